Context: an optimization exercise on an open-source flow, tuned for small area, a short achievable clock period and few clock cycles per item. The choices shown serve that exercise and are no tape-out recipe. At most, simulation tests tie the RTL to the original design; equivalence was not proved. Runs are listed by start time; runs that overlapped did not see each other's results, and the first one shown may already differ from the original design. Not every run is shown, and edits may drop behaviour that the tests do not exercise. Only the layout flow was run in runs 1 to 6, 8, 9, 12, 13, 18, 22 and 23; the RTL was not checked for function there. Power and IR drop assume default switching activity.

==> flow/run.sh <==
#!/bin/bash
# synth_recipe.tcl (not shown) runs the flow's synth.tcl, then flattens the netlist and writes it again
# the make line also repeats each setting of config.mk as NAME=value (left out here)
make -C /OpenROAD-flow-scripts/flow DESIGN_CONFIG=/design/flow/config.mk WORK_HOME=/design/flow/orfs CLKGATE_MAP_FILE= SYNTH_SCRIPT=/design/flow/synth_recipe.tcl finish
==> flow/config.mk <==
export PLATFORM = sky130hd
export DESIGN_NAME = led_chain_chase_encoder_unit
export DESIGN_NICKNAME = led_chain_chase_encoder_unit
export VERILOG_FILES = /design/flow/design.v
export SDC_FILE = /design/flow/constraint.sdc
export NUM_CORES = 4
export LEC_CHECK = 0
export CAP_MARGIN = 20
export CORE_MARGIN = 2
export CORE_UTILIZATION = 40
export SLEW_MARGIN = 20
==> flow/constraint.sdc <==
create_clock -name core_clock -period 4.5 [get_ports {clk_i}]
set_input_delay 0.9000 -clock core_clock [delete_from_list [all_inputs] [get_ports {clk_i}]]
set_output_delay 0.9000 -clock core_clock [all_outputs]
set_load 0.01 [all_outputs]
==> flow/design.v <==
`default_nettype none
package lcce_pkg;
  localparam int unsigned CHAIN_LENGTH = 12;
  localparam int unsigned PIX_W        = 24;
  localparam int unsigned STEP_W       = 16;
  localparam int unsigned ADDR_W       = 5;
  localparam int unsigned DATA_W       = 32;
  localparam logic [7:0] RST_BLINK_PERIOD  = 8'd1;
  localparam logic [3:0] RST_ACTIVE_PIXELS = 4'd12;
  localparam logic [2:0] RST_DIM_SHIFT     = 3'd6;
  localparam logic [7:0] RST_ZERO_CODE     = 8'd31;
  localparam logic [7:0] RST_ONE_CODE      = 8'd61;
endpackage
`default_nettype wire
`default_nettype none
module lcce_regs (
  input  logic                          clk_i,
  input  logic                          rst_ni,
  input  logic                          psel,
  input  logic                          penable,
  input  logic                          pwrite,
  input  logic [lcce_pkg::ADDR_W-1:0]   paddr,
  input  logic [lcce_pkg::DATA_W-1:0]   pwdata,
  output logic [lcce_pkg::DATA_W-1:0]   prdata,
  output logic [7:0]                    blink_period_o,
  output logic [3:0]                    active_pixels_o,
  output logic [2:0]                    dim_shift_o,
  output logic [7:0]                    zero_code_o,
  output logic [7:0]                    one_code_o
);
  logic [7:0] bp_q, zc_q, oc_q;
  logic [3:0] ap_q;
  logic [2:0] ds_q;
  logic [7:0] rd_d, rd_q;
  logic       wr_en;
  assign wr_en = psel && penable && pwrite;
  always_ff @(posedge clk_i or negedge rst_ni) begin
    if (!rst_ni) begin
      bp_q <= lcce_pkg::RST_BLINK_PERIOD;
      ap_q <= lcce_pkg::RST_ACTIVE_PIXELS;
      ds_q <= lcce_pkg::RST_DIM_SHIFT;
      zc_q <= lcce_pkg::RST_ZERO_CODE;
      oc_q <= lcce_pkg::RST_ONE_CODE;
    end else if (wr_en) begin
      case (paddr[4:2])
        3'd0: bp_q <= pwdata[7:0];
        3'd1: ap_q <= pwdata[3:0];
        3'd2: ds_q <= pwdata[2:0];
        3'd3: zc_q <= pwdata[7:0];
        3'd4: oc_q <= pwdata[7:0];
        default: ;
      endcase
    end
  end
  always_comb begin
    case (paddr[4:2])
      3'd0:    rd_d = bp_q;
      3'd1:    rd_d = {4'd0, ap_q};
      3'd2:    rd_d = {5'd0, ds_q};
      3'd3:    rd_d = zc_q;
      3'd4:    rd_d = oc_q;
      default: rd_d = 8'd0;
    endcase
  end
  always_ff @(posedge clk_i) begin
    rd_q <= rd_d;
  end
  assign prdata          = {24'd0, rd_q};
  assign blink_period_o  = bp_q;
  assign active_pixels_o = ap_q;
  assign dim_shift_o     = ds_q;
  assign zero_code_o     = zc_q;
  assign one_code_o      = oc_q;
endmodule
`default_nettype wire
`default_nettype none
module lcce_front (
  input  logic                          clk_i,
  input  logic                          rst_ni,
  input  logic [7:0]                    blink_period_i,
  input  logic                          in_valid_i,
  input  logic                          take_i,
  input  logic [lcce_pkg::STEP_W-1:0]   step_index_i,
  output logic                          ready_next_o,
  output logic                          lit_o
);
  logic [7:0] period;
  logic [7:0] rem_q, rem_in, rem_mid, rem_d;
  logic [3:0] cnt_q;
  logic [1:0] bits;
  assign period = (blink_period_i == 8'd0) ? 8'd1 : blink_period_i;
  function automatic logic [7:0] rstep(input logic [7:0] r, input logic b,
                                       input logic [7:0] p);
    logic [8:0] t, d;
    t = {r, b};
    d = t - {1'b0, p};
    if (t >= {1'b0, p}) rstep = d[7:0];
    else                rstep = t[7:0];
  endfunction
  always_comb begin
    case (cnt_q[2:0])
      3'd0: bits = step_index_i[15:14];
      3'd1: bits = step_index_i[13:12];
      3'd2: bits = step_index_i[11:10];
      3'd3: bits = step_index_i[9:8];
      3'd4: bits = step_index_i[7:6];
      3'd5: bits = step_index_i[5:4];
      3'd6: bits = step_index_i[3:2];
      default: bits = step_index_i[1:0];
    endcase
  end
  assign rem_in  = (cnt_q == 4'd0) ? 8'd0 : rem_q;
  assign rem_mid = rstep(rem_in, bits[1], period);
  assign rem_d   = rstep(rem_mid, bits[0], period);
  always_ff @(posedge clk_i or negedge rst_ni) begin
    if (!rst_ni) begin
      cnt_q <= '0;
    end else if (!in_valid_i || take_i) begin
      cnt_q <= '0;
    end else if (!cnt_q[3]) begin
      cnt_q <= cnt_q + 4'd1;
    end
  end
  always_ff @(posedge clk_i) begin
    if (!cnt_q[3]) rem_q <= rem_d;
  end
  assign ready_next_o = in_valid_i && !take_i && (cnt_q[3] || cnt_q[2:0] == 3'd7);
  assign lit_o        = (rem_q == 8'd0);
endmodule
`default_nettype wire
`default_nettype none
module lcce_queue (
  input  logic                clk_i,
  input  logic                rst_ni,
  input  logic                shift_i,
  input  logic                lit_i,
  input  logic [23:0]         pixel_i,
  input  logic [3:0]          pix_i,
  input  logic [1:0]          sel_i,
  output logic [7:0]          byte_o
);
  localparam int N = lcce_pkg::CHAIN_LENGTH;
  logic [N*24-1:0] chain_q;
  logic [N-1:0]    flag_q;
  logic [23:0]     cur;
  logic [7:0]      cur_byte;
  logic            mask;
  always_ff @(posedge clk_i or negedge rst_ni) begin
    if (!rst_ni) begin
      flag_q <= '0;
    end else if (shift_i) begin
      flag_q <= {flag_q[N-2:0], lit_i};
    end
  end
  always_ff @(posedge clk_i) begin
    if (shift_i) chain_q <= {chain_q[(N-1)*24-1:0], pixel_i};
  end
  always_comb begin
    cur  = '0;
    mask = 1'b0;
    for (int i = 0; i < N; i++) begin
      if (int'(pix_i) == i) begin
        cur  = chain_q[i*24 +: 24];
        mask = flag_q[i];
      end
    end
    case (sel_i)
      2'd0:    cur_byte = cur[23:16];
      2'd1:    cur_byte = cur[15:8];
      default: cur_byte = cur[7:0];
    endcase
  end
  assign byte_o = cur_byte & {8{mask & flag_q[0]}};
endmodule
`default_nettype wire
`default_nettype none
module lcce_back (
  input  logic        clk_i,
  input  logic        rst_ni,
  input  logic [3:0]  active_pixels_i,
  input  logic        take_i,
  output logic        reads_done_next_o,
  output logic [3:0]  pix_o,
  output logic [1:0]  sel_o,
  input  logic [7:0]  byte_i,
  output logic        out_valid_o,
  input  logic        out_stall_i,
  output logic [7:0]  bits_o,
  output logic        reset_slot_o
);
  logic [3:0] n;
  logic       busy_q, busy_d, pend_q, pend_d, ov_q, ov_d, rs_q, rs_d;
  logic [3:0] pix_q, pix_d;
  logic [1:0] sel_q, sel_d;
  logic [7:0] e_q, e_d;
  logic       out_free, at_rslot, start;
  assign n        = (active_pixels_i > 4'd12) ? 4'd12 : active_pixels_i;
  assign out_free = !ov_q || !out_stall_i;
  assign at_rslot = (pix_q == n);
  assign start    = take_i || pend_q;
  always_comb begin
    busy_d = busy_q;
    pend_d = pend_q;
    pix_d  = pix_q;
    sel_d  = sel_q;
    ov_d   = ov_q;
    e_d    = e_q;
    rs_d   = rs_q;
    if (!busy_q) begin
      if (out_free) ov_d = 1'b0;
      if (take_i) begin
        busy_d = 1'b1;
        pix_d  = '0;
        sel_d  = '0;
      end
    end else if (out_free) begin
      ov_d = 1'b1;
      if (at_rslot) begin
        e_d  = '0;
        rs_d = 1'b1;
        pend_d = 1'b0;
        if (start) begin
          pix_d = '0;
          sel_d = '0;
        end else begin
          busy_d = 1'b0;
        end
      end else begin
        e_d  = byte_i;
        rs_d = 1'b0;
        if (sel_q == 2'd2) begin
          sel_d = '0;
          pix_d = pix_q + 4'd1;
        end else begin
          sel_d = sel_q + 2'd1;
        end
      end
    end else if (take_i) begin
      pend_d = 1'b1;
    end
  end
  always_ff @(posedge clk_i or negedge rst_ni) begin
    if (!rst_ni) begin
      busy_q <= 1'b0;
      pend_q <= 1'b0;
      ov_q   <= 1'b0;
    end else begin
      busy_q <= busy_d;
      pend_q <= pend_d;
      ov_q   <= ov_d;
    end
  end
  always_ff @(posedge clk_i) begin
    pix_q <= pix_d;
    sel_q <= sel_d;
    e_q   <= e_d;
    rs_q  <= rs_d;
  end
  assign reads_done_next_o = !busy_d || ((pix_d == n) && !pend_d);
  assign pix_o        = pix_q;
  assign sel_o        = sel_q;
  assign out_valid_o  = ov_q;
  assign bits_o       = e_q;
  assign reset_slot_o = rs_q;
endmodule
`default_nettype wire
`default_nettype none
module led_chain_chase_encoder_unit (
  input  logic                          clk_i,
  input  logic                          rst_ni,
  input  logic                          psel,
  input  logic                          penable,
  input  logic                          pwrite,
  input  logic [lcce_pkg::ADDR_W-1:0]   paddr,
  input  logic [lcce_pkg::DATA_W-1:0]   pwdata,
  output logic [lcce_pkg::DATA_W-1:0]   prdata,
  output logic                          pready,
  input  logic                          in_valid_i,
  output logic                          in_stall_o,
  input  logic [lcce_pkg::STEP_W-1:0]   step_index_i,
  input  logic [7:0]                    red_i,
  input  logic [7:0]                    green_i,
  input  logic [7:0]                    blue_i,
  output logic                          out_valid_o,
  input  logic                          out_stall_i,
  output logic [7:0]                    bit7_code_o,
  output logic [7:0]                    bit6_code_o,
  output logic [7:0]                    bit5_code_o,
  output logic [7:0]                    bit4_code_o,
  output logic [7:0]                    bit3_code_o,
  output logic [7:0]                    bit2_code_o,
  output logic [7:0]                    bit1_code_o,
  output logic [7:0]                    bit0_code_o,
  output logic                          reset_slot_o,
  output logic                          last_of_frame_o
);
  logic [7:0]  blink_period, zero_code, one_code, zero_eff;
  logic [3:0]  active_pixels;
  logic [2:0]  dim_shift;
  logic        acc_q, take, ready_next, reads_done_next, lit;
  logic [3:0]  pix;
  logic [1:0]  sel;
  logic [7:0]  rd_byte, bits;
  logic        rslot;
  logic [23:0] pixel;
  assign pready = 1'b1;
  lcce_regs u_regs (
    .clk_i           (clk_i),
    .rst_ni          (rst_ni),
    .psel            (psel),
    .penable         (penable),
    .pwrite          (pwrite),
    .paddr           (paddr),
    .pwdata          (pwdata),
    .prdata          (prdata),
    .blink_period_o  (blink_period),
    .active_pixels_o (active_pixels),
    .dim_shift_o     (dim_shift),
    .zero_code_o     (zero_code),
    .one_code_o      (one_code)
  );
  lcce_front u_front (
    .clk_i          (clk_i),
    .rst_ni         (rst_ni),
    .blink_period_i (blink_period),
    .in_valid_i     (in_valid_i),
    .take_i         (take),
    .step_index_i   (step_index_i),
    .ready_next_o   (ready_next),
    .lit_o          (lit)
  );
  always_ff @(posedge clk_i or negedge rst_ni) begin
    if (!rst_ni) begin
      acc_q <= 1'b0;
    end else begin
      acc_q <= !acc_q && ready_next && reads_done_next;
    end
  end
  assign in_stall_o = !acc_q;
  assign take       = acc_q && in_valid_i;
  assign pixel      = {green_i >> dim_shift, red_i >> dim_shift, blue_i >> dim_shift};
  lcce_queue u_chain (
    .clk_i   (clk_i),
    .rst_ni  (rst_ni),
    .shift_i (take),
    .lit_i   (lit),
    .pixel_i (pixel),
    .pix_i   (pix),
    .sel_i   (sel),
    .byte_o  (rd_byte)
  );
  lcce_back u_back (
    .clk_i             (clk_i),
    .rst_ni            (rst_ni),
    .active_pixels_i   (active_pixels),
    .take_i            (take),
    .reads_done_next_o (reads_done_next),
    .pix_o             (pix),
    .sel_o             (sel),
    .byte_i            (rd_byte),
    .out_valid_o       (out_valid_o),
    .out_stall_i       (out_stall_i),
    .bits_o            (bits),
    .reset_slot_o      (rslot)
  );
  assign zero_eff = zero_code & {8{!rslot}};
  assign bit7_code_o     = bits[7] ? one_code : zero_eff;
  assign bit6_code_o     = bits[6] ? one_code : zero_eff;
  assign bit5_code_o     = bits[5] ? one_code : zero_eff;
  assign bit4_code_o     = bits[4] ? one_code : zero_eff;
  assign bit3_code_o     = bits[3] ? one_code : zero_eff;
  assign bit2_code_o     = bits[2] ? one_code : zero_eff;
  assign bit1_code_o     = bits[1] ? one_code : zero_eff;
  assign bit0_code_o     = bits[0] ? one_code : zero_eff;
  assign reset_slot_o    = rslot;
  assign last_of_frame_o = rslot;
endmodule
`default_nettype wire
==> metrics.md, run 1 <==
| Metric | Value |
|---|---|
| Via count | `12199` |
| First DRT Iteration DRCs | `1020` |
| Io pins | `185` |
| Synth area leader | `edfxtp_1` |
| Max FO, Critical Path | `5` |
| Grt total ovfl | `0` |
| CTS tree | `built` |
| Cell leakage power | `7.37 nW` |
| Status | `failed layout checks` |
| Kind of critical path | `flop to flop` |
| Fin Clk Skew | `0.0218 ns` |
| RSZ-0062 raised after global routing | `yes` |
| RD Place Congestion | `0.864` |
| Arrival @ worst endpoint | `5.17 ns` |
| Post-layout instance area | `0.0212 mm2` |
| # DRC | `0` |
| Slew @ Worst Pin | `1.03 ns` |
| Total track usage | `0.184` |
| Setup-failing EPs final | `8` |
| Power per Cell Area | `534 mW/mm2` |
| Pin count of the biggest net entering global routing | `215` |
| Die height | `213 um` |
| Clk buf depth | `3` |
| Top cells by count, synth | `307 x edfxtp_1, 181 x nand2_1, 152 x o21ai_0` |
| Clock Pin Slew Worst Setup and Hold Paths | `0.06 ns` |
| HP Class | `input port to async pin` |
| Clk sinks | `370` |
| CTS Buf Count | `41` |
| Hpwl dp | `29000 um` |
| Ys flop type | `edfxtp_1` |
| Worst Setup End Kind | `flop` |
| Site Rows | `76` |
| Die width | `213 um` |
| Post-synth EDFFs | `307` |
| Most used cell, CP | `o21ai_2` |
| # port buffers | `133` |
| Share of layout cells above drive strength 1 | `0.153` |
| Critical path cell sequence | `buf_4 > ha_4 > a222oi_1 > nor2_1 > a211o_1 > mux2i_2 > ha_2 > nor2b_2 > o21ai_2 > a21boi_2 > o211ai_1 > a32oi_2 > mux2i_2 > ha_1 > nor2b_4 > o21ai_2 > a21boi_2 > o21a_1 > o21ai_2 > a21oi_2 > a221oi_4 > buf_6 > mux2_4` |
| Yosys cell types | `75` |
| First-pass GRT wire length | `65300 um` |
| Max_cap viols | `0` |
| Most used standard cell by instance count after synthesis | `edfxtp_1` |
| Final slew viol count | `0` |
| Slew HR | `0.314` |
| CORE AREA | `0.0431 mm2` |
| Avg WL per Cell | `18.6 um` |
| Cells after Synth | `1470` |
| Initial antenna violation count | `0` |
| Yosys Warn Count | `5` |
| Fin worst setup slack | `-0.369 ns` |
| CP Data Required Time | `4.80 ns` |
| Worst path slowest cell | `dfrtp_1` |
| Die Footprint | `0.0454 mm2` |
| Final #Nets | `1756` |
| Fmax achieved | `205 MHz` |
| Initial Util | `0.406` |
| Detailed-router iteration count before antenna repair | `5` |
| Crit-path max cell delay | `0.42 ns` |
| SO Faults | `negative setup slack` |
| Area of the multi-input gates | `0.00621 mm2` |
| Sequential Area | `0.0108 mm2` |
| Cell Area, Synth | `0.0175 mm2` |
| Synth top area share | `0.527` |
| Part of the Yosys area used for sequential elements | `0.615` |
| Startpoint Class | `flop` |
| Worst R2R Setup Slack | `-0.37 ns` |
| Final Hold Viols | `0` |
| Maximum vdd drop | `0.000380 V` |
| Crit share post-route | `1.08` |
| Share of flip-flops with an asynchronous set or reset | `0.138` |
| Post-Syn Area per Cell | `11.9 um2` |
| Vias per cell | `5.41` |
| Setup WS pre-CTS | `-1.08 ns` |
| Area post-placement | `0.0197 mm2` |
| Final wirelength | `42100 um` |
| Yosys reg bits | `370` |
| Total power | `11.3 mW` |
| Setup_tns | `-2.77 ns` |
| Hold slack final | `0.263 ns` |
| # H-tree levels | `2` |
| Worst skew pair latency | `0.56 ns` |
| Min cycle time layout | `4.87 ns` |
| P&R area growth vs syn | `21.4%` |
| Root buf cell | `clkbuf_16` |
| Top cells by area, synth | `edfxtp_1 53%, dfrtp_1 5.2%, o21ai_0 4.4%` |
| Antenna Diode Count | `0` |
| DRT antenna net count | `0` |
| Vias in the first global route | `11567` |
| FILL cells | `3810` |
[report_power, final]
part / internal (mW) / switching, mW
registers: 3.91 / 0.190
clock network: 1.91 / 1.34
logic: 2.11 / 1.88
[sequential cells by signal, indices dropped and copies added, names as in the netlist, 2 cells and up]
register and cells:
u_back.sel_q 2, u_regs.oc_q 8, u_regs.bp_q 8, u_regs.ap_q 4
u_back.pix_q 4, u_back.e_q 8, u_regs.zc_q 8, u_front.cnt_q 4
u_front.rem_q 8, u_chain.chain_q 288, u_regs.rd_q 8, u_regs.ds_q 3
u_chain.flag_q 12
[per-stage QoR]
| step | util | instances |
|---|---|---|
| finish | 0.493 | 2255 |
| global route | 0.493 | 2255 |
| CTS | 0.490 | 2251 |
| detailed placement | 0.456 | 2165 |
| global placement | 0.456 | 2165 |
| floorplan | - | 1493 |
[final cells by class]
class / instances / share of cell area
timing repair buffer: 226 / 0.0974
clock inverter: 21 / 0.00949
sequential: 370 / 0.507
multi-input combinational: 963 / 0.293
clock buffer: 52 / 0.0518
tap: 585 / 0.0345
inverter: 38 / 0.00731
[critical path, delay by kind of cell (launching register included)]
family / cells / cell delay [ns]
and+or+nand+nor: 3 / 0.27
adders and majority gates: 3 / 0.66
muxes: 3 / 0.70
buffers and inverters: 2 / 0.33
DFF: 1 / 0.42
AOI/OAI and AO/OA: 12 / 2.22
[timing repair]
item	4_1_cts	5_1_grt
hold buffers	0	0
resized for setup	20	13
endpoints found under the setup margin	8	8
setup buffers	13	3
hold endpoints to repair	0	0
pin swaps	18	13
[worst paths after layout]
path | start | endpoint | cells past startpoint
worst max-delay path | u_front.cnt_q[1] | u_front.rem_q[3] | 23
worst min-delay path | rst_ni | u_regs.bp_q[6] | 1
worst max register to register | u_front.cnt_q[1] | u_front.rem_q[3] | 23
worst min register to register | u_chain.chain_q[166] | u_chain.chain_q[190] | 0
max in group asynchronous | rst_ni | u_regs.ds_q[2] | 2
min in group core_clock | u_chain.chain_q[166] | u_chain.chain_q[190] | 0
[cell usage in the layout, fill, tap and decap left out, drive strengths merged, types with 15 or more instances in the layout]
cell type and count:
edfxtp 307, buf 94, nor2 70, dfrtp 36, a21oi 69, nand2 181
o22ai 31, clkinv 17, nand2b 15, inv 37, dfstp 15, o21ai 153
a22oi 35, mux2 49, clkbuf 52, clkdlybuf4s50 128, a221oi 41, o31ai 15
nor3 34, mux2i 35, conb 25, a211oi 20, ha 30
[per-layer routing]
metal / share of wire / track usage / wire length, um
met2: 0.45 / 0.280 / 19000
met3: 0.058 / 0.0279 / 2440
met1: 0.47 / 0.270 / 19600
met4: 0.023 / 0.0593 / 953
met5: 0 / 0 / 0
[kinds of logic (layout without fill, tap and decap cells)]
kind of cell,after synthesis,after routing,synth area share
buf+inv,160,337,0.0418
fa+ha+maj,32,32,0.0238
simple gates,367,367,0.0929
other cells,2,25,0.000430
mux,87,87,0.0555
compound gates,435,435,0.162
xor+xnor,17,17,0.00852
flops,370,370,0.615
==> inputs of run 2 (changes only) <==
--- a/flow/config.mk
+++ b/flow/config.mk
@@ -5,7 +5,9 @@
 export SDC_FILE = /design/flow/constraint.sdc
 export NUM_CORES = 4
 export LEC_CHECK = 0
+export ABC_CLOCK_PERIOD_IN_PS = 2200
 export CAP_MARGIN = 20
 export CORE_MARGIN = 2
 export CORE_UTILIZATION = 40
+export SETUP_SLACK_MARGIN = 2.3
 export SLEW_MARGIN = 20
==> run 2 against run 1 <==
The layout still fails its checks (negative setup slack). Flip-flop and latch count unchanged. Register-to-register slack about the same. Wire length up 18%. Global-route usage up 2.3 points. Via count up 8.2%. Worst setup slack worse by 0.051 ns. Hold slack better by 0.023 ns. Clock skew up 0.00056 ns. Fmax down 1.0%. Die area unchanged.
==> metrics.md, run 2 <==
| Metric | Value |
|---|---|
| CTS Buf Count | `40 (was 41)` |
| Die Footprint | `0.0454 mm2 (unchanged)` |
| Initial Util | `0.406 (unchanged)` |
| Final Hold Viols | `0 (unchanged)` |
| Largest registers | `u_chain.chain_q x288, u_chain.flag_q x12 (unchanged)` |
| Max FFs per register | `288 (unchanged)` |
| Worst R2R Setup Slack | `-0.38 ns (was -0.37 ns)` |
| Share of layout cells above drive strength 1 | `0.361 (was 0.153)` |
| CTS tree | `built (unchanged)` |
| Hpwl dp | `29800 um (was 29000 um)` |
| Antenna Diode Count | `0 (unchanged)` |
| Vias in the first global route | `12556 (was 11567)` |
| # port buffers | `133 (unchanged)` |
| Most frequent cells in the layout | `307 x edfxtp_1, 176 x nand2_1, 127 x buf_4 (was 307 x edfxtp_1, 179 x nand2_1, 149 x o21ai_0)` |
| Status | `failed layout checks (unchanged)` |
| Arrival @ worst endpoint | `5.22 ns (was 5.17 ns)` |
| Crit path buffers/inverters | `3 (was 2)` |
| XOR/XNOR share of the synthesized area | `0.00852 (unchanged)` |
| Fin Clk Skew | `0.0224 ns (was 0.0218 ns)` |
| Yosys cell types | `75 (unchanged)` |
| # DRC | `0 (unchanged)` |
| DRT antenna net count | `0 (unchanged)` |
| Fmax achieved | `203 MHz (was 205 MHz)` |
| Ys flop type | `edfxtp_1 (unchanged)` |
| Yosys reg bits | `370 (unchanged)` |
| Top cells by area, synth | `edfxtp_1 53%, dfrtp_1 5.2%, o21ai_0 4.4% (unchanged)` |
| Io pins | `185 (unchanged)` |
| Worst path slowest cell | `clkdlybuf4s50_1 (was dfrtp_1)` |
| Clock Pin Slew Worst Setup and Hold Paths | `0.06 ns (about the same)` |
| Post-synthesis compound-gate area fraction | `0.162 (unchanged)` |
| Final #Nets | `1871 (was 1756)` |
| Cell Area, Synth | `0.0175 mm2 (unchanged)` |
| Max_cap viols | `0 (unchanged)` |
| Clk buf depth | `3 (unchanged)` |
| Mux contribution to synthesized area | `0.0555 (unchanged)` |
| Vias per cell | `5.57 (was 5.41)` |
| Crit-path max cell delay | `0.40 ns (was 0.42 ns)` |
| Min cycle time layout | `4.92 ns (was 4.87 ns)` |
| Part of the Yosys area used for sequential elements | `0.615 (unchanged)` |
| Root buf cell | `clkbuf_16 (unchanged)` |
| Initial antenna violation count | `0 (unchanged)` |
| Pin count of the biggest net entering global routing | `197 (was 215)` |
| Hold slack final | `0.286 ns (was 0.263 ns)` |
| CP delay by family, top | `compound AO/OA/AOI/OAI gates (unchanged)` |
| Total track usage | `0.207 (was 0.184)` |
| CP Data Required Time | `4.80 ns (about the same)` |
| SO Faults | `negative setup slack (unchanged)` |
| Biggest register | `u_chain.chain_q (unchanged)` |
| Power per Cell Area | `522 mW/mm2 (was 534 mW/mm2)` |
| Synth top area share | `0.527 (unchanged)` |
| Fin worst setup slack | `-0.420 ns (was -0.369 ns)` |
| Area post-placement | `0.0197 mm2 (about the same)` |
| Critical path cell sequence | `clkdlybuf4s50_1 > a222oi_1 > nor2_1 > a211o_1 > mux2i_2 > ha_2 > nor2b_1 > o21ai_2 > a21boi_2 > o211ai_1 > a32oi_2 > buf_4 > mux2_4 > ha_4 > a21boi_2 > o21a_1 > o21ai_2 > a21oi_2 > a221oi_4 > buf_6 > mux2_4 (was buf_4 > ha_4 > a222oi_1 > nor2_1 > a211o_1 > mux2i_2 > ha_2 > nor2b_2 > o21ai_2 > a21boi_2 > o211ai_1 > a32oi_2 > mux2i_2 > ha_1 > nor2b_4 > o21ai_2 > a21boi_2 > o21a_1 > o21ai_2 > a21oi_2 > a221oi_4 > buf_6 > mux2_4)` |
| Slew HR | `0.493 (was 0.314)` |
| Post-Syn Area per Cell | `11.9 um2 (unchanged)` |
| Grt total ovfl | `0 (unchanged)` |
| Synth area leader | `edfxtp_1 (unchanged)` |
| RD Place Congestion | `0.846 (was 0.864)` |
| Slew @ Worst Pin | `0.760 ns (was 1.03 ns)` |
| Max FO, Critical Path | `4 (was 5)` |
| Top cells by count, synth | `307 x edfxtp_1, 181 x nand2_1, 152 x o21ai_0 (unchanged)` |
| Most used standard cell by instance count after synthesis | `edfxtp_1 (unchanged)` |
| Combinational family with the most area after synthesis | `compound AO/OA/AOI/OAI gates (unchanged)` |
| P&R area growth vs syn | `35.7% (was 21.4%)` |
| Detailed-router iteration count before antenna repair | `8 (was 5)` |
| Cell leakage power | `8.73 nW (was 7.37 nW)` |
| Kind of critical path | `input port to flop (was flop to flop)` |
| Cells after Synth | `1470 (unchanged)` |
| HP Class | `input port to async pin (unchanged)` |
| Reg2Reg Capture Point | `u_front.rem_q[3] (unchanged)` |
| CORE AREA | `0.0431 mm2 (unchanged)` |
| Setup-failing EPs final | `8 (unchanged)` |
| Die height | `213 um (unchanged)` |
| Reg-to-Reg Start | `u_front.cnt_q[0] (was u_front.cnt_q[1])` |
| Via count | `13205 (was 12199)` |
| Crit share post-route | `1.09 (was 1.08)` |
| Commonest non-fill, non-tap cell in the layout | `edfxtp_1 (unchanged)` |
| Worst skew pair latency | `0.56 ns (about the same)` |
| Adder-cell share of the synthesized area | `0.0238 (unchanged)` |
| Yosys Warn Count | `5 (unchanged)` |
| Final slew viol count | `0 (unchanged)` |
| Startpoint Class | `input port (was flop)` |
| Final wirelength | `49800 um (was 42100 um)` |
| Post-layout instance area | `0.0237 mm2 (was 0.0212 mm2)` |
| Maximum vdd drop | `0.000467 V (was 0.000380 V)` |
| Worst Setup End Kind | `flop (unchanged)` |
| Post-synth EDFFs | `307 (unchanged)` |
| First DRT Iteration DRCs | `1265 (was 1020)` |
| Share of flip-flops with an asynchronous set or reset | `0.138 (unchanged)` |
| # H-tree levels | `2 (unchanged)` |
| Die width | `213 um (unchanged)` |
| Simple-Gate Fraction of Synth Area | `0.0929 (unchanged)` |
| Reg2reg path depth | `22 (was 23)` |
| Avg WL per Cell | `21.0 um (was 18.6 um)` |
| First-pass GRT wire length | `72600 um (was 65300 um)` |
| RSZ-0062 raised after global routing | `yes (unchanged)` |
| Clk sinks | `370 (unchanged)` |
| Site Rows | `76 (unchanged)` |
run 2: report_power, final:
group	leakage (nW)	internal, mW	switching (mW)
Combinational	4.60	2.73	2.42
Sequential	3.51	3.91	0.206
Clock	0.613	1.79	1.33
Total	8.73	8.44	3.95
run 2: what timing repair did:
action                                  CTS  global route
gates cloned                              6             3
setup buffers                            87            37
hold buffers                              0             0
gates resized for setup                 606           167
endpoints found under the setup margin  372           310
pin swaps                                96            76
run 2: worst max-delay path by stage:
stage / slack (ns) / startpoint / to / cells after the start
2_1_floorplan: -0.56 / step_index_i[15] / u_front.rem_q[2] / 20
3_3_place_gp: -1.00 / step_index_i[15] / u_front.rem_q[3] / 22
3_5_place_dp: -1.01 / step_index_i[15] / u_front.rem_q[5] / 22
4_1_cts: -0.40 / u_front.cnt_q[0] / u_front.rem_q[7] / 23
5_1_grt: -0.59 / u_front.cnt_q[0] / u_front.rem_q[6] / 23
6_report: -0.42 / step_index_i[15] / u_front.rem_q[3] / 21
run 2: cells by family (layout without fill, tap and decap cells):
kind of cell	Yosys count	count (layout)
flip-flops	370	370
AO/OA/AOI/OAI	435	435
AND/OR/NAND/NOR	367	370
buffers and inverters	160	450
other	2	25
multiplexers	87	87
adder cells (fa/ha/maj)	32	32
XOR/XNOR	17	17
run 2: stage by stage:
| stage | cells | setup WS, ns | setup TNS, ns | total power [mW] | utilization |
|---|---|---|---|---|---|
| 2_1_floorplan | 1493 | -0.561 | -4.20 | 6.35 | - |
| 3_3_place_gp | 2165 | -1.00 | -7.81 | 7.65 | 0.458 |
| 3_5_place_dp | 2165 | -1.01 | -7.88 | 7.71 | 0.458 |
| 4_1_cts | 2331 | -0.402 | -3.05 | 11.8 | 0.523 |
| 5_1_grt | 2371 | -0.585 | -4.55 | 12.9 | 0.551 |
| 6_report | 2371 | -0.420 | -3.17 | 12.4 | 0.551 |
run 2: layer usage:
| layer | routed length (um) | vias to the layer above | track usage |
|---|---|---|---|
| met4 | 1420 | 0 | 0.0904 |
| met5 | 0 | - | 0 |
| met1 | 21500 | 6525 | 0.289 |
| met2 | 24000 | 487 | 0.320 |
| met3 | 2850 | 86 | 0.0328 |
| li1 | - | 6107 | - |
run 2: area by class of cell:
| type | count | area (um2) |
|---|---|---|
| tap | 585 | 732 |
| inverter | 38 | 184 |
| clock buffer | 53 | 1110 |
| sequential | 370 | 10800 |
| multi-input combinational | 966 | 7600 |
| clock inverter | 20 | 125 |
| fill | 3508 | 19400 |
| timing repair buffer | 339 | 3190 |
==> inputs of run 3 (changes only) <==
--- a/flow/design.v
+++ b/flow/design.v
@@ -22,6 +22,7 @@
   input  logic [lcce_pkg::ADDR_W-1:0]   paddr,
   input  logic [lcce_pkg::DATA_W-1:0]   pwdata,
   output logic [lcce_pkg::DATA_W-1:0]   prdata,
+  output logic                          wr_o,
   output logic [7:0]                    blink_period_o,
   output logic [3:0]                    active_pixels_o,
   output logic [2:0]                    dim_shift_o,
@@ -65,6 +66,7 @@
   always_ff @(posedge clk_i) begin
     rd_q <= rd_d;
   end
+  assign wr_o            = wr_en;
   assign prdata          = {24'd0, rd_q};
   assign blink_period_o  = bp_q;
   assign active_pixels_o = ap_q;
@@ -78,24 +80,47 @@
   input  logic                          clk_i,
   input  logic                          rst_ni,
   input  logic [7:0]                    blink_period_i,
+  input  logic                          cfg_wr_i,
   input  logic                          in_valid_i,
   input  logic                          take_i,
   input  logic [lcce_pkg::STEP_W-1:0]   step_index_i,
   output logic                          ready_next_o,
   output logic                          lit_o
 );
-  logic [7:0] period;
-  logic [7:0] rem_q, rem_in, rem_mid, rem_d;
-  logic [3:0] cnt_q;
-  logic [1:0] bits;
-  assign period = (blink_period_i == 8'd0) ? 8'd1 : blink_period_i;
-  function automatic logic [7:0] rstep(input logic [7:0] r, input logic b,
-                                       input logic [7:0] p);
-    logic [8:0] t, d;
-    t = {r, b};
-    d = t - {1'b0, p};
-    if (t >= {1'b0, p}) rstep = d[7:0];
-    else                rstep = t[7:0];
+  logic [7:0]  period;
+  logic [9:0]  p3_q;
+  logic        cfg_ok_q;
+  logic [7:0]  rem_q, rem_d;
+  logic [3:0]  cnt_q;
+  logic [1:0]  bits;
+  logic [9:0]  t, d1, d2, d3;
+  logic        ge1, ge2, ge3;
+  logic        clear;
+  assign period = {blink_period_i[7:1], blink_period_i[0] | (blink_period_i == 8'd0)};
+  function automatic logic [10:0] sub10(input logic [9:0] a, input logic [9:0] b);
+    logic [9:0] g, p, gg, pp, c;
+    logic [9:0] nb;
+    nb = ~b;
+    g  = a & nb;
+    p  = a ^ nb;
+    gg = g;
+    pp = p;
+    gg[0] = g[0] | p[0];
+    for (int s = 1; s < 10; s = s * 2) begin
+      logic [9:0] ng, np;
+      ng = gg;
+      np = pp;
+      for (int i = 0; i < 10; i++) begin
+        if (i >= s) begin
+          ng[i] = gg[i] | (pp[i] & gg[i-s]);
+          np[i] = pp[i] & pp[i-s];
+        end
+      end
+      gg = ng;
+      pp = np;
+    end
+    c = {gg[8:0], 1'b1};
+    sub10 = {gg[9], p ^ c};
   endfunction
   always_comb begin
     case (cnt_q[2:0])
@@ -109,22 +134,37 @@
       default: bits = step_index_i[1:0];
     endcase
   end
-  assign rem_in  = (cnt_q == 4'd0) ? 8'd0 : rem_q;
-  assign rem_mid = rstep(rem_in, bits[1], period);
-  assign rem_d   = rstep(rem_mid, bits[0], period);
+  assign t = {rem_q, bits};
+  assign {ge1, d1} = sub10(t, {2'b00, period});
+  assign {ge2, d2} = sub10(t, {1'b0, period, 1'b0});
+  assign {ge3, d3} = sub10(t, p3_q);
+  always_comb begin
+    if (ge3)      rem_d = d3[7:0];
+    else if (ge2) rem_d = d2[7:0];
+    else if (ge1) rem_d = d1[7:0];
+    else          rem_d = t[7:0];
+  end
+  assign clear = !in_valid_i || take_i || !cfg_ok_q;
   always_ff @(posedge clk_i or negedge rst_ni) begin
     if (!rst_ni) begin
-      cnt_q <= '0;
-    end else if (!in_valid_i || take_i) begin
-      cnt_q <= '0;
-    end else if (!cnt_q[3]) begin
-      cnt_q <= cnt_q + 4'd1;
+      cnt_q    <= '0;
+      rem_q    <= '0;
+      cfg_ok_q <= 1'b0;
+    end else begin
+      cfg_ok_q <= !cfg_wr_i;
+      if (clear) begin
+        cnt_q <= '0;
+        rem_q <= '0;
+      end else if (!cnt_q[3]) begin
+        cnt_q <= cnt_q + 4'd1;
+        rem_q <= rem_d;
+      end
     end
   end
   always_ff @(posedge clk_i) begin
-    if (!cnt_q[3]) rem_q <= rem_d;
+    p3_q <= {2'b00, period} + {1'b0, period, 1'b0};
   end
-  assign ready_next_o = in_valid_i && !take_i && (cnt_q[3] || cnt_q[2:0] == 3'd7);
+  assign ready_next_o = in_valid_i && !take_i && cfg_ok_q && (cnt_q[3] || cnt_q[2:0] == 3'd7);
   assign lit_o        = (rem_q == 8'd0);
 endmodule
 `default_nettype wire
@@ -135,16 +175,15 @@
   input  logic                shift_i,
   input  logic                lit_i,
   input  logic [23:0]         pixel_i,
-  input  logic [3:0]          pix_i,
-  input  logic [1:0]          sel_i,
+  input  logic [11:0]         pix_oh_i,
+  input  logic [2:0]          sel_oh_i,
   output logic [7:0]          byte_o
 );
   localparam int N = lcce_pkg::CHAIN_LENGTH;
   logic [N*24-1:0] chain_q;
   logic [N-1:0]    flag_q;
-  logic [23:0]     cur;
-  logic [7:0]      cur_byte;
-  logic            mask;
+  logic [N-1:0]    pm;
+  logic [2:0]      sm;
   always_ff @(posedge clk_i or negedge rst_ni) begin
     if (!rst_ni) begin
       flag_q <= '0;
@@ -155,22 +194,16 @@
   always_ff @(posedge clk_i) begin
     if (shift_i) chain_q <= {chain_q[(N-1)*24-1:0], pixel_i};
   end
+  assign pm = pix_oh_i & flag_q;
+  assign sm = sel_oh_i & {3{flag_q[0]}};
   always_comb begin
-    cur  = '0;
-    mask = 1'b0;
+    byte_o = '0;
     for (int i = 0; i < N; i++) begin
-      if (int'(pix_i) == i) begin
-        cur  = chain_q[i*24 +: 24];
-        mask = flag_q[i];
-      end
+      byte_o = byte_o | ({8{pm[i] & sm[0]}} & chain_q[i*24+16 +: 8])
+                      | ({8{pm[i] & sm[1]}} & chain_q[i*24+8  +: 8])
+                      | ({8{pm[i] & sm[2]}} & chain_q[i*24    +: 8]);
     end
-    case (sel_i)
-      2'd0:    cur_byte = cur[23:16];
-      2'd1:    cur_byte = cur[15:8];
-      default: cur_byte = cur[7:0];
-    endcase
   end
-  assign byte_o = cur_byte & {8{mask & flag_q[0]}};
 endmodule
 `default_nettype wire
 `default_nettype none
@@ -180,23 +213,29 @@
   input  logic [3:0]  active_pixels_i,
   input  logic        take_i,
   output logic        reads_done_next_o,
-  output logic [3:0]  pix_o,
-  output logic [1:0]  sel_o,
+  output logic [11:0] pix_oh_o,
+  output logic [2:0]  sel_oh_o,
   input  logic [7:0]  byte_i,
   output logic        out_valid_o,
   input  logic        out_stall_i,
   output logic [7:0]  bits_o,
   output logic        reset_slot_o
 );
-  logic [3:0] n;
-  logic       busy_q, busy_d, pend_q, pend_d, ov_q, ov_d, rs_q, rs_d;
-  logic [3:0] pix_q, pix_d;
-  logic [1:0] sel_q, sel_d;
-  logic [7:0] e_q, e_d;
-  logic       out_free, at_rslot, start;
-  assign n        = (active_pixels_i > 4'd12) ? 4'd12 : active_pixels_i;
+  logic [12:0] n_oh;
+  logic        busy_q, busy_d, pend_q, pend_d, ov_q, ov_d, rs_q, rs_d;
+  logic [12:0] pix_q, pix_d;
+  logic [2:0]  sel_q, sel_d;
+  logic [7:0]  e_q, e_d;
+  logic        out_free, at_rslot, at_rslot_d, start;
+  always_comb begin
+    n_oh = '0;
+    for (int i = 0; i < 12; i++) begin
+      if (int'(active_pixels_i) == i) n_oh[i] = 1'b1;
+    end
+    if (active_pixels_i >= 4'd12) n_oh[12] = 1'b1;
+  end
   assign out_free = !ov_q || !out_stall_i;
-  assign at_rslot = (pix_q == n);
+  assign at_rslot = |(pix_q & n_oh);
   assign start    = take_i || pend_q;
   always_comb begin
     busy_d = busy_q;
@@ -210,30 +249,26 @@
       if (out_free) ov_d = 1'b0;
       if (take_i) begin
         busy_d = 1'b1;
-        pix_d  = '0;
-        sel_d  = '0;
+        pix_d  = 13'd1;
+        sel_d  = 3'd1;
       end
     end else if (out_free) begin
       ov_d = 1'b1;
       if (at_rslot) begin
-        e_d  = '0;
-        rs_d = 1'b1;
+        e_d    = '0;
+        rs_d   = 1'b1;
         pend_d = 1'b0;
         if (start) begin
-          pix_d = '0;
-          sel_d = '0;
+          pix_d = 13'd1;
+          sel_d = 3'd1;
         end else begin
           busy_d = 1'b0;
         end
       end else begin
         e_d  = byte_i;
         rs_d = 1'b0;
-        if (sel_q == 2'd2) begin
-          sel_d = '0;
-          pix_d = pix_q + 4'd1;
-        end else begin
-          sel_d = sel_q + 2'd1;
-        end
+        sel_d = {sel_q[1:0], sel_q[2]};
+        if (sel_q[2]) pix_d = {pix_q[11:0], 1'b0};
       end
     end else if (take_i) begin
       pend_d = 1'b1;
@@ -256,9 +291,10 @@
     e_q   <= e_d;
     rs_q  <= rs_d;
   end
-  assign reads_done_next_o = !busy_d || ((pix_d == n) && !pend_d);
-  assign pix_o        = pix_q;
-  assign sel_o        = sel_q;
+  assign at_rslot_d        = |(pix_d & n_oh);
+  assign reads_done_next_o = !busy_d || (at_rslot_d && !pend_d);
+  assign pix_oh_o     = pix_q[11:0];
+  assign sel_oh_o     = sel_q;
   assign out_valid_o  = ov_q;
   assign bits_o       = e_q;
   assign reset_slot_o = rs_q;
@@ -298,8 +334,9 @@
   logic [3:0]  active_pixels;
   logic [2:0]  dim_shift;
   logic        acc_q, take, ready_next, reads_done_next, lit;
-  logic [3:0]  pix;
-  logic [1:0]  sel;
+  logic [11:0] pix_oh;
+  logic [2:0]  sel_oh;
+  logic        cfg_wr;
   logic [7:0]  rd_byte, bits;
   logic        rslot;
   logic [23:0] pixel;
@@ -313,6 +350,7 @@
     .paddr           (paddr),
     .pwdata          (pwdata),
     .prdata          (prdata),
+    .wr_o            (cfg_wr),
     .blink_period_o  (blink_period),
     .active_pixels_o (active_pixels),
     .dim_shift_o     (dim_shift),
@@ -323,6 +361,7 @@
     .clk_i          (clk_i),
     .rst_ni         (rst_ni),
     .blink_period_i (blink_period),
+    .cfg_wr_i       (cfg_wr),
     .in_valid_i     (in_valid_i),
     .take_i         (take),
     .step_index_i   (step_index_i),
@@ -345,8 +384,8 @@
     .shift_i (take),
     .lit_i   (lit),
     .pixel_i (pixel),
-    .pix_i   (pix),
-    .sel_i   (sel),
+    .pix_oh_i (pix_oh),
+    .sel_oh_i (sel_oh),
     .byte_o  (rd_byte)
   );
   lcce_back u_back (
@@ -355,8 +394,8 @@
     .active_pixels_i   (active_pixels),
     .take_i            (take),
     .reads_done_next_o (reads_done_next),
-    .pix_o             (pix),
-    .sel_o             (sel),
+    .pix_oh_o          (pix_oh),
+    .sel_oh_o          (sel_oh),
     .byte_i            (rd_byte),
     .out_valid_o       (out_valid_o),
     .out_stall_i       (out_stall_i),
--- a/flow/config.mk
+++ b/flow/config.mk
@@ -5,9 +5,7 @@
 export SDC_FILE = /design/flow/constraint.sdc
 export NUM_CORES = 4
 export LEC_CHECK = 0
-export ABC_CLOCK_PERIOD_IN_PS = 2200
 export CAP_MARGIN = 20
 export CORE_MARGIN = 2
 export CORE_UTILIZATION = 40
-export SETUP_SLACK_MARGIN = 2.3
 export SLEW_MARGIN = 20
==> run 3 against run 2 <==
Clock-buffer cell count rose by 3. Clock skew fell by 0.0029 ns. First-iteration DRC count rose by 17%. Now clean on timing, DRC and antenna. Fmax rose by 19%. Largest cell class unchanged. Via count fell by 0.61%. Hold slack got worse by 0.073 ns. Combinational power fell by 65%. Die area rose by 3.6%. Total power fell by 21%. Wire length rose by 5.2%. Worst setup slack improved by 0.78 ns. Critical path depth fell by 3.
==> metrics.md, run 3 <==
| Metric | Value |
|---|---|
| Status | `no timing/DRC/antenna violations (was failed layout checks)` |
| Slew @ Worst Pin | `1.07 ns (was 0.760 ns)` |
| Post-Route Utilization | `0.488 (was 0.551)` |
| HP Class | `input port to async pin (unchanged)` |
| Initial antenna violation count | `1 (was 0)` |
| Kind of critical path | `flop to flop (was input port to flop)` |
| Clock Pin Slew Worst Setup and Hold Paths | `0.06 ns (about the same)` |
| Total power | `9.83 mW (was 12.4 mW)` |
| Yosys reg bits | `391 (was 370)` |
| Cells after Synth | `1486 (was 1470)` |
| P&R area growth vs syn | `19.9% (was 35.7%)` |
| Simple-Gate Fraction of Synth Area | `0.0994 (was 0.0929)` |
| Grt total ovfl | `0 (unchanged)` |
| Worst skew pair latency | `0.58 ns (was 0.56 ns)` |
| Crit share post-route | `0.920 (was 1.09)` |
| Die Footprint | `0.0470 mm2 (was 0.0454 mm2)` |
| Antenna Diode Count | `0 (unchanged)` |
| Yosys cell types | `75 (unchanged)` |
| CTS Buf Count | `43 (was 40)` |
| Final wirelength | `52400 um (was 49800 um)` |
| Biggest register | `u_chain.chain_q (unchanged)` |
| Vias in the first global route | `12651 (was 12556)` |
| Die height | `217 um (was 213 um)` |
| # H-tree levels | `2 (unchanged)` |
| Fin Clk Skew | `0.0194 ns (was 0.0224 ns)` |
| Fmax achieved | `241 MHz (was 203 MHz)` |
| First DRT Iteration DRCs | `1477 (was 1265)` |
| Clk sinks | `391 (was 370)` |
| Power per Cell Area | `453 mW/mm2 (was 522 mW/mm2)` |
| Pin count of the biggest net entering global routing | `152 (was 197)` |
| Part of the Yosys area used for sequential elements | `0.615 (about the same)` |
| Min cycle time layout | `4.14 ns (was 4.92 ns)` |
| Placed cells | `2190 (was 2165)` |
| Synth area leader | `edfxtp_1 (unchanged)` |
| Synth top area share | `0.497 (was 0.527)` |
| Share of flip-flops with an asynchronous set or reset | `0.153 (was 0.138)` |
| Final slew viol count | `0 (unchanged)` |
| Setup-failing EPs final | `0 (was 8)` |
| CTS Hold Buffers Added | `0 (unchanged)` |
| First-pass GRT wire length | `77700 um (was 72600 um)` |
| Most frequent cells in the layout | `300 x edfxtp_1, 189 x nand2_1, 132 x clkdlybuf4s50_1 (was 307 x edfxtp_1, 176 x nand2_1, 127 x buf_4)` |
| Io pins | `185 (unchanged)` |
| Site Rows | `77 (was 76)` |
| Cell leakage power | `7.68 nW (was 8.73 nW)` |
| Initial Util | `0.407 (was 0.406)` |
| Final Hold Viols | `0 (unchanged)` |
| Top cells by count, synth | `300 x edfxtp_1, 189 x nand2_1, 116 x o21ai_0 (was 307 x edfxtp_1, 181 x nand2_1, 152 x o21ai_0)` |
| RSZ-0062 raised after global routing | `no (was yes)` |
| Die width | `217 um (was 213 um)` |
| Hpwl dp | `34500 um (was 29800 um)` |
| Yosys Warn Count | `5 (unchanged)` |
| Slew HR | `0.283 (was 0.493)` |
| Avg WL per Cell | `23.1 um (was 21.0 um)` |
| Adder-cell share of the synthesized area | `0.0337 (was 0.0238)` |
| CORE AREA | `0.0445 mm2 (was 0.0431 mm2)` |
| RD Place Congestion | `0.873 (was 0.846)` |
| Root buf cell | `clkbuf_16 (unchanged)` |
| Fin worst setup slack | `0.358 ns (was -0.420 ns)` |
| Ys flop type | `edfxtp_1 (unchanged)` |
| CP Data Required Time | `5.00 ns (was 4.80 ns)` |
| Top cells by area, synth | `edfxtp_1 50%, dfrtp_1 6.2%, nand2_1 3.9% (was edfxtp_1 53%, dfrtp_1 5.2%, o21ai_0 4.4%)` |
| Final #Nets | `1774 (was 1871)` |
| Hold slack final | `0.213 ns (was 0.286 ns)` |
| Post-synthesis compound-gate area fraction | `0.153 (was 0.162)` |
| Max FFs per register | `288 (unchanged)` |
| # port buffers | `133 (unchanged)` |
| Cell Area, Synth | `0.0181 mm2 (was 0.0175 mm2)` |
| Startpoint Class | `flop (was input port)` |
| Post-synth EDFFs | `300 (was 307)` |
| Max FO, Critical Path | `11 (was 4)` |
| Most used standard cell by instance count after synthesis | `edfxtp_1 (unchanged)` |
| Max_cap viols | `0 (unchanged)` |
| Clk buf depth | `3 (unchanged)` |
| DRT antenna net count | `0 (unchanged)` |
| # DRC | `0 (unchanged)` |
| Mux contribution to synthesized area | `0.0540 (was 0.0555)` |
| Total track usage | `0.219 (was 0.207)` |
| Largest registers | `u_chain.chain_q x288, u_back.pix_q x13, u_chain.flag_q x12 (was u_chain.chain_q x288, u_chain.flag_q x12)` |
| Post-CTS resize count | `0 (was 606)` |
| Final Non-Filler Cells | `2270 (was 2371)` |
| Number of setup buffers added after CTS | `0 (was 87)` |
| Setup WS pre-CTS | `-0.122 ns (was -1.01 ns)` |
| Arrival @ worst endpoint | `4.64 ns (was 5.22 ns)` |
| Maximum vdd drop | `0.000269 V (was 0.000467 V)` |
| Worst Setup End Kind | `flop (unchanged)` |
| CTS tree | `built (unchanged)` |
| Vias per cell | `5.78 (was 5.57)` |
| Share of layout cells above drive strength 1 | `0.107 (was 0.361)` |
| Detailed-router iteration count before antenna repair | `7 (was 8)` |
| Combinational family with the most area after synthesis | `compound AO/OA/AOI/OAI gates (unchanged)` |
| Commonest non-fill, non-tap cell in the layout | `edfxtp_1 (unchanged)` |
| Via count | `13125 (was 13205)` |
| XOR/XNOR share of the synthesized area | `0.0102 (was 0.00852)` |
| Post-Syn Area per Cell | `12.2 um2 (was 11.9 um2)` |
-- run 3: cell count changes after synthesis, sizes merged, moves of 20 or more --
cell / before / now
mux2i: 35 / 55
a22o: 1 / 32
a22oi: 35 / 89
clkbuf: 72 / 48
o21ai: 153 / 121
a21oi: 69 / 42
o22ai: 31 / 10
-- run 3: logic make-up (layout without fill, tap and decap cells) --
group / after synthesis / after routing
muxes: 92 / 92
other: 2 / 25
and+or+nand+nor: 391 / 391
xor gates and xnor gates: 21 / 21
buffers and inverters: 135 / 304
DFF: 391 / 391
AOI/OAI and AO/OA: 407 / 407
adders and majority gates: 47 / 47
-- run 3: per-layer routing --
| metal | global-route usage | share of wire | vias to the layer above |
|---|---|---|---|
| li1 | - | - | 5938 |
| met1 | 0.300 | 0.42 | 6376 |
| met2 | 0.336 | 0.44 | 692 |
| met3 | 0.0506 | 0.10 | 119 |
| met4 | 0.0934 | 0.034 | 0 |
| met5 | 0 | 0 | - |
-- run 3: worst paths after layout --
kind | startpoint | end | slack, ns | cells after the start
setup / recovery | u_front.cnt_q[0] | u_front.rem_q[2] | 0.36 | 18
hold / removal | rst_ni | u_front.cnt_q[2] | 0.21 | 1
setup reg to reg | u_front.cnt_q[0] | u_front.rem_q[2] | 0.36 | 18
hold reg to reg | u_chain.chain_q[54] | u_chain.chain_q[78] | 0.44 | 0
max in group asynchronous | rst_ni | u_chain.flag_q[2] | 3.32 | 2
min in group core_clock | u_chain.chain_q[54] | u_chain.chain_q[78] | 0.44 | 0
-- run 3: area by class of cell --
class	instances	area, um2
Inverter	42	165
Fill cell	4019	22800
Clock buffer	56	1160
Tap cell	592	741
Sequential cell	391	11100
Multi-Input combinational cell	983	6440
Clock inverter	24	349
Timing Repair Buffer	182	1720
-- run 3: power breakdown --
group	switching [mW]	internal [mW]	leakage, nW
sequential	0.245	4.03	3.71
clock	1.52	2.26	0.731
combinational	0.930	0.855	3.23
total	2.69	7.14	7.68
-- run 3: critical path, stage by stage (launching register included) --
cell and delay (ns):
dfrtp_1 0.43, inv_1 0.10, ha_1 0.26, a222oi_1 0.37, nand2_1 0.11, nand2_1 0.08, nand3_1 0.07, o21ai_0 0.14
ha_1 0.23, inv_1 0.06, fa_1 0.43, a21o_1 0.20, a21oi_1 0.21, nor2_1 0.09, o311a_1 0.32, o41a_1 0.50
a21oi_1 0.21, o21ai_1 0.10, a21oi_1 0.15
-- run 3: through the flow --
stage,cell area (um2),TNS [ns]
3_5_place_dp,20200,-0.578
2_1_floorplan,18200,0
5_1_grt,21700,0
3_3_place_gp,20200,-0.0107
6_report,21700,0
4_1_cts,21700,0
==> inputs of run 4 (changes only) <==
--- a/flow/config.mk
+++ b/flow/config.mk
@@ -8,4 +8,5 @@
 export CAP_MARGIN = 20
 export CORE_MARGIN = 2
 export CORE_UTILIZATION = 40
+export SETUP_SLACK_MARGIN = 2.0
 export SLEW_MARGIN = 20
==> run 4 against run 3 <==
Register-to-register slack improved by 0.40 ns. Hold slack better by 0.18 ns. Clock-buffer cell count is 3 higher. Die area did not move. Final area up 4.5%. Synthesized cell count is the same.
==> metrics.md, run 4 <==
| Metric | Value |
|---|---|
| Status | `no timing/DRC/antenna violations (unchanged)` |
| Yosys Warn Count | `5 (unchanged)` |
| First-pass GRT wire length | `80500 um (was 77700 um)` |
| CTS Buf Count | `42 (was 43)` |
| Die width | `217 um (unchanged)` |
| Max FFs per register | `288 (unchanged)` |
| Biggest register | `u_chain.chain_q (unchanged)` |
| Synth top area share | `0.497 (unchanged)` |
| Crit path capture | `u_front.rem_q[6] (was u_front.rem_q[2])` |
| First DRT Iteration DRCs | `1613 (was 1477)` |
| Grt total ovfl | `0 (unchanged)` |
| FILL cells | `3895 (was 4019)` |
| Post-Syn Area per Cell | `12.2 um2 (unchanged)` |
| Top cells by count, synth | `300 x edfxtp_1, 189 x nand2_1, 116 x o21ai_0 (unchanged)` |
| # port buffers | `133 (unchanged)` |
| HP Class | `input port to async pin (unchanged)` |
| Site Rows | `77 (unchanged)` |
| Largest registers | `u_chain.chain_q x288, u_back.pix_q x13, u_chain.flag_q x12 (unchanged)` |
| Worst skew pair latency | `0.57 ns (was 0.58 ns)` |
| Synth area leader | `edfxtp_1 (unchanged)` |
| Most used standard cell by instance count after synthesis | `edfxtp_1 (unchanged)` |
| CORE AREA | `0.0445 mm2 (unchanged)` |
| Final #Nets | `1855 (was 1774)` |
| Slew @ Worst Pin | `0.799 ns (was 1.07 ns)` |
| Cell Area, Synth | `0.0181 mm2 (unchanged)` |
| Max FO, Critical Path | `3 (was 11)` |
| Final slew viol count | `0 (unchanged)` |
| Antenna Diode Count | `0 (unchanged)` |
| Clock Pin Slew Worst Setup and Hold Paths | `0.06 ns (about the same)` |
| Crit share post-route | `0.840 (was 0.920)` |
| Maximum vdd drop | `0.000231 V (was 0.000269 V)` |
| Initial Util | `0.407 (unchanged)` |
| Ys flop type | `edfxtp_1 (unchanged)` |
| Vias per cell | `5.86 (was 5.78)` |
| Initial antenna violation count | `0 (was 1)` |
| Max_cap viols | `0 (unchanged)` |
| CP Data Required Time | `4.94 ns (was 5.00 ns)` |
| Arrival @ worst endpoint | `4.22 ns (was 4.64 ns)` |
| Reg2Reg Capture Point | `u_front.rem_q[6] (was u_front.rem_q[2])` |
| Worst R2R Setup Slack | `0.76 ns (was 0.36 ns)` |
| # H-tree levels | `2 (unchanged)` |
| Setup_tns | `0 ns (unchanged)` |
| Post-synth EDFFs | `300 (unchanged)` |
| # DRC | `0 (unchanged)` |
| Root buf cell | `clkbuf_16 (unchanged)` |
| Worst Setup SP | `step_index_i[4] (was u_front.cnt_q[0])` |
| RD Place Congestion | `0.873 (about the same)` |
| Reg-to-Reg Start | `u_front.cnt_q[0] (unchanged)` |
| Share of flip-flops with an asynchronous set or reset | `0.153 (unchanged)` |
| Detailed-router iteration count before antenna repair | `5 (was 7)` |
| Vias in the first global route | `13033 (was 12651)` |
| Met3 wire len | `4780 um (was 5400 um)` |
| Setup-failing EPs final | `0 (unchanged)` |
| Fmax achieved | `265 MHz (was 241 MHz)` |
| DRT antenna net count | `0 (unchanged)` |
| Worst Setup End Kind | `flop (unchanged)` |
| Most frequent cells in the layout | `300 x edfxtp_1, 184 x nand2_1, 87 x a22oi_1 (was 300 x edfxtp_1, 189 x nand2_1, 132 x clkdlybuf4s50_1)` |
| Cells after Synth | `1486 (unchanged)` |
| DRT met1 WL | `23000 um (was 22100 um)` |
| CTS tree | `built (unchanged)` |
| Slew HR | `0.467 (was 0.283)` |
| Fin Clk Skew | `0.0118 ns (was 0.0194 ns)` |
| Yosys reg bits | `391 (unchanged)` |
| RSZ-0062 raised after global routing | `yes (was no)` |
| Startpoint Class | `input port (was flop)` |
| Avg WL per Cell | `23.2 um (was 23.1 um)` |
| Power per Cell Area | `437 mW/mm2 (was 453 mW/mm2)` |
| Total power | `9.92 mW (was 9.83 mW)` |
| P&R area growth vs syn | `25.3% (was 19.9%)` |
| Cell leakage power | `8.44 nW (was 7.68 nW)` |
| Highest metal used | `met4 (unchanged)` |
| Die Footprint | `0.0470 mm2 (unchanged)` |
| Kind of critical path | `input port to flop (was flop to flop)` |
| Reg2reg path depth | `15 (was 18)` |
| Yosys cell types | `75 (unchanged)` |
| Die height | `217 um (unchanged)` |
| Pin count of the biggest net entering global routing | `94 (was 152)` |
| Share of layout cells above drive strength 1 | `0.248 (was 0.107)` |
| Io pins | `185 (unchanged)` |
| Commonest non-fill, non-tap cell in the layout | `edfxtp_1 (unchanged)` |
| Part of the Yosys area used for sequential elements | `0.615 (unchanged)` |
| Hpwl dp | `35500 um (was 34500 um)` |
| Final Hold Viols | `0 (unchanged)` |
| DR WL met2 | `25200 um (was 23100 um)` |
| Total track usage | `0.226 (was 0.219)` |
| Final wirelength | `54500 um (was 52400 um)` |
| Min cycle time layout | `3.78 ns (was 4.14 ns)` |
| Clk sinks | `391 (unchanged)` |
| Top cells by area, synth | `edfxtp_1 50%, dfrtp_1 6.2%, nand2_1 3.9% (unchanged)` |
| Via count | `13775 (was 13125)` |
| Clk buf depth | `3 (unchanged)` |
[run 4: cell counts after synthesis]
Identical to the previous run, type by type.
[run 4: per-layer routing]
metal,vias up,track usage
li1,6138,-
met2,710,0.358
met4,0,0.0719
met5,-,0
met3,111,0.0428
met1,6816,0.314
[run 4: cells by family (layout without fill, tap and decap cells)]
| family | after synthesis | count (layout) | share of synthesized area |
|---|---|---|---|
| AO/OA/AOI/OAI | 407 | 407 | 0.153 |
| XOR/XNOR | 21 | 21 | 0.0102 |
| adder cells (fa/ha/maj) | 47 | 47 | 0.0337 |
| buffers and inverters | 135 | 384 | 0.0342 |
| flip-flops | 391 | 391 | 0.615 |
| multiplexers | 92 | 92 | 0.0540 |
| other | 2 | 25 | 0.000414 |
| AND/OR/NAND/NOR | 391 | 391 | 0.0994 |
[run 4: repair_timing]
item / in CTS / in global routing
setup buffers: 40 / 41
pin swaps: 15 / 23
cloned: 1 / 0
gates resized for setup: 395 / 144
hold buffers: 0 / 0
endpoints found under the setup margin: 389 / 378
[run 4: layout make-up]
| class | instances | area, um2 | area share |
|---|---|---|---|
| flip-flops and latches | 391 | 11200 | 0.492 |
| well taps | 592 | 741 | 0.0326 |
| inverters | 42 | 173 | 0.00761 |
| multi-input cells | 983 | 6990 | 0.308 |
| repair buffers | 264 | 2270 | 0.100 |
| clock buffers | 59 | 1170 | 0.0514 |
| clock inverters | 19 | 185 | 0.00816 |
[run 4: how the worst min path moves through the flow]
stage / start / to / slack (ns) / cells after the start
after floorplan: u_chain.chain_q[96] / u_chain.chain_q[120] / 0.43 / 0
after global placement: u_chain.chain_q[106] / u_chain.chain_q[130] / 0.43 / 0
after detailed placement: u_chain.chain_q[107] / u_chain.chain_q[131] / 0.43 / 0
after CTS: rst_ni / u_front.cnt_q[2] / 0.39 / 1
after global routing: rst_ni / u_front.cnt_q[0] / 0.43 / 1
final: rst_ni / u_front.cnt_q[2] / 0.40 / 1
[run 4: critical path: stages]
cell and delay [ns]:
clkdlybuf4s50_1 0.42, a222oi_1 0.29, nand2_1 0.09, nand2_1 0.08
nand3_1 0.09, o21ai_2 0.10, ha_2 0.21, inv_2 0.04
fa_2 0.35, a21o_1 0.18, a21oi_2 0.17, nor2_2 0.07
o311a_1 0.36, buf_6 0.13, o41ai_4 0.19, buf_4 0.18
a211oi_2 0.04, o311a_1 0.33
[run 4: stage by stage]
step                setup slack [ns]   util  instances  area (um2)  hold WS (ns)
global placement              0.0911  0.454       2190       20200         0.430
detailed placement            0.0790  0.454       2190       20200         0.433
floorplan                      0.790      -       1509       18300         0.426
CTS                            0.840  0.492       2309       21900         0.385
global route                   0.563  0.510       2350       22700         0.428
finish                         0.720  0.510       2350       22700         0.396
[run 4: report_power, final]
group | internal, mW | total [mW] | switching [mW]
registers | 4.03 | 4.28 | 0.247
logic | 1.10 | 2.20 | 1.10
clock network | 1.99 | 3.44 | 1.45
total | 7.12 | 9.92 | 2.80
==> inputs of run 5 (changes only) <==
--- a/flow/design.v
+++ b/flow/design.v
@@ -90,81 +90,76 @@
   logic [7:0]  period;
   logic [9:0]  p3_q;
   logic        cfg_ok_q;
-  logic [7:0]  rem_q, rem_d;
+  logic [7:0]  rem_q, rem_d, rin;
   logic [3:0]  cnt_q;
-  logic [1:0]  bits;
-  logic [9:0]  t, d1, d2, d3;
+  logic        first_q;
+  logic [1:0]  bits_q, bits_d, d;
+  logic [8:0]  c1, c2, c3;
   logic        ge1, ge2, ge3;
   logic        clear;
   assign period = {blink_period_i[7:1], blink_period_i[0] | (blink_period_i == 8'd0)};
-  function automatic logic [10:0] sub10(input logic [9:0] a, input logic [9:0] b);
-    logic [9:0] g, p, gg, pp, c;
-    logic [9:0] nb;
-    nb = ~b;
-    g  = a & nb;
-    p  = a ^ nb;
-    gg = g;
-    pp = p;
-    gg[0] = g[0] | p[0];
-    for (int s = 1; s < 10; s = s * 2) begin
-      logic [9:0] ng, np;
-      ng = gg;
-      np = pp;
-      for (int i = 0; i < 10; i++) begin
-        if (i >= s) begin
-          ng[i] = gg[i] | (pp[i] & gg[i-s]);
-          np[i] = pp[i] & pp[i-s];
-        end
-      end
-      gg = ng;
-      pp = np;
-    end
-    c = {gg[8:0], 1'b1};
-    sub10 = {gg[9], p ^ c};
+  function automatic logic [8:0] ksub(input logic [7:0] r, input logic [1:0] dd,
+                                      input logic [9:0] m);
+    logic [2:0] lo;
+    logic [8:0] h0, h1;
+    lo = {1'b0, dd} - {1'b0, m[1:0]};
+    h0 = {1'b0, r} - {1'b0, m[9:2]};
+    h1 = {1'b0, r} + {1'b0, ~m[9:2]};
+    if (lo[2]) ksub = {h1[8], h1[5:0], lo[1:0]};
+    else       ksub = {!h0[8], h0[5:0], lo[1:0]};
   endfunction
   always_comb begin
     case (cnt_q[2:0])
-      3'd0: bits = step_index_i[15:14];
-      3'd1: bits = step_index_i[13:12];
-      3'd2: bits = step_index_i[11:10];
-      3'd3: bits = step_index_i[9:8];
-      3'd4: bits = step_index_i[7:6];
-      3'd5: bits = step_index_i[5:4];
-      3'd6: bits = step_index_i[3:2];
-      default: bits = step_index_i[1:0];
+      3'd0: bits_d = step_index_i[13:12];
+      3'd1: bits_d = step_index_i[11:10];
+      3'd2: bits_d = step_index_i[9:8];
+      3'd3: bits_d = step_index_i[7:6];
+      3'd4: bits_d = step_index_i[5:4];
+      3'd5: bits_d = step_index_i[3:2];
+      default: bits_d = step_index_i[1:0];
     endcase
   end
-  assign t = {rem_q, bits};
-  assign {ge1, d1} = sub10(t, {2'b00, period});
-  assign {ge2, d2} = sub10(t, {1'b0, period, 1'b0});
-  assign {ge3, d3} = sub10(t, p3_q);
+  assign d   = first_q ? step_index_i[15:14] : bits_q;
+  assign rin = first_q ? 8'd0 : rem_q;
+  assign c1 = ksub(rin, d, {2'b00, period});
+  assign c2 = ksub(rin, d, {1'b0, period, 1'b0});
+  assign c3 = ksub(rin, d, p3_q);
+  assign ge1 = c1[8];
+  assign ge2 = c2[8];
+  assign ge3 = c3[8];
   always_comb begin
-    if (ge3)      rem_d = d3[7:0];
-    else if (ge2) rem_d = d2[7:0];
-    else if (ge1) rem_d = d1[7:0];
-    else          rem_d = t[7:0];
+    if (ge3)      rem_d = c3[7:0];
+    else if (ge2) rem_d = c2[7:0];
+    else if (ge1) rem_d = c1[7:0];
+    else          rem_d = {rin[5:0], d};
   end
-  assign clear = !in_valid_i || take_i || !cfg_ok_q;
+  assign clear = !in_valid_i || !cfg_ok_q;
   always_ff @(posedge clk_i or negedge rst_ni) begin
     if (!rst_ni) begin
       cnt_q    <= '0;
-      rem_q    <= '0;
+      first_q  <= 1'b1;
       cfg_ok_q <= 1'b0;
     end else begin
       cfg_ok_q <= !cfg_wr_i;
-      if (clear) begin
-        cnt_q <= '0;
-        rem_q <= '0;
+      if (clear || take_i) begin
+        cnt_q   <= '0;
+        first_q <= 1'b1;
       end else if (!cnt_q[3]) begin
-        cnt_q <= cnt_q + 4'd1;
-        rem_q <= rem_d;
+        cnt_q   <= cnt_q + 4'd1;
+        first_q <= 1'b0;
       end
     end
   end
   always_ff @(posedge clk_i) begin
+    if (!cnt_q[3]) begin
+      rem_q  <= rem_d;
+      bits_q <= bits_d;
+    end
+  end
+  always_ff @(posedge clk_i) begin
     p3_q <= {2'b00, period} + {1'b0, period, 1'b0};
   end
-  assign ready_next_o = in_valid_i && !take_i && cfg_ok_q && (cnt_q[3] || cnt_q[2:0] == 3'd7);
+  assign ready_next_o = in_valid_i && !take_i && cfg_ok_q && (cnt_q[3] || cnt_q[2:1] == 2'b11);
   assign lit_o        = (rem_q == 8'd0);
 endmodule
 `default_nettype wire
@@ -174,6 +169,7 @@
   input  logic                rst_ni,
   input  logic                shift_i,
   input  logic                lit_i,
+  input  logic                fix_i,
   input  logic [23:0]         pixel_i,
   input  logic [11:0]         pix_oh_i,
   input  logic [2:0]          sel_oh_i,
@@ -184,18 +180,22 @@
   logic [N-1:0]    flag_q;
   logic [N-1:0]    pm;
   logic [2:0]      sm;
+  logic            flag0;
   always_ff @(posedge clk_i or negedge rst_ni) begin
     if (!rst_ni) begin
       flag_q <= '0;
     end else if (shift_i) begin
-      flag_q <= {flag_q[N-2:0], lit_i};
+      flag_q <= {flag_q[N-2:0], 1'b0};
+    end else if (fix_i) begin
+      flag_q[0] <= lit_i;
     end
   end
   always_ff @(posedge clk_i) begin
     if (shift_i) chain_q <= {chain_q[(N-1)*24-1:0], pixel_i};
   end
-  assign pm = pix_oh_i & flag_q;
-  assign sm = sel_oh_i & {3{flag_q[0]}};
+  assign flag0 = fix_i ? lit_i : flag_q[0];
+  assign pm    = pix_oh_i & {flag_q[N-1:1], flag0};
+  assign sm    = sel_oh_i & {3{flag0}};
   always_comb begin
     byte_o = '0;
     for (int i = 0; i < N; i++) begin
@@ -211,6 +211,7 @@
   input  logic        clk_i,
   input  logic        rst_ni,
   input  logic [3:0]  active_pixels_i,
+  input  logic [7:0]  zero_code_i,
   input  logic        take_i,
   output logic        reads_done_next_o,
   output logic [11:0] pix_oh_o,
@@ -219,9 +220,11 @@
   output logic        out_valid_o,
   input  logic        out_stall_i,
   output logic [7:0]  bits_o,
+  output logic [7:0]  zero_code_o,
   output logic        reset_slot_o
 );
-  logic [12:0] n_oh;
+  logic [12:0] n_oh, n_oh_q;
+  logic [7:0]  zc_q, zc_d;
   logic        busy_q, busy_d, pend_q, pend_d, ov_q, ov_d, rs_q, rs_d;
   logic [12:0] pix_q, pix_d;
   logic [2:0]  sel_q, sel_d;
@@ -234,8 +237,11 @@
     end
     if (active_pixels_i >= 4'd12) n_oh[12] = 1'b1;
   end
+  always_ff @(posedge clk_i) begin
+    n_oh_q <= n_oh;
+  end
   assign out_free = !ov_q || !out_stall_i;
-  assign at_rslot = |(pix_q & n_oh);
+  assign at_rslot = |(pix_q & n_oh_q);
   assign start    = take_i || pend_q;
   always_comb begin
     busy_d = busy_q;
@@ -244,6 +250,7 @@
     sel_d  = sel_q;
     ov_d   = ov_q;
     e_d    = e_q;
+    zc_d   = zc_q;
     rs_d   = rs_q;
     if (!busy_q) begin
       if (out_free) ov_d = 1'b0;
@@ -256,6 +263,7 @@
       ov_d = 1'b1;
       if (at_rslot) begin
         e_d    = '0;
+        zc_d   = '0;
         rs_d   = 1'b1;
         pend_d = 1'b0;
         if (start) begin
@@ -266,6 +274,7 @@
         end
       end else begin
         e_d  = byte_i;
+        zc_d = zero_code_i;
         rs_d = 1'b0;
         sel_d = {sel_q[1:0], sel_q[2]};
         if (sel_q[2]) pix_d = {pix_q[11:0], 1'b0};
@@ -289,14 +298,16 @@
     pix_q <= pix_d;
     sel_q <= sel_d;
     e_q   <= e_d;
+    zc_q  <= zc_d;
     rs_q  <= rs_d;
   end
-  assign at_rslot_d        = |(pix_d & n_oh);
+  assign at_rslot_d        = |(pix_d & n_oh_q);
   assign reads_done_next_o = !busy_d || (at_rslot_d && !pend_d);
   assign pix_oh_o     = pix_q[11:0];
   assign sel_oh_o     = sel_q;
   assign out_valid_o  = ov_q;
   assign bits_o       = e_q;
+  assign zero_code_o  = zc_q;
   assign reset_slot_o = rs_q;
 endmodule
 `default_nettype wire
@@ -333,7 +344,7 @@
   logic [7:0]  blink_period, zero_code, one_code, zero_eff;
   logic [3:0]  active_pixels;
   logic [2:0]  dim_shift;
-  logic        acc_q, take, ready_next, reads_done_next, lit;
+  logic        acc_q, fix_q, take, ready_next, reads_done_next, lit;
   logic [11:0] pix_oh;
   logic [2:0]  sel_oh;
   logic        cfg_wr;
@@ -371,8 +382,10 @@
   always_ff @(posedge clk_i or negedge rst_ni) begin
     if (!rst_ni) begin
       acc_q <= 1'b0;
+      fix_q <= 1'b0;
     end else begin
       acc_q <= !acc_q && ready_next && reads_done_next;
+      fix_q <= take;
     end
   end
   assign in_stall_o = !acc_q;
@@ -383,6 +396,7 @@
     .rst_ni  (rst_ni),
     .shift_i (take),
     .lit_i   (lit),
+    .fix_i   (fix_q),
     .pixel_i (pixel),
     .pix_oh_i (pix_oh),
     .sel_oh_i (sel_oh),
@@ -392,6 +406,7 @@
     .clk_i             (clk_i),
     .rst_ni            (rst_ni),
     .active_pixels_i   (active_pixels),
+    .zero_code_i       (zero_code),
     .take_i            (take),
     .reads_done_next_o (reads_done_next),
     .pix_oh_o          (pix_oh),
@@ -400,9 +415,9 @@
     .out_valid_o       (out_valid_o),
     .out_stall_i       (out_stall_i),
     .bits_o            (bits),
+    .zero_code_o       (zero_eff),
     .reset_slot_o      (rslot)
   );
-  assign zero_eff = zero_code & {8{!rslot}};
   assign bit7_code_o     = bits[7] ? one_code : zero_eff;
   assign bit6_code_o     = bits[6] ? one_code : zero_eff;
   assign bit5_code_o     = bits[5] ? one_code : zero_eff;
--- a/flow/config.mk
+++ b/flow/config.mk
@@ -8,5 +8,5 @@
 export CAP_MARGIN = 20
 export CORE_MARGIN = 2
 export CORE_UTILIZATION = 40
-export SETUP_SLACK_MARGIN = 2.0
+export SETUP_SLACK_MARGIN = 2.3
 export SLEW_MARGIN = 20
==> run 5 against run 4 <==
Sequential power up 8.2%. Flip-flop and latch count up 25. Clock skew up 0.020 ns. Synthesized cell count up 1.8%. Clock power up 6.1%. Clock-buffer cell count up 6. First-iteration DRC count up 2.5%. Fmax up 25%. Global-route usage up 1.6 points. Highest routed layer unchanged. Synthesized area up 7.9%. Total power up 23%. Critical path depth down 5. Largest power group unchanged.
==> metrics.md, run 5 <==
| Metric | Value |
|---|---|
| Status | `no timing/DRC/antenna violations (unchanged)` |
| CP Data Required Time | `4.81 ns (was 4.94 ns)` |
| Sequential Power Share | `0.380 (was 0.432)` |
| Total power | `12.2 mW (was 9.92 mW)` |
| Post-synthesis compound-gate area fraction | `0.131 (was 0.153)` |
| # H-tree levels | `2 (unchanged)` |
| Comb power frac | `0.321 (was 0.222)` |
| Fin worst setup slack | `1.48 ns (was 0.720 ns)` |
| Synth area leader | `edfxtp_1 (unchanged)` |
| Commonest non-fill, non-tap cell in the layout | `edfxtp_1 (unchanged)` |
| Io pins | `185 (unchanged)` |
| Worst Setup End Kind | `flop (unchanged)` |
| Most frequent cells in the layout | `318 x edfxtp_1, 140 x buf_4, 107 x buf_6 (was 300 x edfxtp_1, 184 x nand2_1, 87 x a22oi_1)` |
| CTS Hold Buffers Added | `0 (unchanged)` |
| Synth top area share | `0.488 (was 0.497)` |
| Clk sinks | `416 (was 391)` |
| Crit share post-route | `0.672 (was 0.840)` |
| DRT antenna net count | `0 (unchanged)` |
| Avg WL per Cell | `25.1 um (was 23.2 um)` |
| RSZ-0062 raised after global routing | `yes (unchanged)` |
| Share of flip-flops with an asynchronous set or reset | `0.130 (was 0.153)` |
| Top cells by area, synth | `edfxtp_1 49%, mux2_2 6.1%, dfrtp_1 4.9% (was edfxtp_1 50%, dfrtp_1 6.2%, nand2_1 3.9%)` |
| Area post-placement | `0.0216 mm2 (was 0.0202 mm2)` |
| CTS Buf Count | `45 (was 42)` |
| Max_cap viols | `0 (unchanged)` |
| P&R area growth vs syn | `33.7% (was 25.3%)` |
| Slew HR | `0.511 (was 0.467)` |
| Yosys cell types | `75 (unchanged)` |
| Via count | `14962 (was 13775)` |
| RD Place Congestion | `0.866 (was 0.873)` |
| Crit-path max cell delay | `0.44 ns (was 0.42 ns)` |
| Biggest register | `u_chain.chain_q (unchanged)` |
| Grt total ovfl | `0 (unchanged)` |
| Arrival @ worst endpoint | `3.33 ns (was 4.22 ns)` |
| Top cells by count, synth | `318 x edfxtp_1, 106 x mux2_2, 82 x nand2_1 (was 300 x edfxtp_1, 189 x nand2_1, 116 x o21ai_0)` |
| First-pass GRT wire length | `91700 um (was 80500 um)` |
| CORE AREA | `0.0485 mm2 (was 0.0445 mm2)` |
| Cells after Synth | `1513 (was 1486)` |
| Power per Cell Area | `467 mW/mm2 (was 437 mW/mm2)` |
| Cell leakage power | `9.66 nW (was 8.44 nW)` |
| Fin Clk Skew | `0.0322 ns (was 0.0118 ns)` |
| Maximum vdd drop | `0.000288 V (was 0.000231 V)` |
| Total track usage | `0.242 (was 0.226)` |
| Antenna Diode Count | `0 (unchanged)` |
| Initial antenna violation count | `1 (was 0)` |
| Critical path cell sequence | `inv_2 > ha_4 > a41o_1 > ha_4 > fa_2 > buf_6 > nor2b_4 > o31a_1 > buf_4 > nor4_2 > o31a_1 > a211oi_2 > o22ai_1 (was clkdlybuf4s50_1 > a222oi_1 > nand2_1 > nand2_1 > nand3_1 > o21ai_2 > ha_2 > inv_2 > fa_2 > a21o_1 > a21oi_2 > nor2_2 > o311a_1 > buf_6 > o41ai_4 > buf_4 > a211oi_2 > o311a_1)` |
| Min cycle time layout | `3.02 ns (was 3.78 ns)` |
| Post-synth EDFFs | `318 (was 300)` |
| Initial Util | `0.403 (was 0.407)` |
| P_int | `8.42 mW (was 7.12 mW)` |
| Site Rows | `81 (was 77)` |
| Simple-Gate Fraction of Synth Area | `0.0965 (was 0.0994)` |
| Final wirelength | `62600 um (was 54500 um)` |
| Max FO, Critical Path | `4 (was 3)` |
| Combinational family with the most area after synthesis | `compound AO/OA/AOI/OAI gates (unchanged)` |
| Die height | `225 um (was 217 um)` |
| Setup WS pre-CTS | `0.527 ns (was 0.0790 ns)` |
| Part of the Yosys area used for sequential elements | `0.604 (was 0.615)` |
| Kind of critical path | `flop to flop (was input port to flop)` |
| # port buffers | `133 (unchanged)` |
| Largest registers | `u_chain.chain_q x288, u_back.n_oh_q x13, u_back.pix_q x13 (was u_chain.chain_q x288, u_back.pix_q x13, u_chain.flag_q x12)` |
| Worst path slowest cell | `fa_2 (was clkdlybuf4s50_1)` |
| Pin count of the biggest net entering global routing | `59 (was 94)` |
| Mux contribution to synthesized area | `0.0859 (was 0.0540)` |
| # DRC | `0 (unchanged)` |
| Slew @ Worst Pin | `0.734 ns (was 0.799 ns)` |
| Yosys reg bits | `416 (was 391)` |
| Vias per cell | `6.01 (was 5.86)` |
| XOR/XNOR share of the synthesized area | `0.00717 (was 0.0102)` |
| FILL cells | `3929 (was 3895)` |
| Post-Syn Area per Cell | `12.9 um2 (was 12.2 um2)` |
| Fmax achieved | `331 MHz (was 265 MHz)` |
| Adder-cell share of the synthesized area | `0.0367 (was 0.0337)` |
| Post-Route Utilization | `0.539 (was 0.510)` |
| Hpwl dp | `37100 um (was 35500 um)` |
| Die Footprint | `0.0507 mm2 (was 0.0470 mm2)` |
| HP Class | `input port to async pin (unchanged)` |
| First DRT Iteration DRCs | `1653 (was 1613)` |
| Most used standard cell by instance count after synthesis | `edfxtp_1 (unchanged)` |
| Max FFs per register | `288 (unchanged)` |
| Startpoint Class | `flop (was input port)` |
| Worst skew pair latency | `0.59 ns (was 0.57 ns)` |
| Root buf cell | `clkbuf_16 (unchanged)` |
| Final Hold Viols | `0 (unchanged)` |
| Detailed-router iteration count before antenna repair | `6 (was 5)` |
| Die width | `225 um (was 217 um)` |
| Hold slack final | `0.336 ns (was 0.396 ns)` |
| Net Switching | `3.78 mW (was 2.80 mW)` |
| Switching Fraction | `0.310 (was 0.282)` |
| Setup-failing EPs final | `0 (unchanged)` |
| Clk buf depth | `3 (unchanged)` |
| Final slew viol count | `0 (unchanged)` |
| Share of layout cells above drive strength 1 | `0.347 (was 0.248)` |
| Ys flop type | `edfxtp_1 (unchanged)` |
| Post-layout instance area | `0.0262 mm2 (was 0.0227 mm2)` |
| Cell Area, Synth | `0.0196 mm2 (was 0.0181 mm2)` |
| CTS tree | `built (unchanged)` |
| Yosys Warn Count | `5 (unchanged)` |
| Vias in the first global route | `14737 (was 13033)` |
| Final #Nets | `1967 (was 1855)` |
| Clock power share | `0.299 (was 0.347)` |
| Clock Pin Slew Worst Setup and Hold Paths | `0.06 ns (about the same)` |
## run 5: changes by cell type in the layout (fill, tap and decap cells not counted), moves of 14 or more
cell,delta
nand2_1,-104
buf_6,+68
buf_2,-62
buf_4,+59
mux2_2,+52
o21ai_2,-52
nand3_1,+40
a221oi_1,-30
a22oi_1,-20
mux2_4,+19
edfxtp_1,+18
buf_12,+16
dfrtp_1,-14
## run 5: critical path: cells and delay by family (launching register included)
family | cells | cell delay (ns)
compound gates | 5 | 1.12
fa+ha+maj | 3 | 0.79
buf+inv | 3 | 0.35
flops | 1 | 0.37
simple gates | 2 | 0.15
## run 5: cells by family (layout without fill, tap and decap cells)
kind of cell,after synthesis,after routing
buffers and inverters,158,487
XOR/XNOR,16,16
AO/OA/AOI/OAI,359,360
AND/OR/NAND/NOR,358,360
flip-flops,416,416
other,2,25
adder cells (fa/ha/maj),52,52
multiplexers,152,152
## run 5: what timing repair did
item | CTS | global route
endpoints found under the setup margin | 336 | 196
resized for setup | 493 | 148
gates cloned | 9 | 4
pin swaps | 54 | 58
setup buffers | 151 | 34
## run 5: power groups by stage
stage	clock network (mW)	logic, mW	registers (mW)
global route	3.85	4.17	4.66
global placement	0	2.62	4.78
finish	3.65	3.92	4.63
floorplan	0	1.84	4.60
CTS	3.71	3.52	4.63
detailed placement	0	2.64	4.79
## run 5: path summary, 6_finish.rpt
path / slack [ns] / startpoint / to / cells past startpoint
max in group asynchronous: 3.53 / rst_ni / u_chain.flag_q[6] / 2
hold / removal: 0.34 / rst_ni / u_regs.zc_q[7] / 1
setup reg to reg: 1.48 / u_regs.bp_q[4] / u_front.rem_q[7] / 13
min in group core_clock: 0.43 / u_chain.chain_q[29] / u_chain.chain_q[53] / 0
setup / recovery: 1.48 / u_regs.bp_q[4] / u_front.rem_q[7] / 13
hold reg to reg: 0.43 / u_chain.chain_q[29] / u_chain.chain_q[53] / 0
## run 5: metrics by stage
stage / TNS, ns / std cells
2_1_floorplan: -380.29 / 1536
3_3_place_gp: 0 / 2208
3_5_place_dp: 0 / 2208
4_1_cts: 0 / 2452
5_1_grt: 0 / 2490
6_report: 0 / 2490
## run 5: cell type report
cell class                 instances  area [um2]  share of cell area
inverter                          41         171             0.00655
timing repair buffer             362        3850               0.147
clock inverter                    19         181             0.00694
multi-input combinational        965        8080               0.309
clock buffer                      65        1270              0.0486
tap                              622         778              0.0298
sequential                       416       11800               0.452
## run 5: layer usage
| layer | global-route usage | wire length, um | up-vias |
|---|---|---|---|
| met3 | 0.0671 | 6690 | 156 |
| met1 | 0.320 | 25000 | 7393 |
| met4 | 0.0966 | 2500 | 0 |
| met5 | 0 | 0 | - |
| li1 | - | - | 6488 |
| met2 | 0.376 | 28400 | 925 |
==> inputs of run 6 (changes only) <==
--- a/flow/config.mk
+++ b/flow/config.mk
@@ -8,5 +8,5 @@
 export CAP_MARGIN = 20
 export CORE_MARGIN = 2
 export CORE_UTILIZATION = 40
-export SETUP_SLACK_MARGIN = 2.3
+export SETUP_SLACK_MARGIN = 1.5
 export SLEW_MARGIN = 20
==> run 6 against run 5 <==
Still clean. Synthesized cell count did not move. Non-clock buffer count fell by 162. Fmax fell by 0.35%. Cell count fell by 6.7%. Synthesized area did not move. Final area fell by 10%. Highest routed layer unchanged.
==> metrics.md, run 6 <==
| Metric | Value |
|---|---|
| Part of the Yosys area used for sequential elements | `0.604 (unchanged)` |
| CP Data Required Time | `4.81 ns (about the same)` |
| Sequential Power Share | `0.414 (was 0.380)` |
| Worst Setup SP | `u_regs.bp_q[6] (was u_regs.bp_q[4])` |
| Initial Util | `0.403 (unchanged)` |
| First DRT Iteration DRCs | `1509 (was 1653)` |
| Die height | `225 um (unchanged)` |
| Worst skew pair latency | `0.60 ns (was 0.59 ns)` |
| Crit share post-route | `0.674 (was 0.672)` |
| Detailed-router iteration count before antenna repair | `6 (unchanged)` |
| Crit path buffers/inverters | `1 (was 3)` |
| Yosys reg bits | `416 (unchanged)` |
| Die Footprint | `0.0507 mm2 (unchanged)` |
| Final Hold Viols | `0 (unchanged)` |
| Clk sinks | `416 (unchanged)` |
| Largest registers | `u_chain.chain_q x288, u_back.n_oh_q x13, u_back.pix_q x13 (unchanged)` |
| Switching Fraction | `0.306 (was 0.310)` |
| # DRC | `0 (unchanged)` |
| Vias per cell | `5.97 (was 6.01)` |
| Setup-failing EPs final | `0 (unchanged)` |
| Reg-to-Reg Start | `u_regs.bp_q[6] (was u_regs.bp_q[4])` |
| Grt total ovfl | `0 (unchanged)` |
| Arrival @ worst endpoint | `3.34 ns (was 3.33 ns)` |
| Max FO, Critical Path | `6 (was 4)` |
| CORE AREA | `0.0485 mm2 (unchanged)` |
| Worst path slowest cell | `fa_2 (unchanged)` |
| Slew @ Worst Pin | `1.02 ns (was 0.734 ns)` |
| CTS tree | `built (unchanged)` |
| P&R area growth vs syn | `20.2% (was 33.7%)` |
| RD Place Congestion | `0.880 (was 0.866)` |
| Avg WL per Cell | `24.0 um (was 25.1 um)` |
| Total power | `11.3 mW (was 12.2 mW)` |
| Share of layout cells above drive strength 1 | `0.194 (was 0.347)` |
| Placed cells | `2206 (was 2208)` |
| Fmax achieved | `330 MHz (was 331 MHz)` |
| Cell Area, Synth | `0.0196 mm2 (unchanged)` |
| Max_cap viols | `0 (unchanged)` |
| CP delay by family, top | `compound AO/OA/AOI/OAI gates (unchanged)` |
| CTS Buf Count | `44 (was 45)` |
| Ys flop type | `edfxtp_1 (unchanged)` |
| Most used standard cell by instance count after synthesis | `edfxtp_1 (unchanged)` |
| Kind of critical path | `flop to flop (unchanged)` |
| Final Non-Filler Cells | `2323 (was 2490)` |
| Share of flip-flops with an asynchronous set or reset | `0.130 (unchanged)` |
| Maximum vdd drop | `0.000369 V (was 0.000288 V)` |
| Most used cell, CP | `o31a_1` |
| HP Class | `input port to async pin (unchanged)` |
| Synth area leader | `edfxtp_1 (unchanged)` |
| Yosys cell types | `75 (unchanged)` |
| Most frequent cells in the layout | `318 x edfxtp_1, 131 x clkdlybuf4s50_1, 106 x mux2_2 (was 318 x edfxtp_1, 140 x buf_4, 107 x buf_6)` |
| Critical path cell sequence | `inv_2 > ha_4 > a41o_1 > ha_2 > fa_2 > nor2b_4 > o31a_1 > o2111a_1 > o31a_1 > a211oi_2 > o22ai_1 (was inv_2 > ha_4 > a41o_1 > ha_4 > fa_2 > buf_6 > nor2b_4 > o31a_1 > buf_4 > nor4_2 > o31a_1 > a211oi_2 > o22ai_1)` |
| Initial antenna violation count | `1 (unchanged)` |
| Cell leakage power | `8.19 nW (was 9.66 nW)` |
| Via count | `13877 (was 14962)` |
| Top cells by area, synth | `edfxtp_1 49%, mux2_2 6.1%, dfrtp_1 4.9% (unchanged)` |
| DRT antenna net count | `0 (unchanged)` |
| Power per Cell Area | `482 mW/mm2 (was 467 mW/mm2)` |
| Hpwl dp | `37100 um (about the same)` |
| Clock Pin Slew Worst Setup and Hold Paths | `0.06 ns (about the same)` |
| Top cells by count, synth | `318 x edfxtp_1, 106 x mux2_2, 82 x nand2_1 (unchanged)` |
| Cells after Synth | `1513 (unchanged)` |
| Setup WS pre-CTS | `0.549 ns (was 0.527 ns)` |
| Clk buf depth | `3 (unchanged)` |
| Max FFs per register | `288 (unchanged)` |
| # port buffers | `133 (unchanged)` |
| Yosys Warn Count | `5 (unchanged)` |
| Synth top area share | `0.488 (unchanged)` |
| Clock power share | `0.324 (was 0.299)` |
| Pin count of the biggest net entering global routing | `157 (was 59)` |
| Post-Route Utilization | `0.484 (was 0.539)` |
| Slew HR | `0.320 (was 0.511)` |
| Root buf cell | `clkbuf_16 (unchanged)` |
| Min cycle time layout | `3.03 ns (was 3.02 ns)` |
| # H-tree levels | `2 (unchanged)` |
| P_int | `7.87 mW (was 8.42 mW)` |
| Site Rows | `81 (unchanged)` |
| Total track usage | `0.218 (was 0.242)` |
| Post-Syn Area per Cell | `12.9 um2 (unchanged)` |
| Io pins | `185 (unchanged)` |
| Crit-path max cell delay | `0.44 ns (about the same)` |
| Post-synth EDFFs | `318 (unchanged)` |
| FILL cells | `4164 (was 3929)` |
| Status | `no timing/DRC/antenna violations (unchanged)` |
| First-pass GRT wire length | `83300 um (was 91700 um)` |
| RSZ-0062 raised after global routing | `yes (unchanged)` |
| Fin Clk Skew | `0.0295 ns (was 0.0322 ns)` |
| Comb power frac | `0.262 (was 0.321)` |
| Biggest register | `u_chain.chain_q (unchanged)` |
| Die width | `225 um (unchanged)` |
| Fin worst setup slack | `1.47 ns (was 1.48 ns)` |
| Antenna Diode Count | `0 (unchanged)` |
| Setup_tns | `0 ns (unchanged)` |
| Final #Nets | `1801 (was 1967)` |
| Commonest non-fill, non-tap cell in the layout | `edfxtp_1 (unchanged)` |
| Startpoint Class | `flop (unchanged)` |
| Vias in the first global route | `13545 (was 14737)` |
| Final wirelength | `55800 um (was 62600 um)` |
| Final slew viol count | `0 (unchanged)` |
| Worst Setup End Kind | `flop (unchanged)` |
| Net Switching | `3.47 mW (was 3.78 mW)` |
[run 6: kinds of logic (layout without fill, tap and decap cells)]
logic type / count (synthesis) / count (layout) / share of synthesized area
xor+xnor: 16 / 16 / 0.00717
simple gates: 358 / 358 / 0.0965
other cells: 2 / 25 / 0.000384
mux: 152 / 152 / 0.0859
buf+inv: 158 / 323 / 0.0384
fa+ha+maj: 52 / 52 / 0.0367
compound gates: 359 / 359 / 0.131
flops: 416 / 416 / 0.604
[run 6: power groups by stage]
stage | registers (mW) | logic, mW | clock network [mW]
floorplan | 4.60 | 1.84 | 0
global placement | 4.78 | 2.63 | 0
detailed placement | 4.78 | 2.64 | 0
CTS | 4.69 | 2.84 | 3.74
global route | 4.72 | 3.21 | 3.88
finish | 4.70 | 2.97 | 3.68
[run 6: worst paths after layout]
check	end	slack [ns]	cells past startpoint
setup / recovery	u_front.rem_q[7]	1.47	11
hold / removal	u_regs.zc_q[7]	0.34	1
setup reg to reg	u_front.rem_q[7]	1.47	11
hold reg to reg	u_chain.chain_q[193]	0.43	0
max in group asynchronous	u_front.first_q	3.29	2
min in group core_clock	u_chain.chain_q[193]	0.43	0
[run 6: per-stage QoR]
step           cell area [um2]  hold slack [ns]
3_5_place_dp             21500            0.433
3_3_place_gp             21500            0.429
5_1_grt                  23500            0.374
2_1_floorplan            19700            0.418
4_1_cts                  23300            0.340
6_report                 23500            0.341
[run 6: repair_timing]
item,4_1_cts,5_1_grt
gates resized for setup,36,18
setup buffers,24,11
pin swaps,12,15
setup endpoints to repair,12,14
gates cloned,0,0
hold buffers,0,0
[run 6: layout make-up]
type / count / area, um2 / area share
clock buffer: 63 / 1260 / 0.0538
clock inverter: 19 / 213 / 0.00905
inverter: 41 / 165 / 0.00703
multi-input combinational: 962 / 7390 / 0.314
sequential: 416 / 11800 / 0.502
tap: 622 / 778 / 0.0331
timing repair buffer: 200 / 1890 / 0.0806
[run 6: metal layers]
layer  share of wire  vias up  track usage
met5               0        -            0
met4           0.032        0       0.0711
met3            0.10      117       0.0518
met2            0.45      778        0.340
met1            0.42     6846        0.299
li1                -     6136            -
==> inputs of run 7 (changes only) <==
--- a/flow/design.v
+++ b/flow/design.v
@@ -23,7 +23,7 @@
   input  logic [lcce_pkg::DATA_W-1:0]   pwdata,
   output logic [lcce_pkg::DATA_W-1:0]   prdata,
   output logic                          wr_o,
-  output logic [7:0]                    blink_period_o,
+  output logic [7:0]                    period_o,
   output logic [3:0]                    active_pixels_o,
   output logic [2:0]                    dim_shift_o,
   output logic [7:0]                    zero_code_o,
@@ -34,17 +34,22 @@
   logic [2:0] ds_q;
   logic [7:0] rd_d, rd_q;
   logic       wr_en;
+  logic       bz_q;
   assign wr_en = psel && penable && pwrite;
   always_ff @(posedge clk_i or negedge rst_ni) begin
     if (!rst_ni) begin
       bp_q <= lcce_pkg::RST_BLINK_PERIOD;
+      bz_q <= 1'b0;
       ap_q <= lcce_pkg::RST_ACTIVE_PIXELS;
       ds_q <= lcce_pkg::RST_DIM_SHIFT;
       zc_q <= lcce_pkg::RST_ZERO_CODE;
       oc_q <= lcce_pkg::RST_ONE_CODE;
     end else if (wr_en) begin
       case (paddr[4:2])
-        3'd0: bp_q <= pwdata[7:0];
+        3'd0: begin
+          bp_q <= pwdata[7:0];
+          bz_q <= (pwdata[7:0] == 8'd0);
+        end
         3'd1: ap_q <= pwdata[3:0];
         3'd2: ds_q <= pwdata[2:0];
         3'd3: zc_q <= pwdata[7:0];
@@ -68,7 +73,7 @@
   end
   assign wr_o            = wr_en;
   assign prdata          = {24'd0, rd_q};
-  assign blink_period_o  = bp_q;
+  assign period_o        = {bp_q[7:1], bp_q[0] | bz_q};
   assign active_pixels_o = ap_q;
   assign dim_shift_o     = ds_q;
   assign zero_code_o     = zc_q;
@@ -79,7 +84,7 @@
 module lcce_front (
   input  logic                          clk_i,
   input  logic                          rst_ni,
-  input  logic [7:0]                    blink_period_i,
+  input  logic [7:0]                    period_i,
   input  logic                          cfg_wr_i,
   input  logic                          in_valid_i,
   input  logic                          take_i,
@@ -87,27 +92,15 @@
   output logic                          ready_next_o,
   output logic                          lit_o
 );
-  logic [7:0]  period;
   logic [9:0]  p3_q;
   logic        cfg_ok_q;
-  logic [7:0]  rem_q, rem_d, rin;
+  logic [7:0]  rem_q, rem_d, rem_big, rem_top;
   logic [3:0]  cnt_q;
   logic        first_q;
-  logic [1:0]  bits_q, bits_d, d;
-  logic [8:0]  c1, c2, c3;
-  logic        ge1, ge2, ge3;
+  logic [1:0]  bits_q, bits_d, top;
+  logic [9:0]  t;
+  logic [10:0] s1, s2, s3;
   logic        clear;
-  assign period = {blink_period_i[7:1], blink_period_i[0] | (blink_period_i == 8'd0)};
-  function automatic logic [8:0] ksub(input logic [7:0] r, input logic [1:0] dd,
-                                      input logic [9:0] m);
-    logic [2:0] lo;
-    logic [8:0] h0, h1;
-    lo = {1'b0, dd} - {1'b0, m[1:0]};
-    h0 = {1'b0, r} - {1'b0, m[9:2]};
-    h1 = {1'b0, r} + {1'b0, ~m[9:2]};
-    if (lo[2]) ksub = {h1[8], h1[5:0], lo[1:0]};
-    else       ksub = {!h0[8], h0[5:0], lo[1:0]};
-  endfunction
   always_comb begin
     case (cnt_q[2:0])
       3'd0: bits_d = step_index_i[13:12];
@@ -119,20 +112,29 @@
       default: bits_d = step_index_i[1:0];
     endcase
   end
-  assign d   = first_q ? step_index_i[15:14] : bits_q;
-  assign rin = first_q ? 8'd0 : rem_q;
-  assign c1 = ksub(rin, d, {2'b00, period});
-  assign c2 = ksub(rin, d, {1'b0, period, 1'b0});
-  assign c3 = ksub(rin, d, p3_q);
-  assign ge1 = c1[8];
-  assign ge2 = c2[8];
-  assign ge3 = c3[8];
+  assign top = step_index_i[15:14];
   always_comb begin
-    if (ge3)      rem_d = c3[7:0];
-    else if (ge2) rem_d = c2[7:0];
-    else if (ge1) rem_d = c1[7:0];
-    else          rem_d = {rin[5:0], d};
+    rem_top = {6'd0, top};
+    if (period_i[7:2] == 6'd0) begin
+      case (period_i[1:0])
+        2'd1:    rem_top = 8'd0;
+        2'd2:    rem_top = {7'd0, top[0]};
+        2'd3:    rem_top = (top == 2'd3) ? 8'd0 : {6'd0, top};
+        default: rem_top = {6'd0, top};
+      endcase
+    end
   end
+  assign t  = {rem_q, bits_q};
+  assign s1 = {1'b0, t} - {3'b000, period_i};
+  assign s2 = {1'b0, t} - {2'b00, period_i, 1'b0};
+  assign s3 = {1'b0, t} - {1'b0, p3_q};
+  always_comb begin
+    if (!s3[10])      rem_big = s3[7:0];
+    else if (!s2[10]) rem_big = s2[7:0];
+    else if (!s1[10]) rem_big = s1[7:0];
+    else              rem_big = t[7:0];
+  end
+  assign rem_d = first_q ? rem_top : rem_big;
   assign clear = !in_valid_i || !cfg_ok_q;
   always_ff @(posedge clk_i or negedge rst_ni) begin
     if (!rst_ni) begin
@@ -157,7 +159,7 @@
     end
   end
   always_ff @(posedge clk_i) begin
-    p3_q <= {2'b00, period} + {1'b0, period, 1'b0};
+    p3_q <= {2'b00, period_i} + {1'b0, period_i, 1'b0};
   end
   assign ready_next_o = in_valid_i && !take_i && cfg_ok_q && (cnt_q[3] || cnt_q[2:1] == 2'b11);
   assign lit_o        = (rem_q == 8'd0);
@@ -171,16 +173,14 @@
   input  logic                lit_i,
   input  logic                fix_i,
   input  logic [23:0]         pixel_i,
-  input  logic [11:0]         pix_oh_i,
-  input  logic [2:0]          sel_oh_i,
+  input  logic [11:0]         pix_sel_i,
+  input  logic [2:0]          byte_sel_i,
+  output logic [11:0]         flags_o,
   output logic [7:0]          byte_o
 );
   localparam int N = lcce_pkg::CHAIN_LENGTH;
   logic [N*24-1:0] chain_q;
   logic [N-1:0]    flag_q;
-  logic [N-1:0]    pm;
-  logic [2:0]      sm;
-  logic            flag0;
   always_ff @(posedge clk_i or negedge rst_ni) begin
     if (!rst_ni) begin
       flag_q <= '0;
@@ -193,17 +193,15 @@
   always_ff @(posedge clk_i) begin
     if (shift_i) chain_q <= {chain_q[(N-1)*24-1:0], pixel_i};
   end
-  assign flag0 = fix_i ? lit_i : flag_q[0];
-  assign pm    = pix_oh_i & {flag_q[N-1:1], flag0};
-  assign sm    = sel_oh_i & {3{flag0}};
   always_comb begin
     byte_o = '0;
     for (int i = 0; i < N; i++) begin
-      byte_o = byte_o | ({8{pm[i] & sm[0]}} & chain_q[i*24+16 +: 8])
-                      | ({8{pm[i] & sm[1]}} & chain_q[i*24+8  +: 8])
-                      | ({8{pm[i] & sm[2]}} & chain_q[i*24    +: 8]);
+      byte_o = byte_o | ({8{pix_sel_i[i] & byte_sel_i[0]}} & chain_q[i*24+16 +: 8])
+                      | ({8{pix_sel_i[i] & byte_sel_i[1]}} & chain_q[i*24+8  +: 8])
+                      | ({8{pix_sel_i[i] & byte_sel_i[2]}} & chain_q[i*24    +: 8]);
     end
   end
+  assign flags_o = flag_q;
 endmodule
 `default_nettype wire
 `default_nettype none
@@ -213,9 +211,12 @@
   input  logic [3:0]  active_pixels_i,
   input  logic [7:0]  zero_code_i,
   input  logic        take_i,
+  input  logic        fix_i,
+  input  logic        lit_i,
+  input  logic [11:0] flags_i,
   output logic        reads_done_next_o,
-  output logic [11:0] pix_oh_o,
-  output logic [2:0]  sel_oh_o,
+  output logic [11:0] pix_sel_o,
+  output logic [2:0]  byte_sel_o,
   input  logic [7:0]  byte_i,
   output logic        out_valid_o,
   input  logic        out_stall_i,
@@ -223,30 +224,35 @@
   output logic [7:0]  zero_code_o,
   output logic        reset_slot_o
 );
-  logic [12:0] n_oh, n_oh_q;
-  logic [7:0]  zc_q, zc_d;
-  logic        busy_q, busy_d, pend_q, pend_d, ov_q, ov_d, rs_q, rs_d;
-  logic [12:0] pix_q, pix_d;
+  logic [3:0]  n_q, pix_q, pix_d, pix_inc;
+  logic [11:0] pm_q, pm_d, inc_oh;
   logic [2:0]  sel_q, sel_d;
-  logic [7:0]  e_q, e_d;
-  logic        out_free, at_rslot, at_rslot_d, start;
-  always_comb begin
-    n_oh = '0;
-    for (int i = 0; i < 12; i++) begin
-      if (int'(active_pixels_i) == i) n_oh[i] = 1'b1;
-    end
-    if (active_pixels_i >= 4'd12) n_oh[12] = 1'b1;
+  logic        busy_q, busy_d, pend_q, pend_d, ov_q, ov_d, rs_q, rs_d;
+  logic [7:0]  e_q, e_d, zc_q, zc_d;
+  logic        lit_f_q, frame_lit;
+  logic        out_free, at_rslot, start;
+  always_ff @(posedge clk_i) begin
+    n_q <= (active_pixels_i > 4'd12) ? 4'd12 : active_pixels_i;
   end
   always_ff @(posedge clk_i) begin
-    n_oh_q <= n_oh;
+    if (fix_i) lit_f_q <= lit_i;
   end
+  assign frame_lit = fix_i ? lit_i : lit_f_q;
   assign out_free = !ov_q || !out_stall_i;
-  assign at_rslot = |(pix_q & n_oh_q);
+  assign at_rslot = (pix_q == n_q);
   assign start    = take_i || pend_q;
+  assign pix_inc  = pix_q + 4'd1;
+  always_comb begin
+    inc_oh = '0;
+    for (int i = 1; i < 12; i++) begin
+      if (int'(pix_inc) == i) inc_oh[i] = 1'b1;
+    end
+  end
   always_comb begin
     busy_d = busy_q;
     pend_d = pend_q;
     pix_d  = pix_q;
+    pm_d   = pm_q;
     sel_d  = sel_q;
     ov_d   = ov_q;
     e_d    = e_q;
@@ -256,7 +262,8 @@
       if (out_free) ov_d = 1'b0;
       if (take_i) begin
         busy_d = 1'b1;
-        pix_d  = 13'd1;
+        pix_d  = '0;
+        pm_d   = 12'd1;
         sel_d  = 3'd1;
       end
     end else if (out_free) begin
@@ -267,17 +274,21 @@
         rs_d   = 1'b1;
         pend_d = 1'b0;
         if (start) begin
-          pix_d = 13'd1;
+          pix_d = '0;
+          pm_d  = 12'd1;
           sel_d = 3'd1;
         end else begin
           busy_d = 1'b0;
         end
       end else begin
-        e_d  = byte_i;
-        zc_d = zero_code_i;
-        rs_d = 1'b0;
+        e_d   = byte_i & {8{frame_lit}};
+        zc_d  = zero_code_i;
+        rs_d  = 1'b0;
         sel_d = {sel_q[1:0], sel_q[2]};
-        if (sel_q[2]) pix_d = {pix_q[11:0], 1'b0};
+        if (sel_q[2]) begin
+          pix_d = pix_inc;
+          pm_d  = inc_oh & flags_i;
+        end
       end
     end else if (take_i) begin
       pend_d = 1'b1;
@@ -296,15 +307,15 @@
   end
   always_ff @(posedge clk_i) begin
     pix_q <= pix_d;
+    pm_q  <= pm_d;
     sel_q <= sel_d;
     e_q   <= e_d;
     zc_q  <= zc_d;
     rs_q  <= rs_d;
   end
-  assign at_rslot_d        = |(pix_d & n_oh_q);
-  assign reads_done_next_o = !busy_d || (at_rslot_d && !pend_d);
-  assign pix_oh_o     = pix_q[11:0];
-  assign sel_oh_o     = sel_q;
+  assign reads_done_next_o = !busy_d || ((pix_d == n_q) && !pend_d);
+  assign pix_sel_o    = pm_q;
+  assign byte_sel_o   = sel_q;
   assign out_valid_o  = ov_q;
   assign bits_o       = e_q;
   assign zero_code_o  = zc_q;
@@ -341,12 +352,13 @@
   output logic                          reset_slot_o,
   output logic                          last_of_frame_o
 );
-  logic [7:0]  blink_period, zero_code, one_code, zero_eff;
+  logic [7:0]  period, zero_code, one_code, zero_eff;
+  logic [11:0] flags;
   logic [3:0]  active_pixels;
   logic [2:0]  dim_shift;
   logic        acc_q, fix_q, take, ready_next, reads_done_next, lit;
-  logic [11:0] pix_oh;
-  logic [2:0]  sel_oh;
+  logic [11:0] pix_sel;
+  logic [2:0]  byte_sel;
   logic        cfg_wr;
   logic [7:0]  rd_byte, bits;
   logic        rslot;
@@ -362,7 +374,7 @@
     .pwdata          (pwdata),
     .prdata          (prdata),
     .wr_o            (cfg_wr),
-    .blink_period_o  (blink_period),
+    .period_o        (period),
     .active_pixels_o (active_pixels),
     .dim_shift_o     (dim_shift),
     .zero_code_o     (zero_code),
@@ -371,7 +383,7 @@
   lcce_front u_front (
     .clk_i          (clk_i),
     .rst_ni         (rst_ni),
-    .blink_period_i (blink_period),
+    .period_i       (period),
     .cfg_wr_i       (cfg_wr),
     .in_valid_i     (in_valid_i),
     .take_i         (take),
@@ -398,8 +410,9 @@
     .lit_i   (lit),
     .fix_i   (fix_q),
     .pixel_i (pixel),
-    .pix_oh_i (pix_oh),
-    .sel_oh_i (sel_oh),
+    .pix_sel_i  (pix_sel),
+    .byte_sel_i (byte_sel),
+    .flags_o    (flags),
     .byte_o  (rd_byte)
   );
   lcce_back u_back (
@@ -408,9 +421,12 @@
     .active_pixels_i   (active_pixels),
     .zero_code_i       (zero_code),
     .take_i            (take),
+    .fix_i             (fix_q),
+    .lit_i             (lit),
+    .flags_i           (flags),
     .reads_done_next_o (reads_done_next),
-    .pix_oh_o          (pix_oh),
-    .sel_oh_o          (sel_oh),
+    .pix_sel_o         (pix_sel),
+    .byte_sel_o        (byte_sel),
     .byte_i            (rd_byte),
     .out_valid_o       (out_valid_o),
     .out_stall_i       (out_stall_i),
--- a/flow/config.mk
+++ b/flow/config.mk
@@ -8,5 +8,5 @@
 export CAP_MARGIN = 20
 export CORE_MARGIN = 2
 export CORE_UTILIZATION = 40
-export SETUP_SLACK_MARGIN = 1.5
+export SETUP_SLACK_MARGIN = 1.8
 export SLEW_MARGIN = 20
==> run 7 against run 6 <==
Still clean on timing, DRC and antenna. Fmax increased by 6.5%. First-iteration DRC count decreased by 12%. Synthesized area decreased by 5.0%. Via count decreased by 13%. Utilization increased by 0.86 points. Sequential power about the same. Critical path type is now flop to output pin. Critical endpoint is now bit7_code_o[3].
==> metrics.md, run 7 <==
| Metric | Value |
|---|---|
| Fin worst setup slack | `1.65 ns (was 1.47 ns)` |
| Min cycle time layout | `2.85 ns (was 3.03 ns)` |
| Net Switching | `3.20 mW (was 3.47 mW)` |
| Initial Util | `0.408 (was 0.403)` |
| Ys flop type | `edfxtp_1 (unchanged)` |
| First-pass GRT wire length | `72000 um (was 83300 um)` |
| FILL cells | `3940 (was 4164)` |
| Critical path cell sequence | `buf_12 > mux2_2 > clkdlybuf4s50_1 (was inv_2 > ha_4 > a41o_1 > ha_2 > fa_2 > nor2b_4 > o31a_1 > o2111a_1 > o31a_1 > a211oi_2 > o22ai_1)` |
| Sequential Power Share | `0.430 (was 0.414)` |
| Setup WS pre-CTS | `1.14 ns (was 0.549 ns)` |
| Cell Area, Synth | `0.0186 mm2 (was 0.0196 mm2)` |
| Comb power frac | `0.228 (was 0.262)` |
| Switching Fraction | `0.294 (was 0.306)` |
| Commonest non-fill, non-tap cell in the layout | `edfxtp_1 (unchanged)` |
| Worst Setup End Kind | `output pin (was flop)` |
| Crit-path max cell delay | `0.56 ns (was 0.44 ns)` |
| Arrival @ worst endpoint | `1.95 ns (was 3.34 ns)` |
| Worst path slowest cell | `dfstp_2 (was fa_2)` |
| Synth area leader | `edfxtp_1 (unchanged)` |
| Vias per cell | `5.66 (was 5.97)` |
| # H-tree levels | `2 (unchanged)` |
| DRT antenna net count | `0 (unchanged)` |
| RSZ-0062 raised after global routing | `yes (unchanged)` |
| Via count | `12131 (was 13877)` |
| Yosys reg bits | `412 (was 416)` |
| Crit share post-route | `0.633 (was 0.674)` |
| Cells after Synth | `1347 (was 1513)` |
| Max FFs per register | `288 (unchanged)` |
| Hold slack final | `0.314 ns (was 0.341 ns)` |
| CTS tree | `built (unchanged)` |
| Post-synth EDFFs | `330 (was 318)` |
| DR WL met2 | `22200 um (was 25100 um)` |
| Vias in the first global route | `11893 (was 13545)` |
| Hpwl dp | `31100 um (was 37100 um)` |
| Final Hold Viols | `0 (unchanged)` |
| Max_cap viols | `0 (unchanged)` |
| P_int | `7.70 mW (was 7.87 mW)` |
| Part of the Yosys area used for sequential elements | `0.638 (was 0.604)` |
| First DRT Iteration DRCs | `1323 (was 1509)` |
| Avg WL per Cell | `22.5 um (was 24.0 um)` |
| Post-Syn Area per Cell | `13.8 um2 (was 12.9 um2)` |
| Cell leakage power | `8.37 nW (was 8.19 nW)` |
| DRT met1 WL | `20800 um (was 23200 um)` |
| Detailed-router iteration count before antenna repair | `5 (was 6)` |
| Final slew viol count | `0 (unchanged)` |
| Fmax achieved | `351 MHz (was 330 MHz)` |
| # port buffers | `133 (unchanged)` |
| Kind of critical path | `flop to output pin (was flop to flop)` |
| CTS Buf Count | `45 (was 44)` |
| Die height | `219 um (was 225 um)` |
| Setup-failing EPs final | `0 (unchanged)` |
| CORE AREA | `0.0456 mm2 (was 0.0485 mm2)` |
| Clk sinks | `412 (was 416)` |
| Share of flip-flops with an asynchronous set or reset | `0.133 (was 0.130)` |
| HP Class | `input port to async pin (unchanged)` |
| Yosys cell types | `70 (was 75)` |
| Yosys Warn Count | `5 (unchanged)` |
| Root buf cell | `clkbuf_16 (unchanged)` |
| Clock power share | `0.342 (was 0.324)` |
| Io pins | `185 (unchanged)` |
| Post-layout instance area | `0.0225 mm2 (was 0.0235 mm2)` |
| Max FO, Critical Path | `5 (was 6)` |
| Die width | `219 um (was 225 um)` |
| Largest registers | `u_chain.chain_q x288, u_back.pm_q x12, u_chain.flag_q x12 (was u_chain.chain_q x288, u_back.n_oh_q x13, u_back.pix_q x13)` |
| # DRC | `0 (unchanged)` |
| Worst skew pair latency | `0.59 ns (was 0.60 ns)` |
| Synth top area share | `0.533 (was 0.488)` |
| Startpoint Class | `flop (unchanged)` |
| Fin Clk Skew | `0.0342 ns (was 0.0295 ns)` |
| Maximum vdd drop | `0.000350 V (was 0.000369 V)` |
| Slew HR | `0.333 (was 0.320)` |
| Die Footprint | `0.0482 mm2 (was 0.0507 mm2)` |
| Power per Cell Area | `485 mW/mm2 (was 482 mW/mm2)` |
| Pin count of the biggest net entering global routing | `171 (was 157)` |
| Most used standard cell by instance count after synthesis | `edfxtp_1 (unchanged)` |
| RD Place Congestion | `0.831 (was 0.880)` |
| Grt total ovfl | `0 (unchanged)` |
| Area post-placement | `0.0205 mm2 (was 0.0215 mm2)` |
| Initial antenna violation count | `10 (was 1)` |
| CP Data Required Time | `3.60 ns (was 4.81 ns)` |
| Top cells by area, synth | `edfxtp_1 53%, mux2_2 5.9%, dfrtp_1 5.3% (was edfxtp_1 49%, mux2_2 6.1%, dfrtp_1 4.9%)` |
| Slew @ Worst Pin | `0.986 ns (was 1.02 ns)` |
| Clock Pin Slew Worst Setup and Hold Paths | `0.06 ns (about the same)` |
| Setup_tns | `0 ns (unchanged)` |
| Total track usage | `0.198 (was 0.218)` |
| Status | `no timing/DRC/antenna violations (unchanged)` |
| Final #Nets | `1640 (was 1801)` |
| Share of layout cells above drive strength 1 | `0.175 (was 0.194)` |
| Biggest register | `u_chain.chain_q (unchanged)` |
| Clk buf depth | `3 (unchanged)` |
| Post-Route Utilization | `0.493 (was 0.484)` |
| Highest metal used | `met5 (was met4)` |
| P&R area growth vs syn | `20.9% (was 20.2%)` |
| Met3 wire len | `3780 um (was 5700 um)` |
| Top cells by count, synth | `330 x edfxtp_1, 98 x mux2_2, 60 x clkbuf_1, 60 x nand2_1, 58 x a22oi_1 (was 318 x edfxtp_1, 106 x mux2_2, 82 x nand2_1)` |
| Most frequent cells in the layout | `330 x edfxtp_1, 98 x mux2_2, 73 x clkdlybuf4s50_1 (was 318 x edfxtp_1, 131 x clkdlybuf4s50_1, 106 x mux2_2)` |
| Site Rows | `78 (was 81)` |
| Final wirelength | `48200 um (was 55800 um)` |
run 7: changes by cell type after synthesis, moves of 16 or more:
cell / previous run / this run
dfxtp_1: 44 / 27
nand2b_1: 20 / 3
buf_2: 22 / 1
a221oi_1: 5 / 32
clkbuf_1: 44 / 60
a31oi_1: 34 / 9
nand3_1: 53 / 37
nand2_1: 82 / 60
and2_1: 29 / 12
run 7: what timing repair did:
action / CTS / global route
setup buffers: 15 / 15
cloned: 2 / 0
setup endpoints to repair: 73 / 43
resized for setup: 60 / 49
pin swaps: 2 / 12
hold buffers: 0 / 0
run 7: cell type report:
type                            count  area (um2)  share of cell area
Antenna cell                        5        12.5            0.000557
Timing Repair inverter              1        16.3            0.000724
Clock inverter                     25         278              0.0124
Clock buffer                       59        1220              0.0542
Tap cell                          600         751              0.0334
Multi-Input combinational cell    809        6290               0.280
Sequential cell                   412       11800               0.527
Timing Repair Buffer              184        1830              0.0816
Inverter                           49         214             0.00952
run 7: final timing paths:
path	from	end	slack, ns	cells after the start
worst min-delay path	rst_ni	u_regs.bp_q[7]	0.31	1
max in group asynchronous	rst_ni	u_regs.ap_q[2]	3.27	2
worst max register to register	u_regs.bp_q[0]	u_front.rem_q[1]	1.75	10
worst min register to register	u_chain.chain_q[70]	u_chain.chain_q[94]	0.42	0
min in group core_clock	u_chain.chain_q[70]	u_chain.chain_q[94]	0.42	0
worst max-delay path	u_regs.oc_q[3]	bit7_code_o[3]	1.65	3
run 7: worst max-delay path, delay by kind of cell, from the launching register on:
kind	cells	cell delay [ns]
buffers and inverters	2	0.67
multiplexers	1	0.13
flip-flops	1	0.56
run 7: layer usage:
metal,track usage,vias up
met5,0,-
met4,0.0689,12
met3,0.0512,85
met2,0.304,476
met1,0.272,6068
li1,-,5490
run 7: logic make-up (layout without fill, tap and decap cells):
kind of cell             after synthesis  after routing  synth area share
flip-flops                           412            412             0.638
AO/OA/AOI/OAI                        314            314             0.123
AND/OR/NAND/NOR                      243            244            0.0657
buffers and inverters                150            318            0.0360
multiplexers                         146            146            0.0859
adder cells (fa/ha/maj)               54             54            0.0380
XOR/XNOR                              26             26            0.0135
other                                  2             30          0.000404
run 7: through the flow:
step / power [mW] / instances
2_1_floorplan: 6.24 / 1370
3_3_place_gp: 7.06 / 2023
3_5_place_dp: 7.09 / 2023
4_1_cts: 10.9 / 2124
5_1_grt: 11.4 / 2141
6_report: 10.9 / 2144
run 7: power groups by stage:
stage	Clock (mW)	Sequential, mW	Combinational [mW]
after floorplan	0	4.55	1.69
after global placement	0	4.78	2.28
after detailed placement	0	4.78	2.31
after CTS	3.81	4.69	2.37
after global routing	3.94	4.73	2.73
final	3.72	4.69	2.49
Testbench counts for the RTL of run 7, summed over its fixed seeds: cycles 98,032, steps 4,608.
==> inputs of run 8 (changes only) <==
--- a/flow/design.v
+++ b/flow/design.v
@@ -92,14 +92,21 @@
   output logic                          ready_next_o,
   output logic                          lit_o
 );
+  logic [7:0]  pe_q;
   logic [9:0]  p3_q;
   logic        cfg_ok_q;
-  logic [7:0]  rem_q, rem_d, rem_big, rem_top;
+  logic [7:0]  rem_q, rem_d, rem_top;
   logic [3:0]  cnt_q;
   logic        first_q;
   logic [1:0]  bits_q, bits_d, top;
-  logic [9:0]  t;
-  logic [10:0] s1, s2, s3;
+  logic [1:0]  lo1, lo2, lo3;
+  logic [7:0]  q1, q2, q3;
+  logic [2:0]  nl1, nl2, nl3;
+  logic [1:0]  l1_q, l2_q, l3_q;
+  logic        b1_q, b2_q, b3_q;
+  logic [8:0]  u1, u2, u3;
+  logic        ge1, ge2, ge3;
+  logic        s0, s1, s2, s3;
   logic        clear;
   always_comb begin
     case (cnt_q[2:0])
@@ -115,8 +122,8 @@
   assign top = step_index_i[15:14];
   always_comb begin
     rem_top = {6'd0, top};
-    if (period_i[7:2] == 6'd0) begin
-      case (period_i[1:0])
+    if (pe_q[7:2] == 6'd0) begin
+      case (pe_q[1:0])
         2'd1:    rem_top = 8'd0;
         2'd2:    rem_top = {7'd0, top[0]};
         2'd3:    rem_top = (top == 2'd3) ? 8'd0 : {6'd0, top};
@@ -124,17 +131,30 @@
       endcase
     end
   end
-  assign t  = {rem_q, bits_q};
-  assign s1 = {1'b0, t} - {3'b000, period_i};
-  assign s2 = {1'b0, t} - {2'b00, period_i, 1'b0};
-  assign s3 = {1'b0, t} - {1'b0, p3_q};
-  always_comb begin
-    if (!s3[10])      rem_big = s3[7:0];
-    else if (!s2[10]) rem_big = s2[7:0];
-    else if (!s1[10]) rem_big = s1[7:0];
-    else              rem_big = t[7:0];
-  end
-  assign rem_d = first_q ? rem_top : rem_big;
+  assign lo1 = pe_q[1:0];
+  assign lo2 = {pe_q[0], 1'b0};
+  assign lo3 = p3_q[1:0];
+  assign q1  = {2'b00, pe_q[7:2]};
+  assign q2  = {1'b0, pe_q[7:1]};
+  assign q3  = p3_q[9:2];
+  assign nl1 = {1'b0, bits_d} - {1'b0, lo1};
+  assign nl2 = {1'b0, bits_d} - {1'b0, lo2};
+  assign nl3 = {1'b0, bits_d} - {1'b0, lo3};
+  assign u1 = {1'b0, rem_q} + {1'b0, ~q1} + {8'd0, !b1_q};
+  assign u2 = {1'b0, rem_q} + {1'b0, ~q2} + {8'd0, !b2_q};
+  assign u3 = {1'b0, rem_q} + {1'b0, ~q3} + {8'd0, !b3_q};
+  assign ge1 = u1[8];
+  assign ge2 = u2[8];
+  assign ge3 = u3[8];
+  assign s3 = !first_q && ge3;
+  assign s2 = !first_q && ge2 && !ge3;
+  assign s1 = !first_q && ge1 && !ge2;
+  assign s0 = !first_q && !ge1;
+  assign rem_d = ({8{s3}}      & {u3[5:0], l3_q})
+               | ({8{s2}}      & {u2[5:0], l2_q})
+               | ({8{s1}}      & {u1[5:0], l1_q})
+               | ({8{s0}}      & {rem_q[5:0], bits_q})
+               | ({8{first_q}} & rem_top);
   assign clear = !in_valid_i || !cfg_ok_q;
   always_ff @(posedge clk_i or negedge rst_ni) begin
     if (!rst_ni) begin
@@ -156,9 +176,16 @@
     if (!cnt_q[3]) begin
       rem_q  <= rem_d;
       bits_q <= bits_d;
+      b1_q   <= nl1[2];
+      b2_q   <= nl2[2];
+      b3_q   <= nl3[2];
+      l1_q   <= nl1[1:0];
+      l2_q   <= nl2[1:0];
+      l3_q   <= nl3[1:0];
     end
   end
   always_ff @(posedge clk_i) begin
+    pe_q <= period_i;
     p3_q <= {2'b00, period_i} + {1'b0, period_i, 1'b0};
   end
   assign ready_next_o = in_valid_i && !take_i && cfg_ok_q && (cnt_q[3] || cnt_q[2:1] == 2'b11);
@@ -221,6 +248,7 @@
   output logic        out_valid_o,
   input  logic        out_stall_i,
   output logic [7:0]  bits_o,
+  output logic [7:0]  bits_n_o,
   output logic [7:0]  zero_code_o,
   output logic        reset_slot_o
 );
@@ -228,7 +256,7 @@
   logic [11:0] pm_q, pm_d, inc_oh;
   logic [2:0]  sel_q, sel_d;
   logic        busy_q, busy_d, pend_q, pend_d, ov_q, ov_d, rs_q, rs_d;
-  logic [7:0]  e_q, e_d, zc_q, zc_d;
+  logic [7:0]  e_q, e_d, en_q, zc_q, zc_d;
   logic        lit_f_q, frame_lit;
   logic        out_free, at_rslot, start;
   always_ff @(posedge clk_i) begin
@@ -310,6 +338,7 @@
     pm_q  <= pm_d;
     sel_q <= sel_d;
     e_q   <= e_d;
+    en_q  <= ~e_d;
     zc_q  <= zc_d;
     rs_q  <= rs_d;
   end
@@ -318,6 +347,7 @@
   assign byte_sel_o   = sel_q;
   assign out_valid_o  = ov_q;
   assign bits_o       = e_q;
+  assign bits_n_o     = en_q;
   assign zero_code_o  = zc_q;
   assign reset_slot_o = rs_q;
 endmodule
@@ -360,7 +390,7 @@
   logic [11:0] pix_sel;
   logic [2:0]  byte_sel;
   logic        cfg_wr;
-  logic [7:0]  rd_byte, bits;
+  logic [7:0]  rd_byte, bits, bits_n;
   logic        rslot;
   logic [23:0] pixel;
   assign pready = 1'b1;
@@ -431,17 +461,23 @@
     .out_valid_o       (out_valid_o),
     .out_stall_i       (out_stall_i),
     .bits_o            (bits),
+    .bits_n_o          (bits_n),
     .zero_code_o       (zero_eff),
     .reset_slot_o      (rslot)
   );
-  assign bit7_code_o     = bits[7] ? one_code : zero_eff;
-  assign bit6_code_o     = bits[6] ? one_code : zero_eff;
-  assign bit5_code_o     = bits[5] ? one_code : zero_eff;
-  assign bit4_code_o     = bits[4] ? one_code : zero_eff;
-  assign bit3_code_o     = bits[3] ? one_code : zero_eff;
-  assign bit2_code_o     = bits[2] ? one_code : zero_eff;
-  assign bit1_code_o     = bits[1] ? one_code : zero_eff;
-  assign bit0_code_o     = bits[0] ? one_code : zero_eff;
+  function automatic logic [7:0] code(input logic e, input logic en,
+                                      input logic [7:0] one, input logic [7:0] zero);
+    code[3:0] = e  ? one[3:0]  : zero[3:0];
+    code[7:4] = en ? zero[7:4] : one[7:4];
+  endfunction
+  assign bit7_code_o     = code(bits[7], bits_n[7], one_code, zero_eff);
+  assign bit6_code_o     = code(bits[6], bits_n[6], one_code, zero_eff);
+  assign bit5_code_o     = code(bits[5], bits_n[5], one_code, zero_eff);
+  assign bit4_code_o     = code(bits[4], bits_n[4], one_code, zero_eff);
+  assign bit3_code_o     = code(bits[3], bits_n[3], one_code, zero_eff);
+  assign bit2_code_o     = code(bits[2], bits_n[2], one_code, zero_eff);
+  assign bit1_code_o     = code(bits[1], bits_n[1], one_code, zero_eff);
+  assign bit0_code_o     = code(bits[0], bits_n[0], one_code, zero_eff);
   assign reset_slot_o    = rslot;
   assign last_of_frame_o = rslot;
 endmodule
--- a/flow/config.mk
+++ b/flow/config.mk
@@ -8,5 +8,5 @@
 export CAP_MARGIN = 20
 export CORE_MARGIN = 2
 export CORE_UTILIZATION = 40
-export SETUP_SLACK_MARGIN = 1.8
+export SETUP_SLACK_MARGIN = 2.2
 export SLEW_MARGIN = 20
==> run 8 against run 7 <==
Still clean on timing, DRC and antenna. Combinational power rose by 14%. Die area rose by 2.0%. Clock power rose by 5%. Critical path depth rose by 7. Clock skew fell by 0.0046 ns. Hold slack got worse by 0.0022 ns. Synthesized area rose by 2.0%. Wire length rose by 6.2%. Critical endpoint is now u_front.rem_q[7].
==> metrics.md, run 8 <==
| Metric | Value |
|---|---|
| Grt total ovfl | `0 (unchanged)` |
| RD Place Congestion | `0.839 (was 0.831)` |
| Ys flop type | `edfxtp_1 (unchanged)` |
| CTS tree | `built (unchanged)` |
| Root buf cell | `clkbuf_16 (unchanged)` |
| Synth area leader | `edfxtp_1 (unchanged)` |
| Detailed-router iteration count before antenna repair | `6 (was 5)` |
| Max FFs per register | `288 (unchanged)` |
| Via count | `12630 (was 12131)` |
| # port buffers | `133 (unchanged)` |
| Final slew viol count | `0 (unchanged)` |
| Post-Syn Area per Cell | `14.4 um2 (was 13.8 um2)` |
| Status | `no timing/DRC/antenna violations (unchanged)` |
| Power per Cell Area | `477 mW/mm2 (was 485 mW/mm2)` |
| Most used standard cell by instance count after synthesis | `edfxtp_1 (unchanged)` |
| Setup-failing EPs final | `0 (unchanged)` |
| Cell leakage power | `9.42 nW (was 8.37 nW)` |
| Commonest non-fill, non-tap cell in the layout | `edfxtp_1 (unchanged)` |
| Total track usage | `0.203 (was 0.198)` |
| CTS Hold Buffers Added | `0 (unchanged)` |
| Top cells by count, synth | `337 x edfxtp_1, 111 x mux2_2, 62 x a22oi_1 (was 330 x edfxtp_1, 98 x mux2_2, 60 x clkbuf_1, 60 x nand2_1, 58 x a22oi_1)` |
| Initial antenna violation count | `5 (was 10)` |
| Final wirelength | `51200 um (was 48200 um)` |
| Cells after Synth | `1316 (was 1347)` |
| Arrival @ worst endpoint | `3.05 ns (was 1.95 ns)` |
| RSZ-0062 raised after global routing | `yes (unchanged)` |
| Top cells by area, synth | `edfxtp_1 53%, mux2_2 6.6%, dfrtp_1 5.2% (was edfxtp_1 53%, mux2_2 5.9%, dfrtp_1 5.3%)` |
| Cell Area, Synth | `0.0189 mm2 (was 0.0186 mm2)` |
| Min cycle time layout | `2.74 ns (was 2.85 ns)` |
| Worst Setup End Kind | `flop (was output pin)` |
| P&R area growth vs syn | `29.4% (was 20.9%)` |
| Part of the Yosys area used for sequential elements | `0.652 (was 0.638)` |
| Die Footprint | `0.0491 mm2 (was 0.0482 mm2)` |
| Total power | `11.7 mW (was 10.9 mW)` |
| Most frequent cells in the layout | `337 x edfxtp_1, 123 x buf_6, 112 x buf_4 (was 330 x edfxtp_1, 98 x mux2_2, 73 x clkdlybuf4s50_1)` |
| Kind of critical path | `flop to flop (was flop to output pin)` |
| Final #Nets | `1740 (was 1640)` |
| Die width | `222 um (was 219 um)` |
| Initial Util | `0.406 (was 0.408)` |
| Yosys reg bits | `434 (was 412)` |
| Clock Pin Slew Worst Setup and Hold Paths | `0.06 ns (about the same)` |
| # DRC | `0 (unchanged)` |
| DRT antenna net count | `0 (unchanged)` |
| Yosys cell types | `72 (was 70)` |
| Vias in the first global route | `12478 (was 11893)` |
| Crit share post-route | `0.608 (was 0.633)` |
| Clk buf depth | `3 (unchanged)` |
| Hpwl dp | `32900 um (was 31100 um)` |
| Setup WS pre-CTS | `0.957 ns (was 1.14 ns)` |
| Largest registers | `u_chain.chain_q x288, u_back.pm_q x12, u_chain.flag_q x12 (unchanged)` |
| Fin worst setup slack | `1.76 ns (was 1.65 ns)` |
| CORE AREA | `0.0467 mm2 (was 0.0456 mm2)` |
| Max_cap viols | `0 (unchanged)` |
| First DRT Iteration DRCs | `1201 (was 1323)` |
| Slew HR | `0.429 (was 0.333)` |
| CP Data Required Time | `4.81 ns (was 3.60 ns)` |
| Clk sinks | `434 (was 412)` |
| Site Rows | `79 (was 78)` |
| Fmax achieved | `365 MHz (was 351 MHz)` |
| Synth top area share | `0.534 (was 0.533)` |
| Startpoint Class | `flop (unchanged)` |
| Maximum vdd drop | `0.000380 V (was 0.000350 V)` |
| Setup_tns | `0 ns (unchanged)` |
| Slew @ Worst Pin | `0.857 ns (was 0.986 ns)` |
| Share of flip-flops with an asynchronous set or reset | `0.127 (was 0.133)` |
| Avg WL per Cell | `22.7 um (was 22.5 um)` |
| Reg2reg path depth | `10 (unchanged)` |
| Vias per cell | `5.60 (was 5.66)` |
| Fin Clk Skew | `0.0297 ns (was 0.0342 ns)` |
| Post-synth EDFFs | `337 (was 330)` |
| First-pass GRT wire length | `76900 um (was 72000 um)` |
| Area of the multi-input gates | `0.00650 mm2 (was 0.00629 mm2)` |
| CTS Buf Count | `47 (was 45)` |
| FILL cells | `3894 (was 3940)` |
| Final Hold Viols | `0 (unchanged)` |
| Biggest register | `u_chain.chain_q (unchanged)` |
| Post-Route Utilization | `0.526 (was 0.493)` |
| Max FO, Critical Path | `4 (was 5)` |
| Die height | `222 um (was 219 um)` |
| Worst R2R Setup Slack | `1.76 ns (was 1.75 ns)` |
| Share of layout cells above drive strength 1 | `0.328 (was 0.175)` |
| Pin count of the biggest net entering global routing | `122 (was 171)` |
| Hold slack final | `0.311 ns (was 0.314 ns)` |
| Worst skew pair latency | `0.59 ns (about the same)` |
| # H-tree levels | `2 (unchanged)` |
| Yosys Warn Count | `5 (unchanged)` |
| Io pins | `185 (unchanged)` |
| Sequential Area | `0.0124 mm2 (was 0.0118 mm2)` |
| HP Class | `input port to async pin (unchanged)` |
## run 8: per-stage QoR
step | cell area, um2 | cells
finish | 24500 | 2254
global route | 24500 | 2253
CTS | 24000 | 2227
detailed placement | 21000 | 2011
global placement | 21000 | 2011
floorplan | 19100 | 1339
## run 8: cell type report
cell class,count,area share
clock inverters,21,0.0114
flip-flops and latches,434,0.505
repair buffers,312,0.124
clock buffers,65,0.0528
inverters,62,0.0100
diodes,2,0.000204
multi-input cells,751,0.265
well taps,607,0.0310
## run 8: cells by family (layout without fill, tap and decap cells)
family,count (synthesis),after routing,synth area share
compound gates,309,309,0.121
flops,434,434,0.652
other cells,2,27,0.000396
xor+xnor,28,28,0.0129
simple gates,186,186,0.0501
buf+inv,154,460,0.0372
fa+ha+maj,48,48,0.0353
mux,155,155,0.0905
## run 8: final timing paths
kind	startpoint	to
worst max-delay path	u_front.rem_q[0]	u_front.rem_q[7]
min in group core_clock	u_regs.ap_q[2]	u_back.n_q[2]
worst max register to register	u_front.rem_q[0]	u_front.rem_q[7]
worst min-delay path	rst_ni	u_regs.bp_q[7]
worst min register to register	u_regs.ap_q[2]	u_back.n_q[2]
max in group asynchronous	rst_ni	u_front.first_q
## run 8: report_power, final
group / total [mW] / internal [mW] / switching, mW
logic: 2.84 / 1.48 / 1.36
clock network: 3.92 / 2.32 / 1.60
registers: 4.93 / 4.62 / 0.305
total: 11.7 / 8.42 / 3.27
## run 8: timing repair
item | in CTS | in global routing
cloned | 0 | 0
gates resized for setup | 453 | 98
pin swaps | 30 | 24
setup buffers | 130 | 25
endpoints found under the setup margin | 149 | 114
## run 8: metal layers
metal  GRT usage  vias up  routed length [um]
met5           0        -                  28
met4      0.0682        4                1320
met3      0.0371       84                3390
met1       0.280     6394               22400
li1            -     5684                   -
met2       0.326      464               24100
## run 8: critical path, cell delays in order, from the launching register on
cell and delay, ns:
edfxtp_1 0.43, buf_6 0.16, buf_12 0.12, fa_2 0.40, fa_2 0.35, a21o_1 0.17
a21oi_2 0.19, o21ai_1 0.09, o211a_1 0.21, a32oi_2 0.25, o211ai_1 0.11
==> inputs of run 9 (changes only) <==
--- a/flow/config.mk
+++ b/flow/config.mk
@@ -8,5 +8,5 @@
 export CAP_MARGIN = 20
 export CORE_MARGIN = 2
 export CORE_UTILIZATION = 40
-export SETUP_SLACK_MARGIN = 2.2
+export SETUP_SLACK_MARGIN = 2.6
 export SLEW_MARGIN = 20
==> run 9 against run 8 <==
First-iteration DRC count rose by 8.7%. Still clean. Critical path type is now flop to output pin. Final area rose by 4.7%. Combinational power rose by 4%.
==> metrics.md, run 9 <==
| Metric | Value |
|---|---|
| Reg2reg path depth | `9 (was 10)` |
| Max_cap viols | `0 (unchanged)` |
| Worst skew pair latency | `0.60 ns (was 0.59 ns)` |
| Clock Pin Slew Worst Setup and Hold Paths | `0.06 ns (about the same)` |
| Cells after Synth | `1316 (unchanged)` |
| Clk buf depth | `3 (unchanged)` |
| # H-tree levels | `2 (unchanged)` |
| Commonest non-fill, non-tap cell in the layout | `edfxtp_1 (unchanged)` |
| Startpoint Class | `flop (unchanged)` |
| Die Footprint | `0.0491 mm2 (unchanged)` |
| Post-Syn Area per Cell | `14.4 um2 (unchanged)` |
| Yosys reg bits | `434 (unchanged)` |
| First DRT Iteration DRCs | `1305 (was 1201)` |
| Setup_tns | `0 ns (unchanged)` |
| Initial Util | `0.406 (unchanged)` |
| Crit path buffers/inverters | `2 (unchanged)` |
| Top cells by area, synth | `edfxtp_1 53%, mux2_2 6.6%, dfrtp_1 5.2% (unchanged)` |
| Fmax achieved | `376 MHz (was 365 MHz)` |
| Most used standard cell by instance count after synthesis | `edfxtp_1 (unchanged)` |
| Final wirelength | `53100 um (was 51200 um)` |
| Top cells by count, synth | `337 x edfxtp_1, 111 x mux2_2, 62 x a22oi_1 (unchanged)` |
| Most frequent cells in the layout | `337 x edfxtp_1, 157 x buf_6, 134 x buf_4 (was 337 x edfxtp_1, 123 x buf_6, 112 x buf_4)` |
| Arrival @ worst endpoint | `1.76 ns (was 3.05 ns)` |
| Largest registers | `u_chain.chain_q x288, u_back.pm_q x12, u_chain.flag_q x12 (unchanged)` |
| Cell leakage power | `9.91 nW (was 9.42 nW)` |
| Crit share post-route | `0.591 (was 0.608)` |
| FILL cells | `3717 (was 3894)` |
| Yosys Warn Count | `5 (unchanged)` |
| Detailed-router iteration count before antenna repair | `5 (was 6)` |
| Switching Fraction | `0.285 (was 0.280)` |
| Fin Clk Skew | `0.0471 ns (was 0.0297 ns)` |
| Pin count of the biggest net entering global routing | `77 (was 122)` |
| Die height | `222 um (unchanged)` |
| Most used cell, CP | `buf_6 (was fa_2)` |
| Setup WS pre-CTS | `0.969 ns (was 0.957 ns)` |
| CP Data Required Time | `3.60 ns (was 4.81 ns)` |
| Setup-failing EPs final | `0 (unchanged)` |
| Share of layout cells above drive strength 1 | `0.404 (was 0.328)` |
| Die width | `222 um (unchanged)` |
| RD Place Congestion | `0.857 (was 0.839)` |
| P_int | `8.32 mW (was 8.42 mW)` |
| Part of the Yosys area used for sequential elements | `0.652 (unchanged)` |
| Maximum vdd drop | `0.000354 V (was 0.000380 V)` |
| Synth top area share | `0.534 (unchanged)` |
| Initial antenna violation count | `3 (was 5)` |
| Hold Path Sink | `u_chain.chain_q[72]` |
| # DRC | `0 (unchanged)` |
| Root buf cell | `clkbuf_16 (unchanged)` |
| Power per Cell Area | `453 mW/mm2 (was 477 mW/mm2)` |
| Net Switching | `3.32 mW (was 3.27 mW)` |
| Worst path slowest cell | `edfxtp_1 (unchanged)` |
| CP delay by family, top | `flip-flops (was compound AO/OA/AOI/OAI gates)` |
| Worst Hold Depth | `0` |
| Status | `no timing/DRC/antenna violations (unchanged)` |
| Clock power share | `0.323 (was 0.335)` |
| Kind of critical path | `flop to output pin (was flop to flop)` |
| Site Rows | `79 (unchanged)` |
| First-pass GRT wire length | `79400 um (was 76900 um)` |
| Via count | `12836 (was 12630)` |
| Reg-to-Reg Start | `u_front.rem_q[0] (unchanged)` |
| Worst R2R Setup Slack | `1.84 ns (was 1.76 ns)` |
| Critical path cell sequence | `buf_6 > mux2_4 > buf_6 (was buf_6 > buf_12 > fa_2 > fa_2 > a21o_1 > a21oi_2 > o21ai_1 > o211a_1 > a32oi_2 > o211ai_1)` |
| CTS tree | `built (unchanged)` |
| RSZ-0062 raised after global routing | `yes (unchanged)` |
| P&R area growth vs syn | `35.5% (was 29.4%)` |
| Comb power frac | `0.254 (was 0.243)` |
| Fin worst setup slack | `1.84 ns (was 1.76 ns)` |
| Grt total ovfl | `0 (unchanged)` |
| Vias in the first global route | `12936 (was 12478)` |
| Biggest register | `u_chain.chain_q (unchanged)` |
| Synth area leader | `edfxtp_1 (unchanged)` |
| Io pins | `185 (unchanged)` |
| HP Class | `flop to flop (was input port to async pin)` |
| Worst Setup End Kind | `output pin (was flop)` |
| Clk sinks | `434 (unchanged)` |
| Hpwl dp | `33000 um (was 32900 um)` |
| Vias per cell | `5.54 (was 5.60)` |
| CORE AREA | `0.0467 mm2 (unchanged)` |
| Avg WL per Cell | `22.9 um (was 22.7 um)` |
| Max FFs per register | `288 (unchanged)` |
| Share of flip-flops with an asynchronous set or reset | `0.127 (unchanged)` |
| Min cycle time layout | `2.66 ns (was 2.74 ns)` |
| Max FO, Critical Path | `5 (was 4)` |
| Cell Area, Synth | `0.0189 mm2 (unchanged)` |
| Final slew viol count | `0 (unchanged)` |
| Slew @ Worst Pin | `0.996 ns (was 0.857 ns)` |
| Slew HR | `0.336 (was 0.429)` |
| Sequential Power Share | `0.423 (was 0.422)` |
| Reg2Reg Capture Point | `u_front.rem_q[7] (unchanged)` |
| Total track usage | `0.210 (was 0.203)` |
| Crit-path max cell delay | `0.55 ns (was 0.43 ns)` |
| Post-synth EDFFs | `337 (unchanged)` |
| Final #Nets | `1804 (was 1740)` |
| # port buffers | `133 (unchanged)` |
| Ys flop type | `edfxtp_1 (unchanged)` |
| Yosys cell types | `72 (unchanged)` |
| CTS Buf Count | `47 (unchanged)` |
| DRT antenna net count | `0 (unchanged)` |
| Final Hold Viols | `0 (unchanged)` |
| Min-Delay Startpoint | `u_chain.chain_q[48]` |
==> run 9: stage by stage <==
stage | hold slack (ns) | cell area, um2 | power (mW) | util | instances
detailed placement | 0.431 | 21100 | 7.25 | 0.453 | 2016
finish | 0.425 | 25700 | 11.6 | 0.550 | 2315
global placement | 0.429 | 21100 | 7.22 | 0.453 | 2016
global route | 0.441 | 25700 | 12.1 | 0.550 | 2315
CTS | 0.422 | 24700 | 11.4 | 0.529 | 2270
floorplan | 0.411 | 19300 | 6.47 | - | 1339
==> run 9: kinds of logic after synthesis <==
logic type,after synthesis,synth area share
other cells,2,0.000396
flops,434,0.652
buf+inv,154,0.0372
compound gates,309,0.121
mux,155,0.0905
simple gates,186,0.0501
fa+ha+maj,48,0.0353
xor+xnor,28,0.0129
==> run 9: area by class of cell <==
| class | count | area (um2) | share of cell area |
|---|---|---|---|
| Sequential cell | 434 | 12400 | 0.483 |
| Multi-Input combinational cell | 751 | 7000 | 0.273 |
| Timing Repair Buffer | 376 | 3770 | 0.147 |
| Clock buffer | 59 | 1250 | 0.0488 |
| Tap cell | 607 | 759 | 0.0296 |
| Inverter | 62 | 245 | 0.00955 |
| Clock inverter | 25 | 236 | 0.00921 |
| Antenna cell | 1 | 2.50 | 0.0000974 |
==> run 9: what timing repair did <==
item / CTS / global route
setup buffers: 167 / 44
setup endpoints to repair: 498 / 282
hold buffers: 0 / 0
hold endpoints to repair: 0 / 0
pin swaps: 64 / 53
resized for setup: 568 / 171
gates cloned: 3 / 0
==> run 9: power by group through the flow <==
stage | clock (mW) | combinational [mW] | sequential, mW
3_3_place_gp | 0 | 2.18 | 5.03
6_report | 3.76 | 2.95 | 4.93
3_5_place_dp | 0 | 2.21 | 5.04
5_1_grt | 3.97 | 3.21 | 4.96
4_1_cts | 3.81 | 2.73 | 4.91
2_1_floorplan | 0 | 1.62 | 4.85
==> run 9: routing by layer <==
layer  track usage  share of wire  routed length (um)
met1         0.291           0.44               23100
met2         0.343           0.48               25400
met3        0.0333          0.061                3250
met4        0.0595          0.024                1260
met5             0        0.00026                  14
==> run 9: how the worst max path moves through the flow <==
stage | start | to | cells past startpoint
after floorplan | in_valid_i | acc_q | 7
after global placement | out_stall_i | acc_q | 9
after detailed placement | out_stall_i | acc_q | 9
after CTS | u_front.rem_q[0] | u_front.rem_q[5] | 8
after global routing | u_front.rem_q[0] | u_front.rem_q[5] | 8
final | flop | bit4_code_o[3] | 3
==> inputs of run 10 (changes only) <==
==> flow/design.v: back to that of run 7 <==
--- a/flow/config.mk
+++ b/flow/config.mk
@@ -8,5 +8,5 @@
 export CAP_MARGIN = 20
 export CORE_MARGIN = 2
 export CORE_UTILIZATION = 40
-export SETUP_SLACK_MARGIN = 2.6
+export SETUP_SLACK_MARGIN = 2.2
 export SLEW_MARGIN = 20
==> run 10 against run 9 <==
Still clean. Wire length shrank 5.1%. Global-route usage shrank 0.28 points. Sequential power shrank 5.9%. Utilization shrank 4.1 points. Total power shrank 5.8%. Largest cell class unchanged. Highest routed layer unchanged.
==> metrics.md, run 10 <==
| Metric | Value |
|---|---|
| Cell Area, Synth | `0.0186 mm2 (was 0.0189 mm2)` |
| Sequential Power Share | `0.424 (was 0.423)` |
| # DRC | `0 (unchanged)` |
| Worst Setup End Kind | `flop (was output pin)` |
| FILL cells | `3841 (was 3717)` |
| Die height | `219 um (was 222 um)` |
| Fin Clk Skew | `0.0313 ns (was 0.0471 ns)` |
| RSZ-0062 raised after global routing | `yes (unchanged)` |
| Via count | `12426 (was 12836)` |
| Max FFs per register | `288 (unchanged)` |
| Final slew viol count | `0 (unchanged)` |
| Hpwl dp | `30900 um (was 33000 um)` |
| Grt total ovfl | `0 (unchanged)` |
| Post-Syn Area per Cell | `13.8 um2 (was 14.4 um2)` |
| First DRT Iteration DRCs | `1253 (was 1305)` |
| Clock power share | `0.311 (was 0.323)` |
| Arrival @ worst endpoint | `3.01 ns (was 1.76 ns)` |
| Vias in the first global route | `12287 (was 12936)` |
| Initial Util | `0.408 (was 0.406)` |
| Die width | `219 um (was 222 um)` |
| Clk sinks | `412 (was 434)` |
| Root buf cell | `clkbuf_16 (unchanged)` |
| Top cells by count, synth | `330 x edfxtp_1, 98 x mux2_2, 60 x clkbuf_1, 60 x nand2_1, 58 x a22oi_1 (was 337 x edfxtp_1, 111 x mux2_2, 62 x a22oi_1)` |
| Worst skew pair latency | `0.58 ns (was 0.60 ns)` |
| Total track usage | `0.207 (was 0.210)` |
| Ys flop type | `edfxtp_1 (unchanged)` |
| # H-tree levels | `2 (unchanged)` |
| # port buffers | `133 (unchanged)` |
| Fmax achieved | `371 MHz (was 376 MHz)` |
| Final #Nets | `1700 (was 1804)` |
| Kind of critical path | `flop to flop (was flop to output pin)` |
| Commonest non-fill, non-tap cell in the layout | `edfxtp_1 (unchanged)` |
| Biggest register | `u_chain.chain_q (unchanged)` |
| Max_cap viols | `0 (unchanged)` |
| Min cycle time layout | `2.69 ns (was 2.66 ns)` |
| Yosys Warn Count | `5 (unchanged)` |
| CORE AREA | `0.0456 mm2 (was 0.0467 mm2)` |
| Power per Cell Area | `472 mW/mm2 (was 453 mW/mm2)` |
| Clk buf depth | `3 (unchanged)` |
| Cell leakage power | `8.77 nW (was 9.91 nW)` |
| RD Place Congestion | `0.825 (was 0.857)` |
| Share of flip-flops with an asynchronous set or reset | `0.133 (was 0.127)` |
| Post-synth EDFFs | `330 (was 337)` |
| Final Hold Viols | `0 (unchanged)` |
| Maximum vdd drop | `0.000333 V (was 0.000354 V)` |
| CTS Hold Buffers Added | `0 (unchanged)` |
| Cells after Synth | `1347 (was 1316)` |
| Setup-failing EPs final | `0 (unchanged)` |
| Synth area leader | `edfxtp_1 (unchanged)` |
| Io pins | `185 (unchanged)` |
| Post-Route Utilization | `0.509 (was 0.550)` |
| Vias per cell | `5.66 (was 5.54)` |
| Most used standard cell by instance count after synthesis | `edfxtp_1 (unchanged)` |
| Slew HR | `0.259 (was 0.336)` |
| Part of the Yosys area used for sequential elements | `0.638 (was 0.652)` |
| Detailed-router iteration count before antenna repair | `6 (was 5)` |
| Yosys cell types | `70 (was 72)` |
| Comb power frac | `0.265 (was 0.254)` |
| Max FO, Critical Path | `4 (was 5)` |
| Final wirelength | `50400 um (was 53100 um)` |
| Largest registers | `u_chain.chain_q x288, u_back.pm_q x12, u_chain.flag_q x12 (unchanged)` |
| First-pass GRT wire length | `75000 um (was 79400 um)` |
| Share of layout cells above drive strength 1 | `0.264 (was 0.404)` |
| Die Footprint | `0.0482 mm2 (was 0.0491 mm2)` |
| Most frequent cells in the layout | `330 x edfxtp_1, 92 x buf_6, 76 x mux2_2 (was 337 x edfxtp_1, 157 x buf_6, 134 x buf_4)` |
| Switching Fraction | `0.299 (was 0.285)` |
| Pin count of the biggest net entering global routing | `162 (was 77)` |
| DRT antenna net count | `0 (unchanged)` |
| CP Data Required Time | `4.82 ns (was 3.60 ns)` |
| Startpoint Class | `flop (unchanged)` |
| Avg WL per Cell | `22.9 um (about the same)` |
| Setup_tns | `0 ns (unchanged)` |
| Net Switching | `3.28 mW (was 3.32 mW)` |
| Hold slack final | `0.431 ns (was 0.425 ns)` |
| Top cells by area, synth | `edfxtp_1 53%, mux2_2 5.9%, dfrtp_1 5.3% (was edfxtp_1 53%, mux2_2 6.6%, dfrtp_1 5.2%)` |
| Yosys reg bits | `412 (was 434)` |
| HP Class | `flop to flop (unchanged)` |
| Site Rows | `78 (was 79)` |
| CTS Buf Count | `44 (was 47)` |
| Slew @ Worst Pin | `1.11 ns (was 0.996 ns)` |
| Crit share post-route | `0.598 (was 0.591)` |
| Clock Pin Slew Worst Setup and Hold Paths | `0.06 ns (about the same)` |
| P&R area growth vs syn | `24.9% (was 35.5%)` |
| Synth top area share | `0.533 (was 0.534)` |
| Initial antenna violation count | `4 (was 3)` |
| CTS tree | `built (unchanged)` |
| Status | `no timing/DRC/antenna violations (unchanged)` |
| P_int | `7.69 mW (was 8.32 mW)` |
[run 10: changes by cell type after synthesis, sizes merged, moves of 10 or more]
| cell | delta |
|---|---|
| nand2 | +11 |
| ha | +11 |
| xnor2 | +10 |
| a22o | -13 |
| inv | -13 |
| a222oi | +10 |
| nor2 | +19 |
| xor2 | -12 |
| nand3 | +14 |
| nand4 | +12 |
| o21ai | +16 |
| dfxtp | -15 |
[run 10: timing repair]
| action | CTS | global route |
|---|---|---|
| setup buffers | 70 | 23 |
| pin swaps | 10 | 15 |
| gates cloned | 4 | 0 |
| gates resized for setup | 374 | 97 |
| endpoints found under the setup margin | 282 | 96 |
[run 10: worst paths after layout]
check / startpoint / to / cells after the start / slack [ns]
setup / recovery: u_regs.bp_q[0] / u_front.rem_q[1] / 10 / 1.81
hold / removal: u_chain.chain_q[118] / u_chain.chain_q[142] / 0 / 0.43
setup reg to reg: u_regs.bp_q[0] / u_front.rem_q[1] / 10 / 1.81
hold reg to reg: u_chain.chain_q[118] / u_chain.chain_q[142] / 0 / 0.43
max in group asynchronous: rst_ni / u_regs.oc_q[1] / 2 / 3.49
min in group asynchronous: rst_ni / u_chain.flag_q[5] / 2 / 0.46
[run 10: power groups by stage]
| stage | clock (mW) | sequential [mW] | combinational [mW] |
|---|---|---|---|
| global placement | 0 | 4.78 | 2.30 |
| global route | 3.62 | 4.67 | 3.18 |
| finish | 3.41 | 4.64 | 2.91 |
| detailed placement | 0 | 4.78 | 2.34 |
| CTS | 3.48 | 4.63 | 2.69 |
| floorplan | 0 | 4.55 | 1.71 |
[run 10: cell type report]
class / count / area, um2 / share of cell area
Multi-Input combinational cell: 809 / 6480 / 0.279
Timing Repair inverter: 3 / 41.3 / 0.00178
Clock buffer: 54 / 1160 / 0.0499
Antenna cell: 2 / 5.00 / 0.000216
Sequential cell: 412 / 11900 / 0.511
Timing Repair Buffer: 243 / 2520 / 0.109
Tap cell: 600 / 751 / 0.0323
Inverter: 49 / 225 / 0.00970
Clock inverter: 23 / 171 / 0.00739
[run 10: stage by stage]
step / setup slack (ns) / area, um2 / total power [mW] / cells
global placement: 1.12 / 20500 / 7.08 / 2019
floorplan: 1.69 / 18800 / 6.27 / 1370
finish: 1.81 / 23200 / 11.0 / 2195
global route: 1.73 / 23200 / 11.5 / 2193
CTS: 1.79 / 22700 / 10.8 / 2170
detailed placement: 1.09 / 20500 / 7.12 / 2019
[run 10: critical path, cell delays in order (launching register included)]
cell and delay, ns:
dfstp_2 0.37, or2_4 0.28, ha_4 0.17, fa_2 0.36, nor2b_4 0.16, o21ai_4 0.09, a211oi_4 0.27, nor2_4 0.11
mux2_4 0.23, mux2i_1 0.07, a221o_1 0.31
[run 10: logic make-up (layout without fill, tap and decap cells)]
family	count (synthesis)	in the layout	synth area share
compound gates	314	314	0.123
mux	146	146	0.0859
buf+inv	150	372	0.0360
flops	412	412	0.638
simple gates	243	244	0.0657
fa+ha+maj	54	54	0.0380
xor+xnor	26	26	0.0135
other cells	2	27	0.000404
[run 10: routing by layer]
metal | up-vias | global-route usage | wire, um
li1 | 5601 | - | -
met5 | - | 0 | 13
met2 | 505 | 0.324 | 23500
met4 | 2 | 0.0700 | 1290
met3 | 72 | 0.0393 | 3740
met1 | 6246 | 0.291 | 21800
Testbench counts for the RTL of run 10, summed over its fixed seeds: cycles 98,032, steps 4,608.
==> inputs of run 11 (changes only) <==
--- a/flow/config.mk
+++ b/flow/config.mk
@@ -7,6 +7,8 @@
 export LEC_CHECK = 0
 export CAP_MARGIN = 20
 export CORE_MARGIN = 2
-export CORE_UTILIZATION = 40
+export CORE_UTILIZATION = 60
+export CTS_CLUSTER_DIAMETER = 100
+export CTS_CLUSTER_SIZE = 30
 export SETUP_SLACK_MARGIN = 2.2
 export SLEW_MARGIN = 20
==> run 11 against run 10 <==
Still clean. Clock skew down 0.017 ns. Cell count shrank 12%. Critical path type unchanged. Fmax decreased by 1.7%. Global-route usage is 6.4 points higher. Critical endpoint is now u_front.rem_q[4]. Total power decreased by 16%. First-iteration DRC count shrank 0.64%. Die area down 33%. Clock-buffer cell count fell by 26. Synthesized area is the same. Via count fell by 1.7%. Utilization increased by 21 points. Largest cell class unchanged. Non-clock buffer count shrank 3.
==> metrics.md, run 11 <==
| Metric | Value |
|---|---|
| Post-layout instance area | `0.0220 mm2 (was 0.0232 mm2)` |
| Worst skew pair latency | `0.53 ns (was 0.58 ns)` |
| Worst Setup End Kind | `flop (unchanged)` |
| # H-tree levels | `1 (was 2)` |
| Setup-failing EPs final | `0 (unchanged)` |
| Yosys reg bits | `412 (unchanged)` |
| Final wirelength | `45200 um (was 50400 um)` |
| Commonest non-fill, non-tap cell in the layout | `edfxtp_1 (unchanged)` |
| First DRT Iteration DRCs | `1245 (was 1253)` |
| Highest metal used | `met5 (unchanged)` |
| Via count | `12217 (was 12426)` |
| Fin Clk Skew | `0.0147 ns (was 0.0313 ns)` |
| Initial antenna violation count | `3 (was 4)` |
| Synth area leader | `edfxtp_1 (unchanged)` |
| Met3 wire len | `3180 um (was 3740 um)` |
| DRT met1 WL | `17900 um (was 21800 um)` |
| Hpwl dp | `28900 um (was 30900 um)` |
| Cells after Synth | `1347 (unchanged)` |
| Setup_tns | `0 ns (unchanged)` |
| Part of the Yosys area used for sequential elements | `0.638 (unchanged)` |
| Startpoint Class | `flop (unchanged)` |
| Pin count of the biggest net entering global routing | `195 (was 162)` |
| HP Class | `flop to flop (unchanged)` |
| CP Data Required Time | `4.79 ns (was 4.82 ns)` |
| Most used standard cell by instance count after synthesis | `edfxtp_1 (unchanged)` |
| Root buf cell | `clkbuf_16 (unchanged)` |
| Hold slack final | `0.444 ns (was 0.431 ns)` |
| Post-Syn Area per Cell | `13.8 um2 (unchanged)` |
| Initial Util | `0.609 (was 0.408)` |
| Area post-placement | `0.0202 mm2 (was 0.0205 mm2)` |
| P&R area growth vs syn | `18.3% (was 24.9%)` |
| Total track usage | `0.271 (was 0.207)` |
| Slew @ Worst Pin | `1.16 ns (was 1.11 ns)` |
| Maximum vdd drop | `0.000317 V (was 0.000333 V)` |
| Arrival @ worst endpoint | `3.03 ns (was 3.01 ns)` |
| Die height | `180 um (was 219 um)` |
| Ys flop type | `edfxtp_1 (unchanged)` |
| Top cells by count, synth | `330 x edfxtp_1, 98 x mux2_2, 60 x clkbuf_1, 60 x nand2_1, 58 x a22oi_1 (unchanged)` |
| Share of flip-flops with an asynchronous set or reset | `0.133 (unchanged)` |
| # DRC | `0 (unchanged)` |
| Vias in the first global route | `11949 (was 12287)` |
| Post-synth EDFFs | `330 (unchanged)` |
| Status | `no timing/DRC/antenna violations (unchanged)` |
| Site Rows | `64 (was 78)` |
| Area of the multi-input gates | `0.00643 mm2 (was 0.00648 mm2)` |
| RSZ-0062 raised after global routing | `yes (unchanged)` |
| Clock Pin Slew Worst Setup and Hold Paths | `0.12 ns (was 0.06 ns)` |
| Cell Area, Synth | `0.0186 mm2 (unchanged)` |
| Biggest register | `u_chain.chain_q (unchanged)` |
| Synth top area share | `0.533 (unchanged)` |
| Clk buf depth | `3 (unchanged)` |
| Vias per cell | `6.31 (was 5.66)` |
| RD Place Congestion | `0.835 (was 0.825)` |
| Crit share post-route | `0.609 (was 0.598)` |
| Kind of critical path | `flop to flop (unchanged)` |
| Power per Cell Area | `420 mW/mm2 (was 472 mW/mm2)` |
| Yosys Warn Count | `5 (unchanged)` |
| Avg WL per Cell | `23.4 um (was 22.9 um)` |
| Die Footprint | `0.0324 mm2 (was 0.0482 mm2)` |
| Max FO, Critical Path | `6 (was 4)` |
| # port buffers | `133 (unchanged)` |
| Final slew viol count | `0 (unchanged)` |
| CORE AREA | `0.0305 mm2 (was 0.0456 mm2)` |
| Final #Nets | `1668 (was 1700)` |
| DR WL met2 | `23200 um (was 23500 um)` |
| Final Hold Viols | `0 (unchanged)` |
| Top cells by area, synth | `edfxtp_1 53%, mux2_2 5.9%, dfrtp_1 5.3% (unchanged)` |
| Share of layout cells above drive strength 1 | `0.239 (was 0.264)` |
| Grt total ovfl | `0 (unchanged)` |
| Antenna Diode Count | `0 (was 2)` |
| Fmax achieved | `365 MHz (was 371 MHz)` |
| Yosys cell types | `70 (unchanged)` |
| Max_cap viols | `0 (unchanged)` |
| Slew HR | `0.225 (was 0.259)` |
| CTS Buf Count | `17 (was 44)` |
| Worst R2R Setup Slack | `1.76 ns (was 1.81 ns)` |
| Most frequent cells in the layout | `330 x edfxtp_1, 87 x mux2_2, 81 x buf_6 (was 330 x edfxtp_1, 92 x buf_6, 76 x mux2_2)` |
| Sequential Area | `0.0119 mm2 (about the same)` |
| Min cycle time layout | `2.74 ns (was 2.69 ns)` |
| Max FFs per register | `288 (unchanged)` |
| FILL cells | `2002 (was 3841)` |
| Largest registers | `u_chain.chain_q x288, u_back.pm_q x12, u_chain.flag_q x12 (unchanged)` |
| Io pins | `185 (unchanged)` |
| Cell leakage power | `8.27 nW (was 8.77 nW)` |
| Detailed-router iteration count before antenna repair | `6 (unchanged)` |
| First-pass GRT wire length | `68800 um (was 75000 um)` |
| DRT antenna net count | `0 (unchanged)` |
| Die width | `180 um (was 219 um)` |
| Clk sinks | `412 (unchanged)` |
| CTS tree | `built (unchanged)` |
-- run 11: cell counts after synthesis --
Identical to the previous run, type by type.
-- run 11: what timing repair did --
action	4_1_cts	5_1_grt
pin swaps	11	17
setup buffers	60	28
hold buffers	0	0
gates cloned	4	0
resized for setup	363	70
setup endpoints to repair	317	99
-- run 11: worst max-delay path: stages, from the launching register on --
cell and delay (ns):
dfrtp_1 0.40, or2_4 0.30, ha_4 0.18, fa_2 0.41, nor2b_4 0.15, o21ai_4 0.08, a211oi_4 0.26, nor2_4 0.11
buf_6 0.13, mux2i_1 0.13, a21oi_1 0.10, a22o_1 0.25
-- run 11: routing by layer --
layer,up-vias,global-route usage
met5,-,0
met4,6,0.0472
met3,71,0.0342
met2,546,0.486
met1,6083,0.360
li1,5511,-
-- run 11: final timing paths --
path                       depth (start not counted)                to            from
min                                                0     u_back.n_q[2]  u_regs.ap_q[2]
max                                               11  u_front.rem_q[4]     u_regs.bz_q
max reg2reg                                       11  u_front.rem_q[4]     u_regs.bz_q
min reg2reg                                        0     u_back.n_q[2]  u_regs.ap_q[2]
min in group asynchronous                          2    u_regs.zc_q[6]          rst_ni
max in group asynchronous                          2             acc_q          rst_ni
-- run 11: area by class of cell --
| class | instances | share of cell area |
|---|---|---|
| clock buffer | 28 | 0.0212 |
| timing repair buffer | 240 | 0.112 |
| tap | 396 | 0.0225 |
| sequential | 412 | 0.540 |
| multi-input combinational | 808 | 0.293 |
| inverter | 49 | 0.0103 |
| timing repair inverter | 2 | 0.00148 |
| clock inverter | 1 | 0.000399 |
-- run 11: power breakdown --
group	leakage, nW	switching [mW]	internal, mW
logic	4.17	1.39	1.36
registers	3.87	0.283	4.35
clock network	0.227	1.11	0.731
total	8.27	2.78	6.44
-- run 11: cell families (layout without fill, tap and decap cells) --
kind of cell	Yosys count	after routing	synth area share
AOI/OAI and AO/OA	314	314	0.123
xor gates and xnor gates	26	26	0.0135
adders and majority gates	54	54	0.0380
buffers and inverters	150	320	0.0360
DFF	412	412	0.638
muxes	146	146	0.0859
other	2	25	0.000404
and+or+nand+nor	243	243	0.0657
-- run 11: per-stage QoR --
step                      worst slack [ns]  total power [mW]   util  instances
after CTS                             1.77              9.05  0.703       1908
after floorplan                       1.69              6.27      -       1370
after detailed placement              1.13              7.07  0.663       1815
after global placement                1.18              7.04  0.663       1815
after global routing                  1.65              9.66  0.720       1936
final                                 1.76              9.22  0.720       1936
==> inputs of run 12 (changes only) <==
--- a/flow/design.v
+++ b/flow/design.v
@@ -92,14 +92,16 @@
   output logic                          ready_next_o,
   output logic                          lit_o
 );
+  logic [7:0]  pe_q;
   logic [9:0]  p3_q;
   logic        cfg_ok_q;
-  logic [7:0]  rem_q, rem_d, rem_big, rem_top;
+  logic [7:0]  rem_q, rem_d, rem_top;
   logic [3:0]  cnt_q;
-  logic        first_q;
+  logic        first_q, late_q, lit_hold_q;
   logic [1:0]  bits_q, bits_d, top;
   logic [9:0]  t;
   logic [10:0] s1, s2, s3;
+  logic        sel0, sel1, sel2, sel3;
   logic        clear;
   always_comb begin
     case (cnt_q[2:0])
@@ -115,8 +117,8 @@
   assign top = step_index_i[15:14];
   always_comb begin
     rem_top = {6'd0, top};
-    if (period_i[7:2] == 6'd0) begin
-      case (period_i[1:0])
+    if (pe_q[7:2] == 6'd0) begin
+      case (pe_q[1:0])
         2'd1:    rem_top = 8'd0;
         2'd2:    rem_top = {7'd0, top[0]};
         2'd3:    rem_top = (top == 2'd3) ? 8'd0 : {6'd0, top};
@@ -125,16 +127,18 @@
     end
   end
   assign t  = {rem_q, bits_q};
-  assign s1 = {1'b0, t} - {3'b000, period_i};
-  assign s2 = {1'b0, t} - {2'b00, period_i, 1'b0};
+  assign s1 = {1'b0, t} - {3'b000, pe_q};
+  assign s2 = {1'b0, t} - {2'b00, pe_q, 1'b0};
   assign s3 = {1'b0, t} - {1'b0, p3_q};
-  always_comb begin
-    if (!s3[10])      rem_big = s3[7:0];
-    else if (!s2[10]) rem_big = s2[7:0];
-    else if (!s1[10]) rem_big = s1[7:0];
-    else              rem_big = t[7:0];
-  end
-  assign rem_d = first_q ? rem_top : rem_big;
+  assign sel3 = !first_q && !s3[10];
+  assign sel2 = !first_q && s3[10] && !s2[10];
+  assign sel1 = !first_q && s2[10] && !s1[10];
+  assign sel0 = !first_q && s1[10];
+  assign rem_d = ({8{sel3}}    & s3[7:0])
+               | ({8{sel2}}    & s2[7:0])
+               | ({8{sel1}}    & s1[7:0])
+               | ({8{sel0}}    & t[7:0])
+               | ({8{first_q}} & rem_top);
   assign clear = !in_valid_i || !cfg_ok_q;
   always_ff @(posedge clk_i or negedge rst_ni) begin
     if (!rst_ni) begin
@@ -146,23 +150,24 @@
       if (clear || take_i) begin
         cnt_q   <= '0;
         first_q <= 1'b1;
-      end else if (!cnt_q[3]) begin
+      end else if (cnt_q != 4'd9) begin
         cnt_q   <= cnt_q + 4'd1;
         first_q <= 1'b0;
       end
     end
   end
   always_ff @(posedge clk_i) begin
-    if (!cnt_q[3]) begin
-      rem_q  <= rem_d;
-      bits_q <= bits_d;
-    end
+    rem_q  <= rem_d;
+    bits_q <= bits_d;
+    late_q <= cnt_q[3];
+    if (cnt_q == 4'd8) lit_hold_q <= (rem_q == 8'd0);
   end
   always_ff @(posedge clk_i) begin
+    pe_q <= period_i;
     p3_q <= {2'b00, period_i} + {1'b0, period_i, 1'b0};
   end
   assign ready_next_o = in_valid_i && !take_i && cfg_ok_q && (cnt_q[3] || cnt_q[2:1] == 2'b11);
-  assign lit_o        = (rem_q == 8'd0);
+  assign lit_o        = late_q ? lit_hold_q : (rem_q == 8'd0);
 endmodule
 `default_nettype wire
 `default_nettype none
@@ -214,7 +219,7 @@
   input  logic        fix_i,
   input  logic        lit_i,
   input  logic [11:0] flags_i,
-  output logic        reads_done_next_o,
+  output logic        take_ok_next_o,
   output logic [11:0] pix_sel_o,
   output logic [2:0]  byte_sel_o,
   input  logic [7:0]  byte_i,
@@ -224,24 +229,26 @@
   output logic [7:0]  zero_code_o,
   output logic        reset_slot_o
 );
-  logic [3:0]  n_q, pix_q, pix_d, pix_inc;
-  logic [11:0] pm_q, pm_d, inc_oh;
-  logic [2:0]  sel_q, sel_d;
-  logic        busy_q, busy_d, pend_q, pend_d, ov_q, ov_d, rs_q, rs_d;
-  logic [7:0]  e_q, e_d, zc_q, zc_d;
-  logic        lit_f_q, frame_lit;
-  logic        out_free, at_rslot, start;
+  logic [3:0]  n_q;
+  logic        ov_q, ov_d, rs_q, rs_d, pend_q, pend_d;
+  logic [3:0]  pix_q, pix_d, pix_inc;
+  logic [11:0] pm_q, pm_d, pm_nx, inc_oh;
+  logic [2:0]  bs_q, bs_d, bs_nx;
+  logic [3:0]  pix_nx;
+  logic        ov_nx, rs_nx, start_nx;
+  logic        lit_cur_q, lit_cur_d, lit_new_q, lit_new;
+  logic [7:0]  e_q, zc_q;
+  logic        out_free, last_q, last_d;
   always_ff @(posedge clk_i) begin
     n_q <= (active_pixels_i > 4'd12) ? 4'd12 : active_pixels_i;
   end
   always_ff @(posedge clk_i) begin
-    if (fix_i) lit_f_q <= lit_i;
+    if (fix_i) lit_new_q <= lit_i;
   end
-  assign frame_lit = fix_i ? lit_i : lit_f_q;
+  assign lit_new = fix_i ? lit_i : lit_new_q;
   assign out_free = !ov_q || !out_stall_i;
-  assign at_rslot = (pix_q == n_q);
-  assign start    = take_i || pend_q;
   assign pix_inc  = pix_q + 4'd1;
+  assign last_q   = ov_q && !rs_q && bs_q[2] && (pix_inc == n_q);
   always_comb begin
     inc_oh = '0;
     for (int i = 1; i < 12; i++) begin
@@ -249,73 +256,80 @@
     end
   end
   always_comb begin
-    busy_d = busy_q;
-    pend_d = pend_q;
-    pix_d  = pix_q;
-    pm_d   = pm_q;
-    sel_d  = sel_q;
-    ov_d   = ov_q;
-    e_d    = e_q;
-    zc_d   = zc_q;
-    rs_d   = rs_q;
-    if (!busy_q) begin
-      if (out_free) ov_d = 1'b0;
-      if (take_i) begin
-        busy_d = 1'b1;
-        pix_d  = '0;
-        pm_d   = 12'd1;
-        sel_d  = 3'd1;
-      end
-    end else if (out_free) begin
-      ov_d = 1'b1;
-      if (at_rslot) begin
-        e_d    = '0;
-        zc_d   = '0;
-        rs_d   = 1'b1;
-        pend_d = 1'b0;
-        if (start) begin
-          pix_d = '0;
-          pm_d  = 12'd1;
-          sel_d = 3'd1;
+    ov_nx    = 1'b1;
+    rs_nx    = 1'b0;
+    pix_nx   = pix_q;
+    pm_nx    = pm_q;
+    bs_nx    = {bs_q[1:0], 1'b0};
+    start_nx = 1'b0;
+    if (ov_q && !rs_q) begin
+      if (bs_q[2]) begin
+        bs_nx = 3'b001;
+        if (pix_inc == n_q) begin
+          rs_nx = 1'b1;
+          pm_nx = '0;
         end else begin
-          busy_d = 1'b0;
+          pix_nx = pix_inc;
+          pm_nx  = inc_oh & flags_i;
         end
+      end
+    end else if (pend_q) begin
+      start_nx = 1'b1;
+      pix_nx   = '0;
+      bs_nx    = 3'b001;
+      if (n_q == 4'd0) begin
+        rs_nx = 1'b1;
+        pm_nx = '0;
       end else begin
-        e_d   = byte_i & {8{frame_lit}};
-        zc_d  = zero_code_i;
-        rs_d  = 1'b0;
-        sel_d = {sel_q[1:0], sel_q[2]};
-        if (sel_q[2]) begin
-          pix_d = pix_inc;
-          pm_d  = inc_oh & flags_i;
-        end
+        pm_nx = 12'd1;
       end
-    end else if (take_i) begin
-      pend_d = 1'b1;
+    end else begin
+      ov_nx = 1'b0;
+      pm_nx = '0;
+    end
+  end
+  always_comb begin
+    if (out_free) begin
+      ov_d   = ov_nx;
+      rs_d   = rs_nx;
+      pix_d  = pix_nx;
+      pm_d   = pm_nx;
+      bs_d   = bs_nx;
+      pend_d = (pend_q && !start_nx) || take_i;
+      lit_cur_d = start_nx ? lit_new : lit_cur_q;
+    end else begin
+      ov_d   = ov_q;
+      rs_d   = rs_q;
+      pix_d  = pix_q;
+      pm_d   = take_i ? {pm_q[10:0], 1'b0} : pm_q;
+      bs_d   = bs_q;
+      pend_d = pend_q || take_i;
+      lit_cur_d = lit_cur_q;
     end
   end
   always_ff @(posedge clk_i or negedge rst_ni) begin
     if (!rst_ni) begin
-      busy_q <= 1'b0;
-      pend_q <= 1'b0;
       ov_q   <= 1'b0;
+      pend_q <= 1'b0;
     end else begin
-      busy_q <= busy_d;
-      pend_q <= pend_d;
       ov_q   <= ov_d;
+      pend_q <= pend_d;
     end
   end
   always_ff @(posedge clk_i) begin
-    pix_q <= pix_d;
-    pm_q  <= pm_d;
-    sel_q <= sel_d;
-    e_q   <= e_d;
-    zc_q  <= zc_d;
-    rs_q  <= rs_d;
-  end
-  assign reads_done_next_o = !busy_d || ((pix_d == n_q) && !pend_d);
-  assign pix_sel_o    = pm_q;
-  assign byte_sel_o   = sel_q;
+    rs_q      <= rs_d;
+    pix_q     <= pix_d;
+    pm_q      <= pm_d;
+    bs_q      <= bs_d;
+    lit_cur_q <= lit_cur_d;
+    e_q       <= byte_i & {8{lit_cur_d}};
+    zc_q      <= rs_d ? 8'd0 : zero_code_i;
+  end
+  assign pix_sel_o = out_free ? pm_nx : pm_q;
+  assign byte_sel_o = bs_d;
+  assign last_d = ov_d && !rs_d && bs_d[2] && ((pix_d + 4'd1) == n_q);
+  assign take_ok_next_o = !pend_d &&
+                          (!ov_d || rs_d || (last_d && pix_d != 4'd11));
   assign out_valid_o  = ov_q;
   assign bits_o       = e_q;
   assign zero_code_o  = zc_q;
@@ -424,7 +438,7 @@
     .fix_i             (fix_q),
     .lit_i             (lit),
     .flags_i           (flags),
-    .reads_done_next_o (reads_done_next),
+    .take_ok_next_o    (reads_done_next),
     .pix_sel_o         (pix_sel),
     .byte_sel_o        (byte_sel),
     .byte_i            (rd_byte),
--- a/flow/config.mk
+++ b/flow/config.mk
@@ -8,7 +8,7 @@
 export CAP_MARGIN = 20
 export CORE_MARGIN = 2
 export CORE_UTILIZATION = 60
-export CTS_CLUSTER_DIAMETER = 100
-export CTS_CLUSTER_SIZE = 30
-export SETUP_SLACK_MARGIN = 2.2
+export CTS_CLUSTER_DIAMETER = 80
+export CTS_CLUSTER_SIZE = 24
+export SETUP_SLACK_MARGIN = 2.3
 export SLEW_MARGIN = 20
==> run 12 against run 11 <==
Combinational power up 4%. Non-clock buffer count increased by 94. Cell count rose by 11%. Worst setup slack lost 0.24 ns. Still clean. Via count increased by 15%. Clock-buffer cell count rose by 6. Register-to-register slack worse by 0.24 ns. First-iteration DRC count increased by 45%. Flip-flop and latch count increased by 9. Sequential share of layout area shrank 5.5 points. Wire length rose by 25%.
==> metrics.md, run 12 <==
| Metric | Value |
|---|---|
| Total power | `9.82 mW (was 9.22 mW)` |
| Startpoint Class | `flop (unchanged)` |
| Worst path slowest cell | `a32o_2 (was fa_2)` |
| Die width | `182 um (was 180 um)` |
| Grt total ovfl | `0 (unchanged)` |
| Initial Util | `0.606 (was 0.609)` |
| Final wirelength | `56600 um (was 45200 um)` |
| Crit path buffers/inverters | `2 (was 1)` |
| Worst Setup End Kind | `flop (unchanged)` |
| CTS Hold Buffers Added | `0 (unchanged)` |
| Vias in the first global route | `13575 (was 11949)` |
| Final #Nets | `1868 (was 1668)` |
| CTS Buf Count | `22 (was 17)` |
| Largest registers | `u_chain.chain_q x288, u_back.pm_q x12, u_chain.flag_q x12 (unchanged)` |
| P&R area growth vs syn | `27.8% (was 18.3%)` |
| Clock Pin Slew Worst Setup and Hold Paths | `0.09 ns (was 0.12 ns)` |
| Crit share post-route | `0.661 (was 0.609)` |
| Setup_tns | `0 ns (unchanged)` |
| Share of flip-flops with an asynchronous set or reset | `0.128 (was 0.133)` |
| First DRT Iteration DRCs | `1811 (was 1245)` |
| Arrival @ worst endpoint | `3.40 ns (was 3.03 ns)` |
| DRT antenna net count | `0 (unchanged)` |
| HP Class | `input port to async pin (was flop to flop)` |
| Yosys Warn Count | `5 (unchanged)` |
| Slew @ Worst Pin | `0.695 ns (was 1.16 ns)` |
| Most used standard cell by instance count after synthesis | `edfxtp_1 (unchanged)` |
| DRT met1 WL | `22000 um (was 17900 um)` |
| Via count | `14025 (was 12217)` |
| DR WL met2 | `26200 um (was 23200 um)` |
| Met3 wire len | `6050 um (was 3180 um)` |
| Most frequent cells in the layout | `301 x edfxtp_1, 119 x buf_4, 115 x buf_6 (was 330 x edfxtp_1, 87 x mux2_2, 81 x buf_6)` |
| Biggest register | `u_chain.chain_q (unchanged)` |
| Min cycle time layout | `2.98 ns (was 2.74 ns)` |
| Part of the Yosys area used for sequential elements | `0.617 (was 0.638)` |
| Critical path cell sequence | `buf_12 > ha_4 > nand2b_4 > o32a_1 > nor3b_4 > a32o_2 > and2_4 > buf_6 > a22o_1 > a221oi_1 > a31oi_2 (was or2_4 > ha_4 > fa_2 > nor2b_4 > o21ai_4 > a211oi_4 > nor2_4 > buf_6 > mux2i_1 > a21oi_1 > a22o_1)` |
| Setup WS pre-CTS | `0.468 ns (was 1.13 ns)` |
| Final Hold Viols | `0 (unchanged)` |
| Cell leakage power | `9.12 nW (was 8.27 nW)` |
| Pin count of the biggest net entering global routing | `119 (was 195)` |
| Fmax achieved | `336 MHz (was 365 MHz)` |
| Yosys cell types | `80 (was 70)` |
| RD Place Congestion | `0.886 (was 0.835)` |
| # DRC | `0 (unchanged)` |
| Io pins | `185 (unchanged)` |
| Total track usage | `0.330 (was 0.271)` |
| Highest metal used | `met4 (was met5)` |
| # H-tree levels | `1 (unchanged)` |
| Site Rows | `65 (was 64)` |
| Fin Clk Skew | `0.0268 ns (was 0.0147 ns)` |
| Area post-placement | `0.0212 mm2 (was 0.0202 mm2)` |
| CP delay by family, top | `compound AO/OA/AOI/OAI gates (unchanged)` |
| Power per Cell Area | `404 mW/mm2 (was 420 mW/mm2)` |
| Ys flop type | `edfxtp_1 (unchanged)` |
| Die height | `182 um (was 180 um)` |
| Commonest non-fill, non-tap cell in the layout | `edfxtp_1 (unchanged)` |
| Worst skew pair latency | `0.55 ns (was 0.53 ns)` |
| Max FO, Critical Path | `7 (was 6)` |
| Avg WL per Cell | `26.3 um (was 23.4 um)` |
| Synth top area share | `0.475 (was 0.533)` |
| Hpwl dp | `36200 um (was 28900 um)` |
| Status | `no timing/DRC/antenna violations (unchanged)` |
| Clk buf depth | `3 (unchanged)` |
| CTS tree | `built (unchanged)` |
| Die Footprint | `0.0331 mm2 (was 0.0324 mm2)` |
| Vias per cell | `6.51 (was 6.31)` |
| Post-synth EDFFs | `301 (was 330)` |
| Post-Syn Area per Cell | `13.2 um2 (was 13.8 um2)` |
| Final slew viol count | `0 (unchanged)` |
| CP Data Required Time | `4.93 ns (was 4.79 ns)` |
| Antenna Diode Count | `0 (unchanged)` |
| Post-layout instance area | `0.0243 mm2 (was 0.0220 mm2)` |
| Max_cap viols | `0 (unchanged)` |
| Top cells by count, synth | `301 x edfxtp_1, 114 x mux2_2, 94 x nand2_1 (was 330 x edfxtp_1, 98 x mux2_2, 60 x clkbuf_1, 60 x nand2_1, 58 x a22oi_1)` |
| Cell Area, Synth | `0.0190 mm2 (was 0.0186 mm2)` |
| Top cells by area, synth | `edfxtp_1 48%, dfxtp_1 6.9%, mux2_2 6.7% (was edfxtp_1 53%, mux2_2 5.9%, dfrtp_1 5.3%)` |
| Post-Route Utilization | `0.775 (was 0.720)` |
| Detailed-router iteration count before antenna repair | `6 (unchanged)` |
| RSZ-0062 raised after global routing | `yes (unchanged)` |
| Slew HR | `0.537 (was 0.225)` |
| Kind of critical path | `flop to flop (unchanged)` |
| Root buf cell | `clkbuf_16 (unchanged)` |
| Maximum vdd drop | `0.000299 V (was 0.000317 V)` |
| Yosys reg bits | `421 (was 412)` |
| Setup-failing EPs final | `0 (unchanged)` |
| CORE AREA | `0.0314 mm2 (was 0.0305 mm2)` |
| Max FFs per register | `288 (unchanged)` |
| Crit-path max cell delay | `0.39 ns (was 0.41 ns)` |
| Share of layout cells above drive strength 1 | `0.332 (was 0.239)` |
| Clk sinks | `421 (was 412)` |
| Initial antenna violation count | `1 (was 3)` |
| First-pass GRT wire length | `82500 um (was 68800 um)` |
| Cells after Synth | `1441 (was 1347)` |
| Fin worst setup slack | `1.52 ns (was 1.76 ns)` |
| # port buffers | `133 (unchanged)` |
| Synth area leader | `edfxtp_1 (unchanged)` |
## run 12: cell count changes in the layout (fill, tap and decap cells not counted), moves of 23 or more
| cell | change |
|---|---|
| buf_4 | +44 |
| mux2_4 | +36 |
| buf_6 | +34 |
| nand2_1 | +31 |
| edfxtp_1 | -29 |
| dfxtp_1 | +23 |
## run 12: through the flow
stage	std cells	hold slack (ns)
after global routing	2153	0.311
final	2153	0.271
after floorplan	1464	0.399
after detailed placement	1958	0.419
after global placement	1958	0.419
after CTS	2114	0.287
## run 12: cells by family after synthesis
group           Yosys count  synth area share
flops                   421             0.617
buf+inv                 146            0.0352
xor+xnor                 31            0.0162
compound gates          350             0.135
simple gates            291            0.0756
mux                     151            0.0869
fa+ha+maj                49            0.0338
other cells               2          0.000395
## run 12: final timing paths
check / slack, ns / to / cells past startpoint / startpoint
hold reg to reg: 0.43 / u_chain.chain_q[199] / 0 / u_chain.chain_q[175]
setup / recovery: 1.52 / u_back.e_q[1] / 11 / u_back.pix_q[0]
min in group core_clock: 0.43 / u_chain.chain_q[199] / 0 / u_chain.chain_q[175]
hold / removal: 0.27 / u_chain.flag_q[11] / 1 / rst_ni
setup reg to reg: 1.52 / u_back.e_q[1] / 11 / u_back.pix_q[0]
max in group asynchronous: 3.31 / u_regs.oc_q[1] / 2 / rst_ni
## run 12: what timing repair did
action	4_1_cts	5_1_grt
endpoints found under the setup margin	425	213
gates resized for setup	438	115
pin swaps	52	37
cloned	5	1
setup buffers	111	38
## run 12: area by class of cell
| type | count | area (um2) |
|---|---|---|
| timing repair inverter | 1 | 5.00 |
| inverter | 57 | 233 |
| fill | 1868 | 7080 |
| timing repair buffer | 334 | 3370 |
| tap | 402 | 503 |
| clock buffer | 34 | 638 |
| sequential | 421 | 11800 |
| clock inverter | 6 | 58.8 |
| multi-input combinational | 898 | 7720 |
## run 12: power breakdown
part	switching, mW	total [mW]	internal, mW
clock	1.23	2.26	1.03
combinational	1.37	2.86	1.49
sequential	0.326	4.71	4.38
total	2.92	9.82	6.90
## run 12: routing by layer
layer  up-vias  global-route usage
met5         -                   0
met4         0               0.116
met3       155              0.0583
met2       890               0.536
met1      6888               0.454
li1       6092                   -
==> inputs of run 13 (changes only) <==
--- a/flow/config.mk
+++ b/flow/config.mk
@@ -10,5 +10,5 @@
 export CORE_UTILIZATION = 60
 export CTS_CLUSTER_DIAMETER = 80
 export CTS_CLUSTER_SIZE = 24
-export SETUP_SLACK_MARGIN = 2.3
+export SETUP_SLACK_MARGIN = 2.6
 export SLEW_MARGIN = 20
==> run 13 against run 12 <==
Cell count rose by 1.4%. Largest power group unchanged. Non-clock buffer count rose by 31. Worst setup slack improved by 0.032 ns. Still clean on timing, DRC and antenna. First-iteration DRC count fell by 6.4%. Clock-buffer cell count grew 1. Fmax rose by 1.1%. Utilization rose by 1.5 points. Global-route usage grew 0.85 points. Wire length is 3.5% higher. Highest routed layer unchanged. Register-to-register slack improved by 0.03 ns.
==> metrics.md, run 13 <==
| Metric | Value |
|---|---|
| HP Class | `input port to async pin (unchanged)` |
| Synth area leader | `edfxtp_1 (unchanged)` |
| Max_cap viols | `0 (unchanged)` |
| Commonest non-fill, non-tap cell in the layout | `edfxtp_1 (unchanged)` |
| Final wirelength | `58600 um (was 56600 um)` |
| Vias in the first global route | `13751 (was 13575)` |
| Initial antenna violation count | `1 (unchanged)` |
| Share of layout cells above drive strength 1 | `0.363 (was 0.332)` |
| Post-Route Utilization | `0.790 (was 0.775)` |
| Pin count of the biggest net entering global routing | `80 (was 119)` |
| Site Rows | `65 (unchanged)` |
| Setup_tns | `0 ns (unchanged)` |
| Most frequent cells in the layout | `301 x edfxtp_1, 140 x buf_4, 139 x buf_6 (was 301 x edfxtp_1, 119 x buf_4, 115 x buf_6)` |
| Crit share post-route | `0.654 (was 0.661)` |
| Top cells by count, synth | `301 x edfxtp_1, 114 x mux2_2, 94 x nand2_1 (unchanged)` |
| Startpoint Class | `flop (unchanged)` |
| Fin worst setup slack | `1.56 ns (was 1.52 ns)` |
| Arrival @ worst endpoint | `3.40 ns (about the same)` |
| Yosys cell types | `80 (unchanged)` |
| CP Data Required Time | `4.95 ns (was 4.93 ns)` |
| Vias per cell | `6.51 (about the same)` |
| First-pass GRT wire length | `84600 um (was 82500 um)` |
| Cell leakage power | `9.34 nW (was 9.12 nW)` |
| P&R area growth vs syn | `30.3% (was 27.8%)` |
| Final #Nets | `1898 (was 1868)` |
| Max FO, Critical Path | `7 (unchanged)` |
| Hold slack final | `0.323 ns (was 0.271 ns)` |
| Status | `no timing/DRC/antenna violations (unchanged)` |
| Avg WL per Cell | `26.8 um (was 26.3 um)` |
| Top cells by area, synth | `edfxtp_1 48%, dfxtp_1 6.9%, mux2_2 6.7% (unchanged)` |
| Kind of critical path | `flop to flop (unchanged)` |
| Final slew viol count | `0 (unchanged)` |
| Critical path cell sequence | `inv_4 > ha_4 > xnor2_4 > nand4b_1 > nor3b_4 > a32o_2 > and2_4 > a222oi_1 > nand3_1 > nor4_2 > a21oi_1 > buf_4 (was buf_12 > ha_4 > nand2b_4 > o32a_1 > nor3b_4 > a32o_2 > and2_4 > buf_6 > a22o_1 > a221oi_1 > a31oi_2)` |
| Maximum vdd drop | `0.000453 V (was 0.000299 V)` |
| Final Hold Viols | `0 (unchanged)` |
| Most used standard cell by instance count after synthesis | `edfxtp_1 (unchanged)` |
| Worst Setup End Kind | `flop (unchanged)` |
| FILL cells | `1856 (was 1868)` |
| DRT antenna net count | `0 (unchanged)` |
| CTS Hold Buffers Added | `0 (unchanged)` |
| Worst skew pair latency | `0.57 ns (was 0.55 ns)` |
| Antenna Diode Count | `0 (unchanged)` |
| Setup WS pre-CTS | `0.418 ns (was 0.468 ns)` |
| Yosys reg bits | `421 (unchanged)` |
| Die width | `182 um (unchanged)` |
| Yosys Warn Count | `5 (unchanged)` |
| Clk sinks | `421 (unchanged)` |
| Total track usage | `0.339 (was 0.330)` |
| Clk buf depth | `3 (unchanged)` |
| # H-tree levels | `1 (unchanged)` |
| Post-Syn Area per Cell | `13.2 um2 (unchanged)` |
| CTS tree | `built (unchanged)` |
| First DRT Iteration DRCs | `1695 (was 1811)` |
| CORE AREA | `0.0314 mm2 (unchanged)` |
| Grt total ovfl | `0 (unchanged)` |
| # port buffers | `133 (unchanged)` |
| Slew @ Worst Pin | `0.585 ns (was 0.695 ns)` |
| Die height | `182 um (unchanged)` |
| Clock Pin Slew Worst Setup and Hold Paths | `0.10 ns (was 0.09 ns)` |
| Fmax achieved | `340 MHz (was 336 MHz)` |
| Share of flip-flops with an asynchronous set or reset | `0.128 (unchanged)` |
| Largest registers | `u_chain.chain_q x288, u_back.pm_q x12, u_chain.flag_q x12 (unchanged)` |
| RD Place Congestion | `0.862 (was 0.886)` |
| Hpwl dp | `36200 um (about the same)` |
| Min cycle time layout | `2.94 ns (was 2.98 ns)` |
| Slew HR | `0.610 (was 0.537)` |
| Part of the Yosys area used for sequential elements | `0.617 (unchanged)` |
| Biggest register | `u_chain.chain_q (unchanged)` |
| RSZ-0062 raised after global routing | `yes (unchanged)` |
| Via count | `14209 (was 14025)` |
| Setup-failing EPs final | `0 (unchanged)` |
| Worst R2R Setup Slack | `1.56 ns (was 1.52 ns)` |
| Worst path slowest cell | `dfxtp_4 (was a32o_2)` |
| Root buf cell | `clkbuf_16 (unchanged)` |
| Crit-path max cell delay | `0.41 ns (was 0.39 ns)` |
| Cell Area, Synth | `0.0190 mm2 (unchanged)` |
| Cells after Synth | `1441 (unchanged)` |
| Initial Util | `0.606 (unchanged)` |
| Fin Clk Skew | `0.0234 ns (was 0.0268 ns)` |
| CTS Buf Count | `22 (unchanged)` |
| Io pins | `185 (unchanged)` |
| Power per Cell Area | `405 mW/mm2 (was 404 mW/mm2)` |
| Detailed-router iteration count before antenna repair | `7 (was 6)` |
| # DRC | `0 (unchanged)` |
| Max FFs per register | `288 (unchanged)` |
| Synth top area share | `0.475 (unchanged)` |
| Post-synth EDFFs | `301 (unchanged)` |
| Ys flop type | `edfxtp_1 (unchanged)` |
| Die Footprint | `0.0331 mm2 (unchanged)` |
[run 13: cell counts after synthesis]
Identical to the previous run, type by type.
[run 13: power by group]
| group | leakage [nW] | switching [mW] | internal (mW) | total, mW |
|---|---|---|---|---|
| Combinational | 5.05 | 1.45 | 1.64 | 3.09 |
| Clock | 0.323 | 1.26 | 0.976 | 2.24 |
| Sequential | 3.96 | 0.335 | 4.39 | 4.72 |
[run 13: layer usage]
metal | global-route usage | wire length, um | vias up
li1 | - | - | 6155
met1 | 0.470 | 23100 | 6990
met2 | 0.534 | 27200 | 904
met3 | 0.0750 | 6150 | 160
met4 | 0.120 | 2170 | 0
met5 | 0 | 0 | -
[run 13: metrics by stage]
stage                     total power, mW  std cells  area, um2
after floorplan                      6.28       1464      19800
after global placement               7.02       1958      21300
after detailed placement             7.06       1958      21300
after CTS                            9.76       2132      23900
after global routing                 10.5       2183      24800
final                                10.1       2183      24800
[run 13: cell type report]
type                       count  area (um2)  area share
clock buffer                  35         621      0.0250
timing repair buffer         365        3720       0.150
multi-input combinational    898        7860       0.317
sequential                   421       11800       0.476
tap                          402         503      0.0203
inverter                      57         235     0.00949
clock inverter                 5        47.5     0.00192
[run 13: logic make-up (layout without fill, tap and decap cells)]
family	Yosys count	after routing	share of synthesized area
buffers and inverters	146	462	0.0352
other	2	25	0.000395
AOI/OAI and AO/OA	350	350	0.135
and+or+nand+nor	291	291	0.0756
DFF	421	421	0.617
adders and majority gates	49	49	0.0338
xor gates and xnor gates	31	31	0.0162
muxes	151	152	0.0869
[run 13: path summary, 6_finish.rpt]
kind / start / endpoint / depth (start not counted)
hold / removal: rst_ni / u_chain.flag_q[5] / 1
min in group core_clock: u_regs.ap_q[2] / u_back.n_q[2] / 0
hold reg to reg: u_regs.ap_q[2] / u_back.n_q[2] / 0
setup / recovery: u_back.pix_q[0] / u_back.e_q[6] / 12
max in group asynchronous: rst_ni / u_regs.zc_q[4] / 2
setup reg to reg: u_back.pix_q[0] / u_back.e_q[6] / 12
[run 13: critical path: cells and delay by family (launching register included)]
family          cells  cell delay [ns]
simple gates        5             1.02
xor+xnor            1             0.13
flops               1             0.41
fa+ha+maj           1             0.29
compound gates      3             0.75
buf+inv             2             0.23
[run 13: repair_timing]
action / CTS / global route
gates cloned: 8 / 1
setup buffers: 126 / 50
gates resized for setup: 534 / 141
pin swaps: 73 / 35
setup endpoints to repair: 479 / 321
==> inputs of run 14 (changes only) <==
==> flow/design.v: back to that of run 7 <==
--- a/flow/config.mk
+++ b/flow/config.mk
@@ -10,5 +10,5 @@
 export CORE_UTILIZATION = 60
 export CTS_CLUSTER_DIAMETER = 80
 export CTS_CLUSTER_SIZE = 24
-export SETUP_SLACK_MARGIN = 2.6
+export SETUP_SLACK_MARGIN = 2.0
 export SLEW_MARGIN = 20
==> run 14 against run 13 <==
First-iteration DRC count shrank 25%. Sequential share of layout area is 7.7 points higher. Combinational power is 18% lower. Critical path depth fell by 3. Register-to-register slack improved by 0.27 ns. Critical endpoint is now u_front.rem_q[0].
==> metrics.md, run 14 <==
| Metric | Value |
|---|---|
| Status | `no timing/DRC/antenna violations (unchanged)` |
| Pin count of the biggest net entering global routing | `181 (was 80)` |
| P&R area growth vs syn | `15.3% (was 30.3%)` |
| Setup-failing EPs final | `0 (unchanged)` |
| Largest registers | `u_chain.chain_q x288, u_back.pm_q x12, u_chain.flag_q x12 (unchanged)` |
| Die height | `180 um (was 182 um)` |
| Crit-path max cell delay | `0.39 ns (was 0.41 ns)` |
| Clk sinks | `412 (was 421)` |
| Critical path cell sequence | `or2_4 > ha_4 > fa_2 > nor2b_4 > o21ai_4 > a211oi_4 > nor2_4 > o31a_1 > a222oi_1 (was inv_4 > ha_4 > xnor2_4 > nand4b_1 > nor3b_4 > a32o_2 > and2_4 > a222oi_1 > nand3_1 > nor4_2 > a21oi_1 > buf_4)` |
| CORE AREA | `0.0305 mm2 (was 0.0314 mm2)` |
| Vias per cell | `6.30 (was 6.51)` |
| HP Class | `input port to async pin (unchanged)` |
| Max FFs per register | `288 (unchanged)` |
| Post-synth EDFFs | `330 (was 301)` |
| Yosys Warn Count | `5 (unchanged)` |
| Fmax achieved | `373 MHz (was 340 MHz)` |
| CP Data Required Time | `4.84 ns (was 4.95 ns)` |
| Synth area leader | `edfxtp_1 (unchanged)` |
| CTS Hold Buffers Added | `0 (unchanged)` |
| Kind of critical path | `flop to flop (unchanged)` |
| CP delay by family, top | `compound AO/OA/AOI/OAI gates (was simple AND/OR/NAND/NOR gates)` |
| Fin Clk Skew | `0.0207 ns (was 0.0234 ns)` |
| Site Rows | `64 (was 65)` |
| RD Place Congestion | `0.847 (was 0.862)` |
| Clock Pin Slew Worst Setup and Hold Paths | `0.10 ns (about the same)` |
| Post-Route Utilization | `0.702 (was 0.790)` |
| Die Footprint | `0.0324 mm2 (was 0.0331 mm2)` |
| Part of the Yosys area used for sequential elements | `0.638 (was 0.617)` |
| Vias in the first global route | `11651 (was 13751)` |
| Min cycle time layout | `2.68 ns (was 2.94 ns)` |
| Cells after Synth | `1347 (was 1441)` |
| Avg WL per Cell | `23.3 um (was 26.8 um)` |
| DRT antenna net count | `0 (unchanged)` |
| Detailed-router iteration count before antenna repair | `6 (was 7)` |
| Clk buf depth | `3 (unchanged)` |
| Yosys cell types | `70 (was 80)` |
| Final slew viol count | `0 (unchanged)` |
| Worst skew pair latency | `0.55 ns (was 0.57 ns)` |
| Ys flop type | `edfxtp_1 (unchanged)` |
| Max FO, Critical Path | `6 (was 7)` |
| Total power | `9.37 mW (was 10.1 mW)` |
| Cell Area, Synth | `0.0186 mm2 (was 0.0190 mm2)` |
| Top cells by area, synth | `edfxtp_1 53%, mux2_2 5.9%, dfrtp_1 5.3% (was edfxtp_1 48%, dfxtp_1 6.9%, mux2_2 6.7%)` |
| # DRC | `0 (unchanged)` |
| Setup_tns | `0 ns (unchanged)` |
| Post-Syn Area per Cell | `13.8 um2 (was 13.2 um2)` |
| Initial antenna violation count | `4 (was 1)` |
| Arrival @ worst endpoint | `3.02 ns (was 3.40 ns)` |
| Slew HR | `0.313 (was 0.610)` |
| Most used standard cell by instance count after synthesis | `edfxtp_1 (unchanged)` |
| Commonest non-fill, non-tap cell in the layout | `edfxtp_1 (unchanged)` |
| Yosys reg bits | `412 (was 421)` |
| Final Hold Viols | `0 (unchanged)` |
| Max_cap viols | `0 (unchanged)` |
| Crit share post-route | `0.595 (was 0.654)` |
| Sequential Area | `0.0119 mm2 (was 0.0118 mm2)` |
| Reg2reg path depth | `9 (was 12)` |
| Worst Setup End Kind | `flop (unchanged)` |
| Share of layout cells above drive strength 1 | `0.213 (was 0.363)` |
| Maximum vdd drop | `0.000315 V (was 0.000453 V)` |
| Root buf cell | `clkbuf_16 (unchanged)` |
| Top cells by count, synth | `330 x edfxtp_1, 98 x mux2_2, 60 x clkbuf_1, 60 x nand2_1, 58 x a22oi_1 (was 301 x edfxtp_1, 114 x mux2_2, 94 x nand2_1)` |
| Io pins | `185 (unchanged)` |
| Worst R2R Setup Slack | `1.82 ns (was 1.56 ns)` |
| Worst path slowest cell | `dfstp_2 (was dfxtp_4)` |
| Area of the multi-input gates | `0.00636 mm2 (was 0.00786 mm2)` |
| Slew @ Worst Pin | `1.03 ns (was 0.585 ns)` |
| First DRT Iteration DRCs | `1274 (was 1695)` |
| Via count | `12018 (was 14209)` |
| # H-tree levels | `1 (unchanged)` |
| FILL cells | `2097 (was 1856)` |
| Total track usage | `0.269 (was 0.339)` |
| Startpoint Class | `flop (unchanged)` |
| Power per Cell Area | `437 mW/mm2 (was 405 mW/mm2)` |
| Crit path buffers/inverters | `0 (was 2)` |
| Hpwl dp | `29200 um (was 36200 um)` |
| Cell leakage power | `7.97 nW (was 9.34 nW)` |
| CTS Buf Count | `22 (unchanged)` |
| First-pass GRT wire length | `67800 um (was 84600 um)` |
| Most frequent cells in the layout | `330 x edfxtp_1, 92 x mux2_2, 64 x clkdlybuf4s50_1 (was 301 x edfxtp_1, 140 x buf_4, 139 x buf_6)` |
| Share of flip-flops with an asynchronous set or reset | `0.133 (was 0.128)` |
| # port buffers | `133 (unchanged)` |
| Biggest register | `u_chain.chain_q (unchanged)` |
| Die width | `180 um (was 182 um)` |
| Final wirelength | `44400 um (was 58600 um)` |
| CTS tree | `built (unchanged)` |
| Synth top area share | `0.533 (was 0.475)` |
| Critical path depth | `9 (was 12)` |
| Final #Nets | `1633 (was 1898)` |
| Initial Util | `0.609 (was 0.606)` |
| RSZ-0062 raised after global routing | `yes (unchanged)` |
| Grt total ovfl | `0 (unchanged)` |
==> run 14: cell types whose count changed in the layout (fill, tap and decap cells not counted), sizes merged, moves of 11 or more <==
| cell | before | now |
|---|---|---|
| a221oi | 14 | 32 |
| nand2 | 94 | 60 |
| a22oi | 69 | 58 |
| a32oi | 13 | 0 |
| nor2 | 72 | 48 |
| edfxtp | 301 | 330 |
| nand4 | 7 | 19 |
| dfxtp | 66 | 27 |
| buf | 301 | 132 |
| clkdlybuf4s50 | 51 | 64 |
| nand3 | 24 | 37 |
| a22o | 21 | 41 |
==> run 14: where the power goes <==
group / switching, mW / leakage, nW / internal (mW)
sequential: 0.303 / 3.87 / 4.35
clock: 1.22 / 0.319 / 0.958
combinational: 1.33 / 3.78 / 1.20
==> run 14: worst register-to-register path, delay by kind of cell (launching register included) <==
family	cells	cell delay, ns
AO/OA/AOI/OAI	4	1.02
AND/OR/NAND/NOR	3	0.54
adder cells (fa/ha/maj)	2	0.53
flip-flops	1	0.39
==> run 14: stage by stage <==
step | hold slack [ns] | setup WS, ns | cells | cell area [um2]
6_report | 0.328 | 1.82 | 1908 | 21400
5_1_grt | 0.353 | 1.73 | 1908 | 21400
4_1_cts | 0.329 | 1.78 | 1888 | 21000
3_5_place_dp | 0.428 | 1.23 | 1817 | 20200
3_3_place_gp | 0.424 | 1.24 | 1817 | 20200
2_1_floorplan | 0.426 | 1.69 | 1370 | 18700
==> run 14: timing repair <==
item	4_1_cts	5_1_grt
setup buffers	29	19
endpoints found under the setup margin	101	53
cloned	2	0
pin swaps	8	14
resized for setup	277	65
==> run 14: final cells by class <==
cell class                      instances  area share
Clock inverter                          5     0.00321
Timing Repair inverter                  1    0.000760
Antenna cell                            1    0.000117
Tap cell                              396      0.0231
Clock buffer                           35      0.0280
Sequential cell                       412       0.554
Multi-Input combinational cell        809       0.297
Timing Repair Buffer                  200      0.0845
Inverter                               49     0.00987
==> run 14: metal layers <==
layer  routed length (um)  vias to the layer above  track usage
met2                22100                      501        0.458
met5                   37                        -            0
met1                17800                     5988        0.358
met3                 3450                       70       0.0502
li1                     -                     5453            -
met4                 1050                        6       0.0673
==> run 14: cells by family (layout without fill, tap and decap cells) <==
group / after synthesis / in the layout / share of synthesized area
muxes: 146 / 146 / 0.0859
AOI/OAI and AO/OA: 314 / 314 / 0.123
DFF: 412 / 412 / 0.638
other: 2 / 26 / 0.000404
adders and majority gates: 54 / 54 / 0.0380
buffers and inverters: 150 / 290 / 0.0360
and+or+nand+nor: 243 / 244 / 0.0657
xor gates and xnor gates: 26 / 26 / 0.0135
==> run 14: path summary, 6_finish.rpt <==
kind,startpoint,endpoint
max,u_regs.bp_q[0],u_front.rem_q[0]
min,rst_ni,u_regs.zc_q[7]
max reg2reg,u_regs.bp_q[0],u_front.rem_q[0]
min reg2reg,u_regs.ap_q[2],u_back.n_q[2]
max in group asynchronous,rst_ni,u_front.first_q
min in group core_clock,u_regs.ap_q[2],u_back.n_q[2]
Testbench counts for the RTL of run 14, summed over its fixed seeds: cycles 98,032, steps 4,608.
==> inputs of run 15 (changes only) <==
--- a/flow/design.v
+++ b/flow/design.v
@@ -92,14 +92,16 @@
   output logic                          ready_next_o,
   output logic                          lit_o
 );
+  logic [7:0]  pe_q;
   logic [9:0]  p3_q;
   logic        cfg_ok_q;
-  logic [7:0]  rem_q, rem_d, rem_big, rem_top;
+  logic [7:0]  rem_q, rem_d, rem_top;
   logic [3:0]  cnt_q;
-  logic        first_q;
+  logic        first_q, late_q, lit_hold_q;
   logic [1:0]  bits_q, bits_d, top;
   logic [9:0]  t;
   logic [10:0] s1, s2, s3;
+  logic        sel0, sel1, sel2, sel3;
   logic        clear;
   always_comb begin
     case (cnt_q[2:0])
@@ -115,8 +117,8 @@
   assign top = step_index_i[15:14];
   always_comb begin
     rem_top = {6'd0, top};
-    if (period_i[7:2] == 6'd0) begin
-      case (period_i[1:0])
+    if (pe_q[7:2] == 6'd0) begin
+      case (pe_q[1:0])
         2'd1:    rem_top = 8'd0;
         2'd2:    rem_top = {7'd0, top[0]};
         2'd3:    rem_top = (top == 2'd3) ? 8'd0 : {6'd0, top};
@@ -125,16 +127,18 @@
     end
   end
   assign t  = {rem_q, bits_q};
-  assign s1 = {1'b0, t} - {3'b000, period_i};
-  assign s2 = {1'b0, t} - {2'b00, period_i, 1'b0};
+  assign s1 = {1'b0, t} - {3'b000, pe_q};
+  assign s2 = {1'b0, t} - {2'b00, pe_q, 1'b0};
   assign s3 = {1'b0, t} - {1'b0, p3_q};
-  always_comb begin
-    if (!s3[10])      rem_big = s3[7:0];
-    else if (!s2[10]) rem_big = s2[7:0];
-    else if (!s1[10]) rem_big = s1[7:0];
-    else              rem_big = t[7:0];
-  end
-  assign rem_d = first_q ? rem_top : rem_big;
+  assign sel3 = !first_q && !s3[10];
+  assign sel2 = !first_q && s3[10] && !s2[10];
+  assign sel1 = !first_q && s2[10] && !s1[10];
+  assign sel0 = !first_q && s1[10];
+  assign rem_d = ({8{sel3}}    & s3[7:0])
+               | ({8{sel2}}    & s2[7:0])
+               | ({8{sel1}}    & s1[7:0])
+               | ({8{sel0}}    & t[7:0])
+               | ({8{first_q}} & rem_top);
   assign clear = !in_valid_i || !cfg_ok_q;
   always_ff @(posedge clk_i or negedge rst_ni) begin
     if (!rst_ni) begin
@@ -146,23 +150,24 @@
       if (clear || take_i) begin
         cnt_q   <= '0;
         first_q <= 1'b1;
-      end else if (!cnt_q[3]) begin
+      end else if (cnt_q != 4'd9) begin
         cnt_q   <= cnt_q + 4'd1;
         first_q <= 1'b0;
       end
     end
   end
   always_ff @(posedge clk_i) begin
-    if (!cnt_q[3]) begin
-      rem_q  <= rem_d;
-      bits_q <= bits_d;
-    end
+    rem_q  <= rem_d;
+    bits_q <= bits_d;
+    late_q <= cnt_q[3];
+    if (cnt_q == 4'd8) lit_hold_q <= (rem_q == 8'd0);
   end
   always_ff @(posedge clk_i) begin
+    pe_q <= period_i;
     p3_q <= {2'b00, period_i} + {1'b0, period_i, 1'b0};
   end
   assign ready_next_o = in_valid_i && !take_i && cfg_ok_q && (cnt_q[3] || cnt_q[2:1] == 2'b11);
-  assign lit_o        = (rem_q == 8'd0);
+  assign lit_o        = late_q ? lit_hold_q : (rem_q == 8'd0);
 endmodule
 `default_nettype wire
 `default_nettype none
==> run 15 against run 14 <==
Still clean. Clock skew is 0.0010 ns lower. Global-route usage about the same. Worst setup slack gained 0.082 ns. Largest power group unchanged. Highest routed layer unchanged.
==> metrics.md, run 15 <==
| Metric | Value |
|---|---|
| Biggest register | `u_chain.chain_q (unchanged)` |
| # DRC | `0 (unchanged)` |
| Synth area leader | `edfxtp_1 (unchanged)` |
| Ys flop type | `edfxtp_1 (unchanged)` |
| Hold slack final | `0.349 ns (was 0.328 ns)` |
| Cell Area, Synth | `0.0185 mm2 (was 0.0186 mm2)` |
| Final Hold Viols | `0 (unchanged)` |
| Final #Nets | `1670 (was 1633)` |
| # port buffers | `133 (unchanged)` |
| CORE AREA | `0.0305 mm2 (unchanged)` |
| Worst path slowest cell | `edfxtp_1 (was dfstp_2)` |
| Worst skew pair latency | `0.56 ns (was 0.55 ns)` |
| Top cells by count, synth | `321 x edfxtp_1, 98 x mux2_2, 86 x nand2_1 (was 330 x edfxtp_1, 98 x mux2_2, 60 x clkbuf_1, 60 x nand2_1, 58 x a22oi_1)` |
| Grt total ovfl | `0 (unchanged)` |
| Kind of critical path | `flop to output pin (was flop to flop)` |
| First DRT Iteration DRCs | `1394 (was 1274)` |
| Die width | `180 um (about the same)` |
| Vias in the first global route | `11645 (was 11651)` |
| Final slew viol count | `0 (unchanged)` |
| Comb power frac | `0.276 (was 0.270)` |
| Post-Syn Area per Cell | `13.8 um2 (about the same)` |
| Avg WL per Cell | `22.9 um (was 23.3 um)` |
| Share of flip-flops with an asynchronous set or reset | `0.131 (was 0.133)` |
| Area post-placement | `0.0202 mm2 (about the same)` |
| Clk sinks | `421 (was 412)` |
| CP delay by family, top | `flip-flops (was compound AO/OA/AOI/OAI gates)` |
| Total track usage | `0.268 (was 0.269)` |
| Reg-to-Reg Start | `u_front.rem_q[7] (was u_regs.bp_q[0])` |
| Most used cell, CP | `buf_6` |
| Die height | `180 um (about the same)` |
| RSZ-0062 raised after global routing | `yes (unchanged)` |
| Commonest non-fill, non-tap cell in the layout | `edfxtp_1 (unchanged)` |
| Detailed-router iteration count before antenna repair | `7 (was 6)` |
| # H-tree levels | `1 (unchanged)` |
| Yosys Warn Count | `5 (unchanged)` |
| Die Footprint | `0.0323 mm2 (was 0.0324 mm2)` |
| Total power | `9.61 mW (was 9.37 mW)` |
| Post-layout instance area | `0.0218 mm2 (was 0.0214 mm2)` |
| Sequential Power Share | `0.490 (was 0.497)` |
| Crit path buffers/inverters | `3 (was 0)` |
| Most used standard cell by instance count after synthesis | `edfxtp_1 (unchanged)` |
| Min cycle time layout | `2.60 ns (was 2.68 ns)` |
| HP Class | `input port to async pin (unchanged)` |
| Hpwl dp | `28600 um (was 29200 um)` |
| Reg2Reg Capture Point | `u_back.e_q[1] (was u_front.rem_q[0])` |
| Switching Fraction | `0.299 (was 0.305)` |
| Net Switching | `2.87 mW (was 2.86 mW)` |
| Top cells by area, synth | `edfxtp_1 52%, mux2_2 6.0%, dfrtp_1 5.3% (was edfxtp_1 53%, mux2_2 5.9%, dfrtp_1 5.3%)` |
| P&R area growth vs syn | `17.5% (was 15.3%)` |
| Cells after Synth | `1341 (was 1347)` |
| Post-synth EDFFs | `321 (was 330)` |
| Share of layout cells above drive strength 1 | `0.239 (was 0.213)` |
| Status | `no timing/DRC/antenna violations (unchanged)` |
| Crit-path max cell delay | `0.43 ns (was 0.39 ns)` |
| Yosys cell types | `72 (was 70)` |
| Vias per cell | `6.19 (was 6.30)` |
| Worst Setup End Kind | `output pin (was flop)` |
| Maximum vdd drop | `0.000515 V (was 0.000315 V)` |
| Slew @ Worst Pin | `1.01 ns (was 1.03 ns)` |
| CTS tree | `built (unchanged)` |
| Max FO, Critical Path | `7 (was 6)` |
| Part of the Yosys area used for sequential elements | `0.644 (was 0.638)` |
| CTS Buf Count | `22 (unchanged)` |
| Via count | `12094 (was 12018)` |
| Max_cap viols | `0 (unchanged)` |
| Root buf cell | `clkbuf_16 (unchanged)` |
| Pin count of the biggest net entering global routing | `188 (was 181)` |
| Final wirelength | `44700 um (was 44400 um)` |
| Largest registers | `u_chain.chain_q x288, u_back.pm_q x12, u_chain.flag_q x12 (unchanged)` |
| Fmax achieved | `385 MHz (was 373 MHz)` |
| First-pass GRT wire length | `67900 um (was 67800 um)` |
| Setup-failing EPs final | `0 (unchanged)` |
| Slew HR | `0.328 (was 0.313)` |
| Max FFs per register | `288 (unchanged)` |
| Fin Clk Skew | `0.0197 ns (was 0.0207 ns)` |
| Site Rows | `64 (unchanged)` |
| Arrival @ worst endpoint | `1.70 ns (was 3.02 ns)` |
| Clk buf depth | `3 (unchanged)` |
| DRT antenna net count | `0 (unchanged)` |
| CP Data Required Time | `3.60 ns (was 4.84 ns)` |
| P_int | `6.74 mW (was 6.51 mW)` |
| Initial Util | `0.608 (was 0.609)` |
| RD Place Congestion | `0.868 (was 0.847)` |
| Clock power share | `0.234 (was 0.233)` |
| Most frequent cells in the layout | `321 x edfxtp_1, 90 x buf_4, 88 x mux2_2 (was 330 x edfxtp_1, 92 x mux2_2, 64 x clkdlybuf4s50_1)` |
| Io pins | `185 (unchanged)` |
| Power per Cell Area | `441 mW/mm2 (was 437 mW/mm2)` |
| Worst R2R Setup Slack | `2.03 ns (was 1.82 ns)` |
| Startpoint Class | `flop (unchanged)` |
| Clock Pin Slew Worst Setup and Hold Paths | `0.10 ns (about the same)` |
| Initial antenna violation count | `6 (was 4)` |
| Cell leakage power | `8.21 nW (was 7.97 nW)` |
| Critical path cell sequence | `buf_12 > buf_6 > mux2_4 > buf_6 (was or2_4 > ha_4 > fa_2 > nor2b_4 > o21ai_4 > a211oi_4 > nor2_4 > o31a_1 > a222oi_1)` |
| Synth top area share | `0.520 (was 0.533)` |
| Reg2reg path depth | `6 (was 9)` |
| Setup_tns | `0 ns (unchanged)` |
| Crit share post-route | `0.577 (was 0.595)` |
| Yosys reg bits | `421 (was 412)` |
[run 15: cell types whose count changed after synthesis, sizes merged, moves of 6 or more]
cell / change
o21ai: -12
dfxtp: +18
buf: +6
nor2: -12
nand2: +26
mux2: -9
clkbuf: -9
edfxtp: -9
ha: -6
a221oi: +6
nand3: -13
a21oi: -7
[run 15: kinds of logic after synthesis]
| kind of cell | after synthesis | share of synthesized area |
|---|---|---|
| compound gates | 309 | 0.124 |
| xor+xnor | 31 | 0.0146 |
| fa+ha+maj | 48 | 0.0340 |
| buf+inv | 145 | 0.0352 |
| flops | 421 | 0.644 |
| mux | 135 | 0.0802 |
| other cells | 2 | 0.000405 |
| simple gates | 250 | 0.0675 |
[run 15: layout make-up]
type	count	area [um2]
Sequential cell	421	11900
Fill cell	2080	8720
Multi-Input combinational cell	798	6210
Timing Repair Buffer	249	2270
Clock buffer	35	599
Tap cell	396	495
Inverter	46	183
Clock inverter	5	85.1
Antenna cell	4	10.0
[run 15: repair_timing]
item,in CTS,in global routing
pin swaps,11,12
gates resized for setup,276,75
gates cloned,0,1
hold buffers,0,0
setup endpoints to repair,350,72
setup buffers,70,24
[run 15: per-layer routing]
layer / track usage / part of all wire
met4: 0.0751 / 0.024
met5: 0 / 0.00054
met1: 0.370 / 0.41
met2: 0.442 / 0.49
met3: 0.0494 / 0.077
[run 15: how the worst max path moves through the flow]
stage                  start              to  slack (ns)  cells past startpoint
5_1_grt        u_back.e_q[4]  bit4_code_o[3]        1.87                      4
4_1_cts        u_back.e_q[1]  bit1_code_o[3]        1.88                      3
6_report       u_back.e_q[2]  bit2_code_o[6]        1.90                      4
2_1_floorplan    out_stall_i           acc_q        2.03                      6
3_3_place_gp      in_valid_i           acc_q        1.01                     10
3_5_place_dp      in_valid_i           acc_q        1.02                     10
[run 15: through the flow]
stage           util  setup WS [ns]  instances
2_1_floorplan      -           2.03       1364
3_3_place_gp   0.661           1.01       1815
6_report       0.714           1.90       1954
5_1_grt        0.714           1.87       1952
4_1_cts        0.696           1.88       1925
3_5_place_dp   0.661           1.02       1815
[run 15: power by group through the flow]
stage	sequential, mW	combinational [mW]	clock [mW]
floorplan	4.62	1.78	0
finish	4.70	2.65	2.25
detailed placement	4.83	2.30	0
global placement	4.82	2.27	0
global route	4.74	2.92	2.41
CTS	4.70	2.46	2.28
Testbench counts for the RTL of run 15, summed over its fixed seeds: cycles 98,032, steps 4,608.
==> inputs of run 16 (changes only) <==
--- a/flow/design.v
+++ b/flow/design.v
@@ -233,7 +233,7 @@
   logic [11:0] pm_q, pm_d, inc_oh;
   logic [2:0]  sel_q, sel_d;
   logic        busy_q, busy_d, pend_q, pend_d, ov_q, ov_d, rs_q, rs_d;
-  logic [7:0]  e_q, e_d, zc_q, zc_d;
+  logic [7:0]  e_q, e_d, en_q, zc_q, zc_d, zcn_q;
   logic        lit_f_q, frame_lit;
   logic        out_free, at_rslot, start;
   always_ff @(posedge clk_i) begin
@@ -260,8 +260,8 @@
     pm_d   = pm_q;
     sel_d  = sel_q;
     ov_d   = ov_q;
-    e_d    = e_q;
-    zc_d   = zc_q;
+    e_d    = ~en_q;
+    zc_d   = ~zcn_q;
     rs_d   = rs_q;
     if (!busy_q) begin
       if (out_free) ov_d = 1'b0;
@@ -315,7 +315,9 @@
     pm_q  <= pm_d;
     sel_q <= sel_d;
     e_q   <= e_d;
+    en_q  <= ~e_d;
     zc_q  <= zc_d;
+    zcn_q <= ~zc_d;
     rs_q  <= rs_d;
   end
   assign reads_done_next_o = !busy_d || ((pix_d == n_q) && !pend_d);
==> run 16 against run 15 <==
Still clean on timing, DRC and antenna. Sequential power increased by 5.1%. Fmax increased by 3.5%. Cell count increased by 1.2%. Synthesized cell count increased by 4.0%. Final area increased by 0.77%. Via count increased by 1.5%. Register-to-register slack about the same. Sequential share of layout area increased by 0.84 points. Critical path type unchanged. Largest power group unchanged.
==> metrics.md, run 16 <==
| Metric | Value |
|---|---|
| Status | `no timing/DRC/antenna violations (unchanged)` |
| Hpwl dp | `28400 um (was 28600 um)` |
| Vias per cell | `6.21 (was 6.19)` |
| Share of flip-flops with an asynchronous set or reset | `0.126 (was 0.131)` |
| Total power | `10.4 mW (was 9.61 mW)` |
| Vias in the first global route | `11962 (was 11645)` |
| Die width | `183 um (was 180 um)` |
| Kind of critical path | `flop to output pin (unchanged)` |
| Fmax achieved | `399 MHz (was 385 MHz)` |
| Clock Pin Slew Worst Setup and Hold Paths | `0.10 ns (about the same)` |
| Initial antenna violation count | `10 (was 6)` |
| Share of layout cells above drive strength 1 | `0.231 (was 0.239)` |
| Synth top area share | `0.491 (was 0.520)` |
| Total track usage | `0.259 (was 0.268)` |
| RSZ-0062 raised after global routing | `yes (unchanged)` |
| Biggest register | `u_chain.chain_q (unchanged)` |
| Post-Route Utilization | `0.698 (was 0.714)` |
| CTS Hold Buffers Added | `0 (unchanged)` |
| Final slew viol count | `0 (unchanged)` |
| Max FFs per register | `288 (unchanged)` |
| Part of the Yosys area used for sequential elements | `0.636 (was 0.644)` |
| Io pins | `185 (unchanged)` |
| Yosys reg bits | `437 (was 421)` |
| # H-tree levels | `1 (unchanged)` |
| Clk sinks | `437 (was 421)` |
| RD Place Congestion | `0.837 (was 0.868)` |
| CTS tree | `built (unchanged)` |
| DRT antenna net count | `0 (unchanged)` |
| Die height | `183 um (was 180 um)` |
| Via count | `12273 (was 12094)` |
| Die Footprint | `0.0333 mm2 (was 0.0323 mm2)` |
| HP Class | `input port to async pin (unchanged)` |
| Cell leakage power | `8.36 nW (was 8.21 nW)` |
| CTS Buf Count | `23 (was 22)` |
| Post-Syn Area per Cell | `13.7 um2 (was 13.8 um2)` |
| Grt total ovfl | `0 (unchanged)` |
| Worst Setup SP | `u_back.e_q[7] (was u_back.e_q[2])` |
| Most used standard cell by instance count after synthesis | `edfxtp_1 (unchanged)` |
| Top cells by count, synth | `313 x edfxtp_1, 112 x mux2_2, 88 x a22oi_1 (was 321 x edfxtp_1, 98 x mux2_2, 86 x nand2_1)` |
| P&R area growth vs syn | `14.8% (was 17.5%)` |
| # port buffers | `133 (unchanged)` |
| Largest registers | `u_chain.chain_q x288, u_back.pm_q x12, u_chain.flag_q x12 (unchanged)` |
| Ys flop type | `edfxtp_1 (unchanged)` |
| Worst Setup End Kind | `output pin (unchanged)` |
| Worst skew pair latency | `0.55 ns (was 0.56 ns)` |
| Avg WL per Cell | `22.4 um (was 22.9 um)` |
| Fin Clk Skew | `0.0210 ns (was 0.0197 ns)` |
| Slew HR | `0.478 (was 0.328)` |
| Crit share post-route | `0.557 (was 0.577)` |
| Top cells by area, synth | `edfxtp_1 49%, dfxtp_1 7.2%, mux2_2 6.6% (was edfxtp_1 52%, mux2_2 6.0%, dfrtp_1 5.3%)` |
| Cell Area, Synth | `0.0191 mm2 (was 0.0185 mm2)` |
| Initial Util | `0.608 (about the same)` |
| Final #Nets | `1684 (was 1670)` |
| Placed cells | `1867 (was 1815)` |
| Final wirelength | `44400 um (was 44700 um)` |
| CORE AREA | `0.0315 mm2 (was 0.0305 mm2)` |
| Pin count of the biggest net entering global routing | `150 (was 188)` |
| # DRC | `0 (unchanged)` |
| Area post-placement | `0.0207 mm2 (was 0.0202 mm2)` |
| Synth area leader | `edfxtp_1 (unchanged)` |
| CP Data Required Time | `3.60 ns (about the same)` |
| Worst R2R Setup Slack | `2.02 ns (was 2.03 ns)` |
| Max_cap viols | `0 (unchanged)` |
| Setup-failing EPs final | `0 (unchanged)` |
| Root buf cell | `clkbuf_16 (unchanged)` |
| Maximum vdd drop | `0.000487 V (was 0.000515 V)` |
| Startpoint Class | `flop (unchanged)` |
| Fin worst setup slack | `1.99 ns (was 1.90 ns)` |
| Post-synth EDFFs | `313 (was 321)` |
| Cells after Synth | `1394 (was 1341)` |
| Site Rows | `65 (was 64)` |
| Final Non-Filler Cells | `1977 (was 1954)` |
| Detailed-router iteration count before antenna repair | `7 (unchanged)` |
| Post-layout instance area | `0.0220 mm2 (was 0.0218 mm2)` |
| First DRT Iteration DRCs | `1016 (was 1394)` |
| Commonest non-fill, non-tap cell in the layout | `edfxtp_1 (unchanged)` |
| Clk buf depth | `3 (unchanged)` |
| Arrival @ worst endpoint | `1.61 ns (was 1.70 ns)` |
| Slew @ Worst Pin | `0.782 ns (was 1.01 ns)` |
| Power per Cell Area | `473 mW/mm2 (was 441 mW/mm2)` |
| Yosys cell types | `82 (was 72)` |
| Setup WS pre-CTS | `1.22 ns (was 1.02 ns)` |
| Final Hold Viols | `0 (unchanged)` |
| Reg-to-Reg Start | `u_front.pe_q[0] (was u_front.rem_q[7])` |
| First-pass GRT wire length | `67300 um (was 67900 um)` |
| Yosys Warn Count | `5 (unchanged)` |
| Max FO, Critical Path | `5 (was 7)` |
| Most frequent cells in the layout | `313 x edfxtp_1, 101 x mux2_2, 85 x a22oi_1 (was 321 x edfxtp_1, 90 x buf_4, 88 x mux2_2)` |
| Min cycle time layout | `2.51 ns (was 2.60 ns)` |
[run 16: cell types whose count changed after synthesis, moves of 8 or more]
| cell | previous run | this run |
|---|---|---|
| inv_1 | 46 | 57 |
| mux2i_1 | 36 | 45 |
| and2_1 | 12 | 3 |
| nor2_1 | 35 | 49 |
| edfxtp_1 | 321 | 313 |
| nand2_1 | 86 | 69 |
| a221oi_1 | 38 | 17 |
| mux2_2 | 98 | 112 |
| dfxtp_1 | 45 | 69 |
| a22oi_1 | 63 | 88 |
[run 16: area by class of cell]
| class | count | area, um2 |
|---|---|---|
| flip-flops and latches | 437 | 12200 |
| fillers | 2235 | 9510 |
| inverters | 59 | 233 |
| well taps | 402 | 503 |
| diodes | 6 | 15.0 |
| repair buffers | 215 | 1830 |
| clock buffers | 35 | 642 |
| multi-input cells | 816 | 6440 |
| clock inverters | 7 | 71.3 |
[run 16: kinds of logic after synthesis]
| kind of cell | Yosys count | synth area share |
|---|---|---|
| other | 2 | 0.000393 |
| adders and majority gates | 48 | 0.0330 |
| DFF | 437 | 0.636 |
| and+or+nand+nor | 230 | 0.0589 |
| xor gates and xnor gates | 28 | 0.0128 |
| buffers and inverters | 164 | 0.0405 |
| muxes | 158 | 0.0903 |
| AOI/OAI and AO/OA | 327 | 0.128 |
[run 16: worst paths after layout]
path / endpoint / depth (start not counted)
hold / removal: u_chain.flag_q[6] / 1
setup / recovery: bit7_code_o[6] / 4
hold reg to reg: u_back.e_q[3] / 1
min in group core_clock: u_back.e_q[3] / 1
max in group asynchronous: u_regs.oc_q[7] / 2
setup reg to reg: u_front.rem_q[5] / 10
[run 16: routing by layer]
metal  vias up  GRT usage  wire length (um)  part of all wire
li1       5627          -                 -                 -
met1      6118      0.354             18800              0.42
met2       464      0.442             21600              0.49
met3        56     0.0471              3200             0.072
met4         8     0.0474               679             0.015
met5         -          0                53            0.0012
[run 16: worst max-delay path: stages (launching register included)]
cell and delay, ns:
dfxtp_4 0.40, buf_6 0.11, buf_4 0.09, mux2_2 0.31
buf_2 0.14
[run 16: timing repair]
item / in CTS / in global routing
setup buffers: 54 / 8
endpoints found under the setup margin: 101 / 70
pin swaps: 3 / 14
gates resized for setup: 271 / 79
[run 16: where the power goes]
part | internal (mW) | leakage [nW] | switching (mW)
Combinational | 1.57 | 3.96 | 1.58
Clock | 1.05 | 0.353 | 1.26
Sequential | 4.60 | 4.05 | 0.342
[run 16: per-stage QoR]
| step | hold WS, ns | TNS [ns] |
|---|---|---|
| 3_3_place_gp | 0.420 | 0 |
| 6_report | 0.238 | 0 |
| 2_1_floorplan | 0.404 | -355.72 |
| 5_1_grt | 0.236 | 0 |
| 3_5_place_dp | 0.418 | 0 |
| 4_1_cts | 0.230 | 0 |
Testbench counts for the RTL of run 16, summed over its fixed seeds: cycles 98,032, steps 4,608.
==> inputs of run 17 (changes only) <==
--- a/flow/config.mk
+++ b/flow/config.mk
@@ -10,5 +10,5 @@
 export CORE_UTILIZATION = 60
 export CTS_CLUSTER_DIAMETER = 80
 export CTS_CLUSTER_SIZE = 24
-export SETUP_SLACK_MARGIN = 2.0
+export SETUP_SLACK_MARGIN = 2.3
 export SLEW_MARGIN = 20
==> run 17 against run 16 <==
Still clean. Wire length rose by 5.3%. Final area rose by 4.8%. Hold slack improved by 0.19 ns. Fmax rose by 2.8%. Clock-buffer cell count did not move. Die area did not move. Flip-flop and latch count did not move. Register-to-register slack improved by 0.07 ns. Clock power barely moved. Clock skew fell by 0.0026 ns. Synthesized cell count did not move. Largest cell class unchanged.
==> metrics.md, run 17 <==
| Metric | Value |
|---|---|
| Avg WL per Cell | `23.3 um (was 22.4 um)` |
| Share of layout cells above drive strength 1 | `0.275 (was 0.231)` |
| Largest registers | `u_chain.chain_q x288, u_back.pm_q x12, u_chain.flag_q x12 (unchanged)` |
| Most used standard cell by instance count after synthesis | `edfxtp_1 (unchanged)` |
| Clk sinks | `437 (unchanged)` |
| RSZ-0062 raised after global routing | `yes (unchanged)` |
| Synth area leader | `edfxtp_1 (unchanged)` |
| Placed cells | `1865 (was 1867)` |
| Io pins | `185 (unchanged)` |
| Die height | `183 um (unchanged)` |
| Reg2reg path depth | `10 (unchanged)` |
| CP Data Required Time | `3.60 ns (about the same)` |
| CTS Hold Buffers Added | `0 (unchanged)` |
| Clock power share | `0.210 (was 0.222)` |
| Area post-placement | `0.0207 mm2 (about the same)` |
| Sequential Power Share | `0.445 (was 0.475)` |
| Most used cell, CP | `buf_6` |
| Share of flip-flops with an asynchronous set or reset | `0.126 (unchanged)` |
| First-pass GRT wire length | `69900 um (was 67300 um)` |
| Worst Setup SP | `u_back.e_q[5] (was u_back.e_q[7])` |
| Cell leakage power | `8.89 nW (was 8.36 nW)` |
| Initial Util | `0.608 (unchanged)` |
| Die Footprint | `0.0333 mm2 (unchanged)` |
| GR peak layer | `met2 (unchanged)` |
| Post-layout instance area | `0.0230 mm2 (was 0.0220 mm2)` |
| Post-Syn Area per Cell | `13.7 um2 (unchanged)` |
| Final wirelength | `46700 um (was 44400 um)` |
| Initial antenna violation count | `7 (was 10)` |
| Yosys Warn Count | `5 (unchanged)` |
| Cells after Synth | `1394 (unchanged)` |
| Root buf cell | `clkbuf_16 (unchanged)` |
| First DRT Iteration DRCs | `1263 (was 1016)` |
| Ys flop type | `edfxtp_1 (unchanged)` |
| Yosys reg bits | `437 (unchanged)` |
| Clk buf depth | `3 (unchanged)` |
| Slew HR | `0.438 (was 0.478)` |
| Setup_tns | `0 ns (unchanged)` |
| Min cycle time layout | `2.44 ns (was 2.51 ns)` |
| HP Class | `flop to flop (was input port to async pin)` |
| Total power | `11.1 mW (was 10.4 mW)` |
| Post-Route Utilization | `0.731 (was 0.698)` |
| Status | `no timing/DRC/antenna violations (unchanged)` |
| Cell Area, Synth | `0.0191 mm2 (unchanged)` |
| CORE AREA | `0.0315 mm2 (unchanged)` |
| Max_cap viols | `0 (unchanged)` |
| Vias per cell | `6.18 (was 6.21)` |
| Post-synth EDFFs | `313 (unchanged)` |
| Yosys cell types | `82 (unchanged)` |
| Power per Cell Area | `484 mW/mm2 (was 473 mW/mm2)` |
| RD Place Congestion | `0.842 (was 0.837)` |
| Final Non-Filler Cells | `2002 (was 1977)` |
| Detailed-router iteration count before antenna repair | `5 (was 7)` |
| Arrival @ worst endpoint | `1.54 ns (was 1.61 ns)` |
| Die width | `183 um (unchanged)` |
| Crit share post-route | `0.542 (was 0.557)` |
| Worst skew pair latency | `0.54 ns (was 0.55 ns)` |
| Crit-path max cell delay | `0.42 ns (was 0.40 ns)` |
| Hpwl dp | `28100 um (was 28400 um)` |
| Synth top area share | `0.491 (unchanged)` |
| Comb power frac | `0.345 (was 0.303)` |
| Clock Pin Slew Worst Setup and Hold Paths | `0.09 ns (was 0.10 ns)` |
| Fin Clk Skew | `0.0184 ns (was 0.0210 ns)` |
| Max FO, Critical Path | `6 (was 5)` |
| Top cells by count, synth | `313 x edfxtp_1, 112 x mux2_2, 88 x a22oi_1 (unchanged)` |
| DRT antenna net count | `0 (unchanged)` |
| Slew @ Worst Pin | `0.843 ns (was 0.782 ns)` |
| Maximum vdd drop | `0.000447 V (was 0.000487 V)` |
| Kind of critical path | `flop to output pin (unchanged)` |
| Startpoint Class | `flop (unchanged)` |
| P&R area growth vs syn | `20.3% (was 14.8%)` |
| CTS Buf Count | `23 (unchanged)` |
| Site Rows | `65 (unchanged)` |
| Fin worst setup slack | `2.06 ns (was 1.99 ns)` |
| # port buffers | `133 (unchanged)` |
| Final Hold Viols | `0 (unchanged)` |
| Vias in the first global route | `12151 (was 11962)` |
| Max FFs per register | `288 (unchanged)` |
| P_int | `7.74 mW (was 7.21 mW)` |
| Total track usage | `0.274 (was 0.259)` |
| # H-tree levels | `1 (unchanged)` |
| Worst Setup End Kind | `output pin (unchanged)` |
| Setup-failing EPs final | `0 (unchanged)` |
| CTS tree | `built (unchanged)` |
| Final #Nets | `1711 (was 1684)` |
| Most frequent cells in the layout | `313 x edfxtp_1, 101 x buf_6, 84 x a22oi_1 (was 313 x edfxtp_1, 101 x mux2_2, 85 x a22oi_1)` |
| Fmax achieved | `410 MHz (was 399 MHz)` |
| Reg-to-Reg Start | `u_front.pe_q[0] (unchanged)` |
| M2 GR Usage | `0.464 (was 0.442)` |
| Worst path slowest cell | `dfxtp_4 (unchanged)` |
| Part of the Yosys area used for sequential elements | `0.636 (unchanged)` |
| Pin count of the biggest net entering global routing | `99 (was 150)` |
| Setup WS pre-CTS | `1.32 ns (was 1.22 ns)` |
| Met1 usage | `0.367 (was 0.354)` |
| # DRC | `0 (unchanged)` |
| Via count | `12368 (was 12273)` |
| Switching Fraction | `0.305 (was 0.306)` |
| Grt total ovfl | `0 (unchanged)` |
| Top cells by area, synth | `edfxtp_1 49%, dfxtp_1 7.2%, mux2_2 6.6% (unchanged)` |
| Net Switching | `3.40 mW (was 3.18 mW)` |
| Critical path cell sequence | `buf_6 > mux2_4 > buf_6 (was buf_6 > buf_4 > mux2_2 > buf_2)` |
| Final slew viol count | `0 (unchanged)` |
| Worst Hold Depth | `1` |
| Commonest non-fill, non-tap cell in the layout | `edfxtp_1 (unchanged)` |
| Met3 usage | `0.0517 (was 0.0471)` |
| Hold slack final | `0.425 ns (was 0.238 ns)` |
| Biggest register | `u_chain.chain_q (unchanged)` |
==> run 17: cell types whose count changed in the layout (fill, tap and decap cells not counted), sizes merged, moves of 3 or more <==
cell,previous run,this run
clkdlybuf4s15,6,2
dlymetal6s2s,3,0
clkbuf,42,35
dlygate4sd2,2,14
clkdlybuf4s50,63,51
inv,64,61
buf,134,173
==> run 17: layout make-up <==
cell class                      count  area [um2]
Fill cell                        2059        8450
Inverter                           59         256
Clock inverter                      6        72.6
Timing Repair Buffer              241        2410
Multi-Input combinational cell    817        6870
Sequential cell                   437       12200
Tap cell                          402         503
Clock buffer                       35         652
Antenna cell                        5        12.5
==> run 17: cells by family (layout without fill, tap and decap cells) <==
group           after synthesis  in the layout  synth area share
compound gates              327            327             0.128
xor+xnor                     28             28            0.0128
fa+ha+maj                    48             48            0.0330
buf+inv                     164            341            0.0405
flops                       437            437             0.636
mux                         158            158            0.0903
other cells                   2             30          0.000393
simple gates                230            231            0.0589
==> run 17: worst paths after layout <==
path                                       to  slack, ns
max in group asynchronous      u_regs.oc_q[7]       3.46
min reg2reg                     u_back.e_q[0]       0.43
min                             u_back.e_q[0]       0.43
max reg2reg                  u_front.rem_q[5]       2.09
min in group asynchronous  u_chain.flag_q[11]       0.51
max                            bit5_code_o[0]       2.06
==> run 17: critical path: cells and delay by family (launching register included) <==
kind / cells / cell delay, ns
buffers and inverters: 2 / 0.26
DFF: 1 / 0.42
muxes: 1 / 0.31
==> run 17: power by group through the flow <==
stage          sequential [mW]  combinational [mW]  clock (mW)
2_1_floorplan             4.85                2.14           0
6_report                  4.95                3.85        2.34
4_1_cts                   4.94                3.62        2.37
3_5_place_dp              5.05                2.99           0
5_1_grt                   4.99                4.16        2.50
3_3_place_gp              5.05                2.96           0
==> run 17: per-layer routing <==
| metal | share of wire | routed length (um) |
|---|---|---|
| met1 | 0.41 | 19200 |
| met2 | 0.49 | 22800 |
| met3 | 0.073 | 3410 |
| met4 | 0.026 | 1210 |
| met5 | 0.00086 | 40 |
==> run 17: repair_timing <==
action                                  4_1_cts  5_1_grt
gates cloned                                  2        0
pin swaps                                    16       14
setup buffers                                70       19
endpoints found under the setup margin      368      117
gates resized for setup                     500       62
==> inputs of run 18 (changes only) <==
--- a/flow/design.v
+++ b/flow/design.v
@@ -233,7 +233,8 @@
   logic [11:0] pm_q, pm_d, inc_oh;
   logic [2:0]  sel_q, sel_d;
   logic        busy_q, busy_d, pend_q, pend_d, ov_q, ov_d, rs_q, rs_d;
-  logic [7:0]  e_q, e_d, en_q, zc_q, zc_d, zcn_q;
+  logic [7:0]  e_q, e_d, en_q;
+  logic        rsn_q;
   logic        lit_f_q, frame_lit;
   logic        out_free, at_rslot, start;
   always_ff @(posedge clk_i) begin
@@ -261,8 +262,7 @@
     sel_d  = sel_q;
     ov_d   = ov_q;
     e_d    = ~en_q;
-    zc_d   = ~zcn_q;
-    rs_d   = rs_q;
+    rs_d   = ~rsn_q;
     if (!busy_q) begin
       if (out_free) ov_d = 1'b0;
       if (take_i) begin
@@ -275,7 +275,6 @@
       ov_d = 1'b1;
       if (at_rslot) begin
         e_d    = '0;
-        zc_d   = '0;
         rs_d   = 1'b1;
         pend_d = 1'b0;
         if (start) begin
@@ -287,7 +286,6 @@
         end
       end else begin
         e_d   = byte_i & {8{frame_lit}};
-        zc_d  = zero_code_i;
         rs_d  = 1'b0;
         sel_d = {sel_q[1:0], sel_q[2]};
         if (sel_q[2]) begin
@@ -316,16 +314,15 @@
     sel_q <= sel_d;
     e_q   <= e_d;
     en_q  <= ~e_d;
-    zc_q  <= zc_d;
-    zcn_q <= ~zc_d;
     rs_q  <= rs_d;
+    rsn_q <= ~rs_d;
   end
   assign reads_done_next_o = !busy_d || ((pix_d == n_q) && !pend_d);
   assign pix_sel_o    = pm_q;
   assign byte_sel_o   = sel_q;
   assign out_valid_o  = ov_q;
   assign bits_o       = e_q;
-  assign zero_code_o  = zc_q;
+  assign zero_code_o  = zero_code_i & {8{~rs_q}};
   assign reset_slot_o = rs_q;
 endmodule
 `default_nettype wire
--- a/flow/config.mk
+++ b/flow/config.mk
@@ -10,5 +10,5 @@
 export CORE_UTILIZATION = 60
 export CTS_CLUSTER_DIAMETER = 80
 export CTS_CLUSTER_SIZE = 24
-export SETUP_SLACK_MARGIN = 2.3
+export SETUP_SLACK_MARGIN = 2.0
 export SLEW_MARGIN = 20
==> run 18 against run 17 <==
Via count decreased by 3.3%. Worst setup slack got worse by 0.15 ns. Highest routed layer unchanged. Final area decreased by 8.9%. Global-route usage decreased by 0.86 points. Still clean on timing, DRC and antenna. Largest cell class unchanged.
==> metrics.md, run 18 <==
| Metric | Value |
|---|---|
| Status | `no timing/DRC/antenna violations (unchanged)` |
| Worst Setup End Kind | `flop (was output pin)` |
| Most frequent cells in the layout | `312 x edfxtp_1, 125 x nand2_1, 78 x a22oi_1 (was 313 x edfxtp_1, 101 x buf_6, 84 x a22oi_1)` |
| Final wirelength | `43200 um (was 46700 um)` |
| Final Hold Viols | `0 (unchanged)` |
| CTS tree | `built (unchanged)` |
| CORE AREA | `0.0304 mm2 (was 0.0315 mm2)` |
| Area of the multi-input gates | `0.00619 mm2 (was 0.00687 mm2)` |
| Power per Cell Area | `436 mW/mm2 (was 484 mW/mm2)` |
| Post-synthesis compound-gate area fraction | `0.142 (was 0.128)` |
| Cell leakage power | `7.75 nW (was 8.89 nW)` |
| DRT antenna net count | `0 (unchanged)` |
| Placed cells | `1871 (was 1865)` |
| Cell Area, Synth | `0.0184 mm2 (was 0.0191 mm2)` |
| Cells after Synth | `1398 (was 1394)` |
| Top cells by count, synth | `312 x edfxtp_1, 126 x nand2_1, 104 x o21ai_0 (was 313 x edfxtp_1, 112 x mux2_2, 88 x a22oi_1)` |
| Die height | `179 um (was 183 um)` |
| Simple-Gate Fraction of Synth Area | `0.0761 (was 0.0589)` |
| Io pins | `185 (unchanged)` |
| Share of layout cells above drive strength 1 | `0.165 (was 0.275)` |
| Final Non-Filler Cells | `1936 (was 2002)` |
| Yosys reg bits | `422 (was 437)` |
| Adder-cell share of the synthesized area | `0.0342 (was 0.0330)` |
| Total power | `9.15 mW (was 11.1 mW)` |
| Top cells by area, synth | `edfxtp_1 51%, dfxtp_1 6.0%, dfrtp_1 5.3% (was edfxtp_1 49%, dfxtp_1 7.2%, mux2_2 6.6%)` |
| Vias in the first global route | `11477 (was 12151)` |
| Maximum vdd drop | `0.000399 V (was 0.000447 V)` |
| Max_cap viols | `0 (unchanged)` |
| Arrival @ worst endpoint | `2.76 ns (was 1.54 ns)` |
| Fmax achieved | `387 MHz (was 410 MHz)` |
| Detailed-router iteration count before antenna repair | `8 (was 5)` |
| Final #Nets | `1661 (was 1711)` |
| Clk buf depth | `3 (unchanged)` |
| Largest registers | `u_chain.chain_q x288, u_back.pm_q x12, u_chain.flag_q x12 (unchanged)` |
| Avg WL per Cell | `22.3 um (was 23.3 um)` |
| Min cycle time layout | `2.59 ns (was 2.44 ns)` |
| Synth top area share | `0.508 (was 0.491)` |
| Yosys Warn Count | `5 (unchanged)` |
| Grt total ovfl | `0 (unchanged)` |
| Crit share post-route | `0.575 (was 0.542)` |
| Die width | `179 um (was 183 um)` |
| Max FO, Critical Path | `219 (was 6)` |
| Post-synth EDFFs | `312 (was 313)` |
| Part of the Yosys area used for sequential elements | `0.644 (was 0.636)` |
| Total track usage | `0.266 (was 0.274)` |
| Synth area leader | `edfxtp_1 (unchanged)` |
| Area post-placement | `0.0201 mm2 (was 0.0207 mm2)` |
| Vias per cell | `6.18 (about the same)` |
| CP Data Required Time | `4.67 ns (was 3.60 ns)` |
| Fin Clk Skew | `0.0167 ns (was 0.0184 ns)` |
| RSZ-0062 raised after global routing | `yes (unchanged)` |
| Most used standard cell by instance count after synthesis | `edfxtp_1 (unchanged)` |
| Slew HR | `0.200 (was 0.438)` |
| # port buffers | `133 (unchanged)` |
| Initial Util | `0.606 (was 0.608)` |
| XOR/XNOR share of the synthesized area | `0.0162 (was 0.0128)` |
| Fin worst setup slack | `1.91 ns (was 2.06 ns)` |
| RD Place Congestion | `0.843 (was 0.842)` |
| Worst skew pair latency | `0.55 ns (was 0.54 ns)` |
| Final slew viol count | `0 (unchanged)` |
| Hpwl dp | `28300 um (was 28100 um)` |
| Sequential Area | `0.0119 mm2 (was 0.0122 mm2)` |
| Post-layout instance area | `0.0210 mm2 (was 0.0230 mm2)` |
| P&R area growth vs syn | `13.8% (was 20.3%)` |
| Site Rows | `64 (was 65)` |
| Via count | `11963 (was 12368)` |
| Post-Route Utilization | `0.689 (was 0.731)` |
| Die Footprint | `0.0321 mm2 (was 0.0333 mm2)` |
| Root buf cell | `clkbuf_16 (unchanged)` |
| CTS Hold Buffers Added | `0 (unchanged)` |
| Ys flop type | `edfxtp_1 (unchanged)` |
| CTS Buf Count | `22 (was 23)` |
| First-pass GRT wire length | `65400 um (was 69900 um)` |
| Clk sinks | `422 (was 437)` |
| FILL cells | `2215 (was 2059)` |
| Clock Pin Slew Worst Setup and Hold Paths | `0.09 ns (about the same)` |
| Biggest register | `u_chain.chain_q (unchanged)` |
| Max FFs per register | `288 (unchanged)` |
| HP Class | `input port to async pin (was flop to flop)` |
| Share of flip-flops with an asynchronous set or reset | `0.130 (was 0.126)` |
| Pin count of the biggest net entering global routing | `220 (was 99)` |
| Setup WS pre-CTS | `1.36 ns (was 1.32 ns)` |
| Initial antenna violation count | `7 (unchanged)` |
| Mux contribution to synthesized area | `0.0532 (was 0.0903)` |
| Kind of critical path | `input port to flop (was flop to output pin)` |
| Slew @ Worst Pin | `1.20 ns (was 0.843 ns)` |
| First DRT Iteration DRCs | `1242 (was 1263)` |
| Yosys cell types | `75 (was 82)` |
| # DRC | `0 (unchanged)` |
| Startpoint Class | `input port (was flop)` |
| Post-Syn Area per Cell | `13.2 um2 (was 13.7 um2)` |
| Combinational family with the most area after synthesis | `compound AO/OA/AOI/OAI gates (unchanged)` |
| Commonest non-fill, non-tap cell in the layout | `edfxtp_1 (unchanged)` |
| # H-tree levels | `1 (unchanged)` |
| Setup-failing EPs final | `0 (unchanged)` |
[run 18: per-layer routing]
metal	GRT usage	vias to the layer above	share of wire
met4	0.0521	6	0.017
met3	0.0460	57	0.071
met5	0	-	0.00095
li1	-	5527	-
met2	0.441	445	0.49
met1	0.372	5928	0.42
[run 18: layout make-up]
class	count	share of cell area
antenna	4	0.000477
sequential	422	0.567
inverter	44	0.00805
clock inverter	7	0.00280
multi-input combinational	857	0.295
clock buffer	24	0.0266
tap	396	0.0236
timing repair buffer	182	0.0765
[run 18: critical path, cell delays in order]
cell             delay, ns
clkdlybuf4s50_1       0.59
nand2_8               0.13
clkinvlp_4            0.20
buf_16                0.56
[run 18: repair_timing]
action,in CTS,in global routing
gates resized for setup,277,48
pin swaps,3,7
endpoints found under the setup margin,298,301
setup buffers,10,20
cloned,0,0
[run 18: final timing paths]
path,startpoint,to,slack (ns),depth (start not counted)
worst max-delay path,in_valid_i,u_chain.chain_q[127],1.91,4
worst min register to register,flop,u_back.e_q[2],0.42,1
worst max register to register,u_front.bits_q[0],u_front.rem_q[1],2.10,12
min in group core_clock,flop,u_back.e_q[2],0.42,1
worst min-delay path,rst_ni,u_regs.oc_q[1],0.25,1
max in group asynchronous,rst_ni,acc_q,3.34,2
[run 18: power by group]
| group | switching (mW) | leakage (nW) | internal [mW] |
|---|---|---|---|
| clock | 1.21 | 0.304 | 0.910 |
| sequential | 0.274 | 3.95 | 4.37 |
| combinational | 1.22 | 3.49 | 1.16 |
[run 18: cells by family after synthesis]
group / count (synthesis)
mux: 91
buf+inv: 142
other cells: 2
compound gates: 368
fa+ha+maj: 48
simple gates: 291
xor+xnor: 34
flops: 422
[run 18: stage by stage]
stage	setup TNS, ns	hold WS, ns
after global placement	0	0.421
final	0	0.250
after CTS	0	0.232
after floorplan	-364.89	0.404
after detailed placement	0	0.410
after global routing	0	0.244
==> inputs of run 19 (changes only) <==
--- a/flow/design.v
+++ b/flow/design.v
@@ -233,8 +233,7 @@
   logic [11:0] pm_q, pm_d, inc_oh;
   logic [2:0]  sel_q, sel_d;
   logic        busy_q, busy_d, pend_q, pend_d, ov_q, ov_d, rs_q, rs_d;
-  logic [7:0]  e_q, e_d, en_q;
-  logic        rsn_q;
+  logic [7:0]  e_q, e_d, en_q, zc_q, zc_d, zcn_q;
   logic        lit_f_q, frame_lit;
   logic        out_free, at_rslot, start;
   always_ff @(posedge clk_i) begin
@@ -262,7 +261,8 @@
     sel_d  = sel_q;
     ov_d   = ov_q;
     e_d    = ~en_q;
-    rs_d   = ~rsn_q;
+    zc_d   = ~zcn_q;
+    rs_d   = rs_q;
     if (!busy_q) begin
       if (out_free) ov_d = 1'b0;
       if (take_i) begin
@@ -275,6 +275,7 @@
       ov_d = 1'b1;
       if (at_rslot) begin
         e_d    = '0;
+        zc_d   = '0;
         rs_d   = 1'b1;
         pend_d = 1'b0;
         if (start) begin
@@ -286,6 +287,7 @@
         end
       end else begin
         e_d   = byte_i & {8{frame_lit}};
+        zc_d  = zero_code_i;
         rs_d  = 1'b0;
         sel_d = {sel_q[1:0], sel_q[2]};
         if (sel_q[2]) begin
@@ -314,15 +316,16 @@
     sel_q <= sel_d;
     e_q   <= e_d;
     en_q  <= ~e_d;
+    zc_q  <= zc_d;
+    zcn_q <= ~zc_d;
     rs_q  <= rs_d;
-    rsn_q <= ~rs_d;
   end
   assign reads_done_next_o = !busy_d || ((pix_d == n_q) && !pend_d);
   assign pix_sel_o    = pm_q;
   assign byte_sel_o   = sel_q;
   assign out_valid_o  = ov_q;
   assign bits_o       = e_q;
-  assign zero_code_o  = zero_code_i & {8{~rs_q}};
+  assign zero_code_o  = zc_q;
   assign reset_slot_o = rs_q;
 endmodule
 `default_nettype wire
--- a/flow/config.mk
+++ b/flow/config.mk
@@ -10,5 +10,5 @@
 export CORE_UTILIZATION = 60
 export CTS_CLUSTER_DIAMETER = 80
 export CTS_CLUSTER_SIZE = 24
-export SETUP_SLACK_MARGIN = 2.0
+export SETUP_SLACK_MARGIN = 1.7
 export SLEW_MARGIN = 20
==> run 19 against run 18 <==
Critical path depth is 1 lower. Critical path type is now flop to output pin. Register-to-register slack got worse by 0.25 ns. Utilization decreased by 0.43 points. Still clean. Non-clock buffer count shrank 14. Largest power group unchanged.
==> metrics.md, run 19 <==
| Metric | Value |
|---|---|
| Status | `no timing/DRC/antenna violations (unchanged)` |
| Reg2Reg Capture Point | `u_back.e_q[1] (was u_front.rem_q[1])` |
| CORE AREA | `0.0315 mm2 (was 0.0304 mm2)` |
| Fmax achieved | `358 MHz (was 387 MHz)` |
| Yosys reg bits | `437 (was 422)` |
| Max_cap viols | `0 (unchanged)` |
| Most frequent cells in the layout | `313 x edfxtp_1, 121 x clkdlybuf4s50_1, 112 x mux2_2 (was 312 x edfxtp_1, 125 x nand2_1, 78 x a22oi_1)` |
| RSZ-0062 raised after global routing | `yes (unchanged)` |
| Clk buf depth | `3 (unchanged)` |
| CTS tree | `built (unchanged)` |
| Arrival @ worst endpoint | `1.90 ns (was 2.76 ns)` |
| Worst skew pair latency | `0.55 ns (about the same)` |
| Net Switching | `3.05 mW (was 2.70 mW)` |
| Switching Fraction | `0.299 (was 0.295)` |
| Cell leakage power | `7.99 nW (was 7.75 nW)` |
| Share of flip-flops with an asynchronous set or reset | `0.126 (was 0.130)` |
| Placed cells | `1867 (was 1871)` |
| Comb power frac | `0.297 (was 0.260)` |
| Fin Clk Skew | `0.0184 ns (was 0.0167 ns)` |
| # H-tree levels | `1 (unchanged)` |
| Slew @ Worst Pin | `1.08 ns (was 1.20 ns)` |
| Cells after Synth | `1394 (was 1398)` |
| Fin worst setup slack | `1.70 ns (was 1.91 ns)` |
| Max FFs per register | `288 (unchanged)` |
| Setup-failing EPs final | `0 (unchanged)` |
| Die width | `183 um (was 179 um)` |
| Startpoint Class | `flop (was input port)` |
| Final slew viol count | `0 (unchanged)` |
| Synth area leader | `edfxtp_1 (unchanged)` |
| Synth top area share | `0.491 (was 0.508)` |
| Clk sinks | `437 (was 422)` |
| P_int | `7.13 mW (was 6.45 mW)` |
| CTS Hold Buffers Added | `0 (unchanged)` |
| Top cells by count, synth | `313 x edfxtp_1, 112 x mux2_2, 88 x a22oi_1 (was 312 x edfxtp_1, 126 x nand2_1, 104 x o21ai_0)` |
| CP Data Required Time | `3.60 ns (was 4.67 ns)` |
| Worst Setup End Kind | `output pin (was flop)` |
| Crit share post-route | `0.621 (was 0.575)` |
| Final #Nets | `1638 (was 1661)` |
| First-pass GRT wire length | `66900 um (was 65400 um)` |
| Part of the Yosys area used for sequential elements | `0.636 (was 0.644)` |
| Detailed-router iteration count before antenna repair | `7 (was 8)` |
| Sequential Power Share | `0.487 (was 0.508)` |
| Final Non-Filler Cells | `1926 (was 1936)` |
| Commonest non-fill, non-tap cell in the layout | `edfxtp_1 (unchanged)` |
| Setup WS pre-CTS | `1.24 ns (was 1.36 ns)` |
| Hpwl dp | `28500 um (was 28300 um)` |
| Site Rows | `65 (was 64)` |
| Adder-cell share of the synthesized area | `0.0330 (was 0.0342)` |
| Die Footprint | `0.0333 mm2 (was 0.0321 mm2)` |
| Clock Pin Slew Worst Setup and Hold Paths | `0.10 ns (was 0.09 ns)` |
| Cell Area, Synth | `0.0191 mm2 (was 0.0184 mm2)` |
| Combinational family with the most area after synthesis | `compound AO/OA/AOI/OAI gates (unchanged)` |
| Most used standard cell by instance count after synthesis | `edfxtp_1 (unchanged)` |
| Mux contribution to synthesized area | `0.0903 (was 0.0532)` |
| Largest registers | `u_chain.chain_q x288, u_back.pm_q x12, u_chain.flag_q x12 (unchanged)` |
| Avg WL per Cell | `22.8 um (was 22.3 um)` |
| RD Place Congestion | `0.851 (was 0.843)` |
| Reg2reg path depth | `6 (was 12)` |
| Simple-Gate Fraction of Synth Area | `0.0589 (was 0.0761)` |
| Final wirelength | `43900 um (was 43200 um)` |
| HP Class | `input port to async pin (unchanged)` |
| Share of layout cells above drive strength 1 | `0.152 (was 0.165)` |
| Slew HR | `0.279 (was 0.200)` |
| # port buffers | `133 (unchanged)` |
| Post-synth EDFFs | `313 (was 312)` |
| Max FO, Critical Path | `5 (was 219)` |
| Maximum vdd drop | `0.000374 V (was 0.000399 V)` |
| Min cycle time layout | `2.80 ns (was 2.59 ns)` |
| Die height | `183 um (was 179 um)` |
| Vias per cell | `6.25 (was 6.18)` |
| First DRT Iteration DRCs | `1048 (was 1242)` |
| Setup_tns | `0 ns (unchanged)` |
| Initial Util | `0.608 (was 0.606)` |
| Worst R2R Setup Slack | `1.85 ns (was 2.10 ns)` |
| DRT antenna net count | `0 (unchanged)` |
| Yosys Warn Count | `5 (unchanged)` |
| CTS Buf Count | `22 (unchanged)` |
| Reg-to-Reg Start | `u_front.rem_q[0] (was u_front.bits_q[0])` |
| Via count | `12029 (was 11963)` |
| Initial antenna violation count | `6 (was 7)` |
| Ys flop type | `edfxtp_1 (unchanged)` |
| FILL cells | `2247 (was 2215)` |
| Power per Cell Area | `472 mW/mm2 (was 436 mW/mm2)` |
| Yosys cell types | `82 (was 75)` |
| XOR/XNOR share of the synthesized area | `0.0128 (was 0.0162)` |
| Pin count of the biggest net entering global routing | `121 (was 220)` |
| Vias in the first global route | `11686 (was 11477)` |
| Clock power share | `0.217 (was 0.232)` |
| Kind of critical path | `flop to output pin (was input port to flop)` |
| Post-synthesis compound-gate area fraction | `0.128 (was 0.142)` |
| # DRC | `0 (unchanged)` |
| Biggest register | `u_chain.chain_q (unchanged)` |
| Grt total ovfl | `0 (unchanged)` |
| Total track usage | `0.260 (was 0.266)` |
| Top cells by area, synth | `edfxtp_1 49%, dfxtp_1 7.2%, mux2_2 6.6% (was edfxtp_1 51%, dfxtp_1 6.0%, dfrtp_1 5.3%)` |
| Root buf cell | `clkbuf_16 (unchanged)` |
| Final Hold Viols | `0 (unchanged)` |
| Post-Syn Area per Cell | `13.7 um2 (was 13.2 um2)` |
| P&R area growth vs syn | `12.7% (was 13.8%)` |
| Io pins | `185 (unchanged)` |
run 19: changes by cell type after synthesis, sizes merged, moves of 9 or more:
cell	delta
mux2	+67
o21ai	-66
nand2	-58
dfxtp	+14
inv	+14
nor2	+12
a221oi	-11
a31oi	+11
buf	+11
nand2b	-10
a22oi	+9
run 19: final cells by class:
| class | count | area, um2 | area share |
|---|---|---|---|
| Timing Repair inverter | 1 | 5.00 | 0.000232 |
| Timing Repair Buffer | 168 | 1610 | 0.0747 |
| Tap cell | 402 | 503 | 0.0233 |
| Antenna cell | 3 | 7.51 | 0.000348 |
| Clock buffer | 34 | 596 | 0.0276 |
| Multi-Input combinational cell | 817 | 6320 | 0.293 |
| Sequential cell | 437 | 12200 | 0.566 |
| Clock inverter | 5 | 65.1 | 0.00302 |
| Inverter | 59 | 239 | 0.0111 |
run 19: routing by layer:
layer / global-route usage / share of wire / vias to the layer above
met4: 0.0619 / 0.020 / 6
met2: 0.430 / 0.49 / 379
met5: 0 / 0.00098 / -
li1: - / - / 5533
met3: 0.0447 / 0.063 / 53
met1: 0.361 / 0.43 / 6058
run 19: stage by stage:
stage	hold slack, ns	utilization	area (um2)	power (mW)
finish	0.264	0.685	21600	10.2
CTS	0.265	0.681	21400	10.2
detailed placement	0.423	0.658	20700	7.98
global placement	0.418	0.658	20700	7.94
floorplan	0.404	-	19200	6.90
global route	0.275	0.685	21600	10.7
run 19: timing repair:
action	4_1_cts	5_1_grt
gates cloned	1	1
setup endpoints to repair	91	58
pin swaps	1	2
gates resized for setup	22	16
setup buffers	6	9
run 19: worst max path at each step:
stage | startpoint | end
after floorplan | in_valid_i | acc_q
after global placement | in_valid_i | acc_q
after detailed placement | in_valid_i | acc_q
after CTS | u_front.pe_q[0] | u_front.rem_q[2]
after global routing | u_regs.oc_q[0] | bit7_code_o[0]
final | u_regs.oc_q[0] | bit2_code_o[0]
run 19: critical path, cell delays in order, from the launching register on:
cell             delay, ns
dfstp_2               0.54
buf_4                 0.13
mux2_2                0.14
clkdlybuf4s50_1       0.55
run 19: cell families (layout without fill, tap and decap cells):
kind of cell | Yosys count | in the layout
other cells | 2 | 28
fa+ha+maj | 48 | 48
compound gates | 327 | 327
xor+xnor | 28 | 28
simple gates | 230 | 231
buf+inv | 164 | 267
mux | 158 | 158
flops | 437 | 437
run 19: power by group through the flow:
stage / Combinational [mW] / Clock (mW) / Sequential, mW
CTS: 2.97 / 2.25 / 4.96
global placement: 2.90 / 0 / 5.04
finish: 3.02 / 2.21 / 4.95
floorplan: 2.06 / 0 / 4.85
detailed placement: 2.93 / 0 / 5.05
global route: 3.32 / 2.39 / 5.01
Testbench counts for the RTL of run 19, summed over its fixed seeds: cycles 98,032, steps 4,608.
==> inputs of run 20 (changes only) <==
--- a/flow/design.v
+++ b/flow/design.v
@@ -233,7 +233,8 @@
   logic [11:0] pm_q, pm_d, inc_oh;
   logic [2:0]  sel_q, sel_d;
   logic        busy_q, busy_d, pend_q, pend_d, ov_q, ov_d, rs_q, rs_d;
-  logic [7:0]  e_q, e_d, en_q, zc_q, zc_d, zcn_q;
+  logic [7:0]  e_q, e_d, en_q;
+  logic        rsn_q;
   logic        lit_f_q, frame_lit;
   logic        out_free, at_rslot, start;
   always_ff @(posedge clk_i) begin
@@ -261,8 +262,7 @@
     sel_d  = sel_q;
     ov_d   = ov_q;
     e_d    = ~en_q;
-    zc_d   = ~zcn_q;
-    rs_d   = rs_q;
+    rs_d   = ~rsn_q;
     if (!busy_q) begin
       if (out_free) ov_d = 1'b0;
       if (take_i) begin
@@ -275,7 +275,6 @@
       ov_d = 1'b1;
       if (at_rslot) begin
         e_d    = '0;
-        zc_d   = '0;
         rs_d   = 1'b1;
         pend_d = 1'b0;
         if (start) begin
@@ -287,7 +286,6 @@
         end
       end else begin
         e_d   = byte_i & {8{frame_lit}};
-        zc_d  = zero_code_i;
         rs_d  = 1'b0;
         sel_d = {sel_q[1:0], sel_q[2]};
         if (sel_q[2]) begin
@@ -316,16 +314,15 @@
     sel_q <= sel_d;
     e_q   <= e_d;
     en_q  <= ~e_d;
-    zc_q  <= zc_d;
-    zcn_q <= ~zc_d;
     rs_q  <= rs_d;
+    rsn_q <= ~rs_d;
   end
   assign reads_done_next_o = !busy_d || ((pix_d == n_q) && !pend_d);
   assign pix_sel_o    = pm_q;
   assign byte_sel_o   = sel_q;
   assign out_valid_o  = ov_q;
   assign bits_o       = e_q;
-  assign zero_code_o  = zc_q;
+  assign zero_code_o  = zero_code_i & {8{~rs_q}};
   assign reset_slot_o = rs_q;
 endmodule
 `default_nettype wire
@@ -408,7 +405,7 @@
     end
   end
   assign in_stall_o = !acc_q;
-  assign take       = acc_q && in_valid_i;
+  assign take       = acc_q;
   assign pixel      = {green_i >> dim_shift, red_i >> dim_shift, blue_i >> dim_shift};
   lcce_queue u_chain (
     .clk_i   (clk_i),
--- a/flow/config.mk
+++ b/flow/config.mk
@@ -7,8 +7,8 @@
 export LEC_CHECK = 0
 export CAP_MARGIN = 20
 export CORE_MARGIN = 2
-export CORE_UTILIZATION = 60
+export CORE_UTILIZATION = 65
 export CTS_CLUSTER_DIAMETER = 80
 export CTS_CLUSTER_SIZE = 24
-export SETUP_SLACK_MARGIN = 1.7
+export SETUP_SLACK_MARGIN = 2.0
 export SLEW_MARGIN = 20
==> run 20 against run 19 <==
Hold slack improved by 0.17 ns. Global-route usage increased by 2.4 points. Final area decreased by 3.2%. Non-clock buffer count rose by 8.
==> metrics.md, run 20 <==
| Metric | Value |
|---|---|
| Final wirelength | `42300 um (was 43900 um)` |
| Root buf cell | `clkbuf_16 (unchanged)` |
| Post-layout instance area | `0.0209 mm2 (was 0.0216 mm2)` |
| # DRC | `0 (unchanged)` |
| Setup-failing EPs final | `0 (unchanged)` |
| Yosys Warn Count | `5 (unchanged)` |
| # H-tree levels | `1 (unchanged)` |
| CP delay by family, top | `flip-flops (was buffers and inverters)` |
| Startpoint Class | `flop (unchanged)` |
| Fin worst setup slack | `1.98 ns (was 1.70 ns)` |
| Clk sinks | `422 (was 437)` |
| Worst Setup SP | `u_regs.zc_q[2] (was u_regs.oc_q[0])` |
| CTS Buf Count | `21 (was 22)` |
| Fmax achieved | `396 MHz (was 358 MHz)` |
| Vias per cell | `6.35 (was 6.25)` |
| Yosys reg bits | `422 (was 437)` |
| Maximum vdd drop | `0.000441 V (was 0.000374 V)` |
| Io pins | `185 (unchanged)` |
| RD Place Congestion | `0.885 (was 0.851)` |
| Largest registers | `u_chain.chain_q x288, u_back.pm_q x12, u_chain.flag_q x12 (unchanged)` |
| Most frequent cells in the layout | `312 x edfxtp_1, 134 x nand2_1, 83 x a22oi_1 (was 313 x edfxtp_1, 121 x clkdlybuf4s50_1, 112 x mux2_2)` |
| Crit-path max cell delay | `0.56 ns (was 0.55 ns)` |
| # port buffers | `133 (unchanged)` |
| Status | `no timing/DRC/antenna violations (unchanged)` |
| Vias in the first global route | `11698 (was 11686)` |
| Fin Clk Skew | `0.0114 ns (was 0.0184 ns)` |
| Setup WS pre-CTS | `1.43 ns (was 1.24 ns)` |
| Min cycle time layout | `2.52 ns (was 2.80 ns)` |
| Slew HR | `0.202 (was 0.279)` |
| Cells after Synth | `1414 (was 1394)` |
| Cell leakage power | `7.75 nW (was 7.99 nW)` |
| Die Footprint | `0.0297 mm2 (was 0.0333 mm2)` |
| Crit share post-route | `0.561 (was 0.621)` |
| Ys flop type | `edfxtp_1 (unchanged)` |
| Arrival @ worst endpoint | `1.62 ns (was 1.90 ns)` |
| Power per Cell Area | `496 mW/mm2 (was 472 mW/mm2)` |
| Initial Util | `0.662 (was 0.608)` |
| First-pass GRT wire length | `64800 um (was 66900 um)` |
| Synth area leader | `edfxtp_1 (unchanged)` |
| Max FO, Critical Path | `8 (was 5)` |
| Share of flip-flops with an asynchronous set or reset | `0.130 (was 0.126)` |
| Clock power share | `0.195 (was 0.217)` |
| Slew @ Worst Pin | `1.20 ns (was 1.08 ns)` |
| HP Class | `flop to flop (was input port to async pin)` |
| Max_cap viols | `0 (unchanged)` |
| RSZ-0062 raised after global routing | `yes (unchanged)` |
| Avg WL per Cell | `22.0 um (was 22.8 um)` |
| Post-Syn Area per Cell | `13.0 um2 (was 13.7 um2)` |
| Reg-to-Reg Start | `u_front.pe_q[6] (was u_front.rem_q[0])` |
| Hpwl dp | `27500 um (was 28500 um)` |
| Yosys cell types | `70 (was 82)` |
| FILL cells | `1800 (was 2247)` |
| P_int | `6.91 mW (was 7.13 mW)` |
| Post-synth EDFFs | `312 (was 313)` |
| Die width | `172 um (was 183 um)` |
| Sequential Area | `0.0119 mm2 (was 0.0122 mm2)` |
| Sequential Power Share | `0.484 (was 0.487)` |
| Kind of critical path | `flop to output pin (unchanged)` |
| Net Switching | `3.44 mW (was 3.05 mW)` |
| CORE AREA | `0.0279 mm2 (was 0.0315 mm2)` |
| Final #Nets | `1672 (was 1638)` |
| Clk buf depth | `3 (unchanged)` |
| Most used standard cell by instance count after synthesis | `edfxtp_1 (unchanged)` |
| Worst skew pair latency | `0.53 ns (was 0.55 ns)` |
| Crit path buffers/inverters | `1 (was 2)` |
| Critical path cell sequence | `nand2b_4 > o21ai_0 > clkbuf_2 (was buf_4 > mux2_2 > clkdlybuf4s50_1)` |
| Worst Setup End Kind | `output pin (unchanged)` |
| CTS tree | `built (unchanged)` |
| P&R area growth vs syn | `13.2% (was 12.7%)` |
| Initial antenna violation count | `5 (was 6)` |
| First DRT Iteration DRCs | `1317 (was 1048)` |
| Total power | `10.4 mW (was 10.2 mW)` |
| Clock Pin Slew Worst Setup and Hold Paths | `0.09 ns (was 0.10 ns)` |
| CTS Hold Buffers Added | `0 (unchanged)` |
| Max FFs per register | `288 (unchanged)` |
| Total track usage | `0.284 (was 0.260)` |
| Setup_tns | `0 ns (unchanged)` |
| Comb power frac | `0.321 (was 0.297)` |
| Cell Area, Synth | `0.0184 mm2 (was 0.0191 mm2)` |
| CP Data Required Time | `3.60 ns (about the same)` |
| Worst path slowest cell | `dfstp_2 (was clkdlybuf4s50_1)` |
| Via count | `12233 (was 12029)` |
| Die height | `172 um (was 183 um)` |
| Share of layout cells above drive strength 1 | `0.171 (was 0.152)` |
| Commonest non-fill, non-tap cell in the layout | `edfxtp_1 (unchanged)` |
| Biggest register | `u_chain.chain_q (unchanged)` |
| DRT antenna net count | `0 (unchanged)` |
| Area post-placement | `0.0201 mm2 (was 0.0207 mm2)` |
| Area of the multi-input gates | `0.00621 mm2 (was 0.00632 mm2)` |
| Pin count of the biggest net entering global routing | `166 (was 121)` |
| Top cells by count, synth | `312 x edfxtp_1, 136 x nand2_1, 111 x o21ai_0 (was 313 x edfxtp_1, 112 x mux2_2, 88 x a22oi_1)` |
| Switching Fraction | `0.332 (was 0.299)` |
| Synth top area share | `0.508 (was 0.491)` |
| Top cells by area, synth | `edfxtp_1 51%, dfxtp_1 6.0%, dfrtp_1 5.3% (was edfxtp_1 49%, dfxtp_1 7.2%, mux2_2 6.6%)` |
| Part of the Yosys area used for sequential elements | `0.644 (was 0.636)` |
| Grt total ovfl | `0 (unchanged)` |
| Final slew viol count | `0 (unchanged)` |
| Site Rows | `61 (was 65)` |
| Detailed-router iteration count before antenna repair | `5 (was 7)` |
| Final Hold Viols | `0 (unchanged)` |
==> run 20: cell type report <==
| cell class | count | share of cell area |
|---|---|---|
| inverter | 54 | 0.0101 |
| antenna | 2 | 0.000240 |
| clock inverter | 2 | 0.000959 |
| sequential | 422 | 0.570 |
| timing repair buffer | 176 | 0.0717 |
| clock buffer | 27 | 0.0264 |
| multi-input combinational | 865 | 0.298 |
| tap | 378 | 0.0227 |
==> run 20: power by group through the flow <==
stage	registers, mW	clock network, mW	logic (mW)
global route	5.07	2.19	3.65
floorplan	4.78	0	2.26
finish	5.02	2.02	3.32
global placement	5.05	0	3.11
CTS	4.99	2.05	3.25
detailed placement	5.06	0	3.16
==> run 20: worst register-to-register path, cell delays in order, from the launching register on <==
cell and delay [ns]:
dfxtp_2 0.35, inv_1 0.06, ha_1 0.18, or4_1 0.54, or3_1 0.35, o21ai_2 0.24, nor3b_4 0.37, inv_2 0.08
o211ai_1 0.18
==> run 20: path summary, 6_finish.rpt <==
check,to,slack (ns),cells past startpoint
max in group asynchronous,acc_q,3.48,2
max,bit6_code_o[2],1.98,3
min reg2reg,u_back.e_q[7],0.44,1
max reg2reg,u_front.rem_q[7],2.08,8
min,u_back.e_q[7],0.44,1
min in group asynchronous,u_regs.zc_q[5],0.48,2
==> run 20: cells by family (layout without fill, tap and decap cells) <==
logic type | count (synthesis) | after routing | share of synthesized area
flops | 422 | 422 | 0.644
compound gates | 368 | 368 | 0.139
buf+inv | 150 | 259 | 0.0362
other cells | 2 | 27 | 0.000407
mux | 91 | 91 | 0.0533
fa+ha+maj | 48 | 48 | 0.0342
simple gates | 303 | 303 | 0.0785
xor+xnor | 30 | 30 | 0.0143
==> run 20: metal layers <==
metal | part of all wire | GRT usage | vias up
li1 | - | - | 5583
met1 | 0.39 | 0.381 | 5975
met2 | 0.50 | 0.488 | 581
met3 | 0.081 | 0.0506 | 88
met4 | 0.026 | 0.0650 | 6
met5 | 0.00078 | 0 | -
==> run 20: metrics by stage <==
step / hold slack, ns / cells / util
after floorplan: 0.404 / 1437 / -
after global placement: 0.427 / 1873 / 0.721
after detailed placement: 0.421 / 1873 / 0.721
after CTS: 0.441 / 1915 / 0.749
after global routing: 0.456 / 1924 / 0.749
final: 0.435 / 1926 / 0.749
==> run 20: repair_timing <==
action / 4_1_cts / 5_1_grt
gates resized for setup: 272 / 79
endpoints found under the setup margin: 82 / 268
setup buffers: 13 / 9
pin swaps: 6 / 11
Testbench counts for the RTL of run 20, summed over its fixed seeds: cycles 98,032, steps 4,608.
==> inputs of run 21 (changes only) <==
--- a/flow/config.mk
+++ b/flow/config.mk
@@ -7,7 +7,7 @@
 export LEC_CHECK = 0
 export CAP_MARGIN = 20
 export CORE_MARGIN = 2
-export CORE_UTILIZATION = 65
+export CORE_UTILIZATION = 60
 export CTS_CLUSTER_DIAMETER = 80
 export CTS_CLUSTER_SIZE = 24
 export SETUP_SLACK_MARGIN = 2.0
==> run 21 against run 20 <==
Via count shrank 0.60%. Largest cell class unchanged. Fmax grew 1.6%. Global-route usage shrank 1.5 points. Utilization shrank 6.0 points. Clock-buffer cell count grew 6. Final area grew 0.52%. Synthesized cell count is the same. Combinational power is essentially flat. Critical path depth grew 2. Sequential share of layout area shrank 0.30 points. Hold slack lost 0.13 ns. Die area grew 8.1%.
==> metrics.md, run 21 <==
| Metric | Value |
|---|---|
| Status | `no timing/DRC/antenna violations (unchanged)` |
| Share of layout cells above drive strength 1 | `0.177 (was 0.171)` |
| Yosys reg bits | `422 (unchanged)` |
| Setup_tns | `0 ns (unchanged)` |
| Min cycle time layout | `2.49 ns (was 2.52 ns)` |
| Die width | `179 um (was 172 um)` |
| Top cells by count, synth | `312 x edfxtp_1, 136 x nand2_1, 111 x o21ai_0 (unchanged)` |
| Clock Pin Slew Worst Setup and Hold Paths | `0.09 ns (about the same)` |
| Vias in the first global route | `11703 (was 11698)` |
| Vias per cell | `6.18 (was 6.35)` |
| Crit path capture | `bit4_code_o[3] (was bit6_code_o[2])` |
| Final slew viol count | `0 (unchanged)` |
| Die height | `179 um (was 172 um)` |
| RSZ-0062 raised after global routing | `yes (unchanged)` |
| # port buffers | `133 (unchanged)` |
| Setup-failing EPs final | `0 (unchanged)` |
| Total power | `10.5 mW (was 10.4 mW)` |
| # DRC | `0 (unchanged)` |
| Max_cap viols | `0 (unchanged)` |
| Biggest register | `u_chain.chain_q (unchanged)` |
| Pin count of the biggest net entering global routing | `205 (was 166)` |
| Worst Setup End Kind | `output pin (unchanged)` |
| Most frequent cells in the layout | `312 x edfxtp_1, 133 x nand2_1, 84 x a22oi_1 (was 312 x edfxtp_1, 134 x nand2_1, 83 x a22oi_1)` |
| CP Data Required Time | `3.60 ns (about the same)` |
| Arrival @ worst endpoint | `1.59 ns (was 1.62 ns)` |
| RD Place Congestion | `0.893 (was 0.885)` |
| Synth area leader | `edfxtp_1 (unchanged)` |
| Clk buf depth | `3 (unchanged)` |
| Via count | `12159 (was 12233)` |
| Final #Nets | `1685 (was 1672)` |
| Top cells by area, synth | `edfxtp_1 51%, dfxtp_1 6.0%, dfrtp_1 5.3% (unchanged)` |
| Die Footprint | `0.0321 mm2 (was 0.0297 mm2)` |
| Commonest non-fill, non-tap cell in the layout | `edfxtp_1 (unchanged)` |
| CTS Buf Count | `22 (was 21)` |
| Ys flop type | `edfxtp_1 (unchanged)` |
| Share of flip-flops with an asynchronous set or reset | `0.130 (unchanged)` |
| Clk sinks | `422 (unchanged)` |
| Crit share post-route | `0.552 (was 0.561)` |
| HP Class | `input port to async pin (was flop to flop)` |
| Startpoint Class | `flop (unchanged)` |
| Yosys Warn Count | `5 (unchanged)` |
| Root buf cell | `clkbuf_16 (unchanged)` |
| Post-Route Utilization | `0.689 (was 0.749)` |
| Most used standard cell by instance count after synthesis | `edfxtp_1 (unchanged)` |
| DRT antenna net count | `0 (unchanged)` |
| Io pins | `185 (unchanged)` |
| CORE AREA | `0.0304 mm2 (was 0.0279 mm2)` |
| Final Hold Viols | `0 (unchanged)` |
| Max FO, Critical Path | `4 (was 8)` |
| Final wirelength | `43600 um (was 42300 um)` |
| Hold slack final | `0.309 ns (was 0.435 ns)` |
| Site Rows | `64 (was 61)` |
| First DRT Iteration DRCs | `1252 (was 1317)` |
| Cells after Synth | `1414 (unchanged)` |
| Cell Area, Synth | `0.0184 mm2 (unchanged)` |
| Fin Clk Skew | `0.0225 ns (was 0.0114 ns)` |
| Total track usage | `0.270 (was 0.284)` |
| Avg WL per Cell | `22.2 um (was 22.0 um)` |
| Slew @ Worst Pin | `1.03 ns (was 1.20 ns)` |
| Slew HR | `0.312 (was 0.202)` |
| First-pass GRT wire length | `66400 um (was 64800 um)` |
| Post-synth EDFFs | `312 (unchanged)` |
| Hpwl dp | `28200 um (was 27500 um)` |
| Reg-to-Reg Start | `u_front.bits_q[0] (was u_front.pe_q[6])` |
| P&R area growth vs syn | `13.8% (was 13.2%)` |
| Largest registers | `u_chain.chain_q x288, u_back.pm_q x12, u_chain.flag_q x12 (unchanged)` |
| Kind of critical path | `flop to output pin (unchanged)` |
| Worst R2R Setup Slack | `2.06 ns (was 2.08 ns)` |
| Reg2Reg Capture Point | `u_front.rem_q[1] (was u_front.rem_q[7])` |
| Cell leakage power | `7.84 nW (was 7.75 nW)` |
| Post-Syn Area per Cell | `13.0 um2 (unchanged)` |
| Fmax achieved | `402 MHz (was 396 MHz)` |
| Worst skew pair latency | `0.56 ns (was 0.53 ns)` |
| Grt total ovfl | `0 (unchanged)` |
| # H-tree levels | `1 (unchanged)` |
| Initial Util | `0.606 (was 0.662)` |
| Post-layout instance area | `0.0210 mm2 (was 0.0209 mm2)` |
| Detailed-router iteration count before antenna repair | `5 (unchanged)` |
| CTS Hold Buffers Added | `0 (unchanged)` |
| Power per Cell Area | `500 mW/mm2 (was 496 mW/mm2)` |
| Initial antenna violation count | `9 (was 5)` |
| Reg2reg path depth | `11 (was 8)` |
| CTS tree | `built (unchanged)` |
| Yosys cell types | `70 (unchanged)` |
| Worst Setup SP | `u_regs.oc_q[3] (was u_regs.zc_q[2])` |
| Area post-placement | `0.0201 mm2 (about the same)` |
| Max FFs per register | `288 (unchanged)` |
| Synth top area share | `0.508 (unchanged)` |
| Maximum vdd drop | `0.000395 V (was 0.000441 V)` |
| Part of the Yosys area used for sequential elements | `0.644 (unchanged)` |
==> run 21: cell count changes in the layout (fill, tap and decap cells not counted), sizes merged <==
| cell | before | now |
|---|---|---|
| buf | 74 | 98 |
| clkinv | 1 | 3 |
| clkdlybuf4s15 | 21 | 6 |
| dlymetal6s2s | 3 | 2 |
| dlygate4sd1 | 1 | 0 |
| clkbuf | 36 | 48 |
| inv | 54 | 57 |
| clkdlybuf4s50 | 64 | 65 |
| dlygate4sd2 | 4 | 2 |
==> run 21: per-stage QoR <==
step           worst slack, ns  instances
2_1_floorplan            0.622       1437
3_3_place_gp              1.50       1890
3_5_place_dp              1.46       1890
4_1_cts                   1.94       1952
5_1_grt                   1.90       1965
6_report                  2.01       1967
==> run 21: timing repair <==
| action | CTS | global route |
|---|---|---|
| setup endpoints to repair | 135 | 97 |
| setup buffers | 22 | 13 |
| pin swaps | 5 | 10 |
| gates resized for setup | 268 | 89 |
==> run 21: layout make-up <==
class	count	area [um2]
diodes	2	5.00
clock buffers	33	592
clock inverters	7	58.8
fillers	2212	9450
inverters	54	209
multi-input cells	865	6200
flip-flops and latches	422	11900
well taps	396	495
repair buffers	188	1520
==> run 21: logic make-up (layout without fill, tap and decap cells) <==
logic type               after synthesis  count (layout)  share of synthesized area
adder cells (fa/ha/maj)               48              48                     0.0342
AND/OR/NAND/NOR                      303             303                     0.0785
other                                  2              27                   0.000407
buffers and inverters                150             282                     0.0362
AO/OA/AOI/OAI                        368             368                      0.139
flip-flops                           422             422                      0.644
multiplexers                          91              91                     0.0533
XOR/XNOR                              30              30                     0.0143
==> run 21: metal layers <==
| layer | up-vias | GRT usage | share of wire |
|---|---|---|---|
| met5 | - | 0 | 0.0022 |
| met4 | 14 | 0.0447 | 0.015 |
| met3 | 61 | 0.0503 | 0.068 |
| li1 | 5611 | - | - |
| met2 | 423 | 0.456 | 0.50 |
| met1 | 6050 | 0.371 | 0.42 |
==> run 21: worst max-delay path: stages, from the launching register on <==
cell	delay [ns]
dfstp_2	0.54
buf_4	0.13
buf_4	0.10
nand2_1	0.03
o21ai_0	0.08
buf_2	0.15
==> run 21: how the worst min path moves through the flow <==
| stage | endpoint | slack (ns) | cells past startpoint |
|---|---|---|---|
| final | u_chain.flag_q[2] | 0.31 | 1 |
| after global routing | u_chain.flag_q[4] | 0.33 | 1 |
| after CTS | u_chain.flag_q[2] | 0.31 | 1 |
| after detailed placement | u_back.e_q[7] | 0.42 | 1 |
| after global placement | u_back.e_q[7] | 0.42 | 1 |
| after floorplan | u_back.e_q[0] | 0.40 | 1 |
==> run 21: power by group <==
part	switching [mW]	total (mW)	internal, mW
registers	0.483	4.99	4.51
clock network	1.22	2.16	0.941
logic	1.83	3.34	1.52
total	3.53	10.5	6.97
==> inputs of run 22 (changes only) <==
--- a/flow/design.v
+++ b/flow/design.v
@@ -35,7 +35,11 @@
   logic [7:0] rd_d, rd_q;
   logic       wr_en;
   logic       bz_q;
+  logic [4:0] wsel_q;
   assign wr_en = psel && penable && pwrite;
+  always_ff @(posedge clk_i) begin
+    for (int i = 0; i < 5; i++) wsel_q[i] <= (int'(paddr[4:2]) == i);
+  end
   always_ff @(posedge clk_i or negedge rst_ni) begin
     if (!rst_ni) begin
       bp_q <= lcce_pkg::RST_BLINK_PERIOD;
@@ -45,17 +49,14 @@
       zc_q <= lcce_pkg::RST_ZERO_CODE;
       oc_q <= lcce_pkg::RST_ONE_CODE;
     end else if (wr_en) begin
-      case (paddr[4:2])
-        3'd0: begin
-          bp_q <= pwdata[7:0];
-          bz_q <= (pwdata[7:0] == 8'd0);
-        end
-        3'd1: ap_q <= pwdata[3:0];
-        3'd2: ds_q <= pwdata[2:0];
-        3'd3: zc_q <= pwdata[7:0];
-        3'd4: oc_q <= pwdata[7:0];
-        default: ;
-      endcase
+      if (wsel_q[0]) begin
+        bp_q <= pwdata[7:0];
+        bz_q <= (pwdata[7:0] == 8'd0);
+      end
+      if (wsel_q[1]) ap_q <= pwdata[3:0];
+      if (wsel_q[2]) ds_q <= pwdata[2:0];
+      if (wsel_q[3]) zc_q <= pwdata[7:0];
+      if (wsel_q[4]) oc_q <= pwdata[7:0];
     end
   end
   always_comb begin
@@ -317,7 +318,11 @@
     rs_q  <= rs_d;
     rsn_q <= ~rs_d;
   end
-  assign reads_done_next_o = !busy_d || ((pix_d == n_q) && !pend_d);
+  logic rd_free, rd_stall;
+  assign rd_free  = !busy_q || (at_rslot ? (!pend_q || n_q == 4'd0)
+                                         : (sel_q[2] && pix_inc == n_q && !pend_q));
+  assign rd_stall = !busy_q || (at_rslot && !pend_q);
+  assign reads_done_next_o = out_free ? rd_free : rd_stall;
   assign pix_sel_o    = pm_q;
   assign byte_sel_o   = sel_q;
   assign out_valid_o  = ov_q;
==> run 22 against run 21 <==
Hold slack got worse by 0.18 ns. Fmax is 0.97% lower. Die area increased by 0.26%. First-iteration DRC count rose by 34%. Wire length up 3.0%. Cell count fell by 1.1%. Largest cell class unchanged.
==> metrics.md, run 22 <==
| Metric | Value |
|---|---|
| Yosys cell types | `69 (was 70)` |
| CP delay by family, top | `flip-flops (unchanged)` |
| Worst R2R Setup Slack | `2.10 ns (was 2.06 ns)` |
| Ys flop type | `edfxtp_1 (unchanged)` |
| Most frequent cells in the layout | `316 x edfxtp_1, 129 x nand2_1, 75 x o21ai_0 (was 312 x edfxtp_1, 133 x nand2_1, 84 x a22oi_1)` |
| Total track usage | `0.274 (was 0.270)` |
| Biggest register | `u_chain.chain_q (unchanged)` |
| RD Place Congestion | `0.845 (was 0.893)` |
| Synth top area share | `0.513 (was 0.508)` |
| Post-synth EDFFs | `316 (was 312)` |
| Initial Util | `0.608 (was 0.606)` |
| Part of the Yosys area used for sequential elements | `0.649 (was 0.644)` |
| Reg-to-Reg Start | `u_front.rem_q[5] (was u_front.bits_q[0])` |
| Clk sinks | `427 (was 422)` |
| Setup_tns | `0 ns (unchanged)` |
| Max FO, Critical Path | `8 (was 4)` |
| Fin worst setup slack | `1.99 ns (was 2.01 ns)` |
| Maximum vdd drop | `0.000347 V (was 0.000395 V)` |
| P&R area growth vs syn | `13.2% (was 13.8%)` |
| Die height | `180 um (was 179 um)` |
| CORE AREA | `0.0304 mm2 (unchanged)` |
| Io pins | `185 (unchanged)` |
| Final wirelength | `44900 um (was 43600 um)` |
| Hold slack final | `0.131 ns (was 0.309 ns)` |
| Die Footprint | `0.0322 mm2 (was 0.0321 mm2)` |
| Reg2Reg Capture Point | `u_front.rem_q[4] (was u_front.rem_q[1])` |
| Cells after Synth | `1400 (was 1414)` |
| # DRC | `0 (unchanged)` |
| Setup WS pre-CTS | `1.81 ns (was 1.46 ns)` |
| Initial antenna violation count | `3 (was 9)` |
| Crit share post-route | `0.558 (was 0.552)` |
| Site Rows | `64 (unchanged)` |
| Total power | `11.3 mW (was 10.5 mW)` |
| Cell leakage power | `7.61 nW (was 7.84 nW)` |
| Worst path slowest cell | `dfstp_2 (unchanged)` |
| Share of layout cells above drive strength 1 | `0.167 (was 0.177)` |
| Detailed-router iteration count before antenna repair | `8 (was 5)` |
| Die width | `180 um (was 179 um)` |
| Vias in the first global route | `11756 (was 11703)` |
| Slew HR | `0.219 (was 0.312)` |
| Clk buf depth | `3 (unchanged)` |
| First-pass GRT wire length | `68900 um (was 66400 um)` |
| Pin count of the biggest net entering global routing | `209 (was 205)` |
| Post-Route Utilization | `0.688 (was 0.689)` |
| RSZ-0062 raised after global routing | `yes (unchanged)` |
| Top cells by area, synth | `edfxtp_1 51%, dfxtp_1 6.1%, dfrtp_1 5.3% (was edfxtp_1 51%, dfxtp_1 6.0%, dfrtp_1 5.3%)` |
| Commonest non-fill, non-tap cell in the layout | `edfxtp_1 (unchanged)` |
| Power per Cell Area | `540 mW/mm2 (was 500 mW/mm2)` |
| Cell Area, Synth | `0.0185 mm2 (was 0.0184 mm2)` |
| Startpoint Class | `flop (unchanged)` |
| Final Hold Viols | `0 (unchanged)` |
| Synth area leader | `edfxtp_1 (unchanged)` |
| Final #Nets | `1666 (was 1685)` |
| Slew @ Worst Pin | `1.17 ns (was 1.03 ns)` |
| Via count | `12346 (was 12159)` |
| Critical path cell sequence | `nand2b_4 > o21ai_1 > clkdlybuf4s15_2 (was buf_4 > buf_4 > nand2_1 > o21ai_0 > buf_2)` |
| Grt total ovfl | `0 (unchanged)` |
| First DRT Iteration DRCs | `1676 (was 1252)` |
| Share of flip-flops with an asynchronous set or reset | `0.129 (was 0.130)` |
| Final slew viol count | `0 (unchanged)` |
| Fin Clk Skew | `0.0165 ns (was 0.0225 ns)` |
| Setup-failing EPs final | `0 (unchanged)` |
| Status | `no timing/DRC/antenna violations (unchanged)` |
| Final Non-Filler Cells | `1946 (was 1967)` |
| Crit path buffers/inverters | `1 (was 3)` |
| Kind of critical path | `flop to output pin (unchanged)` |
| Min cycle time layout | `2.51 ns (was 2.49 ns)` |
| Post-layout instance area | `0.0209 mm2 (was 0.0210 mm2)` |
| Vias per cell | `6.34 (was 6.18)` |
| # H-tree levels | `1 (unchanged)` |
| Area post-placement | `0.0201 mm2 (about the same)` |
| Arrival @ worst endpoint | `1.61 ns (was 1.59 ns)` |
| Crit-path max cell delay | `0.59 ns (was 0.54 ns)` |
| Reg2reg path depth | `7 (was 11)` |
| Most used standard cell by instance count after synthesis | `edfxtp_1 (unchanged)` |
| Post-Syn Area per Cell | `13.2 um2 (was 13.0 um2)` |
| Antenna Diode Count | `0 (was 2)` |
| Top cells by count, synth | `316 x edfxtp_1, 129 x nand2_1, 110 x o21ai_0 (was 312 x edfxtp_1, 136 x nand2_1, 111 x o21ai_0)` |
| Worst Setup End Kind | `output pin (unchanged)` |
| HP Class | `input port to async pin (unchanged)` |
| Max FFs per register | `288 (unchanged)` |
| Yosys reg bits | `427 (was 422)` |
| CP Data Required Time | `3.60 ns (about the same)` |
| Worst skew pair latency | `0.54 ns (was 0.56 ns)` |
| Placed cells | `1872 (was 1890)` |
| DRT antenna net count | `0 (unchanged)` |
| Avg WL per Cell | `23.1 um (was 22.2 um)` |
| CTS Buf Count | `22 (unchanged)` |
| Max_cap viols | `0 (unchanged)` |
| Largest registers | `u_chain.chain_q x288, u_back.pm_q x12, u_chain.flag_q x12 (unchanged)` |
| Yosys Warn Count | `5 (unchanged)` |
| Clock Pin Slew Worst Setup and Hold Paths | `0.09 ns (about the same)` |
| Hpwl dp | `29000 um (was 28200 um)` |
| CTS tree | `built (unchanged)` |
| # port buffers | `133 (unchanged)` |
| Fmax achieved | `398 MHz (was 402 MHz)` |
| Root buf cell | `clkbuf_16 (unchanged)` |
| Worst Setup SP | `u_regs.zc_q[4] (was u_regs.oc_q[3])` |
[run 22: final cells by class]
cell class | instances | area, um2
Multi-Input combinational cell | 851 | 6090
Tap cell | 396 | 495
Inverter | 49 | 195
Clock buffer | 37 | 638
Clock inverter | 3 | 32.5
Sequential cell | 427 | 12000
Fill cell | 2193 | 9500
Timing Repair Buffer | 183 | 1450
[run 22: worst reg2reg max path: stages (launching register included)]
cell      delay [ns]
dfxtp_1         0.39
ha_1            0.24
or4_1           0.51
or3_1           0.36
o21ai_4         0.20
nor3_4          0.11
a222oi_1        0.33
o31ai_1         0.12
[run 22: logic make-up (layout without fill, tap and decap cells)]
logic type                 Yosys count  after routing  share of synthesized area
DFF                                427            427                      0.649
muxes                               83             83                     0.0502
AOI/OAI and AO/OA                  387            387                      0.146
buffers and inverters              145            272                     0.0351
adders and majority gates           48             48                     0.0341
xor gates and xnor gates            30             30                     0.0142
and+or+nand+nor                    278            278                     0.0708
other                                2             25                   0.000406
[run 22: worst max path at each step]
stage | to | slack (ns) | cells past startpoint
2_1_floorplan | u_back.pix_q[0] | 0.70 | 3
3_3_place_gp | u_back.rs_q | 1.83 | 5
3_5_place_dp | u_front.rem_q[4] | 1.81 | 9
4_1_cts | bit1_code_o[1] | 1.90 | 3
5_1_grt | bit5_code_o[4] | 1.95 | 3
6_report | bit5_code_o[4] | 1.99 | 3
[run 22: timing repair]
action,in CTS,in global routing
pin swaps,4,3
setup buffers,24,10
endpoints found under the setup margin,86,62
resized for setup,275,75
hold buffers,0,0
[run 22: routing by layer]
metal,wire length [um],up-vias,GRT usage
li1,-,5565,-
met1,19900,6085,0.425
met2,19600,613,0.400
met3,4220,81,0.0537
met4,1230,2,0.0696
met5,13,-,0
[run 22: where the power goes]
group / total, mW / switching [mW] / internal (mW)
Combinational: 4.05 / 2.32 / 1.73
Sequential: 5.05 / 0.477 / 4.57
Clock: 2.21 / 1.22 / 0.993
==> inputs of run 23 (changes only) <==
--- a/flow/config.mk
+++ b/flow/config.mk
@@ -10,5 +10,5 @@
 export CORE_UTILIZATION = 60
 export CTS_CLUSTER_DIAMETER = 80
 export CTS_CLUSTER_SIZE = 24
-export SETUP_SLACK_MARGIN = 2.0
+export SETUP_SLACK_MARGIN = 2.2
 export SLEW_MARGIN = 20
==> run 23 against run 22 <==
Still clean on timing, DRC and antenna. Cell count increased by 1.4%. Sequential share of layout area shrank 1.6 points. Clock skew shrank 0.0013 ns.
==> metrics.md, run 23 <==
| Metric | Value |
|---|---|
| CTS Hold Buffers Added | `0 (unchanged)` |
| Cells after Synth | `1400 (unchanged)` |
| Cell Area, Synth | `0.0185 mm2 (unchanged)` |
| Cell leakage power | `7.97 nW (was 7.61 nW)` |
| Synth top area share | `0.513 (unchanged)` |
| Yosys reg bits | `427 (unchanged)` |
| Post-synth EDFFs | `316 (unchanged)` |
| Top cells by count, synth | `316 x edfxtp_1, 129 x nand2_1, 110 x o21ai_0 (unchanged)` |
| Detailed-router iteration count before antenna repair | `6 (was 8)` |
| Die height | `180 um (unchanged)` |
| Switching Fraction | `0.358 (was 0.355)` |
| Yosys cell types | `69 (unchanged)` |
| Initial Util | `0.608 (unchanged)` |
| Post-Route Utilization | `0.710 (was 0.688)` |
| Top cells by area, synth | `edfxtp_1 51%, dfxtp_1 6.1%, dfrtp_1 5.3% (unchanged)` |
| Hpwl dp | `29000 um (unchanged)` |
| Kind of critical path | `flop to output pin (unchanged)` |
| Min cycle time layout | `2.46 ns (was 2.51 ns)` |
| Post-Syn Area per Cell | `13.2 um2 (unchanged)` |
| Commonest non-fill, non-tap cell in the layout | `edfxtp_1 (unchanged)` |
| # H-tree levels | `1 (unchanged)` |
| CTS tree | `built (unchanged)` |
| CORE AREA | `0.0304 mm2 (unchanged)` |
| Largest registers | `u_chain.chain_q x288, u_back.pm_q x12, u_chain.flag_q x12 (unchanged)` |
| Yosys Warn Count | `5 (unchanged)` |
| Pin count of the biggest net entering global routing | `209 (unchanged)` |
| Area post-placement | `0.0201 mm2 (unchanged)` |
| Site Rows | `64 (unchanged)` |
| Net Switching | `4.19 mW (was 4.02 mW)` |
| Clock power share | `0.189 (was 0.196)` |
| Maximum vdd drop | `0.000350 V (was 0.000347 V)` |
| Die Footprint | `0.0322 mm2 (unchanged)` |
| Biggest register | `u_chain.chain_q (unchanged)` |
| Max FFs per register | `288 (unchanged)` |
| Fmax achieved | `406 MHz (was 398 MHz)` |
| Vias in the first global route | `11963 (was 11756)` |
| P_int | `7.52 mW (was 7.29 mW)` |
| Hold slack final | `0.132 ns (was 0.131 ns)` |
| RSZ-0062 raised after global routing | `yes (unchanged)` |
| Clk sinks | `427 (unchanged)` |
| CTS Buf Count | `22 (unchanged)` |
| Share of layout cells above drive strength 1 | `0.230 (was 0.167)` |
| Fin Clk Skew | `0.0152 ns (was 0.0165 ns)` |
| Final slew viol count | `0 (unchanged)` |
| Total power | `11.7 mW (was 11.3 mW)` |
| # port buffers | `133 (unchanged)` |
| Total track usage | `0.279 (was 0.274)` |
| Slew HR | `0.173 (was 0.219)` |
| DRT antenna net count | `0 (unchanged)` |
| Startpoint Class | `flop (unchanged)` |
| Io pins | `185 (unchanged)` |
| Vias per cell | `6.38 (was 6.34)` |
| Arrival @ worst endpoint | `1.56 ns (was 1.61 ns)` |
| Share of flip-flops with an asynchronous set or reset | `0.129 (unchanged)` |
| Slew @ Worst Pin | `1.24 ns (was 1.17 ns)` |
| Grt total ovfl | `0 (unchanged)` |
| Final #Nets | `1693 (was 1666)` |
| Most used standard cell by instance count after synthesis | `edfxtp_1 (unchanged)` |
| Crit share post-route | `0.547 (was 0.558)` |
| First DRT Iteration DRCs | `1648 (was 1676)` |
| HP Class | `input port to async pin (unchanged)` |
| RD Place Congestion | `0.845 (unchanged)` |
| Power per Cell Area | `542 mW/mm2 (was 540 mW/mm2)` |
| Via count | `12579 (was 12346)` |
| FILL cells | `2128 (was 2193)` |
| Clock Pin Slew Worst Setup and Hold Paths | `0.09 ns (about the same)` |
| Synth area leader | `edfxtp_1 (unchanged)` |
| Worst Setup End Kind | `output pin (unchanged)` |
| Sequential Power Share | `0.432 (was 0.446)` |
| CP Data Required Time | `3.60 ns (about the same)` |
| Status | `no timing/DRC/antenna violations (unchanged)` |
| P&R area growth vs syn | `16.8% (was 13.2%)` |
| Comb power frac | `0.379 (was 0.358)` |
| Part of the Yosys area used for sequential elements | `0.649 (unchanged)` |
| Final wirelength | `46000 um (was 44900 um)` |
| Max_cap viols | `0 (unchanged)` |
| Initial antenna violation count | `3 (unchanged)` |
| Ys flop type | `edfxtp_1 (unchanged)` |
| Die width | `180 um (unchanged)` |
| First-pass GRT wire length | `70100 um (was 68900 um)` |
| Setup-failing EPs final | `0 (unchanged)` |
| Worst skew pair latency | `0.55 ns (was 0.54 ns)` |
| Avg WL per Cell | `23.3 um (was 23.1 um)` |
| # DRC | `0 (unchanged)` |
| Clk buf depth | `3 (unchanged)` |
| Final Hold Viols | `0 (unchanged)` |
| Root buf cell | `clkbuf_16 (unchanged)` |
| Most frequent cells in the layout | `316 x edfxtp_1, 108 x nand2_1, 72 x a22oi_1 (was 316 x edfxtp_1, 129 x nand2_1, 75 x o21ai_0)` |
| Max FO, Critical Path | `8 (unchanged)` |
| Setup_tns | `0 ns (unchanged)` |
| Antenna Diode Count | `0 (unchanged)` |
| Post-layout instance area | `0.0216 mm2 (was 0.0209 mm2)` |
run 23: cell counts after synthesis:
No cell type changed its count.
run 23: final timing paths:
path                              startpoint                  to  slack, ns  cells past startpoint
max                           u_regs.zc_q[1]      bit0_code_o[1]       2.04                      3
min                                   rst_ni  u_chain.flag_q[10]       0.13                      1
max reg2reg                u_front.bits_q[0]    u_front.rem_q[3]       2.20                     10
min reg2reg                             flop       u_back.e_q[4]       0.44                      1
max in group asynchronous             rst_ni               acc_q       3.44                      2
min in group core_clock                 flop       u_back.e_q[4]       0.44                      1
run 23: power groups by stage:
| stage | sequential, mW | clock (mW) | combinational [mW] |
|---|---|---|---|
| 2_1_floorplan | 4.84 | 0 | 2.63 |
| 5_1_grt | 5.10 | 2.38 | 4.83 |
| 4_1_cts | 5.04 | 2.26 | 4.11 |
| 6_report | 5.05 | 2.22 | 4.44 |
| 3_3_place_gp | 5.29 | 0 | 3.57 |
| 3_5_place_dp | 5.30 | 0 | 3.62 |
run 23: what timing repair did:
| action | CTS | global route |
|---|---|---|
| setup buffers | 46 | 13 |
| setup endpoints to repair | 100 | 110 |
| gates cloned | 0 | 2 |
| gates resized for setup | 414 | 87 |
| hold endpoints to repair | 0 | 0 |
| pin swaps | 8 | 16 |
run 23: worst max-delay path: stages (launching register included):
cell      delay [ns]
dfstp_2         0.58
nand2b_4        0.13
o21ai_1         0.16
buf_2           0.15
run 23: metrics by stage:
stage,setup WS [ns],std cells
final,2.04,1973
after global routing,1.98,1973
after CTS,2.03,1958
after detailed placement,1.81,1872
after global placement,1.83,1872
after floorplan,0.695,1423
run 23: cell type report:
cell class	instances	area, um2	area share
Sequential cell	427	12100	0.559
Inverter	49	198	0.00915
Tap cell	396	495	0.0229
Clock inverter	3	32.5	0.00151
Multi-Input combinational cell	853	6430	0.298
Timing Repair Buffer	208	1740	0.0804
Clock buffer	37	638	0.0295
run 23: cell families (layout without fill, tap and decap cells):
| logic type | count (synthesis) | count (layout) | share of synthesized area |
|---|---|---|---|
| buffers and inverters | 145 | 297 | 0.0351 |
| and+or+nand+nor | 278 | 280 | 0.0708 |
| adders and majority gates | 48 | 48 | 0.0341 |
| muxes | 83 | 83 | 0.0502 |
| DFF | 427 | 427 | 0.649 |
| other | 2 | 25 | 0.000406 |
| AOI/OAI and AO/OA | 387 | 387 | 0.146 |
| xor gates and xnor gates | 30 | 30 | 0.0142 |
run 23: per-layer routing:
| metal | up-vias | routed length [um] | global-route usage |
|---|---|---|---|
| li1 | 5641 | - | - |
| met1 | 6250 | 20100 | 0.431 |
| met2 | 613 | 20400 | 0.411 |
| met3 | 73 | 4230 | 0.0529 |
| met4 | 2 | 1200 | 0.0706 |
| met5 | - | 13 | 0 |

==> port drivers added, routing unchanged <==
The flow's constraints put no driver on any port. The routed layouts listed below were extracted and timed again, unchanged, in two steps. Step 1 sets driving cells, clkbuf_16 on the clock port and buf_2 on the other inputs (assumed; they add their load-dependent delay and slew). Step 2 moves the port delays by t, midway between the first and last clock arrival at a register: inputs arrive t later, outputs are due t later. That takes back most of the time a late clock gives input paths. a / b / c = ideal / step 1 / step 2; a / b = the first two.
run | shift t [ns] | setup slack, ns | latest minus earliest clock arrival (ns) | worst data-port slew with drivers (ns) | cell pins on the clock port's net
run 1 | 0.597 | -0.369 / -0.369 / -0.909 | 0.023 / 0.023 | 0.06 | 1
run 2 | 0.597 | -0.420 / -0.389 / -0.986 | 0.024 / 0.024 | 0.08 | 1
run 3 | 0.631 | 0.358 / 0.358 / -0.213 | 0.028 / 0.029 | 0.05 | 1
run 4 | 0.619 | 0.720 / 0.753 / 0.134 | 0.014 / 0.013 | 0.05 | 1
run 5 | 0.633 | 1.477 / 1.477 / 0.964 | 0.037 / 0.036 | 0.06 | 1
run 6 | 0.645 | 1.467 / 1.467 / 1.005 | 0.033 / 0.034 | 0.07 | 1
run 7 | 0.630 | 1.653 / 1.596 / 1.297 | 0.034 / 0.034 | 0.09 | 1
run 8 | 0.634 | 1.764 / 1.764 / 1.551 | 0.034 / 0.034 | 0.13 | 1
run 9 | 0.630 | 1.840 / 1.782 / 1.590 | 0.049 / 0.048 | 0.09 | 1
run 10 | 0.629 | 1.807 / 1.807 / 1.650 | 0.034 / 0.034 | 0.09 | 1
run 11 | 0.566 | 1.760 / 1.760 / 1.724 | 0.018 / 0.018 | 0.08 | 1
run 12 | 0.592 | 1.525 / 1.525 / 1.008 | 0.029 / 0.028 | 0.05 | 1
run 13 | 0.607 | 1.556 / 1.556 / 1.141 | 0.026 / 0.026 | 0.06 | 1
run 14 | 0.595 | 1.822 / 1.822 / 1.511 | 0.030 / 0.029 | 0.09 | 1
run 15 | 0.604 | 1.904 / 1.851 / 1.502 | 0.022 / 0.022 | 0.09 | 1
run 16 | 0.589 | 1.992 / 1.943 / 1.520 | 0.022 / 0.022 | 0.09 | 1
run 17 | 0.586 | 2.061 / 2.004 / 1.805 | 0.019 / 0.018 | 0.09 | 1
run 18 | 0.595 | 1.914 / 1.930 / 1.350 | 0.020 / 0.019 | 0.10 | 1
run 19 | 0.589 | 1.705 / 1.654 / 1.213 | 0.022 / 0.021 | 0.09 | 1
run 20 | 0.573 | 1.975 / 1.931 / 1.483 | 0.013 / 0.013 | 0.08 | 1
run 21 | 0.591 | 2.015 / 1.968 / 1.480 | 0.029 / 0.029 | 0.09 | 1
run 22 | 0.588 | 1.990 / 1.937 / 1.796 | 0.017 / 0.016 | 0.05 | 1
run 23 | 0.592 | 2.039 / 1.985 / 1.910 | 0.020 / 0.020 | 0.06 | 1
Met with ideal ports but missed after step 2: setup timing in run 3. The setup slack of run 4, which loses most, moves by +0.033 ns with the drivers and by -0.586 ns with both steps.
